Source: an optimization exercise on an open RTL-to-GDS flow (aim: small area, a short achievable clock period and few clock cycles per item). Production flows keep margins and buffers that such runs may drop. RTL that was checked went through simulation tests only; none was proved equivalent to the original. The runs stand in the order in which they began. Some may have run side by side, so a run need not build on the results above it, and the first need not be the original design. The series may have gaps, and a smaller design here may also do less where the tests do not look. Only the layout flow was run in runs 2 to 10, 14, 15, 21 and 24; the RTL was not checked for function there.

==> design/flow/design.v <==
`default_nettype none
package stream_pkg;
    localparam int word_bits      = 32;
    localparam int spare_bits     = 12;
    localparam int sample_bits    = 18;
    localparam int out_value_bits = 30;
    typedef struct packed {
        logic                   soft_reset;    
        logic                   last;          
        logic [spare_bits-1:0]  spare;         
        logic [sample_bits-1:0] sample;        
    } in_word_t;
    typedef struct packed {
        logic                      zero;       
        logic                      last;       
        logic [out_value_bits-1:0] value;      
    } out_word_t;
endpackage
`default_nettype wire
`default_nettype none
package model_pkg;
    localparam int value_bits   = 18;
    localparam int q_frac       = 8;
    localparam int input_width  = 28;    
    localparam int out_channels = 10;
    localparam int acc_bits     = 40;    
    localparam int index_bits   = $clog2(input_width + 1);
    localparam int weight_bits  = 5;     
    typedef logic signed [value_bits-1:0]  value_t;
    typedef logic signed [weight_bits-1:0] weight_t;
    typedef struct packed {
        value_t value;
        logic   last;
    } sample_t;
    typedef value_t [out_channels-1:0] channel_vec_t;
    function automatic weight_t weight_of(input int c, input int i);
        int raw;
        int centred;
        raw = (7 * c + 3 * i) % 31;
        centred = raw - 15;
        weight_of = centred[weight_bits-1:0];    
    endfunction
endpackage
`default_nettype wire
`default_nettype none
module stream_slice #(
    parameter int width = 1
) (
    input  logic     clock,
    input  logic     reset,
    input  logic [width-1:0] in_data,
    input  logic     in_valid,
    output logic [width-1:0] out_data,
    output logic     out_valid,
    input  logic     downstream_stall,
    output logic     upstream_stall
);
    logic load;
    assign load = !out_valid || !downstream_stall;    
    assign upstream_stall = out_valid && downstream_stall;
    always_ff @(posedge clock) begin
        if (reset) begin
            out_valid <= 1'b0;
        end else if (load) begin
            out_valid <= in_valid;
        end
    end
    always_ff @(posedge clock) begin
        if (load) begin
            out_data <= in_data;
        end
    end
endmodule
`default_nettype wire
`default_nettype none
module word_decode (
    input  logic                 clock,
    input  logic                 reset,
    input  stream_pkg::in_word_t word,
    input  logic                 word_valid,
    input  logic                 exec_ready,
    output model_pkg::sample_t   sample,
    output logic                 sample_valid,
    output logic                 stage_reset,
    output logic                 word_stall
);
    logic soft_word;    
    assign soft_word = word_valid && word.soft_reset;
    assign stage_reset = reset || soft_word;
    assign sample.value = word.sample;
    assign sample.last  = word.last;
    assign sample_valid = word_valid && !word.soft_reset;
    assign word_stall = word_valid && !word.soft_reset && !exec_ready;
endmodule
`default_nettype wire
`default_nettype none
module dense_execute (
    input  logic                    clock,
    input  logic                    reset,
    input  model_pkg::sample_t      sample,
    input  logic                    sample_valid,
    output logic                    in_ready,
    output model_pkg::channel_vec_t result,
    output logic                    result_valid,
    input  logic                    result_taken
);
    localparam int channels = model_pkg::out_channels;
    localparam int acc_bits = model_pkg::acc_bits;
    localparam logic signed [acc_bits-1:0] sat_max = (1 <<< (model_pkg::value_bits - 1)) - 1;
    localparam logic signed [acc_bits-1:0] sat_min = -(1 <<< (model_pkg::value_bits - 1));
    logic signed [acc_bits-1:0] acc [channels];
    logic signed [acc_bits-1:0] term [channels];
    logic signed [acc_bits-1:0] sum_next [channels];
    logic [channels*model_pkg::value_bits-1:0] scaled;    
    logic [model_pkg::index_bits-1:0] index;    
    logic weighted;
    logic accept;
    assign in_ready = !result_valid;    
    assign accept   = sample_valid && in_ready;
    assign weighted = index < model_pkg::input_width;
    for (genvar c = 0; c < channels; c++) begin : g_channel
        logic signed [model_pkg::weight_bits-1:0] weight;
        logic signed [acc_bits-1:0] shifted;
        assign weight = model_pkg::weight_of(c, int'(index));
        assign term[c] = $signed(sample.value) * weight;
        assign sum_next[c] = weighted ? acc[c] + term[c] : acc[c];    
        assign shifted = sum_next[c] >>> model_pkg::q_frac;
        assign scaled[c*model_pkg::value_bits +: model_pkg::value_bits] =
            (shifted > sat_max) ? sat_max[model_pkg::value_bits-1:0] :
            (shifted < sat_min) ? sat_min[model_pkg::value_bits-1:0] :
                                  shifted[model_pkg::value_bits-1:0];
    end
    always_ff @(posedge clock) begin
        if (reset) begin
            for (int c = 0; c < channels; c++) begin
                acc[c] <= '0;
            end
            index        <= '0;
            result_valid <= 1'b0;
        end else begin
            if (result_taken) begin
                result_valid <= 1'b0;
            end
            if (accept) begin
                if (sample.last) begin
                    for (int c = 0; c < channels; c++) begin
                        acc[c] <= '0;
                    end
                    index        <= '0;
                    result_valid <= 1'b1;
                end else begin
                    for (int c = 0; c < channels; c++) begin
                        acc[c] <= sum_next[c];
                    end
                    if (weighted) begin
                        index <= index + 1'b1;
                    end
                end
            end
        end
    end
    always_ff @(posedge clock) begin
        if (accept && sample.last) begin
            result <= scaled;
        end
    end
endmodule
`default_nettype wire
`default_nettype none
module result_serialize (
    input  logic                    clock,
    input  logic                    reset,
    input  model_pkg::channel_vec_t vector,
    input  logic                    vector_valid,
    output logic                    vector_taken,
    output stream_pkg::out_word_t   word,
    output logic                    word_valid,
    input  logic                    downstream_stall
);
    localparam int chan_bits       = $clog2(model_pkg::out_channels);
    localparam int word_value_bits = stream_pkg::out_value_bits;
    localparam logic [chan_bits-1:0] last_channel = chan_bits'(model_pkg::out_channels - 1);
    logic                    buffer_valid;
    logic [model_pkg::out_channels*model_pkg::value_bits-1:0] buffer;    
    logic [chan_bits-1:0]    channel;    
    model_pkg::value_t       current;
    assign vector_taken = vector_valid && !buffer_valid;
    always_ff @(posedge clock) begin
        if (reset) begin
            buffer_valid <= 1'b0;
            channel      <= '0;
        end else if (vector_taken) begin
            buffer_valid <= 1'b1;
            channel      <= '0;
        end else if (buffer_valid && !downstream_stall) begin
            if (channel == last_channel) begin
                buffer_valid <= 1'b0;    
                channel      <= '0;
            end else begin
                channel <= channel + 1'b1;
            end
        end
    end
    always_ff @(posedge clock) begin
        if (vector_taken) begin
            buffer <= vector;
        end
    end
    assign current    = buffer[channel*model_pkg::value_bits +: model_pkg::value_bits];
    assign word_valid = buffer_valid;
    always_comb begin
        word.zero  = 1'b0;
        word.last  = buffer_valid && (channel == last_channel);
        word.value = {{(word_value_bits - model_pkg::value_bits){current[model_pkg::value_bits-1]}},
                      current};    
    end
endmodule
`default_nettype wire
`default_nettype none
module de1soc_top (
    input  logic                             clock,
    input  logic                             reset,
    input  logic [stream_pkg::word_bits-1:0] in_data,
    input  logic                             in_valid,
    output logic                             upstream_stall,
    output logic [stream_pkg::word_bits-1:0] out_data,
    output logic                             out_valid,
    input  logic                             downstream_stall
);
    stream_pkg::in_word_t    host_word;
    logic                    host_valid;
    logic                    word_stall;
    model_pkg::sample_t      sample;
    logic                    sample_valid;
    logic                    stage_reset;    
    logic                    exec_ready;
    model_pkg::channel_vec_t result;
    logic                    result_valid;
    logic                    result_taken;
    stream_pkg::out_word_t   ser_word;
    logic                    ser_valid;
    logic                    ser_stall;
    stream_slice #(.width(stream_pkg::word_bits)) input_slice (
        .clock            (clock),
        .reset            (reset),
        .in_data          (in_data),
        .in_valid         (in_valid),
        .out_data         (host_word),
        .out_valid        (host_valid),
        .downstream_stall (word_stall),
        .upstream_stall   (upstream_stall)
    );
    word_decode decode (
        .clock        (clock),
        .reset        (reset),
        .word         (host_word),
        .word_valid   (host_valid),
        .exec_ready   (exec_ready),
        .sample       (sample),
        .sample_valid (sample_valid),
        .stage_reset  (stage_reset),
        .word_stall   (word_stall)
    );
    dense_execute execute (
        .clock        (clock),
        .reset        (stage_reset),
        .sample       (sample),
        .sample_valid (sample_valid),
        .in_ready     (exec_ready),
        .result       (result),
        .result_valid (result_valid),
        .result_taken (result_taken)
    );
    result_serialize serialize (
        .clock            (clock),
        .reset            (stage_reset),
        .vector           (result),
        .vector_valid     (result_valid),
        .vector_taken     (result_taken),
        .word             (ser_word),
        .word_valid       (ser_valid),
        .downstream_stall (ser_stall)
    );
    stream_slice #(.width(stream_pkg::word_bits)) output_slice (
        .clock            (clock),
        .reset            (reset),
        .in_data          (ser_word),
        .in_valid         (ser_valid),
        .out_data         (out_data),
        .out_valid        (out_valid),
        .downstream_stall (downstream_stall),
        .upstream_stall   (ser_stall)
    );
endmodule
`default_nettype wire
==> design/flow/run.sh <==
#!/bin/bash
# synth_recipe.tcl (not shown) runs the flow's synth.tcl, then flattens the netlist and writes it again
# the make line also repeats each setting of config.mk as NAME=value (left out here)
make -C /OpenROAD-flow-scripts/flow DESIGN_CONFIG=/design/flow/config.mk WORK_HOME=/design/flow/orfs CLKGATE_MAP_FILE= SYNTH_SCRIPT=/design/flow/synth_recipe.tcl finish
==> design/flow/config.mk <==
export PLATFORM = sky130hd
export DESIGN_NAME = de1soc_top
export DESIGN_NICKNAME = de1soc_top
export VERILOG_FILES = /design/flow/design.v
export SDC_FILE = /design/flow/constraint.sdc
export NUM_CORES = 4
export LEC_CHECK = 0
export CAP_MARGIN = 20
export CORE_MARGIN = 2
export CORE_UTILIZATION = 40
export SLEW_MARGIN = 20
==> design/flow/constraint.sdc <==
create_clock -name core_clock -period 16.0 [get_ports {clock}]
set_input_delay 3.2000 -clock core_clock [delete_from_list [all_inputs] [get_ports {clock}]]
set_output_delay 3.2000 -clock core_clock [all_outputs]
set_load 0.01 [all_outputs]
==> results of run 1 <==
[worst register-to-register path: cells and delay by family (launching register included)]
kind | cells | cell delay, ps
AOI/OAI and AO/OA | 23 | 6080
adders and majority gates | 10 | 3720
buffers and inverters | 10 | 1630
and+or+nand+nor | 7 | 1500
muxes | 2 | 850
xor gates and xnor gates | 3 | 770
DFF | 1 | 420
[metrics by stage]
step                utilization, %  setup TNS (ps)  setup WS [ps]  area, µm²
CTS                           43.7               0           4.50     101000
finish                        43.9               0            769     101000
global placement              42.2               0            323      97200
floorplan                        -               0            238      93000
detailed placement            42.2               0           45.1      97200
global route                  43.9            -346          -66.9     101000
[cell usage in the layout, fill, tap and decap left out, types with 89 or more instances in the layout]
| cell type | Yosys | routed |
|---|---|---|
| a21o_1 | 255 | 254 |
| a21oi_1 | 740 | 735 |
| a22oi_1 | 222 | 221 |
| a31oi_1 | 101 | 99 |
| and2_1 | 570 | 570 |
| and3_1 | 97 | 97 |
| buf_4 | 21 | 218 |
| clkbuf_16 | 0 | 103 |
| dfxtp_1 | 413 | 410 |
| edfxtp_1 | 399 | 399 |
| fa_1 | 581 | 580 |
| ha_1 | 873 | 862 |
| inv_1 | 1256 | 1255 |
| mux2i_1 | 120 | 120 |
| nand2_1 | 658 | 655 |
| nand2b_1 | 89 | 89 |
| nand3_1 | 164 | 164 |
| nor2_1 | 933 | 930 |
| nor2b_1 | 276 | 274 |
| nor3_1 | 180 | 179 |
| o21a_1 | 141 | 141 |
| o21ai_0 | 636 | 623 |
| xnor2_1 | 417 | 402 |
| xor2_1 | 174 | 170 |
[metal layers]
metal / global-route usage, % / routed length, µm / vias up
li1: - / - / 37977
met1: 32.3 / 129000 / 38786
met2: 36.5 / 123000 / 2163
met3: 3.13 / 17400 / 392
met4: 7.67 / 9510 / 4
met5: 0 / 34 / -
[worst paths after layout]
kind,start,end,cells past startpoint
worst min register to register,execute.result[109],serialize.buffer[109],0
worst min-delay path,execute.result[109],serialize.buffer[109],0
worst max register to register,execute.index[1],execute.result[86],55
worst max-delay path,execute.index[1],execute.result[86],55
[layout make-up]
| cell class | count | area (µm²) | share of cell area [%] |
|---|---|---|---|
| antenna | 9 | 22.5 | 0.0222 |
| clock buffer | 119 | 2700 | 2.66 |
| clock inverter | 69 | 702 | 0.693 |
| inverter | 1262 | 4750 | 4.69 |
| multi-input combinational | 8454 | 66600 | 65.8 |
| sequential | 812 | 20300 | 20.0 |
| tap | 3026 | 3790 | 3.74 |
| timing repair buffer | 289 | 2440 | 2.41 |
[cells by family (layout without fill, tap and decap cells)]
kind of cell / count (synthesis) / in the layout
flip-flops: 812 / 812
AND/OR/NAND/NOR: 3363 / 3363
XOR/XNOR: 617 / 617
AO/OA/AOI/OAI: 2826 / 2826
adder cells (fa/ha/maj): 1455 / 1455
multiplexers: 192 / 192
other: 1 / 10
buffers and inverters: 1753 / 1739
[sequential cells by signal, indices dropped and copies added (netlist names)]
signal and count:
input_slice.out_valid 1, serialize.buffer 180, output_slice.out_valid 1, serialize.channel 4
execute.index 5, input_slice.out_data 20, execute.acc 400, execute.result_valid 1
execute.result 180, output_slice.out_data 19, serialize.buffer_valid 1
[timing repair]
item                                    4_1_cts  5_1_grt
gates resized for setup                       0      102
hold endpoints to repair                      0        0
setup buffers                                 0       11
endpoints found under the setup margin        0      196
==> out/results.tsv, run 1 <==
stage	metric	value	unit
logic_synthesis	ys async rst share	0	%
layout	fin nets	12409	
floorplan	FP Rows	176	
clock_network	CTS Buffer Depth	3	
floorplan	Die Y	486	µm
layout	fraction of layout cells with a size suffix above 1	6.70	%
worst_setup_path	Crit Path Class	register to register	
detailed_routing	wire per inst	19.8	µm
worst_setup_path	crit end category	register	
detailed_routing	DR vias	79322	
clock_network	CTS Hold Bufs	0	
floorplan	Die W	486	µm
worst_setup_path	delay-heaviest family, CP	compound AO/OA/AOI/OAI gates	
detailed_routing	Iteration-0 DRC Markers	5881	
logic_synthesis	Post-Synthesis Cell Area	93000	µm²
worst_setup_path	crit path launch type	register	
logic_synthesis	post-synthesis compound-gate area fraction	19.7	%
floorplan	Total Die Area	236000	µm²
placed_design	DP Cell Count	13831	
sta	Slew @ Worst Pin	1160	ps
placed_design	DP Wirelength	207000	µm
floorplan	area of the core	231000	µm²
global_routing	number of global-route vias before repair	76959	
worst_setup_path	Worst Path Buf+Inv	10	
layout	fill count	22351	
clock_network	CTS tree	built	
sta	f_max	65.7	MHz
worst_setup_path	Most common cell on crit path	inv_1	
layout	final non-filler cell total	14040	
sta	WHS	392	ps
clock_network	clk sinks	812	
global_routing	grt total ovfl	0	
run	max-cap check violation count	0	
logic_synthesis	Yosys top cell by area	edfxtp_1	
global_routing	initial antenna violation count	10	
clock_network	Worst-Skew Late Latency	760	ps
logic_synthesis	Synth Area per Inst	8.44	µm²
logic_synthesis	share of the synthesized area in the top cell type	12.9	%
detailed_routing	Avg Vias per Cell	5.65	
logic_synthesis	post-synthesis mux area share	2.60	%
worst_setup_path	arrival time at the worst endpoint	15710	ps
sta	Clock Skew	44.3	ps
sta	RSZ-0062 raised after global routing	yes	
logic_synthesis	Yosys reg bits	812	
logic_synthesis	XOR/XNOR Fraction of Synth Area	6.15	%
sta	setup violators final	0	
floorplan	Initial Util	40.3	%
logic_synthesis	simple logic cell fraction of the synthesized area	18.2	%
sta	Final Hold Viols	0	
global_routing	largest net degree at the start of global routing	182	
worst_setup_path	flop2flop setup slack	770	ps
sta	max_slew headroom	22.4	%
floorplan	# IOs	70	
logic_synthesis	adder-cell share of the synthesized area	24.3	%
logic_synthesis	yosys warns	6	
logic_synthesis	combinational family with the most area after synthesis	adder cells	
clock_network	root buf cell	clkbuf_16	
logic_synthesis	Most used DFF post-synth	dfxtp_1	
layout	Area Growth Syn to Fin	8.89	%
clock_network	depth of the CTS H-tree	3	
global_routing	gr usage total	23.1	%
logic_synthesis	dominant cells by area after synthesis	edfxtp_1, fa_1, ha_1	
worst_setup_path	CP required	16470	ps
logic_synthesis	most common cell in the netlist	inv_1	
worst_setup_path	highest-delay cell along the critical path	o31ai_1	
placed_design	I/O Buffers	56	
logic_synthesis	Unique masters post-synth	132	
detailed_routing	First-pass DRT Iterations	6	
detailed_routing	DRC	0	
worst_setup_path	Critical Path Fanout Max	18	
global_routing	first-pass GRT wire length	436000	µm
logic_synthesis	top cells by count, synth	inv_1, nor2_1, ha_1	
sta	fin crit period	15230	ps
sta	crit share post-route	95.2	%
clock_network	Clock transition at path regs	60	ps
hold_path	Hold Crit Class	register to register	
detailed_routing	routed wire length	279000	µm
clock_network	CTS Buf Count	100	
logic_synthesis	Synth Instances	11019	
logic_synthesis	Seq/Total Area, Yosys	21.8	%
detailed_routing	post-route ant nets	0	
logic_synthesis	syn nets	12509	
run_status	outcome	no timing/DRC/antenna violations	
placed_design	routability cong.	0.923	
sta	final slew viol count	0	
worst_setup_path	max incr delay on CP	610	ps
logic_synthesis	Post-synth EDFFs	399	
Testbench counts, summed over its fixed seeds: cycles 14,944, frames 512.
Power of run 1 is not shown: the default activity estimate is doubtful for this run.
==> inputs of run 2 (changes only) <==
--- a/design/flow/design.v
+++ b/design/flow/design.v
@@ -219,77 +219,140 @@
 `default_nettype none
 module de1soc_top (
-    input  logic                             clock,
-    input  logic                             reset,
-    input  logic [stream_pkg::word_bits-1:0] in_data,
-    input  logic                             in_valid,
-    output logic                             upstream_stall,
-    output logic [stream_pkg::word_bits-1:0] out_data,
-    output logic                             out_valid,
-    input  logic                             downstream_stall
+    input  logic        clock,
+    input  logic        reset,
+    input  logic [31:0] in_data,
+    input  logic        in_valid,
+    output logic        upstream_stall,
+    output logic [31:0] out_data,
+    output logic        out_valid,
+    input  logic        downstream_stall
 );
-    stream_pkg::in_word_t    host_word;
-    logic                    host_valid;
-    logic                    word_stall;
-    model_pkg::sample_t      sample;
-    logic                    sample_valid;
-    logic                    stage_reset;    
-    logic                    exec_ready;
-    model_pkg::channel_vec_t result;
-    logic                    result_valid;
-    logic                    result_taken;
-    stream_pkg::out_word_t   ser_word;
-    logic                    ser_valid;
-    logic                    ser_stall;
-    stream_slice #(.width(stream_pkg::word_bits)) input_slice (
-        .clock            (clock),
-        .reset            (reset),
-        .in_data          (in_data),
-        .in_valid         (in_valid),
-        .out_data         (host_word),
-        .out_valid        (host_valid),
-        .downstream_stall (word_stall),
-        .upstream_stall   (upstream_stall)
-    );
-    word_decode decode (
-        .clock        (clock),
-        .reset        (reset),
-        .word         (host_word),
-        .word_valid   (host_valid),
-        .exec_ready   (exec_ready),
-        .sample       (sample),
-        .sample_valid (sample_valid),
-        .stage_reset  (stage_reset),
-        .word_stall   (word_stall)
-    );
-    dense_execute execute (
-        .clock        (clock),
-        .reset        (stage_reset),
-        .sample       (sample),
-        .sample_valid (sample_valid),
-        .in_ready     (exec_ready),
-        .result       (result),
-        .result_valid (result_valid),
-        .result_taken (result_taken)
-    );
-    result_serialize serialize (
-        .clock            (clock),
-        .reset            (stage_reset),
-        .vector           (result),
-        .vector_valid     (result_valid),
-        .vector_taken     (result_taken),
-        .word             (ser_word),
-        .word_valid       (ser_valid),
-        .downstream_stall (ser_stall)
-    );
-    stream_slice #(.width(stream_pkg::word_bits)) output_slice (
-        .clock            (clock),
-        .reset            (reset),
-        .in_data          (ser_word),
-        .in_valid         (ser_valid),
-        .out_data         (out_data),
-        .out_valid        (out_valid),
-        .downstream_stall (downstream_stall),
-        .upstream_stall   (ser_stall)
-    );
+    localparam int CH = 10;
+    logic        a_v, a_soft, a_last;
+    logic [17:0] a_s;
+    logic        take;
+    assign take = in_valid && !upstream_stall;
+    always_ff @(posedge clock) begin
+        a_v    <= !reset && take && !in_data[31];
+        a_soft <= !reset && take && in_data[31];
+        a_last <= in_data[30];
+        a_s    <= in_data[17:0];
+    end
+    logic        b_v, b_soft, b_last;
+    logic [17:0] b_s;
+    logic [19:0] b_s3;
+    logic [4:0]  b_idx;      
+    logic        nf;         
+    always_ff @(posedge clock) begin
+        b_v    <= !reset && a_v;
+        b_soft <= !reset && a_soft;
+        b_last <= a_last;
+        b_s    <= a_s;
+        b_s3   <= {{2{a_s[17]}}, a_s} + {a_s[17], a_s, 1'b0};
+        if (reset || a_soft) begin
+            nf <= 1'b1;
+        end else if (a_v) begin
+            nf    <= a_last;
+            b_idx <= nf ? 5'd0 : (b_idx == 5'd28 ? 5'd28 : b_idx + 5'd1);
+        end
+    end
+    logic        full;       
+    logic        busy;       
+    logic        comp;
+    logic        xfer;
+    logic        clr;
+    assign comp = b_v && b_last;
+    assign xfer = (comp || full) && !busy;
+    assign clr  = reset || b_soft || xfer;
+    logic [CH*18-1:0] res_next;
+    for (genvar c = 0; c < CH; c++) begin : g_ch
+        logic signed [4:0] w;
+        logic signed [2:0] d1;
+        logic signed [3:0] d0;
+        logic [2:0] m0;              
+        logic [1:0] m1;              
+        logic n0, n1;
+        logic [20:0] mag0;
+        logic [22:0] mag1;
+        logic [25:0] pp0, pp1;
+        logic [25:0] acc, sum;
+        always_comb begin
+            int r;
+            r = (7 * c + 3 * int'(b_idx)) % 31;
+            w = 5'(r - 15);
+            if (b_idx >= 5'd28 || !b_v) w = 5'sd0;
+            if (w > 12)       begin d1 = 3'sd2;  d0 = 4'(w - 16); end
+            else if (w > 4)   begin d1 = 3'sd1;  d0 = 4'(w - 8);  end
+            else if (w < -12) begin d1 = -3'sd2; d0 = 4'(w + 16); end
+            else if (w < -4)  begin d1 = -3'sd1; d0 = 4'(w + 8);  end
+            else              begin d1 = 3'sd0;  d0 = 4'(w);      end
+            n0 = d0 < 0;
+            n1 = d1 < 0;
+            m0 = 3'(n0 ? -d0 : d0);
+            m1 = 2'(n1 ? -d1 : d1);
+        end
+        always_comb begin
+            case (m0)
+                3'd1:    mag0 = {{3{b_s[17]}}, b_s};
+                3'd2:    mag0 = {{2{b_s[17]}}, b_s, 1'b0};
+                3'd3:    mag0 = {b_s3[19], b_s3};
+                3'd4:    mag0 = {b_s[17], b_s, 2'b0};
+                default: mag0 = '0;
+            endcase
+            case (m1)
+                2'd1:    mag1 = {{2{b_s[17]}}, b_s, 3'b0};
+                2'd2:    mag1 = {b_s[17], b_s, 4'b0};
+                default: mag1 = '0;
+            endcase
+            pp0 = {{5{mag0[20]}}, mag0} ^ {26{n0}};
+            pp1 = {{3{mag1[22]}}, mag1} ^ {26{n1}};
+        end
+        assign sum = acc + pp0 + pp1 + 26'(n0) + 26'(n1);
+        always_ff @(posedge clock) begin
+            if (clr) acc <= '0;
+            else     acc <= sum;
+        end
+        assign res_next[c*18 +: 18] = sum[25:8];
+    end
+    always_ff @(posedge clock) begin
+        if (reset || b_soft) full <= 1'b0;
+        else if (xfer)       full <= 1'b0;
+        else if (comp)       full <= 1'b1;
+    end
+    logic [CH*18-1:0] obuf;
+    logic [3:0]       och;       
+    logic             oload;
+    logic [17:0]      cur;
+    assign oload = !out_valid || !downstream_stall;
+    assign cur   = obuf[och*18 +: 18];
+    always_ff @(posedge clock) begin
+        if (xfer) obuf <= res_next;
+    end
+    logic        o_last;
+    logic [17:0] o_val;
+    always_ff @(posedge clock) begin
+        if (reset) begin
+            busy      <= 1'b0;
+            och       <= '0;
+            out_valid <= 1'b0;
+        end else begin
+            if (oload) out_valid <= busy;
+            if (xfer) begin
+                busy <= 1'b1;
+                och  <= '0;
+            end else if (busy && oload) begin
+                och <= och + 4'd1;
+                if (och == 4'd9) busy <= 1'b0;
+            end
+        end
+    end
+    always_ff @(posedge clock) begin
+        if (oload) begin
+            o_val  <= cur;
+            o_last <= (och == 4'd9);
+        end
+    end
+    assign out_data = {1'b0, o_last, {12{o_val[17]}}, o_val};
+    assign upstream_stall = full || (32'(busy) + 32'(a_v && a_last) + 32'(b_v && b_last) >= 2);
 endmodule
 `default_nettype wire
==> out/results.tsv, run 2 <==
stage	metric	value	unit	change
run_status	outcome	no timing/DRC/antenna violations		unchanged
placed_design	Place WS	981	ps	was 45.1 ps
sta	crit share post-route	90.8	%	was 95.2%
layout	fin nets	6901		was 12.4k
logic_synthesis	syn nets	7076		was 12.5k
layout	diode count	0		was 9
detailed_routing	DR vias	45279		was 79.3k
global_routing	largest net degree at the start of global routing	85		was 182
sta	fin crit period	14530	ps	was 15230 ps
layout	Area Growth Syn to Fin	8.22	%	was 8.89%
worst_setup_path	Crit Path Class	register to register		unchanged
run	max-cap check violation count	0		unchanged
worst_setup_path	highest-delay cell along the critical path	o31ai_1		unchanged
worst_setup_path	Worst Path Buf+Inv	6		was 10
placed_design	DP Wirelength	113000	µm	was 207000 µm
worst_setup_path	max incr delay on CP	530	ps	was 610 ps
floorplan	area of the core	139000	µm²	was 231000 µm²
layout	largest registers	g_ch.acc: 260 flops, obuf: 180 flops, b_s3: 19 flops		was execute.acc: 400 flops, execute.result: 180 flops, serialize.buffer: 180 flops
logic_synthesis	Yosys top cell by area	ha_1		was edfxtp_1
floorplan	FP Rows	137		was 176
detailed_routing	Iteration-0 DRC Markers	4019		was 5881
sta	Final Hold Viols	0		unchanged
logic_synthesis	Synth Instances	6188		was 11.0k
detailed_routing	Avg Vias per Cell	5.70		was 5.65
floorplan	Die Y	379	µm	was 486 µm
logic_synthesis	dominant cells by area after synthesis	ha_1, dfxtp_1, edfxtp_1		was edfxtp_1, fa_1, ha_1
global_routing	gr usage total	21.3	%	was 23.1%
global_routing	number of global-route vias before repair	46447		was 77.0k
logic_synthesis	Unique masters post-synth	132		unchanged
clock_network	CTS Buf Count	71		was 100
logic_synthesis	Seq/Total Area, Yosys	22.6	%	was 21.8%
floorplan	Total Die Area	143000	µm²	was 236000 µm²
logic_synthesis	Synth Area per Inst	9.07	µm²	was 8.44 µm²
global_routing	grt total ovfl	0		unchanged
floorplan	Initial Util	40.3	%	about the same
worst_setup_path	crit end category	register		unchanged
logic_synthesis	most common cell in the netlist	ha_1		was inv_1
worst_setup_path	CP required	16610	ps	was 16470 ps
detailed_routing	routed wire length	153000	µm	was 279000 µm
hold_path	hold depth	0		unchanged
layout	max reg flops	260		was 400
worst_setup_path	flop2flop setup slack	1470	ps	was 770 ps
detailed_routing	DRC	0		unchanged
sta	Clock Skew	28.5	ps	was 44.3 ps
hold_path	hold_sp	a_s[7]		was execute.result[109]
clock_network	CTS Hold Bufs	0		unchanged
floorplan	Die W	379	µm	was 486 µm
floorplan	# IOs	70		unchanged
logic_synthesis	ys async rst share	0	%	unchanged
detailed_routing	wire per inst	19.3	µm	was 19.8 µm
sta	setup violators final	0		unchanged
logic_synthesis	top cells by count, synth	ha_1, nor2_1, xnor2_1		was inv_1, nor2_1, ha_1
worst_setup_path	delay-heaviest family, CP	compound AO/OA/AOI/OAI gates		unchanged
clock_network	CTS Buffer Depth	3		unchanged
layout	fraction of layout cells with a size suffix above 1	8.09	%	was 6.70%
global_routing	initial antenna violation count	3		was 10
clock_network	Worst-Skew Late Latency	670	ps	was 760 ps
logic_synthesis	share of the synthesized area in the top cell type	13.8	%	was 12.9%
logic_synthesis	Post-synth EDFFs	204		was 399
clock_network	CTS tree	built		unchanged
clock_network	clk sinks	532		was 812
worst_setup_path	Reg2Reg Launch Point	b_idx[1]		was execute.index[1]
sta	Slew @ Worst Pin	1090	ps	was 1160 ps
detailed_routing	post-route ant nets	0		unchanged
clock_network	root buf cell	clkbuf_16		unchanged
worst_setup_path	Critical path origin	b_idx[1]		was execute.index[1]
global_routing	first-pass GRT wire length	246000	µm	was 436000 µm
logic_synthesis	Post-Synthesis Cell Area	56100	µm²	was 93000 µm²
logic_synthesis	Yosys reg bits	532		was 812
sta	final slew viol count	0		unchanged
sta	setup_tns	0	ps	unchanged
layout	most common cell after layout, fill and taps aside	ha_1		was inv_1
worst_setup_path	Critical Path Fanout Max	19		was 18
sta	f_max	68.8	MHz	was 65.7 MHz
worst_setup_path	Most common cell on crit path	ha_1		was inv_1
clock_network	Clock transition at path regs	60	ps	about the same
sta	RSZ-0062 raised after global routing	no		was yes
placed_design	I/O Buffers	56		unchanged
logic_synthesis	yosys warns	1		was 6
logic_synthesis	Most used DFF post-synth	dfxtp_1		unchanged
layout	most flop-heavy register	g_ch.acc		was execute.acc
placed_design	routability cong.	0.891		was 0.923
layout	most frequent cells in the layout	ha_1, nor2_1, xnor2_1		was inv_1, nor2_1, ha_1
clock_network	depth of the CTS H-tree	3		unchanged
hold_path	Hold Crit Class	register to register		unchanged
hold_path	Hold EP	b_s[7]		was serialize.buffer[109]
worst_setup_path	arrival time at the worst endpoint	15140	ps	was 15710 ps
sta	max_slew headroom	27.3	%	was 22.4%
sta	setup ws final	1470	ps	was 769 ps
worst_setup_path	crit path launch type	register		unchanged
worst_setup_path	Worst R2R Path Depth	57		was 55
detailed_routing	First-pass DRT Iterations	10		was 6
worst_setup_path	RR Endpoint	g_ch[8].acc[24]		was execute.result[86]
run 2: changes by cell type after synthesis, sizes merged, moves of 229 or more:
cell   previous run  this run
nand2           659       389
a21oi           745       219
nor2            936       497
ha              873       620
nor2b           278        49
inv            1260       326
fa              581       232
o21ai           652       187
and2            572       226
run 2: layout make-up:
| type | instances | area [µm²] |
|---|---|---|
| Clock inverter | 39 | 515 |
| Inverter | 326 | 1220 |
| Clock buffer | 92 | 2030 |
| Timing Repair Buffer | 164 | 1370 |
| Tap cell | 1876 | 2350 |
| Sequential cell | 532 | 12700 |
| Fill cell | 13388 | 78600 |
| Multi-Input combinational cell | 4918 | 40600 |
run 2: worst reg2reg max path, delay by kind of cell, from the launching register on:
| kind | cells | cell delay (ps) |
|---|---|---|
| xor gates and xnor gates | 6 | 1540 |
| buffers and inverters | 6 | 840 |
| muxes | 1 | 330 |
| AOI/OAI and AO/OA | 26 | 6480 |
| adders and majority gates | 10 | 3540 |
| and+or+nand+nor | 8 | 1280 |
| DFF | 1 | 440 |
run 2: worst max-delay path by stage:
stage / slack, ps / cells after the start / end
4_1_cts: 880 / 54 / g_ch[8].acc[24]
5_1_grt: 0.02 / 57 / g_ch[8].acc[24]
2_1_floorplan: 3000 / 58 / obuf[107]
3_3_place_gp: 1260 / 54 / g_ch[8].acc[24]
6_report: 1470 / 57 / g_ch[8].acc[24]
3_5_place_dp: 980 / 54 / g_ch[8].acc[24]
run 2: through the flow:
| step | utilization (%) | hold slack (ps) | area, µm² | cells |
|---|---|---|---|---|
| floorplan | - | 334 | 56100 | 6188 |
| global placement | 41.7 | 368 | 58100 | 7811 |
| detailed placement | 41.7 | 370 | 58100 | 7811 |
| CTS | 43.5 | 378 | 60700 | 7942 |
| global route | 43.6 | 378 | 60800 | 7947 |
| finish | 43.6 | 375 | 60800 | 7947 |
run 2: cells by family after synthesis:
group | synth area share (%)
buffers and inverters | 5.39
XOR/XNOR | 11.2
multiplexers | 4.30
other | 0.00668
AO/OA/AOI/OAI | 19.5
AND/OR/NAND/NOR | 14.9
flip-flops | 22.6
adder cells (fa/ha/maj) | 22.1
run 2: routing by layer:
layer	track usage [%]	up-vias	part of all wire [%]	wire length, µm
li1	-	21944	-	-
met1	27.4	21888	43	66300
met2	36.2	1234	47	72100
met3	2.83	213	6.3	9660
met4	8.21	0	3.2	4970
met5	0	-	0	0
run 2: timing repair:
item / 4_1_cts / 5_1_grt
setup buffers: 0 / 3
endpoints found under the setup margin: 0 / 13
resized for setup: 0 / 4
Power of run 2 is not shown: the default activity estimate is doubtful for this run.
==> inputs of run 3 (changes only) <==
--- a/design/flow/design.v
+++ b/design/flow/design.v
@@ -241,5 +241,4 @@
     logic        b_v, b_soft, b_last;
     logic [17:0] b_s;
-    logic [19:0] b_s3;
     logic [4:0]  b_idx;      
     logic        nf;         
@@ -249,5 +248,4 @@
         b_last <= a_last;
         b_s    <= a_s;
-        b_s3   <= {{2{a_s[17]}}, a_s} + {a_s[17], a_s, 1'b0};
         if (reset || a_soft) begin
             nf <= 1'b1;
@@ -257,78 +255,158 @@
         end
     end
+    logic        step;       
+    logic        first;      
+    logic [22:0] p, p_next;  
+    logic [25:0] v, v_next;  
+    assign step  = b_v && (b_idx < 5'd28);
+    assign first = b_v && (b_idx == 5'd0);
+    assign p_next = (first ? 23'd0 : p) + (step ? {{5{b_s[17]}}, b_s} : 23'd0);
+    assign v_next = first ? 26'd0 : v + (step ? {{3{p[22]}}, p} : 26'd0);
+    always_ff @(posedge clock) begin
+        p <= p_next;
+        v <= v_next;
+    end
     logic        full;       
     logic        busy;       
+    logic        seq;        
+    logic [3:0]  slot;       
     logic        comp;
     logic        xfer;
-    logic        clr;
     assign comp = b_v && b_last;
     assign xfer = (comp || full) && !busy;
-    assign clr  = reset || b_soft || xfer;
-    logic [CH*18-1:0] res_next;
+    always_ff @(posedge clock) begin
+        if (reset || b_soft) full <= 1'b0;
+        else if (xfer)       full <= 1'b0;
+        else if (comp)       full <= 1'b1;
+    end
+    logic [22:0] s_sh;
+    logic [25:0] v_sh;
+    logic [4:0]  l_sh;
+    always_ff @(posedge clock) begin
+        if (xfer) begin
+            s_sh <= p_next;
+            v_sh <= v_next;
+            l_sh <= (b_idx > 5'd27) ? 5'd27 : b_idx;
+        end
+    end
+    function automatic int order_of(input int k);
+        case (k)
+            0: order_of = 4;  1: order_of = 8;  2: order_of = 0;  3: order_of = 3;
+            4: order_of = 7;  5: order_of = 2;  6: order_of = 6;  7: order_of = 1;
+            8: order_of = 5;  default: order_of = 9;
+        endcase
+    endfunction
+    function automatic int pos_of(input int c);
+        pos_of = 0;
+        for (int k = 0; k < 10; k++) if (order_of(k) == c) pos_of = k;
+    endfunction
+    function automatic logic [31:0] wrap_set(input int c);
+        wrap_set = '0;
+        for (int j = 1; j < 28; j++) if ((7 * c + 3 * j) % 31 < 3) wrap_set[j] = 1'b1;
+    endfunction
+    logic [CH*27-1:0] qv;    
     for (genvar c = 0; c < CH; c++) begin : g_ch
-        logic signed [4:0] w;
-        logic signed [2:0] d1;
-        logic signed [3:0] d0;
-        logic [2:0] m0;              
-        logic [1:0] m1;              
-        logic n0, n1;
-        logic [20:0] mag0;
-        logic [22:0] mag1;
-        logic [25:0] pp0, pp1;
-        logic [25:0] acc, sum;
-        always_comb begin
-            int r;
-            r = (7 * c + 3 * int'(b_idx)) % 31;
-            w = 5'(r - 15);
-            if (b_idx >= 5'd28 || !b_v) w = 5'sd0;
-            if (w > 12)       begin d1 = 3'sd2;  d0 = 4'(w - 16); end
-            else if (w > 4)   begin d1 = 3'sd1;  d0 = 4'(w - 8);  end
-            else if (w < -12) begin d1 = -3'sd2; d0 = 4'(w + 16); end
-            else if (w < -4)  begin d1 = -3'sd1; d0 = 4'(w + 8);  end
-            else              begin d1 = 3'sd0;  d0 = 4'(w);      end
-            n0 = d0 < 0;
-            n1 = d1 < 0;
-            m0 = 3'(n0 ? -d0 : d0);
-            m1 = 2'(n1 ? -d1 : d1);
-        end
-        always_comb begin
-            case (m0)
-                3'd1:    mag0 = {{3{b_s[17]}}, b_s};
-                3'd2:    mag0 = {{2{b_s[17]}}, b_s, 1'b0};
-                3'd3:    mag0 = {b_s3[19], b_s3};
-                3'd4:    mag0 = {b_s[17], b_s, 2'b0};
-                default: mag0 = '0;
-            endcase
-            case (m1)
-                2'd1:    mag1 = {{2{b_s[17]}}, b_s, 3'b0};
-                2'd2:    mag1 = {b_s[17], b_s, 4'b0};
-                default: mag1 = '0;
-            endcase
-            pp0 = {{5{mag0[20]}}, mag0} ^ {26{n0}};
-            pp1 = {{3{mag1[22]}}, mag1} ^ {26{n1}};
+        localparam int pos = pos_of(c);
+        logic        wrap, rd, clr, keep;
+        logic [24:0] q, addend, sum;
+        logic [25:0] rc;
+        logic        pc1, pc2;   
+        localparam logic [31:0] wset = wrap_set(c);
+        assign wrap = !reset && b_v && wset[b_idx];
+        assign rd   = seq && (slot == 4'(pos));
+        assign clr  = reset || rd || (b_soft && !(seq && slot < 4'(pos)));
+        assign keep = !clr;
+        assign addend = wrap ? {{2{p[22]}}, p} : 25'd0;
+        assign rc[0] = 1'b0;
+        for (genvar k = 0; k < 25; k++) begin : g_rc
+            wire qk = q[k] & keep;
+            wire ci = (k == 9) ? (pc1 & keep) : (k == 17) ? (pc2 & keep) : rc[k];
+            assign sum[k]  = qk ^ addend[k] ^ ci;
+            assign rc[k+1] = (qk & addend[k]) | (qk & ci) | (addend[k] & ci);
         end
-        assign sum = acc + pp0 + pp1 + 26'(n0) + 26'(n1);
         always_ff @(posedge clock) begin
-            if (clr) acc <= '0;
-            else     acc <= sum;
+            q   <= sum;
+            pc1 <= rc[9];
+            pc2 <= rc[17];
+        end
+        assign qv[c*27 +: 27] = {pc2, pc1, q};
+    end
+    function automatic logic [4:0] weight_of(input int c, input int i);
+        int r;
+        r = (7 * c + 3 * i) % 31 - 15;
+        weight_of = r[4:0];
+    endfunction
+    logic [26:0] qs;
+    logic [4:0]  wl;
+    logic [3:0]  cs;
+    always_comb begin
+        qs = '0;
+        cs = '0;
+        wl = '0;
+        for (int k = 0; k < 10; k++) begin
+            if (slot == 4'(k)) begin
+                qs = qv[order_of(k)*27 +: 27];
+                cs = 4'(order_of(k));
+                for (int l = 0; l < 28; l++) if (l_sh == 5'(l)) wl = weight_of(order_of(k), l);
+            end
         end
-        assign res_next[c*18 +: 18] = sum[25:8];
     end
+    logic        x_v;
+    logic [3:0]  x_c;
+    logic [24:0] x_q;
+    logic        x_pc1, x_pc2;
+    logic [4:0]  x_w;
     always_ff @(posedge clock) begin
-        if (reset || b_soft) full <= 1'b0;
-        else if (xfer)       full <= 1'b0;
-        else if (comp)       full <= 1'b1;
+        x_v <= !reset && seq;
+        x_c <= cs;
+        {x_pc2, x_pc1, x_q} <= qs;
+        x_w <= wl;
     end
-    logic [CH*18-1:0] obuf;
-    logic [3:0]       och;       
-    logic             oload;
-    logic [17:0]      cur;
-    assign oload = !out_valid || !downstream_stall;
-    assign cur   = obuf[och*18 +: 18];
+    logic [25:0] pp [3];
+    logic [2:0]  neg;
+    for (genvar d = 0; d < 3; d++) begin : g_booth
+        logic b2, b1, b0;
+        logic one, two;
+        logic [25:0] mag;
+        assign b0 = (d == 0) ? 1'b0 : x_w[2*d-1];
+        assign b1 = x_w[2*d];
+        assign b2 = (d == 2) ? x_w[4] : x_w[2*d+1];
+        assign one = b1 ^ b0;
+        assign two = (b2 & !b1 & !b0) | (!b2 & b1 & b0);
+        assign neg[d] = b2 & !(b1 & b0);
+        assign mag = one ? 26'({{3{s_sh[22]}}, s_sh}) << (2*d) :
+                     two ? 26'({{3{s_sh[22]}}, s_sh}) << (2*d+1) : 26'd0;
+        assign pp[d] = mag ^ {26{neg[d]}};
+    end
+    logic [25:0] qx, corr, tot;
+    assign qx = {x_q[24], x_q};
+    assign corr = 26'd3 + 26'(neg[0]) + 26'(neg[1]) + 26'(neg[2])
+                + (x_pc1 ? 26'(31 << 9) : 26'd0) + (x_pc2 ? 26'(31 << 17) : 26'd0);
+    assign tot = (qx << 5) + ~qx + ~v_sh + ~(v_sh << 1) + pp[0] + pp[1] + pp[2] + corr;
+    logic [CH*18-1:0] rbuf;
     always_ff @(posedge clock) begin
-        if (xfer) obuf <= res_next;
+        if (reset) begin
+            seq  <= 1'b0;
+            slot <= '0;
+        end else if (xfer) begin
+            seq  <= 1'b1;
+            slot <= '0;
+        end else if (seq) begin
+            slot <= slot + 4'd1;
+            if (slot == 4'd9) seq <= 1'b0;
+        end
     end
+    for (genvar c = 0; c < CH; c++) begin : g_rbuf
+        always_ff @(posedge clock) begin
+            if (x_v && x_c == 4'(c)) rbuf[c*18 +: 18] <= tot[25:8];
+        end
+    end
+    logic [3:0]  och;        
+    logic        oload;
+    logic [17:0] cur;
     logic        o_last;
     logic [17:0] o_val;
+    assign oload = !out_valid || !downstream_stall;
+    assign cur   = rbuf[och*18 +: 18];
     always_ff @(posedge clock) begin
         if (reset) begin
@@ -337,9 +415,9 @@
             out_valid <= 1'b0;
         end else begin
-            if (oload) out_valid <= busy;
+            if (oload) out_valid <= busy && !seq && !x_v;
             if (xfer) begin
                 busy <= 1'b1;
                 och  <= '0;
-            end else if (busy && oload) begin
+            end else if (busy && !seq && !x_v && oload) begin
                 och <= och + 4'd1;
                 if (och == 4'd9) busy <= 1'b0;
--- a/design/flow/config.mk
+++ b/design/flow/config.mk
@@ -6,4 +6,5 @@
 export NUM_CORES = 4
 export LEC_CHECK = 0
+export ABC_CLOCK_PERIOD_IN_PS = 4000
 export CAP_MARGIN = 20
 export CORE_MARGIN = 2
==> out/results.tsv, run 3 <==
stage	metric	value	unit	change
detailed_routing	Iteration-0 DRC Markers	2100		was 4019
clock_network	CTS Buf Count	72		was 71
worst_setup_path	max incr delay on CP	500	ps	was 530 ps
sta	setup violators final	0		unchanged
clock_network	Clock transition at path regs	60	ps	about the same
clock_network	setup bufs post-CTS	0		unchanged
detailed_routing	routed wire length	96200	µm	was 153000 µm
logic_synthesis	ys async rst share	0	%	unchanged
worst_setup_path	Most common cell on crit path	fa_1		was ha_1
clock_network	root buf cell	clkbuf_16		unchanged
placed_design	I/O Buffers	56		unchanged
worst_setup_path	Critical Path Fanout Max	23		was 19
worst_setup_path	crit path launch type	input port		was register
worst_setup_path	Crit Path Class	input port to register		was register to register
run	max-cap check violation count	0		unchanged
logic_synthesis	Yosys top cell by area	dfxtp_1		was ha_1
worst_setup_path	highest-delay cell along the critical path	fa_1		was o31ai_1
logic_synthesis	dominant cells by area after synthesis	dfxtp_1, edfxtp_1, fa_1		was ha_1, dfxtp_1, edfxtp_1
logic_synthesis	most common cell in the netlist	and2_1		was ha_1
clock_network	clk sinks	669		was 532
logic_synthesis	syn nets	4303		was 7076
floorplan	Total Die Area	103000	µm²	was 143000 µm²
logic_synthesis	Post-Synthesis Cell Area	40300	µm²	was 56100 µm²
placed_design	routability cong.	0.901		was 0.891
detailed_routing	DRC	0		unchanged
floorplan	# IOs	70		unchanged
floorplan	Initial Util	40.3	%	about the same
clock_network	# resized after CTS	0		unchanged
worst_setup_path	Worst Path Buf+Inv	5		was 6
clock_network	Worst-Skew Late Latency	630	ps	was 670 ps
clock_network	CTS Buffer Depth	3		unchanged
worst_setup_path	crit end category	register		unchanged
logic_synthesis	Post-synth EDFFs	258		was 204
hold_path	Hold Crit Class	register to register		unchanged
floorplan	Die W	321	µm	was 379 µm
sta	f_max	119	MHz	was 68.8 MHz
layout	most frequent cells in the layout	and2_1, dfxtp_1, fa_1		was ha_1, nor2_1, xnor2_1
detailed_routing	DR vias	27149		was 45.3k
floorplan	Die Y	321	µm	was 379 µm
logic_synthesis	yosys warns	2		was 1
layout	fin nets	4249		was 6901
layout	Area Growth Syn to Fin	10.4	%	was 8.22%
global_routing	first-pass GRT wire length	154000	µm	was 246000 µm
sta	setup_tns	0	ps	unchanged
floorplan	area of the core	99900	µm²	was 139000 µm²
sta	final slew viol count	0		unchanged
global_routing	grt total ovfl	0		unchanged
sta	fin crit period	8400	ps	was 14530 ps
global_routing	gr usage total	18.8	%	was 21.3%
layout	largest registers	g_ch.q: 250 flops, rbuf: 180 flops		was g_ch.acc: 260 flops, obuf: 180 flops, b_s3: 19 flops
global_routing	largest net degree at the start of global routing	75		was 85
clock_network	depth of the CTS H-tree	3		unchanged
placed_design	DP Wirelength	69400	µm	was 113000 µm
sta	max_slew headroom	26.2	%	was 27.3%
logic_synthesis	top cells by count, synth	and2_1, dfxtp_1, fa_1		was ha_1, nor2_1, xnor2_1
detailed_routing	post-route ant nets	0		unchanged
sta	Slew @ Worst Pin	1100	ps	was 1090 ps
logic_synthesis	Unique masters post-synth	89		was 132
clock_network	CTS Hold Bufs	0		unchanged
logic_synthesis	Seq/Total Area, Yosys	39.7	%	was 22.6%
detailed_routing	wire per inst	18.8	µm	was 19.3 µm
logic_synthesis	Synth Instances	3805		was 6188
global_routing	initial antenna violation count	1		was 3
global_routing	number of global-route vias before repair	27566		was 46.4k
run_status	outcome	no timing/DRC/antenna violations		unchanged
layout	fraction of layout cells with a size suffix above 1	7.70	%	was 8.09%
layout	sequential cell area	16000	µm²	was 12700 µm²
worst_setup_path	CP required	16560	ps	was 16610 ps
logic_synthesis	Most used DFF post-synth	dfxtp_1		unchanged
worst_setup_path	CP Cell Sequence	clkdlybuf4s50_1 -> buf_4 -> nand2b_1 -> a21oi_1 -> buf_4 -> and2_1 -> ha_1 -> fa_1 -> fa_1 -> fa_1 -> fa_1 -> fa_1 -> fa_1 -> fa_1 -> inv_1 -> fa_1 -> inv_1		
clock_network	CTS tree	built		unchanged
sta	crit share post-route	52.5	%	was 90.8%
sta	Final Hold Viols	0		unchanged
layout	most flop-heavy register	g_ch.q		was g_ch.acc
logic_synthesis	Yosys reg bits	669		was 532
layout	max reg flops	250		was 260
layout	most common cell after layout, fill and taps aside	and2_1		was ha_1
layout	fill count	9365		was 13.4k
logic_synthesis	share of the synthesized area in the top cell type	20.4	%	was 13.8%
worst_setup_path	delay-heaviest family, CP	adder cells		was compound AO/OA/AOI/OAI gates
floorplan	FP Rows	116		was 137
layout	footprint of the multi-input gates	22200	µm²	was 40600 µm²
worst_setup_path	arrival time at the worst endpoint	8960	ps	was 15140 ps
detailed_routing	First-pass DRT Iterations	6		was 10
detailed_routing	Avg Vias per Cell	5.32		was 5.70
logic_synthesis	Synth Area per Inst	10.6	µm²	was 9.07 µm²
sta	RSZ-0062 raised after global routing	no		unchanged
sta	Clock Skew	17.6	ps	was 28.5 ps
-- run 3: changes by cell type after synthesis, moves of 127 or more --
cell      delta
nor3_1     -141
xor2_1     -174
nand2_1    -149
and2_1     +231
nor2_1     -286
ha_1       -511
xnor2_1    -361
a222oi_1   -127
a22oi_1    -166
-- run 3: cell type report --
cell class | count | area share [%]
multi-input cells | 2587 | 50.0
flip-flops and latches | 669 | 36.0
clock buffers | 94 | 4.56
well taps | 1298 | 3.66
inverters | 295 | 2.49
repair buffers | 126 | 2.44
clock inverters | 34 | 0.868
diodes | 2 | 0.0113
-- run 3: path summary, 6_finish.rpt --
check | startpoint | endpoint | slack (ps) | cells after the start
setup / recovery | reset | g_ch[0].q[8] | 7600 | 17
hold / removal | a_s[17] | b_s[17] | 320 | 0
setup reg to reg | x_w[1] | rbuf[124] | 8540 | 23
hold reg to reg | a_s[17] | b_s[17] | 320 | 0
-- run 3: stage by stage --
step / area, µm² / util, % / worst slack, ps / hold slack [ps] / cells
after global placement: 42000 / 42.1 / 6970 / 312 / 4975
after floorplan: 40300 / - / 8120 / 310 / 3805
final: 44400 / 44.5 / 7600 / 323 / 5105
after detailed placement: 42000 / 42.1 / 6950 / 314 / 4975
after CTS: 44400 / 44.5 / 7600 / 328 / 5103
after global routing: 44400 / 44.5 / 7370 / 332 / 5103
-- run 3: worst register-to-register path, stage by stage (launching register included) --
cell	delay (ps)
dfxtp_1	310
buf_4	390
ha_1	330
buf_4	260
a211oi_2	190
buf_4	310
nor2_1	120
xor2_1	170
fa_1	520
fa_1	510
fa_1	490
inv_1	50
fa_1	450
ha_1	310
nand4b_1	80
or4b_1	490
o21ai_0	330
o41a_1	260
nand4b_1	200
a31oi_1	370
a41o_1	280
o21a_1	140
nor2_1	50
xnor2_1	570
-- run 3: cells by family (layout without fill, tap and decap cells) --
family / Yosys count / count (layout) / synth area share, %
AOI/OAI and AO/OA: 712 / 712 / 11.7
other: 1 / 3 / 0.00932
adders and majority gates: 462 / 462 / 20.9
and+or+nand+nor: 1167 / 1167 / 15.4
buffers and inverters: 549 / 549 / 5.47
muxes: 100 / 100 / 3.66
DFF: 669 / 669 / 39.7
xor gates and xnor gates: 145 / 145 / 3.15
-- run 3: routing by layer --
layer	global-route usage [%]	wire [µm]
met5	0	0
met4	5.67	2840
met3	2.93	5250
met2	29.6	43200
met1	26.6	44900
Power of run 3 is not shown: the default activity estimate is doubtful for this run.
==> inputs of run 4 (changes only) <==
--- a/design/flow/config.mk
+++ b/design/flow/config.mk
@@ -6,5 +6,5 @@
 export NUM_CORES = 4
 export LEC_CHECK = 0
-export ABC_CLOCK_PERIOD_IN_PS = 4000
+export ABC_CLOCK_PERIOD_IN_PS = 7000
 export CAP_MARGIN = 20
 export CORE_MARGIN = 2
==> out/results.tsv, run 4 <==
stage	metric	value	unit	change
layout	fraction of layout cells with a size suffix above 1	7.70	%	unchanged
placed_design	I/O Buffers	56		unchanged
clock_network	clk sinks	669		unchanged
detailed_routing	Avg Vias per Cell	5.32		unchanged
sta	crit share post-route	52.5	%	unchanged
detailed_routing	routed wire length	96200	µm	unchanged
global_routing	initial antenna violation count	1		unchanged
sta	final slew viol count	0		unchanged
worst_setup_path	Crit Path Class	input port to register		unchanged
detailed_routing	First-pass DRT Iterations	6		unchanged
logic_synthesis	Seq/Total Area, Yosys	39.7	%	unchanged
logic_synthesis	Post-synth EDFFs	258		unchanged
hold_path	Hold Crit Class	register to register		unchanged
floorplan	Die Y	321	µm	unchanged
clock_network	depth of the CTS H-tree	3		unchanged
run	max-cap check violation count	0		unchanged
worst_setup_path	CP required	16560	ps	about the same
global_routing	number of global-route vias before repair	27566		unchanged
floorplan	Initial Util	40.3	%	unchanged
logic_synthesis	ys async rst share	0	%	unchanged
logic_synthesis	Most used DFF post-synth	dfxtp_1		unchanged
layout	most flop-heavy register	g_ch.q		unchanged
clock_network	Worst-Skew Late Latency	630	ps	about the same
layout	largest registers	g_ch.q: 250 flops, rbuf: 180 flops		unchanged
worst_setup_path	highest-delay cell along the critical path	fa_1		unchanged
floorplan	# IOs	70		unchanged
placed_design	DP Wirelength	69400	µm	unchanged
clock_network	CTS Buf Count	72		unchanged
detailed_routing	DR vias	27149		unchanged
layout	most frequent cells in the layout	and2_1, dfxtp_1, fa_1		unchanged
sta	setup violators final	0		unchanged
floorplan	Total Die Area	103000	µm²	unchanged
floorplan	area of the core	99900	µm²	unchanged
worst_setup_path	Critical Path Fanout Max	23		unchanged
clock_network	CTS tree	built		unchanged
logic_synthesis	Synth Area per Inst	10.6	µm²	unchanged
sta	Final Hold Viols	0		unchanged
run_status	outcome	no timing/DRC/antenna violations		unchanged
logic_synthesis	top cells by count, synth	and2_1, dfxtp_1, fa_1		unchanged
worst_setup_path	crit path launch type	input port		unchanged
worst_setup_path	arrival time at the worst endpoint	8960	ps	about the same
worst_setup_path	crit end category	register		unchanged
layout	fin nets	4249		unchanged
worst_setup_path	Most common cell on crit path	fa_1		unchanged
global_routing	gr usage total	18.8	%	unchanged
logic_synthesis	Unique masters post-synth	89		unchanged
logic_synthesis	Yosys reg bits	669		unchanged
sta	fin crit period	8400	ps	unchanged
global_routing	grt total ovfl	0		unchanged
logic_synthesis	syn nets	4303		unchanged
sta	RSZ-0062 raised after global routing	no		unchanged
detailed_routing	wire per inst	18.8	µm	unchanged
worst_setup_path	CP Cell Sequence	clkdlybuf4s50_1 -> buf_4 -> nand2b_1 -> a21oi_1 -> buf_4 -> and2_1 -> ha_1 -> fa_1 -> fa_1 -> fa_1 -> fa_1 -> fa_1 -> fa_1 -> fa_1 -> inv_1 -> fa_1 -> inv_1		unchanged
worst_setup_path	Worst Path Buf+Inv	5		unchanged
detailed_routing	post-route ant nets	0		unchanged
logic_synthesis	yosys warns	2		unchanged
worst_setup_path	max incr delay on CP	500	ps	about the same
detailed_routing	DRC	0		unchanged
floorplan	FP Rows	116		unchanged
clock_network	Clock transition at path regs	60	ps	about the same
clock_network	root buf cell	clkbuf_16		unchanged
sta	f_max	119	MHz	unchanged
logic_synthesis	Yosys top cell by area	dfxtp_1		unchanged
detailed_routing	Iteration-0 DRC Markers	2100		unchanged
sta	max_slew headroom	26.2	%	unchanged
clock_network	CTS Hold Bufs	0		unchanged
logic_synthesis	most common cell in the netlist	and2_1		unchanged
layout	Area Growth Syn to Fin	10.4	%	unchanged
clock_network	CTS Buffer Depth	3		unchanged
floorplan	Die W	321	µm	unchanged
logic_synthesis	dominant cells by area after synthesis	dfxtp_1, edfxtp_1, fa_1		unchanged
layout	most common cell after layout, fill and taps aside	and2_1		unchanged
logic_synthesis	Synth Instances	3805		unchanged
clock_network	# resized after CTS	0		unchanged
logic_synthesis	Post-Synthesis Cell Area	40300	µm²	unchanged
sta	Clock Skew	17.6	ps	unchanged
placed_design	routability cong.	0.901		unchanged
worst_setup_path	delay-heaviest family, CP	adder cells		unchanged
clock_network	setup bufs post-CTS	0		unchanged
logic_synthesis	share of the synthesized area in the top cell type	20.4	%	unchanged
global_routing	first-pass GRT wire length	154000	µm	unchanged
global_routing	largest net degree at the start of global routing	75		unchanged
sta	Slew @ Worst Pin	1100	ps	unchanged
layout	max reg flops	250		unchanged
sta	setup_tns	0	ps	unchanged
==> run 4: cell counts in the layout (fill, tap and decap cells not counted) <==
No cell type changed its count.
==> run 4: cell families after synthesis <==
| family | count (synthesis) | synth area share [%] |
|---|---|---|
| and+or+nand+nor | 1167 | 15.4 |
| AOI/OAI and AO/OA | 712 | 11.7 |
| DFF | 669 | 39.7 |
| buffers and inverters | 549 | 5.47 |
| adders and majority gates | 462 | 20.9 |
| xor gates and xnor gates | 145 | 3.15 |
| muxes | 100 | 3.66 |
| other | 1 | 0.00932 |
==> run 4: area by class of cell <==
type	count	area (µm²)
antenna	2	5.00
clock buffer	94	2030
clock inverter	34	385
fill	9365	55400
inverter	295	1110
multi-input combinational	2587	22200
sequential	669	16000
tap	1298	1620
timing repair buffer	126	1090
==> run 4: path summary, 6_finish.rpt <==
check | start | to | slack [ps] | cells past startpoint
hold / removal | a_s[17] | b_s[17] | 320 | 0
setup reg to reg | x_w[1] | rbuf[124] | 8540 | 23
hold reg to reg | a_s[17] | b_s[17] | 320 | 0
setup / recovery | reset | g_ch[0].q[8] | 7600 | 17
==> run 4: worst reg2reg max path, stage by stage (launching register included) <==
cell and delay [ps]:
dfxtp_1 310, buf_4 390, ha_1 330, buf_4 260
a211oi_2 190, buf_4 310, nor2_1 120, xor2_1 170
fa_1 520, fa_1 510, fa_1 490, inv_1 50
fa_1 450, ha_1 310, nand4b_1 80, or4b_1 490
o21ai_0 330, o41a_1 260, nand4b_1 200, a31oi_1 370
a41o_1 280, o21a_1 140, nor2_1 50, xnor2_1 570
==> run 4: metrics by stage <==
stage	setup slack (ps)	instance area, µm²	utilization [%]	hold slack (ps)	cells
finish	7600	44400	44.5	323	5105
global route	7370	44400	44.5	332	5103
CTS	7600	44400	44.5	328	5103
detailed placement	6950	42000	42.1	314	4975
global placement	6970	42000	42.1	312	4975
floorplan	8120	40300	-	310	3805
==> run 4: layer usage <==
metal / routed length (µm) / up-vias / GRT usage (%) / share of wire, %
met5: 0 / - / 0 / 0
met4: 2840 / 0 / 5.67 / 2.9
met3: 5250 / 201 / 2.93 / 5.5
met2: 43200 / 766 / 29.6 / 45
met1: 44900 / 13344 / 26.6 / 47
li1: - / 12838 / - / -
Power of run 4 is not shown: the default activity estimate is doubtful for this run.
==> inputs of run 5 (changes only) <==
--- a/design/flow/design.v
+++ b/design/flow/design.v
@@ -229,30 +229,28 @@
 );
     localparam int CH = 10;
-    logic        a_v, a_soft, a_last;
-    logic [17:0] a_s;
-    logic        take;
-    assign take = in_valid && !upstream_stall;
-    always_ff @(posedge clock) begin
-        a_v    <= !reset && take && !in_data[31];
-        a_soft <= !reset && take && in_data[31];
-        a_last <= in_data[30];
-        a_s    <= in_data[17:0];
-    end
     logic        b_v, b_soft, b_last;
     logic [17:0] b_s;
     logic [4:0]  b_idx;      
     logic        nf;         
+    logic        take;
+    assign take = in_valid && !upstream_stall;
     always_ff @(posedge clock) begin
-        b_v    <= !reset && a_v;
-        b_soft <= !reset && a_soft;
-        b_last <= a_last;
-        b_s    <= a_s;
-        if (reset || a_soft) begin
+        b_v    <= !reset && take && !in_data[31];
+        b_soft <= !reset && take && in_data[31];
+        b_last <= in_data[30];
+        b_s    <= in_data[17:0];
+        if (reset) begin
             nf <= 1'b1;
-        end else if (a_v) begin
-            nf    <= a_last;
-            b_idx <= nf ? 5'd0 : (b_idx == 5'd28 ? 5'd28 : b_idx + 5'd1);
+        end else if (take) begin
+            if (in_data[31]) begin
+                nf <= 1'b1;
+            end else begin
+                nf    <= in_data[30];
+                b_idx <= nf ? 5'd0 : (b_idx == 5'd28 ? 5'd28 : b_idx + 5'd1);
+            end
         end
     end
+    logic rst_q;
+    always_ff @(posedge clock) rst_q <= reset;
     logic        step;       
     logic        first;      
@@ -305,30 +303,36 @@
         for (int j = 1; j < 28; j++) if ((7 * c + 3 * j) % 31 < 3) wrap_set[j] = 1'b1;
     endfunction
-    logic [CH*27-1:0] qv;    
+    logic [CH*29-1:0] qv;    
+    localparam int NSEG = 5;             
+    localparam int QW = 29;              
     for (genvar c = 0; c < CH; c++) begin : g_ch
         localparam int pos = pos_of(c);
-        logic        wrap, rd, clr, keep;
+        localparam logic [31:0] wset = wrap_set(c);
+        logic        wrap, rd, clr;
         logic [24:0] q, addend, sum;
         logic [25:0] rc;
-        logic        pc1, pc2;   
-        localparam logic [31:0] wset = wrap_set(c);
-        assign wrap = !reset && b_v && wset[b_idx];
+        logic [3:0]  pc;             
+        logic [3:0]  pc_next;
+        assign wrap = b_v && wset[b_idx];
         assign rd   = seq && (slot == 4'(pos));
-        assign clr  = reset || rd || (b_soft && !(seq && slot < 4'(pos)));
-        assign keep = !clr;
+        assign clr  = rst_q || rd || (b_soft && !(seq && slot < 4'(pos)));
         assign addend = wrap ? {{2{p[22]}}, p} : 25'd0;
         assign rc[0] = 1'b0;
         for (genvar k = 0; k < 25; k++) begin : g_rc
-            wire qk = q[k] & keep;
-            wire ci = (k == 9) ? (pc1 & keep) : (k == 17) ? (pc2 & keep) : rc[k];
-            assign sum[k]  = qk ^ addend[k] ^ ci;
-            assign rc[k+1] = (qk & addend[k]) | (qk & ci) | (addend[k] & ci);
+            wire ci = (k % 5 == 0 && k > 0) ? pc[k/5-1] : rc[k];
+            assign sum[k]  = q[k] ^ addend[k] ^ ci;
+            assign rc[k+1] = (q[k] & addend[k]) | (q[k] & ci) | (addend[k] & ci);
         end
+        assign pc_next = {rc[20], rc[15], rc[10], rc[5]};
         always_ff @(posedge clock) begin
-            q   <= sum;
-            pc1 <= rc[9];
-            pc2 <= rc[17];
+            if (clr) begin
+                q  <= wrap ? addend : 25'd0;
+                pc <= '0;
+            end else begin
+                q  <= sum;
+                pc <= pc_next;
+            end
         end
-        assign qv[c*27 +: 27] = {pc2, pc1, q};
+        assign qv[c*QW +: QW] = {pc, q};
     end
     function automatic logic [4:0] weight_of(input int c, input int i);
@@ -337,5 +341,5 @@
         weight_of = r[4:0];
     endfunction
-    logic [26:0] qs;
+    logic [28:0] qs;
     logic [4:0]  wl;
     logic [3:0]  cs;
@@ -346,5 +350,5 @@
         for (int k = 0; k < 10; k++) begin
             if (slot == 4'(k)) begin
-                qs = qv[order_of(k)*27 +: 27];
+                qs = qv[order_of(k)*QW +: QW];
                 cs = 4'(order_of(k));
                 for (int l = 0; l < 28; l++) if (l_sh == 5'(l)) wl = weight_of(order_of(k), l);
@@ -355,10 +359,10 @@
     logic [3:0]  x_c;
     logic [24:0] x_q;
-    logic        x_pc1, x_pc2;
+    logic [3:0]  x_pc;
     logic [4:0]  x_w;
     always_ff @(posedge clock) begin
         x_v <= !reset && seq;
         x_c <= cs;
-        {x_pc2, x_pc1, x_q} <= qs;
+        {x_pc, x_q} <= qs;
         x_w <= wl;
     end
@@ -382,5 +386,6 @@
     assign qx = {x_q[24], x_q};
     assign corr = 26'd3 + 26'(neg[0]) + 26'(neg[1]) + 26'(neg[2])
-                + (x_pc1 ? 26'(31 << 9) : 26'd0) + (x_pc2 ? 26'(31 << 17) : 26'd0);
+                + (x_pc[0] ? 26'(31 << 5) : 26'd0) + (x_pc[1] ? 26'(31 << 10) : 26'd0)
+                + (x_pc[2] ? 26'(31 << 15) : 26'd0) + (x_pc[3] ? 26'(31 << 20) : 26'd0);
     assign tot = (qx << 5) + ~qx + ~v_sh + ~(v_sh << 1) + pp[0] + pp[1] + pp[2] + corr;
     logic [CH*18-1:0] rbuf;
@@ -432,5 +437,11 @@
     end
     assign out_data = {1'b0, o_last, {12{o_val[17]}}, o_val};
-    assign upstream_stall = full || (32'(busy) + 32'(a_v && a_last) + 32'(b_v && b_last) >= 2);
+    logic full_n, busy_n, lastb_n;
+    always_comb begin
+        full_n  = !reset && !b_soft && (xfer ? 1'b0 : (comp ? 1'b1 : full));
+        busy_n  = !reset && (xfer || (busy && !(!seq && !x_v && oload && och == 4'd9)));
+        lastb_n = !reset && take && !in_data[31] && in_data[30];
+    end
+    always_ff @(posedge clock) upstream_stall <= full_n || (busy_n && lastb_n);
 endmodule
 `default_nettype wire
--- a/design/flow/config.mk
+++ b/design/flow/config.mk
@@ -6,5 +6,5 @@
 export NUM_CORES = 4
 export LEC_CHECK = 0
-export ABC_CLOCK_PERIOD_IN_PS = 7000
+export ABC_CLOCK_PERIOD_IN_PS = 4000
 export CAP_MARGIN = 20
 export CORE_MARGIN = 2
==> out/results.tsv, run 5 <==
stage	metric	value	unit	change
run_status	outcome	no timing/DRC/antenna violations		unchanged
global_routing	gr usage total	18.4	%	was 18.8%
worst_setup_path	Critical Path Fanout Max	46		was 23
global_routing	largest net degree at the start of global routing	62		was 75
clock_network	root buf cell	clkbuf_16		unchanged
logic_synthesis	ys async rst share	0	%	unchanged
clock_network	depth of the CTS H-tree	3		unchanged
floorplan	Die W	328	µm	was 321 µm
layout	largest registers	g_ch.q: 250 flops, rbuf: 180 flops, g_ch.pc: 40 flops		was g_ch.q: 250 flops, rbuf: 180 flops
logic_synthesis	combinational family with the most area after synthesis	adder cells		unchanged
logic_synthesis	Synth Area per Inst	10.2	µm²	was 10.6 µm²
clock_network	Clock transition at path regs	60	ps	about the same
layout	most flop-heavy register	g_ch.q		unchanged
clock_network	CTS Buffer Depth	3		unchanged
sta	RSZ-0062 raised after global routing	no		unchanged
logic_synthesis	dominant cells by area after synthesis	dfxtp_1, edfxtp_1, fa_1		unchanged
logic_synthesis	Post-Synthesis Cell Area	41900	µm²	was 40300 µm²
logic_synthesis	Post-synth EDFFs	258		unchanged
clock_network	CTS Buf Count	75		was 72
logic_synthesis	simple logic cell fraction of the synthesized area	12.3	%	was 15.4%
sta	crit share post-route	45.9	%	was 52.5%
worst_setup_path	crit end category	register		unchanged
sta	setup_tns	0	ps	unchanged
global_routing	number of global-route vias before repair	29180		was 27.6k
logic_synthesis	Unique masters post-synth	88		was 89
sta	max_slew headroom	30.5	%	was 26.2%
logic_synthesis	top cells by count, synth	inv_1, dfxtp_1, fa_1		was and2_1, dfxtp_1, fa_1
logic_synthesis	yosys warns	2		unchanged
worst_setup_path	Crit Path Class	register to register		was input port to register
detailed_routing	DRC	0		unchanged
run	max-cap check violation count	0		unchanged
placed_design	DP Wirelength	71800	µm	was 69400 µm
logic_synthesis	XOR/XNOR Fraction of Synth Area	2.99	%	was 3.15%
logic_synthesis	adder-cell share of the synthesized area	20.3	%	was 20.9%
layout	fill count	9703		was 9365
layout	most common cell after layout, fill and taps aside	inv_1		was and2_1
layout	Area Growth Syn to Fin	10.2	%	was 10.4%
detailed_routing	post-route ant nets	0		unchanged
placed_design	I/O Buffers	56		unchanged
floorplan	FP Rows	118		was 116
clock_network	CTS Hold Bufs	0		unchanged
logic_synthesis	post-synthesis mux area share	7.01	%	was 3.66%
floorplan	area of the core	104000	µm²	was 99900 µm²
detailed_routing	wire per inst	17.9	µm	was 18.8 µm
sta	final slew viol count	0		unchanged
layout	max reg flops	250		unchanged
sta	f_max	136	MHz	was 119 MHz
layout	fin nets	4506		was 4249
clock_network	# resized after CTS	0		unchanged
detailed_routing	Avg Vias per Cell	5.28		was 5.32
floorplan	Initial Util	40.4	%	was 40.3%
sta	fin crit period	7340	ps	was 8400 ps
placed_design	routability cong.	0.915		was 0.901
worst_setup_path	arrival time at the worst endpoint	7640	ps	was 8960 ps
placed_design	Placement Cell Area	43700	µm²	was 42000 µm²
logic_synthesis	Seq/Total Area, Yosys	38.3	%	was 39.7%
logic_synthesis	share of the synthesized area in the top cell type	19.8	%	was 20.4%
clock_network	setup bufs post-CTS	0		unchanged
logic_synthesis	most common cell in the netlist	inv_1		was and2_1
layout	most frequent cells in the layout	inv_1, dfxtp_1, fa_1		was and2_1, dfxtp_1, fa_1
global_routing	grt total ovfl	0		unchanged
detailed_routing	routed wire length	97700	µm	was 96200 µm
sta	Clock Skew	28.4	ps	was 17.6 ps
logic_synthesis	Synth Instances	4092		was 3805
worst_setup_path	CP required	16310	ps	was 16560 ps
detailed_routing	First-pass DRT Iterations	5		was 6
worst_setup_path	crit path launch type	register		was input port
clock_network	clk sinks	672		was 669
detailed_routing	DR vias	28742		was 27.1k
floorplan	# IOs	70		unchanged
layout	final instance area	46200	µm²	was 44400 µm²
floorplan	Total Die Area	107000	µm²	was 103000 µm²
placed_design	DP Cell Count	5312		was 4975
floorplan	Die Y	328	µm	was 321 µm
detailed_routing	Iteration-0 DRC Markers	2196		was 2100
global_routing	first-pass GRT wire length	160000	µm	was 154000 µm
logic_synthesis	Yosys reg bits	672		was 669
sta	WHS	492	ps	was 323 ps
global_routing	initial antenna violation count	1		unchanged
logic_synthesis	Yosys top cell by area	dfxtp_1		unchanged
sta	setup violators final	0		unchanged
clock_network	Worst-Skew Late Latency	640	ps	was 630 ps
layout	final non-filler cell total	5448		was 5105
layout	fraction of layout cells with a size suffix above 1	10.6	%	was 7.70%
sta	Slew @ Worst Pin	1040	ps	was 1100 ps
hold_path	Hold Crit Class	register to register		unchanged
clock_network	CTS tree	built		unchanged
logic_synthesis	Most used DFF post-synth	dfxtp_1		unchanged
logic_synthesis	syn nets	4589		was 4303
sta	Final Hold Viols	0		unchanged
logic_synthesis	post-synthesis compound-gate area fraction	12.5	%	was 11.7%
run 5: cell types whose count changed after synthesis, moves of 11 or more:
cell | previous run | this run
o21ai_0 | 146 | 220
nand3_1 | 36 | 113
inv_1 | 293 | 422
and2_1 | 456 | 138
o221ai_1 | 9 | 20
and3_1 | 49 | 96
a21o_1 | 18 | 31
nor2_1 | 207 | 273
clkbuf_1 | 178 | 221
buf_1 | 18 | 31
ha_1 | 109 | 98
nand2_1 | 237 | 297
mux2_2 | 18 | 146
xor2_1 | 54 | 42
run 5: worst max-delay path, cell delays in order (launching register included):
cell       delay (ps)
dfxtp_1           320
buf_4             370
ha_1              310
buf_4             260
a211oi_2          200
buf_4             300
nor2_1             90
xor2_1            200
fa_1              470
fa_1              510
fa_1              490
inv_1              40
ha_1              270
ha_1              270
or3b_1            330
nor4_1            400
o2111ai_1         240
a31oi_1           420
o211ai_1          240
a21boi_1          270
o21a_1            170
nor2_1             50
xnor2_1           760
run 5: cells by family (layout without fill, tap and decap cells):
family	Yosys count	in the layout
compound gates	795	795
flops	672	672
xor+xnor	143	143
buf+inv	718	692
simple gates	1072	1072
mux	230	230
other cells	1	3
fa+ha+maj	461	461
run 5: area by class of cell:
| class | instances | area [µm²] | share of cell area (%) |
|---|---|---|---|
| sequential | 672 | 16000 | 34.8 |
| inverter | 426 | 1600 | 3.46 |
| clock buffer | 98 | 2080 | 4.51 |
| tap | 1380 | 1730 | 3.74 |
| clock inverter | 36 | 417 | 0.903 |
| multi-input combinational | 2702 | 23200 | 50.2 |
| timing repair buffer | 132 | 1130 | 2.45 |
| antenna | 2 | 5.00 | 0.0108 |
run 5: stage by stage:
step / setup slack, ps / utilization (%)
2_1_floorplan: 9840 / -
3_3_place_gp: 8590 / 42.1
3_5_place_dp: 8550 / 42.1
4_1_cts: 8510 / 44.5
5_1_grt: 8060 / 44.5
6_report: 8660 / 44.5
run 5: path summary, 6_finish.rpt:
path | start | end | slack, ps | depth (start not counted)
max reg2reg | x_w[1] | rbuf[103] | 8660 | 22
min reg2reg | g_ch[5].q[19] | x_q[19] | 490 | 1
max | x_w[1] | rbuf[103] | 8660 | 22
min | g_ch[5].q[19] | x_q[19] | 490 | 1
run 5: per-layer routing:
metal / wire length (µm) / vias to the layer above / share of wire (%) / global-route usage (%)
met1: 44400 / 14081 / 45 / 25.1
met5: 0 / - / 0 / 0
met3: 4550 / 194 / 4.7 / 2.51
met2: 45800 / 696 / 47 / 30.4
met4: 2990 / 0 / 3.1 / 6.11
li1: - / 13771 / - / -
Power of run 5 is not shown: the default activity estimate is doubtful for this run.
==> inputs of run 6 (changes only) <==
--- a/design/flow/config.mk
+++ b/design/flow/config.mk
@@ -6,5 +6,4 @@
 export NUM_CORES = 4
 export LEC_CHECK = 0
-export ABC_CLOCK_PERIOD_IN_PS = 4000
 export CAP_MARGIN = 20
 export CORE_MARGIN = 2
==> out/results.tsv, run 6 <==
stage	metric	value	unit	change
worst_setup_path	Reg2Reg Launch Point	x_w[1]		unchanged
sta	f_max	136	MHz	unchanged
sta	fin crit period	7340	ps	unchanged
clock_network	CTS Buffer Depth	3		unchanged
clock_network	CTS Buf Count	75		unchanged
detailed_routing	post-route ant nets	0		unchanged
logic_synthesis	Post-synth EDFFs	258		unchanged
logic_synthesis	adder-cell share of the synthesized area	20.3	%	unchanged
floorplan	area of the core	104000	µm²	unchanged
logic_synthesis	XOR/XNOR Fraction of Synth Area	2.99	%	unchanged
clock_network	setup bufs post-CTS	0		unchanged
clock_network	depth of the CTS H-tree	3		unchanged
sta	setup violators final	0		unchanged
detailed_routing	Iteration-0 DRC Markers	2196		unchanged
detailed_routing	DR vias	28742		unchanged
worst_setup_path	RR Endpoint	rbuf[103]		unchanged
logic_synthesis	ys async rst share	0	%	unchanged
sta	final slew viol count	0		unchanged
placed_design	I/O Buffers	56		unchanged
clock_network	CTS Hold Bufs	0		unchanged
worst_setup_path	CP required	16310	ps	about the same
worst_setup_path	CP endpoint	rbuf[103]		unchanged
hold_path	Hold Crit Class	register to register		unchanged
floorplan	Initial Util	40.4	%	unchanged
global_routing	initial antenna violation count	1		unchanged
logic_synthesis	post-synthesis mux area share	7.01	%	unchanged
logic_synthesis	Yosys top cell by area	dfxtp_1		unchanged
layout	most common cell after layout, fill and taps aside	inv_1		unchanged
layout	most frequent cells in the layout	inv_1, dfxtp_1, fa_1		unchanged
worst_setup_path	crit end category	register		unchanged
detailed_routing	First-pass DRT Iterations	5		unchanged
logic_synthesis	syn nets	4589		unchanged
sta	Clock Skew	28.4	ps	unchanged
global_routing	gr usage total	18.4	%	unchanged
logic_synthesis	Synth Area per Inst	10.2	µm²	unchanged
sta	max_slew headroom	30.5	%	unchanged
logic_synthesis	most common cell in the netlist	inv_1		unchanged
logic_synthesis	Unique masters post-synth	88		unchanged
logic_synthesis	share of the synthesized area in the top cell type	19.8	%	unchanged
floorplan	FP Rows	118		unchanged
detailed_routing	routed wire length	97700	µm	unchanged
worst_setup_path	Critical path origin	x_w[1]		unchanged
sta	Final Hold Viols	0		unchanged
floorplan	# IOs	70		unchanged
floorplan	Total Die Area	107000	µm²	unchanged
clock_network	# resized after CTS	0		unchanged
worst_setup_path	arrival time at the worst endpoint	7640	ps	about the same
run_status	outcome	no timing/DRC/antenna violations		unchanged
layout	most flop-heavy register	g_ch.q		unchanged
worst_setup_path	crit path launch type	register		unchanged
sta	setup_tns	0	ps	unchanged
layout	final non-filler cell total	5448		unchanged
layout	sequential cell area	16000	µm²	unchanged
logic_synthesis	top cells by count, synth	inv_1, dfxtp_1, fa_1		unchanged
logic_synthesis	yosys warns	2		unchanged
clock_network	Worst-Skew Late Latency	640	ps	about the same
placed_design	DP Wirelength	71800	µm	unchanged
logic_synthesis	Post-Synthesis Cell Area	41900	µm²	unchanged
layout	Area Growth Syn to Fin	10.2	%	unchanged
logic_synthesis	dominant cells by area after synthesis	dfxtp_1, edfxtp_1, fa_1		unchanged
logic_synthesis	Seq/Total Area, Yosys	38.3	%	unchanged
global_routing	grt total ovfl	0		unchanged
logic_synthesis	combinational family with the most area after synthesis	adder cells		unchanged
global_routing	first-pass GRT wire length	160000	µm	unchanged
sta	crit share post-route	45.9	%	unchanged
global_routing	largest net degree at the start of global routing	62		unchanged
clock_network	Clock transition at path regs	60	ps	about the same
floorplan	Die W	328	µm	unchanged
layout	fraction of layout cells with a size suffix above 1	10.6	%	unchanged
placed_design	DP Cell Count	5312		unchanged
sta	RSZ-0062 raised after global routing	no		unchanged
detailed_routing	wire per inst	17.9	µm	unchanged
logic_synthesis	post-synthesis compound-gate area fraction	12.5	%	unchanged
clock_network	CTS tree	built		unchanged
global_routing	number of global-route vias before repair	29180		unchanged
layout	largest registers	g_ch.q: 250 flops, rbuf: 180 flops, g_ch.pc: 40 flops		unchanged
logic_synthesis	Synth Instances	4092		unchanged
run	max-cap check violation count	0		unchanged
sta	Slew @ Worst Pin	1040	ps	unchanged
worst_setup_path	Crit Path Class	register to register		unchanged
clock_network	root buf cell	clkbuf_16		unchanged
layout	fin nets	4506		unchanged
layout	fill count	9703		unchanged
worst_setup_path	Worst R2R Path Depth	22		unchanged
clock_network	clk sinks	672		unchanged
logic_synthesis	simple logic cell fraction of the synthesized area	12.3	%	unchanged
worst_setup_path	flop2flop setup slack	8660	ps	about the same
layout	max reg flops	250		unchanged
detailed_routing	Avg Vias per Cell	5.28		unchanged
logic_synthesis	Most used DFF post-synth	dfxtp_1		unchanged
placed_design	routability cong.	0.915		unchanged
hold_path	hold_sp	g_ch[5].q[19]		unchanged
layout	footprint of the multi-input gates	23200	µm²	unchanged
floorplan	Die Y	328	µm	unchanged
logic_synthesis	Yosys reg bits	672		unchanged
detailed_routing	DRC	0		unchanged
worst_setup_path	Critical Path Fanout Max	46		unchanged
## run 6: cell counts in the layout (fill, tap and decap cells not counted)
No cell type changed its count.
## run 6: cell type report
cell class                 instances  share of cell area, %
multi-input combinational       2702                   50.2
antenna                            2                 0.0108
sequential                       672                   34.8
timing repair buffer             132                   2.45
clock inverter                    36                  0.903
tap                             1380                   3.74
inverter                         426                   3.46
clock buffer                      98                   4.51
## run 6: kinds of logic after synthesis
kind of cell	Yosys count
other	1
and+or+nand+nor	1072
adders and majority gates	461
AOI/OAI and AO/OA	795
xor gates and xnor gates	143
DFF	672
buffers and inverters	718
muxes	230
## run 6: stage by stage
step | instance area (µm²) | util (%) | hold WS, ps | setup WS, ps
final | 46200 | 44.5 | 492 | 8660
after global routing | 46200 | 44.5 | 517 | 8060
after CTS | 46200 | 44.5 | 494 | 8510
after detailed placement | 43700 | 42.1 | 477 | 8550
after global placement | 43700 | 42.1 | 475 | 8590
after floorplan | 41900 | - | 455 | 9840
## run 6: worst min path at each step
stage,depth (start not counted),slack (ps),endpoint
after floorplan,1,450,x_pc[0]
after global placement,1,480,x_q[15]
after detailed placement,1,480,x_q[19]
after CTS,1,490,x_q[20]
after global routing,1,520,x_q[20]
final,1,490,x_q[19]
## run 6: critical path, stage by stage (launching register included)
cell and delay (ps):
dfxtp_1 320, buf_4 370, ha_1 310, buf_4 260, a211oi_2 200, buf_4 300
nor2_1 90, xor2_1 200, fa_1 470, fa_1 510, fa_1 490, inv_1 40
ha_1 270, ha_1 270, or3b_1 330, nor4_1 400, o2111ai_1 240, a31oi_1 420
o211ai_1 240, a21boi_1 270, o21a_1 170, nor2_1 50, xnor2_1 760
## run 6: metal layers
metal	global-route usage [%]	routed length (µm)	vias up
met2	30.4	45800	696
met1	25.1	44400	14081
met4	6.11	2990	0
li1	-	-	13771
met3	2.51	4550	194
met5	0	0	-
Power of run 6 is not shown: the default activity estimate is doubtful for this run.
==> inputs of run 7 (changes only) <==
--- a/design/flow/design.v
+++ b/design/flow/design.v
@@ -229,15 +229,23 @@
 );
     localparam int CH = 10;
-    logic        b_v, b_soft, b_last;
-    logic [17:0] b_s;
+    logic        b_v;        
+    logic        b_soft;     
+    logic        b_last;
+    logic        b_first;    
+    logic        b_stepn;    
+    logic [17:0] b_s;        
     logic [4:0]  b_idx;      
     logic        nf;         
-    logic        take;
-    assign take = in_valid && !upstream_stall;
-    always_ff @(posedge clock) begin
-        b_v    <= !reset && take && !in_data[31];
-        b_soft <= !reset && take && in_data[31];
-        b_last <= in_data[30];
-        b_s    <= in_data[17:0];
+    logic        take, take_s, wt;
+    assign take   = in_valid && !upstream_stall && !reset;
+    assign take_s = take && !in_data[31];
+    assign wt     = nf || (b_idx <= 5'd26);      
+    always_ff @(posedge clock) begin
+        b_v     <= take_s;
+        b_soft  <= take && in_data[31];
+        b_last  <= in_data[30];
+        b_first <= take_s && nf;
+        b_stepn <= take_s && !nf && wt;
+        b_s     <= (take_s && wt) ? in_data[17:0] : 18'd0;
         if (reset) begin
             nf <= 1'b1;
@@ -253,15 +261,9 @@
     logic rst_q;
     always_ff @(posedge clock) rst_q <= reset;
-    logic        step;       
-    logic        first;      
-    logic [22:0] p, p_next;  
-    logic [25:0] v, v_next;  
-    assign step  = b_v && (b_idx < 5'd28);
-    assign first = b_v && (b_idx == 5'd0);
-    assign p_next = (first ? 23'd0 : p) + (step ? {{5{b_s[17]}}, b_s} : 23'd0);
-    assign v_next = first ? 26'd0 : v + (step ? {{3{p[22]}}, p} : 26'd0);
+    logic [22:0] p;          
+    logic [25:0] v;          
     always_ff @(posedge clock) begin
-        p <= p_next;
-        v <= v_next;
+        p <= (b_first ? 23'd0 : p) + {{5{b_s[17]}}, b_s};
+        v <= (b_first ? 26'd0 : v) + (b_stepn ? {{3{p[22]}}, p} : 26'd0);
     end
     logic        full;       
@@ -270,5 +272,5 @@
     logic [3:0]  slot;       
     logic        comp;
-    logic        xfer;
+    logic        xfer, xfer_d;
     assign comp = b_v && b_last;
     assign xfer = (comp || full) && !busy;
@@ -277,13 +279,14 @@
         else if (xfer)       full <= 1'b0;
         else if (comp)       full <= 1'b1;
+        xfer_d <= xfer;
     end
-    logic [22:0] s_sh;
-    logic [25:0] v_sh;
-    logic [4:0]  l_sh;
-    always_ff @(posedge clock) begin
-        if (xfer) begin
-            s_sh <= p_next;
-            v_sh <= v_next;
-            l_sh <= (b_idx > 5'd27) ? 5'd27 : b_idx;
+    logic [22:0] s_sh;       
+    logic [25:0] m_sh;       
+    logic [4:0]  l_sh;       
+    always_ff @(posedge clock) begin
+        if (xfer) l_sh <= (b_idx > 5'd27) ? 5'd27 : b_idx;
+        if (xfer_d) begin
+            s_sh <= p;
+            m_sh <= 26'd0 - (v + {v[24:0], 1'b0});
         end
     end
@@ -303,7 +306,11 @@
         for (int j = 1; j < 28; j++) if ((7 * c + 3 * j) % 31 < 3) wrap_set[j] = 1'b1;
     endfunction
-    logic [CH*29-1:0] qv;    
-    localparam int NSEG = 5;             
+    function automatic logic [4:0] weight_of(input int c, input int i);
+        int r;
+        r = (7 * c + 3 * i) % 31 - 15;
+        weight_of = r[4:0];
+    endfunction
     localparam int QW = 29;              
+    logic [CH*QW-1:0] qv;
     for (genvar c = 0; c < CH; c++) begin : g_ch
         localparam int pos = pos_of(c);
@@ -313,5 +320,4 @@
         logic [25:0] rc;
         logic [3:0]  pc;             
-        logic [3:0]  pc_next;
         assign wrap = b_v && wset[b_idx];
         assign rd   = seq && (slot == 4'(pos));
@@ -324,24 +330,18 @@
             assign rc[k+1] = (q[k] & addend[k]) | (q[k] & ci) | (addend[k] & ci);
         end
-        assign pc_next = {rc[20], rc[15], rc[10], rc[5]};
         always_ff @(posedge clock) begin
             if (clr) begin
-                q  <= wrap ? addend : 25'd0;
+                q  <= addend;
                 pc <= '0;
             end else begin
                 q  <= sum;
-                pc <= pc_next;
+                pc <= {rc[20], rc[15], rc[10], rc[5]};
             end
         end
         assign qv[c*QW +: QW] = {pc, q};
     end
-    function automatic logic [4:0] weight_of(input int c, input int i);
-        int r;
-        r = (7 * c + 3 * i) % 31 - 15;
-        weight_of = r[4:0];
-    endfunction
-    logic [28:0] qs;
-    logic [4:0]  wl;
-    logic [3:0]  cs;
+    logic [QW-1:0] qs;
+    logic [4:0]    wl;
+    logic [3:0]    cs;
     always_comb begin
         qs = '0;
@@ -356,38 +356,48 @@
         end
     end
+    logic [2:0] one, two, neg;
+    for (genvar d = 0; d < 3; d++) begin : g_booth
+        logic b2, b1, b0;
+        assign b0 = (d == 0) ? 1'b0 : wl[2*d-1];
+        assign b1 = wl[2*d];
+        assign b2 = (d == 2) ? wl[4] : wl[2*d+1];
+        assign one[d] = b1 ^ b0;
+        assign two[d] = (b2 & !b1 & !b0) | (!b2 & b1 & b0);
+        assign neg[d] = b2 & !(b1 & b0);
+    end
     logic        x_v;
     logic [3:0]  x_c;
     logic [24:0] x_q;
     logic [3:0]  x_pc;
-    logic [4:0]  x_w;
+    logic [2:0]  x_one, x_two, x_neg;
     always_ff @(posedge clock) begin
         x_v <= !reset && seq;
         x_c <= cs;
         {x_pc, x_q} <= qs;
-        x_w <= wl;
+        x_one <= one;
+        x_two <= two;
+        x_neg <= neg;
     end
     logic [25:0] pp [3];
-    logic [2:0]  neg;
-    for (genvar d = 0; d < 3; d++) begin : g_booth
-        logic b2, b1, b0;
-        logic one, two;
+    for (genvar d = 0; d < 3; d++) begin : g_pp
         logic [25:0] mag;
-        assign b0 = (d == 0) ? 1'b0 : x_w[2*d-1];
-        assign b1 = x_w[2*d];
-        assign b2 = (d == 2) ? x_w[4] : x_w[2*d+1];
-        assign one = b1 ^ b0;
-        assign two = (b2 & !b1 & !b0) | (!b2 & b1 & b0);
-        assign neg[d] = b2 & !(b1 & b0);
-        assign mag = one ? 26'({{3{s_sh[22]}}, s_sh}) << (2*d) :
-                     two ? 26'({{3{s_sh[22]}}, s_sh}) << (2*d+1) : 26'd0;
-        assign pp[d] = mag ^ {26{neg[d]}};
+        assign mag = x_one[d] ? 26'({{3{s_sh[22]}}, s_sh}) << (2*d) :
+                     x_two[d] ? 26'({{3{s_sh[22]}}, s_sh}) << (2*d+1) : 26'd0;
+        assign pp[d] = mag ^ {26{x_neg[d]}};
     end
     logic [25:0] qx, corr, tot;
     assign qx = {x_q[24], x_q};
-    assign corr = 26'd3 + 26'(neg[0]) + 26'(neg[1]) + 26'(neg[2])
+    assign corr = 26'd1 + 26'(x_neg[0]) + 26'(x_neg[1]) + 26'(x_neg[2])
                 + (x_pc[0] ? 26'(31 << 5) : 26'd0) + (x_pc[1] ? 26'(31 << 10) : 26'd0)
                 + (x_pc[2] ? 26'(31 << 15) : 26'd0) + (x_pc[3] ? 26'(31 << 20) : 26'd0);
-    assign tot = (qx << 5) + ~qx + ~v_sh + ~(v_sh << 1) + pp[0] + pp[1] + pp[2] + corr;
-    logic [CH*18-1:0] rbuf;
+    assign tot = (qx << 5) + ~qx + m_sh + pp[0] + pp[1] + pp[2] + corr;
+    logic        y_v;
+    logic [3:0]  y_c;
+    logic [17:0] y_val;
+    always_ff @(posedge clock) begin
+        y_v   <= !reset && x_v;
+        y_c   <= x_c;
+        y_val <= tot[25:8];
+    end
     always_ff @(posedge clock) begin
         if (reset) begin
@@ -402,15 +412,18 @@
         end
     end
+    logic [CH*18-1:0] rbuf;
     for (genvar c = 0; c < CH; c++) begin : g_rbuf
         always_ff @(posedge clock) begin
-            if (x_v && x_c == 4'(c)) rbuf[c*18 +: 18] <= tot[25:8];
+            if (y_v && y_c == 4'(c)) rbuf[c*18 +: 18] <= y_val;
         end
     end
     logic [3:0]  och;        
     logic        oload;
+    logic        ordy;       
     logic [17:0] cur;
     logic        o_last;
     logic [17:0] o_val;
     assign oload = !out_valid || !downstream_stall;
+    assign ordy  = busy && !seq && !x_v && !y_v;
     assign cur   = rbuf[och*18 +: 18];
     always_ff @(posedge clock) begin
@@ -420,9 +433,9 @@
             out_valid <= 1'b0;
         end else begin
-            if (oload) out_valid <= busy && !seq && !x_v;
+            if (oload) out_valid <= ordy;
             if (xfer) begin
                 busy <= 1'b1;
                 och  <= '0;
-            end else if (busy && !seq && !x_v && oload) begin
+            end else if (ordy && oload) begin
                 och <= och + 4'd1;
                 if (och == 4'd9) busy <= 1'b0;
@@ -437,11 +450,9 @@
     end
     assign out_data = {1'b0, o_last, {12{o_val[17]}}, o_val};
-    logic full_n, busy_n, lastb_n;
-    always_comb begin
-        full_n  = !reset && !b_soft && (xfer ? 1'b0 : (comp ? 1'b1 : full));
-        busy_n  = !reset && (xfer || (busy && !(!seq && !x_v && oload && och == 4'd9)));
-        lastb_n = !reset && take && !in_data[31] && in_data[30];
+    logic full_n;
+    assign full_n = !reset && !b_soft && !xfer && (comp || full);
+    always_ff @(posedge clock) begin
+        upstream_stall <= full_n || ((busy || xfer) && !reset && take_s && in_data[30]);
     end
-    always_ff @(posedge clock) upstream_stall <= full_n || (busy_n && lastb_n);
 endmodule
 `default_nettype wire
==> out/results.tsv, run 7 <==
stage	metric	value	unit	change
worst_setup_path	crit path launch type	register		unchanged
worst_setup_path	crit end category	register		unchanged
worst_setup_path	Worst R2R Path Depth	20		was 22
sta	crit share post-route	38.5	%	was 45.9%
global_routing	first-pass GRT wire length	176000	µm	was 160000 µm
floorplan	FP Rows	121		was 118
logic_synthesis	share of the synthesized area in the top cell type	20.4	%	was 19.8%
worst_setup_path	CP required	16530	ps	was 16310 ps
clock_network	Clock transition at path regs	60	ps	about the same
logic_synthesis	Most used DFF post-synth	dfxtp_1		unchanged
logic_synthesis	Yosys top cell by area	dfxtp_1		unchanged
logic_synthesis	Post-Synthesis Cell Area	43600	µm²	was 41900 µm²
sta	final slew viol count	0		unchanged
floorplan	Total Die Area	112000	µm²	was 107000 µm²
sta	Clock Skew	24.7	ps	was 28.4 ps
sta	setup_tns	0	ps	unchanged
logic_synthesis	yosys warns	2		unchanged
placed_design	Place WS	9770	ps	was 8550 ps
sta	f_max	163	MHz	was 136 MHz
logic_synthesis	Seq/Total Area, Yosys	38.1	%	was 38.3%
global_routing	grt total ovfl	0		unchanged
sta	setup ws final	9850	ps	was 8660 ps
logic_synthesis	top cells by count, synth	inv_1, dfxtp_1, fa_1		unchanged
detailed_routing	DR vias	30936		was 28.7k
clock_network	CTS Buf Count	78		was 75
detailed_routing	routed wire length	110000	µm	was 97700 µm
detailed_routing	post-route ant nets	0		unchanged
floorplan	Initial Util	40.2	%	was 40.4%
run	max-cap check violation count	0		unchanged
sta	Final Hold Viols	0		unchanged
floorplan	area of the core	108000	µm²	was 104000 µm²
logic_synthesis	Post-synth EDFFs	258		unchanged
clock_network	# resized after CTS	0		unchanged
global_routing	initial antenna violation count	11		was 1
clock_network	CTS Hold Bufs	0		unchanged
worst_setup_path	Crit Path Class	register to register		unchanged
clock_network	Worst-Skew Late Latency	640	ps	about the same
hold_path	hold depth	0		was 1
logic_synthesis	most common cell in the netlist	inv_1		unchanged
layout	most frequent cells in the layout	inv_1, dfxtp_1, fa_1		unchanged
sta	setup violators final	0		unchanged
layout	fin nets	4738		was 4506
layout	largest registers	g_ch.q: 250 flops, rbuf: 180 flops, g_ch.pc: 40 flops		unchanged
layout	most common cell after layout, fill and taps aside	inv_1		unchanged
run_status	outcome	no timing/DRC/antenna violations		unchanged
logic_synthesis	dominant cells by area after synthesis	dfxtp_1, edfxtp_1, fa_1		unchanged
clock_network	CTS Buffer Depth	3		unchanged
layout	Area Growth Syn to Fin	10.4	%	was 10.2%
sta	max_slew headroom	24.4	%	was 30.5%
clock_network	root buf cell	clkbuf_16		unchanged
detailed_routing	First-pass DRT Iterations	6		was 5
detailed_routing	Iteration-0 DRC Markers	2497		was 2196
logic_synthesis	syn nets	4814		was 4589
logic_synthesis	Synth Instances	4287		was 4092
worst_setup_path	Critical Path Fanout Max	14		was 46
detailed_routing	wire per inst	19.4	µm	was 17.9 µm
sta	RSZ-0062 raised after global routing	no		unchanged
logic_synthesis	ys async rst share	0	%	unchanged
placed_design	routability cong.	0.939		was 0.915
global_routing	largest net degree at the start of global routing	76		was 62
hold_path	Hold Crit Class	register to register		unchanged
logic_synthesis	Synth Area per Inst	10.2	µm²	about the same
floorplan	Die Y	334	µm	was 328 µm
layout	fill count	10198		was 9703
sta	Slew @ Worst Pin	1130	ps	was 1040 ps
logic_synthesis	Unique masters post-synth	82		was 88
clock_network	clk sinks	701		was 672
clock_network	CTS tree	built		unchanged
layout	fraction of layout cells with a size suffix above 1	10.7	%	was 10.6%
layout	max reg flops	250		unchanged
global_routing	gr usage total	19.9	%	was 18.4%
logic_synthesis	Yosys reg bits	701		was 672
clock_network	depth of the CTS H-tree	3		unchanged
placed_design	I/O Buffers	56		unchanged
floorplan	Die W	334	µm	was 328 µm
clock_network	setup bufs post-CTS	0		unchanged
detailed_routing	DRC	0		unchanged
floorplan	# IOs	70		unchanged
global_routing	number of global-route vias before repair	30819		was 29.2k
placed_design	DP Wirelength	76800	µm	was 71800 µm
worst_setup_path	arrival time at the worst endpoint	6680	ps	was 7640 ps
layout	most flop-heavy register	g_ch.q		unchanged
detailed_routing	Avg Vias per Cell	5.44		was 5.28
sta	fin crit period	6150	ps	was 7340 ps
==> run 7: logic make-up (layout without fill, tap and decap cells) <==
| group | Yosys count | after routing | synth area share [%] |
|---|---|---|---|
| AND/OR/NAND/NOR | 1042 | 1042 | 11.6 |
| AO/OA/AOI/OAI | 913 | 913 | 13.7 |
| buffers and inverters | 758 | 745 | 6.79 |
| flip-flops | 701 | 701 | 38.1 |
| adder cells (fa/ha/maj) | 491 | 491 | 20.0 |
| multiplexers | 201 | 201 | 6.14 |
| XOR/XNOR | 180 | 180 | 3.62 |
| other | 1 | 3 | 0.00861 |
==> run 7: worst paths after layout <==
path            start   endpoint  slack, ps
max          x_neg[1]  y_val[17]       9850
min            x_c[2]     y_c[2]        330
max reg2reg  x_neg[1]  y_val[17]       9850
min reg2reg    x_c[2]     y_c[2]        330
==> run 7: cell type report <==
cell class	count	area, µm²	share of cell area (%)
antenna	2	5.00	0.0104
multi-input combinational	2828	24100	50.1
timing repair buffer	138	1180	2.46
sequential	701	16600	34.6
clock inverter	36	457	0.949
inverter	464	1740	3.62
clock buffer	107	2240	4.66
tap	1414	1770	3.68
==> run 7: worst max-delay path, cell delays in order, from the launching register on <==
cell	delay, ps
dfxtp_1	300
buf_4	260
clkinv_1	660
xnor2_1	500
fa_1	500
fa_1	540
inv_1	50
fa_1	470
inv_1	50
fa_1	470
inv_1	40
ha_1	300
nand3_1	70
o21ai_0	420
o2111a_1	320
o21bai_1	110
a21oi_1	290
a41oi_1	180
a21oi_1	250
a21oi_1	120
xnor2_1	130
==> run 7: stage by stage <==
step / hold slack (ps) / cell area [µm²] / std cells / utilization (%)
finish: 326 / 48100 / 5690 / 44.4
detailed placement: 315 / 45400 / 5544 / 41.9
global route: 330 / 48100 / 5688 / 44.4
CTS: 329 / 48100 / 5687 / 44.4
floorplan: 310 / 43600 / 4287 / -
global placement: 314 / 45400 / 5544 / 41.9
==> run 7: per-layer routing <==
metal	up-vias	routed length (µm)	track usage (%)
met5	-	38	0
met4	6	3880	7.27
met3	209	6920	3.12
met2	954	48600	30.5
met1	15254	50800	28.4
li1	14513	-	-
Power of run 7 is not shown: the default activity estimate is doubtful for this run.
==> inputs of run 8 (changes only) <==
--- a/design/flow/config.mk
+++ b/design/flow/config.mk
@@ -6,4 +6,5 @@
 export NUM_CORES = 4
 export LEC_CHECK = 0
+export ABC_AREA = 1
 export CAP_MARGIN = 20
 export CORE_MARGIN = 2
==> out/results.tsv, run 8 <==
stage	metric	value	unit	change
global_routing	number of global-route vias before repair	33331		was 30.8k
sta	fin crit period	14170	ps	was 6150 ps
floorplan	area of the core	109000	µm²	was 108000 µm²
logic_synthesis	Synth Instances	5088		was 4287
layout	fin nets	5595		was 4738
run	max-cap check violation count	0		unchanged
logic_synthesis	Yosys reg bits	701		unchanged
run_status	outcome	no timing/DRC/antenna violations		unchanged
clock_network	Clock transition at path regs	60	ps	about the same
layout	largest registers	g_ch.q: 250 flops, rbuf: 180 flops, g_ch.pc: 40 flops		unchanged
worst_setup_path	CP required	16510	ps	was 16530 ps
sta	RSZ-0062 raised after global routing	no		unchanged
layout	Area Growth Syn to Fin	10.6	%	was 10.4%
worst_setup_path	crit end category	register		unchanged
floorplan	Total Die Area	112000	µm²	about the same
hold_path	Hold EP	y_c[3]		was y_c[2]
worst_setup_path	Most common cell on crit path	nand2_1		was fa_1
worst_setup_path	Crit Path Class	register to register		unchanged
logic_synthesis	Post-synth EDFFs	258		unchanged
worst_setup_path	crit path launch type	register		unchanged
sta	Final Hold Viols	0		unchanged
worst_setup_path	delay-heaviest family, CP	simple AND/OR/NAND/NOR gates		was adder cells
logic_synthesis	dominant cells by area after synthesis	dfxtp_1, edfxtp_1, fa_1		unchanged
logic_synthesis	ys async rst share	0	%	unchanged
worst_setup_path	Critical Path Fanout Max	14		unchanged
logic_synthesis	Most used DFF post-synth	dfxtp_1		unchanged
worst_setup_path	Reg2Reg Launch Point	l_sh[0]		was x_neg[1]
worst_setup_path	highest-delay cell along the critical path	edfxtp_1		was clkinv_1
worst_setup_path	flop2flop setup slack	1830	ps	was 9850 ps
sta	crit share post-route	88.6	%	was 38.5%
logic_synthesis	Post-Synthesis Cell Area	43800	µm²	was 43600 µm²
logic_synthesis	top cells by count, synth	nand2_1, inv_1, nor2_1		was inv_1, dfxtp_1, fa_1
sta	setup violators final	0		unchanged
logic_synthesis	Synth Area per Inst	8.61	µm²	was 10.2 µm²
clock_network	CTS Buffer Depth	3		unchanged
clock_network	# resized after CTS	0		unchanged
detailed_routing	DRC	0		unchanged
hold_path	Hold Crit Class	register to register		unchanged
clock_network	CTS Buf Count	79		was 78
detailed_routing	DR vias	33504		was 30.9k
sta	final slew viol count	0		unchanged
worst_setup_path	RR Endpoint	x_one[1]		was y_val[17]
floorplan	Die Y	335	µm	was 334 µm
detailed_routing	wire per inst	18.5	µm	was 19.4 µm
layout	fraction of layout cells with a size suffix above 1	6.74	%	was 10.7%
worst_setup_path	Worst R2R Path Depth	139		was 20
placed_design	I/O Buffers	56		unchanged
sta	f_max	70.6	MHz	was 163 MHz
global_routing	grt total ovfl	0		unchanged
global_routing	largest net degree at the start of global routing	65		was 76
floorplan	# IOs	70		unchanged
hold_path	hold depth	0		unchanged
placed_design	DP Wirelength	88900	µm	was 76800 µm
clock_network	root buf cell	clkbuf_16		unchanged
layout	most frequent cells in the layout	nand2_1, inv_1, nor2_1		was inv_1, dfxtp_1, fa_1
detailed_routing	Iteration-0 DRC Markers	2652		was 2497
clock_network	CTS Hold Bufs	0		unchanged
logic_synthesis	syn nets	5615		was 4814
logic_synthesis	share of the synthesized area in the top cell type	20.2	%	was 20.4%
hold_path	hold_sp	x_c[3]		was x_c[2]
layout	max reg flops	250		unchanged
clock_network	Worst-Skew Late Latency	650	ps	was 640 ps
global_routing	first-pass GRT wire length	193000	µm	was 176000 µm
worst_setup_path	max incr delay on CP	920	ps	was 660 ps
floorplan	FP Rows	121		unchanged
detailed_routing	post-route ant nets	0		unchanged
clock_network	depth of the CTS H-tree	3		unchanged
floorplan	Die W	335	µm	was 334 µm
logic_synthesis	most common cell in the netlist	nand2_1		was inv_1
logic_synthesis	Yosys top cell by area	dfxtp_1		unchanged
logic_synthesis	yosys warns	2		unchanged
layout	sequential cell area	16600	µm²	about the same
sta	Slew @ Worst Pin	1100	ps	was 1130 ps
clock_network	setup bufs post-CTS	0		unchanged
layout	footprint of the multi-input gates	23200	µm²	was 24100 µm²
floorplan	Initial Util	40.3	%	was 40.2%
layout	fill count	10681		was 10.2k
layout	most flop-heavy register	g_ch.q		unchanged
sta	Clock Skew	40.1	ps	was 24.7 ps
sta	setup_tns	0	ps	unchanged
layout	most common cell after layout, fill and taps aside	nand2_1		was inv_1
global_routing	gr usage total	21.9	%	was 19.9%
sta	max_slew headroom	26.7	%	was 24.4%
detailed_routing	Avg Vias per Cell	5.12		was 5.44
clock_network	clk sinks	701		unchanged
global_routing	initial antenna violation count	2		was 11
clock_network	CTS tree	built		unchanged
detailed_routing	First-pass DRT Iterations	5		was 6
worst_setup_path	Worst Path Buf+Inv	2		was 5
logic_synthesis	Seq/Total Area, Yosys	37.9	%	was 38.1%
logic_synthesis	Unique masters post-synth	65		was 82
detailed_routing	routed wire length	121000	µm	was 110000 µm
placed_design	routability cong.	0.970		was 0.939
worst_setup_path	arrival time at the worst endpoint	14680	ps	was 6680 ps
[run 8: cell types whose count changed in the layout (fill, tap and decap cells not counted), sizes merged, moves of 117 or more]
cell,before,now
and2,171,0
inv,469,732
mux2,159,42
nand2,280,1083
nor2,245,498
o21ai,262,398
[run 8: layout make-up]
cell class | instances | area share [%]
Antenna cell | 1 | 0.00516
Clock buffer | 119 | 4.93
Clock inverter | 26 | 0.671
Inverter | 749 | 6.02
Multi-Input combinational cell | 3399 | 47.9
Sequential cell | 701 | 34.3
Tap cell | 1414 | 3.65
Timing Repair Buffer | 138 | 2.51
[run 8: metal layers]
layer  GRT usage, %  share of wire, %
met1           30.6                46
met2           35.8                46
met3           2.50               4.8
met4           6.37               2.7
met5              0             0.011
[run 8: stage by stage]
stage | utilization, % | std cells | instance area (µm²) | hold slack, ps | setup slack, ps
finish | 44.6 | 6547 | 48500 | 330 | 1830
global route | 44.6 | 6546 | 48500 | 331 | 128
CTS | 44.5 | 6544 | 48400 | 329 | 2320
detailed placement | 42.0 | 6399 | 45700 | 312 | 2390
global placement | 42.0 | 6399 | 45700 | 314 | 2190
floorplan | - | 5088 | 43800 | 310 | 6340
[run 8: worst max path at each step]
| stage | startpoint | endpoint | slack (ps) | depth (start not counted) |
|---|---|---|---|---|
| 2_1_floorplan | l_sh[3] | x_two[0] | 6340 | 194 |
| 3_3_place_gp | l_sh[1] | x_two[0] | 2190 | 194 |
| 3_5_place_dp | l_sh[0] | x_one[1] | 2390 | 139 |
| 4_1_cts | l_sh[0] | x_one[1] | 2320 | 139 |
| 5_1_grt | l_sh[1] | x_two[0] | 130 | 194 |
| 6_report | l_sh[0] | x_one[1] | 1830 | 139 |
[run 8: logic make-up (layout without fill, tap and decap cells)]
family,after synthesis,after routing,share of synthesized area [%]
buffers and inverters,988,1032,9.21
other,1,2,0.00856
XOR/XNOR,190,190,3.80
flip-flops,701,701,37.9
AND/OR/NAND/NOR,1862,1862,17.3
adder cells (fa/ha/maj),491,491,19.9
AO/OA/AOI/OAI,802,802,10.6
multiplexers,53,53,1.33
[run 8: worst reg2reg max path, delay by kind of cell (launching register included)]
family	cells	cell delay [ps]
buf+inv	2	160
compound gates	38	5110
fa+ha+maj	1	260
simple gates	98	7640
flops	1	920
Power of run 8 is not shown: the default activity estimate is doubtful for this run.
==> inputs of run 9 (changes only) <==
--- a/design/flow/design.v
+++ b/design/flow/design.v
@@ -294,5 +294,5 @@
         case (k)
             0: order_of = 4;  1: order_of = 8;  2: order_of = 0;  3: order_of = 3;
-            4: order_of = 7;  5: order_of = 2;  6: order_of = 6;  7: order_of = 1;
+            4: order_of = 1;  5: order_of = 7;  6: order_of = 2;  7: order_of = 6;
             8: order_of = 5;  default: order_of = 9;
         endcase
@@ -379,4 +379,11 @@
         x_neg <= neg;
     end
+    function automatic logic [51:0] csa(input logic [25:0] a, input logic [25:0] b,
+                                        input logic [25:0] c);
+        logic [25:0] s, k;
+        s = a ^ b ^ c;
+        k = (a & b) | (a & c) | (b & c);
+        csa = {k[24:0], 1'b0, s};
+    endfunction
     logic [25:0] pp [3];
     for (genvar d = 0; d < 3; d++) begin : g_pp
@@ -386,16 +393,32 @@
         assign pp[d] = mag ^ {26{x_neg[d]}};
     end
-    logic [25:0] qx, corr, tot;
+    logic [25:0] qx, corr;
     assign qx = {x_q[24], x_q};
-    assign corr = 26'd1 + 26'(x_neg[0]) + 26'(x_neg[1]) + 26'(x_neg[2])
-                + (x_pc[0] ? 26'(31 << 5) : 26'd0) + (x_pc[1] ? 26'(31 << 10) : 26'd0)
-                + (x_pc[2] ? 26'(31 << 15) : 26'd0) + (x_pc[3] ? 26'(31 << 20) : 26'd0);
-    assign tot = (qx << 5) + ~qx + m_sh + pp[0] + pp[1] + pp[2] + corr;
+    assign corr = (x_pc[0] ? 26'(31 << 5) : 26'd0) + (x_pc[1] ? 26'(31 << 10) : 26'd0)
+                + (x_pc[2] ? 26'(31 << 15) : 26'd0) + (x_pc[3] ? 26'(31 << 20) : 26'd0)
+                + 26'd1 + 26'(x_neg[0]) + 26'(x_neg[1]) + 26'(x_neg[2]);
+    logic [25:0] r1s, r1c, r2s, r2c, r3s, r3c, r4s, r4c, r5s, r5c;
+    assign {r1c, r1s} = csa(qx << 5, ~qx, m_sh);
+    assign {r2c, r2s} = csa(pp[0], pp[1], pp[2]);
+    assign {r3c, r3s} = csa(r1s, r1c, r2s);
+    assign {r4c, r4s} = csa(r2c, corr, r3s);
+    assign {r5c, r5s} = csa(r3c, r4s, r4c);
+    logic        z_v;
+    logic [3:0]  z_c;
+    logic [25:0] z_s, z_c2;
+    always_ff @(posedge clock) begin
+        z_v  <= !reset && x_v;
+        z_c  <= x_c;
+        z_s  <= r5s;
+        z_c2 <= r5c;
+    end
+    logic [25:0] tot;
+    assign tot = z_s + z_c2;
     logic        y_v;
     logic [3:0]  y_c;
     logic [17:0] y_val;
     always_ff @(posedge clock) begin
-        y_v   <= !reset && x_v;
-        y_c   <= x_c;
+        y_v   <= !reset && z_v;
+        y_c   <= z_c;
         y_val <= tot[25:8];
     end
@@ -425,5 +448,15 @@
     logic [17:0] o_val;
     assign oload = !out_valid || !downstream_stall;
-    assign ordy  = busy && !seq && !x_v && !y_v;
+    logic [3:0]  wcnt;       
+    logic [3:0]  opos;       
+    always_comb begin
+        opos = '0;
+        for (int c = 0; c < 10; c++) if (och == 4'(c)) opos = 4'(pos_of(c));
+    end
+    always_ff @(posedge clock) begin
+        if (xfer)     wcnt <= '0;
+        else if (y_v) wcnt <= wcnt + 4'd1;
+    end
+    assign ordy  = busy && (wcnt > opos);
     assign cur   = rbuf[och*18 +: 18];
     always_ff @(posedge clock) begin
--- a/design/flow/config.mk
+++ b/design/flow/config.mk
@@ -6,5 +6,4 @@
 export NUM_CORES = 4
 export LEC_CHECK = 0
-export ABC_AREA = 1
 export CAP_MARGIN = 20
 export CORE_MARGIN = 2
==> out/results.tsv, run 9 <==
stage	metric	value	unit	change
logic_synthesis	top cells by count, synth	dfxtp_1, inv_1, fa_1		was nand2_1, inv_1, nor2_1
logic_synthesis	share of the synthesized area in the top cell type	22.2	%	was 20.2%
clock_network	root buf cell	clkbuf_16		unchanged
layout	most frequent cells in the layout	dfxtp_1, inv_1, fa_1		was nand2_1, inv_1, nor2_1
detailed_routing	Iteration-0 DRC Markers	2596		was 2652
logic_synthesis	Unique masters post-synth	92		was 65
global_routing	largest net degree at the start of global routing	80		was 65
worst_setup_path	crit path launch type	register		unchanged
detailed_routing	First-pass DRT Iterations	6		was 5
sta	Final Hold Viols	0		unchanged
floorplan	Total Die Area	116000	µm²	was 112000 µm²
sta	setup ws final	11010	ps	was 1830 ps
global_routing	met1 GRT Util	26.6	%	was 30.6%
worst_setup_path	max incr delay on CP	610	ps	was 920 ps
logic_synthesis	dominant cells by area after synthesis	dfxtp_1, edfxtp_1, fa_1		unchanged
layout	most flop-heavy register	g_ch.q		unchanged
logic_synthesis	ys async rst share	0	%	unchanged
detailed_routing	Avg Vias per Cell	5.34		was 5.12
global_routing	first-pass GRT wire length	176000	µm	was 193000 µm
logic_synthesis	yosys warns	2		unchanged
worst_setup_path	Worst Path Buf+Inv	1		was 2
clock_network	# resized after CTS	0		unchanged
worst_setup_path	Critical Path Fanout Max	13		was 14
logic_synthesis	most common cell in the netlist	dfxtp_1		was nand2_1
detailed_routing	wire per inst	18.4	µm	was 18.5 µm
global_routing	busiest grt layer	met2		unchanged
clock_network	setup bufs post-CTS	0		unchanged
placed_design	DP Wirelength	77200	µm	was 88900 µm
sta	max_slew headroom	30.7	%	was 26.7%
worst_setup_path	highest-delay cell along the critical path	clkdlybuf4s50_1		was edfxtp_1
floorplan	Die Y	340	µm	was 335 µm
clock_network	CTS Hold Bufs	0		unchanged
global_routing	grt total ovfl	0		unchanged
floorplan	# IOs	70		unchanged
sta	final slew viol count	0		unchanged
placed_design	Place WS	10590	ps	was 2390 ps
hold_path	Hold Crit Class	register to register		unchanged
logic_synthesis	Synth Area per Inst	10.3	µm²	was 8.61 µm²
worst_setup_path	CP Cell Sequence	clkdlybuf4s50_1		
logic_synthesis	Synth Instances	4398		was 5088
clock_network	CTS Buffer Depth	3		unchanged
global_routing	initial antenna violation count	1		was 2
logic_synthesis	Seq/Total Area, Yosys	39.3	%	was 37.9%
detailed_routing	post-route ant nets	0		unchanged
logic_synthesis	Post-Synthesis Cell Area	45200	µm²	was 43800 µm²
layout	final instance area	49900	µm²	was 48500 µm²
layout	most common cell after layout, fill and taps aside	dfxtp_1		was nand2_1
sta	crit share post-route	31.2	%	was 88.6%
run	max-cap check violation count	0		unchanged
layout	max reg flops	250		unchanged
floorplan	area of the core	112000	µm²	was 109000 µm²
global_routing	number of global-route vias before repair	31851		was 33.3k
detailed_routing	routed wire length	108000	µm	was 121000 µm
worst_setup_path	CP required	12800	ps	was 16510 ps
worst_setup_path	Crit Path Class	register to primary output		was register to register
sta	Clock Skew	37.2	ps	was 40.1 ps
clock_network	Worst-Skew Late Latency	650	ps	about the same
sta	setup violators final	0		unchanged
run_status	outcome	no timing/DRC/antenna violations		unchanged
detailed_routing	DR vias	31406		was 33.5k
sta	setup_tns	0	ps	unchanged
logic_synthesis	Yosys reg bits	758		was 701
floorplan	FP Rows	123		was 121
worst_setup_path	delay-heaviest family, CP	buffers and inverters		was simple AND/OR/NAND/NOR gates
sta	fin crit period	4990	ps	was 14170 ps
floorplan	Die W	340	µm	was 335 µm
clock_network	clk sinks	758		was 701
floorplan	Initial Util	40.2	%	was 40.3%
placed_design	routability cong.	0.891		was 0.970
logic_synthesis	Most used DFF post-synth	dfxtp_1		unchanged
detailed_routing	DRC	0		unchanged
global_routing	gr usage total	18.8	%	was 21.9%
logic_synthesis	Post-synth EDFFs	258		unchanged
placed_design	I/O Buffers	56		unchanged
global_routing	met3 Usage GRT	2.37	%	was 2.50%
sta	RSZ-0062 raised after global routing	no		unchanged
global_routing	grt met2 use	30.3	%	was 35.8%
sta	Slew @ Worst Pin	1040	ps	was 1100 ps
layout	Area Growth Syn to Fin	10.5	%	was 10.6%
clock_network	CTS Buf Count	83		was 79
placed_design	Placement Cell Area	47000	µm²	was 45700 µm²
clock_network	CTS tree	built		unchanged
layout	fraction of layout cells with a size suffix above 1	10.8	%	was 6.74%
worst_setup_path	arrival time at the worst endpoint	1790	ps	was 14680 ps
layout	largest registers	g_ch.q: 250 flops, rbuf: 180 flops, g_ch.pc: 40 flops		unchanged
logic_synthesis	Yosys top cell by area	dfxtp_1		unchanged
clock_network	depth of the CTS H-tree	3		unchanged
clock_network	Clock transition at path regs	60	ps	about the same
layout	fill count	10683		about the same
logic_synthesis	syn nets	4940		was 5615
sta	f_max	200	MHz	was 70.6 MHz
worst_setup_path	crit end category	primary output		was register
layout	fin nets	4855		was 5595
-- run 9: cell type report --
cell class                 count  area [µm²]  area share (%)
clock buffer                 104        2280            4.57
timing repair buffer         137        1180            2.37
antenna                        1        2.50         0.00502
tap                         1500        1880            3.76
sequential                   758       17800            35.6
clock inverter                52         604            1.21
multi-input combinational   2908       24600            49.3
inverter                     425        1600            3.20
-- run 9: metal layers --
metal | part of all wire (%) | routed length (µm)
met1 | 46 | 49900
met2 | 46 | 49900
met3 | 5.2 | 5610
met4 | 2.4 | 2620
met5 | 0 | 0
-- run 9: cell families (layout without fill, tap and decap cells) --
kind of cell	Yosys count	in the layout	share of synthesized area (%)
AOI/OAI and AO/OA	915	915	13.1
other	1	2	0.00831
and+or+nand+nor	1093	1093	11.7
buffers and inverters	732	718	6.42
xor gates and xnor gates	192	192	3.72
muxes	201	201	5.92
DFF	758	758	39.3
adders and majority gates	506	506	19.8
-- run 9: worst paths after layout --
kind / start / end / slack [ps] / cells past startpoint
max: o_val[17] / out_data[22] / 11010 / 1
max reg2reg: b_idx[0] / g_ch[7].q[9] / 11410 / 16
min: z_c[0] / y_c[0] / 330 / 0
min reg2reg: z_c[0] / y_c[0] / 330 / 0
-- run 9: per-stage QoR --
step,hold slack (ps),instances,util (%)
2_1_floorplan,310,4398,-
3_3_place_gp,313,5726,41.9
3_5_place_dp,313,5728,41.9
4_1_cts,328,5884,44.5
5_1_grt,330,5884,44.5
6_report,326,5885,44.5
Power of run 9 is not shown: the default activity estimate is doubtful for this run.
==> inputs of run 10 (changes only) <==
--- a/design/flow/config.mk
+++ b/design/flow/config.mk
@@ -8,4 +8,5 @@
 export CAP_MARGIN = 20
 export CORE_MARGIN = 2
-export CORE_UTILIZATION = 40
+export CORE_UTILIZATION = 65
+export CTS_BUF_LIST = sky130_fd_sc_hd__clkbuf_8
 export SLEW_MARGIN = 20
==> out/results.tsv, run 10 <==
stage	metric	value	unit	change
clock_network	# resized after CTS	0		unchanged
sta	Clock Skew	52.9	ps	was 37.2 ps
detailed_routing	DRC	0		unchanged
logic_synthesis	dominant cells by area after synthesis	dfxtp_1, edfxtp_1, fa_1		unchanged
worst_setup_path	RR Endpoint	g_ch[7].q[14]		was g_ch[7].q[9]
logic_synthesis	Yosys reg bits	758		unchanged
sta	fin crit period	5140	ps	was 4990 ps
sta	max_slew headroom	25.3	%	was 30.7%
layout	final instance area	49000	µm²	was 49900 µm²
detailed_routing	wire per inst	19.6	µm	was 18.4 µm
sta	final slew viol count	0		unchanged
detailed_routing	Avg Vias per Cell	5.95		was 5.34
layout	most frequent cells in the layout	dfxtp_1, inv_1, fa_1		unchanged
worst_setup_path	highest-delay cell along the critical path	clkdlybuf4s50_1		unchanged
detailed_routing	post-route ant nets	0		unchanged
placed_design	Placement Cell Area	46200	µm²	was 47000 µm²
clock_network	CTS Hold Bufs	0		unchanged
worst_setup_path	arrival time at the worst endpoint	1940	ps	was 1790 ps
logic_synthesis	Most used DFF post-synth	dfxtp_1		unchanged
worst_setup_path	delay-heaviest family, CP	buffers and inverters		unchanged
clock_network	Worst-Skew Late Latency	780	ps	was 650 ps
clock_network	root buf cell	clkbuf_8		was clkbuf_16
sta	f_max	195	MHz	was 200 MHz
clock_network	CTS Buffer Depth	3		unchanged
clock_network	Clock transition at path regs	60	ps	about the same
global_routing	initial antenna violation count	1		unchanged
global_routing	gr usage total	30.3	%	was 18.8%
layout	fin nets	4884		was 4855
global_routing	first-pass GRT wire length	172000	µm	was 176000 µm
logic_synthesis	Post-Synthesis Cell Area	45200	µm²	unchanged
clock_network	clk sinks	758		unchanged
hold_path	hold_sp	x_c[3]		was z_c[0]
sta	RSZ-0062 raised after global routing	no		unchanged
floorplan	FP Rows	96		was 123
worst_setup_path	flop2flop setup slack	11510	ps	was 11410 ps
layout	largest registers	g_ch.q: 250 flops, rbuf: 180 flops, g_ch.pc: 40 flops		unchanged
worst_setup_path	Reg2Reg Launch Point	b_idx[0]		unchanged
worst_setup_path	Critical Path Fanout Max	13		unchanged
worst_setup_path	Worst R2R Path Depth	17		was 16
floorplan	Initial Util	65.7	%	was 40.2%
clock_network	depth of the CTS H-tree	3		unchanged
floorplan	Die Y	268	µm	was 340 µm
placed_design	DP Cell Count	5150		was 5728
layout	fraction of layout cells with a size suffix above 1	11.5	%	was 10.8%
global_routing	grt total ovfl	0		unchanged
clock_network	CTS tree	built		unchanged
worst_setup_path	CP required	12800	ps	about the same
worst_setup_path	crit path launch type	register		unchanged
logic_synthesis	top cells by count, synth	dfxtp_1, inv_1, fa_1		unchanged
layout	Area Growth Syn to Fin	8.42	%	was 10.5%
logic_synthesis	yosys warns	2		unchanged
placed_design	I/O Buffers	56		unchanged
worst_setup_path	Crit Path Class	register to primary output		unchanged
floorplan	area of the core	68700	µm²	was 112000 µm²
detailed_routing	DR vias	32001		was 31.4k
placed_design	DP Wirelength	73700	µm	was 77200 µm
layout	fill count	5298		was 10.7k
worst_setup_path	crit end category	primary output		unchanged
logic_synthesis	Seq/Total Area, Yosys	39.3	%	unchanged
floorplan	Total Die Area	71600	µm²	was 116000 µm²
worst_setup_path	Critical path origin	o_val[17]		unchanged
layout	most common cell after layout, fill and taps aside	dfxtp_1		unchanged
logic_synthesis	Yosys top cell by area	dfxtp_1		unchanged
detailed_routing	routed wire length	105000	µm	was 108000 µm
logic_synthesis	syn nets	4940		unchanged
logic_synthesis	most common cell in the netlist	dfxtp_1		unchanged
floorplan	Die W	268	µm	was 340 µm
hold_path	Hold EP	z_c[3]		was y_c[0]
logic_synthesis	share of the synthesized area in the top cell type	22.2	%	unchanged
logic_synthesis	Post-synth EDFFs	258		unchanged
global_routing	number of global-route vias before repair	31859		about the same
clock_network	setup bufs post-CTS	0		unchanged
worst_setup_path	CP Cell Sequence	clkdlybuf4s50_1		unchanged
layout	most flop-heavy register	g_ch.q		unchanged
worst_setup_path	Worst Path Buf+Inv	1		unchanged
layout	final non-filler cell total	5380		was 5885
placed_design	routability cong.	0.984		was 0.891
sta	setup violators final	0		unchanged
worst_setup_path	max incr delay on CP	610	ps	about the same
clock_network	CTS Buf Count	121		was 83
logic_synthesis	ys async rst share	0	%	unchanged
sta	Final Hold Viols	0		unchanged
detailed_routing	First-pass DRT Iterations	6		unchanged
run	max-cap check violation count	0		unchanged
logic_synthesis	Synth Instances	4398		unchanged
sta	crit share post-route	32.1	%	was 31.2%
sta	Slew @ Worst Pin	1120	ps	was 1040 ps
hold_path	hold depth	0		unchanged
floorplan	# IOs	70		unchanged
run_status	outcome	no timing/DRC/antenna violations		unchanged
sta	setup_tns	0	ps	unchanged
global_routing	largest net degree at the start of global routing	82		was 80
sta	WHS	322	ps	was 326 ps
logic_synthesis	Synth Area per Inst	10.3	µm²	unchanged
detailed_routing	Iteration-0 DRC Markers	2873		was 2596
hold_path	Hold Crit Class	register to register		unchanged
layout	max reg flops	250		unchanged
logic_synthesis	Unique masters post-synth	92		unchanged
-- run 10: cell counts after synthesis --
Identical to the previous run, type by type.
-- run 10: kinds of logic (layout without fill, tap and decap cells) --
logic type,Yosys count,count (layout),share of synthesized area [%]
and+or+nand+nor,1093,1093,11.7
AOI/OAI and AO/OA,915,915,13.1
DFF,758,758,39.3
adders and majority gates,506,506,19.8
muxes,201,201,5.92
other,1,4,0.00831
xor gates and xnor gates,192,192,3.72
buffers and inverters,732,780,6.42
-- run 10: layout make-up --
| type | count | area (µm²) | share of cell area, % |
|---|---|---|---|
| multi-input cells | 2908 | 24600 | 50.2 |
| flip-flops and latches | 758 | 17800 | 36.3 |
| clock buffers | 156 | 2150 | 4.39 |
| inverters | 425 | 1600 | 3.26 |
| well taps | 931 | 1160 | 2.38 |
| repair buffers | 128 | 1100 | 2.25 |
| clock inverters | 71 | 597 | 1.22 |
| diodes | 3 | 7.51 | 0.0153 |
-- run 10: metal layers --
metal  GRT usage [%]  part of all wire, %  up-vias
li1                -                    -    15006
met1            41.6                   44    15760
met2            50.0                   48     1024
met3            4.16                  5.7      211
met4            9.53                  2.7        0
met5               0                    0        -
-- run 10: metrics by stage --
step / util (%) / setup WS, ps
final: 71.2 / 10860
after global routing: 71.2 / 10750
after CTS: 71.2 / 10780
after detailed placement: 67.2 / 10640
after global placement: 67.2 / 10680
after floorplan: - / 11420
-- run 10: worst max path at each step --
stage / cells past startpoint / to
2_1_floorplan: 5 / b_s[10]
5_1_grt: 1 / out_data[26]
4_1_cts: 1 / out_data[18]
6_report: 1 / out_data[18]
3_3_place_gp: 5 / b_s[12]
3_5_place_dp: 5 / b_s[0]
Power of run 10 is not shown: the default activity estimate is doubtful for this run.
==> inputs of run 11 (changes only) <==
--- a/design/flow/design.v
+++ b/design/flow/design.v
@@ -234,5 +234,6 @@
     logic        b_first;    
     logic        b_stepn;    
-    logic [17:0] b_s;        
+    logic        b_wt;       
+    logic [17:0] b_s;
     logic [4:0]  b_idx;      
     logic        nf;         
@@ -247,5 +248,6 @@
         b_first <= take_s && nf;
         b_stepn <= take_s && !nf && wt;
-        b_s     <= (take_s && wt) ? in_data[17:0] : 18'd0;
+        b_wt    <= take_s && wt;
+        b_s     <= in_data[17:0];
         if (reset) begin
             nf <= 1'b1;
@@ -264,5 +266,5 @@
     logic [25:0] v;          
     always_ff @(posedge clock) begin
-        p <= (b_first ? 23'd0 : p) + {{5{b_s[17]}}, b_s};
+        p <= (b_first ? 23'd0 : p) + (b_wt ? {{5{b_s[17]}}, b_s} : 23'd0);
         v <= (b_first ? 26'd0 : v) + (b_stepn ? {{3{p[22]}}, p} : 26'd0);
     end
@@ -294,5 +296,5 @@
         case (k)
             0: order_of = 4;  1: order_of = 8;  2: order_of = 0;  3: order_of = 3;
-            4: order_of = 1;  5: order_of = 7;  6: order_of = 2;  7: order_of = 6;
+            4: order_of = 7;  5: order_of = 2;  6: order_of = 6;  7: order_of = 1;
             8: order_of = 5;  default: order_of = 9;
         endcase
@@ -332,5 +334,5 @@
         always_ff @(posedge clock) begin
             if (clr) begin
-                q  <= addend;
+                q  <= '0;
                 pc <= '0;
             end else begin
@@ -415,12 +417,4 @@
     logic [25:0] tot;
     assign tot = z_s + z_c2;
-    logic        y_v;
-    logic [3:0]  y_c;
-    logic [17:0] y_val;
-    always_ff @(posedge clock) begin
-        y_v   <= !reset && z_v;
-        y_c   <= z_c;
-        y_val <= tot[25:8];
-    end
     always_ff @(posedge clock) begin
         if (reset) begin
@@ -438,5 +432,5 @@
     for (genvar c = 0; c < CH; c++) begin : g_rbuf
         always_ff @(posedge clock) begin
-            if (y_v && y_c == 4'(c)) rbuf[c*18 +: 18] <= y_val;
+            if (z_v && z_c == 4'(c)) rbuf[c*18 +: 18] <= tot[25:8];
         end
     end
@@ -456,5 +450,5 @@
     always_ff @(posedge clock) begin
         if (xfer)     wcnt <= '0;
-        else if (y_v) wcnt <= wcnt + 4'd1;
+        else if (z_v) wcnt <= wcnt + 4'd1;
     end
     assign ordy  = busy && (wcnt > opos);
--- a/design/flow/config.mk
+++ b/design/flow/config.mk
@@ -9,4 +9,3 @@
 export CORE_MARGIN = 2
 export CORE_UTILIZATION = 65
-export CTS_BUF_LIST = sky130_fd_sc_hd__clkbuf_8
 export SLEW_MARGIN = 20
==> out/results.tsv, run 11 <==
stage	metric	value	unit	change
sta	f_max	198	MHz	was 195 MHz
layout	most flop-heavy register	g_ch.q		unchanged
clock_network	depth of the CTS H-tree	3		unchanged
worst_setup_path	delay-heaviest family, CP	buffers and inverters		unchanged
layout	max reg flops	250		unchanged
floorplan	Die Y	260	µm	was 268 µm
worst_setup_path	highest-delay cell along the critical path	clkdlybuf4s50_1		unchanged
sta	Final Hold Viols	0		unchanged
floorplan	Die W	260	µm	was 268 µm
placed_design	I/O Buffers	56		unchanged
hold_path	Hold EP	z_c[0]		was z_c[3]
global_routing	gr usage total	34.0	%	was 30.3%
layout	most common cell after layout, fill and taps aside	dfxtp_1		unchanged
clock_network	root buf cell	clkbuf_16		was clkbuf_8
logic_synthesis	Post-Synthesis Cell Area	42700	µm²	was 45200 µm²
clock_network	# resized after CTS	0		unchanged
sta	RSZ-0062 raised after global routing	no		unchanged
detailed_routing	wire per inst	22.8	µm	was 19.6 µm
clock_network	Clock transition at path regs	60	ps	about the same
worst_setup_path	Critical Path Fanout Max	13		unchanged
sta	fin crit period	5060	ps	was 5140 ps
hold_path	hold_sp	x_c[0]		was x_c[3]
clock_network	Worst-Skew Late Latency	650	ps	was 780 ps
layout	Area Growth Syn to Fin	8.81	%	was 8.42%
worst_setup_path	crit path launch type	register		unchanged
logic_synthesis	Post-synth EDFFs	258		unchanged
logic_synthesis	Yosys reg bits	736		was 758
logic_synthesis	Synth Instances	4121		was 4398
worst_setup_path	Crit Path Class	register to primary output		unchanged
clock_network	CTS tree	built		unchanged
logic_synthesis	Yosys top cell by area	dfxtp_1		unchanged
logic_synthesis	share of the synthesized area in the top cell type	22.4	%	was 22.2%
logic_synthesis	yosys warns	2		unchanged
hold_path	Hold Crit Class	register to register		unchanged
global_routing	first-pass GRT wire length	178000	µm	was 172000 µm
logic_synthesis	dominant cells by area after synthesis	dfxtp_1, edfxtp_1, fa_1		unchanged
detailed_routing	First-pass DRT Iterations	8		was 6
worst_setup_path	crit end category	primary output		unchanged
logic_synthesis	ys async rst share	0	%	unchanged
hold_path	hold depth	0		unchanged
layout	fin nets	4599		was 4884
floorplan	FP Rows	94		was 96
global_routing	grt total ovfl	0		unchanged
sta	setup violators final	0		unchanged
sta	setup_tns	0	ps	unchanged
sta	Clock Skew	34.0	ps	was 52.9 ps
detailed_routing	routed wire length	113000	µm	was 105000 µm
detailed_routing	DRC	0		unchanged
run	max-cap check violation count	0		unchanged
layout	largest registers	g_ch.q: 250 flops, rbuf: 180 flops, g_ch.pc: 40 flops		unchanged
floorplan	Initial Util	65.4	%	was 65.7%
logic_synthesis	Unique masters post-synth	81		was 92
run_status	outcome	no timing/DRC/antenna violations		unchanged
logic_synthesis	syn nets	4663		was 4940
worst_setup_path	flop2flop setup slack	11500	ps	was 11510 ps
worst_setup_path	Worst Path Buf+Inv	1		unchanged
worst_setup_path	arrival time at the worst endpoint	1860	ps	was 1940 ps
detailed_routing	post-route ant nets	0		unchanged
logic_synthesis	Synth Area per Inst	10.4	µm²	was 10.3 µm²
placed_design	routability cong.	0.912		was 0.984
detailed_routing	Iteration-0 DRC Markers	3310		was 2873
layout	most frequent cells in the layout	dfxtp_1, inv_1, fa_1		unchanged
worst_setup_path	max incr delay on CP	640	ps	was 610 ps
sta	crit share post-route	31.6	%	was 32.1%
clock_network	CTS Buffer Depth	3		unchanged
logic_synthesis	Most used DFF post-synth	dfxtp_1		unchanged
detailed_routing	DR vias	31125		was 32.0k
logic_synthesis	top cells by count, synth	dfxtp_1, inv_1, fa_1		unchanged
sta	Slew @ Worst Pin	1120	ps	about the same
global_routing	number of global-route vias before repair	31586		was 31.9k
logic_synthesis	most common cell in the netlist	dfxtp_1		unchanged
worst_setup_path	RR Endpoint	x_one[2]		was g_ch[7].q[14]
floorplan	Total Die Area	67800	µm²	was 71600 µm²
clock_network	CTS Buf Count	77		was 121
layout	fraction of layout cells with a size suffix above 1	6.21	%	was 11.5%
global_routing	initial antenna violation count	1		unchanged
global_routing	largest net degree at the start of global routing	78		was 82
worst_setup_path	CP Cell Sequence	clkdlybuf4s50_1		unchanged
clock_network	clk sinks	736		was 758
detailed_routing	Avg Vias per Cell	6.24		was 5.95
worst_setup_path	CP required	12800	ps	about the same
logic_synthesis	Seq/Total Area, Yosys	40.5	%	was 39.3%
sta	final slew viol count	0		unchanged
worst_setup_path	Reg2Reg Launch Point	l_sh[4]		was b_idx[0]
sta	max_slew headroom	25.1	%	was 25.3%
clock_network	CTS Hold Bufs	0		unchanged
clock_network	setup bufs post-CTS	0		unchanged
floorplan	# IOs	70		unchanged
placed_design	DP Wirelength	77700	µm	was 73700 µm
worst_setup_path	Worst R2R Path Depth	15		was 17
floorplan	area of the core	65400	µm²	was 68700 µm²
run 11: cell types whose count changed after synthesis, sizes merged, moves of 42 or more:
| cell | before | now |
|---|---|---|
| a21oi | 219 | 158 |
| a221o | 8 | 50 |
| a221oi | 79 | 10 |
| and2 | 135 | 253 |
| and3 | 77 | 133 |
| buf | 110 | 61 |
| mux2 | 159 | 0 |
| nand2 | 287 | 236 |
| nand3 | 119 | 48 |
| nor2 | 282 | 327 |
| o21ai | 255 | 158 |
run 11: area by class of cell:
cell class,instances,area (µm²)
Multi-Input combinational cell,2716,22900
Fill cell,4746,18900
Sequential cell,736,17300
Clock buffer,105,2110
Inverter,406,1520
Tap cell,864,1080
Timing Repair Buffer,120,1040
Clock inverter,37,520
Antenna cell,1,2.50
run 11: kinds of logic (layout without fill, tap and decap cells):
group,count (synthesis),after routing,synth area share (%)
muxes,79,79,2.90
xor gates and xnor gates,185,185,3.79
AOI/OAI and AO/OA,746,746,11.7
other,1,2,0.00877
adders and majority gates,506,506,20.9
DFF,736,736,40.5
buffers and inverters,669,668,6.07
and+or+nand+nor,1199,1199,14.1
run 11: layer usage:
layer / GRT usage [%] / vias to the layer above / wire (µm)
met5: 0 / - / 0
met3: 5.38 / 283 / 9590
met2: 54.5 / 1588 / 52700
li1: - / 13858 / -
met4: 13.5 / 0 / 4460
met1: 46.7 / 15396 / 46600
run 11: how the worst max path moves through the flow:
stage | start | end | slack (ps) | cells after the start
3_5_place_dp | reset | b_stepn | 10620 | 5
6_report | o_val[17] | out_data[27] | 10940 | 1
2_1_floorplan | reset | b_stepn | 11310 | 4
4_1_cts | o_val[17] | out_data[27] | 10920 | 1
3_3_place_gp | reset | b_stepn | 10630 | 5
5_1_grt | o_val[17] | out_data[19] | 10910 | 1
run 11: stage by stage:
step	instances	hold slack [ps]	worst slack, ps	instance area, µm²	util (%)
final	4985	339	10940	46500	71.1
after global routing	4985	350	10910	46500	71.1
after CTS	4984	344	10920	46500	71.1
after detailed placement	4842	331	10620	43900	67.1
after global placement	4842	315	10630	43900	67.1
after floorplan	4121	310	11310	42700	-
Testbench counts for the RTL of run 11, summed over its fixed seeds: cycles 14,504, frames 512.
Power of run 11 is not shown: the default activity estimate is doubtful for this run.
==> inputs of run 12 (changes only) <==
--- a/design/flow/config.mk
+++ b/design/flow/config.mk
@@ -8,4 +8,4 @@
 export CAP_MARGIN = 20
 export CORE_MARGIN = 2
-export CORE_UTILIZATION = 65
+export CORE_UTILIZATION = 40
 export SLEW_MARGIN = 20
==> out/results.tsv, run 12 <==
stage	metric	value	unit	change
worst_setup_path	CP Cell Sequence	clkdlybuf4s50_1		unchanged
clock_network	clk sinks	736		unchanged
clock_network	depth of the CTS H-tree	3		unchanged
logic_synthesis	Seq/Total Area, Yosys	40.5	%	unchanged
logic_synthesis	Synth Instances	4121		unchanged
placed_design	DP Wirelength	77000	µm	was 77700 µm
floorplan	FP Rows	119		was 94
worst_setup_path	crit end category	primary output		unchanged
worst_setup_path	Worst Path Buf+Inv	1		unchanged
worst_setup_path	Reg2Reg Launch Point	b_idx[4]		was l_sh[4]
floorplan	Die Y	331	µm	was 260 µm
floorplan	area of the core	106000	µm²	was 65400 µm²
worst_setup_path	Crit Path Class	register to primary output		unchanged
sta	max_slew headroom	27.5	%	was 25.1%
sta	Slew @ Worst Pin	1090	ps	was 1120 ps
logic_synthesis	Most used DFF post-synth	dfxtp_1		unchanged
logic_synthesis	ys async rst share	0	%	unchanged
sta	Final Hold Viols	0		unchanged
layout	most common cell after layout, fill and taps aside	dfxtp_1		unchanged
worst_setup_path	crit path launch type	register		unchanged
layout	final non-filler cell total	5525		was 4985
global_routing	initial antenna violation count	6		was 1
logic_synthesis	syn nets	4663		unchanged
layout	fraction of layout cells with a size suffix above 1	6.68	%	was 6.21%
logic_synthesis	Synth Area per Inst	10.4	µm²	unchanged
detailed_routing	post-route ant nets	0		unchanged
layout	final core utilization	44.8	%	was 71.1%
layout	most frequent cells in the layout	dfxtp_1, inv_1, fa_1		unchanged
worst_setup_path	delay-heaviest family, CP	buffers and inverters		unchanged
sta	RSZ-0062 raised after global routing	no		unchanged
worst_setup_path	max incr delay on CP	610	ps	was 640 ps
logic_synthesis	most common cell in the netlist	dfxtp_1		unchanged
logic_synthesis	adder-cell share of the synthesized area	20.9	%	unchanged
sta	f_max	201	MHz	was 198 MHz
layout	Area Growth Syn to Fin	10.5	%	was 8.81%
sta	final slew viol count	0		unchanged
clock_network	CTS Buf Count	82		was 77
clock_network	CTS Hold Bufs	0		unchanged
global_routing	grt total ovfl	0		unchanged
hold_path	hold depth	0		unchanged
logic_synthesis	Post-synth EDFFs	258		unchanged
sta	setup violators final	0		unchanged
global_routing	first-pass GRT wire length	173000	µm	was 178000 µm
worst_setup_path	arrival time at the worst endpoint	1780	ps	was 1860 ps
clock_network	Clock transition at path regs	60	ps	about the same
floorplan	Initial Util	40.5	%	was 65.4%
logic_synthesis	Yosys reg bits	736		unchanged
worst_setup_path	CP endpoint	out_data[22]		was out_data[27]
global_routing	number of global-route vias before repair	29436		was 31.6k
floorplan	# IOs	70		unchanged
logic_synthesis	post-synthesis compound-gate area fraction	11.7	%	unchanged
placed_design	DP Cell Count	5377		was 4842
detailed_routing	routed wire length	110000	µm	was 113000 µm
layout	fin nets	4612		was 4599
worst_setup_path	CP required	12800	ps	about the same
logic_synthesis	dominant cells by area after synthesis	dfxtp_1, edfxtp_1, fa_1		unchanged
layout	max reg flops	250		unchanged
run	max-cap check violation count	0		unchanged
clock_network	CTS tree	built		unchanged
layout	most flop-heavy register	g_ch.q		unchanged
logic_synthesis	share of the synthesized area in the top cell type	22.4	%	unchanged
placed_design	I/O Buffers	56		unchanged
run_status	outcome	no timing/DRC/antenna violations		unchanged
clock_network	CTS Buffer Depth	3		unchanged
floorplan	Total Die Area	109000	µm²	was 67800 µm²
layout	largest registers	g_ch.q: 250 flops, rbuf: 180 flops, g_ch.pc: 40 flops		unchanged
clock_network	setup bufs post-CTS	0		unchanged
detailed_routing	Avg Vias per Cell	5.37		was 6.24
global_routing	largest net degree at the start of global routing	78		unchanged
logic_synthesis	XOR/XNOR Fraction of Synth Area	3.79	%	unchanged
logic_synthesis	combinational family with the most area after synthesis	adder cells		unchanged
worst_setup_path	highest-delay cell along the critical path	clkdlybuf4s50_1		unchanged
worst_setup_path	flop2flop setup slack	11630	ps	was 11500 ps
sta	crit share post-route	31.1	%	was 31.6%
sta	fin crit period	4980	ps	was 5060 ps
hold_path	Hold Crit Class	register to register		unchanged
detailed_routing	DR vias	29673		was 31.1k
detailed_routing	First-pass DRT Iterations	8		unchanged
sta	setup_tns	0	ps	unchanged
placed_design	routability cong.	0.929		was 0.912
detailed_routing	wire per inst	19.9	µm	was 22.8 µm
floorplan	Die W	331	µm	was 260 µm
logic_synthesis	simple logic cell fraction of the synthesized area	14.1	%	unchanged
worst_setup_path	Critical Path Fanout Max	13		unchanged
worst_setup_path	RR Endpoint	g_ch[8].q[14]		was x_one[2]
logic_synthesis	yosys warns	2		unchanged
logic_synthesis	Yosys top cell by area	dfxtp_1		unchanged
worst_setup_path	Critical path origin	o_val[17]		unchanged
logic_synthesis	Post-Synthesis Cell Area	42700	µm²	unchanged
detailed_routing	Iteration-0 DRC Markers	2765		was 3310
logic_synthesis	top cells by count, synth	dfxtp_1, inv_1, fa_1		unchanged
clock_network	Worst-Skew Late Latency	670	ps	was 650 ps
worst_setup_path	Worst R2R Path Depth	16		was 15
logic_synthesis	Unique masters post-synth	81		unchanged
clock_network	root buf cell	clkbuf_16		unchanged
clock_network	# resized after CTS	0		unchanged
detailed_routing	DRC	0		unchanged
logic_synthesis	post-synthesis mux area share	2.90	%	unchanged
sta	Clock Skew	37.5	ps	was 34.0 ps
global_routing	gr usage total	20.4	%	was 34.0%
worst_setup_path	WP depth	1		unchanged
==> run 12: cell families after synthesis <==
| family | after synthesis |
|---|---|
| and+or+nand+nor | 1199 |
| AOI/OAI and AO/OA | 746 |
| DFF | 736 |
| buffers and inverters | 669 |
| adders and majority gates | 506 |
| xor gates and xnor gates | 185 |
| muxes | 79 |
| other | 1 |
==> run 12: how the worst min path moves through the flow <==
stage           start      to
2_1_floorplan  x_c[0]  z_c[0]
3_3_place_gp   x_c[0]  z_c[0]
3_5_place_dp   x_c[3]  z_c[3]
4_1_cts        x_c[3]  z_c[3]
5_1_grt        x_c[0]  z_c[0]
6_report       x_c[3]  z_c[3]
==> run 12: layout make-up <==
| class | count | area, µm² |
|---|---|---|
| fill | 9903 | 58300 |
| timing repair buffer | 128 | 1100 |
| sequential | 736 | 17300 |
| inverter | 406 | 1520 |
| clock inverter | 39 | 369 |
| antenna | 3 | 7.51 |
| clock buffer | 106 | 2250 |
| tap | 1391 | 1740 |
| multi-input combinational | 2716 | 22900 |
==> run 12: through the flow <==
step                      worst slack (ps)  instance area [µm²]  hold WS [ps]
after floorplan                      11310                42700           310
after global placement               11040                44600           315
after detailed placement             11020                44600           313
after CTS                            10950                47200           326
after global routing                 10880                47200           339
final                                11020                47200           326
==> run 12: routing by layer <==
metal / wire, µm / track usage [%] / part of all wire (%) / vias to the layer above
met5: 31 / 0 / 0.028 / -
met4: 2830 / 5.66 / 2.6 / 4
met3: 6610 / 2.67 / 6.0 / 194
met2: 50200 / 32.3 / 46 / 977
met1: 50300 / 29.3 / 46 / 14606
li1: - / - / - / 13892
Power of run 12 is not shown: the default activity estimate is doubtful for this run.
==> inputs of run 13 (changes only) <==
==> design/flow/flow/run.sh (new file) <==
#!/bin/bash
# The standard layout (standard.sh), except that timing repair aims for
# 11 ns of setup slack on the 16 ns clock (paths of about 5 ns) instead of 0.
# The make output goes to flow_make.log; ORFS keeps each step's log under
# orfs/logs/.
set -euo pipefail
bash standard.sh SETUP_SLACK_MARGIN=11 finish > flow_make.log 2>&1
==> design/flow/standard.sh (new file) <==
#!/bin/bash
# synth_recipe.tcl (not shown) runs the flow's synth.tcl, then flattens the netlist and writes it again
# the make line also repeats each setting of config.mk as NAME=value (left out here)
make -C /OpenROAD-flow-scripts/flow DESIGN_CONFIG=/design/flow/config.mk WORK_HOME=/design/flow/orfs CLKGATE_MAP_FILE= SYNTH_SCRIPT=/design/flow/synth_recipe.tcl "${@:-finish}"
removed: design/flow/run.sh
==> out/results.tsv, run 13 <==
stage	metric	value	unit	change
logic_synthesis	Yosys reg bits	736		unchanged
floorplan	Die Y	331	µm	unchanged
layout	most flop-heavy register	g_ch.q		unchanged
detailed_routing	Avg Vias per Cell	5.36		was 5.37
logic_synthesis	Synth Area per Inst	10.4	µm²	unchanged
floorplan	area of the core	106000	µm²	unchanged
detailed_routing	Iteration-0 DRC Markers	2850		was 2765
global_routing	grt total ovfl	0		unchanged
detailed_routing	wire per inst	19.9	µm	about the same
hold_path	Hold Crit Class	register to register		unchanged
layout	fraction of layout cells with a size suffix above 1	6.70	%	was 6.68%
layout	largest registers	g_ch.q: 250 flops, rbuf: 180 flops, g_ch.pc: 40 flops		unchanged
clock_network	CTS Hold Bufs	0		unchanged
worst_setup_path	arrival time at the worst endpoint	1690	ps	was 1780 ps
logic_synthesis	share of the synthesized area in the top cell type	22.4	%	unchanged
logic_synthesis	Most used DFF post-synth	dfxtp_1		unchanged
logic_synthesis	ys async rst share	0	%	unchanged
sta	setup violators final	0		unchanged
sta	crit share post-route	30.5	%	was 31.1%
clock_network	Clock transition at path regs	60	ps	about the same
placed_design	I/O Buffers	56		unchanged
logic_synthesis	Seq/Total Area, Yosys	40.5	%	unchanged
detailed_routing	WL met1	49700	µm	was 50300 µm
worst_setup_path	max incr delay on CP	480	ps	was 610 ps
global_routing	gr usage total	20.4	%	about the same
run_status	outcome	no timing/DRC/antenna violations		unchanged
logic_synthesis	dominant cells by area after synthesis	dfxtp_1, edfxtp_1, fa_1		unchanged
sta	setup_tns	0	ps	unchanged
logic_synthesis	Post-Synthesis Cell Area	42700	µm²	unchanged
run	max-cap check violation count	0		unchanged
clock_network	# resized after CTS	0		unchanged
clock_network	root buf cell	clkbuf_16		unchanged
floorplan	FP Rows	119		unchanged
detailed_routing	WL met3	7220	µm	was 6610 µm
detailed_routing	First-pass DRT Iterations	9		was 8
clock_network	depth of the CTS H-tree	3		unchanged
clock_network	clk sinks	736		unchanged
layout	most frequent cells in the layout	dfxtp_1, inv_1, fa_1		unchanged
logic_synthesis	most common cell in the netlist	dfxtp_1		unchanged
detailed_routing	DR vias	29639		was 29.7k
floorplan	Initial Util	40.5	%	unchanged
layout	most common cell after layout, fill and taps aside	dfxtp_1		unchanged
clock_network	CTS Buffer Depth	3		unchanged
sta	f_max	205	MHz	was 201 MHz
clock_network	Worst-Skew Late Latency	670	ps	about the same
worst_setup_path	delay-heaviest family, CP	buffers and inverters		unchanged
detailed_routing	routed wire length	110000	µm	about the same
worst_setup_path	highest-delay cell along the critical path	clkdlybuf4s50_1		unchanged
floorplan	# IOs	70		unchanged
worst_setup_path	crit end category	primary output		unchanged
worst_setup_path	Crit Path Class	register to primary output		unchanged
worst_setup_path	CP Cell Sequence	buf_12 -> clkdlybuf4s50_1		was clkdlybuf4s50_1
sta	Clock Skew	37.9	ps	was 37.5 ps
clock_network	setup bufs post-CTS	1		was 0
logic_synthesis	Yosys top cell by area	dfxtp_1		unchanged
logic_synthesis	Synth Instances	4121		unchanged
layout	Area Growth Syn to Fin	10.6	%	was 10.5%
worst_setup_path	Critical Path Fanout Max	13		unchanged
worst_setup_path	crit path launch type	register		unchanged
detailed_routing	Highest Signal Layer	met5		unchanged
global_routing	initial antenna violation count	6		unchanged
sta	max_slew headroom	28.2	%	was 27.5%
logic_synthesis	yosys warns	2		unchanged
layout	fill count	9904		was 9903
layout	fin nets	4613		was 4612
sta	RSZ-0062 raised after global routing	no		unchanged
floorplan	Total Die Area	109000	µm²	unchanged
global_routing	largest net degree at the start of global routing	78		unchanged
clock_network	CTS Buf Count	82		unchanged
sta	Final Hold Viols	0		unchanged
placed_design	routability cong.	0.929		unchanged
detailed_routing	post-route ant nets	0		unchanged
worst_setup_path	Worst Path Buf+Inv	2		was 1
logic_synthesis	syn nets	4663		unchanged
layout	max reg flops	250		unchanged
sta	fin crit period	4890	ps	was 4980 ps
worst_setup_path	CP required	12800	ps	about the same
floorplan	Die W	331	µm	unchanged
clock_network	CTS tree	built		unchanged
sta	final slew viol count	0		unchanged
placed_design	DP Wirelength	77000	µm	unchanged
global_routing	first-pass GRT wire length	173000	µm	about the same
logic_synthesis	Post-synth EDFFs	258		unchanged
detailed_routing	Routed met2 length	50200	µm	about the same
logic_synthesis	Unique masters post-synth	81		unchanged
logic_synthesis	top cells by count, synth	dfxtp_1, inv_1, fa_1		unchanged
detailed_routing	DRC	0		unchanged
sta	Slew @ Worst Pin	1070	ps	was 1090 ps
global_routing	number of global-route vias before repair	29448		about the same
==> run 13: through the flow <==
stage	util [%]	cell area (µm²)	hold slack, ps	cells	setup slack (ps)
after floorplan	-	42700	310	4121	11310
after global placement	42.3	44600	315	5377	11040
after detailed placement	42.3	44600	313	5377	11020
after CTS	44.8	47200	326	5523	11060
after global routing	44.8	47300	339	5524	11020
final	44.8	47300	326	5526	11110
==> run 13: worst paths after layout <==
| kind | to | slack [ps] | cells after the start | from |
|---|---|---|---|---|
| max | out_data[22] | 11110 | 2 | o_val[17] |
| min | z_c[3] | 330 | 0 | x_c[3] |
| max reg2reg | x_one[1] | 11630 | 12 | l_sh[0] |
| min reg2reg | z_c[3] | 330 | 0 | x_c[3] |
==> run 13: area by class of cell <==
type                            count  area, µm²  share of cell area, %
Antenna cell                        3       7.51                 0.0159
Clock buffer                      106       2250                   4.77
Clock inverter                     39        369                  0.781
Inverter                          406       1520                   3.22
Multi-Input combinational cell   2716      22900                   48.5
Sequential cell                   736      17300                   36.7
Tap cell                         1391       1740                   3.68
Timing Repair Buffer              129       1120                   2.37
==> run 13: per-layer routing <==
| metal | track usage, % | up-vias |
|---|---|---|
| li1 | - | 13888 |
| met4 | 5.66 | 4 |
| met1 | 29.3 | 14549 |
| met3 | 2.67 | 185 |
| met2 | 32.3 | 1013 |
| met5 | 0 | - |
==> run 13: cell families after synthesis <==
kind of cell	Yosys count	synth area share, %
xor gates and xnor gates	185	3.79
adders and majority gates	506	20.9
AOI/OAI and AO/OA	746	11.7
muxes	79	2.90
DFF	736	40.5
other	1	0.00877
buffers and inverters	669	6.07
and+or+nand+nor	1199	14.1
Power of run 13 is not shown: the default activity estimate is doubtful for this run.
==> inputs of run 14 (changes only) <==
--- a/design/flow/design.v
+++ b/design/flow/design.v
@@ -284,5 +284,5 @@
     end
     logic [22:0] s_sh;       
-    logic [25:0] m_sh;       
+    logic [25:0] v_sh;       
     logic [4:0]  l_sh;       
     always_ff @(posedge clock) begin
@@ -290,5 +290,5 @@
         if (xfer_d) begin
             s_sh <= p;
-            m_sh <= 26'd0 - (v + {v[24:0], 1'b0});
+            v_sh <= v;
         end
     end
@@ -399,11 +399,13 @@
     assign corr = (x_pc[0] ? 26'(31 << 5) : 26'd0) + (x_pc[1] ? 26'(31 << 10) : 26'd0)
                 + (x_pc[2] ? 26'(31 << 15) : 26'd0) + (x_pc[3] ? 26'(31 << 20) : 26'd0)
-                + 26'd1 + 26'(x_neg[0]) + 26'(x_neg[1]) + 26'(x_neg[2]);
+                + 26'd3 + 26'(x_neg[0]) + 26'(x_neg[1]) + 26'(x_neg[2]);
     logic [25:0] r1s, r1c, r2s, r2c, r3s, r3c, r4s, r4c, r5s, r5c;
-    assign {r1c, r1s} = csa(qx << 5, ~qx, m_sh);
+    logic [25:0] r6s, r6c;
+    assign {r1c, r1s} = csa(qx << 5, ~qx, ~v_sh);
     assign {r2c, r2s} = csa(pp[0], pp[1], pp[2]);
-    assign {r3c, r3s} = csa(r1s, r1c, r2s);
-    assign {r4c, r4s} = csa(r2c, corr, r3s);
-    assign {r5c, r5s} = csa(r3c, r4s, r4c);
+    assign {r3c, r3s} = csa(~{v_sh[24:0], 1'b0}, corr, r1s);
+    assign {r4c, r4s} = csa(r1c, r2s, r2c);
+    assign {r5c, r5s} = csa(r3s, r3c, r4s);
+    assign {r6c, r6s} = csa(r4c, r5s, r5c);
     logic        z_v;
     logic [3:0]  z_c;
@@ -412,6 +414,6 @@
         z_v  <= !reset && x_v;
         z_c  <= x_c;
-        z_s  <= r5s;
-        z_c2 <= r5c;
+        z_s  <= r6s;
+        z_c2 <= r6c;
     end
     logic [25:0] tot;
==> design/flow/run.sh (new file) <==
#!/bin/bash
# synth_recipe.tcl (not shown) runs the flow's synth.tcl, then flattens the netlist and writes it again
# the make line also repeats each setting of config.mk as NAME=value (left out here)
make -C /OpenROAD-flow-scripts/flow DESIGN_CONFIG=/design/flow/config.mk WORK_HOME=/design/flow/orfs CLKGATE_MAP_FILE= SYNTH_SCRIPT=/design/flow/synth_recipe.tcl finish
--- a/design/flow/config.mk
+++ b/design/flow/config.mk
@@ -9,3 +9,5 @@
 export CORE_MARGIN = 2
 export CORE_UTILIZATION = 40
+export CTS_CLUSTER_DIAMETER = 70
+export CTS_CLUSTER_SIZE = 25
 export SLEW_MARGIN = 20
removed: design/flow/flow/run.sh
removed: design/flow/standard.sh
==> out/results.tsv, run 14 <==
stage	metric	value	unit	change
run_status	outcome	no timing/DRC/antenna violations		unchanged
floorplan	Initial Util	40.2	%	was 40.5%
layout	most common cell after layout, fill and taps aside	dfxtp_1		unchanged
clock_network	setup bufs post-CTS	0		was 1
sta	setup violators final	0		unchanged
logic_synthesis	Synth Instances	4046		was 4121
detailed_routing	Iteration-0 DRC Markers	1977		was 2850
layout	diode count	0		was 3
floorplan	Die W	329	µm	was 331 µm
logic_synthesis	Seq/Total Area, Yosys	41.0	%	was 40.5%
detailed_routing	First-pass DRT Iterations	7		was 9
worst_setup_path	CP Cell Sequence	clkdlybuf4s50_1		was buf_12 -> clkdlybuf4s50_1
clock_network	CTS Hold Bufs	0		unchanged
sta	max_slew headroom	28.5	%	was 28.2%
global_routing	first-pass GRT wire length	156000	µm	was 173000 µm
floorplan	# IOs	70		unchanged
floorplan	area of the core	105000	µm²	was 106000 µm²
worst_setup_path	Critical Path Fanout Max	13		unchanged
clock_network	root buf cell	clkbuf_16		unchanged
run	max-cap check violation count	0		unchanged
sta	final slew viol count	0		unchanged
logic_synthesis	ys async rst share	0	%	unchanged
worst_setup_path	crit end category	primary output		unchanged
floorplan	Die Y	329	µm	was 331 µm
clock_network	Clock transition at path regs	90	ps	was 60 ps
clock_network	# resized after CTS	0		unchanged
global_routing	initial antenna violation count	3		was 6
hold_path	hold depth	0		unchanged
global_routing	number of global-route vias before repair	27931		was 29.4k
worst_setup_path	arrival time at the worst endpoint	1810	ps	was 1690 ps
worst_setup_path	highest-delay cell along the critical path	clkdlybuf4s50_1		unchanged
layout	largest registers	g_ch.q: 250 flops, rbuf: 180 flops, g_ch.pc: 40 flops		unchanged
logic_synthesis	syn nets	4564		was 4663
clock_network	CTS Buf Count	43		was 82
logic_synthesis	most common cell in the netlist	dfxtp_1		unchanged
logic_synthesis	Yosys top cell by area	dfxtp_1		unchanged
hold_path	Hold EP	z_c[3]		unchanged
placed_design	I/O Buffers	56		unchanged
logic_synthesis	Post-synth EDFFs	258		unchanged
clock_network	depth of the CTS H-tree	2		was 3
sta	fin crit period	5010	ps	was 4890 ps
sta	crit share post-route	31.3	%	was 30.5%
logic_synthesis	Most used DFF post-synth	dfxtp_1		unchanged
hold_path	Hold Crit Class	register to register		unchanged
layout	fin nets	4478		was 4613
global_routing	largest net degree at the start of global routing	78		unchanged
logic_synthesis	Yosys reg bits	736		unchanged
detailed_routing	wire per inst	18.0	µm	was 19.9 µm
clock_network	Worst-Skew Late Latency	630	ps	was 670 ps
worst_setup_path	max incr delay on CP	620	ps	was 480 ps
worst_setup_path	Worst Path Buf+Inv	1		was 2
layout	Area Growth Syn to Fin	7.85	%	was 10.6%
clock_network	CTS Buffer Depth	3		unchanged
sta	RSZ-0062 raised after global routing	no		unchanged
worst_setup_path	Crit Path Class	register to primary output		unchanged
logic_synthesis	share of the synthesized area in the top cell type	22.7	%	was 22.4%
logic_synthesis	yosys warns	2		unchanged
worst_setup_path	delay-heaviest family, CP	buffers and inverters		unchanged
sta	Slew @ Worst Pin	1070	ps	about the same
placed_design	Placement Cell Area	44100	µm²	was 44600 µm²
layout	max reg flops	250		unchanged
worst_setup_path	CP required	12800	ps	about the same
worst_setup_path	flop2flop setup slack	11710	ps	was 11630 ps
sta	Clock Skew	31.1	ps	was 37.9 ps
detailed_routing	Avg Vias per Cell	5.18		was 5.36
hold_path	hold_sp	x_c[3]		unchanged
logic_synthesis	Synth Area per Inst	10.4	µm²	about the same
sta	Final Hold Viols	0		unchanged
global_routing	grt total ovfl	0		unchanged
sta	f_max	199	MHz	was 205 MHz
floorplan	FP Rows	119		unchanged
worst_setup_path	crit path launch type	register		unchanged
logic_synthesis	Unique masters post-synth	89		was 81
floorplan	Total Die Area	108000	µm²	was 109000 µm²
layout	final instance area	45500	µm²	was 47300 µm²
layout	most frequent cells in the layout	dfxtp_1, inv_1, fa_1		unchanged
placed_design	DP Wirelength	71200	µm	was 77000 µm
logic_synthesis	Post-Synthesis Cell Area	42200	µm²	was 42700 µm²
detailed_routing	DR vias	27865		was 29.6k
clock_network	CTS tree	built		unchanged
layout	most flop-heavy register	g_ch.q		unchanged
global_routing	gr usage total	18.1	%	was 20.4%
worst_setup_path	Reg2Reg Launch Point	l_sh[0]		unchanged
sta	setup_tns	0	ps	unchanged
worst_setup_path	Worst R2R Path Depth	8		was 12
detailed_routing	DRC	0		unchanged
detailed_routing	routed wire length	96600	µm	was 110000 µm
detailed_routing	post-route ant nets	0		unchanged
logic_synthesis	top cells by count, synth	dfxtp_1, inv_1, fa_1		unchanged
layout	final core utilization	43.4	%	was 44.8%
placed_design	routability cong.	0.842		was 0.929
logic_synthesis	dominant cells by area after synthesis	dfxtp_1, edfxtp_1, fa_1		unchanged
clock_network	clk sinks	736		unchanged
worst_setup_path	RR Endpoint	x_one[1]		unchanged
layout	fraction of layout cells with a size suffix above 1	5.91	%	was 6.70%
[run 14: area by class of cell]
class / instances / area (µm²)
Clock buffer: 54 / 1180
Clock inverter: 23 / 262
Fill cell: 9971 / 59400
Inverter: 425 / 1600
Multi-Input combinational cell: 2620 / 22300
Sequential cell: 736 / 17300
Tap cell: 1391 / 1740
Timing Repair Buffer: 134 / 1150
[run 14: logic make-up (layout without fill, tap and decap cells)]
| group | after synthesis | count (layout) | synth area share [%] |
|---|---|---|---|
| xor gates and xnor gates | 170 | 170 | 3.53 |
| AOI/OAI and AO/OA | 684 | 684 | 10.8 |
| muxes | 80 | 80 | 2.96 |
| other | 1 | 1 | 0.00888 |
| DFF | 736 | 736 | 41.0 |
| buffers and inverters | 690 | 636 | 6.44 |
| adders and majority gates | 483 | 483 | 20.9 |
| and+or+nand+nor | 1202 | 1202 | 14.4 |
[run 14: layer usage]
metal	vias up	track usage [%]	part of all wire [%]
li1	13358	-	-
met1	13767	25.0	46
met2	618	30.4	48
met3	122	1.84	4.1
met4	0	4.31	1.9
met5	-	0	0
[run 14: stage by stage]
stage	hold slack (ps)	setup slack, ps	instances
2_1_floorplan	310	11630	4046
3_3_place_gp	313	11080	5305
3_5_place_dp	317	11080	5306
4_1_cts	338	10900	5383
5_1_grt	350	10880	5383
6_report	339	10990	5383
[run 14: worst max path at each step]
stage                endpoint  cells after the start      start  slack (ps)
6_report         out_data[21]                      1  o_val[17]       10990
4_1_cts          out_data[21]                      1  o_val[17]       10900
3_3_place_gp   upstream_stall                      4      reset       11080
2_1_floorplan        b_idx[0]                      2      reset       11630
5_1_grt          out_data[21]                      1  o_val[17]       10880
3_5_place_dp   upstream_stall                      4      reset       11080
Power of run 14 is not shown: the default activity estimate is doubtful for this run.
==> inputs of run 15 (changes only) <==
--- a/design/flow/config.mk
+++ b/design/flow/config.mk
@@ -9,5 +9,5 @@
 export CORE_MARGIN = 2
 export CORE_UTILIZATION = 40
-export CTS_CLUSTER_DIAMETER = 70
-export CTS_CLUSTER_SIZE = 25
+export CTS_CLUSTER_DIAMETER = 60
+export CTS_CLUSTER_SIZE = 22
 export SLEW_MARGIN = 20
==> out/results.tsv, run 15 <==
stage	metric	value	unit	change
sta	fin crit period	5030	ps	was 5010 ps
layout	fin nets	4484		was 4478
worst_setup_path	arrival time at the worst endpoint	1830	ps	was 1810 ps
floorplan	FP Rows	119		unchanged
logic_synthesis	post-synthesis mux area share	2.96	%	unchanged
floorplan	Total Die Area	108000	µm²	unchanged
placed_design	DP Cell Count	5306		unchanged
sta	RSZ-0062 raised after global routing	no		unchanged
global_routing	largest net degree at the start of global routing	78		unchanged
clock_network	clk sinks	736		unchanged
floorplan	Die Y	329	µm	unchanged
global_routing	first-pass GRT wire length	156000	µm	about the same
sta	Slew @ Worst Pin	1090	ps	was 1070 ps
run	max-cap check violation count	0		unchanged
layout	final non-filler cell total	5395		was 5383
logic_synthesis	Yosys reg bits	736		unchanged
layout	final core utilization	43.6	%	was 43.4%
logic_synthesis	yosys warns	2		unchanged
clock_network	# resized after CTS	0		unchanged
detailed_routing	Iteration-0 DRC Markers	1969		was 1977
sta	final slew viol count	0		unchanged
logic_synthesis	simple logic cell fraction of the synthesized area	14.4	%	unchanged
placed_design	routability cong.	0.842		unchanged
global_routing	gr usage total	18.1	%	about the same
detailed_routing	post-route ant nets	0		unchanged
run_status	outcome	no timing/DRC/antenna violations		unchanged
clock_network	CTS tree	built		unchanged
logic_synthesis	Unique masters post-synth	89		unchanged
layout	most flop-heavy register	g_ch.q		unchanged
global_routing	number of global-route vias before repair	28029		was 27.9k
worst_setup_path	Worst Path Buf+Inv	1		unchanged
layout	most frequent cells in the layout	dfxtp_1, inv_1, fa_1		unchanged
detailed_routing	DRC	0		unchanged
logic_synthesis	Post-Synthesis Cell Area	42200	µm²	unchanged
logic_synthesis	adder-cell share of the synthesized area	20.9	%	unchanged
detailed_routing	wire per inst	17.9	µm	was 18.0 µm
sta	Clock Skew	28.8	ps	was 31.1 ps
logic_synthesis	Yosys top cell by area	dfxtp_1		unchanged
logic_synthesis	share of the synthesized area in the top cell type	22.7	%	unchanged
placed_design	DP Wirelength	71200	µm	unchanged
layout	max reg flops	250		unchanged
sta	f_max	199	MHz	about the same
worst_setup_path	crit path launch type	register		unchanged
logic_synthesis	Post-synth EDFFs	258		unchanged
layout	largest registers	g_ch.q: 250 flops, rbuf: 180 flops, g_ch.pc: 40 flops		unchanged
sta	WHS	336	ps	was 339 ps
clock_network	CTS Buf Count	49		was 43
global_routing	met1 GRT Util	25.0	%	about the same
logic_synthesis	XOR/XNOR Fraction of Synth Area	3.53	%	unchanged
sta	Final Hold Viols	0		unchanged
global_routing	met3 Usage GRT	1.91	%	was 1.84%
logic_synthesis	dominant cells by area after synthesis	dfxtp_1, edfxtp_1, fa_1		unchanged
global_routing	busiest grt layer	met2		unchanged
logic_synthesis	post-synthesis compound-gate area fraction	10.8	%	unchanged
layout	Area Growth Syn to Fin	8.31	%	was 7.85%
logic_synthesis	Synth Area per Inst	10.4	µm²	unchanged
logic_synthesis	combinational family with the most area after synthesis	adder cells		unchanged
logic_synthesis	ys async rst share	0	%	unchanged
layout	most common cell after layout, fill and taps aside	dfxtp_1		unchanged
detailed_routing	First-pass DRT Iterations	5		was 7
global_routing	initial antenna violation count	3		unchanged
layout	fill count	9976		was 9971
logic_synthesis	top cells by count, synth	dfxtp_1, inv_1, fa_1		unchanged
clock_network	Worst-Skew Late Latency	650	ps	was 630 ps
worst_setup_path	CP required	12800	ps	about the same
worst_setup_path	Critical Path Fanout Max	13		unchanged
sta	setup violators final	0		unchanged
sta	max_slew headroom	27.0	%	was 28.5%
clock_network	CTS Hold Bufs	0		unchanged
global_routing	grt total ovfl	0		unchanged
worst_setup_path	Crit Path Class	register to primary output		unchanged
detailed_routing	Avg Vias per Cell	5.19		was 5.18
floorplan	area of the core	105000	µm²	unchanged
hold_path	Hold Crit Class	register to register		unchanged
clock_network	CTS Buffer Depth	3		unchanged
clock_network	setup bufs post-CTS	0		unchanged
logic_synthesis	most common cell in the netlist	dfxtp_1		unchanged
global_routing	grt met2 use	30.4	%	about the same
clock_network	Clock transition at path regs	80	ps	was 90 ps
placed_design	I/O Buffers	56		unchanged
layout	fraction of layout cells with a size suffix above 1	6.22	%	was 5.91%
detailed_routing	routed wire length	96700	µm	was 96600 µm
logic_synthesis	Synth Instances	4046		unchanged
sta	crit share post-route	31.4	%	was 31.3%
logic_synthesis	syn nets	4564		unchanged
floorplan	Die W	329	µm	unchanged
worst_setup_path	crit end category	primary output		unchanged
sta	setup_tns	0	ps	unchanged
logic_synthesis	Most used DFF post-synth	dfxtp_1		unchanged
floorplan	# IOs	70		unchanged
worst_setup_path	delay-heaviest family, CP	buffers and inverters		unchanged
clock_network	root buf cell	clkbuf_16		unchanged
worst_setup_path	CP Cell Sequence	clkdlybuf4s50_1		unchanged
layout	diode count	0		unchanged
logic_synthesis	Seq/Total Area, Yosys	41.0	%	unchanged
detailed_routing	DR vias	28001		was 27.9k
worst_setup_path	max incr delay on CP	620	ps	about the same
floorplan	Initial Util	40.2	%	unchanged
worst_setup_path	highest-delay cell along the critical path	clkdlybuf4s50_1		unchanged
clock_network	depth of the CTS H-tree	2		unchanged
==> run 15: cells by family (layout without fill, tap and decap cells) <==
group,Yosys count,after routing
AND/OR/NAND/NOR,1202,1202
flip-flops,736,736
buffers and inverters,690,648
AO/OA/AOI/OAI,684,684
adder cells (fa/ha/maj),483,483
XOR/XNOR,170,170
multiplexers,80,80
other,1,1
==> run 15: routing by layer <==
| metal | vias up | share of wire, % |
|---|---|---|
| met3 | 126 | 4.3 |
| met4 | 0 | 1.9 |
| met5 | - | 0 |
| li1 | 13389 | - |
| met1 | 13833 | 46 |
| met2 | 653 | 48 |
==> run 15: cell type report <==
type	instances	area [µm²]	share of cell area (%)
clock buffer	56	1260	2.76
clock inverter	33	374	0.818
inverter	425	1600	3.49
multi-input combinational	2620	22300	48.7
sequential	736	17300	37.9
tap	1391	1740	3.81
timing repair buffer	134	1150	2.52
==> run 15: worst paths after layout <==
kind                            startpoint           end  slack (ps)  cells past startpoint
worst max-delay path             o_val[17]  out_data[21]       10970                      1
worst min-delay path                x_c[3]        z_c[3]         340                      0
worst max register to register     l_sh[0]      x_one[1]       11720                      8
worst min register to register      x_c[3]        z_c[3]         340                      0
==> run 15: per-stage QoR <==
step | area (µm²) | setup WS [ps]
CTS | 45700 | 10880
floorplan | 42200 | 11630
global route | 45700 | 10860
global placement | 44100 | 11080
finish | 45700 | 10970
detailed placement | 44100 | 11080
Power of run 15 is not shown: the default activity estimate is doubtful for this run.
==> inputs of run 16 (changes only) <==
--- a/design/flow/design.v
+++ b/design/flow/design.v
@@ -284,5 +284,5 @@
     end
     logic [22:0] s_sh;       
-    logic [25:0] v_sh;       
+    logic [25:0] vn_sh;      
     logic [4:0]  l_sh;       
     always_ff @(posedge clock) begin
@@ -290,5 +290,5 @@
         if (xfer_d) begin
             s_sh <= p;
-            v_sh <= v;
+            vn_sh <= ~v;
         end
     end
@@ -397,12 +397,12 @@
     logic [25:0] qx, corr;
     assign qx = {x_q[24], x_q};
-    assign corr = (x_pc[0] ? 26'(31 << 5) : 26'd0) + (x_pc[1] ? 26'(31 << 10) : 26'd0)
-                + (x_pc[2] ? 26'(31 << 15) : 26'd0) + (x_pc[3] ? 26'(31 << 20) : 26'd0)
-                + 26'd3 + 26'(x_neg[0]) + 26'(x_neg[1]) + 26'(x_neg[2]);
+    logic [2:0] ones;
+    assign ones = 3'd3 + 3'(x_neg[0]) + 3'(x_neg[1]) + 3'(x_neg[2]);
+    assign corr = {1'b0, {5{x_pc[3]}}, {5{x_pc[2]}}, {5{x_pc[1]}}, {5{x_pc[0]}}, 2'b0, ones};
     logic [25:0] r1s, r1c, r2s, r2c, r3s, r3c, r4s, r4c, r5s, r5c;
     logic [25:0] r6s, r6c;
-    assign {r1c, r1s} = csa(qx << 5, ~qx, ~v_sh);
+    assign {r1c, r1s} = csa(qx << 5, ~qx, vn_sh);
     assign {r2c, r2s} = csa(pp[0], pp[1], pp[2]);
-    assign {r3c, r3s} = csa(~{v_sh[24:0], 1'b0}, corr, r1s);
+    assign {r3c, r3s} = csa({vn_sh[24:0], 1'b1}, corr, r1s);
     assign {r4c, r4s} = csa(r1c, r2s, r2c);
     assign {r5c, r5s} = csa(r3s, r3c, r4s);
--- a/design/flow/config.mk
+++ b/design/flow/config.mk
@@ -9,5 +9,5 @@
 export CORE_MARGIN = 2
 export CORE_UTILIZATION = 40
-export CTS_CLUSTER_DIAMETER = 60
-export CTS_CLUSTER_SIZE = 22
+export CTS_CLUSTER_DIAMETER = 70
+export CTS_CLUSTER_SIZE = 25
 export SLEW_MARGIN = 20
==> out/results.tsv, run 16 <==
stage	metric	value	unit	change
run_status	outcome	no timing/DRC/antenna violations		unchanged
worst_setup_path	CP required	12800	ps	about the same
global_routing	grt total ovfl	0		unchanged
layout	most flop-heavy register	g_ch.q		unchanged
worst_setup_path	arrival time at the worst endpoint	1790	ps	was 1830 ps
worst_setup_path	Worst Path Buf+Inv	1		unchanged
clock_network	CTS Buf Count	42		was 49
logic_synthesis	Synth Area per Inst	10.6	µm²	was 10.4 µm²
clock_network	clk sinks	736		unchanged
sta	RSZ-0062 raised after global routing	no		unchanged
global_routing	number of global-route vias before repair	28189		was 28.0k
clock_network	depth of the CTS H-tree	2		unchanged
layout	most common cell after layout, fill and taps aside	dfxtp_1		unchanged
logic_synthesis	share of the synthesized area in the top cell type	22.8	%	was 22.7%
sta	f_max	200	MHz	was 199 MHz
layout	Area Growth Syn to Fin	7.98	%	was 8.31%
placed_design	DP Cell Count	5222		was 5306
worst_setup_path	highest-delay cell along the critical path	clkdlybuf4s50_1		unchanged
sta	max_slew headroom	27.4	%	was 27.0%
clock_network	CTS Buffer Depth	3		unchanged
logic_synthesis	top cells by count, synth	dfxtp_1, inv_1, fa_1		unchanged
floorplan	# IOs	70		unchanged
placed_design	I/O Buffers	56		unchanged
sta	crit share post-route	31.2	%	was 31.4%
worst_setup_path	Critical Path Fanout Max	13		unchanged
worst_setup_path	Crit Path Class	register to primary output		unchanged
sta	fin crit period	4990	ps	was 5030 ps
floorplan	Total Die Area	108000	µm²	about the same
logic_synthesis	Yosys top cell by area	dfxtp_1		unchanged
detailed_routing	Avg Vias per Cell	5.25		was 5.19
logic_synthesis	syn nets	4488		was 4564
clock_network	setup bufs post-CTS	0		unchanged
logic_synthesis	Post-synth EDFFs	258		unchanged
floorplan	FP Rows	118		was 119
logic_synthesis	Post-Synthesis Cell Area	42000	µm²	was 42200 µm²
run	max-cap check violation count	0		unchanged
floorplan	Die W	328	µm	was 329 µm
clock_network	# resized after CTS	0		unchanged
global_routing	gr usage total	18.5	%	was 18.1%
worst_setup_path	max incr delay on CP	620	ps	about the same
detailed_routing	First-pass DRT Iterations	6		was 5
worst_setup_path	delay-heaviest family, CP	buffers and inverters		unchanged
logic_synthesis	Synth Instances	3970		was 4046
layout	most frequent cells in the layout	dfxtp_1, inv_1, fa_1		unchanged
worst_setup_path	crit end category	primary output		unchanged
floorplan	area of the core	104000	µm²	was 105000 µm²
sta	Slew @ Worst Pin	1090	ps	about the same
logic_synthesis	Seq/Total Area, Yosys	41.2	%	was 41.0%
logic_synthesis	Unique masters post-synth	79		was 89
worst_setup_path	crit path launch type	register		unchanged
clock_network	CTS Hold Bufs	0		unchanged
detailed_routing	routed wire length	99000	µm	was 96700 µm
clock_network	Clock transition at path regs	90	ps	was 80 ps
detailed_routing	wire per inst	18.7	µm	was 17.9 µm
layout	max reg flops	250		unchanged
layout	largest registers	g_ch.q: 250 flops, rbuf: 180 flops, g_ch.pc: 40 flops		unchanged
logic_synthesis	Most used DFF post-synth	dfxtp_1		unchanged
worst_setup_path	CP Cell Sequence	clkdlybuf4s50_1		unchanged
detailed_routing	DR vias	27816		was 28.0k
floorplan	Initial Util	40.5	%	was 40.2%
sta	setup violators final	0		unchanged
layout	fill count	9790		was 9976
clock_network	root buf cell	clkbuf_16		unchanged
logic_synthesis	yosys warns	2		unchanged
floorplan	Die Y	328	µm	was 329 µm
detailed_routing	DRC	0		unchanged
hold_path	Hold Crit Class	register to register		unchanged
detailed_routing	post-route ant nets	0		unchanged
logic_synthesis	Yosys reg bits	736		unchanged
global_routing	largest net degree at the start of global routing	81		was 78
sta	setup_tns	0	ps	unchanged
clock_network	Worst-Skew Late Latency	630	ps	was 650 ps
sta	Clock Skew	40.3	ps	was 28.8 ps
clock_network	CTS tree	built		unchanged
detailed_routing	Iteration-0 DRC Markers	2424		was 1969
layout	fraction of layout cells with a size suffix above 1	5.74	%	was 6.22%
layout	fin nets	4405		was 4484
placed_design	routability cong.	0.855		was 0.842
layout	final non-filler cell total	5301		was 5395
global_routing	first-pass GRT wire length	158000	µm	was 156000 µm
sta	Final Hold Viols	0		unchanged
logic_synthesis	ys async rst share	0	%	unchanged
placed_design	DP Wirelength	72800	µm	was 71200 µm
sta	final slew viol count	0		unchanged
logic_synthesis	dominant cells by area after synthesis	dfxtp_1, edfxtp_1, fa_1		unchanged
logic_synthesis	most common cell in the netlist	dfxtp_1		unchanged
global_routing	initial antenna violation count	3		unchanged
run 16: cell types whose count changed in the layout (fill, tap and decap cells not counted), moves of 20 or more:
cell and delta:
a221o_1 +29, inv_1 +22, and2_1 +20, a21oi_1 -26, nor3_1 -26, nor2b_1 -28
nor2_1 -38
run 16: area by class of cell:
type                    count  area, µm²  share of cell area [%]
well taps                1380       1730                    3.81
clock inverters            23        282                   0.621
multi-input cells        2524      22000                    48.6
flip-flops and latches    736      17300                    38.2
diodes                      1       2.50                 0.00552
clock buffers              54       1120                    2.46
inverters                 448       1680                    3.71
repair buffers            135       1170                    2.59
run 16: logic make-up after synthesis:
group,after synthesis,share of synthesized area [%]
AND/OR/NAND/NOR,1097,13.2
flip-flops,736,41.2
buffers and inverters,710,6.54
AO/OA/AOI/OAI,695,11.5
adder cells (fa/ha/maj),482,21.0
XOR/XNOR,170,3.55
multiplexers,79,2.96
other,1,0.00893
run 16: path summary, 6_finish.rpt:
kind	start	to	slack, ps	cells after the start
max	o_val[17]	out_data[21]	11010	1
min	x_c[2]	z_c[2]	330	0
max reg2reg	slot[0]	x_one[2]	11610	11
min reg2reg	x_c[2]	z_c[2]	330	0
run 16: through the flow:
step	hold WS [ps]	instance area (µm²)	util (%)	setup WS (ps)
floorplan	310	42000	-	11630
global placement	312	43900	42.3	11170
detailed placement	312	43900	42.3	11160
CTS	334	45300	43.7	10930
global route	343	45300	43.7	10890
finish	333	45300	43.7	11010
run 16: worst reg2reg max path: stages, from the launching register on:
cell and delay, ps:
dfxtp_1 450, inv_1 190, ha_1 640, or3b_2 810, a211oi_1 470, o311a_2 310, nor4b_1 70, or4_1 610
nor2_1 140, a21oi_1 230, ha_1 360, inv_1 40
run 16: layer usage:
metal / wire length (µm) / up-vias / part of all wire (%) / GRT usage (%)
li1: - / 13170 / - / -
met3: 5290 / 150 / 5.3 / 2.70
met5: 0 / - / 0 / 0
met2: 46800 / 714 / 47 / 31.0
met4: 2490 / 0 / 2.5 / 5.02
met1: 44500 / 13782 / 45 / 25.1
Testbench counts for the RTL of run 16, summed over its fixed seeds: cycles 14,504, frames 512.
Power of run 16 is not shown: the default activity estimate is doubtful for this run.
==> inputs of run 17 (changes only) <==
--- a/design/flow/design.v
+++ b/design/flow/design.v
@@ -239,5 +239,6 @@
     logic        nf;         
     logic        take, take_s, wt;
-    assign take   = in_valid && !upstream_stall && !reset;
+    logic        rdy;        
+    assign take   = in_valid && rdy && !reset;
     assign take_s = take && !in_data[31];
     assign wt     = nf || (b_idx <= 5'd26);      
@@ -443,5 +444,6 @@
     logic        o_last;
     logic [17:0] o_val;
-    assign oload = !out_valid || !downstream_stall;
+    logic        ovn;        
+    assign oload = ovn || !downstream_stall;
     logic [3:0]  wcnt;       
     logic [3:0]  opos;       
@@ -461,6 +463,10 @@
             och       <= '0;
             out_valid <= 1'b0;
+            ovn       <= 1'b1;
         end else begin
-            if (oload) out_valid <= ordy;
+            if (oload) begin
+                out_valid <= ordy;
+                ovn       <= !ordy;
+            end
             if (xfer) begin
                 busy <= 1'b1;
@@ -481,6 +487,9 @@
     logic full_n;
     assign full_n = !reset && !b_soft && !xfer && (comp || full);
+    logic stall_n;
+    assign stall_n = full_n || ((busy || xfer) && !reset && take_s && in_data[30]);
     always_ff @(posedge clock) begin
-        upstream_stall <= full_n || ((busy || xfer) && !reset && take_s && in_data[30]);
+        upstream_stall <= stall_n;
+        rdy            <= !stall_n;
     end
 endmodule
==> out/results.tsv, run 17 <==
stage	metric	value	unit	change
global_routing	largest net degree at the start of global routing	87		was 81
worst_setup_path	Critical path origin	o_val[17]		unchanged
logic_synthesis	Synth Area per Inst	10.5	µm²	was 10.6 µm²
logic_synthesis	ys async rst share	0	%	unchanged
run	max-cap check violation count	0		unchanged
worst_setup_path	max incr delay on CP	600	ps	was 620 ps
floorplan	Die Y	329	µm	was 328 µm
worst_setup_path	Critical Path Fanout Max	13		unchanged
layout	fraction of layout cells with a size suffix above 1	5.74	%	about the same
worst_setup_path	crit end category	primary output		unchanged
clock_network	root buf cell	clkbuf_16		unchanged
clock_network	CTS tree	built		unchanged
layout	Area Growth Syn to Fin	7.31	%	was 7.98%
logic_synthesis	top cells by count, synth	dfxtp_1, inv_1, fa_1		unchanged
detailed_routing	DRC	0		unchanged
logic_synthesis	Most used DFF post-synth	dfxtp_1		unchanged
placed_design	DP Wirelength	73400	µm	was 72800 µm
sta	Final Hold Viols	0		unchanged
clock_network	CTS Buffer Depth	3		unchanged
layout	fin nets	4440		was 4405
floorplan	Initial Util	40.2	%	was 40.5%
floorplan	Die W	329	µm	was 328 µm
global_routing	first-pass GRT wire length	160000	µm	was 158000 µm
floorplan	FP Rows	119		was 118
logic_synthesis	syn nets	4530		was 4488
worst_setup_path	WP depth	1		unchanged
detailed_routing	Iteration-0 DRC Markers	2155		was 2424
logic_synthesis	yosys warns	2		unchanged
floorplan	area of the core	105000	µm²	was 104000 µm²
logic_synthesis	Post-synth EDFFs	258		unchanged
placed_design	DP Cell Count	5271		was 5222
worst_setup_path	CP endpoint	out_data[20]		was out_data[21]
run_status	outcome	no timing/DRC/antenna violations		unchanged
detailed_routing	Avg Vias per Cell	5.21		was 5.25
layout	most common cell after layout, fill and taps aside	dfxtp_1		unchanged
logic_synthesis	Unique masters post-synth	94		was 79
worst_setup_path	CP Cell Sequence	clkdlybuf4s50_1		unchanged
global_routing	initial antenna violation count	3		unchanged
worst_setup_path	highest-delay cell along the critical path	clkdlybuf4s50_1		unchanged
worst_setup_path	flop2flop setup slack	11700	ps	was 11610 ps
logic_synthesis	most common cell in the netlist	dfxtp_1		unchanged
logic_synthesis	Synth Instances	4012		was 3970
worst_setup_path	Reg2Reg Launch Point	b_idx[0]		was slot[0]
logic_synthesis	Yosys reg bits	738		was 736
clock_network	CTS Buf Count	40		was 42
layout	fill count	9957		was 9790
logic_synthesis	Yosys top cell by area	dfxtp_1		unchanged
logic_synthesis	share of the synthesized area in the top cell type	22.8	%	about the same
worst_setup_path	Worst R2R Path Depth	15		was 11
clock_network	# resized after CTS	0		unchanged
worst_setup_path	arrival time at the worst endpoint	1740	ps	was 1790 ps
sta	Slew @ Worst Pin	1040	ps	was 1090 ps
detailed_routing	DR vias	27827		about the same
detailed_routing	routed wire length	101000	µm	was 99000 µm
logic_synthesis	Post-Synthesis Cell Area	42200	µm²	was 42000 µm²
sta	f_max	202	MHz	was 200 MHz
clock_network	setup bufs post-CTS	0		unchanged
sta	max_slew headroom	28.6	%	was 27.4%
floorplan	# IOs	70		unchanged
placed_design	I/O Buffers	56		unchanged
logic_synthesis	Seq/Total Area, Yosys	41.1	%	was 41.2%
global_routing	gr usage total	18.8	%	was 18.5%
detailed_routing	post-route ant nets	0		unchanged
floorplan	Total Die Area	108000	µm²	about the same
clock_network	Worst-Skew Late Latency	600	ps	was 630 ps
layout	largest registers	g_ch.q: 250 flops, rbuf: 180 flops, g_ch.pc: 40 flops		unchanged
sta	RSZ-0062 raised after global routing	no		unchanged
worst_setup_path	delay-heaviest family, CP	buffers and inverters		unchanged
layout	final non-filler cell total	5344		was 5301
global_routing	grt total ovfl	0		unchanged
placed_design	routability cong.	0.872		was 0.855
sta	setup violators final	0		unchanged
worst_setup_path	CP required	12800	ps	about the same
layout	most frequent cells in the layout	dfxtp_1, inv_1, fa_1		unchanged
clock_network	clk sinks	738		was 736
logic_synthesis	dominant cells by area after synthesis	dfxtp_1, edfxtp_1, fa_1		unchanged
clock_network	depth of the CTS H-tree	2		unchanged
sta	final slew viol count	0		unchanged
detailed_routing	First-pass DRT Iterations	5		was 6
worst_setup_path	Crit Path Class	register to primary output		unchanged
sta	setup_tns	0	ps	unchanged
clock_network	Clock transition at path regs	100	ps	was 90 ps
layout	max reg flops	250		unchanged
sta	Clock Skew	23.1	ps	was 40.3 ps
worst_setup_path	Worst Path Buf+Inv	1		unchanged
clock_network	CTS Hold Bufs	0		unchanged
sta	fin crit period	4940	ps	was 4990 ps
detailed_routing	wire per inst	18.8	µm	was 18.7 µm
hold_path	Hold Crit Class	register to register		unchanged
global_routing	number of global-route vias before repair	28065		was 28.2k
sta	crit share post-route	30.9	%	was 31.2%
layout	most flop-heavy register	g_ch.q		unchanged
worst_setup_path	crit path launch type	register		unchanged
worst_setup_path	RR Endpoint	g_ch[7].q[4]		was x_one[2]
run 17: cell count changes in the layout (fill, tap and decap cells not counted), sizes merged, moves of 18 or more:
cell,previous run,this run
a21oi,142,191
o21ai,116,154
and2,254,288
nor2,255,289
nand2,258,227
and3,129,99
a221o,33,52
a22o,18,0
run 17: final cells by class:
cell class	instances	area, µm²	share of cell area, %
antenna	1	2.50	0.00552
clock buffer	52	1100	2.42
clock inverter	20	200	0.442
inverter	445	1670	3.69
multi-input combinational	2574	22200	48.9
sequential	738	17400	38.3
tap	1391	1740	3.84
timing repair buffer	123	1060	2.35
run 17: kinds of logic after synthesis:
family / Yosys count / share of synthesized area [%]
adders and majority gates: 482 / 20.9
xor gates and xnor gates: 171 / 3.55
other: 1 / 0.00888
DFF: 738 / 41.1
buffers and inverters: 700 / 6.62
AOI/OAI and AO/OA: 720 / 11.4
muxes: 79 / 2.94
and+or+nand+nor: 1121 / 13.5
run 17: layer usage:
| metal | wire [µm] | track usage, % | vias to the layer above |
|---|---|---|---|
| li1 | - | - | 13215 |
| met1 | 45800 | 26.4 | 13822 |
| met2 | 47400 | 31.0 | 689 |
| met3 | 5470 | 2.51 | 101 |
| met4 | 1910 | 4.30 | 0 |
| met5 | 0 | 0 | - |
run 17: stage by stage:
stage | hold WS [ps] | instance area, µm² | utilization [%] | setup WS [ps]
2_1_floorplan | 310 | 42200 | - | 11430
3_3_place_gp | 317 | 44000 | 41.9 | 11040
3_5_place_dp | 319 | 44000 | 41.9 | 11060
4_1_cts | 341 | 45300 | 43.2 | 10990
5_1_grt | 347 | 45300 | 43.2 | 10920
6_report | 337 | 45300 | 43.2 | 11060
run 17: worst min-delay path by stage:
stage / slack, ps / startpoint / cells after the start / endpoint
2_1_floorplan: 310 / x_c[0] / 0 / z_c[0]
3_3_place_gp: 320 / x_c[2] / 0 / z_c[2]
3_5_place_dp: 320 / x_c[2] / 0 / z_c[2]
4_1_cts: 340 / x_c[2] / 0 / z_c[2]
5_1_grt: 350 / x_c[2] / 0 / z_c[2]
6_report: 340 / x_c[2] / 0 / z_c[2]
Testbench counts for the RTL of run 17, summed over its fixed seeds: cycles 14,504, frames 512.
Power of run 17 is not shown: the default activity estimate is doubtful for this run.
==> inputs of run 18 (changes only) <==
==> design/flow/flow/run.sh (new file) <==
#!/bin/bash
# The standard layout (standard.sh), except that timing repair aims for
# 11 ns of setup slack on the 16 ns clock (paths of about 5 ns) instead of 0.
# The make output goes to flow_make.log; ORFS keeps each step's log under
# orfs/logs/.
set -euo pipefail
bash standard.sh SETUP_SLACK_MARGIN=11 finish > flow_make.log 2>&1
==> design/flow/standard.sh (new file) <==
#!/bin/bash
# synth_recipe.tcl (not shown) runs the flow's synth.tcl, then flattens the netlist and writes it again
# the make line also repeats each setting of config.mk as NAME=value (left out here)
make -C /OpenROAD-flow-scripts/flow DESIGN_CONFIG=/design/flow/config.mk WORK_HOME=/design/flow/orfs CLKGATE_MAP_FILE= SYNTH_SCRIPT=/design/flow/synth_recipe.tcl "${@:-finish}"
removed: design/flow/run.sh
==> out/results.tsv, run 18 <==
stage	metric	value	unit	change
run_status	outcome	no timing/DRC/antenna violations		unchanged
logic_synthesis	ys async rst share	0	%	unchanged
clock_network	# resized after CTS	0		unchanged
logic_synthesis	syn nets	4530		unchanged
clock_network	Clock transition at path regs	100	ps	about the same
layout	fin nets	4441		was 4440
clock_network	clk sinks	738		unchanged
logic_synthesis	Synth Area per Inst	10.5	µm²	unchanged
clock_network	root buf cell	clkbuf_16		unchanged
sta	f_max	207	MHz	was 202 MHz
sta	max_slew headroom	28.6	%	about the same
global_routing	initial antenna violation count	3		unchanged
floorplan	area of the core	105000	µm²	unchanged
clock_network	Worst-Skew Late Latency	600	ps	about the same
worst_setup_path	crit path launch type	register		unchanged
detailed_routing	post-route ant nets	0		unchanged
detailed_routing	DR vias	27795		about the same
placed_design	DP Wirelength	73400	µm	unchanged
worst_setup_path	arrival time at the worst endpoint	1640	ps	was 1740 ps
logic_synthesis	share of the synthesized area in the top cell type	22.8	%	unchanged
floorplan	Total Die Area	108000	µm²	unchanged
hold_path	hold_sp	x_c[2]		unchanged
hold_path	Hold EP	z_c[2]		unchanged
worst_setup_path	crit end category	primary output		unchanged
logic_synthesis	Unique masters post-synth	94		unchanged
clock_network	CTS Buf Count	40		unchanged
logic_synthesis	yosys warns	2		unchanged
detailed_routing	DRC	0		unchanged
global_routing	first-pass GRT wire length	160000	µm	unchanged
worst_setup_path	Worst R2R Path Depth	15		unchanged
logic_synthesis	Post-Synthesis Cell Area	42200	µm²	unchanged
layout	most flop-heavy register	g_ch.q		unchanged
floorplan	# IOs	70		unchanged
floorplan	Die Y	329	µm	unchanged
layout	sequential cell area	17400	µm²	unchanged
worst_setup_path	Crit Path Class	register to primary output		unchanged
run	max-cap check violation count	0		unchanged
logic_synthesis	Synth Instances	4012		unchanged
worst_setup_path	RR Endpoint	g_ch[7].q[4]		unchanged
worst_setup_path	Reg2Reg Launch Point	b_idx[0]		unchanged
logic_synthesis	dominant cells by area after synthesis	dfxtp_1, edfxtp_1, fa_1		unchanged
placed_design	routability cong.	0.872		unchanged
sta	Clock Skew	23.2	ps	was 23.1 ps
sta	Slew @ Worst Pin	1040	ps	about the same
floorplan	Die W	329	µm	unchanged
global_routing	number of global-route vias before repair	28068		about the same
hold_path	Hold Crit Class	register to register		unchanged
detailed_routing	Avg Vias per Cell	5.20		was 5.21
logic_synthesis	Seq/Total Area, Yosys	41.1	%	unchanged
layout	footprint of the multi-input gates	22200	µm²	unchanged
global_routing	met1 GRT Util	26.4	%	unchanged
worst_setup_path	CP required	12800	ps	about the same
sta	setup violators final	0		unchanged
detailed_routing	routed wire length	101000	µm	about the same
placed_design	I/O Buffers	56		unchanged
global_routing	busiest grt layer	met2		unchanged
global_routing	met3 Usage GRT	2.51	%	unchanged
logic_synthesis	top cells by count, synth	dfxtp_1, inv_1, fa_1		unchanged
layout	most common cell after layout, fill and taps aside	dfxtp_1		unchanged
logic_synthesis	most common cell in the netlist	dfxtp_1		unchanged
clock_network	CTS Buffer Depth	3		unchanged
layout	final core utilization	43.2	%	about the same
sta	fin crit period	4840	ps	was 4940 ps
sta	Final Hold Viols	0		unchanged
global_routing	grt total ovfl	0		unchanged
hold_path	hold depth	0		unchanged
global_routing	largest net degree at the start of global routing	87		unchanged
sta	setup_tns	0	ps	unchanged
logic_synthesis	Yosys reg bits	738		unchanged
floorplan	Initial Util	40.2	%	unchanged
layout	fill count	9955		was 9957
sta	final slew viol count	0		unchanged
sta	RSZ-0062 raised after global routing	no		unchanged
layout	Area Growth Syn to Fin	7.35	%	was 7.31%
detailed_routing	First-pass DRT Iterations	8		was 5
logic_synthesis	Yosys top cell by area	dfxtp_1		unchanged
layout	fraction of layout cells with a size suffix above 1	5.77	%	was 5.74%
logic_synthesis	Post-synth EDFFs	258		unchanged
global_routing	gr usage total	18.8	%	unchanged
worst_setup_path	flop2flop setup slack	11710	ps	was 11700 ps
sta	crit share post-route	30.2	%	was 30.9%
layout	max reg flops	250		unchanged
layout	most frequent cells in the layout	dfxtp_1, inv_1, fa_1		unchanged
clock_network	depth of the CTS H-tree	2		unchanged
clock_network	CTS tree	built		unchanged
worst_setup_path	Critical Path Fanout Max	13		unchanged
worst_setup_path	Critical path origin	o_val[17]		unchanged
detailed_routing	Iteration-0 DRC Markers	2093		was 2155
global_routing	grt met2 use	31.0	%	unchanged
layout	largest registers	g_ch.q: 250 flops, rbuf: 180 flops, g_ch.pc: 40 flops		unchanged
logic_synthesis	Most used DFF post-synth	dfxtp_1		unchanged
detailed_routing	wire per inst	18.8	µm	about the same
floorplan	FP Rows	119		unchanged
==> run 18: changes by cell type in the layout (fill, tap and decap cells not counted), sizes merged <==
cell  delta
buf      +1
==> run 18: layer usage <==
| metal | up-vias | share of wire (%) |
|---|---|---|
| li1 | 13219 | - |
| met1 | 13790 | 46 |
| met2 | 674 | 47 |
| met3 | 112 | 5.4 |
| met4 | 0 | 2.0 |
| met5 | - | 0 |
==> run 18: how the worst max path moves through the flow <==
stage | end | cells past startpoint
floorplan | och[3] | 5
global placement | och[3] | 7
detailed placement | och[3] | 7
CTS | out_data[20] | 2
global route | out_data[17] | 2
finish | out_data[20] | 2
==> run 18: logic make-up after synthesis <==
| family | Yosys count | synth area share [%] |
|---|---|---|
| buffers and inverters | 700 | 6.62 |
| adders and majority gates | 482 | 20.9 |
| DFF | 738 | 41.1 |
| xor gates and xnor gates | 171 | 3.55 |
| and+or+nand+nor | 1121 | 13.5 |
| AOI/OAI and AO/OA | 720 | 11.4 |
| other | 1 | 0.00888 |
| muxes | 79 | 2.94 |
==> run 18: repair_timing <==
action                     in CTS  in global routing
setup buffers                   1                  0
hold buffers                    0                  0
setup endpoints to repair      13                  0
==> run 18: cell type report <==
cell class              instances  area share (%)
multi-input cells            2574            48.9
clock buffers                  52            2.42
inverters                     445            3.68
clock inverters                20           0.442
well taps                    1391            3.84
diodes                          1         0.00552
repair buffers                124            2.39
flip-flops and latches        738            38.3
==> run 18: critical path, stage by stage, from the launching register on <==
cell and delay (ps):
edfxtp_1 420, buf_12 160, clkdlybuf4s50_1 470
==> run 18: metrics by stage <==
step	cells	hold slack [ps]	setup slack, ps	cell area (µm²)
6_report	5345	336	11160	45300
3_5_place_dp	5271	319	11060	44000
4_1_cts	5344	341	11110	45300
2_1_floorplan	4012	310	11430	42200
3_3_place_gp	5271	317	11040	44000
5_1_grt	5345	347	11070	45300
Power of run 18 is not shown: the default activity estimate is doubtful for this run.
==> inputs of run 19 (changes only) <==
--- a/design/flow/design.v
+++ b/design/flow/design.v
@@ -239,6 +239,5 @@
     logic        nf;         
     logic        take, take_s, wt;
-    logic        rdy;        
-    assign take   = in_valid && rdy && !reset;
+    assign take   = in_valid && !upstream_stall && !reset;
     assign take_s = take && !in_data[31];
     assign wt     = nf || (b_idx <= 5'd26);      
@@ -444,6 +443,5 @@
     logic        o_last;
     logic [17:0] o_val;
-    logic        ovn;        
-    assign oload = ovn || !downstream_stall;
+    assign oload = !out_valid || !downstream_stall;
     logic [3:0]  wcnt;       
     logic [3:0]  opos;       
@@ -463,10 +461,6 @@
             och       <= '0;
             out_valid <= 1'b0;
-            ovn       <= 1'b1;
         end else begin
-            if (oload) begin
-                out_valid <= ordy;
-                ovn       <= !ordy;
-            end
+            if (oload) out_valid <= ordy;
             if (xfer) begin
                 busy <= 1'b1;
@@ -487,9 +481,6 @@
     logic full_n;
     assign full_n = !reset && !b_soft && !xfer && (comp || full);
-    logic stall_n;
-    assign stall_n = full_n || ((busy || xfer) && !reset && take_s && in_data[30]);
     always_ff @(posedge clock) begin
-        upstream_stall <= stall_n;
-        rdy            <= !stall_n;
+        upstream_stall <= full_n || ((busy || xfer) && !reset && take_s && in_data[30]);
     end
 endmodule
==> out/results.tsv, run 19 <==
stage	metric	value	unit	change
run_status	outcome	no timing/DRC/antenna violations		unchanged
layout	Area Growth Syn to Fin	8.03	%	was 7.35%
floorplan	Die Y	328	µm	was 329 µm
sta	Clock Skew	36.6	ps	was 23.2 ps
clock_network	root buf cell	clkbuf_16		unchanged
sta	max_slew headroom	26.5	%	was 28.6%
sta	final slew viol count	0		unchanged
detailed_routing	post-route ant nets	0		unchanged
worst_setup_path	Critical Path Fanout Max	13		unchanged
logic_synthesis	ys async rst share	0	%	unchanged
clock_network	depth of the CTS H-tree	2		unchanged
layout	most common cell after layout, fill and taps aside	dfxtp_1		unchanged
sta	f_max	205	MHz	was 207 MHz
logic_synthesis	simple logic cell fraction of the synthesized area	13.2	%	was 13.5%
sta	Final Hold Viols	0		unchanged
logic_synthesis	combinational family with the most area after synthesis	adder cells		unchanged
sta	RSZ-0062 raised after global routing	no		unchanged
worst_setup_path	max incr delay on CP	480	ps	was 470 ps
logic_synthesis	post-synthesis mux area share	2.96	%	was 2.94%
floorplan	# IOs	70		unchanged
floorplan	Total Die Area	108000	µm²	about the same
detailed_routing	First-pass DRT Iterations	6		was 8
sta	fin crit period	4870	ps	was 4840 ps
sta	setup violators final	0		unchanged
worst_setup_path	crit path launch type	register		unchanged
worst_setup_path	highest-delay cell along the critical path	clkdlybuf4s50_1		unchanged
clock_network	CTS Buf Count	42		was 40
detailed_routing	Iteration-0 DRC Markers	2754		was 2093
global_routing	first-pass GRT wire length	158000	µm	was 160000 µm
floorplan	Initial Util	40.5	%	was 40.2%
logic_synthesis	Synth Instances	3970		was 4012
global_routing	initial antenna violation count	3		unchanged
detailed_routing	DRC	0		unchanged
logic_synthesis	Post-Synthesis Cell Area	42000	µm²	was 42200 µm²
worst_setup_path	crit end category	primary output		unchanged
logic_synthesis	post-synthesis compound-gate area fraction	11.5	%	was 11.4%
layout	fin nets	4406		was 4441
global_routing	grt total ovfl	0		unchanged
layout	max reg flops	250		unchanged
logic_synthesis	syn nets	4488		was 4530
floorplan	FP Rows	118		was 119
placed_design	routability cong.	0.855		was 0.872
layout	largest registers	g_ch.q: 250 flops, rbuf: 180 flops, g_ch.pc: 40 flops		unchanged
placed_design	I/O Buffers	56		unchanged
placed_design	DP Wirelength	72800	µm	was 73400 µm
global_routing	largest net degree at the start of global routing	81		was 87
worst_setup_path	CP Cell Sequence	buf_12 -> clkdlybuf4s50_1		unchanged
logic_synthesis	Seq/Total Area, Yosys	41.2	%	was 41.1%
logic_synthesis	most common cell in the netlist	dfxtp_1		unchanged
worst_setup_path	arrival time at the worst endpoint	1670	ps	was 1640 ps
sta	Slew @ Worst Pin	1100	ps	was 1040 ps
clock_network	CTS Buffer Depth	3		unchanged
detailed_routing	DR vias	27873		was 27.8k
global_routing	number of global-route vias before repair	28193		was 28.1k
clock_network	CTS tree	built		unchanged
floorplan	area of the core	104000	µm²	was 105000 µm²
logic_synthesis	Post-synth EDFFs	258		unchanged
logic_synthesis	Unique masters post-synth	79		was 94
clock_network	Clock transition at path regs	90	ps	was 100 ps
detailed_routing	Avg Vias per Cell	5.26		was 5.20
layout	fraction of layout cells with a size suffix above 1	5.76	%	was 5.77%
run	max-cap check violation count	0		unchanged
logic_synthesis	adder-cell share of the synthesized area	21.0	%	was 20.9%
worst_setup_path	CP required	12800	ps	about the same
clock_network	clk sinks	736		was 738
logic_synthesis	top cells by count, synth	dfxtp_1, inv_1, fa_1		unchanged
logic_synthesis	yosys warns	2		unchanged
global_routing	gr usage total	18.5	%	was 18.8%
sta	setup_tns	0	ps	unchanged
floorplan	Die W	328	µm	was 329 µm
worst_setup_path	Crit Path Class	register to primary output		unchanged
logic_synthesis	XOR/XNOR Fraction of Synth Area	3.55	%	about the same
logic_synthesis	share of the synthesized area in the top cell type	22.8	%	about the same
detailed_routing	routed wire length	99000	µm	was 101000 µm
logic_synthesis	Synth Area per Inst	10.6	µm²	was 10.5 µm²
layout	most flop-heavy register	g_ch.q		unchanged
logic_synthesis	Yosys top cell by area	dfxtp_1		unchanged
hold_path	Hold Crit Class	register to register		unchanged
logic_synthesis	Most used DFF post-synth	dfxtp_1		unchanged
logic_synthesis	dominant cells by area after synthesis	dfxtp_1, edfxtp_1, fa_1		unchanged
logic_synthesis	Yosys reg bits	736		was 738
clock_network	CTS Hold Bufs	0		unchanged
worst_setup_path	flop2flop setup slack	11640	ps	was 11710 ps
layout	most frequent cells in the layout	dfxtp_1, inv_1, fa_1		unchanged
sta	crit share post-route	30.5	%	was 30.2%
detailed_routing	wire per inst	18.7	µm	was 18.8 µm
clock_network	Worst-Skew Late Latency	620	ps	was 600 ps
==> run 19: cell count changes in the layout (fill, tap and decap cells not counted), sizes merged, moves of 15 or more <==
| cell | before | now |
|---|---|---|
| a221oi | 29 | 44 |
| o311ai | 2 | 18 |
| a22o | 0 | 18 |
| o221ai | 7 | 24 |
| a21oi | 191 | 142 |
| and3 | 99 | 129 |
| o21ai | 154 | 116 |
| o32ai | 2 | 18 |
| nand2 | 227 | 258 |
| nor2 | 289 | 255 |
| and2 | 288 | 254 |
| a221o | 52 | 33 |
==> run 19: cell families after synthesis <==
group                    after synthesis
AO/OA/AOI/OAI                        695
XOR/XNOR                             170
adder cells (fa/ha/maj)              482
buffers and inverters                710
flip-flops                           736
multiplexers                          79
other                                  1
AND/OR/NAND/NOR                     1097
==> run 19: per-layer routing <==
layer	vias up	GRT usage (%)	wire (µm)
met2	726	31.0	46900
li1	13178	-	-
met4	0	5.02	2430
met5	-	0	0
met3	144	2.70	5330
met1	13825	25.1	44400
==> run 19: final timing paths <==
check / startpoint / end / cells after the start
min reg2reg: x_c[2] / z_c[2] / 0
max reg2reg: slot[0] / x_one[2] / 11
min: x_c[2] / z_c[2] / 0
max: o_val[17] / out_data[21] / 2
==> run 19: critical path, delay by kind of cell, from the launching register on <==
kind	cells	cell delay, ps
buffers and inverters	2	640
DFF	1	420
==> run 19: per-stage QoR <==
stage / util, % / setup WS (ps) / instance area (µm²) / cells / hold slack (ps)
global placement: 42.3 / 11170 / 43900 / 5221 / 312
CTS: 43.7 / 11070 / 45300 / 5300 / 334
floorplan: - / 11630 / 42000 / 3970 / 310
detailed placement: 42.3 / 11160 / 43900 / 5222 / 312
finish: 43.7 / 11130 / 45400 / 5302 / 333
global route: 43.7 / 11050 / 45400 / 5301 / 343
==> run 19: layout make-up <==
class,count,area (µm²)
Timing Repair Buffer,136,1190
Inverter,448,1680
Antenna cell,1,2.50
Clock inverter,23,282
Sequential cell,736,17300
Multi-Input combinational cell,2524,22000
Tap cell,1380,1730
Fill cell,9788,58400
Clock buffer,54,1120
==> run 19: timing repair <==
item,CTS,global route
resized for setup,0,0
setup buffers,1,0
setup endpoints to repair,13,0
Testbench counts for the RTL of run 19, summed over its fixed seeds: cycles 14,504, frames 512.
Power of run 19 is not shown: the default activity estimate is doubtful for this run.
==> inputs of run 20 (changes only) <==
--- a/design/flow/design.v
+++ b/design/flow/design.v
@@ -239,5 +239,6 @@
     logic        nf;         
     logic        take, take_s, wt;
-    assign take   = in_valid && !upstream_stall && !reset;
+    logic        rdy;        
+    assign take   = in_valid && rdy && !reset;
     assign take_s = take && !in_data[31];
     assign wt     = nf || (b_idx <= 5'd26);      
@@ -443,5 +444,6 @@
     logic        o_last;
     logic [17:0] o_val;
-    assign oload = !out_valid || !downstream_stall;
+    logic        ovn;        
+    assign oload = ovn || !downstream_stall;
     logic [3:0]  wcnt;       
     logic [3:0]  opos;       
@@ -461,6 +463,10 @@
             och       <= '0;
             out_valid <= 1'b0;
+            ovn       <= 1'b1;
         end else begin
-            if (oload) out_valid <= ordy;
+            if (oload) begin
+                out_valid <= ordy;
+                ovn       <= !ordy;
+            end
             if (xfer) begin
                 busy <= 1'b1;
@@ -481,6 +487,9 @@
     logic full_n;
     assign full_n = !reset && !b_soft && !xfer && (comp || full);
+    logic stall_n;
+    assign stall_n = full_n || ((busy || xfer) && !reset && take_s && in_data[30]);
     always_ff @(posedge clock) begin
-        upstream_stall <= full_n || ((busy || xfer) && !reset && take_s && in_data[30]);
+        upstream_stall <= stall_n;
+        rdy            <= !stall_n;
     end
 endmodule
==> design/flow/flow/run.sh (replaced) <==
#!/bin/bash
# The standard layout (standard.sh), except that timing repair aims for
# 11 ns of setup slack on the 16 ns clock (paths of about 5 ns) instead of 0,
# and the port buffers are buf_4 cells rather than the flow's default pick.
# The make output goes to flow_make.log; ORFS keeps each step's log under
# orfs/logs/.
set -euo pipefail
bash standard.sh SETUP_SLACK_MARGIN=11 'BUFFER_PORTS_ARGS=-buffer_cell sky130_fd_sc_hd__buf_4' finish > flow_make.log 2>&1
==> out/results.tsv, run 20 <==
stage	metric	value	unit	change
logic_synthesis	Yosys reg bits	738		was 736
placed_design	DP Wirelength	73400	µm	was 72800 µm
global_routing	initial antenna violation count	2		was 3
sta	fin crit period	4590	ps	was 4870 ps
logic_synthesis	simple logic cell fraction of the synthesized area	13.5	%	was 13.2%
worst_setup_path	delay-heaviest family, CP	flip-flops		was buffers and inverters
detailed_routing	Avg Vias per Cell	5.24		was 5.26
global_routing	largest net degree at the start of global routing	86		was 81
detailed_routing	Iteration-0 DRC Markers	2187		was 2754
logic_synthesis	Unique masters post-synth	94		was 79
clock_network	setup bufs post-CTS	0		was 1
floorplan	FP Rows	119		was 118
detailed_routing	routed wire length	101000	µm	was 99000 µm
clock_network	clk sinks	738		was 736
worst_setup_path	Worst R2R Path Depth	14		was 11
worst_setup_path	flop2flop setup slack	11710	ps	was 11640 ps
floorplan	Die Y	329	µm	was 328 µm
clock_network	CTS Hold Bufs	0		unchanged
global_routing	grt total ovfl	0		unchanged
run	max-cap check violation count	0		unchanged
worst_setup_path	arrival time at the worst endpoint	1380	ps	was 1670 ps
hold_path	hold_sp	x_c[3]		was x_c[2]
layout	most frequent cells in the layout	dfxtp_1, inv_1, fa_1		unchanged
sta	max_slew headroom	26.5	%	about the same
hold_path	Hold EP	z_c[3]		was z_c[2]
worst_setup_path	crit path launch type	register		unchanged
clock_network	# resized after CTS	0		unchanged
worst_setup_path	CP Cell Sequence	buf_4		was buf_12 -> clkdlybuf4s50_1
clock_network	Clock transition at path regs	90	ps	about the same
logic_synthesis	Post-Synthesis Cell Area	42200	µm²	was 42000 µm²
placed_design	DP Cell Count	5272		was 5222
sta	final slew viol count	0		unchanged
placed_design	routability cong.	0.874		was 0.855
worst_setup_path	highest-delay cell along the critical path	edfxtp_1		was clkdlybuf4s50_1
global_routing	number of global-route vias before repair	28169		about the same
sta	crit share post-route	28.7	%	was 30.5%
layout	fin nets	4443		was 4406
sta	Clock Skew	25.3	ps	was 36.6 ps
layout	most flop-heavy register	g_ch.q		unchanged
layout	fill count	10053		was 9788
logic_synthesis	dominant cells by area after synthesis	dfxtp_1, edfxtp_1, fa_1		unchanged
logic_synthesis	most common cell in the netlist	dfxtp_1		unchanged
clock_network	Worst-Skew Late Latency	610	ps	was 620 ps
layout	fraction of layout cells with a size suffix above 1	7.30	%	was 5.76%
detailed_routing	DR vias	28040		was 27.9k
layout	max reg flops	250		unchanged
sta	Slew @ Worst Pin	1100	ps	about the same
clock_network	CTS Buf Count	42		unchanged
worst_setup_path	Worst Path Buf+Inv	1		was 2
layout	largest registers	g_ch.q: 250 flops, rbuf: 180 flops, g_ch.pc: 40 flops		unchanged
logic_synthesis	share of the synthesized area in the top cell type	22.8	%	about the same
logic_synthesis	Synth Area per Inst	10.5	µm²	was 10.6 µm²
sta	Final Hold Viols	0		unchanged
detailed_routing	DRC	0		unchanged
logic_synthesis	yosys warns	2		unchanged
layout	final core utilization	43.2	%	was 43.7%
floorplan	Initial Util	40.2	%	was 40.5%
logic_synthesis	Yosys top cell by area	dfxtp_1		unchanged
floorplan	Total Die Area	108000	µm²	about the same
clock_network	depth of the CTS H-tree	2		unchanged
worst_setup_path	CP required	12800	ps	about the same
placed_design	I/O Buffers	56		unchanged
logic_synthesis	Synth Instances	4012		was 3970
clock_network	root buf cell	clkbuf_16		unchanged
logic_synthesis	adder-cell share of the synthesized area	20.9	%	was 21.0%
detailed_routing	post-route ant nets	0		unchanged
logic_synthesis	XOR/XNOR Fraction of Synth Area	3.55	%	about the same
logic_synthesis	Post-synth EDFFs	258		unchanged
clock_network	CTS Buffer Depth	3		unchanged
worst_setup_path	Crit Path Class	register to primary output		unchanged
global_routing	first-pass GRT wire length	161000	µm	was 158000 µm
detailed_routing	wire per inst	18.8	µm	was 18.7 µm
floorplan	Die W	329	µm	was 328 µm
worst_setup_path	max incr delay on CP	560	ps	was 480 ps
worst_setup_path	Reg2Reg Launch Point	b_idx[2]		was slot[0]
logic_synthesis	Most used DFF post-synth	dfxtp_1		unchanged
worst_setup_path	Critical Path Fanout Max	13		unchanged
hold_path	Hold Crit Class	register to register		unchanged
logic_synthesis	ys async rst share	0	%	unchanged
worst_setup_path	crit end category	primary output		unchanged
clock_network	CTS tree	built		unchanged
run_status	outcome	no timing/DRC/antenna violations		unchanged
logic_synthesis	combinational family with the most area after synthesis	adder cells		unchanged
layout	Area Growth Syn to Fin	7.33	%	was 8.03%
logic_synthesis	Seq/Total Area, Yosys	41.1	%	was 41.2%
floorplan	area of the core	105000	µm²	was 104000 µm²
floorplan	# IOs	70		unchanged
sta	setup violators final	0		unchanged
layout	final non-filler cell total	5351		was 5302
logic_synthesis	top cells by count, synth	dfxtp_1, inv_1, fa_1		unchanged
logic_synthesis	syn nets	4530		was 4488
sta	setup_tns	0	ps	unchanged
detailed_routing	First-pass DRT Iterations	5		was 6
sta	f_max	218	MHz	was 205 MHz
logic_synthesis	post-synthesis compound-gate area fraction	11.4	%	was 11.5%
sta	RSZ-0062 raised after global routing	no		unchanged
layout	most common cell after layout, fill and taps aside	dfxtp_1		unchanged
global_routing	gr usage total	18.9	%	was 18.5%
hold_path	hold depth	0		unchanged
worst_setup_path	RR Endpoint	g_ch[2].q[9]		was x_one[2]
logic_synthesis	post-synthesis mux area share	2.94	%	was 2.96%
run 20: cell count changes after synthesis, sizes merged, moves of 17 or more:
cell    delta
nor2      +34
clkbuf    -38
buf       +31
a221o     +19
and3      -30
o21ai     +38
a22o      -18
a21oi     +49
o221ai    -17
and2      +34
nand2     -31
run 20: area by class of cell:
class | count | area (µm²) | share of cell area (%)
Tap cell | 1391 | 1740 | 3.84
Clock buffer | 56 | 1200 | 2.64
Multi-Input combinational cell | 2574 | 22200 | 48.9
Sequential cell | 738 | 17400 | 38.3
Clock inverter | 21 | 236 | 0.522
Inverter | 445 | 1670 | 3.69
Antenna cell | 2 | 5.00 | 0.0110
Timing Repair Buffer | 124 | 931 | 2.05
run 20: how the worst max path moves through the flow:
stage	from	slack (ps)	end	depth (start not counted)
final	o_val[17]	11420	out_data[27]	1
after global routing	o_val[17]	11310	out_data[27]	1
after CTS	o_val[17]	11340	out_data[27]	1
after detailed placement	downstream_stall	11320	och[3]	7
after global placement	downstream_stall	11320	och[3]	7
after floorplan	downstream_stall	11430	och[3]	5
run 20: worst reg2reg max path, stage by stage (launching register included):
cell and delay (ps):
edfxtp_1 540, clkinv_1 330, ha_1 320, nand2_1 90, nand2_1 60, o211a_1 480
nand2_1 230, fa_1 240, inv_1 70, fa_1 440, fa_1 440, fa_1 400
inv_1 80, fa_1 410, nor2_1 110
run 20: logic make-up (layout without fill, tap and decap cells):
logic type,count (synthesis),count (layout)
xor gates and xnor gates,171,171
buffers and inverters,700,646
AOI/OAI and AO/OA,720,720
and+or+nand+nor,1121,1121
other,1,3
DFF,738,738
muxes,79,79
adders and majority gates,482,482
run 20: routing by layer:
metal | up-vias | global-route usage [%] | share of wire [%]
li1 | 13214 | - | -
met1 | 13999 | 26.7 | 46
met3 | 126 | 2.14 | 4.9
met5 | - | 0 | 0
met4 | 0 | 4.65 | 2.2
met2 | 701 | 30.9 | 47
run 20: stage by stage:
stage,setup slack [ps],hold slack [ps],cell area (µm²)
floorplan,11430,310,42200
global placement,11320,316,43900
detailed placement,11320,313,43900
CTS,11340,333,45300
global route,11310,331,45300
finish,11420,331,45300
Testbench counts for the RTL of run 20, summed over its fixed seeds: cycles 14,504, frames 512.
Power of run 20 is not shown: the default activity estimate is doubtful for this run.
==> inputs of run 21 (changes only) <==
--- a/design/flow/design.v
+++ b/design/flow/design.v
@@ -243,4 +243,11 @@
     assign take_s = take && !in_data[31];
     assign wt     = nf || (b_idx <= 5'd26);      
+    logic [4:0]    nidx;
+    logic [CH-1:0] b_wrap;
+    assign nidx = nf ? 5'd0 : (b_idx == 5'd28 ? 5'd28 : b_idx + 5'd1);
+    for (genvar c = 0; c < CH; c++) begin : g_wf
+        localparam logic [31:0] wset = wrap_set(c);
+        always_ff @(posedge clock) b_wrap[c] <= take_s && wset[nidx];
+    end
     always_ff @(posedge clock) begin
         b_v     <= take_s;
@@ -258,5 +265,5 @@
             end else begin
                 nf    <= in_data[30];
-                b_idx <= nf ? 5'd0 : (b_idx == 5'd28 ? 5'd28 : b_idx + 5'd1);
+                b_idx <= nidx;
             end
         end
@@ -318,10 +325,9 @@
     for (genvar c = 0; c < CH; c++) begin : g_ch
         localparam int pos = pos_of(c);
-        localparam logic [31:0] wset = wrap_set(c);
         logic        wrap, rd, clr;
         logic [24:0] q, addend, sum;
         logic [25:0] rc;
         logic [3:0]  pc;             
-        assign wrap = b_v && wset[b_idx];
+        assign wrap = b_wrap[c];
         assign rd   = seq && (slot == 4'(pos));
         assign clr  = rst_q || rd || (b_soft && !(seq && slot < 4'(pos)));
==> design/flow/flow/run.sh (replaced) <==
#!/bin/bash
# The standard layout (standard.sh), except that timing repair aims for
# 11.7 ns of setup slack on the 16 ns clock (paths of about 4.3 ns) instead of 0,
# and the port buffers are buf_4 cells rather than the flow's default pick.
# The make output goes to flow_make.log; ORFS keeps each step's log under
# orfs/logs/.
set -euo pipefail
bash standard.sh SETUP_SLACK_MARGIN=11.7 'BUFFER_PORTS_ARGS=-buffer_cell sky130_fd_sc_hd__buf_4' finish > flow_make.log 2>&1
==> out/results.tsv, run 21 <==
stage	metric	value	unit	change
global_routing	initial antenna violation count	1		was 2
sta	final slew viol count	0		unchanged
sta	setup violators final	0		unchanged
worst_setup_path	Worst R2R Path Depth	11		was 14
layout	fraction of layout cells with a size suffix above 1	7.35	%	was 7.30%
worst_setup_path	delay-heaviest family, CP	flip-flops		unchanged
run_status	outcome	no timing/DRC/antenna violations		unchanged
floorplan	Initial Util	40.3	%	was 40.2%
worst_setup_path	RR Endpoint	x_one[1]		was g_ch[2].q[9]
layout	most common cell after layout, fill and taps aside	dfxtp_1		unchanged
worst_setup_path	Crit Path Class	register to primary output		unchanged
detailed_routing	Avg Vias per Cell	5.27		was 5.24
detailed_routing	DR vias	28545		was 28.0k
layout	final core utilization	43.6	%	was 43.2%
logic_synthesis	syn nets	4573		was 4530
detailed_routing	DRC	0		unchanged
worst_setup_path	max incr delay on CP	400	ps	was 560 ps
worst_setup_path	CP required	12800	ps	about the same
logic_synthesis	dominant cells by area after synthesis	dfxtp_1, edfxtp_1, fa_1		unchanged
logic_synthesis	Yosys reg bits	748		was 738
sta	Clock Skew	64.3	ps	was 25.3 ps
worst_setup_path	highest-delay cell along the critical path	edfxtp_1		unchanged
logic_synthesis	Yosys top cell by area	dfxtp_1		unchanged
logic_synthesis	Most used DFF post-synth	dfxtp_1		unchanged
worst_setup_path	Critical Path Fanout Max	13		unchanged
sta	f_max	221	MHz	was 218 MHz
floorplan	Die Y	329	µm	about the same
clock_network	CTS Buffer Depth	3		unchanged
sta	RSZ-0062 raised after global routing	yes		was no
logic_synthesis	share of the synthesized area in the top cell type	23.2	%	was 22.8%
clock_network	Worst-Skew Late Latency	660	ps	was 610 ps
placed_design	I/O Buffers	56		unchanged
sta	crit share post-route	28.2	%	was 28.7%
hold_path	Hold Crit Class	register to register		unchanged
sta	setup_tns	0	ps	unchanged
global_routing	largest net degree at the start of global routing	79		was 86
worst_setup_path	Reg2Reg Launch Point	l_sh[4]		was b_idx[2]
placed_design	DP Wirelength	76900	µm	was 73400 µm
detailed_routing	wire per inst	19.5	µm	was 18.8 µm
logic_synthesis	most common cell in the netlist	dfxtp_1		unchanged
detailed_routing	First-pass DRT Iterations	6		was 5
clock_network	depth of the CTS H-tree	2		unchanged
logic_synthesis	Unique masters post-synth	80		was 94
floorplan	FP Rows	119		unchanged
worst_setup_path	flop2flop setup slack	11870	ps	was 11710 ps
logic_synthesis	Synth Instances	4058		was 4012
layout	most flop-heavy register	g_ch.q		unchanged
logic_synthesis	Synth Area per Inst	10.4	µm²	was 10.5 µm²
worst_setup_path	WP depth	2		was 1
sta	Final Hold Viols	0		unchanged
worst_setup_path	crit path launch type	register		unchanged
floorplan	Die W	329	µm	about the same
clock_network	root buf cell	clkbuf_16		unchanged
clock_network	CTS tree	built		unchanged
layout	most frequent cells in the layout	dfxtp_1, inv_1, fa_1		unchanged
worst_setup_path	arrival time at the worst endpoint	1320	ps	was 1380 ps
logic_synthesis	Post-synth EDFFs	258		unchanged
worst_setup_path	Critical path origin	o_val[17]		unchanged
floorplan	# IOs	70		unchanged
layout	final instance area	45800	µm²	was 45300 µm²
worst_setup_path	Worst Path Buf+Inv	2		was 1
global_routing	number of global-route vias before repair	28372		was 28.2k
logic_synthesis	Post-Synthesis Cell Area	42300	µm²	was 42200 µm²
layout	max reg flops	250		unchanged
layout	largest registers	g_ch.q: 250 flops, rbuf: 180 flops, g_ch.pc: 40 flops		unchanged
sta	Slew @ Worst Pin	1110	ps	was 1100 ps
layout	fin nets	4503		was 4443
clock_network	Clock transition at path regs	90	ps	about the same
detailed_routing	Iteration-0 DRC Markers	2555		was 2187
run	max-cap check violation count	0		unchanged
detailed_routing	routed wire length	106000	µm	was 101000 µm
detailed_routing	post-route ant nets	0		unchanged
worst_setup_path	crit end category	primary output		unchanged
worst_setup_path	CP Cell Sequence	buf_6 -> buf_4		was buf_4
global_routing	grt total ovfl	0		unchanged
clock_network	CTS Buf Count	46		was 42
clock_network	clk sinks	748		was 738
sta	fin crit period	4520	ps	was 4590 ps
logic_synthesis	top cells by count, synth	dfxtp_1, inv_1, fa_1		unchanged
layout	Area Growth Syn to Fin	8.26	%	was 7.33%
worst_setup_path	CP endpoint	out_data[27]		unchanged
floorplan	Total Die Area	108000	µm²	about the same
logic_synthesis	ys async rst share	0	%	unchanged
sta	max_slew headroom	25.6	%	was 26.5%
placed_design	routability cong.	0.962		was 0.874
global_routing	first-pass GRT wire length	168000	µm	was 161000 µm
global_routing	gr usage total	19.8	%	was 18.9%
logic_synthesis	Seq/Total Area, Yosys	41.5	%	was 41.1%
logic_synthesis	yosys warns	2		unchanged
placed_design	Placement Cell Area	44100	µm²	was 43900 µm²
floorplan	area of the core	105000	µm²	about the same
run 21: changes by cell type after synthesis, moves of 23 or more:
cell     previous run  this run
a21oi_1           190       162
and3_1             99        60
a31oi_1            12        40
and2_1            288       324
o21ai_1            26         3
o21ai_0           128       151
nor2_1            287       332
run 21: final cells by class:
cell class,count,area (µm²)
sequential,748,17600
clock buffer,55,1230
inverter,445,1670
timing repair buffer,136,1090
fill,10154,59300
tap,1391,1740
antenna,1,2.50
clock inverter,31,403
multi-input combinational,2611,22100
run 21: layer usage:
layer / vias to the layer above / track usage [%] / share of wire, %
li1: 13421 / - / -
met1: 14203 / 28.9 / 47
met2: 777 / 31.6 / 46
met3: 144 / 2.43 / 5.5
met4: 0 / 4.30 / 1.9
met5: - / 0 / 0
run 21: metrics by stage:
| step | instances | setup slack, ps | hold slack (ps) |
|---|---|---|---|
| detailed placement | 5330 | 11270 | 312 |
| finish | 5418 | 11480 | 332 |
| floorplan | 4058 | 11750 | 310 |
| CTS | 5417 | 11450 | 333 |
| global placement | 5330 | 11280 | 313 |
| global route | 5417 | 11410 | 337 |
run 21: worst reg2reg max path, cell delays in order, from the launching register on:
cell,delay (ps)
edfxtp_1,770
buf_4,730
nor2_1,270
a21oi_1,200
nor2_1,50
a2111oi_0,720
o311ai_1,240
nand2b_1,200
a31oi_1,170
o32ai_1,100
o21a_1,280
ha_1,300
run 21: worst min path at each step:
stage,start,to,slack [ps],cells past startpoint
6_report,x_c[3],z_c[3],330,0
2_1_floorplan,x_c[0],z_c[0],310,0
4_1_cts,x_c[3],z_c[3],330,0
3_5_place_dp,x_c[3],z_c[3],310,0
5_1_grt,x_c[3],z_c[3],340,0
3_3_place_gp,x_c[3],z_c[3],310,0
run 21: cell families (layout without fill, tap and decap cells):
| group | count (synthesis) | in the layout | share of synthesized area (%) |
|---|---|---|---|
| xor+xnor | 159 | 159 | 3.29 |
| flops | 748 | 748 | 41.5 |
| other cells | 1 | 2 | 0.00886 |
| fa+ha+maj | 479 | 479 | 20.7 |
| simple gates | 1171 | 1171 | 13.8 |
| buf+inv | 699 | 667 | 6.43 |
| mux | 80 | 80 | 2.96 |
| compound gates | 721 | 721 | 11.3 |
run 21: what timing repair did:
item,CTS,global route
resized for setup,14,6
setup buffers,1,0
pin swaps,0,0
endpoints found under the setup margin,32,36
hold buffers,0,0
Power of run 21 is not shown: the default activity estimate is doubtful for this run.
==> inputs of run 22 (changes only) <==
--- a/design/flow/design.v
+++ b/design/flow/design.v
@@ -243,11 +243,4 @@
     assign take_s = take && !in_data[31];
     assign wt     = nf || (b_idx <= 5'd26);      
-    logic [4:0]    nidx;
-    logic [CH-1:0] b_wrap;
-    assign nidx = nf ? 5'd0 : (b_idx == 5'd28 ? 5'd28 : b_idx + 5'd1);
-    for (genvar c = 0; c < CH; c++) begin : g_wf
-        localparam logic [31:0] wset = wrap_set(c);
-        always_ff @(posedge clock) b_wrap[c] <= take_s && wset[nidx];
-    end
     always_ff @(posedge clock) begin
         b_v     <= take_s;
@@ -265,5 +258,5 @@
             end else begin
                 nf    <= in_data[30];
-                b_idx <= nidx;
+                b_idx <= nf ? 5'd0 : (b_idx == 5'd28 ? 5'd28 : b_idx + 5'd1);
             end
         end
@@ -325,9 +318,10 @@
     for (genvar c = 0; c < CH; c++) begin : g_ch
         localparam int pos = pos_of(c);
+        localparam logic [31:0] wset = wrap_set(c);
         logic        wrap, rd, clr;
         logic [24:0] q, addend, sum;
         logic [25:0] rc;
         logic [3:0]  pc;             
-        assign wrap = b_wrap[c];
+        assign wrap = b_v && wset[b_idx];
         assign rd   = seq && (slot == 4'(pos));
         assign clr  = rst_q || rd || (b_soft && !(seq && slot < 4'(pos)));
==> out/results.tsv, run 22 <==
stage	metric	value	unit	change
run_status	outcome	no timing/DRC/antenna violations		unchanged
logic_synthesis	Yosys reg bits	738		was 748
sta	fin crit period	4510	ps	was 4520 ps
layout	fill count	9911		was 10.2k
layout	most frequent cells in the layout	dfxtp_1, inv_1, fa_1		unchanged
clock_network	CTS Hold Bufs	0		unchanged
run	max-cap check violation count	0		unchanged
sta	Slew @ Worst Pin	1090	ps	was 1110 ps
logic_synthesis	Post-Synthesis Cell Area	42200	µm²	was 42300 µm²
logic_synthesis	ys async rst share	0	%	unchanged
layout	final core utilization	43.3	%	was 43.6%
floorplan	Initial Util	40.2	%	was 40.3%
floorplan	area of the core	105000	µm²	about the same
logic_synthesis	syn nets	4530		was 4573
sta	crit share post-route	28.2	%	about the same
clock_network	clk sinks	738		was 748
logic_synthesis	Post-synth EDFFs	258		unchanged
clock_network	root buf cell	clkbuf_16		unchanged
logic_synthesis	Synth Area per Inst	10.5	µm²	was 10.4 µm²
logic_synthesis	top cells by count, synth	dfxtp_1, inv_1, fa_1		unchanged
sta	max_slew headroom	27.1	%	was 25.6%
clock_network	CTS Buf Count	42		was 46
sta	Final Hold Viols	0		unchanged
worst_setup_path	CP required	12800	ps	about the same
sta	f_max	222	MHz	was 221 MHz
layout	Area Growth Syn to Fin	7.69	%	was 8.26%
global_routing	number of global-route vias before repair	28093		was 28.4k
logic_synthesis	dominant cells by area after synthesis	dfxtp_1, edfxtp_1, fa_1		unchanged
detailed_routing	DRC	0		unchanged
sta	Clock Skew	30.2	ps	was 64.3 ps
sta	setup violators final	0		unchanged
worst_setup_path	arrival time at the worst endpoint	1310	ps	was 1320 ps
placed_design	routability cong.	0.834		was 0.962
placed_design	I/O Buffers	56		unchanged
floorplan	Total Die Area	108000	µm²	about the same
worst_setup_path	Critical Path Fanout Max	13		unchanged
detailed_routing	First-pass DRT Iterations	6		unchanged
layout	most flop-heavy register	g_ch.q		unchanged
detailed_routing	wire per inst	18.9	µm	was 19.5 µm
global_routing	first-pass GRT wire length	162000	µm	was 168000 µm
placed_design	DP Wirelength	73700	µm	was 76900 µm
worst_setup_path	crit end category	primary output		unchanged
placed_design	Placement Cell Area	43900	µm²	was 44100 µm²
logic_synthesis	Most used DFF post-synth	dfxtp_1		unchanged
clock_network	CTS tree	built		unchanged
detailed_routing	Iteration-0 DRC Markers	1973		was 2555
sta	RSZ-0062 raised after global routing	yes		unchanged
logic_synthesis	Synth Instances	4012		was 4058
logic_synthesis	most common cell in the netlist	dfxtp_1		unchanged
global_routing	gr usage total	19.0	%	was 19.8%
floorplan	# IOs	70		unchanged
logic_synthesis	Seq/Total Area, Yosys	41.1	%	was 41.5%
clock_network	Worst-Skew Late Latency	610	ps	was 660 ps
global_routing	grt total ovfl	0		unchanged
sta	final slew viol count	0		unchanged
layout	largest registers	g_ch.q: 250 flops, rbuf: 180 flops, g_ch.pc: 40 flops		unchanged
global_routing	initial antenna violation count	2		was 1
layout	fraction of layout cells with a size suffix above 1	7.47	%	was 7.35%
floorplan	Die Y	329	µm	about the same
clock_network	Clock transition at path regs	90	ps	about the same
floorplan	FP Rows	119		unchanged
layout	max reg flops	250		unchanged
worst_setup_path	crit path launch type	register		unchanged
floorplan	Die W	329	µm	about the same
detailed_routing	routed wire length	101000	µm	was 106000 µm
logic_synthesis	Yosys top cell by area	dfxtp_1		unchanged
layout	most common cell after layout, fill and taps aside	dfxtp_1		unchanged
logic_synthesis	share of the synthesized area in the top cell type	22.8	%	was 23.2%
hold_path	Hold Crit Class	register to register		unchanged
detailed_routing	Avg Vias per Cell	5.24		was 5.27
detailed_routing	post-route ant nets	0		unchanged
global_routing	largest net degree at the start of global routing	76		was 79
layout	final instance area	45500	µm²	was 45800 µm²
logic_synthesis	Unique masters post-synth	94		was 80
worst_setup_path	Crit Path Class	register to primary output		unchanged
clock_network	CTS Buffer Depth	3		unchanged
detailed_routing	DR vias	28046		was 28.5k
clock_network	depth of the CTS H-tree	2		unchanged
layout	fin nets	4448		was 4503
logic_synthesis	yosys warns	2		unchanged
sta	setup_tns	0	ps	unchanged
## run 22: per-layer routing
| layer | vias up | part of all wire (%) | GRT usage, % |
|---|---|---|---|
| li1 | 13223 | - | - |
| met1 | 13984 | 46 | 26.7 |
| met2 | 713 | 47 | 30.9 |
| met3 | 124 | 4.9 | 2.45 |
| met4 | 2 | 2.4 | 4.99 |
| met5 | - | 0.013 | 0 |
## run 22: logic make-up after synthesis
kind of cell             Yosys count  share of synthesized area (%)
AND/OR/NAND/NOR                 1121                           13.5
flip-flops                       738                           41.1
AO/OA/AOI/OAI                    720                           11.4
buffers and inverters            700                           6.62
adder cells (fa/ha/maj)          482                           20.9
XOR/XNOR                         171                           3.55
multiplexers                      79                           2.94
other                              1                        0.00888
## run 22: cell type report
| type | count | area, µm² | area share (%) |
|---|---|---|---|
| multi-input combinational | 2574 | 22200 | 48.8 |
| sequential | 738 | 17400 | 38.2 |
| tap | 1391 | 1740 | 3.83 |
| inverter | 445 | 1670 | 3.68 |
| clock buffer | 57 | 1220 | 2.69 |
| timing repair buffer | 129 | 1050 | 2.31 |
| clock inverter | 19 | 245 | 0.539 |
| antenna | 1 | 2.50 | 0.00550 |
## run 22: worst paths after layout
kind                   from             to  slack [ps]  cells past startpoint
setup / recovery  o_val[17]   out_data[19]       11490                      2
hold / removal       x_c[2]         z_c[2]         340                      0
setup reg to reg   b_idx[3]  g_ch[3].q[14]       11910                     13
hold reg to reg      x_c[2]         z_c[2]         340                      0
## run 22: what timing repair did
action	CTS	global route
gates resized for setup	16	5
setup buffers	1	2
gates cloned	0	0
setup endpoints to repair	32	39
## run 22: stage by stage
stage,worst slack (ps),hold slack (ps),cells
2_1_floorplan,11680,310,4012
3_3_place_gp,11220,316,5274
3_5_place_dp,11250,319,5274
4_1_cts,11440,338,5351
5_1_grt,11420,346,5353
6_report,11490,338,5354
## run 22: worst max-delay path, stage by stage (launching register included)
cell	delay, ps
edfxtp_1	420
buf_12	160
buf_4	140
Testbench counts for the RTL of run 22, summed over its fixed seeds: cycles 14,504, frames 512.
Power of run 22 is not shown: the default activity estimate is doubtful for this run.
==> inputs of run 23 (changes only) <==
--- a/design/flow/design.v
+++ b/design/flow/design.v
@@ -444,4 +444,5 @@
     logic        o_last;
     logic [17:0] o_val;
+    logic        o_sgn;
     logic        ovn;        
     assign oload = ovn || !downstream_stall;
@@ -483,6 +484,9 @@
             o_last <= (och == 4'd9);
         end
+        if (oload && ordy) begin
+            o_sgn  <= cur[17];
+        end
     end
-    assign out_data = {1'b0, o_last, {12{o_val[17]}}, o_val};
+    assign out_data = {1'b0, o_last, {6{o_val[17]}}, {6{o_sgn}}, o_val};
     logic full_n;
     assign full_n = !reset && !b_soft && !xfer && (comp || full);
--- a/design/flow/config.mk
+++ b/design/flow/config.mk
@@ -8,5 +8,5 @@
 export CAP_MARGIN = 20
 export CORE_MARGIN = 2
-export CORE_UTILIZATION = 40
+export CORE_UTILIZATION = 55
 export CTS_CLUSTER_DIAMETER = 70
 export CTS_CLUSTER_SIZE = 25
==> out/results.tsv, run 23 <==
stage	metric	value	unit	change
sta	Slew @ Worst Pin	1050	ps	was 1090 ps
logic_synthesis	Post-synth EDFFs	259		was 258
worst_setup_path	crit end category	primary output		unchanged
floorplan	Die W	282	µm	was 329 µm
layout	Area Growth Syn to Fin	7.09	%	was 7.69%
sta	crit share post-route	27.7	%	was 28.2%
floorplan	Total Die Area	79300	µm²	was 108000 µm²
logic_synthesis	share of the synthesized area in the top cell type	22.7	%	was 22.8%
logic_synthesis	most common cell in the netlist	dfxtp_1		unchanged
run_status	outcome	no timing/DRC/antenna violations		unchanged
worst_setup_path	crit path launch type	register		unchanged
logic_synthesis	ys async rst share	0	%	unchanged
layout	largest registers	g_ch.q: 250 flops, rbuf: 180 flops, g_ch.pc: 40 flops		unchanged
sta	final slew viol count	0		unchanged
global_routing	grt total ovfl	0		unchanged
layout	diode count	0		was 1
logic_synthesis	top cells by count, synth	dfxtp_1, inv_1, fa_1		unchanged
clock_network	CTS Buffer Depth	3		unchanged
floorplan	FP Rows	101		was 119
worst_setup_path	Reg2Reg Launch Point	b_idx[0]		was b_idx[3]
clock_network	CTS Buf Count	47		was 42
placed_design	I/O Buffers	56		unchanged
hold_path	hold_sp	x_c[0]		was x_c[2]
sta	setup_tns	0	ps	unchanged
detailed_routing	post-route ant nets	0		unchanged
detailed_routing	DR vias	29493		was 28.0k
worst_setup_path	highest-delay cell along the critical path	edfxtp_1		unchanged
logic_synthesis	Yosys top cell by area	dfxtp_1		unchanged
run	max-cap check violation count	0		unchanged
layout	fin nets	4477		was 4448
logic_synthesis	Seq/Total Area, Yosys	41.0	%	was 41.1%
logic_synthesis	dominant cells by area after synthesis	dfxtp_1, edfxtp_1, fa_1		unchanged
detailed_routing	DRC	0		unchanged
logic_synthesis	Synth Area per Inst	10.5	µm²	about the same
logic_synthesis	Post-Synthesis Cell Area	42400	µm²	was 42200 µm²
sta	RSZ-0062 raised after global routing	yes		unchanged
floorplan	# IOs	70		unchanged
worst_setup_path	delay-heaviest family, CP	flip-flops		unchanged
layout	fraction of layout cells with a size suffix above 1	7.93	%	was 7.47%
worst_setup_path	arrival time at the worst endpoint	1240	ps	was 1310 ps
sta	setup violators final	0		unchanged
floorplan	Initial Util	55.7	%	was 40.2%
worst_setup_path	Worst Path Buf+Inv	2		unchanged
clock_network	depth of the CTS H-tree	2		unchanged
global_routing	number of global-route vias before repair	30620		was 28.1k
sta	max_slew headroom	29.4	%	was 27.1%
logic_synthesis	Yosys reg bits	739		was 738
layout	fill count	6458		was 9911
global_routing	largest net degree at the start of global routing	74		was 76
logic_synthesis	syn nets	4564		was 4530
logic_synthesis	Synth Instances	4046		was 4012
hold_path	Hold Crit Class	register to register		unchanged
detailed_routing	Iteration-0 DRC Markers	2383		was 1973
placed_design	routability cong.	0.958		was 0.834
placed_design	DP Wirelength	80500	µm	was 73700 µm
detailed_routing	Avg Vias per Cell	5.87		was 5.24
clock_network	Worst-Skew Late Latency	640	ps	was 610 ps
global_routing	initial antenna violation count	2		unchanged
clock_network	CTS tree	built		unchanged
sta	Clock Skew	55.8	ps	was 30.2 ps
detailed_routing	routed wire length	112000	µm	was 101000 µm
layout	max reg flops	250		unchanged
floorplan	area of the core	76100	µm²	was 105000 µm²
worst_setup_path	Most common cell on crit path	buf_6		
global_routing	gr usage total	28.8	%	was 19.0%
global_routing	first-pass GRT wire length	176000	µm	was 162000 µm
detailed_routing	First-pass DRT Iterations	6		unchanged
worst_setup_path	Critical Path Fanout Max	7		was 13
clock_network	root buf cell	clkbuf_16		unchanged
worst_setup_path	CP Cell Sequence	buf_6 -> buf_6		was buf_12 -> buf_4
sta	f_max	225	MHz	was 222 MHz
layout	most common cell after layout, fill and taps aside	dfxtp_1		unchanged
worst_setup_path	CP required	12800	ps	about the same
sta	Final Hold Viols	0		unchanged
logic_synthesis	yosys warns	2		unchanged
sta	fin crit period	4440	ps	was 4510 ps
worst_setup_path	Crit Path Class	register to primary output		unchanged
clock_network	Clock transition at path regs	80	ps	was 90 ps
logic_synthesis	Most used DFF post-synth	dfxtp_1		unchanged
layout	most flop-heavy register	g_ch.q		unchanged
clock_network	clk sinks	739		was 738
worst_setup_path	Critical path origin	o_val[17]		unchanged
detailed_routing	wire per inst	22.3	µm	was 18.9 µm
logic_synthesis	Unique masters post-synth	83		was 94
floorplan	Die Y	282	µm	was 329 µm
layout	most frequent cells in the layout	dfxtp_1, inv_1, fa_1		unchanged
worst_setup_path	max incr delay on CP	380	ps	was 420 ps
run 23: changes by cell type after synthesis, moves of 11 or more:
cell	previous run	this run
buf_2	43	32
o211ai_1	14	39
a21oi_1	190	159
o21ai_0	128	139
a31oi_1	12	41
o21ai_1	26	9
nor2_1	287	318
a221oi_1	29	11
clkbuf_1	168	183
run 23: logic make-up after synthesis:
kind of cell	share of synthesized area, %
xor+xnor	3.45
other cells	0.00885
flops	41.0
buf+inv	6.53
mux	2.93
compound gates	11.7
fa+ha+maj	20.8
simple gates	13.6
run 23: path summary, 6_finish.rpt:
kind,end,slack (ps),cells past startpoint
setup / recovery,out_data[25],11560,2
hold / removal,z_c[0],330,0
setup reg to reg,g_ch[8].q[14],11880,15
hold reg to reg,z_c[0],330,0
run 23: final cells by class:
type	instances	area, µm²	share of cell area [%]
sequential	739	17400	38.3
timing repair buffer	125	1040	2.28
tap	1030	1290	2.84
clock buffer	59	1300	2.86
multi-input combinational	2605	22300	49.2
inverter	441	1660	3.66
clock inverter	28	384	0.846
run 23: routing by layer:
metal	global-route usage, %	share of wire (%)
met2	47.4	47
met5	0	0
met4	8.20	2.8
met3	4.13	6.7
met1	39.9	43
run 23: per-stage QoR:
stage	setup WS, ps	util [%]	hold WS (ps)	std cells	area [µm²]
after floorplan	11650	-	310	4046	42400
after global placement	11140	57.2	315	4934	43500
after detailed placement	11050	57.2	312	4934	43500
after CTS	11530	59.5	332	5022	45300
after global routing	11500	59.6	341	5027	45400
final	11560	59.6	331	5027	45400
run 23: repair_timing:
item | in CTS | in global routing
hold buffers | 0 | 0
pin swaps | 0 | 0
resized for setup | 22 | 15
setup buffers | 1 | 5
endpoints found under the setup margin | 59 | 54
Testbench counts for the RTL of run 23, summed over its fixed seeds: cycles 14,504, frames 512.
Power of run 23 is not shown: the default activity estimate is doubtful for this run.
==> inputs of run 24 (changes only) <==
--- a/design/flow/design.v
+++ b/design/flow/design.v
@@ -444,5 +444,5 @@
     logic        o_last;
     logic [17:0] o_val;
-    logic        o_sgn;
+    logic        o_sgn, o_sgz;
     logic        ovn;        
     assign oload = ovn || !downstream_stall;
@@ -487,6 +487,9 @@
             o_sgn  <= cur[17];
         end
+        if (oload) begin
+            o_sgz  <= ordy && cur[17];
+        end
     end
-    assign out_data = {1'b0, o_last, {6{o_val[17]}}, {6{o_sgn}}, o_val};
+    assign out_data = {1'b0, o_last, {4{o_val[17]}}, {4{o_sgn}}, {4{o_sgz}}, o_val};
     logic full_n;
     assign full_n = !reset && !b_soft && !xfer && (comp || full);
--- a/design/flow/config.mk
+++ b/design/flow/config.mk
@@ -8,5 +8,5 @@
 export CAP_MARGIN = 20
 export CORE_MARGIN = 2
-export CORE_UTILIZATION = 55
+export CORE_UTILIZATION = 40
 export CTS_CLUSTER_DIAMETER = 70
 export CTS_CLUSTER_SIZE = 25
==> out/results.tsv, run 24 <==
stage	metric	value	unit	change
global_routing	first-pass GRT wire length	166000	µm	was 176000 µm
sta	crit share post-route	27.8	%	was 27.7%
layout	most common cell after layout, fill and taps aside	dfxtp_1		unchanged
worst_setup_path	max incr delay on CP	460	ps	was 380 ps
logic_synthesis	Synth Instances	4039		was 4046
sta	Slew @ Worst Pin	1130	ps	was 1050 ps
clock_network	root buf cell	clkbuf_16		unchanged
sta	setup_tns	0	ps	unchanged
sta	final slew viol count	0		unchanged
layout	most flop-heavy register	g_ch.q		unchanged
logic_synthesis	most common cell in the netlist	dfxtp_1		unchanged
layout	final core utilization	43.6	%	was 59.6%
floorplan	Total Die Area	109000	µm²	was 79300 µm²
global_routing	largest net degree at the start of global routing	81		was 74
logic_synthesis	ys async rst share	0	%	unchanged
clock_network	Worst-Skew Late Latency	640	ps	about the same
worst_setup_path	CP required	12800	ps	about the same
layout	most frequent cells in the layout	dfxtp_1, inv_1, fa_1		unchanged
sta	fin crit period	4450	ps	was 4440 ps
clock_network	Clock transition at path regs	90	ps	was 80 ps
logic_synthesis	Most used DFF post-synth	dfxtp_1		unchanged
global_routing	initial antenna violation count	3		was 2
layout	Area Growth Syn to Fin	8.23	%	was 7.09%
logic_synthesis	Post-synth EDFFs	260		was 259
placed_design	routability cong.	0.923		was 0.958
floorplan	area of the core	105000	µm²	was 76100 µm²
layout	fraction of layout cells with a size suffix above 1	7.82	%	was 7.93%
worst_setup_path	crit path launch type	register		unchanged
run_status	outcome	no timing/DRC/antenna violations		unchanged
worst_setup_path	highest-delay cell along the critical path	edfxtp_1		unchanged
global_routing	number of global-route vias before repair	28479		was 30.6k
layout	fill count	10118		was 6458
detailed_routing	Iteration-0 DRC Markers	2178		was 2383
detailed_routing	routed wire length	105000	µm	was 112000 µm
detailed_routing	DR vias	28582		was 29.5k
detailed_routing	Avg Vias per Cell	5.30		was 5.87
run	max-cap check violation count	0		unchanged
hold_path	Hold Crit Class	register to register		unchanged
worst_setup_path	arrival time at the worst endpoint	1250	ps	was 1240 ps
logic_synthesis	Seq/Total Area, Yosys	41.1	%	was 41.0%
detailed_routing	wire per inst	19.4	µm	was 22.3 µm
placed_design	DP Wirelength	75300	µm	was 80500 µm
clock_network	CTS Buf Count	47		unchanged
logic_synthesis	Yosys top cell by area	dfxtp_1		unchanged
clock_network	depth of the CTS H-tree	2		unchanged
sta	max_slew headroom	23.9	%	was 29.4%
logic_synthesis	Yosys reg bits	740		was 739
detailed_routing	DRC	0		unchanged
layout	largest registers	g_ch.q: 250 flops, rbuf: 180 flops, g_ch.pc: 40 flops		unchanged
logic_synthesis	yosys warns	2		unchanged
sta	setup violators final	0		unchanged
clock_network	CTS tree	built		unchanged
worst_setup_path	Crit Path Class	register to primary output		unchanged
floorplan	Initial Util	40.3	%	was 55.7%
worst_setup_path	Worst Path Buf+Inv	1		was 2
sta	Final Hold Viols	0		unchanged
layout	fin nets	4483		was 4477
worst_setup_path	crit end category	primary output		unchanged
logic_synthesis	dominant cells by area after synthesis	dfxtp_1, edfxtp_1, fa_1		unchanged
sta	RSZ-0062 raised after global routing	yes		unchanged
logic_synthesis	Unique masters post-synth	94		was 83
logic_synthesis	top cells by count, synth	dfxtp_1, inv_1, fa_1		unchanged
detailed_routing	First-pass DRT Iterations	7		was 6
placed_design	DP Cell Count	5303		was 4934
worst_setup_path	Critical Path Fanout Max	4		was 7
worst_setup_path	delay-heaviest family, CP	flip-flops		unchanged
global_routing	grt total ovfl	0		unchanged
floorplan	Die W	330	µm	was 282 µm
detailed_routing	post-route ant nets	0		unchanged
sta	Clock Skew	43.9	ps	was 55.8 ps
logic_synthesis	share of the synthesized area in the top cell type	22.7	%	about the same
logic_synthesis	syn nets	4557		was 4564
worst_setup_path	CP Cell Sequence	buf_4		was buf_6 -> buf_6
global_routing	gr usage total	19.6	%	was 28.8%
floorplan	FP Rows	119		was 101
layout	max reg flops	250		unchanged
sta	f_max	225	MHz	about the same
floorplan	Die Y	330	µm	was 282 µm
floorplan	# IOs	70		unchanged
sta	WHS	332	ps	was 331 ps
logic_synthesis	Synth Area per Inst	10.5	µm²	about the same
logic_synthesis	Post-Synthesis Cell Area	42400	µm²	about the same
clock_network	clk sinks	740		was 739
placed_design	I/O Buffers	56		unchanged
clock_network	CTS Buffer Depth	3		unchanged
layout	final non-filler cell total	5395		was 5027
## run 24: routing by layer
layer	up-vias	share of wire, %	track usage, %
li1	13361	-	-
met1	14222	45	27.6
met2	827	47	31.8
met3	172	5.2	2.11
met4	0	3.0	5.87
met5	-	0	0
## run 24: path summary, 6_finish.rpt
check | start | to | slack, ps | cells past startpoint
hold reg to reg | x_c[3] | z_c[3] | 330 | 0
hold / removal | x_c[3] | z_c[3] | 330 | 0
setup reg to reg | b_idx[0] | g_ch[3].q[19] | 11910 | 15
setup / recovery | o_sgn | out_data[25] | 11550 | 1
## run 24: timing repair
action                     CTS  global route
setup buffers                0             3
pin swaps                    0             0
gates resized for setup     18            12
hold buffers                 0             0
setup endpoints to repair   34            51
## run 24: stage by stage
step | cell area, µm² | worst slack [ps]
6_report | 45900 | 11550
4_1_cts | 45800 | 11510
3_3_place_gp | 44000 | 11150
3_5_place_dp | 44000 | 11140
2_1_floorplan | 42400 | 11640
5_1_grt | 45900 | 11460
## run 24: area by class of cell
| type | instances | area [µm²] | area share [%] |
|---|---|---|---|
| Tap cell | 1391 | 1740 | 3.79 |
| Multi-Input combinational cell | 2600 | 22200 | 48.5 |
| Clock buffer | 57 | 1260 | 2.74 |
| Antenna cell | 2 | 5.00 | 0.0109 |
| Timing Repair Buffer | 136 | 1130 | 2.47 |
| Clock inverter | 29 | 414 | 0.903 |
| Sequential cell | 740 | 17400 | 38.0 |
| Inverter | 440 | 1660 | 3.61 |
## run 24: cell families (layout without fill, tap and decap cells)
| group | count (synthesis) | count (layout) | share of synthesized area (%) |
|---|---|---|---|
| muxes | 79 | 79 | 2.93 |
| buffers and inverters | 699 | 662 | 6.65 |
| other | 1 | 3 | 0.00885 |
| AOI/OAI and AO/OA | 715 | 715 | 11.3 |
| adders and majority gates | 483 | 483 | 20.8 |
| and+or+nand+nor | 1162 | 1162 | 13.9 |
| DFF | 740 | 740 | 41.1 |
| xor gates and xnor gates | 160 | 160 | 3.31 |
Power of run 24 is not shown: the default activity estimate is doubtful for this run.
==> inputs of run 25 (changes only) <==
--- a/design/flow/design.v
+++ b/design/flow/design.v
@@ -444,5 +444,5 @@
     logic        o_last;
     logic [17:0] o_val;
-    logic        o_sgn, o_sgz;
+    logic        o_sgn;
     logic        ovn;        
     assign oload = ovn || !downstream_stall;
@@ -487,9 +487,6 @@
             o_sgn  <= cur[17];
         end
-        if (oload) begin
-            o_sgz  <= ordy && cur[17];
-        end
     end
-    assign out_data = {1'b0, o_last, {4{o_val[17]}}, {4{o_sgn}}, {4{o_sgz}}, o_val};
+    assign out_data = {1'b0, o_last, {6{o_val[17]}}, {6{o_sgn}}, o_val};
     logic full_n;
     assign full_n = !reset && !b_soft && !xfer && (comp || full);
==> out/results.tsv, run 25 <==
stage	metric	value	unit	change
clock_network	depth of the CTS H-tree	2		unchanged
global_routing	grt total ovfl	0		unchanged
layout	most frequent cells in the layout	dfxtp_1, inv_1, fa_1		unchanged
layout	most flop-heavy register	g_ch.q		unchanged
sta	setup violators final	0		unchanged
detailed_routing	Avg Vias per Cell	5.29		was 5.30
logic_synthesis	Synth Instances	4046		was 4039
worst_setup_path	arrival time at the worst endpoint	1260	ps	was 1250 ps
detailed_routing	Iteration-0 DRC Markers	2534		was 2178
clock_network	clk sinks	739		was 740
logic_synthesis	Seq/Total Area, Yosys	41.0	%	was 41.1%
worst_setup_path	Crit Path Class	register to primary output		unchanged
floorplan	# IOs	70		unchanged
placed_design	routability cong.	0.937		was 0.923
layout	fin nets	4481		was 4483
layout	most common cell after layout, fill and taps aside	dfxtp_1		unchanged
logic_synthesis	Synth Area per Inst	10.5	µm²	about the same
floorplan	Initial Util	40.3	%	about the same
layout	fill count	10137		about the same
layout	final instance area	45700	µm²	was 45900 µm²
logic_synthesis	ys async rst share	0	%	unchanged
layout	max reg flops	250		unchanged
logic_synthesis	dominant cells by area after synthesis	dfxtp_1, edfxtp_1, fa_1		unchanged
detailed_routing	DRC	0		unchanged
logic_synthesis	share of the synthesized area in the top cell type	22.7	%	about the same
worst_setup_path	Worst Path Buf+Inv	2		was 1
logic_synthesis	top cells by count, synth	dfxtp_1, inv_1, fa_1		unchanged
worst_setup_path	crit end category	primary output		unchanged
logic_synthesis	Yosys top cell by area	dfxtp_1		unchanged
detailed_routing	DR vias	28518		was 28.6k
sta	RSZ-0062 raised after global routing	yes		unchanged
logic_synthesis	Most used DFF post-synth	dfxtp_1		unchanged
logic_synthesis	syn nets	4564		was 4557
floorplan	area of the core	105000	µm²	unchanged
global_routing	largest net degree at the start of global routing	66		was 81
global_routing	first-pass GRT wire length	170000	µm	was 166000 µm
layout	final core utilization	43.5	%	was 43.6%
clock_network	CTS Hold Bufs	0		unchanged
logic_synthesis	Yosys reg bits	739		was 740
sta	Final Hold Viols	0		unchanged
worst_setup_path	Most common cell on crit path	buf_6		
sta	f_max	224	MHz	was 225 MHz
floorplan	Total Die Area	109000	µm²	about the same
hold_path	Hold Crit Class	register to register		unchanged
worst_setup_path	crit path launch type	register		unchanged
global_routing	gr usage total	20.1	%	was 19.6%
sta	setup_tns	0	ps	unchanged
detailed_routing	post-route ant nets	0		unchanged
sta	fin crit period	4460	ps	was 4450 ps
sta	max_slew headroom	27.1	%	was 23.9%
logic_synthesis	Post-synth EDFFs	259		was 260
worst_setup_path	max incr delay on CP	390	ps	was 460 ps
floorplan	FP Rows	119		unchanged
logic_synthesis	Post-Synthesis Cell Area	42400	µm²	about the same
floorplan	Die Y	329	µm	was 330 µm
sta	Clock Skew	47.4	ps	was 43.9 ps
sta	setup ws final	11540	ps	was 11550 ps
logic_synthesis	most common cell in the netlist	dfxtp_1		unchanged
clock_network	CTS Buf Count	45		was 47
detailed_routing	wire per inst	19.9	µm	was 19.4 µm
layout	largest registers	g_ch.q: 250 flops, rbuf: 180 flops, g_ch.pc: 40 flops		unchanged
detailed_routing	routed wire length	107000	µm	was 105000 µm
worst_setup_path	delay-heaviest family, CP	flip-flops		unchanged
worst_setup_path	CP Cell Sequence	buf_6 -> buf_6		was buf_4
detailed_routing	First-pass DRT Iterations	8		was 7
sta	Slew @ Worst Pin	1090	ps	was 1130 ps
placed_design	Place WS	11210	ps	was 11140 ps
clock_network	Worst-Skew Late Latency	640	ps	about the same
layout	Area Growth Syn to Fin	7.86	%	was 8.23%
run	max-cap check violation count	0		unchanged
logic_synthesis	yosys warns	2		unchanged
floorplan	Die W	329	µm	was 330 µm
placed_design	Placement Cell Area	44000	µm²	about the same
worst_setup_path	highest-delay cell along the critical path	edfxtp_1		unchanged
placed_design	I/O Buffers	56		unchanged
layout	diode count	0		was 2
sta	final slew viol count	0		unchanged
layout	fraction of layout cells with a size suffix above 1	7.71	%	was 7.82%
sta	crit share post-route	27.9	%	was 27.8%
placed_design	DP Wirelength	77000	µm	was 75300 µm
clock_network	CTS tree	built		unchanged
global_routing	initial antenna violation count	2		was 3
global_routing	number of global-route vias before repair	28730		was 28.5k
clock_network	root buf cell	clkbuf_16		unchanged
clock_network	Clock transition at path regs	90	ps	about the same
worst_setup_path	CP required	12800	ps	about the same
run_status	outcome	no timing/DRC/antenna violations		unchanged
clock_network	CTS Buffer Depth	3		unchanged
worst_setup_path	Critical Path Fanout Max	7		was 4
logic_synthesis	Unique masters post-synth	83		was 94
-- run 25: logic make-up after synthesis --
group	synth area share (%)
and+or+nand+nor	13.6
adders and majority gates	20.8
AOI/OAI and AO/OA	11.7
DFF	41.0
muxes	2.93
buffers and inverters	6.53
other	0.00885
xor gates and xnor gates	3.45
-- run 25: final timing paths --
check,startpoint,end,slack [ps],cells past startpoint
worst max-delay path,o_val[17],out_data[26],11540,2
worst min-delay path,x_c[3],z_c[3],340,0
worst max register to register,b_idx[0],g_ch[3].q[19],11880,15
worst min register to register,x_c[3],z_c[3],340,0
-- run 25: area by class of cell --
cell class	instances	area, µm²	share of cell area (%)
clock buffer	53	1160	2.53
clock inverter	27	358	0.783
inverter	441	1660	3.63
multi-input combinational	2605	22300	48.8
sequential	739	17400	38.1
tap	1391	1740	3.81
timing repair buffer	131	1080	2.36
-- run 25: metal layers --
layer	wire (µm)	up-vias	global-route usage [%]
met5	0	-	0
met4	2630	0	4.96
met3	6980	171	3.37
met2	49600	847	32.4
met1	48000	14133	28.1
li1	-	13367	-
-- run 25: metrics by stage --
step / instances / hold WS, ps
global placement: 5302 / 316
finish: 5387 / 336
CTS: 5383 / 337
global route: 5387 / 352
floorplan: 4046 / 310
detailed placement: 5302 / 316
-- run 25: repair_timing --
item / 4_1_cts / 5_1_grt
setup buffers: 1 / 2
endpoints found under the setup margin: 34 / 51
gates resized for setup: 20 / 9
Testbench counts for the RTL of run 25, summed over its fixed seeds: cycles 14,504, frames 512.
Power of run 25 is not shown: the default activity estimate is doubtful for this run.
==> inputs of run 26 (changes only) <==
--- a/design/flow/config.mk
+++ b/design/flow/config.mk
@@ -6,8 +6,8 @@
 export NUM_CORES = 4
 export LEC_CHECK = 0
-export CAP_MARGIN = 20
+export CAP_MARGIN = 5
 export CORE_MARGIN = 2
 export CORE_UTILIZATION = 40
 export CTS_CLUSTER_DIAMETER = 70
 export CTS_CLUSTER_SIZE = 25
-export SLEW_MARGIN = 20
+export SLEW_MARGIN = 5
==> out/results.tsv, run 26 <==
stage	metric	value	unit	change
run_status	outcome	no timing/DRC/antenna violations		unchanged
worst_setup_path	Worst R2R Path Depth	15		unchanged
sta	f_max	224	MHz	about the same
layout	fraction of layout cells with a size suffix above 1	7.66	%	was 7.71%
sta	Clock Skew	46.6	ps	was 47.4 ps
layout	footprint of the multi-input gates	22300	µm²	unchanged
floorplan	Total Die Area	109000	µm²	unchanged
clock_network	CTS Buffer Depth	3		unchanged
clock_network	root buf cell	clkbuf_16		unchanged
floorplan	area of the core	105000	µm²	unchanged
layout	max reg flops	250		unchanged
placed_design	Placement Cell Area	44000	µm²	unchanged
sta	crit share post-route	27.9	%	about the same
global_routing	gr usage total	20.1	%	unchanged
global_routing	largest net degree at the start of global routing	66		unchanged
worst_setup_path	crit path launch type	register		unchanged
detailed_routing	Avg Vias per Cell	5.27		was 5.29
detailed_routing	DR vias	28398		was 28.5k
sta	Final Hold Viols	0		unchanged
clock_network	Worst-Skew Late Latency	640	ps	about the same
layout	largest registers	g_ch.q: 250 flops, rbuf: 180 flops, g_ch.pc: 40 flops		unchanged
logic_synthesis	Seq/Total Area, Yosys	41.0	%	unchanged
logic_synthesis	Unique masters post-synth	83		unchanged
floorplan	Die Y	329	µm	unchanged
detailed_routing	Iteration-0 DRC Markers	2551		was 2534
clock_network	clk sinks	739		unchanged
worst_setup_path	crit end category	primary output		unchanged
logic_synthesis	Post-synth EDFFs	259		unchanged
sta	final slew viol count	0		unchanged
sta	RSZ-0062 raised after global routing	yes		unchanged
worst_setup_path	RR Endpoint	g_ch[3].q[19]		unchanged
floorplan	FP Rows	119		unchanged
clock_network	Clock transition at path regs	90	ps	about the same
hold_path	hold depth	0		unchanged
layout	final instance area	45700	µm²	about the same
hold_path	Hold Crit Class	register to register		unchanged
detailed_routing	wire per inst	19.9	µm	about the same
hold_path	Hold EP	z_c[3]		unchanged
layout	Area Growth Syn to Fin	7.81	%	was 7.86%
global_routing	number of global-route vias before repair	28730		unchanged
clock_network	depth of the CTS H-tree	2		unchanged
clock_network	CTS Buf Count	45		unchanged
floorplan	Initial Util	40.3	%	unchanged
logic_synthesis	Yosys reg bits	739		unchanged
logic_synthesis	ys async rst share	0	%	unchanged
layout	most flop-heavy register	g_ch.q		unchanged
layout	most common cell after layout, fill and taps aside	dfxtp_1		unchanged
floorplan	Die W	329	µm	unchanged
placed_design	I/O Buffers	56		unchanged
worst_setup_path	arrival time at the worst endpoint	1260	ps	about the same
worst_setup_path	flop2flop setup slack	11880	ps	about the same
detailed_routing	First-pass DRT Iterations	6		was 8
worst_setup_path	Reg2Reg Launch Point	b_idx[0]		unchanged
sta	setup violators final	0		unchanged
logic_synthesis	share of the synthesized area in the top cell type	22.7	%	unchanged
sta	Slew @ Worst Pin	1080	ps	was 1090 ps
detailed_routing	post-route ant nets	0		unchanged
clock_network	CTS tree	built		unchanged
global_routing	first-pass GRT wire length	170000	µm	unchanged
hold_path	hold_sp	x_c[3]		unchanged
logic_synthesis	Post-Synthesis Cell Area	42400	µm²	unchanged
logic_synthesis	Synth Instances	4046		unchanged
placed_design	DP Wirelength	77000	µm	unchanged
worst_setup_path	Critical Path Fanout Max	7		unchanged
placed_design	DP Cell Count	5302		unchanged
logic_synthesis	syn nets	4564		unchanged
layout	fin nets	4479		was 4481
layout	sequential cell area	17400	µm²	about the same
layout	fill count	10137		unchanged
logic_synthesis	top cells by count, synth	dfxtp_1, inv_1, fa_1		unchanged
logic_synthesis	yosys warns	2		unchanged
clock_network	CTS Hold Bufs	0		unchanged
detailed_routing	routed wire length	107000	µm	about the same
run	max-cap check violation count	0		unchanged
placed_design	routability cong.	0.937		unchanged
logic_synthesis	dominant cells by area after synthesis	dfxtp_1, edfxtp_1, fa_1		unchanged
detailed_routing	DRC	0		unchanged
global_routing	initial antenna violation count	2		unchanged
sta	max_slew headroom	27.7	%	was 27.1%
layout	final non-filler cell total	5386		was 5387
logic_synthesis	Most used DFF post-synth	dfxtp_1		unchanged
worst_setup_path	Crit Path Class	register to primary output		unchanged
sta	setup_tns	0	ps	unchanged
worst_setup_path	CP required	12800	ps	about the same
global_routing	grt total ovfl	0		unchanged
logic_synthesis	most common cell in the netlist	dfxtp_1		unchanged
logic_synthesis	Yosys top cell by area	dfxtp_1		unchanged
floorplan	# IOs	70		unchanged
logic_synthesis	Synth Area per Inst	10.5	µm²	unchanged
sta	fin crit period	4460	ps	about the same
layout	most frequent cells in the layout	dfxtp_1, inv_1, fa_1		unchanged
## run 26: per-layer routing
layer  global-route usage (%)  share of wire [%]  vias to the layer above
met4                     4.96                2.5                        0
li1                         -                  -                    13361
met5                        0                  0                        -
met3                     3.37                6.3                      168
met1                     28.1                 45                    14049
met2                     32.4                 46                      820
## run 26: worst max path at each step
stage	start	endpoint	slack, ps
4_1_cts	o_val[17]	out_data[28]	11490
5_1_grt	o_val[17]	out_data[28]	11480
6_report	o_val[17]	out_data[26]	11540
3_3_place_gp	downstream_stall	och[3]	11200
3_5_place_dp	downstream_stall	och[3]	11210
2_1_floorplan	downstream_stall	och[3]	11650
## run 26: critical path: stages (launching register included)
cell	delay, ps
edfxtp_1	390
buf_6	150
buf_6	120
## run 26: logic make-up after synthesis
family	count (synthesis)	share of synthesized area [%]
and+or+nand+nor	1147	13.6
DFF	739	41.0
AOI/OAI and AO/OA	729	11.7
buffers and inverters	702	6.53
adders and majority gates	482	20.8
xor gates and xnor gates	167	3.45
muxes	79	2.93
other	1	0.00885
## run 26: cell type report
| cell class | count | share of cell area [%] |
|---|---|---|
| sequential | 739 | 38.1 |
| timing repair buffer | 129 | 2.32 |
| inverter | 441 | 3.63 |
| clock inverter | 27 | 0.783 |
| multi-input combinational | 2605 | 48.8 |
| clock buffer | 53 | 2.53 |
| antenna | 1 | 0.00548 |
| tap | 1391 | 3.81 |
## run 26: what timing repair did
| action | in CTS | in global routing |
|---|---|---|
| setup endpoints to repair | 34 | 51 |
| resized for setup | 20 | 9 |
| setup buffers | 1 | 2 |
## run 26: per-stage QoR
step	setup slack (ps)	util, %	hold WS [ps]
after floorplan	11650	-	310
after detailed placement	11210	41.9	316
final	11540	43.5	336
after global routing	11480	43.5	352
after CTS	11490	43.4	337
after global placement	11200	41.9	316
Power of run 26 is not shown: the default activity estimate is doubtful for this run.
==> inputs of run 27 (changes only) <==
--- a/design/flow/design.v
+++ b/design/flow/design.v
@@ -370,5 +370,4 @@
     end
     logic        x_v;
-    logic [3:0]  x_c;
     logic [24:0] x_q;
     logic [3:0]  x_pc;
@@ -376,5 +375,4 @@
     always_ff @(posedge clock) begin
         x_v <= !reset && seq;
-        x_c <= cs;
         {x_pc, x_q} <= qs;
         x_one <= one;
@@ -410,14 +408,16 @@
     assign {r6c, r6s} = csa(r4c, r5s, r5c);
     logic        z_v;
-    logic [3:0]  z_c;
-    logic [25:0] z_s, z_c2;
+    logic [17:0] z_s, z_c2;      
+    logic        z_c8;           
+    logic [8:0]  low;
+    assign low = {1'b0, r6s[7:0]} + {1'b0, r6c[7:0]};
     always_ff @(posedge clock) begin
         z_v  <= !reset && x_v;
-        z_c  <= x_c;
-        z_s  <= r6s;
-        z_c2 <= r6c;
+        z_s  <= r6s[25:8];
+        z_c2 <= r6c[25:8];
+        z_c8 <= low[8];
     end
-    logic [25:0] tot;
-    assign tot = z_s + z_c2;
+    logic [17:0] tot;
+    assign tot = z_s + z_c2 + 18'(z_c8);
     always_ff @(posedge clock) begin
         if (reset) begin
@@ -435,5 +435,5 @@
     for (genvar c = 0; c < CH; c++) begin : g_rbuf
         always_ff @(posedge clock) begin
-            if (z_v && z_c == 4'(c)) rbuf[c*18 +: 18] <= tot[25:8];
+            if (z_v && wcnt == 4'(pos_of(c))) rbuf[c*18 +: 18] <= tot;
         end
     end
--- a/design/flow/config.mk
+++ b/design/flow/config.mk
@@ -6,8 +6,8 @@
 export NUM_CORES = 4
 export LEC_CHECK = 0
-export CAP_MARGIN = 5
+export CAP_MARGIN = 20
 export CORE_MARGIN = 2
 export CORE_UTILIZATION = 40
 export CTS_CLUSTER_DIAMETER = 70
 export CTS_CLUSTER_SIZE = 25
-export SLEW_MARGIN = 5
+export SLEW_MARGIN = 20
==> out/results.tsv, run 27 <==
stage	metric	value	unit	change
detailed_routing	First-pass DRT Iterations	6		unchanged
clock_network	CTS Hold Bufs	0		unchanged
logic_synthesis	Synth Instances	4040		was 4046
detailed_routing	DRC	0		unchanged
global_routing	first-pass GRT wire length	166000	µm	was 170000 µm
detailed_routing	wire per inst	19.4	µm	was 19.9 µm
layout	fraction of layout cells with a size suffix above 1	7.78	%	was 7.66%
worst_setup_path	crit end category	primary output		unchanged
global_routing	number of global-route vias before repair	28721		about the same
run	max-cap check violation count	0		unchanged
logic_synthesis	most common cell in the netlist	dfxtp_1		unchanged
logic_synthesis	dominant cells by area after synthesis	dfxtp_1, edfxtp_1, fa_1		unchanged
floorplan	Die Y	328	µm	was 329 µm
logic_synthesis	Yosys top cell by area	dfxtp_1		unchanged
logic_synthesis	share of the synthesized area in the top cell type	21.9	%	was 22.7%
worst_setup_path	max incr delay on CP	470	ps	was 390 ps
sta	Clock Skew	41.2	ps	was 46.6 ps
logic_synthesis	Most used DFF post-synth	dfxtp_1		unchanged
layout	most flop-heavy register	g_ch.q		unchanged
logic_synthesis	top cells by count, synth	dfxtp_1, inv_1, fa_1		unchanged
layout	most frequent cells in the layout	dfxtp_1, inv_1, fa_1		unchanged
placed_design	routability cong.	0.863		was 0.937
logic_synthesis	syn nets	4561		was 4564
sta	crit share post-route	28.0	%	was 27.9%
clock_network	depth of the CTS H-tree	2		unchanged
floorplan	area of the core	104000	µm²	was 105000 µm²
detailed_routing	Iteration-0 DRC Markers	2382		was 2551
worst_setup_path	Worst Path Buf+Inv	1		was 2
worst_setup_path	CP required	12800	ps	about the same
clock_network	clk sinks	720		was 739
sta	WHS	450	ps	was 336 ps
worst_setup_path	arrival time at the worst endpoint	1270	ps	was 1260 ps
sta	f_max	224	MHz	about the same
logic_synthesis	Seq/Total Area, Yosys	40.4	%	was 41.0%
logic_synthesis	yosys warns	2		unchanged
sta	setup violators final	0		unchanged
placed_design	DP Wirelength	74300	µm	was 77000 µm
clock_network	Worst-Skew Late Latency	650	ps	was 640 ps
detailed_routing	routed wire length	104000	µm	was 107000 µm
clock_network	root buf cell	clkbuf_16		unchanged
floorplan	Die W	328	µm	was 329 µm
worst_setup_path	flop2flop setup slack	11680	ps	was 11880 ps
global_routing	largest net degree at the start of global routing	77		was 66
layout	max reg flops	250		unchanged
worst_setup_path	Crit Path Class	register to primary output		unchanged
global_routing	gr usage total	19.5	%	was 20.1%
sta	RSZ-0062 raised after global routing	yes		unchanged
logic_synthesis	Yosys reg bits	720		was 739
logic_synthesis	Post-Synthesis Cell Area	42100	µm²	was 42400 µm²
logic_synthesis	ys async rst share	0	%	unchanged
floorplan	FP Rows	118		was 119
logic_synthesis	Post-synth EDFFs	259		unchanged
layout	fin nets	4479		unchanged
layout	diode count	0		was 1
worst_setup_path	delay-heaviest family, CP	flip-flops		unchanged
worst_setup_path	crit path launch type	register		unchanged
placed_design	I/O Buffers	56		unchanged
floorplan	Initial Util	40.5	%	was 40.3%
logic_synthesis	Unique masters post-synth	90		was 83
clock_network	CTS tree	built		unchanged
global_routing	initial antenna violation count	2		unchanged
clock_network	CTS Buf Count	47		was 45
detailed_routing	Avg Vias per Cell	5.27		about the same
sta	setup_tns	0	ps	unchanged
layout	Area Growth Syn to Fin	8.21	%	was 7.81%
sta	max_slew headroom	21.4	%	was 27.7%
floorplan	Total Die Area	108000	µm²	was 109000 µm²
clock_network	CTS Buffer Depth	3		unchanged
sta	setup ws final	11530	ps	was 11540 ps
logic_synthesis	Synth Area per Inst	10.4	µm²	was 10.5 µm²
worst_setup_path	CP Cell Sequence	buf_4		was buf_6 -> buf_6
layout	most common cell after layout, fill and taps aside	dfxtp_1		unchanged
sta	fin crit period	4470	ps	was 4460 ps
sta	final slew viol count	0		unchanged
sta	Final Hold Viols	0		unchanged
detailed_routing	post-route ant nets	0		unchanged
global_routing	grt total ovfl	0		unchanged
floorplan	# IOs	70		unchanged
placed_design	Place WS	11210	ps	about the same
run_status	outcome	no timing/DRC/antenna violations		unchanged
hold_path	Hold Crit Class	register to register		unchanged
worst_setup_path	Critical Path Fanout Max	7		unchanged
worst_setup_path	highest-delay cell along the critical path	edfxtp_1		unchanged
clock_network	Clock transition at path regs	90	ps	about the same
layout	largest registers	g_ch.q: 250 flops, rbuf: 180 flops, g_ch.pc: 40 flops		unchanged
detailed_routing	DR vias	28349		was 28.4k
sta	Slew @ Worst Pin	1180	ps	was 1080 ps
-- run 27: cell types whose count changed after synthesis, sizes merged, moves of 23 or more --
cell    before  now
a211oi      22   73
a21oi      160  210
a221o       52    4
a221oi      11   77
a22oi       82   53
a31oi       41   15
nand2      234  208
nor2       319  342
o211ai      39   13
o21ai      148  109
-- run 27: cell type report --
cell class | count | area [µm²]
tap | 1380 | 1730
clock buffer | 55 | 1230
clock inverter | 32 | 434
inverter | 444 | 1670
timing repair buffer | 130 | 1130
sequential | 720 | 17000
fill | 9882 | 58400
multi-input combinational | 2615 | 22300
-- run 27: cells by family after synthesis --
kind of cell | synth area share [%]
AOI/OAI and AO/OA | 11.3
xor gates and xnor gates | 3.45
adders and majority gates | 21.1
buffers and inverters | 6.77
DFF | 40.4
muxes | 2.95
other | 0.00891
and+or+nand+nor | 14.1
-- run 27: path summary, 6_finish.rpt --
check / startpoint / to / depth (start not counted)
min: x_v / z_v / 1
max: o_val[17] / out_data[24] / 1
max reg2reg: x_neg[1] / z_c8 / 14
min reg2reg: x_v / z_v / 1
-- run 27: stage by stage --
step / cells / area, µm² / utilization, %
final: 5376 / 45500 / 43.8
after global routing: 5376 / 45500 / 43.8
after global placement: 5273 / 43600 / 41.9
after detailed placement: 5274 / 43600 / 41.9
after CTS: 5361 / 45300 / 43.6
after floorplan: 4040 / 42100 / -
-- run 27: timing repair --
action                                  4_1_cts  5_1_grt
gates resized for setup                      13       31
gates cloned                                  0        4
setup buffers                                 0       11
endpoints found under the setup margin       34       54
-- run 27: per-layer routing --
layer	vias up	GRT usage (%)	part of all wire, %
met5	-	0	0
met2	804	31.6	46
met4	0	5.44	2.9
li1	13316	-	-
met3	190	2.61	5.3
met1	14039	27.3	46
Testbench counts for the RTL of run 27, summed over its fixed seeds: cycles 14,504, frames 512.
Power of run 27 is not shown: the default activity estimate is doubtful for this run.
==> inputs of run 28 (changes only) <==
--- a/design/flow/config.mk
+++ b/design/flow/config.mk
@@ -8,5 +8,5 @@
 export CAP_MARGIN = 20
 export CORE_MARGIN = 2
-export CORE_UTILIZATION = 40
+export CORE_UTILIZATION = 80
 export CTS_CLUSTER_DIAMETER = 70
 export CTS_CLUSTER_SIZE = 25
==> out/results.tsv, run 28 <==
stage	metric	value	unit	change
logic_synthesis	top cells by count, synth	dfxtp_1, inv_1, fa_1		unchanged
layout	fin nets	4462		was 4479
worst_setup_path	CP required	16520	ps	was 12800 ps
layout	most frequent cells in the layout	dfxtp_1, inv_1, fa_1		unchanged
worst_setup_path	crit path launch type	register		unchanged
hold_path	Hold Crit Class	register to register		unchanged
run	max-cap check violation count	0		unchanged
detailed_routing	Avg Vias per Cell	7.11		was 5.27
clock_network	clk sinks	720		unchanged
layout	fraction of layout cells with a size suffix above 1	7.43	%	was 7.78%
detailed_routing	Iteration-0 DRC Markers	4902		was 2382
global_routing	gr usage total	47.3	%	was 19.5%
layout	most flop-heavy register	g_ch.q		unchanged
logic_synthesis	yosys warns	2		unchanged
detailed_routing	DR vias	33166		was 28.3k
sta	fin crit period	4570	ps	was 4470 ps
worst_setup_path	Critical Path Fanout Max	10		was 7
worst_setup_path	crit end category	register		was primary output
detailed_routing	DRC	0		unchanged
placed_design	I/O Buffers	56		unchanged
global_routing	grt total ovfl	0		unchanged
layout	max reg flops	250		unchanged
detailed_routing	wire per inst	27.7	µm	was 19.4 µm
logic_synthesis	Yosys reg bits	720		unchanged
clock_network	CTS Buf Count	40		was 47
logic_synthesis	Synth Area per Inst	10.4	µm²	unchanged
clock_network	CTS Hold Bufs	0		unchanged
floorplan	Die Y	233	µm	was 328 µm
detailed_routing	First-pass DRT Iterations	10		was 6
floorplan	area of the core	52300	µm²	was 104000 µm²
logic_synthesis	Post-Synthesis Cell Area	42100	µm²	unchanged
sta	setup violators final	0		unchanged
sta	crit share post-route	28.6	%	was 28.0%
global_routing	first-pass GRT wire length	193000	µm	was 166000 µm
logic_synthesis	Synth Instances	4040		unchanged
floorplan	Total Die Area	54500	µm²	was 108000 µm²
worst_setup_path	max incr delay on CP	560	ps	was 470 ps
clock_network	depth of the CTS H-tree	2		unchanged
floorplan	Die W	233	µm	was 328 µm
sta	max_slew headroom	13.1	%	was 21.4%
logic_synthesis	dominant cells by area after synthesis	dfxtp_1, edfxtp_1, fa_1		unchanged
layout	most common cell after layout, fill and taps aside	dfxtp_1		unchanged
logic_synthesis	Yosys top cell by area	dfxtp_1		unchanged
floorplan	FP Rows	84		was 118
sta	RSZ-0062 raised after global routing	yes		unchanged
logic_synthesis	Post-synth EDFFs	259		unchanged
worst_setup_path	CP Cell Sequence	nor2b_4 -> buf_6 -> a22oi_1 -> xnor2_1 -> fa_1 -> inv_1 -> fa_1 -> inv_1 -> fa_1 -> fa_1 -> ha_1 -> a21o_1 -> a21o_1 -> a21oi_1 -> nor2b_1 -> o21ai_0 -> nand2b_1		was buf_4
clock_network	CTS Buffer Depth	3		unchanged
logic_synthesis	share of the synthesized area in the top cell type	21.9	%	unchanged
worst_setup_path	Most common cell on crit path	fa_1		
floorplan	# IOs	70		unchanged
worst_setup_path	Crit Path Class	register to register		was register to primary output
logic_synthesis	syn nets	4561		unchanged
global_routing	largest net degree at the start of global routing	87		was 77
global_routing	initial antenna violation count	8		was 2
layout	Area Growth Syn to Fin	5.23	%	was 8.21%
run_status	outcome	no timing/DRC/antenna violations		unchanged
logic_synthesis	Seq/Total Area, Yosys	40.4	%	unchanged
logic_synthesis	ys async rst share	0	%	unchanged
worst_setup_path	highest-delay cell along the critical path	fa_1		was edfxtp_1
clock_network	Worst-Skew Late Latency	640	ps	was 650 ps
detailed_routing	post-route ant nets	0		unchanged
global_routing	number of global-route vias before repair	33979		was 28.7k
sta	Slew @ Worst Pin	1300	ps	was 1180 ps
layout	largest registers	g_ch.q: 250 flops, rbuf: 180 flops, g_ch.pc: 40 flops		unchanged
logic_synthesis	most common cell in the netlist	dfxtp_1		unchanged
worst_setup_path	Critical path origin	x_two[1]		was o_val[17]
hold_path	hold_sp	v[1]		was x_v
placed_design	routability cong.	0.979		was 0.863
sta	Final Hold Viols	0		unchanged
floorplan	Initial Util	80.4	%	was 40.5%
worst_setup_path	Reg2Reg Launch Point	x_two[1]		was x_neg[1]
placed_design	DP Wirelength	81700	µm	was 74300 µm
sta	final slew viol count	0		unchanged
clock_network	CTS tree	built		unchanged
logic_synthesis	Unique masters post-synth	90		unchanged
sta	Clock Skew	60.2	ps	was 41.2 ps
clock_network	Clock transition at path regs	110	ps	was 90 ps
sta	f_max	219	MHz	was 224 MHz
worst_setup_path	arrival time at the worst endpoint	5090	ps	was 1270 ps
sta	setup_tns	0	ps	unchanged
clock_network	root buf cell	clkbuf_16		unchanged
logic_synthesis	Most used DFF post-synth	dfxtp_1		unchanged
detailed_routing	routed wire length	129000	µm	was 104000 µm
run 28: worst paths after layout:
check                           endpoint  cells after the start  slack [ps]
worst max-delay path                z_c8                     17       11430
worst min-delay path            vn_sh[1]                      1         460
worst max register to register      z_c8                     17       11430
worst min register to register  vn_sh[1]                      1         460
run 28: critical path: cells and delay by family, from the launching register on:
| family | cells | cell delay [ps] |
|---|---|---|
| adders and majority gates | 5 | 2350 |
| and+or+nand+nor | 3 | 370 |
| xor gates and xnor gates | 1 | 180 |
| AOI/OAI and AO/OA | 5 | 770 |
| DFF | 1 | 450 |
| buffers and inverters | 3 | 320 |
run 28: metal layers:
| metal | global-route usage [%] | up-vias | wire (µm) |
|---|---|---|---|
| li1 | - | 13266 | - |
| met1 | 55.9 | 15738 | 40800 |
| met3 | 13.3 | 1044 | 16400 |
| met4 | 34.5 | 4 | 12200 |
| met2 | 74.5 | 3114 | 59700 |
| met5 | 0 | - | 26 |
run 28: layout make-up:
cell class | count | area [µm²]
well taps | 688 | 861
inverters | 444 | 1670
clock buffers | 56 | 1140
flip-flops and latches | 720 | 17000
repair inverters | 1 | 5.00
diodes | 6 | 15.0
multi-input cells | 2615 | 22300
clock inverters | 16 | 194
fillers | 2456 | 8050
repair buffers | 119 | 1020
run 28: cell families (layout without fill, tap and decap cells):
| kind of cell | after synthesis | after routing | share of synthesized area [%] |
|---|---|---|---|
| other cells | 1 | 7 | 0.00891 |
| compound gates | 713 | 713 | 11.3 |
| xor+xnor | 166 | 166 | 3.45 |
| mux | 79 | 79 | 2.95 |
| simple gates | 1171 | 1171 | 14.1 |
| fa+ha+maj | 485 | 485 | 21.1 |
| buf+inv | 705 | 636 | 6.77 |
| flops | 720 | 720 | 40.4 |
run 28: timing repair:
item | in CTS | in global routing
endpoints found under the setup margin | 42 | 87
setup buffers | 10 | 7
gates cloned | 2 | 0
resized for setup | 39 | 20
endpoints found under the hold margin | 0 | 0
run 28: through the flow:
step                hold WS, ps  area, µm²  util, %  instances  worst slack [ps]
finish                      462      44300     84.6       4665             11430
global route                482      44300     84.6       4661             11220
CTS                         463      44100     84.3       4652             11510
detailed placement          442      42600     81.3       4568             10950
global placement            423      42600     81.3       4568             11140
floorplan                   414      42100        -       4040             11650
Power of run 28 is not shown: the default activity estimate is doubtful for this run.
==> inputs of run 29 (changes only) <==
--- a/design/flow/config.mk
+++ b/design/flow/config.mk
@@ -8,5 +8,5 @@
 export CAP_MARGIN = 20
 export CORE_MARGIN = 2
-export CORE_UTILIZATION = 80
+export CORE_UTILIZATION = 70
 export CTS_CLUSTER_DIAMETER = 70
 export CTS_CLUSTER_SIZE = 25
==> out/results.tsv, run 29 <==
stage	metric	value	unit	change
run_status	outcome	no timing/DRC/antenna violations		unchanged
global_routing	largest net degree at the start of global routing	69		was 87
sta	final slew viol count	0		unchanged
logic_synthesis	syn nets	4561		unchanged
placed_design	Placement Cell Area	42700	µm²	was 42600 µm²
layout	largest registers	g_ch.q: 250 flops, rbuf: 180 flops, g_ch.pc: 40 flops		unchanged
logic_synthesis	dominant cells by area after synthesis	dfxtp_1, edfxtp_1, fa_1		unchanged
global_routing	initial antenna violation count	0		was 8
layout	most flop-heavy register	g_ch.q		unchanged
clock_network	depth of the CTS H-tree	2		unchanged
hold_path	Hold Crit Class	register to register		unchanged
sta	setup violators final	0		unchanged
detailed_routing	routed wire length	109000	µm	was 129000 µm
layout	fill count	3883		was 2456
sta	setup_tns	0	ps	unchanged
clock_network	Clock transition at path regs	100	ps	was 110 ps
clock_network	CTS Buf Count	42		was 40
placed_design	routability cong.	0.961		was 0.979
layout	diode count	0		was 6
logic_synthesis	Seq/Total Area, Yosys	40.4	%	unchanged
run	max-cap check violation count	0		unchanged
clock_network	root buf cell	clkbuf_16		unchanged
floorplan	Initial Util	71.1	%	was 80.4%
layout	final core utilization	75.0	%	was 84.6%
worst_setup_path	Crit Path Class	register to primary output		was register to register
layout	max reg flops	250		unchanged
global_routing	grt total ovfl	0		unchanged
layout	most frequent cells in the layout	dfxtp_1, inv_1, fa_1		unchanged
worst_setup_path	crit path launch type	register		unchanged
worst_setup_path	CP required	12800	ps	was 16520 ps
clock_network	clk sinks	720		unchanged
logic_synthesis	Synth Instances	4040		unchanged
global_routing	first-pass GRT wire length	174000	µm	was 193000 µm
detailed_routing	Avg Vias per Cell	6.32		was 7.11
clock_network	CTS Buffer Depth	3		unchanged
sta	Clock Skew	53.3	ps	was 60.2 ps
sta	fin crit period	4430	ps	was 4570 ps
logic_synthesis	top cells by count, synth	dfxtp_1, inv_1, fa_1		unchanged
detailed_routing	wire per inst	22.9	µm	was 27.7 µm
detailed_routing	First-pass DRT Iterations	6		was 10
sta	max_slew headroom	23.0	%	was 13.1%
logic_synthesis	ys async rst share	0	%	unchanged
detailed_routing	post-route ant nets	0		unchanged
logic_synthesis	Post-Synthesis Cell Area	42100	µm²	unchanged
placed_design	I/O Buffers	56		unchanged
logic_synthesis	Synth Area per Inst	10.4	µm²	unchanged
layout	Area Growth Syn to Fin	5.51	%	was 5.23%
detailed_routing	DRC	0		unchanged
worst_setup_path	Critical Path Fanout Max	6		was 10
logic_synthesis	share of the synthesized area in the top cell type	21.9	%	unchanged
logic_synthesis	Yosys top cell by area	dfxtp_1		unchanged
layout	most common cell after layout, fill and taps aside	dfxtp_1		unchanged
layout	fin nets	4461		was 4462
logic_synthesis	Yosys reg bits	720		unchanged
global_routing	number of global-route vias before repair	31542		was 34.0k
floorplan	area of the core	59200	µm²	was 52300 µm²
sta	Final Hold Viols	0		unchanged
sta	crit share post-route	27.7	%	was 28.6%
logic_synthesis	most common cell in the netlist	dfxtp_1		unchanged
clock_network	Worst-Skew Late Latency	610	ps	was 640 ps
layout	final instance area	44400	µm²	was 44300 µm²
worst_setup_path	arrival time at the worst endpoint	1230	ps	was 5090 ps
logic_synthesis	yosys warns	2		unchanged
logic_synthesis	Post-synth EDFFs	259		unchanged
floorplan	# IOs	70		unchanged
detailed_routing	DR vias	29990		was 33.2k
detailed_routing	Iteration-0 DRC Markers	2664		was 4902
layout	fraction of layout cells with a size suffix above 1	7.30	%	was 7.43%
sta	WHS	453	ps	was 462 ps
logic_synthesis	Most used DFF post-synth	dfxtp_1		unchanged
logic_synthesis	Unique masters post-synth	90		unchanged
floorplan	Die Y	249	µm	was 233 µm
clock_network	CTS tree	built		unchanged
worst_setup_path	crit end category	primary output		was register
floorplan	Die W	249	µm	was 233 µm
placed_design	DP Wirelength	76300	µm	was 81700 µm
floorplan	FP Rows	89		was 84
global_routing	gr usage total	35.5	%	was 47.3%
sta	RSZ-0062 raised after global routing	yes		unchanged
sta	Slew @ Worst Pin	1150	ps	was 1300 ps
sta	f_max	226	MHz	was 219 MHz
floorplan	Total Die Area	62100	µm²	was 54500 µm²
==> run 29: cell count changes in the layout (fill, tap and decap cells not counted), sizes merged <==
cell      delta
diode        -6
inv          +4
buf          -3
clkinv       -1
clkinvlp     +1
==> run 29: routing by layer <==
layer	share of wire [%]	vias to the layer above	wire [µm]	track usage [%]
li1	-	13271	-	-
met1	39	14957	42300	46.4
met2	49	1450	52800	59.6
met3	7.7	312	8310	4.95
met4	4.7	0	5100	15.4
met5	0	-	0	0
==> run 29: critical path, cell delays in order, from the launching register on <==
cell      delay, ps
edfxtp_1        390
buf_6           150
buf_6           120
==> run 29: cell families after synthesis <==
family	Yosys count	synth area share, %
compound gates	713	11.3
xor+xnor	166	3.45
fa+ha+maj	485	21.1
buf+inv	705	6.77
flops	720	40.4
mux	79	2.95
other cells	1	0.00891
simple gates	1171	14.1
==> run 29: cell type report <==
class                      instances  area [µm²]  area share [%]
clock buffer                      55        1130            2.55
clock inverter                    21         263           0.592
inverter                         444        1670            3.77
multi-input combinational       2615       22300            50.3
sequential                       720       17000            38.3
tap                              773         967            2.18
timing repair buffer             117        1010            2.28
==> run 29: stage by stage <==
stage / cells / worst slack, ps
after global routing: 4745 / 11480
after global placement: 4655 / 11060
final: 4745 / 11570
after floorplan: 4040 / 11650
after detailed placement: 4655 / 11000
after CTS: 4740 / 11550
==> run 29: timing repair <==
| action | 4_1_cts | 5_1_grt |
|---|---|---|
| pin swaps | 0 | 0 |
| gates resized for setup | 43 | 14 |
| setup buffers | 7 | 4 |
| setup endpoints to repair | 33 | 49 |
| gates cloned | 2 | 0 |
| hold buffers | 0 | 0 |
==> run 29: worst paths after layout <==
kind | start | endpoint | slack (ps) | cells after the start
worst max-delay path | o_sgn | out_data[21] | 11570 | 2
worst min-delay path | v[20] | vn_sh[20] | 450 | 1
worst max register to register | x_two[0] | z_c8 | 11710 | 17
worst min register to register | v[20] | vn_sh[20] | 450 | 1
Power of run 29 is not shown: the default activity estimate is doubtful for this run.
==> inputs of run 30 (changes only) <==
--- a/design/flow/config.mk
+++ b/design/flow/config.mk
@@ -8,5 +8,5 @@
 export CAP_MARGIN = 20
 export CORE_MARGIN = 2
-export CORE_UTILIZATION = 70
+export CORE_UTILIZATION = 65
 export CTS_CLUSTER_DIAMETER = 70
 export CTS_CLUSTER_SIZE = 25
==> out/results.tsv, run 30 <==
stage	metric	value	unit	change
run_status	outcome	no timing/DRC/antenna violations		unchanged
floorplan	Initial Util	65.5	%	was 71.1%
layout	largest registers	g_ch.q: 250 flops, rbuf: 180 flops, g_ch.pc: 40 flops		unchanged
layout	most flop-heavy register	g_ch.q		unchanged
logic_synthesis	Most used DFF post-synth	dfxtp_1		unchanged
floorplan	area of the core	64200	µm²	was 59200 µm²
floorplan	# IOs	70		unchanged
sta	Slew @ Worst Pin	1140	ps	was 1150 ps
global_routing	initial antenna violation count	1		was 0
worst_setup_path	highest-delay cell along the critical path	edfxtp_1		unchanged
detailed_routing	DR vias	29536		was 30.0k
hold_path	Hold Crit Class	register to register		unchanged
layout	most frequent cells in the layout	dfxtp_1, inv_1, fa_1		unchanged
worst_setup_path	max incr delay on CP	480	ps	was 390 ps
layout	fill count	4645		was 3883
floorplan	FP Rows	93		was 89
placed_design	DP Cell Count	4741		was 4655
layout	fin nets	4468		was 4461
clock_network	Clock transition at path regs	100	ps	about the same
sta	fin crit period	4470	ps	was 4430 ps
worst_setup_path	Crit Path Class	register to primary output		unchanged
worst_setup_path	Reg2Reg Launch Point	x_one[0]		was x_two[0]
logic_synthesis	Yosys reg bits	720		unchanged
logic_synthesis	Seq/Total Area, Yosys	40.4	%	unchanged
detailed_routing	routed wire length	107000	µm	was 109000 µm
sta	RSZ-0062 raised after global routing	yes		unchanged
worst_setup_path	Worst Path Buf+Inv	1		was 2
layout	most common cell after layout, fill and taps aside	dfxtp_1		unchanged
logic_synthesis	combinational family with the most area after synthesis	adder cells		unchanged
logic_synthesis	post-synthesis mux area share	2.95	%	unchanged
worst_setup_path	crit path launch type	register		unchanged
clock_network	Worst-Skew Late Latency	620	ps	was 610 ps
sta	setup_tns	0	ps	unchanged
sta	crit share post-route	27.9	%	was 27.7%
worst_setup_path	CP Cell Sequence	buf_4		was buf_6 -> buf_6
logic_synthesis	syn nets	4561		unchanged
layout	diode count	0		unchanged
logic_synthesis	most common cell in the netlist	dfxtp_1		unchanged
logic_synthesis	dominant cells by area after synthesis	dfxtp_1, edfxtp_1, fa_1		unchanged
detailed_routing	First-pass DRT Iterations	6		unchanged
layout	max reg flops	250		unchanged
layout	sequential cell area	17000	µm²	about the same
detailed_routing	DRC	0		unchanged
sta	f_max	224	MHz	was 226 MHz
logic_synthesis	Post-Synthesis Cell Area	42100	µm²	unchanged
clock_network	CTS Buf Count	43		was 42
logic_synthesis	adder-cell share of the synthesized area	21.1	%	unchanged
layout	fraction of layout cells with a size suffix above 1	7.61	%	was 7.30%
sta	final slew viol count	0		unchanged
detailed_routing	wire per inst	22.1	µm	was 22.9 µm
layout	final non-filler cell total	4836		was 4745
logic_synthesis	Yosys top cell by area	dfxtp_1		unchanged
hold_path	hold_sp	x_v		was v[20]
detailed_routing	Avg Vias per Cell	6.11		was 6.32
placed_design	I/O Buffers	56		unchanged
logic_synthesis	share of the synthesized area in the top cell type	21.9	%	unchanged
global_routing	number of global-route vias before repair	30919		was 31.5k
floorplan	Die Y	258	µm	was 249 µm
clock_network	root buf cell	clkbuf_16		unchanged
sta	Clock Skew	33.1	ps	was 53.3 ps
logic_synthesis	Synth Area per Inst	10.4	µm²	unchanged
layout	footprint of the multi-input gates	22400	µm²	was 22300 µm²
worst_setup_path	Critical path origin	o_sgn		unchanged
global_routing	gr usage total	32.6	%	was 35.5%
worst_setup_path	delay-heaviest family, CP	flip-flops		unchanged
clock_network	CTS Buffer Depth	3		unchanged
placed_design	DP Wirelength	76900	µm	was 76300 µm
logic_synthesis	post-synthesis compound-gate area fraction	11.3	%	unchanged
layout	Area Growth Syn to Fin	6.22	%	was 5.51%
clock_network	CTS tree	built		unchanged
worst_setup_path	flop2flop setup slack	11750	ps	was 11710 ps
floorplan	Die W	258	µm	was 249 µm
global_routing	first-pass GRT wire length	171000	µm	was 174000 µm
sta	max_slew headroom	23.5	%	was 23.0%
worst_setup_path	crit end category	primary output		unchanged
detailed_routing	post-route ant nets	0		unchanged
run	max-cap check violation count	0		unchanged
logic_synthesis	top cells by count, synth	dfxtp_1, inv_1, fa_1		unchanged
logic_synthesis	Unique masters post-synth	90		unchanged
sta	Final Hold Viols	0		unchanged
global_routing	largest net degree at the start of global routing	69		unchanged
logic_synthesis	ys async rst share	0	%	unchanged
logic_synthesis	Synth Instances	4040		unchanged
worst_setup_path	Critical Path Fanout Max	6		unchanged
sta	setup violators final	0		unchanged
logic_synthesis	yosys warns	2		unchanged
clock_network	depth of the CTS H-tree	2		unchanged
global_routing	grt total ovfl	0		unchanged
placed_design	routability cong.	0.968		was 0.961
floorplan	Total Die Area	66800	µm²	was 62100 µm²
worst_setup_path	arrival time at the worst endpoint	1270	ps	was 1230 ps
worst_setup_path	CP required	12800	ps	about the same
sta	WHS	436	ps	was 453 ps
logic_synthesis	simple logic cell fraction of the synthesized area	14.1	%	unchanged
detailed_routing	Iteration-0 DRC Markers	2719		was 2664
logic_synthesis	XOR/XNOR Fraction of Synth Area	3.45	%	unchanged
clock_network	clk sinks	720		unchanged
logic_synthesis	Post-synth EDFFs	259		unchanged
## run 30: timing repair
item                       CTS  global route
setup endpoints to repair   32            58
setup buffers                1            11
resized for setup           26            30
gates cloned                 0             4
pin swaps                    0             5
hold buffers                 0             0
## run 30: cells by family (layout without fill, tap and decap cells)
kind of cell / count (synthesis) / count (layout)
AOI/OAI and AO/OA: 713 / 713
and+or+nand+nor: 1171 / 1171
xor gates and xnor gates: 166 / 166
muxes: 79 / 79
buffers and inverters: 705 / 646
other: 1 / 1
DFF: 720 / 720
adders and majority gates: 485 / 485
## run 30: final timing paths
| check | depth (start not counted) | end |
|---|---|---|
| max | 1 | out_data[19] |
| min | 1 | z_v |
| max reg2reg | 17 | z_c8 |
| min reg2reg | 1 | z_v |
## run 30: metrics by stage
step	area (µm²)	utilization, %	setup WS, ps
floorplan	42100	-	11650
global route	44700	69.6	11480
global placement	42800	66.7	11150
finish	44700	69.6	11530
detailed placement	42800	66.7	11070
CTS	44400	69.2	11490
## run 30: area by class of cell
cell class              instances  area share (%)
multi-input cells            2615            50.0
repair buffers                123            2.40
inverters                     444            3.74
clock buffers                  57            2.71
well taps                     855            2.39
clock inverters                22           0.666
flip-flops and latches        720            38.1
## run 30: routing by layer
layer  track usage, %  vias to the layer above  part of all wire, %
met3             3.74                      233                  6.0
met2             55.6                     1109                   50
met1             43.6                    14916                   41
met4             11.2                        0                  3.6
li1                 -                    13278                    -
met5                0                        -                    0
Power of run 30 is not shown: the default activity estimate is doubtful for this run.
==> inputs of run 31 (changes only) <==
--- a/design/flow/config.mk
+++ b/design/flow/config.mk
@@ -8,5 +8,5 @@
 export CAP_MARGIN = 20
 export CORE_MARGIN = 2
-export CORE_UTILIZATION = 65
+export CORE_UTILIZATION = 75
 export CTS_CLUSTER_DIAMETER = 70
 export CTS_CLUSTER_SIZE = 25
==> out/results.tsv, run 31 <==
stage	metric	value	unit	change
logic_synthesis	yosys warns	2		unchanged
logic_synthesis	top cells by count, synth	dfxtp_1, inv_1, fa_1		unchanged
logic_synthesis	Post-synth EDFFs	259		unchanged
placed_design	DP Cell Count	4629		was 4741
sta	Slew @ Worst Pin	1260	ps	was 1140 ps
floorplan	Die Y	241	µm	was 258 µm
sta	f_max	224	MHz	about the same
logic_synthesis	Synth Instances	4040		unchanged
logic_synthesis	Most used DFF post-synth	dfxtp_1		unchanged
detailed_routing	Iteration-0 DRC Markers	3726		was 2719
layout	max reg flops	250		unchanged
clock_network	depth of the CTS H-tree	2		unchanged
sta	Final Hold Viols	0		unchanged
logic_synthesis	combinational family with the most area after synthesis	adder cells		unchanged
global_routing	largest net degree at the start of global routing	85		was 69
clock_network	root buf cell	clkbuf_16		unchanged
hold_path	Hold Crit Class	register to register		unchanged
clock_network	CTS tree	built		unchanged
logic_synthesis	adder-cell share of the synthesized area	21.1	%	unchanged
run_status	outcome	no timing/DRC/antenna violations		unchanged
detailed_routing	First-pass DRT Iterations	8		was 6
global_routing	initial antenna violation count	1		unchanged
hold_path	Hold EP	vn_sh[24]		was z_v
floorplan	# IOs	70		unchanged
layout	largest registers	g_ch.q: 250 flops, rbuf: 180 flops, g_ch.pc: 40 flops		unchanged
logic_synthesis	XOR/XNOR Fraction of Synth Area	3.45	%	unchanged
placed_design	I/O Buffers	56		unchanged
logic_synthesis	syn nets	4561		unchanged
logic_synthesis	post-synthesis mux area share	2.95	%	unchanged
worst_setup_path	arrival time at the worst endpoint	1270	ps	about the same
worst_setup_path	Reg2Reg Launch Point	x_two[0]		was x_one[0]
floorplan	area of the core	55300	µm²	was 64200 µm²
floorplan	FP Rows	86		was 93
sta	fin crit period	4470	ps	about the same
logic_synthesis	share of the synthesized area in the top cell type	21.9	%	unchanged
sta	Clock Skew	45.2	ps	was 33.1 ps
detailed_routing	DR vias	31477		was 29.5k
sta	crit share post-route	28.0	%	was 27.9%
logic_synthesis	Yosys reg bits	720		unchanged
worst_setup_path	RR Endpoint	z_c8		unchanged
clock_network	CTS Buf Count	41		was 43
sta	final slew viol count	0		unchanged
detailed_routing	DRC	0		unchanged
clock_network	CTS Hold Bufs	0		unchanged
placed_design	routability cong.	0.986		was 0.968
floorplan	Total Die Area	58000	µm²	was 66800 µm²
global_routing	gr usage total	41.3	%	was 32.6%
worst_setup_path	CP required	12800	ps	about the same
layout	most frequent cells in the layout	dfxtp_1, inv_1, fa_1		unchanged
layout	Area Growth Syn to Fin	5.43	%	was 6.22%
detailed_routing	wire per inst	25.1	µm	was 22.1 µm
global_routing	first-pass GRT wire length	182000	µm	was 171000 µm
logic_synthesis	simple logic cell fraction of the synthesized area	14.1	%	unchanged
detailed_routing	post-route ant nets	0		unchanged
logic_synthesis	most common cell in the netlist	dfxtp_1		unchanged
detailed_routing	Avg Vias per Cell	6.66		was 6.11
placed_design	DP Wirelength	79000	µm	was 76900 µm
logic_synthesis	post-synthesis compound-gate area fraction	11.3	%	unchanged
global_routing	number of global-route vias before repair	32965		was 30.9k
sta	RSZ-0062 raised after global routing	yes		unchanged
clock_network	Worst-Skew Late Latency	640	ps	was 620 ps
logic_synthesis	Synth Area per Inst	10.4	µm²	unchanged
worst_setup_path	crit end category	primary output		unchanged
detailed_routing	routed wire length	119000	µm	was 107000 µm
logic_synthesis	dominant cells by area after synthesis	dfxtp_1, edfxtp_1, fa_1		unchanged
worst_setup_path	Critical path origin	o_val[17]		was o_sgn
floorplan	Die W	241	µm	was 258 µm
clock_network	clk sinks	720		unchanged
run	max-cap check violation count	0		unchanged
logic_synthesis	Post-Synthesis Cell Area	42100	µm²	unchanged
floorplan	Initial Util	76.1	%	was 65.5%
layout	most common cell after layout, fill and taps aside	dfxtp_1		unchanged
clock_network	CTS Buffer Depth	3		unchanged
worst_setup_path	crit path launch type	register		unchanged
hold_path	hold_sp	v[24]		was x_v
clock_network	Clock transition at path regs	90	ps	was 100 ps
layout	fraction of layout cells with a size suffix above 1	7.47	%	was 7.61%
worst_setup_path	flop2flop setup slack	11590	ps	was 11750 ps
logic_synthesis	Yosys top cell by area	dfxtp_1		unchanged
worst_setup_path	Crit Path Class	register to primary output		unchanged
logic_synthesis	Unique masters post-synth	90		unchanged
layout	fin nets	4467		was 4468
sta	max_slew headroom	15.4	%	was 23.5%
worst_setup_path	Worst R2R Path Depth	17		unchanged
sta	setup violators final	0		unchanged
logic_synthesis	Seq/Total Area, Yosys	40.4	%	unchanged
worst_setup_path	Critical Path Fanout Max	7		was 6
sta	setup_tns	0	ps	unchanged
layout	most flop-heavy register	g_ch.q		unchanged
logic_synthesis	ys async rst share	0	%	unchanged
layout	diode count	0		unchanged
global_routing	grt total ovfl	0		unchanged
hold_path	hold depth	1		unchanged
layout	final non-filler cell total	4724		was 4836
run 31: how the worst max path moves through the flow:
stage          cells after the start  slack [ps]            to
6_report                           2       11530  out_data[25]
5_1_grt                           17       11470          z_c8
4_1_cts                            2       11530  out_data[25]
3_5_place_dp                      17       11010          z_c8
3_3_place_gp                      17       11140          z_c8
2_1_floorplan                      6       11650        och[3]
run 31: repair_timing:
item | CTS | global route
setup endpoints to repair | 33 | 59
pin swaps | 0 | 0
setup buffers | 3 | 16
cloned | 1 | 1
gates resized for setup | 37 | 17
run 31: cell families after synthesis:
| group | count (synthesis) |
|---|---|
| flip-flops | 720 |
| AND/OR/NAND/NOR | 1171 |
| multiplexers | 79 |
| buffers and inverters | 705 |
| other | 1 |
| AO/OA/AOI/OAI | 713 |
| XOR/XNOR | 166 |
| adder cells (fa/ha/maj) | 485 |
run 31: layout make-up:
type	instances	area (µm²)
Tap cell	748	936
Multi-Input combinational cell	2615	22300
Inverter	444	1670
Fill cell	3140	10900
Timing Repair Buffer	124	1050
Sequential cell	720	17000
Clock inverter	22	255
Clock buffer	51	1080
run 31: stage by stage:
stage	instance area (µm²)	setup slack, ps	hold slack (ps)	util, %
after detailed placement	42700	11010	442	77.1
final	44400	11530	463	80.2
after global routing	44400	11470	470	80.2
after CTS	44100	11530	457	79.8
after floorplan	42100	11650	414	-
after global placement	42700	11140	428	77.1
run 31: metal layers:
metal | wire (µm) | vias to the layer above | part of all wire [%] | GRT usage [%]
li1 | - | 13276 | - | -
met1 | 41800 | 15568 | 35 | 50.4
met2 | 57200 | 2102 | 48 | 68.3
met3 | 11400 | 531 | 9.6 | 7.83
met4 | 8220 | 0 | 6.9 | 25.6
met5 | 0 | - | 0 | 0
run 31: worst max-delay path, stage by stage (launching register included):
cell and delay, ps:
edfxtp_1 390, buf_6 150, buf_6 120
Power of run 31 is not shown: the default activity estimate is doubtful for this run.
==> inputs of run 32 (changes only) <==
==> design/flow/flow/run.sh (replaced) <==
#!/bin/bash
# The standard layout (standard.sh), except that timing repair aims for
# 12.2 ns of setup slack on the 16 ns clock (paths of about 3.8 ns) instead of 0,
# and the port buffers are buf_4 cells rather than the flow's default pick.
# The make output goes to flow_make.log; ORFS keeps each step's log under
# orfs/logs/.
set -euo pipefail
bash standard.sh SETUP_SLACK_MARGIN=12.2 'BUFFER_PORTS_ARGS=-buffer_cell sky130_fd_sc_hd__buf_4' finish > flow_make.log 2>&1
--- a/design/flow/config.mk
+++ b/design/flow/config.mk
@@ -8,5 +8,5 @@
 export CAP_MARGIN = 20
 export CORE_MARGIN = 2
-export CORE_UTILIZATION = 75
+export CORE_UTILIZATION = 70
 export CTS_CLUSTER_DIAMETER = 70
 export CTS_CLUSTER_SIZE = 25
==> out/results.tsv, run 32 <==
stage	metric	value	unit	change
logic_synthesis	Synth Instances	4040		unchanged
logic_synthesis	Seq/Total Area, Yosys	40.4	%	unchanged
detailed_routing	DRC	0		unchanged
detailed_routing	wire per inst	22.9	µm	was 25.1 µm
floorplan	Total Die Area	62100	µm²	was 58000 µm²
logic_synthesis	Most used DFF post-synth	dfxtp_1		unchanged
floorplan	area of the core	59200	µm²	was 55300 µm²
clock_network	root buf cell	clkbuf_16		unchanged
placed_design	DP Wirelength	75300	µm	was 79000 µm
layout	most common cell after layout, fill and taps aside	dfxtp_1		unchanged
sta	fin crit period	4470	ps	about the same
sta	setup violators final	0		unchanged
logic_synthesis	top cells by count, synth	dfxtp_1, inv_1, fa_1		unchanged
layout	final non-filler cell total	4774		was 4724
sta	Final Hold Viols	0		unchanged
worst_setup_path	Reg2Reg Launch Point	x_one[0]		was x_two[0]
worst_setup_path	delay-heaviest family, CP	flip-flops		unchanged
logic_synthesis	Unique masters post-synth	90		unchanged
layout	max reg flops	250		unchanged
detailed_routing	First-pass DRT Iterations	6		was 8
clock_network	clk sinks	720		unchanged
worst_setup_path	Worst R2R Path Depth	17		unchanged
logic_synthesis	most common cell in the netlist	dfxtp_1		unchanged
global_routing	grt total ovfl	0		unchanged
sta	Slew @ Worst Pin	1140	ps	was 1260 ps
clock_network	CTS Buf Count	40		was 41
global_routing	largest net degree at the start of global routing	69		was 85
global_routing	number of global-route vias before repair	31101		was 33.0k
sta	crit share post-route	27.9	%	was 28.0%
clock_network	CTS tree	built		unchanged
logic_synthesis	ys async rst share	0	%	unchanged
worst_setup_path	Crit Path Class	register to primary output		unchanged
layout	fin nets	4492		was 4467
worst_setup_path	Worst Path Buf+Inv	1		was 2
sta	final slew viol count	0		unchanged
layout	most flop-heavy register	g_ch.q		unchanged
worst_setup_path	CP required	12800	ps	about the same
placed_design	routability cong.	0.944		was 0.986
global_routing	first-pass GRT wire length	170000	µm	was 182000 µm
logic_synthesis	dominant cells by area after synthesis	dfxtp_1, edfxtp_1, fa_1		unchanged
detailed_routing	routed wire length	109000	µm	was 119000 µm
logic_synthesis	Post-Synthesis Cell Area	42100	µm²	unchanged
sta	setup_tns	0	ps	unchanged
logic_synthesis	Post-synth EDFFs	259		unchanged
worst_setup_path	RR Endpoint	z_c8		unchanged
hold_path	hold depth	1		unchanged
detailed_routing	Avg Vias per Cell	6.34		was 6.66
layout	fraction of layout cells with a size suffix above 1	12.0	%	was 7.47%
layout	most frequent cells in the layout	dfxtp_1, inv_1, nor2_1		was dfxtp_1, inv_1, fa_1
floorplan	# IOs	70		unchanged
layout	fill count	3781		was 3140
worst_setup_path	max incr delay on CP	480	ps	was 390 ps
global_routing	initial antenna violation count	0		was 1
run_status	outcome	no timing/DRC/antenna violations		unchanged
clock_network	CTS Hold Bufs	0		unchanged
worst_setup_path	crit end category	primary output		unchanged
worst_setup_path	Critical Path Fanout Max	6		was 7
logic_synthesis	Yosys reg bits	720		unchanged
clock_network	Worst-Skew Late Latency	620	ps	was 640 ps
worst_setup_path	flop2flop setup slack	11690	ps	was 11590 ps
logic_synthesis	share of the synthesized area in the top cell type	21.9	%	unchanged
floorplan	Die Y	249	µm	was 241 µm
clock_network	Clock transition at path regs	80	ps	was 90 ps
placed_design	DP Cell Count	4653		was 4629
worst_setup_path	crit path launch type	register		unchanged
sta	f_max	224	MHz	about the same
sta	RSZ-0062 raised after global routing	yes		unchanged
logic_synthesis	yosys warns	2		unchanged
detailed_routing	Iteration-0 DRC Markers	3177		was 3726
floorplan	FP Rows	89		was 86
global_routing	gr usage total	34.6	%	was 41.3%
layout	Area Growth Syn to Fin	7.41	%	was 5.43%
logic_synthesis	Yosys top cell by area	dfxtp_1		unchanged
sta	max_slew headroom	24.0	%	was 15.4%
sta	Clock Skew	24.1	ps	was 45.2 ps
floorplan	Initial Util	71.1	%	was 76.1%
placed_design	I/O Buffers	56		unchanged
hold_path	Hold EP	vn_sh[1]		was vn_sh[24]
logic_synthesis	Synth Area per Inst	10.4	µm²	unchanged
clock_network	CTS Buffer Depth	3		unchanged
detailed_routing	post-route ant nets	0		unchanged
hold_path	Hold Crit Class	register to register		unchanged
clock_network	depth of the CTS H-tree	2		unchanged
layout	largest registers	g_ch.q: 250 flops, rbuf: 180 flops, g_ch.pc: 40 flops		unchanged
floorplan	Die W	249	µm	was 241 µm
logic_synthesis	syn nets	4561		unchanged
run	max-cap check violation count	0		unchanged
hold_path	hold_sp	v[1]		was v[24]
worst_setup_path	highest-delay cell along the critical path	edfxtp_1		unchanged
worst_setup_path	arrival time at the worst endpoint	1270	ps	about the same
worst_setup_path	CP Cell Sequence	buf_4		was buf_6 -> buf_6
detailed_routing	DR vias	30281		was 31.5k
[run 32: cell counts after synthesis]
No cell type changed its count.
[run 32: timing repair]
item                       4_1_cts  5_1_grt
setup buffers                   21       17
setup endpoints to repair      172      122
pin swaps                        2       21
gates cloned                     3        6
resized for setup               84      165
[run 32: worst register-to-register path: stages (launching register included)]
cell and delay (ps):
dfxtp_4 560, nor2b_4 90, buf_12 160, a22oi_1 200
xnor2_1 120, fa_1 510, inv_1 50, fa_1 480
inv_1 50, fa_1 500, fa_1 430, ha_1 280
a21o_1 180, a21o_1 160, a21oi_1 160, nor2b_1 70
o21ai_1 140, nand2b_1 70
[run 32: worst max-delay path by stage]
stage	start	to	slack, ps	cells after the start
floorplan	downstream_stall	och[3]	11880	6
global placement	x_one[0]	z_c8	11270	16
detailed placement	x_one[0]	z_c8	11200	16
CTS	o_sgn	out_data[22]	11500	1
global route	o_sgn	out_data[20]	11490	1
finish	o_sgn	out_data[22]	11530	1
[run 32: per-stage QoR]
step                      setup slack (ps)  area [µm²]  hold slack, ps  utilization (%)
final                                11530       45200             462             76.3
after global routing                 11490       45200             477             76.3
after CTS                            11500       44500             467             75.1
after detailed placement             11200       42700             434             72.1
after global placement               11270       42700             421             72.1
after floorplan                      11880       42300             414                -
[run 32: metal layers]
metal | up-vias | GRT usage [%] | wire length, µm
li1 | 13340 | - | -
met1 | 15181 | 46.0 | 43200
met2 | 1496 | 58.7 | 53500
met3 | 264 | 4.37 | 8670
met4 | 0 | 12.8 | 4090
met5 | - | 0 | 0
[run 32: cells by family after synthesis]
logic type	after synthesis	share of synthesized area [%]
multiplexers	79	2.95
AND/OR/NAND/NOR	1171	14.1
flip-flops	720	40.4
XOR/XNOR	166	3.45
other	1	0.00891
adder cells (fa/ha/maj)	485	21.1
AO/OA/AOI/OAI	713	11.3
buffers and inverters	705	6.77
[run 32: cell type report]
cell class                 count  area [µm²]  area share [%]
multi-input combinational   2623       22900            50.7
sequential                   720       17000            37.7
inverter                     444        1690            3.73
timing repair buffer         142        1290            2.85
clock buffer                  51        1040            2.31
tap                          773         967            2.14
clock inverter                20         255           0.565
antenna                        1        2.50         0.00553
Power of run 32 is not shown: the default activity estimate is doubtful for this run.

[re-timing with driven ports]
How much do the figures lean on ideal ports? The routed layouts below were timed once more, with nothing changed but the port constraints.
Step 1 (the two cells are an assumption about what drives the block):
set clk [get_ports {clock}]
set_driving_cell -lib_cell sky130_fd_sc_hd__clkbuf_16 $clk
set_driving_cell -lib_cell sky130_fd_sc_hd__buf_2 [delete_from_list [all_inputs] $clk]
Step 2, shift: input delay + t, output delay - t, t = (earliest + latest rising clock arrival at the registers) / 2. This alone moves slack from input paths to output paths.
a / b / c = ideal / step 1 / step 2; a / b = the first two.
| run | shift t [ns] | setup WS [ns] | cell pins on the clock port's net |
|---|---|---|---|
| run 1 | 0.822 | 0.769 / 0.769 / 0.769 | 1 |
| run 2 | 0.732 | 1.472 / 1.472 / 1.472 | 1 |
| run 3 | 0.686 | 7.597 / 7.638 / 6.952 | 1 |
| run 4 | 0.686 | 7.597 / 7.638 / 6.952 | 1 |
| run 5 | 0.691 | 8.662 / 8.662 / 8.662 | 1 |
| run 6 | 0.691 | 8.662 / 8.662 / 8.662 | 1 |
| run 7 | 0.699 | 9.848 / 9.848 / 9.848 | 1 |
| run 8 | 0.698 | 1.827 / 1.827 / 1.827 | 1 |
| run 9 | 0.705 | 11.007 / 10.938 / 10.615 | 1 |
| run 10 | 0.817 | 10.861 / 10.792 / 10.617 | 1 |
| run 11 | 0.698 | 10.945 / 10.877 / 10.412 | 1 |
| run 12 | 0.714 | 11.017 / 10.950 / 10.993 | 1 |
| run 13 | 0.714 | 11.113 / 11.046 / 10.989 | 1 |
| run 14 | 0.675 | 10.985 / 10.922 / 11.046 | 1 |
| run 15 | 0.699 | 10.974 / 10.910 / 11.092 | 1 |
| run 16 | 0.670 | 11.006 / 10.942 / 11.119 | 1 |
| run 17 | 0.661 | 11.058 / 10.982 / 11.047 | 1 |
| run 18 | 0.663 | 11.161 / 11.084 / 11.055 | 1 |
| run 19 | 0.669 | 11.126 / 11.061 / 11.112 | 1 |
| run 20 | 0.668 | 11.415 / 11.340 / 11.346 | 1 |
| run 21 | 0.693 | 11.483 / 11.419 / 11.224 | 1 |
| run 22 | 0.669 | 11.486 / 11.413 / 11.211 | 1 |
| run 23 | 0.678 | 11.563 / 11.493 / 11.167 | 1 |
| run 24 | 0.688 | 11.550 / 11.484 / 11.274 | 1 |
| run 25 | 0.680 | 11.539 / 11.473 / 11.233 | 1 |
| run 26 | 0.680 | 11.540 / 11.473 / 11.235 | 1 |
| run 27 | 0.696 | 11.526 / 11.458 / 11.229 | 1 |
| run 28 | 0.687 | 11.427 / 11.385 / 11.177 | 1 |
| run 29 | 0.646 | 11.571 / 11.509 / 11.373 | 1 |
| run 30 | 0.672 | 11.530 / 11.463 / 11.271 | 1 |
| run 31 | 0.689 | 11.527 / 11.461 / 11.172 | 1 |
| run 32 | 0.675 | 11.529 / 11.463 / 11.625 | 1 |
After both steps every run listed still meets setup and hold.
